Source: an optimization exercise on an open RTL-to-GDS flow (aim: small area, a short achievable clock period and few clock cycles per item). Production flows keep margins and buffers that such runs may drop.
Only simulation tests tie the RTL to the original design; equivalence was not proved.
Runs are listed by start time; runs that overlapped did not see each other's results, and the first one shown may already differ from the original design.
Not every run is shown, and edits may drop behaviour that the tests do not exercise.
Power and IR drop assume default switching activity.

===== design/flow/design.v =====
module raycast_floor_texel_mapper_unit (
   input  logic        clock,
   input  logic        reset,
   input  logic        req_valid,
   output logic        req_ready,
   input  logic        req_func,
   input  logic [9:0]  req_column,
   input  logic [9:0]  req_start_row,
   input  logic        req_side,
   input  logic [1:0]  req_dir_x_sign,
   input  logic [1:0]  req_dir_y_sign,
   input  logic [5:0]  req_map_x,
   input  logic [5:0]  req_map_y,
   input  logic [15:0] req_wall_frac,
   input  logic [23:0] req_wall_dist,
   output logic        rsp_valid,
   input  logic        rsp_ready,
   output logic [9:0]  rsp_out_column,
   output logic [9:0]  rsp_floor_row,
   output logic [10:0] rsp_sky_row,
   output logic [9:0]  rsp_tex_x,
   output logic [9:0]  rsp_tex_y,
   output logic        rsp_last,
   input  logic        csr_we,
   input  logic [2:0]  csr_index,
   input  logic [21:0] csr_wdata
);
   localparam int N_DIV1  = 27;                  
   localparam int S_WINIT = N_DIV1;              
   localparam int S_DIV2  = N_DIV1 + 1;          
   localparam int N_DIV2  = 18;                  
   localparam int S_LERP  = S_DIV2 + N_DIV2;     
   localparam int S_TEX   = S_LERP + 1;          
   localparam int NSTEP   = S_TEX + 1;
   localparam logic [NSTEP-1:0] CUTS = 48'h724924888888;
   logic [10:0] screen_rows_ff;
   logic [21:0] cam_x_ff, cam_y_ff;
   logic [10:0] tex_width_ff, tex_height_ff;
   logic [10:0] h;
   logic [1:0][23:0] sl_dist;
   logic [1:0]       sl_dzero;
   logic [1:0][22:0] sl_px, sl_py;
   logic [1:0][9:0]  sl_col, sl_y0;
   logic        live_ff, slot_ff, fresh_ff;
   logic [9:0]  row_ff;
   logic        accept, setup_go, row_go, issue;
   logic [10:0] y, y_next;
   logic        row_ok;
   logic [11:0] d_val;
   logic        blocked, adv;
   logic [NSTEP:0]        p_v;       
   logic [NSTEP:0]        p_tag;     
   logic [NSTEP:0]        p_first;   
   logic [NSTEP:0]        p_sat;     
   logic [NSTEP:0][9:0]   p_d;       
   logic [NSTEP:0][9:0]   p_r1;      
   logic [NSTEP:0][26:0]  p_q1;      
   logic [NSTEP:0][23:0]  p_r2;      
   logic [NSTEP:0][17:0]  p_q2;      
   logic [NSTEP:0][15:0]  p_fx;      
   logic [NSTEP:0][15:0]  p_fy;      
   logic [NSTEP:0][9:0]   p_tx;      
   logic [NSTEP:0][9:0]   p_ty;
   logic [NSTEP:0]        busy_new;  
   logic        rsp_valid_ff;
   logic [9:0]  rsp_column_ff, rsp_row_ff, rsp_tx_ff, rsp_ty_ff;
   logic [10:0] rsp_sky_ff;
   logic        rsp_last_ff;
   assign h = (screen_rows_ff > 11'd1024) ? 11'd1024 : screen_rows_ff;
   always_ff @(posedge clock) begin
      if (reset) begin
         screen_rows_ff <= 11'd480;
         cam_x_ff       <= '0;
         cam_y_ff       <= '0;
         tex_width_ff   <= 11'd64;
         tex_height_ff  <= 11'd64;
      end else if (csr_we) begin
         case (csr_index)
            3'd0: screen_rows_ff <= csr_wdata[10:0];
            3'd1: cam_x_ff       <= csr_wdata;
            3'd2: cam_y_ff       <= csr_wdata;
            3'd3: tex_width_ff   <= csr_wdata[10:0];
            3'd4: tex_height_ff  <= csr_wdata[10:0];
            default: ;
         endcase
      end
   end
   assign adv      = !rsp_valid_ff || rsp_ready;
   assign req_ready = adv && !(req_func == 1'b0 && blocked);
   assign accept   = req_valid && req_ready && !reset;
   assign setup_go = accept && (req_func == 1'b0);
   assign row_go   = accept && (req_func == 1'b1) && live_ff;
   assign y        = {1'b0, row_ff} + 11'd1;
   assign y_next   = {1'b0, row_ff} + 11'd2;
   assign row_ok   = y < h;
   assign issue    = row_go && row_ok;
   assign d_val    = {y, 1'b0} - {1'b0, h};
   always_ff @(posedge clock) begin
      if (reset) begin
         live_ff <= 1'b0;
      end else if (setup_go) begin
         slot_ff  <= !slot_ff;
         row_ff   <= req_start_row;
         live_ff  <= ({1'b0, req_start_row} + 11'd1) < h;
         fresh_ff <= 1'b1;
      end else if (row_go) begin
         if (!row_ok) begin
            live_ff <= 1'b0;
         end else begin
            row_ff   <= y[9:0];
            fresh_ff <= 1'b0;
            if (y_next >= {1'b0, h})
               live_ff <= 1'b0;
         end
      end
   end
   always_ff @(posedge clock) begin
      if (setup_go) begin
         sl_dist[!slot_ff]  <= req_wall_dist;
         sl_dzero[!slot_ff] <= (req_wall_dist == '0);
         sl_col[!slot_ff]   <= req_column;
         sl_y0[!slot_ff]    <= req_start_row + 10'd1;
         if (req_side == 1'b0 && req_dir_x_sign == 2'd1) begin
            sl_px[!slot_ff] <= {1'b0, req_map_x, 16'b0};
            sl_py[!slot_ff] <= {1'b0, req_map_y, req_wall_frac};
         end else if (req_side == 1'b0 && req_dir_x_sign == 2'd2) begin
            sl_px[!slot_ff] <= {{1'b0, req_map_x} + 7'd1, 16'b0};
            sl_py[!slot_ff] <= {1'b0, req_map_y, req_wall_frac};
         end else if (req_side == 1'b1 && req_dir_y_sign == 2'd1) begin
            sl_px[!slot_ff] <= {1'b0, req_map_x, req_wall_frac};
            sl_py[!slot_ff] <= {1'b0, req_map_y, 16'b0};
         end else begin
            sl_px[!slot_ff] <= {1'b0, req_map_x, req_wall_frac};
            sl_py[!slot_ff] <= {{1'b0, req_map_y} + 7'd1, 16'b0};
         end
      end
   end
   logic       i_v, i_tag, i_first, i_sat;
   logic [9:0] i_d;
   always_ff @(posedge clock) begin
      if (reset) begin
         i_v <= 1'b0;
      end else if (adv) begin
         i_v <= issue;
      end
   end
   always_ff @(posedge clock) begin
      if (adv) begin
         i_tag   <= slot_ff;
         i_first <= fresh_ff;
         i_sat   <= d_val[11] || (d_val == '0) || sl_dzero[slot_ff];
         i_d     <= d_val[9:0];
      end
   end
   assign p_v[0]      = i_v;
   assign p_tag[0]    = i_tag;
   assign p_first[0]  = i_first;
   assign p_sat[0]    = i_sat;
   assign p_d[0]      = i_d;
   assign p_r1[0]     = '0;
   assign p_q1[0]     = '0;
   assign p_r2[0]     = '0;
   assign p_q2[0]     = '0;
   assign p_fx[0]     = '0;
   assign p_fy[0]     = '0;
   assign p_tx[0]     = '0;
   assign p_ty[0]     = '0;
   assign busy_new[0] = i_v && (i_tag != slot_ff);
   for (genvar i = 0; i < NSTEP; i++) begin : g_step
      logic        n_sat;
      logic [9:0]  n_r1;
      logic [26:0] n_q1;
      logic [23:0] n_r2;
      logic [17:0] n_q2;
      logic [15:0] n_fx, n_fy;
      logic [9:0]  n_tx, n_ty;
      logic [23:0] dsel;
      assign dsel = p_tag[i] ? sl_dist[1] : sl_dist[0];
      if (i < N_DIV1) begin : g_div1
         localparam logic [9:0] MASK_IN  = (i >= 10) ? 10'h3FF : 10'((1 << i) - 1);
         localparam logic [9:0] MASK_OUT = (i >= 9)  ? 10'h3FF : 10'((1 << (i + 1)) - 1);
         logic [26:0] num;
         logic [10:0] trial;
         logic [11:0] dif;
         assign num   = {h, 16'b0};
         assign trial = {p_r1[i] & MASK_IN, num[N_DIV1-1-i]};
         assign dif   = {1'b0, trial} - {2'b0, p_d[i]};
         assign n_q1  = {p_q1[i][25:0], !dif[11]};
         assign n_r1  = (dif[11] ? trial[9:0] : dif[9:0]) & MASK_OUT;
      end else begin : g_div1_pass
         assign n_q1  = p_q1[i];
         assign n_r1  = p_r1[i];
      end
      if (i == S_WINIT) begin : g_winit
         logic [25:0] dif;
         assign dif   = {1'b0, p_q1[i][26:2]} - {2'b0, dsel};
         assign n_sat = p_sat[i] || !dif[25];
         assign n_r2  = p_q1[i][25:2];
         assign n_q2  = p_q2[i];
      end else if (i > S_WINIT && i < S_LERP) begin : g_div2
         localparam int J = i - S_DIV2;
         logic        nb;
         logic [24:0] trial;
         logic [25:0] dif;
         assign nb    = (J == 0) ? p_q1[i][1] : (J == 1) ? p_q1[i][0] : 1'b0;
         assign trial = {p_r2[i], nb};
         assign dif   = {1'b0, trial} - {2'b0, dsel};
         assign n_sat = p_sat[i];
         assign n_q2  = {p_q2[i][16:0], !dif[25]};
         assign n_r2  = dif[25] ? trial[23:0] : dif[23:0];
      end else begin : g_div2_pass
         assign n_sat = p_sat[i];
         assign n_q2  = p_q2[i];
         assign n_r2  = p_r2[i];
      end
      if (i == S_LERP) begin : g_lerp
         logic [17:0] w;
         logic [22:0] px, py;
         logic [31:0] dx, dy, lx, ly;
         assign w    = p_sat[i] ? 18'h3FFFF : p_q2[i];
         assign px   = p_tag[i] ? sl_px[1] : sl_px[0];
         assign py   = p_tag[i] ? sl_py[1] : sl_py[0];
         assign dx   = 32'(px) - 32'(cam_x_ff);
         assign dy   = 32'(py) - 32'(cam_y_ff);
         assign lx   = {cam_x_ff[15:0], 16'b0} + 32'(w) * dx;
         assign ly   = {cam_y_ff[15:0], 16'b0} + 32'(w) * dy;
         assign n_fx = lx[31:16];
         assign n_fy = ly[31:16];
      end else begin : g_lerp_pass
         assign n_fx = p_fx[i];
         assign n_fy = p_fy[i];
      end
      if (i == S_TEX) begin : g_tex
         logic [26:0] mx, my;
         assign mx   = 27'(p_fx[i]) * 27'(tex_width_ff);
         assign my   = 27'(p_fy[i]) * 27'(tex_height_ff);
         assign n_tx = mx[25:16];
         assign n_ty = my[25:16];
      end else begin : g_tex_pass
         assign n_tx = p_tx[i];
         assign n_ty = p_ty[i];
      end
      if (CUTS[i]) begin : g_reg
         logic        v, tag, first, sat;
         logic [9:0]  d, r1, tx, ty;
         logic [26:0] q1;
         logic [23:0] r2;
         logic [17:0] q2;
         logic [15:0] fx, fy;
         always_ff @(posedge clock) begin
            if (reset) begin
               v <= 1'b0;
            end else if (adv) begin
               v <= p_v[i];
            end
         end
         always_ff @(posedge clock) begin
            if (adv) begin
               tag   <= p_tag[i];
               first <= p_first[i];
               sat   <= n_sat;
               d     <= p_d[i];
               r1    <= n_r1;
               q1    <= n_q1;
               r2    <= n_r2;
               q2    <= n_q2;
               fx    <= n_fx;
               fy    <= n_fy;
               tx    <= n_tx;
               ty    <= n_ty;
            end
         end
         assign p_v[i+1]      = v;
         assign p_tag[i+1]    = tag;
         assign p_first[i+1]  = first;
         assign p_sat[i+1]    = sat;
         assign p_d[i+1]      = d;
         assign p_r1[i+1]     = r1;
         assign p_q1[i+1]     = q1;
         assign p_r2[i+1]     = r2;
         assign p_q2[i+1]     = q2;
         assign p_fx[i+1]     = fx;
         assign p_fy[i+1]     = fy;
         assign p_tx[i+1]     = tx;
         assign p_ty[i+1]     = ty;
         assign busy_new[i+1] = v && (tag != slot_ff);
      end else begin : g_wire
         assign p_v[i+1]      = p_v[i];
         assign p_tag[i+1]    = p_tag[i];
         assign p_first[i+1]  = p_first[i];
         assign p_sat[i+1]    = n_sat;
         assign p_d[i+1]      = p_d[i];
         assign p_r1[i+1]     = n_r1;
         assign p_q1[i+1]     = n_q1;
         assign p_r2[i+1]     = n_r2;
         assign p_q2[i+1]     = n_q2;
         assign p_fx[i+1]     = n_fx;
         assign p_fy[i+1]     = n_fy;
         assign p_tx[i+1]     = n_tx;
         assign p_ty[i+1]     = n_ty;
         assign busy_new[i+1] = 1'b0;
      end
   end
   assign blocked = |busy_new;
   logic [9:0]  out_y;
   logic        out_tag, out_v, out_first;
   assign out_v     = p_v[NSTEP];
   assign out_tag   = p_tag[NSTEP];
   assign out_first = p_first[NSTEP];
   assign out_y   = out_first ? (out_tag ? sl_y0[1] : sl_y0[0]) : rsp_row_ff + 10'd1;
   always_ff @(posedge clock) begin
      if (reset) begin
         rsp_valid_ff <= 1'b0;
      end else if (adv) begin
         rsp_valid_ff <= out_v;
      end
   end
   always_ff @(posedge clock) begin
      if (adv && out_v) begin
         rsp_column_ff <= out_tag ? sl_col[1] : sl_col[0];
         rsp_row_ff    <= out_y;
         rsp_sky_ff    <= h - {1'b0, out_y};
         rsp_last_ff   <= ({1'b0, out_y} + 11'd1) >= h;
         rsp_tx_ff     <= p_tx[NSTEP];
         rsp_ty_ff     <= p_ty[NSTEP];
      end
   end
   assign rsp_valid      = rsp_valid_ff;
   assign rsp_out_column = rsp_column_ff;
   assign rsp_floor_row  = rsp_row_ff;
   assign rsp_sky_row    = rsp_sky_ff;
   assign rsp_tex_x      = rsp_tx_ff;
   assign rsp_tex_y      = rsp_ty_ff;
   assign rsp_last       = rsp_last_ff;
endmodule

===== design/flow/run.sh =====
#!/bin/bash
# synth_recipe.tcl (not shown) runs the flow's synth.tcl, then flattens the netlist and writes it again
# the make line also repeats each setting of config.mk as NAME=value (left out here)
make -C /OpenROAD-flow-scripts/flow DESIGN_CONFIG=/design/flow/config.mk WORK_HOME=/design/flow/orfs CLKGATE_MAP_FILE= SYNTH_SCRIPT=/design/flow/synth_recipe.tcl finish

===== design/flow/config.mk =====
export PLATFORM = sky130hd
export DESIGN_NAME = raycast_floor_texel_mapper_unit
export DESIGN_NICKNAME = raycast_floor_texel_mapper_unit
export VERILOG_FILES = /design/flow/design.v
export SDC_FILE = /design/flow/constraint.sdc
export NUM_CORES = 4
export LEC_CHECK = 0
export CAP_MARGIN = 20
export CORE_MARGIN = 2
export CORE_UTILIZATION = 45
export PLACE_DENSITY = 0.6
export SLEW_MARGIN = 20

===== design/flow/constraint.sdc =====
create_clock -name core_clock -period 5.0 [get_ports {clock}]
set_input_delay 1.0000 -clock core_clock [delete_from_list [all_inputs] [get_ports {clock}]]
set_output_delay 1.0000 -clock core_clock [all_outputs]
set_load 0.01 [all_outputs]

==> results of run 1 <==
[layout make-up]
cell class / instances / share of cell area [%]
Multi-Input combinational cell: 8347 / 53.9
Timing Repair Buffer: 3385 / 19.1
Sequential cell: 872 / 17.9
Inverter: 1489 / 3.98
Tap cell: 3009 / 2.66
Clock buffer: 121 / 1.91
Clock inverter: 78 / 0.636
Antenna cell: 4 / 0.00708
[routing by layer]
metal | routed length, um | global-route usage [%] | part of all wire [%]
met5 | 35 | 0 | 0.010
met4 | 16400 | 11.5 | 4.8
met3 | 19000 | 3.88 | 5.5
met2 | 166000 | 49.5 | 48
met1 | 142000 | 36.2 | 41
[synthesized netlist by cell type (25+ instances only)]
master    count
a211oi_1     38
a31oi_1      36
mux2_1       47
nand2_1    1200
nand3_1     119
mux2i_1     239
nor3_1      141
buf_2        29
and3_1       47
fa_1        952
edfxtp_1    777
a21o_1      245
dfxtp_1      95
nor2_1      976
o221ai_1     42
o31ai_1      51
a21oi_1     560
o21a_1      190
and2_1      185
ha_1       1068
clkbuf_1    282
or3_1        44
inv_1      1472
nor2b_1     122
mux2_2      283
o21ai_0     411
nand4_1      25
xor2_1      205
a21boi_0     42
or2_2        45
nand2b_1    152
xnor2_1     424
o21bai_1     46
o21ai_1      36
o211ai_1     36
[metrics by stage]
| stage | setup WS (ns) | cells | area [um^2] |
|---|---|---|---|
| 2_1_floorplan | -4.57 | 11100 | 106000 |
| 3_3_place_gp | -4.61 | 16800 | 132000 |
| 3_5_place_dp | -4.78 | 16800 | 132000 |
| 4_1_cts | -4.37 | 17200 | 138000 |
| 5_1_grt | -4.84 | 17300 | 141000 |
| 6_report | -4.43 | 17300 | 141000 |
[path summary, 6_finish.rpt]
| path | startpoint | to | slack [ns] | cells past startpoint |
|---|---|---|---|---|
| max | g_step[45].g_reg.tag | g_step[46].g_reg.fy[15] | -4.43 | 39 |
| min reg2reg | g_step[19].g_reg.q1[18] | g_step[23].g_reg.q1[22] | 0.42 | 0 |
| min | g_step[19].g_reg.q1[18] | g_step[23].g_reg.q1[22] | 0.42 | 0 |
| max reg2reg | g_step[45].g_reg.tag | g_step[46].g_reg.fy[15] | -4.43 | 39 |
[timing repair]
item,4_1_cts,5_1_grt
setup endpoints to repair,269,276
pin swaps,159,235
resized for setup,256,447
cloned,12,11
setup buffers,154,153
[critical path: cells and delay by family (launching register included)]
kind	cells	cell delay, ns
and+or+nand+nor	3	0.49
AOI/OAI and AO/OA	9	1.79
DFF	1	0.37
muxes	1	0.34
adders and majority gates	8	3.67
buffers and inverters	7	0.59
xor gates and xnor gates	11	1.92
[cell families (layout without fill, tap and decap cells)]
family,count (synthesis),in the layout
AOI/OAI and AO/OA,1962,1962
xor gates and xnor gates,633,633
adders and majority gates,2020,2020
buffers and inverters,1837,5073
DFF,872,872
muxes,589,589
other,0,4
and+or+nand+nor,3142,3143
==> impl_metrics.env, run 1 <==
export IMPL_worst_path_max_fanout=5
export IMPL_yosys_area_share_adder_pct=31.4
export IMPL_timing_final_max_slew_violations=0
export IMPL_syn2layout_area_growth_pct=36.9
export IMPL_timing_slew_headroom_pct=23.5
export IMPL_number_of_synthesized_register_bits=872
export IMPL_grt_pass1_wl_mm=529
export IMPL_synth_avg_cell_area_um2=9.34
export IMPL_period_minus_slack_ns=9.43
export IMPL_clock_fmax_mhz=106
export IMPL_num_rows=175
export IMPL_synth_top_cells_by_area="edfxtp_1 23%, fa_1 18%, ha_1 13%"
export IMPL_syn_inst=11100
export IMPL_final_hold_viol_count=0
export IMPL_final_cell_mix="3074 x buf_4, 1447 x inv_1, 1161 x nand2_1, 979 x ha_1, 933 x fa_1"
export IMPL_finalClockSkew_ns=0.0535
export IMPL_gr_total_overflow=0
export IMPL_dr_total_vias=91900
export IMPL_fill_cells=19000
export IMPL_vias_per_cell=5.31
export IMPL_netlist_top_cell_by_area="edfxtp_1"
export IMPL_async_reset_ff_share_pct=0
export IMPL_drive_above_1_share_pct=31.5
export IMPL_cts_hold_fix_buffers=0
export IMPL_grt_start_max_net_pins=113
export IMPL_die_height_um=483
export IMPL_drt_total_wl_mm=343
export IMPL_cts_tree="built"
export IMPL_seq_area_frac_synth_pct=24.4
export IMPL_die_area_um2=233000
export IMPL_checkFailReasons="negative setup slack"
export IMPL_synth_comb_area_leader="adder cells"
export IMPL_grt_antenna_before_repair=16
export IMPL_layout_cells_most_common="buf_4"
export IMPL_vias_in_the_first_global_route=96100
export IMPL_worst_path_max_delay_cell="fa_1"
export IMPL_clock_sink_count=872
export IMPL_cell_area_after_synthesis_um2=103000
export IMPL_cts_root_buffer="clkbuf_16"
export IMPL_placeableCoreArea_um2=228000
export IMPL_synth_ff_type="edfxtp_1"
export IMPL_drc=0
export IMPL_final_weighted_congestion_in_routability_driven_placement=0.987
export IMPL_crit_arrival_ns=9.95
export IMPL_crit_path_max_incr_delay_ns=0.56
export IMPL_cts_made_buffers=105
export IMPL_synthMuxAreaShare_pct=6.20
export IMPL_clk_insertion_delay_late_ns=0.78
export IMPL_cts_max_level=3
export IMPL_yosysWarningCount=1
export IMPL_detailedRoute_firstPassIterationCount=6
export IMPL_drt_first_iter_violations=5709
export IMPL_synth_compound_gate_area_share_pct=12.2
export IMPL_mappedNetlistNets=13200
export IMPL_post_drt_wl_per_cell_um=19.8
export IMPL_worstSetupPathType="reg2reg"
export IMPL_area_sequential_um2=25200
export IMPL_hold_path_class="reg2reg"
export IMPL_transition_time_at_the_pin_with_the_least_slew_margin_ns=1.14
export IMPL_initial_core_util_pct=45.4
export IMPL_startpoint_type="flip-flop"
export IMPL_timing_max_cap_violations=0
export IMPL_yosys_area_share_simple_pct=13.6
export IMPL_sum_neg_setup_slack_ns=-934.85
export IMPL_rsz0062_at_grt="true"
export IMPL_synth_xor_xnor_area_share_pct=5.42
export IMPL_floorplan_die_width_um=483
export IMPL_setup_worst_path_end_class="flip-flop"
export IMPL_num_io_pins=162
export IMPL_maximum_number_of_buffers_from_clock_root_to_sink=3
export IMPL_yosysTopAreaCellShare_pct=22.6
export IMPL_critical_path_top_cell_by_count="xnor2_1"
export IMPL_clk_transition_reported_paths_ns=0.06
export IMPL_hold_worst_slack_ns=0.416
export IMPL_timing_final_setup_violations=269
export IMPL_final_core_utilization_pct=62.1
export IMPL_worst_endpoint_required_ns=5.52
export IMPL_finalCritPeriodShare_pct=189
export IMPL_globalRouteTotalUtil_pct=28.7
export IMPL_detailedPlacementHpwl_mm=279
export IMPL_io_buffers=161
export IMPL_fin_nets=16300
export IMPL_result_of_the_run="failed layout checks"
export IMPL_synth_edf_count=777
export IMPL_yosys_cell_types_count=102
export IMPL_final_antenna_net_count=0
export IMPL_setup_slack_after_layout_ns=-4.43
export IMPL_multiInputGateArea_um2=76100
Testbench counts, summed over its fixed seeds: cycles 18,718, items 18,465.
Power of run 1 is not shown: default switching activity piles up to over one toggle a cycle in this logic, so the estimate is an artifact.
==> run 2: changes to the inputs <==
==> design/flow/design.v (replaced) <==
module rfm_csa #(
   parameter int N = 3,
   parameter int W = 8
) (
   input  logic [N-1:0][W-1:0] rows,
   output logic [W-1:0]        s,
   output logic [W-1:0]        c
);
   function automatic int rows_after(input int n0, input int lev);
      int n;
      n = n0;
      for (int i = 0; i < 16; i++)
         if (i < lev && n > 2)
            n = (n / 3) * 2 + n % 3;
      rows_after = n;
   endfunction
   function automatic int levels(input int n0);
      int n, l;
      n = n0;
      l = 0;
      for (int i = 0; i < 16; i++)
         if (n > 2) begin
            n = (n / 3) * 2 + n % 3;
            l = l + 1;
         end
      levels = l;
   endfunction
   localparam int L = levels(N);
   logic [L:0][N-1:0][W-1:0] t;
   assign t[0] = rows;
   for (genvar l = 0; l < L; l++) begin : g_lev
      localparam int NI = rows_after(N, l);
      localparam int NG = NI / 3;
      localparam int NO = rows_after(N, l + 1);
      for (genvar g = 0; g < NG; g++) begin : g_fa
         logic [W-1:0] a, b, d, m;
         assign a = t[l][3*g];
         assign b = t[l][3*g+1];
         assign d = t[l][3*g+2];
         assign m = (a & b) | (a & d) | (b & d);
         assign t[l+1][2*g]   = a ^ b ^ d;
         assign t[l+1][2*g+1] = {m[W-2:0], 1'b0};
      end
      for (genvar r = 3 * NG; r < NI; r++) begin : g_pass
         assign t[l+1][2*NG+r-3*NG] = t[l][r];
      end
      for (genvar r = NO; r < N; r++) begin : g_zero
         assign t[l+1][r] = '0;
      end
   end
   assign s = t[L][0];
   assign c = (N > 1) ? t[L][1] : '0;
endmodule
module raycast_floor_texel_mapper_unit (
   input  logic        clock,
   input  logic        reset,
   input  logic        req_valid,
   output logic        req_ready,
   input  logic        req_func,
   input  logic [9:0]  req_column,
   input  logic [9:0]  req_start_row,
   input  logic        req_side,
   input  logic [1:0]  req_dir_x_sign,
   input  logic [1:0]  req_dir_y_sign,
   input  logic [5:0]  req_map_x,
   input  logic [5:0]  req_map_y,
   input  logic [15:0] req_wall_frac,
   input  logic [23:0] req_wall_dist,
   output logic        rsp_valid,
   input  logic        rsp_ready,
   output logic [9:0]  rsp_out_column,
   output logic [9:0]  rsp_floor_row,
   output logic [10:0] rsp_sky_row,
   output logic [9:0]  rsp_tex_x,
   output logic [9:0]  rsp_tex_y,
   output logic        rsp_last,
   input  logic        csr_we,
   input  logic [2:0]  csr_index,
   input  logic [21:0] csr_wdata
);
   localparam int N1 = 14;    
   localparam int N2 = 9;     
   localparam logic [N1-1:0] CUT1 = 14'h3FFF;
   localparam logic [N2-1:0] CUT2 = 9'h1FF;
   logic [10:0] screen_rows_ff;
   logic [21:0] cam_x_ff, cam_y_ff;
   logic [10:0] tex_width_ff, tex_height_ff;
   logic [10:0] h;
   logic [1:0][23:0] sl_dist;
   logic [1:0]       sl_dzero;
   logic [1:0][22:0] sl_px, sl_py;
   logic [1:0][9:0]  sl_col, sl_y0;
   logic [1:0][25:0] sl_dist3;     
   logic [1:0][23:0] sl_dx, sl_dy;  
   logic [1:0][25:0] sl_dx3, sl_dy3;  
   logic        live_ff, slot_ff, fresh_ff;
   logic [9:0]  row_ff;
   logic        accept, setup_go, row_go, issue;
   logic [10:0] y, y_next;
   logic        row_ok;
   logic [11:0] d_val;
   logic        blocked, adv;
   logic        rsp_valid_ff;
   logic [9:0]  rsp_column_ff, rsp_row_ff, rsp_tx_ff, rsp_ty_ff;
   logic [10:0] rsp_sky_ff;
   logic        rsp_last_ff;
   assign h = (screen_rows_ff > 11'd1024) ? 11'd1024 : screen_rows_ff;
   always_ff @(posedge clock) begin
      if (reset) begin
         screen_rows_ff <= 11'd480;
         cam_x_ff       <= '0;
         cam_y_ff       <= '0;
         tex_width_ff   <= 11'd64;
         tex_height_ff  <= 11'd64;
      end else if (csr_we) begin
         case (csr_index)
            3'd0: screen_rows_ff <= csr_wdata[10:0];
            3'd1: cam_x_ff       <= csr_wdata;
            3'd2: cam_y_ff       <= csr_wdata;
            3'd3: tex_width_ff   <= csr_wdata[10:0];
            3'd4: tex_height_ff  <= csr_wdata[10:0];
            default: ;
         endcase
      end
   end
   assign adv       = !rsp_valid_ff || rsp_ready;
   assign req_ready = adv && !(req_func == 1'b0 && blocked);
   assign accept    = req_valid && req_ready && !reset;
   assign setup_go  = accept && (req_func == 1'b0);
   assign row_go    = accept && (req_func == 1'b1) && live_ff;
   assign y         = {1'b0, row_ff} + 11'd1;
   assign y_next    = {1'b0, row_ff} + 11'd2;
   assign row_ok    = y < h;
   assign issue     = row_go && row_ok;
   assign d_val     = {y, 1'b0} - {1'b0, h};
   always_ff @(posedge clock) begin
      if (reset) begin
         live_ff <= 1'b0;
      end else if (setup_go) begin
         slot_ff  <= !slot_ff;
         row_ff   <= req_start_row;
         live_ff  <= ({1'b0, req_start_row} + 11'd1) < h;
         fresh_ff <= 1'b1;
      end else if (row_go) begin
         if (!row_ok) begin
            live_ff <= 1'b0;
         end else begin
            row_ff   <= y[9:0];
            fresh_ff <= 1'b0;
            if (y_next >= h)
               live_ff <= 1'b0;
         end
      end
   end
   always_ff @(posedge clock) begin
      if (setup_go) begin
         sl_dist[!slot_ff]  <= req_wall_dist;
         sl_dzero[!slot_ff] <= (req_wall_dist == '0);
         sl_col[!slot_ff]   <= req_column;
         sl_y0[!slot_ff]    <= req_start_row + 10'd1;
         if (req_side == 1'b0 && req_dir_x_sign == 2'd1) begin
            sl_px[!slot_ff] <= {1'b0, req_map_x, 16'b0};
            sl_py[!slot_ff] <= {1'b0, req_map_y, req_wall_frac};
         end else if (req_side == 1'b0 && req_dir_x_sign == 2'd2) begin
            sl_px[!slot_ff] <= {{1'b0, req_map_x} + 7'd1, 16'b0};
            sl_py[!slot_ff] <= {1'b0, req_map_y, req_wall_frac};
         end else if (req_side == 1'b1 && req_dir_y_sign == 2'd1) begin
            sl_px[!slot_ff] <= {1'b0, req_map_x, req_wall_frac};
            sl_py[!slot_ff] <= {1'b0, req_map_y, 16'b0};
         end else begin
            sl_px[!slot_ff] <= {1'b0, req_map_x, req_wall_frac};
            sl_py[!slot_ff] <= {{1'b0, req_map_y} + 7'd1, 16'b0};
         end
      end
   end
   always_ff @(posedge clock) begin
      for (int s = 0; s < 2; s++) begin
         sl_dist3[s] <= {2'b00, sl_dist[s]} + {1'b0, sl_dist[s], 1'b0};
         sl_dx[s]    <= {1'b0, sl_px[s]} - {2'b00, cam_x_ff};
         sl_dy[s]    <= {1'b0, sl_py[s]} - {2'b00, cam_y_ff};
         sl_dx3[s]   <= {{2{sl_dx[s][23]}}, sl_dx[s]} + {sl_dx[s][23], sl_dx[s], 1'b0};
         sl_dy3[s]   <= {{2{sl_dy[s][23]}}, sl_dy[s]} + {sl_dy[s][23], sl_dy[s], 1'b0};
      end
   end
   logic       i_v, i_tag, i_first, i_sat;
   logic [9:0] i_d;
   always_ff @(posedge clock) begin
      if (reset) begin
         i_v <= 1'b0;
      end else if (adv) begin
         i_v <= issue;
      end
   end
   always_ff @(posedge clock) begin
      if (adv) begin
         i_tag   <= slot_ff;
         i_first <= fresh_ff;
         i_sat   <= d_val[11] || (d_val == '0) || sl_dzero[slot_ff];
         i_d     <= d_val[9:0];
      end
   end
   logic [N1:0]        a1_v, a1_tag, a1_first, a1_sat;
   logic [N1:0][9:0]   a1_d, a1_r;
   logic [N1:0][11:0]  a1_d3;
   logic [N1:0][27:0]  a1_q;
   logic [N1:0]        a1_busy;
   logic [27:0]        num1;
   assign num1 = {1'b0, h, 16'b0};
   assign a1_v[0]     = i_v;
   assign a1_tag[0]   = i_tag;
   assign a1_first[0] = i_first;
   assign a1_sat[0]   = i_sat;
   assign a1_d[0]     = i_d;
   assign a1_d3[0]    = {2'b00, i_d} + {1'b0, i_d, 1'b0};
   assign a1_r[0]     = '0;
   assign a1_q[0]     = '0;
   assign a1_busy[0]  = i_v && (i_tag != slot_ff);
   for (genvar k = 0; k < N1; k++) begin : g_div1
      localparam logic [9:0] MASK_IN  = (k >= 5) ? 10'h3FF : 10'((1 << (2 * k)) - 1);
      localparam logic [9:0] MASK_OUT = (k >= 4) ? 10'h3FF : 10'((1 << (2 * k + 2)) - 1);
      logic [11:0] trial;
      logic [12:0] t1, t2, t3;
      logic [9:0]  r_n;
      logic [1:0]  q_n;
      assign trial = {a1_r[k] & MASK_IN, num1[27-2*k -: 2]};
      assign t1    = {1'b0, trial} - {3'b000, a1_d[k]};
      assign t2    = {1'b0, trial} - {2'b00, a1_d[k], 1'b0};
      assign t3    = {1'b0, trial} - {1'b0, a1_d3[k]};
      always_comb begin
         if (!t3[12]) begin
            q_n = 2'd3;
            r_n = t3[9:0];
         end else if (!t2[12]) begin
            q_n = 2'd2;
            r_n = t2[9:0];
         end else if (!t1[12]) begin
            q_n = 2'd1;
            r_n = t1[9:0];
         end else begin
            q_n = 2'd0;
            r_n = trial[9:0];
         end
      end
      if (CUT1[k]) begin : g_reg
         logic        v, tag, first, sat;
         logic [9:0]  d, r;
         logic [11:0] d3;
         logic [27:0] q;
         always_ff @(posedge clock) begin
            if (reset) begin
               v <= 1'b0;
            end else if (adv) begin
               v <= a1_v[k];
            end
         end
         always_ff @(posedge clock) begin
            if (adv) begin
               tag   <= a1_tag[k];
               first <= a1_first[k];
               sat   <= a1_sat[k];
               d     <= a1_d[k];
               d3    <= a1_d3[k];
               r     <= r_n & MASK_OUT;
               q     <= {a1_q[k][25:0], q_n};
            end
         end
         assign a1_v[k+1]     = v;
         assign a1_tag[k+1]   = tag;
         assign a1_first[k+1] = first;
         assign a1_sat[k+1]   = sat;
         assign a1_d[k+1]     = d;
         assign a1_d3[k+1]    = d3;
         assign a1_r[k+1]     = r;
         assign a1_q[k+1]     = q;
         assign a1_busy[k+1]  = v && (tag != slot_ff);
      end else begin : g_wire
         assign a1_v[k+1]     = a1_v[k];
         assign a1_tag[k+1]   = a1_tag[k];
         assign a1_first[k+1] = a1_first[k];
         assign a1_sat[k+1]   = a1_sat[k];
         assign a1_d[k+1]     = a1_d[k];
         assign a1_d3[k+1]    = a1_d3[k];
         assign a1_r[k+1]     = r_n & MASK_OUT;
         assign a1_q[k+1]     = {a1_q[k][25:0], q_n};
         assign a1_busy[k+1]  = 1'b0;
      end
   end
   logic [N2:0]        a2_v, a2_tag, a2_first, a2_sat;
   logic [N2:0][23:0]  a2_r;
   logic [N2:0][17:0]  a2_q;
   logic [N2:0]        a2_busy;
   logic [27:0]        dist1;
   logic [25:0]        sat_dif;
   assign dist1       = a1_q[N1];
   assign sat_dif     = {1'b0, dist1[26:2]} - {2'b00, a1_tag[N1] ? sl_dist[1] : sl_dist[0]};
   assign a2_v[0]     = a1_v[N1];
   assign a2_tag[0]   = a1_tag[N1];
   assign a2_first[0] = a1_first[N1];
   assign a2_sat[0]   = a1_sat[N1] || !sat_dif[25];
   assign a2_r[0]     = dist1[25:2];
   assign a2_q[0]     = '0;
   assign a2_busy[0]  = 1'b0;
   for (genvar k = 0; k < N2; k++) begin : g_div2
      logic [23:0] dv;
      logic [25:0] dv3;
      logic [25:0] trial;
      logic [26:0] t1, t2, t3;
      logic [23:0] r_n;
      logic [1:0]  q_n;
      assign dv    = a2_tag[k] ? sl_dist[1] : sl_dist[0];
      assign dv3   = a2_tag[k] ? sl_dist3[1] : sl_dist3[0];
      assign trial = {a2_r[k], (k == 0) ? dist1[1:0] : 2'b00};
      assign t1    = {1'b0, trial} - {3'b000, dv};
      assign t2    = {1'b0, trial} - {2'b00, dv, 1'b0};
      assign t3    = {1'b0, trial} - {1'b0, dv3};
      always_comb begin
         if (!t3[26]) begin
            q_n = 2'd3;
            r_n = t3[23:0];
         end else if (!t2[26]) begin
            q_n = 2'd2;
            r_n = t2[23:0];
         end else if (!t1[26]) begin
            q_n = 2'd1;
            r_n = t1[23:0];
         end else begin
            q_n = 2'd0;
            r_n = trial[23:0];
         end
      end
      if (CUT2[k]) begin : g_reg
         logic        v, tag, first, sat;
         logic [23:0] r;
         logic [17:0] q;
         always_ff @(posedge clock) begin
            if (reset) begin
               v <= 1'b0;
            end else if (adv) begin
               v <= a2_v[k];
            end
         end
         always_ff @(posedge clock) begin
            if (adv) begin
               tag   <= a2_tag[k];
               first <= a2_first[k];
               sat   <= a2_sat[k];
               r     <= r_n;
               q     <= {a2_q[k][15:0], a2_sat[k] ? 2'd3 : q_n};
            end
         end
         assign a2_v[k+1]     = v;
         assign a2_tag[k+1]   = tag;
         assign a2_first[k+1] = first;
         assign a2_sat[k+1]   = sat;
         assign a2_r[k+1]     = r;
         assign a2_q[k+1]     = q;
         assign a2_busy[k+1]  = v && (tag != slot_ff);
      end else begin : g_wire
         assign a2_v[k+1]     = a2_v[k];
         assign a2_tag[k+1]   = a2_tag[k];
         assign a2_first[k+1] = a2_first[k];
         assign a2_sat[k+1]   = a2_sat[k];
         assign a2_r[k+1]     = r_n;
         assign a2_q[k+1]     = {a2_q[k][15:0], a2_sat[k] ? 2'd3 : q_n};
         assign a2_busy[k+1]  = 1'b0;
      end
   end
   logic [17:0]      w;
   logic [1:0][31:0] dm1, dm3;
   logic [1:0][21:0] csel;
   logic [1:0][31:0] l1_s_n, l1_c_n;
   logic [1:0][23:0] dpick;
   logic [1:0][25:0] dpick3;
   assign w         = a2_q[N2];
   assign dpick[0]  = a2_tag[N2] ? sl_dx[1] : sl_dx[0];
   assign dpick[1]  = a2_tag[N2] ? sl_dy[1] : sl_dy[0];
   assign dpick3[0] = a2_tag[N2] ? sl_dx3[1] : sl_dx3[0];
   assign dpick3[1] = a2_tag[N2] ? sl_dy3[1] : sl_dy3[0];
   assign dm1[0]    = {{8{dpick[0][23]}}, dpick[0]};
   assign dm1[1]    = {{8{dpick[1][23]}}, dpick[1]};
   assign dm3[0]    = {{6{dpick3[0][25]}}, dpick3[0]};
   assign dm3[1]    = {{6{dpick3[1][25]}}, dpick3[1]};
   assign csel[0]   = cam_x_ff;
   assign csel[1]   = cam_y_ff;
   logic [1:0][9:0][31:0] lrows;
   for (genvar ax = 0; ax < 2; ax++) begin : g_lerp
      for (genvar i = 0; i < 9; i++) begin : g_digit
         logic [31:0] mult;
         always_comb begin
            case (w[2*i+1 -: 2])
               2'd0:    mult = 32'd0;
               2'd1:    mult = dm1[ax];
               2'd2:    mult = {dm1[ax][30:0], 1'b0};
               default: mult = dm3[ax];
            endcase
         end
         assign lrows[ax][i] = mult << (2 * i);
      end
      assign lrows[ax][9] = {csel[ax][15:0], 16'b0};
      rfm_csa #(.N(10), .W(32)) u_csa (
         .rows (lrows[ax]),
         .s    (l1_s_n[ax]),
         .c    (l1_c_n[ax])
      );
   end
   logic             l1_v, l1_tag, l1_first;
   logic [1:0][31:0] l1_s, l1_c;
   always_ff @(posedge clock) begin
      if (reset) begin
         l1_v <= 1'b0;
      end else if (adv) begin
         l1_v <= a2_v[N2];
      end
   end
   always_ff @(posedge clock) begin
      if (adv) begin
         l1_tag   <= a2_tag[N2];
         l1_first <= a2_first[N2];
         l1_s     <= l1_s_n;
         l1_c     <= l1_c_n;
      end
   end
   logic [1:0][31:0] l2_sum;
   assign l2_sum[0] = l1_s[0] + l1_c[0];
   assign l2_sum[1] = l1_s[1] + l1_c[1];
   logic             l2_v, l2_tag, l2_first;
   logic [1:0][15:0] l2_f;
   always_ff @(posedge clock) begin
      if (reset) begin
         l2_v <= 1'b0;
      end else if (adv) begin
         l2_v <= l1_v;
      end
   end
   always_ff @(posedge clock) begin
      if (adv) begin
         l2_tag   <= l1_tag;
         l2_first <= l1_first;
         l2_f[0]  <= l2_sum[0][31:16];
         l2_f[1]  <= l2_sum[1][31:16];
      end
   end
   logic [1:0][10:0] ssel;
   logic [1:0][25:0] t1_s_n, t1_c_n;
   assign ssel[0] = tex_width_ff;
   assign ssel[1] = tex_height_ff;
   logic [1:0][10:0][25:0] trows;
   for (genvar ax = 0; ax < 2; ax++) begin : g_tex
      for (genvar j = 0; j < 11; j++) begin : g_row
         assign trows[ax][j] = ssel[ax][j] ? (26'(l2_f[ax]) << j) : 26'd0;
      end
      rfm_csa #(.N(11), .W(26)) u_csa (
         .rows (trows[ax]),
         .s    (t1_s_n[ax]),
         .c    (t1_c_n[ax])
      );
   end
   logic             t1_v, t1_tag, t1_first;
   logic [1:0][25:0] t1_s, t1_c;
   always_ff @(posedge clock) begin
      if (reset) begin
         t1_v <= 1'b0;
      end else if (adv) begin
         t1_v <= l2_v;
      end
   end
   always_ff @(posedge clock) begin
      if (adv) begin
         t1_tag   <= l2_tag;
         t1_first <= l2_first;
         t1_s     <= t1_s_n;
         t1_c     <= t1_c_n;
      end
   end
   logic [1:0][25:0] t2_sum;
   assign t2_sum[0] = t1_s[0] + t1_c[0];
   assign t2_sum[1] = t1_s[1] + t1_c[1];
   assign blocked = (|a1_busy) || (|a2_busy)
                 || (l1_v && (l1_tag != slot_ff))
                 || (l2_v && (l2_tag != slot_ff))
                 || (t1_v && (t1_tag != slot_ff));
   logic [9:0] out_y;
   assign out_y = t1_first ? (t1_tag ? sl_y0[1] : sl_y0[0]) : rsp_row_ff + 10'd1;
   always_ff @(posedge clock) begin
      if (reset) begin
         rsp_valid_ff <= 1'b0;
      end else if (adv) begin
         rsp_valid_ff <= t1_v;
      end
   end
   always_ff @(posedge clock) begin
      if (adv && t1_v) begin
         rsp_column_ff <= t1_tag ? sl_col[1] : sl_col[0];
         rsp_row_ff    <= out_y;
         rsp_sky_ff    <= h - {1'b0, out_y};
         rsp_last_ff   <= ({1'b0, out_y} + 11'd1) >= h;
         rsp_tx_ff     <= t2_sum[0][25:16];
         rsp_ty_ff     <= t2_sum[1][25:16];
      end
   end
   assign rsp_valid      = rsp_valid_ff;
   assign rsp_out_column = rsp_column_ff;
   assign rsp_floor_row  = rsp_row_ff;
   assign rsp_sky_row    = rsp_sky_ff;
   assign rsp_tex_x      = rsp_tx_ff;
   assign rsp_tex_y      = rsp_ty_ff;
   assign rsp_last       = rsp_last_ff;
endmodule
==> run 2 against run 1 <==
Effect of this change: the run now finishes clean; sequential share of layout area up 12 points; global-route usage down 2.5 points; setup slack better by 4.5 ns; synthesized area up 43%; maximum frequency up 93%; synthesized cell count up 38%; wire length up 29%; worst hold slack worse by 0.022 ns; critical endpoint is now g_div2[4].g_reg.r[14]; highest routed layer unchanged.
==> impl_metrics.env, run 2 <==
export IMPL_fin_nets=17700
export IMPL_setup_slack_after_layout_ns=0.110
export IMPL_critical_path_top_delay_family="compound AO/OA/AOI/OAI gates"
export IMPL_final_cell_mix="1502 x ha_1, 1406 x edfxtp_1, 1375 x a21oi_1, 1186 x inv_1, 1087 x nand2_1"
export IMPL_dr_total_vias=115000
export IMPL_timing_final_max_slew_violations=0
export IMPL_cts_tree="built"
export IMPL_transition_time_at_the_pin_with_the_least_slew_margin_ns=1.03
export IMPL_period_minus_slack_ns=4.89
export IMPL_final_weighted_congestion_in_routability_driven_placement=0.961
export IMPL_rr_worst_depth=15
export IMPL_rsz0062_at_grt="false"
export IMPL_cell_area_after_synthesis_um2=147000
export IMPL_synth_avg_cell_area_um2=9.69
export IMPL_drt_total_wl_mm=444
export IMPL_final_antenna_net_count=0
export IMPL_mappedNetlistNets=17400
export IMPL_p_per_area_nw_per_um2=684
export IMPL_final_hold_viol_count=0
export IMPL_drive_above_1_share_pct=7.20
export IMPL_timing_final_setup_violations=0
export IMPL_fill_cells=30200
export IMPL_io_buffers=161
export IMPL_p_sw_share_pct=43.4
export IMPL_drc=0
export IMPL_vias_in_the_first_global_route=113000
export IMPL_clock_fmax_mhz=204
export IMPL_post_synth_top_count_cell="ha_1"
export IMPL_dp_cells=19600
export IMPL_floorplan_die_width_um=576
export IMPL_num_rows=210
export IMPL_clk_transition_reported_paths_ns=0.06
export IMPL_worst_hold_path_num_cells=0
export IMPL_worstSetupPathType="reg2reg"
export IMPL_internal_power_w=0.0637
export IMPL_cts_made_buffers=209
export IMPL_netlist_top_cell_by_area="edfxtp_1"
export IMPL_finalCritPeriodShare_pct=97.8
export IMPL_leading_post_synthesis_cells_by_instance_count="1502 x ha_1, 1406 x edfxtp_1, 1380 x a21oi_1"
export IMPL_yosysWarningCount=1
export IMPL_synth_top_cells_by_area="edfxtp_1 29%, ha_1 13%, fa_1 8.4%"
export IMPL_grt_antenna_before_repair=11
export IMPL_gr_total_overflow=0
export IMPL_total_leakage_power_nw=71.4
export IMPL_syn2layout_area_growth_pct=11.6
export IMPL_post_route_cell_area_um2=164000
export IMPL_number_of_synthesized_register_bits=1764
export IMPL_power_frac_comb_pct=61.2
export IMPL_hold_path_class="reg2reg"
export IMPL_portion_of_total_power_attributed_to_sequential_cells_pct=24.4
export IMPL_sum_neg_setup_slack_ns=0
export IMPL_timing_critical_path_depth=15
export IMPL_synth_ff_type="edfxtp_1"
export IMPL_multiInputGateArea_um2=91200
export IMPL_die_height_um=576
export IMPL_syn_inst=15200
export IMPL_grt_start_max_net_pins=143
export IMPL_worst_path_max_fanout=33
export IMPL_worst_path_max_delay_cell="o31a_1"
export IMPL_async_reset_ff_share_pct=0
export IMPL_initial_core_util_pct=45.1
export IMPL_cell_by_cell_listing_of_the_critical_path="buf_12 > mux2i_1 > ha_1 > a21oi_1 > o21a_1 > nand3b_1 > o21ai_1 > nor2b_1 > buf_4 > a41oi_1 > o2bb2ai_1 > o31a_1 > nand2_1 > buf_4 > o21ai_0"
export IMPL_post_drt_wl_per_cell_um=22.2
export IMPL_detailedRoute_firstPassIterationCount=6
export IMPL_startpoint_type="flip-flop"
export IMPL_cts_max_level=4
export IMPL_yosys_cell_types_count=104
export IMPL_postPlaceCellArea_um2=157000
export IMPL_synth_edf_count=1406
export IMPL_yosysTopAreaCellShare_pct=28.6
export IMPL_seq_area_frac_synth_pct=33.5
export IMPL_clk_insertion_delay_late_ns=0.94
export IMPL_maximum_number_of_buffers_from_clock_root_to_sink=4
export IMPL_vdd_drop_max_mv=0.940
export IMPL_detailedPlacementHpwl_mm=349
export IMPL_layout_cells_most_common="ha_1"
export IMPL_worst_endpoint_required_ns=5.60
export IMPL_result_of_the_run="finished clean"
export IMPL_drt_first_iter_violations=9144
export IMPL_die_area_um2=332000
export IMPL_crit_buf_inv=3
export IMPL_cts_root_buffer="clkbuf_16"
export IMPL_timing_slew_headroom_pct=30.2
export IMPL_dp_worst_setup_slack_ns=0.246
export IMPL_critical_path_top_cell_by_count="buf_4"
export IMPL_vias_per_cell=5.73
export IMPL_power_switching_w=0.0488
export IMPL_grt_pass1_wl_mm=675
export IMPL_clock_power_share_pct=14.4
export IMPL_layout_cells_non_filler=20000
export IMPL_area_sequential_um2=49400
export IMPL_finalClockSkew_ns=0.0963
export IMPL_clock_sink_count=1764
export IMPL_setup_worst_path_end_class="flip-flop"
export IMPL_crit_path_max_incr_delay_ns=0.55
export IMPL_timing_max_cap_violations=0
export IMPL_num_io_pins=162
export IMPL_largest_register_ff_count=196
export IMPL_placeableCoreArea_um2=327000
export IMPL_globalRouteTotalUtil_pct=26.2
export IMPL_cts_hold_fix_buffers=0
export IMPL_crit_arrival_ns=5.49
export IMPL_timing_reg2reg_setup_slack_ns=0.11
## run 2: changes by cell type after synthesis, moves of 134 or more
cell / previous run / this run
a21oi_1: 560 / 1380
fa_1: 952 / 618
inv_1: 1472 / 1186
o21ai_0: 411 / 778
clkbuf_1: 282 / 449
ha_1: 1068 / 1502
mux2_2: 283 / 113
edfxtp_1: 777 / 1406
dfxtp_1: 95 / 358
mux2i_1: 239 / 630
a21o_1: 245 / 415
xnor2_1: 424 / 681
a22oi_1: 8 / 231
buf_1: 20 / 154
## run 2: cell type report
class,instances,share of cell area [%]
multi-input combinational,11600,55.5
sequential,1764,30.0
timing repair buffer,718,4.04
clock buffer,249,3.38
tap,4346,3.31
inverter,1189,2.72
clock inverter,141,1.02
antenna,4,0.00609
## run 2: power by group through the flow
stage	registers (W)	logic [W]	clock network, W
after global routing	0.0278	0.0787	0.0171
after CTS	0.0274	0.0690	0.0166
final	0.0274	0.0689	0.0162
after floorplan	0.0255	0.0515	0
after detailed placement	0.0276	0.0685	0
after global placement	0.0277	0.0674	0
## run 2: path summary, 6_finish.rpt
path / startpoint / endpoint
worst max register to register: g_div2[3].g_reg.tag / g_div2[4].g_reg.r[14]
worst max-delay path: g_div2[3].g_reg.tag / g_div2[4].g_reg.r[14]
worst min-delay path: a2_q[116] / a2_q[136]
worst min register to register: a2_q[116] / a2_q[136]
## run 2: what timing repair did
| action | 4_1_cts | 5_1_grt |
|---|---|---|
| gates resized for setup | 1 | 7 |
| endpoints found under the setup margin | 1 | 15 |
| cloned | 0 | 1 |
| setup buffers | 1 | 6 |
| pin swaps | 0 | 2 |
## run 2: per-stage QoR
step	total power [W]	utilization, %	hold WS, ns
2_1_floorplan	0.0771	-	0.352
5_1_grt	0.124	50.3	0.393
4_1_cts	0.113	50.3	0.390
6_report	0.113	50.3	0.394
3_5_place_dp	0.0962	48.1	0.384
3_3_place_gp	0.0951	48.1	0.376
## run 2: routing by layer
metal | track usage, % | wire length [um]
met5 | 0 | 17
met4 | 8.22 | 15200
met3 | 3.44 | 27500
met2 | 43.2 | 204000
met1 | 35.5 | 197000
## run 2: cell families (layout without fill, tap and decap cells)
family,count (synthesis),count (layout),share of synthesized area [%]
XOR/XNOR,975,975,5.79
other,0,4,0
adder cells (fa/ha/maj),2126,2126,21.2
AND/OR/NAND/NOR,3560,3560,11.4
multiplexers,744,744,5.15
flip-flops,1764,1764,33.5
buffers and inverters,1843,2297,4.76
AO/OA/AOI/OAI,4205,4205,18.2
Testbench counts for the RTL of run 2, summed over its fixed seeds: cycles 18,828, items 18,465.
==> run 3: changes to the inputs <==
--- a/design/flow/design.v
+++ b/design/flow/design.v
@@ -93,13 +93,21 @@
    logic [1:0][25:0] sl_dist3;     
    logic [1:0][23:0] sl_dx, sl_dy;  
    logic [1:0][25:0] sl_dx3, sl_dy3;  
-   logic        live_ff, slot_ff, fresh_ff;
+   logic [1:0][9:0]  sl_row;      
+   logic [1:0]       sl_fresh;    
+   logic        live_ff, slot_ff;
    logic [9:0]  row_ff;
-   logic        accept, setup_go, row_go, issue;
+   logic        accept, setup_go, row_go, n_issue;
    logic [10:0] y, y_next;
    logic        row_ok;
+   logic        blocked;
+   logic        epoch_ff, rp_active, rp_slot;
+   logic [9:0]  rp_row;
+   logic        rp_first, rp_end;
+   logic        arrive, out_free, drop_now, load;
+   logic        iss_v, iss_tag, iss_first;
+   logic [10:0] iss_y;
    logic [11:0] d_val;
-   logic        blocked, adv;
    logic        rsp_valid_ff;
    logic [9:0]  rsp_column_ff, rsp_row_ff, rsp_tx_ff, rsp_ty_ff;
    logic [10:0] rsp_sky_ff;
@@ -123,32 +131,56 @@
          endcase
       end
    end
-   assign adv       = !rsp_valid_ff || rsp_ready;
-   assign req_ready = adv && !(req_func == 1'b0 && blocked);
+   assign row_ff    = sl_row[slot_ff];
+   assign req_ready = !rp_active && !drop_now && (req_func || !blocked);
    assign accept    = req_valid && req_ready && !reset;
    assign setup_go  = accept && (req_func == 1'b0);
    assign row_go    = accept && (req_func == 1'b1) && live_ff;
    assign y         = {1'b0, row_ff} + 11'd1;
    assign y_next    = {1'b0, row_ff} + 11'd2;
    assign row_ok    = y < h;
-   assign issue     = row_go && row_ok;
-   assign d_val     = {y, 1'b0} - {1'b0, h};
+   assign n_issue   = row_go && row_ok;
+   assign rp_first  = rp_row == (rp_slot ? sl_y0[1] : sl_y0[0]);
+   assign rp_end    = rp_row == (rp_slot ? sl_row[1] : sl_row[0]);
+   assign iss_v     = rp_active || n_issue;
+   assign iss_tag   = rp_active ? rp_slot : slot_ff;
+   assign iss_first = rp_active ? rp_first : sl_fresh[slot_ff];
+   assign iss_y     = rp_active ? {1'b0, rp_row} : y;
+   assign d_val     = {iss_y, 1'b0} - {1'b0, h};
    always_ff @(posedge clock) begin
       if (reset) begin
-         live_ff <= 1'b0;
-      end else if (setup_go) begin
-         slot_ff  <= !slot_ff;
-         row_ff   <= req_start_row;
-         live_ff  <= ({1'b0, req_start_row} + 11'd1) < h;
-         fresh_ff <= 1'b1;
-      end else if (row_go) begin
-         if (!row_ok) begin
-            live_ff <= 1'b0;
-         end else begin
-            row_ff   <= y[9:0];
-            fresh_ff <= 1'b0;
-            if (y_next >= h)
+         live_ff   <= 1'b0;
+         rp_active <= 1'b0;
+      end else begin
+         if (setup_go) begin
+            slot_ff            <= !slot_ff;
+            sl_row[!slot_ff]   <= req_start_row;
+            sl_fresh[!slot_ff] <= 1'b1;
+            live_ff            <= ({1'b0, req_start_row} + 11'd1) < h;
+         end else if (row_go) begin
+            if (!row_ok) begin
                live_ff <= 1'b0;
+            end else begin
+               sl_row[slot_ff]   <= y[9:0];
+               sl_fresh[slot_ff] <= 1'b0;
+               if (y_next >= h)
+                  live_ff <= 1'b0;
+            end
+         end
+         if (drop_now) begin
+            epoch_ff  <= !epoch_ff;
+            rp_active <= 1'b1;
+            rp_slot   <= t1_tag;
+            rp_row    <= out_y;
+         end else if (rp_active) begin
+            if (!rp_end) begin
+               rp_row <= rp_row + 10'd1;
+            end else if (rp_slot != slot_ff && !sl_fresh[slot_ff]) begin
+               rp_slot <= slot_ff;
+               rp_row  <= slot_ff ? sl_y0[1] : sl_y0[0];
+            end else begin
+               rp_active <= 1'b0;
+            end
          end
       end
    end
@@ -182,24 +214,23 @@
          sl_dy3[s]   <= {{2{sl_dy[s][23]}}, sl_dy[s]} + {sl_dy[s][23], sl_dy[s], 1'b0};
       end
    end
-   logic       i_v, i_tag, i_first, i_sat;
+   logic       i_v, i_ep, i_tag, i_first, i_sat;
    logic [9:0] i_d;
    always_ff @(posedge clock) begin
       if (reset) begin
          i_v <= 1'b0;
-      end else if (adv) begin
-         i_v <= issue;
+      end else begin
+         i_v <= iss_v;
       end
    end
    always_ff @(posedge clock) begin
-      if (adv) begin
-         i_tag   <= slot_ff;
-         i_first <= fresh_ff;
-         i_sat   <= d_val[11] || (d_val == '0) || sl_dzero[slot_ff];
-         i_d     <= d_val[9:0];
-      end
+      i_ep    <= epoch_ff;
+      i_tag   <= iss_tag;
+      i_first <= iss_first;
+      i_sat   <= d_val[11] || (d_val == '0) || (iss_tag ? sl_dzero[1] : sl_dzero[0]);
+      i_d     <= d_val[9:0];
    end
-   logic [N1:0]        a1_v, a1_tag, a1_first, a1_sat;
+   logic [N1:0]        a1_v, a1_ep, a1_tag, a1_first, a1_sat;
    logic [N1:0][9:0]   a1_d, a1_r;
    logic [N1:0][11:0]  a1_d3;
    logic [N1:0][27:0]  a1_q;
@@ -207,6 +238,7 @@
    logic [27:0]        num1;
    assign num1 = {1'b0, h, 16'b0};
    assign a1_v[0]     = i_v;
+   assign a1_ep[0]    = i_ep;
    assign a1_tag[0]   = i_tag;
    assign a1_first[0] = i_first;
    assign a1_sat[0]   = i_sat;
@@ -242,19 +274,20 @@
          end
       end
       if (CUT1[k]) begin : g_reg
-         logic        v, tag, first, sat;
+         logic        v, ep, tag, first, sat;
          logic [9:0]  d, r;
          logic [11:0] d3;
          logic [27:0] q;
          always_ff @(posedge clock) begin
             if (reset) begin
                v <= 1'b0;
-            end else if (adv) begin
+            end else begin
                v <= a1_v[k];
             end
          end
          always_ff @(posedge clock) begin
-            if (adv) begin
+            begin
+               ep    <= a1_ep[k];
                tag   <= a1_tag[k];
                first <= a1_first[k];
                sat   <= a1_sat[k];
@@ -265,6 +298,7 @@
             end
          end
          assign a1_v[k+1]     = v;
+         assign a1_ep[k+1]    = ep;
          assign a1_tag[k+1]   = tag;
          assign a1_first[k+1] = first;
          assign a1_sat[k+1]   = sat;
@@ -275,6 +309,7 @@
          assign a1_busy[k+1]  = v && (tag != slot_ff);
       end else begin : g_wire
          assign a1_v[k+1]     = a1_v[k];
+         assign a1_ep[k+1]    = a1_ep[k];
          assign a1_tag[k+1]   = a1_tag[k];
          assign a1_first[k+1] = a1_first[k];
          assign a1_sat[k+1]   = a1_sat[k];
@@ -285,7 +320,7 @@
          assign a1_busy[k+1]  = 1'b0;
       end
    end
-   logic [N2:0]        a2_v, a2_tag, a2_first, a2_sat;
+   logic [N2:0]        a2_v, a2_ep, a2_tag, a2_first, a2_sat;
    logic [N2:0][23:0]  a2_r;
    logic [N2:0][17:0]  a2_q;
    logic [N2:0]        a2_busy;
@@ -294,6 +329,7 @@
    assign dist1       = a1_q[N1];
    assign sat_dif     = {1'b0, dist1[26:2]} - {2'b00, a1_tag[N1] ? sl_dist[1] : sl_dist[0]};
    assign a2_v[0]     = a1_v[N1];
+   assign a2_ep[0]    = a1_ep[N1];
    assign a2_tag[0]   = a1_tag[N1];
    assign a2_first[0] = a1_first[N1];
    assign a2_sat[0]   = a1_sat[N1] || !sat_dif[25];
@@ -329,18 +365,19 @@
          end
       end
       if (CUT2[k]) begin : g_reg
-         logic        v, tag, first, sat;
+         logic        v, ep, tag, first, sat;
          logic [23:0] r;
          logic [17:0] q;
          always_ff @(posedge clock) begin
             if (reset) begin
                v <= 1'b0;
-            end else if (adv) begin
+            end else begin
                v <= a2_v[k];
             end
          end
          always_ff @(posedge clock) begin
-            if (adv) begin
+            begin
+               ep    <= a2_ep[k];
                tag   <= a2_tag[k];
                first <= a2_first[k];
                sat   <= a2_sat[k];
@@ -349,6 +386,7 @@
             end
          end
          assign a2_v[k+1]     = v;
+         assign a2_ep[k+1]    = ep;
          assign a2_tag[k+1]   = tag;
          assign a2_first[k+1] = first;
          assign a2_sat[k+1]   = sat;
@@ -357,6 +395,7 @@
          assign a2_busy[k+1]  = v && (tag != slot_ff);
       end else begin : g_wire
          assign a2_v[k+1]     = a2_v[k];
+         assign a2_ep[k+1]    = a2_ep[k];
          assign a2_tag[k+1]   = a2_tag[k];
          assign a2_first[k+1] = a2_first[k];
          assign a2_sat[k+1]   = a2_sat[k];
@@ -403,17 +442,18 @@
          .c    (l1_c_n[ax])
       );
    end
-   logic             l1_v, l1_tag, l1_first;
+   logic             l1_v, l1_ep, l1_tag, l1_first;
    logic [1:0][31:0] l1_s, l1_c;
    always_ff @(posedge clock) begin
       if (reset) begin
          l1_v <= 1'b0;
-      end else if (adv) begin
+      end else begin
          l1_v <= a2_v[N2];
       end
    end
    always_ff @(posedge clock) begin
-      if (adv) begin
+      begin
+         l1_ep    <= a2_ep[N2];
          l1_tag   <= a2_tag[N2];
          l1_first <= a2_first[N2];
          l1_s     <= l1_s_n;
@@ -423,17 +463,18 @@
    logic [1:0][31:0] l2_sum;
    assign l2_sum[0] = l1_s[0] + l1_c[0];
    assign l2_sum[1] = l1_s[1] + l1_c[1];
-   logic             l2_v, l2_tag, l2_first;
+   logic             l2_v, l2_ep, l2_tag, l2_first;
    logic [1:0][15:0] l2_f;
    always_ff @(posedge clock) begin
       if (reset) begin
          l2_v <= 1'b0;
-      end else if (adv) begin
+      end else begin
          l2_v <= l1_v;
       end
    end
    always_ff @(posedge clock) begin
-      if (adv) begin
+      begin
+         l2_ep    <= l1_ep;
          l2_tag   <= l1_tag;
          l2_first <= l1_first;
          l2_f[0]  <= l2_sum[0][31:16];
@@ -455,17 +496,18 @@
          .c    (t1_c_n[ax])
       );
    end
-   logic             t1_v, t1_tag, t1_first;
+   logic             t1_v, t1_ep, t1_tag, t1_first;
    logic [1:0][25:0] t1_s, t1_c;
    always_ff @(posedge clock) begin
       if (reset) begin
          t1_v <= 1'b0;
-      end else if (adv) begin
+      end else begin
          t1_v <= l2_v;
       end
    end
    always_ff @(posedge clock) begin
-      if (adv) begin
+      begin
+         t1_ep    <= l2_ep;
          t1_tag   <= l2_tag;
          t1_first <= l2_first;
          t1_s     <= t1_s_n;
@@ -480,16 +522,22 @@
                  || (l2_v && (l2_tag != slot_ff))
                  || (t1_v && (t1_tag != slot_ff));
    logic [9:0] out_y;
-   assign out_y = t1_first ? (t1_tag ? sl_y0[1] : sl_y0[0]) : rsp_row_ff + 10'd1;
+   assign out_y    = t1_first ? (t1_tag ? sl_y0[1] : sl_y0[0]) : rsp_row_ff + 10'd1;
+   assign arrive   = t1_v && (t1_ep == epoch_ff);
+   assign out_free = !rsp_valid_ff || rsp_ready;
+   assign drop_now = arrive && !out_free;
+   assign load     = arrive && out_free;
    always_ff @(posedge clock) begin
       if (reset) begin
          rsp_valid_ff <= 1'b0;
-      end else if (adv) begin
-         rsp_valid_ff <= t1_v;
+      end else if (load) begin
+         rsp_valid_ff <= 1'b1;
+      end else if (rsp_ready) begin
+         rsp_valid_ff <= 1'b0;
       end
    end
    always_ff @(posedge clock) begin
-      if (adv && t1_v) begin
+      if (load) begin
          rsp_column_ff <= t1_tag ? sl_col[1] : sl_col[0];
          rsp_row_ff    <= out_y;
          rsp_sky_ff    <= h - {1'b0, out_y};
==> run 3 against run 2 <==
Effect of this change: final cell count is 0.82% lower; die area shrank 6.4%; final area shrank 6.3%; count of clock-buffer cells in the layout up 28; via count shrank 0.74%; register-to-register slack better by 0.06 ns; clock skew down 0.023 ns; sequential share of layout area shrank 4.6 points; utilization up 0.098 points; largest cell class unchanged.
==> impl_metrics.env, run 3 <==
export IMPL_async_reset_ff_share_pct=0
export IMPL_synth_ff_type="dfxtp_1"
export IMPL_worst_hold_path_num_cells=0
export IMPL_post_synth_top_count_cell="dfxtp_1"
export IMPL_transition_time_at_the_pin_with_the_least_slew_margin_ns=1.25
export IMPL_final_hold_viol_count=0
export IMPL_floorplan_die_width_um=558
export IMPL_num_rows=203
export IMPL_die_area_um2=311000
export IMPL_rsz0062_at_grt="false"
export IMPL_clock_fmax_mhz=206
export IMPL_synth_edf_count=269
export IMPL_largest_register_ff_count=196
export IMPL_worstSetupPathType="reg2out"
export IMPL_period_minus_slack_ns=4.87
export IMPL_die_height_um=558
export IMPL_setup_worst_path_end_class="primary output"
export IMPL_final_core_utilization_pct=50.4
export IMPL_worst_path_max_fanout=22
export IMPL_number_of_synthesized_register_bits=1815
export IMPL_final_weighted_congestion_in_routability_driven_placement=1.01
export IMPL_io_buffers=161
export IMPL_hold_path_class="reg2reg"
export IMPL_synth_avg_cell_area_um2=9.00
export IMPL_grt_pass1_wl_mm=678
export IMPL_timing_max_cap_violations=0
export IMPL_drive_above_1_share_pct=7.58
export IMPL_dr_total_vias=114000
export IMPL_cell_area_after_synthesis_um2=138000
export IMPL_setup_slack_after_layout_ns=0.134
export IMPL_drc=0
export IMPL_layout_cells_non_filler=19900
export IMPL_yosysWarningCount=1
export IMPL_timing_reg2reg_setup_slack_ns=0.17
export IMPL_netlist_top_cell_by_area="dfxtp_1"
export IMPL_cts_root_buffer="clkbuf_16"
export IMPL_syn2layout_area_growth_pct=11.7
export IMPL_worst_endpoint_required_ns=4.00
export IMPL_num_io_pins=162
export IMPL_initial_core_util_pct=45.2
export IMPL_dp_cells=19500
export IMPL_crit_arrival_ns=3.87
export IMPL_yosys_cell_types_count=109
export IMPL_leading_post_synthesis_cells_by_instance_count="1546 x dfxtp_1, 1512 x ha_1, 1273 x a21oi_1"
export IMPL_gr_total_overflow=0
export IMPL_placeableCoreArea_um2=305000
export IMPL_maximum_number_of_buffers_from_clock_root_to_sink=4
export IMPL_layout_cells_most_common="dfxtp_1"
export IMPL_timing_final_setup_violations=0
export IMPL_mappedNetlistNets=17600
export IMPL_result_of_the_run="finished clean"
export IMPL_vias_in_the_first_global_route=107000
export IMPL_final_antenna_net_count=0
export IMPL_startpoint_type="flip-flop"
export IMPL_detailedRoute_firstPassIterationCount=6
export IMPL_drt_first_iter_violations=11600
export IMPL_sum_neg_setup_slack_ns=0
export IMPL_yosysTopAreaCellShare_pct=22.4
export IMPL_cts_max_level=4
export IMPL_finalClockSkew_ns=0.0736
export IMPL_syn_inst=15300
export IMPL_post_drt_wl_per_cell_um=23.0
export IMPL_clk_insertion_delay_late_ns=0.92
export IMPL_timing_slew_headroom_pct=16.4
export IMPL_fin_nets=17800
export IMPL_dp_worst_setup_slack_ns=0.142
export IMPL_grt_start_max_net_pins=99
export IMPL_cts_made_buffers=209
export IMPL_finalCritPeriodShare_pct=97.3
export IMPL_vias_per_cell=5.74
export IMPL_detailedPlacementHpwl_mm=357
export IMPL_clk_transition_reported_paths_ns=0.07
export IMPL_synth_top_cells_by_area="dfxtp_1 22%, ha_1 14%, fa_1 9.0%"
export IMPL_final_cell_mix="1520 x dfxtp_1, 1510 x ha_1, 1268 x a21oi_1, 1232 x inv_1, 1092 x nand2_1"
export IMPL_seq_area_frac_synth_pct=28.3
export IMPL_timing_final_max_slew_violations=0
export IMPL_globalRouteTotalUtil_pct=28.5
export IMPL_rr_worst_depth=11
export IMPL_drt_total_wl_mm=456
export IMPL_grt_antenna_before_repair=18
export IMPL_cts_hold_fix_buffers=0
export IMPL_clock_sink_count=1815
export IMPL_cts_tree="built"
[run 3: cell count changes in the layout (fill, tap and decap cells not counted), sizes merged, moves of 57 or more]
cell    change
nand3      +62
dfxtp    +1188
o21ai      -66
edfxtp   -1137
xor2       +57
a21oi     -107
mux2i      +67
[run 3: layout make-up]
type | count | area (um^2)
Multi-Input combinational cell | 11600 | 91900
Fill cell | 29000 | 151000
Antenna cell | 16 | 40.0
Tap cell | 4100 | 5130
Clock inverter | 109 | 1120
Timing Repair Buffer | 687 | 6170
Inverter | 1234 | 4630
Sequential cell | 1815 | 39100
Clock buffer | 277 | 5930
[run 3: timing repair]
action / 4_1_cts / 5_1_grt
pin swaps: 0 / 0
gates resized for setup: 2 / 8
setup buffers: 1 / 1
endpoints found under the setup margin: 1 / 38
[run 3: critical path, cell delays in order (launching register included)]
cell and delay, ns:
dfxtp_4 0.61, o22ai_1 0.22, a221oi_1 0.29, nand4_1 0.15
nor4_1 0.36, o22a_1 0.40, o21ai_1 0.26, inv_1 0.11
clkdlybuf4s50_1 0.55
[run 3: logic make-up after synthesis]
| group | share of synthesized area (%) |
|---|---|
| DFF | 28.3 |
| AOI/OAI and AO/OA | 19.1 |
| and+or+nand+nor | 12.2 |
| xor gates and xnor gates | 6.41 |
| buffers and inverters | 5.21 |
| muxes | 6.15 |
| adders and majority gates | 22.7 |
[run 3: path summary, 6_finish.rpt]
check / from / to
max reg2reg: flip-flop / g_div2[5].g_reg.r[21]
max: g_div2[0].g_reg.tag / req_ready
min: a1_q[348] / a1_q[378]
min reg2reg: a1_q[348] / a1_q[378]
[run 3: layer usage]
| layer | global-route usage, % | wire (um) | vias up |
|---|---|---|---|
| met2 | 39.4 | 177000 | 4432 |
| met4 | 8.18 | 13900 | 6 |
| met5 | 0.247 | 46 | - |
| met3 | 7.19 | 48200 | 669 |
| met1 | 43.1 | 217000 | 54300 |
| li1 | - | - | 54500 |
[run 3: metrics by stage]
step	hold slack, ns	cell area (um^2)
global route	0.304	154000
CTS	0.281	154000
detailed placement	0.312	147000
global placement	0.310	147000
floorplan	0.310	138000
finish	0.299	154000
Testbench counts for the RTL of run 3, summed over its fixed seeds: cycles 18,828, items 18,465.
Power of run 3 is not shown: the default activity estimate is doubtful for this run.
==> run 4: changes to the inputs <==
--- a/design/flow/design.v
+++ b/design/flow/design.v
@@ -78,10 +78,10 @@
    input  logic [2:0]  csr_index,
    input  logic [21:0] csr_wdata
 );
-   localparam int N1 = 14;    
-   localparam int N2 = 9;     
-   localparam logic [N1-1:0] CUT1 = 14'h3FFF;
-   localparam logic [N2-1:0] CUT2 = 9'h1FF;
+   localparam int N1 = 27;    
+   localparam int N2 = 18;    
+   localparam logic [N1-1:0] CUT1 = 27'h7FFFFFA;
+   localparam logic [N2-1:0] CUT2 = 18'h3FFFF;
    logic [10:0] screen_rows_ff;
    logic [21:0] cam_x_ff, cam_y_ff;
    logic [10:0] tex_width_ff, tex_height_ff;
@@ -90,7 +90,6 @@
    logic [1:0]       sl_dzero;
    logic [1:0][22:0] sl_px, sl_py;
    logic [1:0][9:0]  sl_col, sl_y0;
-   logic [1:0][25:0] sl_dist3;     
    logic [1:0][23:0] sl_dx, sl_dy;  
    logic [1:0][25:0] sl_dx3, sl_dy3;  
    logic [1:0][9:0]  sl_row;      
@@ -132,7 +131,7 @@
       end
    end
    assign row_ff    = sl_row[slot_ff];
-   assign req_ready = !rp_active && !drop_now && (req_func || !blocked);
+   assign req_ready = !rp_active && (req_func || !blocked);
    assign accept    = req_valid && req_ready && !reset;
    assign setup_go  = accept && (req_func == 1'b0);
    assign row_go    = accept && (req_func == 1'b1) && live_ff;
@@ -207,7 +206,6 @@
    end
    always_ff @(posedge clock) begin
       for (int s = 0; s < 2; s++) begin
-         sl_dist3[s] <= {2'b00, sl_dist[s]} + {1'b0, sl_dist[s], 1'b0};
          sl_dx[s]    <= {1'b0, sl_px[s]} - {2'b00, cam_x_ff};
          sl_dy[s]    <= {1'b0, sl_py[s]} - {2'b00, cam_y_ff};
          sl_dx3[s]   <= {{2{sl_dx[s][23]}}, sl_dx[s]} + {sl_dx[s][23], sl_dx[s], 1'b0};
@@ -232,51 +230,33 @@
    end
    logic [N1:0]        a1_v, a1_ep, a1_tag, a1_first, a1_sat;
    logic [N1:0][9:0]   a1_d, a1_r;
-   logic [N1:0][11:0]  a1_d3;
-   logic [N1:0][27:0]  a1_q;
+   logic [N1:0][26:0]  a1_q;
    logic [N1:0]        a1_busy;
-   logic [27:0]        num1;
-   assign num1 = {1'b0, h, 16'b0};
+   logic [26:0]        num1;
+   assign num1 = {h, 16'b0};
    assign a1_v[0]     = i_v;
    assign a1_ep[0]    = i_ep;
    assign a1_tag[0]   = i_tag;
    assign a1_first[0] = i_first;
    assign a1_sat[0]   = i_sat;
    assign a1_d[0]     = i_d;
-   assign a1_d3[0]    = {2'b00, i_d} + {1'b0, i_d, 1'b0};
    assign a1_r[0]     = '0;
    assign a1_q[0]     = '0;
    assign a1_busy[0]  = i_v && (i_tag != slot_ff);
    for (genvar k = 0; k < N1; k++) begin : g_div1
-      localparam logic [9:0] MASK_IN  = (k >= 5) ? 10'h3FF : 10'((1 << (2 * k)) - 1);
-      localparam logic [9:0] MASK_OUT = (k >= 4) ? 10'h3FF : 10'((1 << (2 * k + 2)) - 1);
-      logic [11:0] trial;
-      logic [12:0] t1, t2, t3;
+      localparam logic [9:0] MASK_IN  = (k >= 10) ? 10'h3FF : 10'((1 << k) - 1);
+      localparam logic [9:0] MASK_OUT = (k >= 9)  ? 10'h3FF : 10'((1 << (k + 1)) - 1);
+      logic [10:0] trial;
+      logic [11:0] t1;
       logic [9:0]  r_n;
-      logic [1:0]  q_n;
-      assign trial = {a1_r[k] & MASK_IN, num1[27-2*k -: 2]};
-      assign t1    = {1'b0, trial} - {3'b000, a1_d[k]};
-      assign t2    = {1'b0, trial} - {2'b00, a1_d[k], 1'b0};
-      assign t3    = {1'b0, trial} - {1'b0, a1_d3[k]};
-      always_comb begin
-         if (!t3[12]) begin
-            q_n = 2'd3;
-            r_n = t3[9:0];
-         end else if (!t2[12]) begin
-            q_n = 2'd2;
-            r_n = t2[9:0];
-         end else if (!t1[12]) begin
-            q_n = 2'd1;
-            r_n = t1[9:0];
-         end else begin
-            q_n = 2'd0;
-            r_n = trial[9:0];
-         end
-      end
+      logic        q_n;
+      assign trial = {a1_r[k] & MASK_IN, num1[26-k]};
+      assign t1    = {1'b0, trial} - {2'b00, a1_d[k]};
+      assign q_n   = !t1[11];
+      assign r_n   = q_n ? t1[9:0] : trial[9:0];
       if (CUT1[k]) begin : g_reg
          logic        v, ep, tag, first, sat;
          logic [9:0]  d, r;
-         logic [11:0] d3;
          logic [27:0] q;
          always_ff @(posedge clock) begin
             if (reset) begin
@@ -292,7 +272,6 @@
                first <= a1_first[k];
                sat   <= a1_sat[k];
                d     <= a1_d[k];
-               d3    <= a1_d3[k];
                r     <= r_n & MASK_OUT;
                q     <= {a1_q[k][25:0], q_n};
             end
@@ -303,7 +282,6 @@
          assign a1_first[k+1] = first;
          assign a1_sat[k+1]   = sat;
          assign a1_d[k+1]     = d;
-         assign a1_d3[k+1]    = d3;
          assign a1_r[k+1]     = r;
          assign a1_q[k+1]     = q;
          assign a1_busy[k+1]  = v && (tag != slot_ff);
@@ -314,17 +292,16 @@
          assign a1_first[k+1] = a1_first[k];
          assign a1_sat[k+1]   = a1_sat[k];
          assign a1_d[k+1]     = a1_d[k];
-         assign a1_d3[k+1]    = a1_d3[k];
          assign a1_r[k+1]     = r_n & MASK_OUT;
          assign a1_q[k+1]     = {a1_q[k][25:0], q_n};
          assign a1_busy[k+1]  = 1'b0;
       end
    end
-   logic [N2:0]        a2_v, a2_ep, a2_tag, a2_first, a2_sat;
+   logic [N2:0]        a2_v, a2_ep, a2_tag, a2_first, a2_sat, a2_x;
    logic [N2:0][23:0]  a2_r;
    logic [N2:0][17:0]  a2_q;
    logic [N2:0]        a2_busy;
-   logic [27:0]        dist1;
+   logic [26:0]        dist1;
    logic [25:0]        sat_dif;
    assign dist1       = a1_q[N1];
    assign sat_dif     = {1'b0, dist1[26:2]} - {2'b00, a1_tag[N1] ? sl_dist[1] : sl_dist[0]};
@@ -335,37 +312,21 @@
    assign a2_sat[0]   = a1_sat[N1] || !sat_dif[25];
    assign a2_r[0]     = dist1[25:2];
    assign a2_q[0]     = '0;
+   assign a2_x[0]     = dist1[0];
    assign a2_busy[0]  = 1'b0;
    for (genvar k = 0; k < N2; k++) begin : g_div2
       logic [23:0] dv;
-      logic [25:0] dv3;
-      logic [25:0] trial;
-      logic [26:0] t1, t2, t3;
+      logic [24:0] trial;
+      logic [25:0] t1;
       logic [23:0] r_n;
-      logic [1:0]  q_n;
+      logic        q_n;
       assign dv    = a2_tag[k] ? sl_dist[1] : sl_dist[0];
-      assign dv3   = a2_tag[k] ? sl_dist3[1] : sl_dist3[0];
-      assign trial = {a2_r[k], (k == 0) ? dist1[1:0] : 2'b00};
-      assign t1    = {1'b0, trial} - {3'b000, dv};
-      assign t2    = {1'b0, trial} - {2'b00, dv, 1'b0};
-      assign t3    = {1'b0, trial} - {1'b0, dv3};
-      always_comb begin
-         if (!t3[26]) begin
-            q_n = 2'd3;
-            r_n = t3[23:0];
-         end else if (!t2[26]) begin
-            q_n = 2'd2;
-            r_n = t2[23:0];
-         end else if (!t1[26]) begin
-            q_n = 2'd1;
-            r_n = t1[23:0];
-         end else begin
-            q_n = 2'd0;
-            r_n = trial[23:0];
-         end
-      end
+      assign trial = {a2_r[k], (k == 0) ? dist1[1] : (k == 1) ? a2_x[k] : 1'b0};
+      assign t1    = {1'b0, trial} - {2'b00, dv};
+      assign q_n   = !t1[25];
+      assign r_n   = q_n ? t1[23:0] : trial[23:0];
       if (CUT2[k]) begin : g_reg
-         logic        v, ep, tag, first, sat;
+         logic        v, ep, tag, first, sat, x;
          logic [23:0] r;
          logic [17:0] q;
          always_ff @(posedge clock) begin
@@ -381,8 +342,9 @@
                tag   <= a2_tag[k];
                first <= a2_first[k];
                sat   <= a2_sat[k];
+               x     <= a2_x[k];
                r     <= r_n;
-               q     <= {a2_q[k][15:0], a2_sat[k] ? 2'd3 : q_n};
+               q     <= {a2_q[k][16:0], a2_sat[k] || q_n};
             end
          end
          assign a2_v[k+1]     = v;
@@ -390,6 +352,7 @@
          assign a2_tag[k+1]   = tag;
          assign a2_first[k+1] = first;
          assign a2_sat[k+1]   = sat;
+         assign a2_x[k+1]     = x;
          assign a2_r[k+1]     = r;
          assign a2_q[k+1]     = q;
          assign a2_busy[k+1]  = v && (tag != slot_ff);
@@ -399,8 +362,9 @@
          assign a2_tag[k+1]   = a2_tag[k];
          assign a2_first[k+1] = a2_first[k];
          assign a2_sat[k+1]   = a2_sat[k];
+         assign a2_x[k+1]     = a2_x[k];
          assign a2_r[k+1]     = r_n;
-         assign a2_q[k+1]     = {a2_q[k][15:0], a2_sat[k] ? 2'd3 : q_n};
+         assign a2_q[k+1]     = {a2_q[k][16:0], a2_sat[k] || q_n};
          assign a2_busy[k+1]  = 1'b0;
       end
    end
@@ -411,10 +375,12 @@
    logic [1:0][23:0] dpick;
    logic [1:0][25:0] dpick3;
    assign w         = a2_q[N2];
-   assign dpick[0]  = a2_tag[N2] ? sl_dx[1] : sl_dx[0];
-   assign dpick[1]  = a2_tag[N2] ? sl_dy[1] : sl_dy[0];
-   assign dpick3[0] = a2_tag[N2] ? sl_dx3[1] : sl_dx3[0];
-   assign dpick3[1] = a2_tag[N2] ? sl_dy3[1] : sl_dy3[0];
+   always_ff @(posedge clock) begin
+      dpick[0]  <= a2_tag[N2-1] ? sl_dx[1] : sl_dx[0];
+      dpick[1]  <= a2_tag[N2-1] ? sl_dy[1] : sl_dy[0];
+      dpick3[0] <= a2_tag[N2-1] ? sl_dx3[1] : sl_dx3[0];
+      dpick3[1] <= a2_tag[N2-1] ? sl_dy3[1] : sl_dy3[0];
+   end
    assign dm1[0]    = {{8{dpick[0][23]}}, dpick[0]};
    assign dm1[1]    = {{8{dpick[1][23]}}, dpick[1]};
    assign dm3[0]    = {{6{dpick3[0][25]}}, dpick3[0]};
==> run 4 against run 3 <==
Effect of this change: still clean on timing, DRC and antenna; register-to-register slack gained 0.34 ns; count of clock-buffer cells in the layout grew 101; first-iteration DRC count shrank 39%; maximum frequency grew 8.3%; setup slack gained 0.37 ns; critical path depth grew 6; synthesized area shrank 0.15%.
==> impl_metrics.env, run 4 <==
export IMPL_grt_pass1_wl_mm=582
export IMPL_hold_path_class="reg2reg"
export IMPL_synth_ff_type="dfxtp_1"
export IMPL_syn2layout_area_growth_pct=12.2
export IMPL_async_reset_ff_share_pct=0
export IMPL_grt_antenna_before_repair=24
export IMPL_cts_hold_fix_buffers=0
export IMPL_grt_met3_usage_pct=3.33
export IMPL_vdd_drop_max_mv=0.816
export IMPL_worstSetupPathType="reg2reg"
export IMPL_detailedRoute_firstPassIterationCount=7
export IMPL_grt_start_max_net_pins=84
export IMPL_timing_final_setup_violations=0
export IMPL_post_drt_wl_per_cell_um=21.4
export IMPL_finalPower_w=0.104
export IMPL_drive_above_1_share_pct=13.3
export IMPL_num_rows=203
export IMPL_portion_of_total_power_attributed_to_sequential_cells_pct=28.7
export IMPL_startpoint_type="flip-flop"
export IMPL_cts_tree="built"
export IMPL_post_synth_top_count_cell="dfxtp_1"
export IMPL_result_of_the_run="finished clean"
export IMPL_met2_usage_pct=39.3
export IMPL_clk_transition_reported_paths_ns=0.06
export IMPL_drc=0
export IMPL_cell_area_after_synthesis_um2=138000
export IMPL_ctsResizeCount=4
export IMPL_clock_fmax_mhz=223
export IMPL_cell_by_cell_listing_of_the_critical_path="nand2b_1 > nand2_1 > a22oi_1 > fa_1 > inv_1 > fa_1 > inv_1 > fa_1 > fa_1 > xnor2_1 > xnor2_1 > xnor2_1 > xnor2_1 > xnor2_1"
export IMPL_crit_arrival_ns=5.27
export IMPL_timing_max_cap_violations=0
export IMPL_grt_met1_usage_pct=32.0
export IMPL_rsz0062_at_grt="false"
export IMPL_gr_total_overflow=0
export IMPL_cts_max_level=5
export IMPL_worst_path_max_fanout=17
export IMPL_clock_power_share_pct=21.4
export IMPL_final_cell_mix="2212 x dfxtp_1, 1093 x inv_1, 1089 x ha_1, 934 x mux2_2, 800 x nand2_1"
export IMPL_finalCritPeriodShare_pct=89.8
export IMPL_globalRouteTotalUtil_pct=24.0
export IMPL_timing_final_max_slew_violations=0
export IMPL_final_weighted_congestion_in_routability_driven_placement=0.915
export IMPL_final_antenna_net_count=0
export IMPL_fin_nets=15200
export IMPL_worst_path_max_delay_cell="a22oi_1"
export IMPL_finalClockSkew_ns=0.0971
export IMPL_p_sw_share_pct=38.4
export IMPL_post_cts_setup_buffers=0
export IMPL_grt_busiest_layer="met2"
export IMPL_crit_path_max_incr_delay_ns=0.75
export IMPL_cts_made_buffers=282
export IMPL_synth_avg_cell_area_um2=10.4
export IMPL_die_height_um=557
export IMPL_io_buffers=161
export IMPL_dr_total_vias=97700
export IMPL_clock_sink_count=2507
export IMPL_timing_slew_headroom_pct=17.9
export IMPL_leading_post_synthesis_cells_by_instance_count="2238 x dfxtp_1, 1094 x inv_1, 1089 x ha_1"
export IMPL_power_switching_w=0.0397
export IMPL_critical_path_top_cell_by_count="xnor2_1"
export IMPL_detailedPlacementHpwl_mm=286
export IMPL_internal_power_w=0.0638
export IMPL_seq_area_frac_synth_pct=38.4
export IMPL_largest_register_ff_count=408
export IMPL_final_core_utilization_pct=50.6
export IMPL_sum_neg_setup_slack_ns=0
export IMPL_yosysTopAreaCellShare_pct=32.5
export IMPL_die_area_um2=310000
export IMPL_vias_per_cell=5.50
export IMPL_synth_edf_count=269
export IMPL_worst_endpoint_required_ns=5.77
export IMPL_p_per_area_nw_per_um2=670
export IMPL_layout_cells_most_common="dfxtp_1"
export IMPL_syn_inst=13300
export IMPL_total_leakage_power_nw=67.6
export IMPL_number_of_synthesized_register_bits=2507
export IMPL_initial_core_util_pct=45.1
export IMPL_transition_time_at_the_pin_with_the_least_slew_margin_ns=1.23
export IMPL_period_minus_slack_ns=4.49
export IMPL_clk_insertion_delay_late_ns=0.95
export IMPL_synth_top_cells_by_area="dfxtp_1 33%, ha_1 9.9%, fa_1 9.1%"
export IMPL_vias_in_the_first_global_route=99200
export IMPL_drt_total_wl_mm=380
export IMPL_num_io_pins=162
export IMPL_power_frac_comb_pct=49.8
export IMPL_floorplan_die_width_um=557
export IMPL_timing_reg2reg_setup_slack_ns=0.51
export IMPL_drt_first_iter_violations=7095
export IMPL_placeableCoreArea_um2=305000
export IMPL_netlist_top_cell_by_area="dfxtp_1"
export IMPL_mappedNetlistNets=15100
export IMPL_yosys_cell_types_count=103
export IMPL_cts_root_buffer="clkbuf_16"
export IMPL_yosysWarningCount=1
export IMPL_maximum_number_of_buffers_from_clock_root_to_sink=4
export IMPL_final_hold_viol_count=0
export IMPL_setup_worst_path_end_class="flip-flop"
## run 4: layer usage
metal  wire, um  share of wire [%]
met2     174000                 46
met4      15900                4.2
met1     169000                 45
met5         40              0.011
met3      21100                5.6
## run 4: final cells by class
type | count | area, um^2
fill | 27200 | 151000
multi-input combinational | 9091 | 78400
sequential | 2507 | 52900
clock buffer | 378 | 8210
tap | 4100 | 5130
inverter | 1095 | 4110
timing repair buffer | 421 | 3760
clock inverter | 138 | 1890
antenna | 17 | 42.5
## run 4: path summary, 6_finish.rpt
path / from / end / depth (start not counted)
worst max register to register: dpick[47] / l1_s[63] / 14
worst min-delay path: g_div1[8].g_reg.ep / g_div1[9].g_reg.ep / 0
worst min register to register: g_div1[8].g_reg.ep / g_div1[9].g_reg.ep / 0
worst max-delay path: dpick[47] / l1_s[63] / 14
## run 4: per-stage QoR
| step | cells | area, um^2 | hold slack [ns] | setup WS [ns] |
|---|---|---|---|---|
| after floorplan | 13300 | 138000 | 0.310 | 0.0793 |
| after global placement | 17200 | 144000 | 0.310 | 0.524 |
| after detailed placement | 17200 | 144000 | 0.312 | 0.549 |
| after CTS | 17700 | 154000 | 0.282 | 0.0220 |
| after global routing | 17700 | 154000 | 0.288 | 0.132 |
| final | 17700 | 154000 | 0.284 | 0.508 |
## run 4: worst max-delay path: cells and delay by family, from the launching register on
| family | cells | cell delay [ns] |
|---|---|---|
| adder cells (fa/ha/maj) | 4 | 1.85 |
| XOR/XNOR | 5 | 0.82 |
| AO/OA/AOI/OAI | 1 | 0.75 |
| flip-flops | 1 | 0.48 |
| AND/OR/NAND/NOR | 2 | 0.25 |
| buffers and inverters | 2 | 0.25 |
## run 4: cells by family (layout without fill, tap and decap cells)
logic type | after synthesis | count (layout) | synth area share, %
fa+ha+maj | 1717 | 1717 | 19.0
other cells | 0 | 17 | 0
flops | 2507 | 2507 | 38.4
buf+inv | 1681 | 2032 | 4.72
mux | 1492 | 1492 | 11.8
simple gates | 2636 | 2636 | 9.29
xor+xnor | 708 | 708 | 4.50
compound gates | 2538 | 2538 | 12.3
## run 4: power by group through the flow
stage,Clock [W],Sequential [W],Combinational (W)
after floorplan,0,0.0280,0.0407
after global placement,0,0.0301,0.0498
after detailed placement,0,0.0301,0.0518
after CTS,0.0227,0.0297,0.0523
after global routing,0.0235,0.0302,0.0594
final,0.0222,0.0298,0.0516
Testbench counts for the RTL of run 4, summed over its fixed seeds: cycles 19,039, items 18,465.
==> run 5: changes to the inputs <==
--- a/design/flow/design.v
+++ b/design/flow/design.v
@@ -78,10 +78,10 @@
    input  logic [2:0]  csr_index,
    input  logic [21:0] csr_wdata
 );
-   localparam int N1 = 27;    
-   localparam int N2 = 18;    
-   localparam logic [N1-1:0] CUT1 = 27'h7FFFFFA;
-   localparam logic [N2-1:0] CUT2 = 18'h3FFFF;
+   localparam int N1 = 14;    
+   localparam int N2 = 9;     
+   localparam logic [N1-1:0] CUT1 = 14'h3FFF;
+   localparam logic [N2-1:0] CUT2 = 9'h1FF;
    logic [10:0] screen_rows_ff;
    logic [21:0] cam_x_ff, cam_y_ff;
    logic [10:0] tex_width_ff, tex_height_ff;
@@ -90,8 +90,7 @@
    logic [1:0]       sl_dzero;
    logic [1:0][22:0] sl_px, sl_py;
    logic [1:0][9:0]  sl_col, sl_y0;
-   logic [1:0][23:0] sl_dx, sl_dy;  
-   logic [1:0][25:0] sl_dx3, sl_dy3;  
+   logic [1:0][25:0] sl_dist3;     
    logic [1:0][9:0]  sl_row;      
    logic [1:0]       sl_fresh;    
    logic        live_ff, slot_ff;
@@ -206,10 +205,7 @@
    end
    always_ff @(posedge clock) begin
       for (int s = 0; s < 2; s++) begin
-         sl_dx[s]    <= {1'b0, sl_px[s]} - {2'b00, cam_x_ff};
-         sl_dy[s]    <= {1'b0, sl_py[s]} - {2'b00, cam_y_ff};
-         sl_dx3[s]   <= {{2{sl_dx[s][23]}}, sl_dx[s]} + {sl_dx[s][23], sl_dx[s], 1'b0};
-         sl_dy3[s]   <= {{2{sl_dy[s][23]}}, sl_dy[s]} + {sl_dy[s][23], sl_dy[s], 1'b0};
+         sl_dist3[s] <= {2'b00, sl_dist[s]} + {1'b0, sl_dist[s], 1'b0};
       end
    end
    logic       i_v, i_ep, i_tag, i_first, i_sat;
@@ -230,10 +226,10 @@
    end
    logic [N1:0]        a1_v, a1_ep, a1_tag, a1_first, a1_sat;
    logic [N1:0][9:0]   a1_d, a1_r;
-   logic [N1:0][26:0]  a1_q;
+   logic [N1:0][27:0]  a1_q;
    logic [N1:0]        a1_busy;
-   logic [26:0]        num1;
-   assign num1 = {h, 16'b0};
+   logic [27:0]        num1;
+   assign num1 = {1'b0, h, 16'b0};
    assign a1_v[0]     = i_v;
    assign a1_ep[0]    = i_ep;
    assign a1_tag[0]   = i_tag;
@@ -244,16 +240,31 @@
    assign a1_q[0]     = '0;
    assign a1_busy[0]  = i_v && (i_tag != slot_ff);
    for (genvar k = 0; k < N1; k++) begin : g_div1
-      localparam logic [9:0] MASK_IN  = (k >= 10) ? 10'h3FF : 10'((1 << k) - 1);
-      localparam logic [9:0] MASK_OUT = (k >= 9)  ? 10'h3FF : 10'((1 << (k + 1)) - 1);
-      logic [10:0] trial;
-      logic [11:0] t1;
+      localparam logic [9:0] MASK_IN  = (k >= 5) ? 10'h3FF : 10'((1 << (2 * k)) - 1);
+      localparam logic [9:0] MASK_OUT = (k >= 4) ? 10'h3FF : 10'((1 << (2 * k + 2)) - 1);
+      logic [11:0] trial;
+      logic [12:0] t1, t2, t3;
       logic [9:0]  r_n;
-      logic        q_n;
-      assign trial = {a1_r[k] & MASK_IN, num1[26-k]};
-      assign t1    = {1'b0, trial} - {2'b00, a1_d[k]};
-      assign q_n   = !t1[11];
-      assign r_n   = q_n ? t1[9:0] : trial[9:0];
+      logic [1:0]  q_n;
+      assign trial = {a1_r[k] & MASK_IN, num1[27-2*k -: 2]};
+      assign t1    = {1'b0, trial} - {3'b000, a1_d[k]};
+      assign t2    = {1'b0, trial} - {2'b00, a1_d[k], 1'b0};
+      assign t3    = {1'b0, trial} - {3'b000, a1_d[k]} - {2'b00, a1_d[k], 1'b0};
+      always_comb begin
+         if (!t3[12]) begin
+            q_n = 2'd3;
+            r_n = t3[9:0];
+         end else if (!t2[12]) begin
+            q_n = 2'd2;
+            r_n = t2[9:0];
+         end else if (!t1[12]) begin
+            q_n = 2'd1;
+            r_n = t1[9:0];
+         end else begin
+            q_n = 2'd0;
+            r_n = trial[9:0];
+         end
+      end
       if (CUT1[k]) begin : g_reg
          logic        v, ep, tag, first, sat;
          logic [9:0]  d, r;
@@ -297,11 +308,11 @@
          assign a1_busy[k+1]  = 1'b0;
       end
    end
-   logic [N2:0]        a2_v, a2_ep, a2_tag, a2_first, a2_sat, a2_x;
+   logic [N2:0]        a2_v, a2_ep, a2_tag, a2_first, a2_sat;
    logic [N2:0][23:0]  a2_r;
    logic [N2:0][17:0]  a2_q;
    logic [N2:0]        a2_busy;
-   logic [26:0]        dist1;
+   logic [27:0]        dist1;
    logic [25:0]        sat_dif;
    assign dist1       = a1_q[N1];
    assign sat_dif     = {1'b0, dist1[26:2]} - {2'b00, a1_tag[N1] ? sl_dist[1] : sl_dist[0]};
@@ -312,21 +323,37 @@
    assign a2_sat[0]   = a1_sat[N1] || !sat_dif[25];
    assign a2_r[0]     = dist1[25:2];
    assign a2_q[0]     = '0;
-   assign a2_x[0]     = dist1[0];
    assign a2_busy[0]  = 1'b0;
    for (genvar k = 0; k < N2; k++) begin : g_div2
       logic [23:0] dv;
-      logic [24:0] trial;
-      logic [25:0] t1;
+      logic [25:0] dv3;
+      logic [25:0] trial;
+      logic [26:0] t1, t2, t3;
       logic [23:0] r_n;
-      logic        q_n;
+      logic [1:0]  q_n;
       assign dv    = a2_tag[k] ? sl_dist[1] : sl_dist[0];
-      assign trial = {a2_r[k], (k == 0) ? dist1[1] : (k == 1) ? a2_x[k] : 1'b0};
-      assign t1    = {1'b0, trial} - {2'b00, dv};
-      assign q_n   = !t1[25];
-      assign r_n   = q_n ? t1[23:0] : trial[23:0];
+      assign dv3   = a2_tag[k] ? sl_dist3[1] : sl_dist3[0];
+      assign trial = {a2_r[k], (k == 0) ? dist1[1:0] : 2'b00};
+      assign t1    = {1'b0, trial} - {3'b000, dv};
+      assign t2    = {1'b0, trial} - {2'b00, dv, 1'b0};
+      assign t3    = {1'b0, trial} - {1'b0, dv3};
+      always_comb begin
+         if (!t3[26]) begin
+            q_n = 2'd3;
+            r_n = t3[23:0];
+         end else if (!t2[26]) begin
+            q_n = 2'd2;
+            r_n = t2[23:0];
+         end else if (!t1[26]) begin
+            q_n = 2'd1;
+            r_n = t1[23:0];
+         end else begin
+            q_n = 2'd0;
+            r_n = trial[23:0];
+         end
+      end
       if (CUT2[k]) begin : g_reg
-         logic        v, ep, tag, first, sat, x;
+         logic        v, ep, tag, first, sat;
          logic [23:0] r;
          logic [17:0] q;
          always_ff @(posedge clock) begin
@@ -342,9 +369,8 @@
                tag   <= a2_tag[k];
                first <= a2_first[k];
                sat   <= a2_sat[k];
-               x     <= a2_x[k];
                r     <= r_n;
-               q     <= {a2_q[k][16:0], a2_sat[k] || q_n};
+               q     <= {a2_q[k][15:0], a2_sat[k] ? 2'd3 : q_n};
             end
          end
          assign a2_v[k+1]     = v;
@@ -352,7 +378,6 @@
          assign a2_tag[k+1]   = tag;
          assign a2_first[k+1] = first;
          assign a2_sat[k+1]   = sat;
-         assign a2_x[k+1]     = x;
          assign a2_r[k+1]     = r;
          assign a2_q[k+1]     = q;
          assign a2_busy[k+1]  = v && (tag != slot_ff);
@@ -362,9 +387,8 @@
          assign a2_tag[k+1]   = a2_tag[k];
          assign a2_first[k+1] = a2_first[k];
          assign a2_sat[k+1]   = a2_sat[k];
-         assign a2_x[k+1]     = a2_x[k];
          assign a2_r[k+1]     = r_n;
-         assign a2_q[k+1]     = {a2_q[k][16:0], a2_sat[k] || q_n};
+         assign a2_q[k+1]     = {a2_q[k][15:0], a2_sat[k] ? 2'd3 : q_n};
          assign a2_busy[k+1]  = 1'b0;
       end
    end
@@ -375,11 +399,15 @@
    logic [1:0][23:0] dpick;
    logic [1:0][25:0] dpick3;
    assign w         = a2_q[N2];
+   logic [1:0][22:0] ppick;
+   assign ppick[0] = a2_tag[N2-1] ? sl_px[1] : sl_px[0];
+   assign ppick[1] = a2_tag[N2-1] ? sl_py[1] : sl_py[0];
    always_ff @(posedge clock) begin
-      dpick[0]  <= a2_tag[N2-1] ? sl_dx[1] : sl_dx[0];
-      dpick[1]  <= a2_tag[N2-1] ? sl_dy[1] : sl_dy[0];
-      dpick3[0] <= a2_tag[N2-1] ? sl_dx3[1] : sl_dx3[0];
-      dpick3[1] <= a2_tag[N2-1] ? sl_dy3[1] : sl_dy3[0];
+      for (int ax = 0; ax < 2; ax++) begin
+         dpick[ax]  <= {1'b0, ppick[ax]} - {2'b00, csel[ax]};
+         dpick3[ax] <= {3'b000, ppick[ax]} + {2'b00, ppick[ax], 1'b0}
+                     - {4'b0000, csel[ax]} - {3'b000, csel[ax], 1'b0};
+      end
    end
    assign dm1[0]    = {{8{dpick[0][23]}}, dpick[0]};
    assign dm1[1]    = {{8{dpick[1][23]}}, dpick[1]};
==> run 5 against run 4 <==
Effect of this change: worst hold slack better by 0.0057 ns; highest routed layer is now met4; maximum frequency decreased by 5.3%; utilization down 0.44 points; first-iteration DRC count is 4.5% higher; non-clock buffer count grew 133; final cell count up 4.0%; wire length up 1.8%; largest cell class unchanged; final area down 5.3%; register-to-register slack got worse by 0.25 ns; sequential share of layout area is 11 points lower.
==> impl_metrics.env, run 5 <==
export IMPL_cts_tree="built"
export IMPL_cell_area_after_synthesis_um2=132000
export IMPL_leading_post_synthesis_cells_by_instance_count="1429 x ha_1, 1301 x dfxtp_1, 1198 x inv_1"
export IMPL_cell_by_cell_listing_of_the_critical_path="mux2i_4 > inv_1 > fa_1 > fa_1 > ha_1 > a21o_1 > a21oi_1 > o21ai_0 > a31o_2 > a21boi_0 > o211ai_1 > nand2_1 > o2111ai_1 > a31o_2 > a21oi_1 > xnor2_1"
export IMPL_yosys_cell_types_count=93
export IMPL_result_of_the_run="finished clean"
export IMPL_crit_path_max_incr_delay_ns=0.53
export IMPL_worstSetupPathType="reg2reg"
export IMPL_layout_cells_most_common="ha_1"
export IMPL_setup_worst_path_end_class="flip-flop"
export IMPL_num_io_pins=162
export IMPL_gr_total_overflow=0
export IMPL_drc=0
export IMPL_initial_core_util_pct=45.3
export IMPL_worst_endpoint_required_ns=5.80
export IMPL_timing_final_setup_violations=0
export IMPL_grt_pass1_wl_mm=600
export IMPL_placeableCoreArea_um2=291000
export IMPL_worst_path_max_delay_cell="fa_1"
export IMPL_startpoint_type="flip-flop"
export IMPL_detailedRoute_firstPassIterationCount=6
export IMPL_timing_max_cap_violations=0
export IMPL_worst_path_max_fanout=11
export IMPL_rsz0062_at_grt="false"
export IMPL_post_drt_wl_per_cell_um=20.9
export IMPL_cts_made_buffers=186
export IMPL_cts_max_level=4
export IMPL_clk_insertion_delay_late_ns=0.87
export IMPL_detailedPlacementHpwl_mm=304
export IMPL_finalClockSkew_ns=0.0593
export IMPL_clk_transition_reported_paths_ns=0.06
export IMPL_final_weighted_congestion_in_routability_driven_placement=0.934
export IMPL_synth_edf_count=269
export IMPL_syn_inst=14300
export IMPL_hold_path_class="reg2reg"
export IMPL_timing_slew_headroom_pct=22.0
export IMPL_synth_top_cells_by_area="dfxtp_1 20%, ha_1 14%, fa_1 11%"
export IMPL_drive_above_1_share_pct=9.44
export IMPL_final_core_utilization_pct=50.2
export IMPL_grt_start_max_net_pins=88
export IMPL_sum_neg_setup_slack_ns=0
export IMPL_crit_arrival_ns=5.54
export IMPL_dr_wl_met2_mm=169
export IMPL_period_minus_slack_ns=4.75
export IMPL_post_synth_top_count_cell="ha_1"
export IMPL_final_cell_mix="1427 x ha_1, 1279 x dfxtp_1, 1197 x inv_1, 996 x nand2_1, 927 x a21oi_1"
export IMPL_clock_fmax_mhz=211
export IMPL_num_rows=198
export IMPL_mappedNetlistNets=16500
export IMPL_die_area_um2=297000
export IMPL_globalRouteTotalUtil_pct=25.3
export IMPL_maximum_number_of_buffers_from_clock_root_to_sink=4
export IMPL_route_met3_wl_mm=25.6
export IMPL_fin_nets=16600
export IMPL_io_buffers=161
export IMPL_seq_area_frac_synth_pct=25.9
export IMPL_synth_ff_type="dfxtp_1"
export IMPL_cts_root_buffer="clkbuf_16"
export IMPL_final_antenna_net_count=0
export IMPL_largest_register_ff_count=196
export IMPL_finalCritPeriodShare_pct=94.9
export IMPL_async_reset_ff_share_pct=0
export IMPL_drt_first_iter_violations=7411
export IMPL_clock_sink_count=1570
export IMPL_timing_final_max_slew_violations=0
export IMPL_netlist_top_cell_by_area="dfxtp_1"
export IMPL_drt_total_wl_mm=387
export IMPL_synth_avg_cell_area_um2=9.23
export IMPL_area_sequential_um2=34200
export IMPL_number_of_synthesized_register_bits=1570
export IMPL_dr_total_vias=105000
export IMPL_floorplan_die_width_um=545
export IMPL_die_height_um=545
export IMPL_routed_top_layer="met4"
export IMPL_multiInputGateArea_um2=91100
export IMPL_vias_per_cell=5.67
export IMPL_yosysWarningCount=1
export IMPL_final_hold_viol_count=0
export IMPL_fill_cells=27600
export IMPL_grt_antenna_before_repair=21
export IMPL_yosysTopAreaCellShare_pct=19.7
export IMPL_vias_in_the_first_global_route=104000
export IMPL_route_layer_met1_wl_mm=180
export IMPL_transition_time_at_the_pin_with_the_least_slew_margin_ns=1.16
export IMPL_syn2layout_area_growth_pct=10.9
[run 5: cell count changes in the layout (fill, tap and decap cells not counted), sizes merged, moves of 92 or more]
cell and delta:
dfxtp -937, mux2 -445, a21oi +378, ha +340, nand2 +195, o21ai +141
clkbuf -134, buf +133, mux2i +129, xnor2 +126, xor2 +116, inv +101
a211oi +92, a21o +92
[run 5: metal layers]
layer	track usage, %	vias to the layer above
li1	-	50700
met1	35.8	50600
met2	39.8	2929
met3	3.47	514
met4	8.24	0
met5	0.0481	-
[run 5: final timing paths]
kind | slack (ns) | end | depth (start not counted) | startpoint
worst max-delay path | 0.25 | dpick3[50] | 16 | g_div2[7].g_reg.tag
worst min-delay path | 0.29 | a2_q[76] | 0 | a2_q[56]
worst max register to register | 0.25 | dpick3[50] | 16 | g_div2[7].g_reg.tag
worst min register to register | 0.29 | a2_q[76] | 0 | a2_q[56]
[run 5: area by class of cell]
type,instances,area share (%)
Tap cell,3900,3.34
Timing Repair Buffer,554,3.51
Antenna cell,16,0.0274
Sequential cell,1570,23.4
Clock buffer,244,3.63
Multi-Input combinational cell,10900,62.3
Inverter,1198,3.08
Clock inverter,99,0.750
[run 5: stage by stage]
stage	cell area (um^2)	std cells	setup WS (ns)	hold slack (ns)
after floorplan	132000	14300	0.0457	0.310
after global placement	140000	18100	0.0762	0.310
after detailed placement	140000	18100	0.103	0.312
after CTS	146000	18400	0.00273	0.275
after global routing	146000	18500	0.00811	0.283
final	146000	18500	0.254	0.289
[run 5: timing repair]
action / CTS / global route
hold buffers: 0 / 0
resized for setup: 5 / 15
setup buffers: 3 / 0
endpoints found under the hold margin: 0 / 0
setup endpoints to repair: 1 / 18
pin swaps: 0 / 2
cloned: 0 / 0
[run 5: kinds of logic after synthesis]
| group | share of synthesized area, % |
|---|---|
| xor+xnor | 6.31 |
| buf+inv | 5.29 |
| simple gates | 11.2 |
| fa+ha+maj | 24.3 |
| mux | 9.42 |
| compound gates | 17.7 |
| flops | 25.9 |
[run 5: critical path, delay by kind of cell, from the launching register on]
family	cells	cell delay [ns]
AND/OR/NAND/NOR	1	0.12
AO/OA/AOI/OAI	9	2.12
XOR/XNOR	1	0.13
multiplexers	1	0.35
adder cells (fa/ha/maj)	3	1.29
flip-flops	1	0.50
buffers and inverters	1	0.14
Testbench counts for the RTL of run 5, summed over its fixed seeds: cycles 18,828, items 18,465.
Power of run 5 is not shown: the default activity estimate is doubtful for this run.
==> run 6: changes to the inputs <==
--- a/design/flow/design.v
+++ b/design/flow/design.v
@@ -78,10 +78,10 @@
    input  logic [2:0]  csr_index,
    input  logic [21:0] csr_wdata
 );
-   localparam int N1 = 14;    
-   localparam int N2 = 9;     
-   localparam logic [N1-1:0] CUT1 = 14'h3FFF;
-   localparam logic [N2-1:0] CUT2 = 9'h1FF;
+   localparam int N1 = 27;    
+   localparam int N2 = 18;    
+   localparam logic [N1-1:0] CUT1 = 27'h7FFFFFA;
+   localparam logic [N2-1:0] CUT2 = 18'h3FFFF;
    logic [10:0] screen_rows_ff;
    logic [21:0] cam_x_ff, cam_y_ff;
    logic [10:0] tex_width_ff, tex_height_ff;
@@ -90,7 +90,6 @@
    logic [1:0]       sl_dzero;
    logic [1:0][22:0] sl_px, sl_py;
    logic [1:0][9:0]  sl_col, sl_y0;
-   logic [1:0][25:0] sl_dist3;     
    logic [1:0][9:0]  sl_row;      
    logic [1:0]       sl_fresh;    
    logic        live_ff, slot_ff;
@@ -205,7 +204,6 @@
    end
    always_ff @(posedge clock) begin
       for (int s = 0; s < 2; s++) begin
-         sl_dist3[s] <= {2'b00, sl_dist[s]} + {1'b0, sl_dist[s], 1'b0};
       end
    end
    logic       i_v, i_ep, i_tag, i_first, i_sat;
@@ -226,10 +224,10 @@
    end
    logic [N1:0]        a1_v, a1_ep, a1_tag, a1_first, a1_sat;
    logic [N1:0][9:0]   a1_d, a1_r;
-   logic [N1:0][27:0]  a1_q;
-   logic [N1:0]        a1_busy;
-   logic [27:0]        num1;
-   assign num1 = {1'b0, h, 16'b0};
+   logic [N1:0][26:0]  a1_q;
+   logic [N1:0]        a1_b0, a1_b1;    
+   logic [26:0]        num1;
+   assign num1 = {h, 16'b0};
    assign a1_v[0]     = i_v;
    assign a1_ep[0]    = i_ep;
    assign a1_tag[0]   = i_tag;
@@ -238,33 +236,19 @@
    assign a1_d[0]     = i_d;
    assign a1_r[0]     = '0;
    assign a1_q[0]     = '0;
-   assign a1_busy[0]  = i_v && (i_tag != slot_ff);
+   assign a1_b0[0]    = 1'b0;
+   assign a1_b1[0]    = 1'b0;
    for (genvar k = 0; k < N1; k++) begin : g_div1
-      localparam logic [9:0] MASK_IN  = (k >= 5) ? 10'h3FF : 10'((1 << (2 * k)) - 1);
-      localparam logic [9:0] MASK_OUT = (k >= 4) ? 10'h3FF : 10'((1 << (2 * k + 2)) - 1);
-      logic [11:0] trial;
-      logic [12:0] t1, t2, t3;
+      localparam logic [9:0] MASK_IN  = (k >= 10) ? 10'h3FF : 10'((1 << k) - 1);
+      localparam logic [9:0] MASK_OUT = (k >= 9)  ? 10'h3FF : 10'((1 << (k + 1)) - 1);
+      logic [10:0] trial;
+      logic [11:0] t1;
       logic [9:0]  r_n;
-      logic [1:0]  q_n;
-      assign trial = {a1_r[k] & MASK_IN, num1[27-2*k -: 2]};
-      assign t1    = {1'b0, trial} - {3'b000, a1_d[k]};
-      assign t2    = {1'b0, trial} - {2'b00, a1_d[k], 1'b0};
-      assign t3    = {1'b0, trial} - {3'b000, a1_d[k]} - {2'b00, a1_d[k], 1'b0};
-      always_comb begin
-         if (!t3[12]) begin
-            q_n = 2'd3;
-            r_n = t3[9:0];
-         end else if (!t2[12]) begin
-            q_n = 2'd2;
-            r_n = t2[9:0];
-         end else if (!t1[12]) begin
-            q_n = 2'd1;
-            r_n = t1[9:0];
-         end else begin
-            q_n = 2'd0;
-            r_n = trial[9:0];
-         end
-      end
+      logic        q_n;
+      assign trial = {a1_r[k] & MASK_IN, num1[26-k]};
+      assign t1    = {1'b0, trial} - {2'b00, a1_d[k]};
+      assign q_n   = !t1[11];
+      assign r_n   = q_n ? t1[9:0] : trial[9:0];
       if (CUT1[k]) begin : g_reg
          logic        v, ep, tag, first, sat;
          logic [9:0]  d, r;
@@ -295,7 +279,8 @@
          assign a1_d[k+1]     = d;
          assign a1_r[k+1]     = r;
          assign a1_q[k+1]     = q;
-         assign a1_busy[k+1]  = v && (tag != slot_ff);
+         assign a1_b0[k+1]    = a1_v[k] && !a1_tag[k];
+         assign a1_b1[k+1]    = a1_v[k] && a1_tag[k];
       end else begin : g_wire
          assign a1_v[k+1]     = a1_v[k];
          assign a1_ep[k+1]    = a1_ep[k];
@@ -305,14 +290,15 @@
          assign a1_d[k+1]     = a1_d[k];
          assign a1_r[k+1]     = r_n & MASK_OUT;
          assign a1_q[k+1]     = {a1_q[k][25:0], q_n};
-         assign a1_busy[k+1]  = 1'b0;
+         assign a1_b0[k+1]    = 1'b0;
+         assign a1_b1[k+1]    = 1'b0;
       end
    end
-   logic [N2:0]        a2_v, a2_ep, a2_tag, a2_first, a2_sat;
+   logic [N2:0]        a2_v, a2_ep, a2_tag, a2_first, a2_sat, a2_x;
    logic [N2:0][23:0]  a2_r;
    logic [N2:0][17:0]  a2_q;
-   logic [N2:0]        a2_busy;
-   logic [27:0]        dist1;
+   logic [N2:0]        a2_b0, a2_b1;
+   logic [26:0]        dist1;
    logic [25:0]        sat_dif;
    assign dist1       = a1_q[N1];
    assign sat_dif     = {1'b0, dist1[26:2]} - {2'b00, a1_tag[N1] ? sl_dist[1] : sl_dist[0]};
@@ -323,37 +309,22 @@
    assign a2_sat[0]   = a1_sat[N1] || !sat_dif[25];
    assign a2_r[0]     = dist1[25:2];
    assign a2_q[0]     = '0;
-   assign a2_busy[0]  = 1'b0;
+   assign a2_x[0]     = dist1[0];
+   assign a2_b0[0]    = 1'b0;
+   assign a2_b1[0]    = 1'b0;
    for (genvar k = 0; k < N2; k++) begin : g_div2
       logic [23:0] dv;
-      logic [25:0] dv3;
-      logic [25:0] trial;
-      logic [26:0] t1, t2, t3;
+      logic [24:0] trial;
+      logic [25:0] t1;
       logic [23:0] r_n;
-      logic [1:0]  q_n;
+      logic        q_n;
       assign dv    = a2_tag[k] ? sl_dist[1] : sl_dist[0];
-      assign dv3   = a2_tag[k] ? sl_dist3[1] : sl_dist3[0];
-      assign trial = {a2_r[k], (k == 0) ? dist1[1:0] : 2'b00};
-      assign t1    = {1'b0, trial} - {3'b000, dv};
-      assign t2    = {1'b0, trial} - {2'b00, dv, 1'b0};
-      assign t3    = {1'b0, trial} - {1'b0, dv3};
-      always_comb begin
-         if (!t3[26]) begin
-            q_n = 2'd3;
-            r_n = t3[23:0];
-         end else if (!t2[26]) begin
-            q_n = 2'd2;
-            r_n = t2[23:0];
-         end else if (!t1[26]) begin
-            q_n = 2'd1;
-            r_n = t1[23:0];
-         end else begin
-            q_n = 2'd0;
-            r_n = trial[23:0];
-         end
-      end
+      assign trial = {a2_r[k], (k == 0) ? dist1[1] : (k == 1) ? a2_x[k] : 1'b0};
+      assign t1    = {1'b0, trial} - {2'b00, dv};
+      assign q_n   = !t1[25];
+      assign r_n   = q_n ? t1[23:0] : trial[23:0];
       if (CUT2[k]) begin : g_reg
-         logic        v, ep, tag, first, sat;
+         logic        v, ep, tag, first, sat, x;
          logic [23:0] r;
          logic [17:0] q;
          always_ff @(posedge clock) begin
@@ -369,8 +340,9 @@
                tag   <= a2_tag[k];
                first <= a2_first[k];
                sat   <= a2_sat[k];
+               x     <= a2_x[k];
                r     <= r_n;
-               q     <= {a2_q[k][15:0], a2_sat[k] ? 2'd3 : q_n};
+               q     <= {a2_q[k][16:0], a2_sat[k] || q_n};
             end
          end
          assign a2_v[k+1]     = v;
@@ -378,18 +350,22 @@
          assign a2_tag[k+1]   = tag;
          assign a2_first[k+1] = first;
          assign a2_sat[k+1]   = sat;
+         assign a2_x[k+1]     = x;
          assign a2_r[k+1]     = r;
          assign a2_q[k+1]     = q;
-         assign a2_busy[k+1]  = v && (tag != slot_ff);
+         assign a2_b0[k+1]    = a2_v[k] && !a2_tag[k];
+         assign a2_b1[k+1]    = a2_v[k] && a2_tag[k];
       end else begin : g_wire
          assign a2_v[k+1]     = a2_v[k];
          assign a2_ep[k+1]    = a2_ep[k];
          assign a2_tag[k+1]   = a2_tag[k];
          assign a2_first[k+1] = a2_first[k];
          assign a2_sat[k+1]   = a2_sat[k];
+         assign a2_x[k+1]     = a2_x[k];
          assign a2_r[k+1]     = r_n;
-         assign a2_q[k+1]     = {a2_q[k][15:0], a2_sat[k] ? 2'd3 : q_n};
-         assign a2_busy[k+1]  = 1'b0;
+         assign a2_q[k+1]     = {a2_q[k][16:0], a2_sat[k] || q_n};
+         assign a2_b0[k+1]    = 1'b0;
+         assign a2_b1[k+1]    = 1'b0;
       end
    end
    logic [17:0]      w;
@@ -400,13 +376,14 @@
    logic [1:0][25:0] dpick3;
    assign w         = a2_q[N2];
    logic [1:0][22:0] ppick;
-   assign ppick[0] = a2_tag[N2-1] ? sl_px[1] : sl_px[0];
-   assign ppick[1] = a2_tag[N2-1] ? sl_py[1] : sl_py[0];
+   logic [1:0][23:0] dpre;
+   assign ppick[0] = a2_tag[N2-2] ? sl_px[1] : sl_px[0];
+   assign ppick[1] = a2_tag[N2-2] ? sl_py[1] : sl_py[0];
    always_ff @(posedge clock) begin
       for (int ax = 0; ax < 2; ax++) begin
-         dpick[ax]  <= {1'b0, ppick[ax]} - {2'b00, csel[ax]};
-         dpick3[ax] <= {3'b000, ppick[ax]} + {2'b00, ppick[ax], 1'b0}
-                     - {4'b0000, csel[ax]} - {3'b000, csel[ax], 1'b0};
+         dpre[ax]   <= {1'b0, ppick[ax]} - {2'b00, csel[ax]};
+         dpick[ax]  <= dpre[ax];
+         dpick3[ax] <= {{2{dpre[ax][23]}}, dpre[ax]} + {dpre[ax][23], dpre[ax], 1'b0};
       end
    end
    assign dm1[0]    = {{8{dpick[0][23]}}, dpick[0]};
@@ -415,7 +392,7 @@
    assign dm3[1]    = {{6{dpick3[1][25]}}, dpick3[1]};
    assign csel[0]   = cam_x_ff;
    assign csel[1]   = cam_y_ff;
-   logic [1:0][9:0][31:0] lrows;
+   logic [1:0][8:0][31:0] lrows;
    for (genvar ax = 0; ax < 2; ax++) begin : g_lerp
       for (genvar i = 0; i < 9; i++) begin : g_digit
          logic [31:0] mult;
@@ -429,8 +406,7 @@
          end
          assign lrows[ax][i] = mult << (2 * i);
       end
-      assign lrows[ax][9] = {csel[ax][15:0], 16'b0};
-      rfm_csa #(.N(10), .W(32)) u_csa (
+      rfm_csa #(.N(9), .W(32)) u_csa (
          .rows (lrows[ax]),
          .s    (l1_s_n[ax]),
          .c    (l1_c_n[ax])
@@ -455,8 +431,8 @@
       end
    end
    logic [1:0][31:0] l2_sum;
-   assign l2_sum[0] = l1_s[0] + l1_c[0];
-   assign l2_sum[1] = l1_s[1] + l1_c[1];
+   assign l2_sum[0] = l1_s[0] + l1_c[0] + {cam_x_ff[15:0], 16'b0};
+   assign l2_sum[1] = l1_s[1] + l1_c[1] + {cam_y_ff[15:0], 16'b0};
    logic             l2_v, l2_ep, l2_tag, l2_first;
    logic [1:0][15:0] l2_f;
    always_ff @(posedge clock) begin
@@ -511,10 +487,21 @@
    logic [1:0][25:0] t2_sum;
    assign t2_sum[0] = t1_s[0] + t1_c[0];
    assign t2_sum[1] = t1_s[1] + t1_c[1];
-   assign blocked = (|a1_busy) || (|a2_busy)
-                 || (l1_v && (l1_tag != slot_ff))
-                 || (l2_v && (l2_tag != slot_ff))
-                 || (t1_v && (t1_tag != slot_ff));
+   logic busy0_ff, busy1_ff, busy0_n, busy1_n;
+   assign busy0_n = (iss_v && !iss_tag) || (|a1_b0) || (|a2_b0)
+                 || (a2_v[N2] && !a2_tag[N2]) || (l1_v && !l1_tag) || (l2_v && !l2_tag);
+   assign busy1_n = (iss_v && iss_tag) || (|a1_b1) || (|a2_b1)
+                 || (a2_v[N2] && a2_tag[N2]) || (l1_v && l1_tag) || (l2_v && l2_tag);
+   always_ff @(posedge clock) begin
+      if (reset) begin
+         busy0_ff <= 1'b0;
+         busy1_ff <= 1'b0;
+      end else begin
+         busy0_ff <= busy0_n;
+         busy1_ff <= busy1_n;
+      end
+   end
+   assign blocked = slot_ff ? busy0_ff : busy1_ff;
    logic [9:0] out_y;
    assign out_y    = t1_first ? (t1_tag ? sl_y0[1] : sl_y0[0]) : rsp_row_ff + 10'd1;
    assign arrive   = t1_v && (t1_ep == epoch_ff);
==> run 6 against run 5 <==
Effect of this change: critical path depth fell by 5; critical endpoint is now g_div2[0].g_reg.r[5]; sequential share of layout area rose by 11 points; synthesized cell count fell by 12%; largest cell class unchanged; worst hold slack improved by 0.0073 ns.
==> impl_metrics.env, run 6 <==
export IMPL_result_of_the_run="finished clean"
export IMPL_sum_neg_setup_slack_ns=0
export IMPL_globalRouteTotalUtil_pct=23.5
export IMPL_timing_reg2reg_setup_slack_ns=0.42
export IMPL_period_minus_slack_ns=4.58
export IMPL_grt_antenna_before_repair=13
export IMPL_synth_ff_type="dfxtp_1"
export IMPL_transition_time_at_the_pin_with_the_least_slew_margin_ns=1.20
export IMPL_setup_slack_after_layout_ns=0.420
export IMPL_syn2layout_area_growth_pct=11.5
export IMPL_dp_cells=16200
export IMPL_clock_fmax_mhz=218
export IMPL_vias_in_the_first_global_route=94000
export IMPL_drc=0
export IMPL_timing_final_max_slew_violations=0
export IMPL_timing_max_cap_violations=0
export IMPL_mappedNetlistNets=14200
export IMPL_floorplan_die_width_um=543
export IMPL_worst_path_max_delay_cell="dfxtp_1"
export IMPL_cts_hold_fix_buffers=0
export IMPL_leading_post_synthesis_cells_by_instance_count="2088 x dfxtp_1, 1037 x inv_1, 1000 x ha_1"
export IMPL_cts_made_buffers=268
export IMPL_drt_total_wl_mm=353
export IMPL_num_io_pins=162
export IMPL_grt_pass1_wl_mm=544
export IMPL_die_area_um2=295000
export IMPL_post_cts_setup_buffers=0
export IMPL_layout_cells_non_filler=16700
export IMPL_clk_insertion_delay_late_ns=0.92
export IMPL_hold_path_class="reg2reg"
export IMPL_ctsResizeCount=0
export IMPL_drt_first_iter_violations=6528
export IMPL_dp_worst_setup_slack_ns=0.481
export IMPL_startpoint_type="flip-flop"
export IMPL_crit_end="g_div2[0].g_reg.r[5]"
export IMPL_cts_tree="built"
export IMPL_timing_critical_path_depth=11
export IMPL_area_sequential_um2=49900
export IMPL_synth_avg_cell_area_um2=10.5
export IMPL_clk_transition_reported_paths_ns=0.06
export IMPL_netlist_top_cell_by_area="dfxtp_1"
export IMPL_die_height_um=543
export IMPL_initial_core_util_pct=45.1
export IMPL_finalCritPeriodShare_pct=91.6
export IMPL_crit_buf_inv=2
export IMPL_finalClockSkew_ns=0.0758
export IMPL_detailedRoute_firstPassIterationCount=6
export IMPL_multiInputGateArea_um2=74900
export IMPL_largest_register_ff_count=408
export IMPL_cts_root_buffer="clkbuf_16"
export IMPL_io_buffers=161
export IMPL_placeableCoreArea_um2=290000
export IMPL_rsz0062_at_grt="false"
export IMPL_vias_per_cell=5.52
export IMPL_final_antenna_net_count=0
export IMPL_synth_top_cells_by_area="dfxtp_1 32%, ha_1 9.6%, fa_1 9.5%"
export IMPL_source_of_the_worst_register_to_register_timing_path="g_div1[26].g_reg.tag"
export IMPL_timing_slew_headroom_pct=19.9
export IMPL_critPathLaunch="g_div1[26].g_reg.tag"
export IMPL_detailedPlacementHpwl_mm=262
export IMPL_final_cell_mix="2070 x dfxtp_1, 1036 x inv_1, 998 x ha_1, 854 x mux2_2, 712 x nand2_1"
export IMPL_gr_total_overflow=0
export IMPL_yosys_cell_types_count=105
export IMPL_grt_start_max_net_pins=109
export IMPL_setup_worst_path_end_class="flip-flop"
export IMPL_worst_path_max_fanout=31
export IMPL_syn_inst=12500
export IMPL_num_rows=198
export IMPL_synth_edf_count=269
export IMPL_critical_path_top_delay_family="compound AO/OA/AOI/OAI gates"
export IMPL_cell_area_after_synthesis_um2=131000
export IMPL_maximum_number_of_buffers_from_clock_root_to_sink=4
export IMPL_cts_max_level=5
export IMPL_timing_final_setup_violations=0
export IMPL_layout_cells_most_common="dfxtp_1"
export IMPL_final_weighted_congestion_in_routability_driven_placement=0.938
export IMPL_worstSetupPathType="reg2reg"
export IMPL_number_of_synthesized_register_bits=2357
export IMPL_seq_area_frac_synth_pct=38.1
export IMPL_drive_above_1_share_pct=13.0
export IMPL_async_reset_ff_share_pct=0
export IMPL_final_hold_viol_count=0
export IMPL_crit_path_max_incr_delay_ns=0.85
export IMPL_dr_total_vias=92200
export IMPL_fin_nets=14300
export IMPL_worst_endpoint_required_ns=5.78
export IMPL_post_drt_wl_per_cell_um=21.1
export IMPL_clock_sink_count=2357
export IMPL_crit_arrival_ns=5.36
export IMPL_yosysWarningCount=1
export IMPL_post_synth_top_count_cell="dfxtp_1"
export IMPL_yosysTopAreaCellShare_pct=31.9
export IMPL_regToRegEndpoint="g_div2[0].g_reg.r[5]"
export IMPL_fill_cells=25800
export IMPL_rr_worst_depth=11
export IMPL_cell_by_cell_listing_of_the_critical_path="buf_4 > mux2i_1 > ha_1 > a21oi_1 > a21oi_1 > nor4_1 > o32ai_1 > o31ai_2 > o2111ai_2 > buf_4 > mux2_2"
## run 6: worst min-delay path by stage
stage / endpoint / cells past startpoint / slack, ns / startpoint
floorplan: g_div1[10].g_reg.ep / 0 / 0.31 / g_div1[9].g_reg.ep
global placement: g_div2[2].g_reg.q[1] / 0 / 0.31 / g_div2[1].g_reg.q[0]
detailed placement: g_div1[12].g_reg.sat / 0 / 0.31 / g_div1[11].g_reg.sat
CTS: g_div1[16].g_reg.sat / 0 / 0.29 / g_div1[15].g_reg.sat
global route: g_div1[17].g_reg.q[10] / 0 / 0.30 / g_div1[16].g_reg.q[9]
finish: g_div1[16].g_reg.sat / 0 / 0.30 / g_div1[15].g_reg.sat
## run 6: layout make-up
class	count	share of cell area [%]
antenna	7	0.0120
inverter	1039	2.67
sequential	2357	34.2
multi-input combinational	8568	51.3
clock inverter	136	1.19
timing repair buffer	353	2.22
clock buffer	349	5.11
tap	3900	3.34
## run 6: cells by family after synthesis
group | count (synthesis) | synth area share, %
xor+xnor | 644 | 4.31
flops | 2357 | 38.1
simple gates | 2474 | 9.23
buf+inv | 1590 | 4.77
compound gates | 2390 | 12.5
mux | 1436 | 12.0
fa+ha+maj | 1624 | 19.1
## run 6: per-stage QoR
step	hold WS [ns]	util (%)	cell area, um^2
after floorplan	0.310	-	131000
after global placement	0.310	47.1	137000
after detailed placement	0.312	47.1	137000
after CTS	0.289	50.3	146000
after global routing	0.302	50.3	146000
final	0.297	50.3	146000
## run 6: per-layer routing
layer	GRT usage (%)	wire length, um	part of all wire [%]
met1	30.6	154000	44
met2	38.4	161000	46
met3	4.22	22600	6.4
met4	9.34	14700	4.2
met5	0	40	0.011
## run 6: worst reg2reg max path, delay by kind of cell, from the launching register on
| family | cells | cell delay [ns] |
|---|---|---|
| AO/OA/AOI/OAI | 5 | 1.41 |
| flip-flops | 1 | 0.85 |
| buffers and inverters | 2 | 0.62 |
| AND/OR/NAND/NOR | 1 | 0.63 |
| multiplexers | 2 | 0.61 |
| adder cells (fa/ha/maj) | 1 | 0.35 |
Testbench counts for the RTL of run 6, summed over its fixed seeds: cycles 19,039, items 18,465.
Power of run 6 is not shown: the default activity estimate is doubtful for this run.
==> run 7: changes to the inputs <==
--- a/design/flow/design.v
+++ b/design/flow/design.v
@@ -87,22 +87,21 @@
    logic [10:0] tex_width_ff, tex_height_ff;
    logic [10:0] h;
    logic [1:0][23:0] sl_dist;
-   logic [1:0]       sl_dzero;
    logic [1:0][22:0] sl_px, sl_py;
    logic [1:0][9:0]  sl_col, sl_y0;
    logic [1:0][9:0]  sl_row;      
    logic [1:0]       sl_fresh;    
    logic        live_ff, slot_ff;
-   logic [9:0]  row_ff;
+   logic [10:0] y_ff;           
    logic        accept, setup_go, row_go, n_issue;
    logic [10:0] y, y_next;
    logic        row_ok;
    logic        blocked;
-   logic        epoch_ff, rp_active, rp_slot;
+   logic        rp_active, rp_slot;
    logic [9:0]  rp_row;
-   logic        rp_first, rp_end;
+   logic        rp_end;
    logic        arrive, out_free, drop_now, load;
-   logic        iss_v, iss_tag, iss_first;
+   logic        iss_v, iss_tag;
    logic [10:0] iss_y;
    logic [11:0] d_val;
    logic        rsp_valid_ff;
@@ -128,20 +127,17 @@
          endcase
       end
    end
-   assign row_ff    = sl_row[slot_ff];
    assign req_ready = !rp_active && (req_func || !blocked);
    assign accept    = req_valid && req_ready && !reset;
    assign setup_go  = accept && (req_func == 1'b0);
    assign row_go    = accept && (req_func == 1'b1) && live_ff;
-   assign y         = {1'b0, row_ff} + 11'd1;
-   assign y_next    = {1'b0, row_ff} + 11'd2;
+   assign y         = y_ff;
+   assign y_next    = y_ff + 11'd1;
    assign row_ok    = y < h;
    assign n_issue   = row_go && row_ok;
-   assign rp_first  = rp_row == (rp_slot ? sl_y0[1] : sl_y0[0]);
    assign rp_end    = rp_row == (rp_slot ? sl_row[1] : sl_row[0]);
    assign iss_v     = rp_active || n_issue;
    assign iss_tag   = rp_active ? rp_slot : slot_ff;
-   assign iss_first = rp_active ? rp_first : sl_fresh[slot_ff];
    assign iss_y     = rp_active ? {1'b0, rp_row} : y;
    assign d_val     = {iss_y, 1'b0} - {1'b0, h};
    always_ff @(posedge clock) begin
@@ -152,6 +148,7 @@
          if (setup_go) begin
             slot_ff            <= !slot_ff;
             sl_row[!slot_ff]   <= req_start_row;
+            y_ff               <= {1'b0, req_start_row} + 11'd1;
             sl_fresh[!slot_ff] <= 1'b1;
             live_ff            <= ({1'b0, req_start_row} + 11'd1) < h;
          end else if (row_go) begin
@@ -159,13 +156,13 @@
                live_ff <= 1'b0;
             end else begin
                sl_row[slot_ff]   <= y[9:0];
+               y_ff              <= y_next;
                sl_fresh[slot_ff] <= 1'b0;
                if (y_next >= h)
                   live_ff <= 1'b0;
             end
          end
          if (drop_now) begin
-            epoch_ff  <= !epoch_ff;
             rp_active <= 1'b1;
             rp_slot   <= t1_tag;
             rp_row    <= out_y;
@@ -184,7 +181,6 @@
    always_ff @(posedge clock) begin
       if (setup_go) begin
          sl_dist[!slot_ff]  <= req_wall_dist;
-         sl_dzero[!slot_ff] <= (req_wall_dist == '0);
          sl_col[!slot_ff]   <= req_column;
          sl_y0[!slot_ff]    <= req_start_row + 10'd1;
          if (req_side == 1'b0 && req_dir_x_sign == 2'd1) begin
@@ -206,33 +202,27 @@
       for (int s = 0; s < 2; s++) begin
       end
    end
-   logic       i_v, i_ep, i_tag, i_first, i_sat;
+   logic       i_v, i_tag;
    logic [9:0] i_d;
    always_ff @(posedge clock) begin
-      if (reset) begin
+      if (reset || drop_now) begin
          i_v <= 1'b0;
       end else begin
          i_v <= iss_v;
       end
    end
    always_ff @(posedge clock) begin
-      i_ep    <= epoch_ff;
       i_tag   <= iss_tag;
-      i_first <= iss_first;
-      i_sat   <= d_val[11] || (d_val == '0) || (iss_tag ? sl_dzero[1] : sl_dzero[0]);
-      i_d     <= d_val[9:0];
+      i_d     <= (d_val[11] || d_val == '0) ? 10'd0 : d_val[9:0];
    end
-   logic [N1:0]        a1_v, a1_ep, a1_tag, a1_first, a1_sat;
+   logic [N1:0]        a1_v, a1_tag;
    logic [N1:0][9:0]   a1_d, a1_r;
    logic [N1:0][26:0]  a1_q;
    logic [N1:0]        a1_b0, a1_b1;    
    logic [26:0]        num1;
    assign num1 = {h, 16'b0};
    assign a1_v[0]     = i_v;
-   assign a1_ep[0]    = i_ep;
    assign a1_tag[0]   = i_tag;
-   assign a1_first[0] = i_first;
-   assign a1_sat[0]   = i_sat;
    assign a1_d[0]     = i_d;
    assign a1_r[0]     = '0;
    assign a1_q[0]     = '0;
@@ -250,11 +240,11 @@
       assign q_n   = !t1[11];
       assign r_n   = q_n ? t1[9:0] : trial[9:0];
       if (CUT1[k]) begin : g_reg
-         logic        v, ep, tag, first, sat;
+         logic        v, tag;
          logic [9:0]  d, r;
          logic [27:0] q;
          always_ff @(posedge clock) begin
-            if (reset) begin
+            if (reset || drop_now) begin
                v <= 1'b0;
             end else begin
                v <= a1_v[k];
@@ -262,20 +252,14 @@
          end
          always_ff @(posedge clock) begin
             begin
-               ep    <= a1_ep[k];
                tag   <= a1_tag[k];
-               first <= a1_first[k];
-               sat   <= a1_sat[k];
                d     <= a1_d[k];
                r     <= r_n & MASK_OUT;
                q     <= {a1_q[k][25:0], q_n};
             end
          end
          assign a1_v[k+1]     = v;
-         assign a1_ep[k+1]    = ep;
          assign a1_tag[k+1]   = tag;
-         assign a1_first[k+1] = first;
-         assign a1_sat[k+1]   = sat;
          assign a1_d[k+1]     = d;
          assign a1_r[k+1]     = r;
          assign a1_q[k+1]     = q;
@@ -283,10 +267,7 @@
          assign a1_b1[k+1]    = a1_v[k] && a1_tag[k];
       end else begin : g_wire
          assign a1_v[k+1]     = a1_v[k];
-         assign a1_ep[k+1]    = a1_ep[k];
          assign a1_tag[k+1]   = a1_tag[k];
-         assign a1_first[k+1] = a1_first[k];
-         assign a1_sat[k+1]   = a1_sat[k];
          assign a1_d[k+1]     = a1_d[k];
          assign a1_r[k+1]     = r_n & MASK_OUT;
          assign a1_q[k+1]     = {a1_q[k][25:0], q_n};
@@ -294,7 +275,7 @@
          assign a1_b1[k+1]    = 1'b0;
       end
    end
-   logic [N2:0]        a2_v, a2_ep, a2_tag, a2_first, a2_sat, a2_x;
+   logic [N2:0]        a2_v, a2_tag, a2_sat, a2_x;
    logic [N2:0][23:0]  a2_r;
    logic [N2:0][17:0]  a2_q;
    logic [N2:0]        a2_b0, a2_b1;
@@ -303,10 +284,8 @@
    assign dist1       = a1_q[N1];
    assign sat_dif     = {1'b0, dist1[26:2]} - {2'b00, a1_tag[N1] ? sl_dist[1] : sl_dist[0]};
    assign a2_v[0]     = a1_v[N1];
-   assign a2_ep[0]    = a1_ep[N1];
    assign a2_tag[0]   = a1_tag[N1];
-   assign a2_first[0] = a1_first[N1];
-   assign a2_sat[0]   = a1_sat[N1] || !sat_dif[25];
+   assign a2_sat[0]   = !sat_dif[25];
    assign a2_r[0]     = dist1[25:2];
    assign a2_q[0]     = '0;
    assign a2_x[0]     = dist1[0];
@@ -324,11 +303,11 @@
       assign q_n   = !t1[25];
       assign r_n   = q_n ? t1[23:0] : trial[23:0];
       if (CUT2[k]) begin : g_reg
-         logic        v, ep, tag, first, sat, x;
+         logic        v, tag, sat, x;
          logic [23:0] r;
          logic [17:0] q;
          always_ff @(posedge clock) begin
-            if (reset) begin
+            if (reset || drop_now) begin
                v <= 1'b0;
             end else begin
                v <= a2_v[k];
@@ -336,9 +315,7 @@
          end
          always_ff @(posedge clock) begin
             begin
-               ep    <= a2_ep[k];
                tag   <= a2_tag[k];
-               first <= a2_first[k];
                sat   <= a2_sat[k];
                x     <= a2_x[k];
                r     <= r_n;
@@ -346,9 +323,7 @@
             end
          end
          assign a2_v[k+1]     = v;
-         assign a2_ep[k+1]    = ep;
          assign a2_tag[k+1]   = tag;
-         assign a2_first[k+1] = first;
          assign a2_sat[k+1]   = sat;
          assign a2_x[k+1]     = x;
          assign a2_r[k+1]     = r;
@@ -357,9 +332,7 @@
          assign a2_b1[k+1]    = a2_v[k] && a2_tag[k];
       end else begin : g_wire
          assign a2_v[k+1]     = a2_v[k];
-         assign a2_ep[k+1]    = a2_ep[k];
          assign a2_tag[k+1]   = a2_tag[k];
-         assign a2_first[k+1] = a2_first[k];
          assign a2_sat[k+1]   = a2_sat[k];
          assign a2_x[k+1]     = a2_x[k];
          assign a2_r[k+1]     = r_n;
@@ -412,10 +385,10 @@
          .c    (l1_c_n[ax])
       );
    end
-   logic             l1_v, l1_ep, l1_tag, l1_first;
+   logic             l1_v, l1_tag;
    logic [1:0][31:0] l1_s, l1_c;
    always_ff @(posedge clock) begin
-      if (reset) begin
+      if (reset || drop_now) begin
          l1_v <= 1'b0;
       end else begin
          l1_v <= a2_v[N2];
@@ -423,9 +396,7 @@
    end
    always_ff @(posedge clock) begin
       begin
-         l1_ep    <= a2_ep[N2];
          l1_tag   <= a2_tag[N2];
-         l1_first <= a2_first[N2];
          l1_s     <= l1_s_n;
          l1_c     <= l1_c_n;
       end
@@ -433,10 +404,10 @@
    logic [1:0][31:0] l2_sum;
    assign l2_sum[0] = l1_s[0] + l1_c[0] + {cam_x_ff[15:0], 16'b0};
    assign l2_sum[1] = l1_s[1] + l1_c[1] + {cam_y_ff[15:0], 16'b0};
-   logic             l2_v, l2_ep, l2_tag, l2_first;
+   logic             l2_v, l2_tag;
    logic [1:0][15:0] l2_f;
    always_ff @(posedge clock) begin
-      if (reset) begin
+      if (reset || drop_now) begin
          l2_v <= 1'b0;
       end else begin
          l2_v <= l1_v;
@@ -444,9 +415,7 @@
    end
    always_ff @(posedge clock) begin
       begin
-         l2_ep    <= l1_ep;
          l2_tag   <= l1_tag;
-         l2_first <= l1_first;
          l2_f[0]  <= l2_sum[0][31:16];
          l2_f[1]  <= l2_sum[1][31:16];
       end
@@ -466,10 +435,10 @@
          .c    (t1_c_n[ax])
       );
    end
-   logic             t1_v, t1_ep, t1_tag, t1_first;
+   logic             t1_v, t1_tag;
    logic [1:0][25:0] t1_s, t1_c;
    always_ff @(posedge clock) begin
-      if (reset) begin
+      if (reset || drop_now) begin
          t1_v <= 1'b0;
       end else begin
          t1_v <= l2_v;
@@ -477,9 +446,7 @@
    end
    always_ff @(posedge clock) begin
       begin
-         t1_ep    <= l2_ep;
          t1_tag   <= l2_tag;
-         t1_first <= l2_first;
          t1_s     <= t1_s_n;
          t1_c     <= t1_c_n;
       end
@@ -493,7 +460,7 @@
    assign busy1_n = (iss_v && iss_tag) || (|a1_b1) || (|a2_b1)
                  || (a2_v[N2] && a2_tag[N2]) || (l1_v && l1_tag) || (l2_v && l2_tag);
    always_ff @(posedge clock) begin
-      if (reset) begin
+      if (reset || drop_now) begin
          busy0_ff <= 1'b0;
          busy1_ff <= 1'b0;
       end else begin
@@ -503,8 +470,10 @@
    end
    assign blocked = slot_ff ? busy0_ff : busy1_ff;
    logic [9:0] out_y;
+   logic       out_none, out_tag, t1_first;
+   assign t1_first = out_none || (t1_tag != out_tag);
    assign out_y    = t1_first ? (t1_tag ? sl_y0[1] : sl_y0[0]) : rsp_row_ff + 10'd1;
-   assign arrive   = t1_v && (t1_ep == epoch_ff);
+   assign arrive   = t1_v;
    assign out_free = !rsp_valid_ff || rsp_ready;
    assign drop_now = arrive && !out_free;
    assign load     = arrive && out_free;
@@ -518,7 +487,17 @@
       end
    end
    always_ff @(posedge clock) begin
+      if (reset) begin
+         out_none <= 1'b1;
+      end else if (load) begin
+         out_none <= 1'b0;
+      end else if (setup_go && (slot_ff != out_tag)) begin
+         out_none <= 1'b1;
+      end
+   end
+   always_ff @(posedge clock) begin
       if (load) begin
+         out_tag       <= t1_tag;
          rsp_column_ff <= t1_tag ? sl_col[1] : sl_col[0];
          rsp_row_ff    <= out_y;
          rsp_sky_ff    <= h - {1'b0, out_y};
==> run 7 against run 6 <==
Effect of this change: worst hold slack worse by 0.00071 ns; count of clock-buffer cells in the layout down 40; largest cell class unchanged; critical path depth up 1.
==> impl_metrics.env, run 7 <==
export IMPL_setup_worst_path_end_class="flip-flop"
export IMPL_syn2layout_area_growth_pct=11.3
export IMPL_clock_fmax_mhz=225
export IMPL_num_io_pins=162
export IMPL_finalCritPeriodShare_pct=89.0
export IMPL_post_synth_top_count_cell="dfxtp_1"
export IMPL_critical_path_top_delay_family="compound AO/OA/AOI/OAI gates"
export IMPL_crit_buf_inv=2
export IMPL_sum_neg_setup_slack_ns=0
export IMPL_final_weighted_congestion_in_routability_driven_placement=0.928
export IMPL_cts_hold_fix_buffers=0
export IMPL_timing_final_setup_violations=0
export IMPL_synth_ff_type="dfxtp_1"
export IMPL_detailedRoute_firstPassIterationCount=6
export IMPL_cts_tree="built"
export IMPL_result_of_the_run="finished clean"
export IMPL_startpoint_type="flip-flop"
export IMPL_min_delay_start="g_div2[6].g_reg.q[5]"
export IMPL_timing_slew_headroom_pct=13.1
export IMPL_worst_path_max_fanout=24
export IMPL_vias_in_the_first_global_route=93300
export IMPL_floorplan_die_width_um=537
export IMPL_syn_inst=12500
export IMPL_yosysWarningCount=1
export IMPL_area_sequential_um2=47800
export IMPL_timing_final_max_slew_violations=0
export IMPL_synth_avg_cell_area_um2=10.2
export IMPL_layout_cells_most_common="dfxtp_1"
export IMPL_post_cts_setup_buffers=0
export IMPL_timing_max_cap_violations=0
export IMPL_cell_area_after_synthesis_um2=128000
export IMPL_grt_start_max_net_pins=93
export IMPL_drt_total_wl_mm=350
export IMPL_placeableCoreArea_um2=283000
export IMPL_fill_cells=25400
export IMPL_yosys_cell_types_count=93
export IMPL_ctsResizeCount=0
export IMPL_clock_sink_count=2247
export IMPL_worst_endpoint_required_ns=5.80
export IMPL_largest_register_ff_count=408
export IMPL_cell_by_cell_listing_of_the_critical_path="buf_4 > mux2i_1 > ha_1 > a21o_1 > a21oi_1 > nor2_1 > nor2_1 > nand4_1 > a311oi_1 > o31a_1 > buf_4 > mux2_2"
export IMPL_yosysTopAreaCellShare_pct=30.8
export IMPL_crit_path_max_incr_delay_ns=0.61
export IMPL_dr_total_vias=91800
export IMPL_initial_core_util_pct=45.3
export IMPL_grt_pass1_wl_mm=539
export IMPL_die_area_um2=289000
export IMPL_async_reset_ff_share_pct=0
export IMPL_cts_made_buffers=240
export IMPL_leading_post_synthesis_cells_by_instance_count="1969 x dfxtp_1, 1050 x inv_1, 998 x ha_1"
export IMPL_synth_edf_count=278
export IMPL_gr_total_overflow=0
export IMPL_clk_transition_reported_paths_ns=0.06
export IMPL_crit_arrival_ns=5.25
export IMPL_hold_path_class="reg2reg"
export IMPL_worst_path_max_delay_cell="dfxtp_1"
export IMPL_multiInputGateArea_um2=74300
export IMPL_num_rows=195
export IMPL_worstSetupPathType="reg2reg"
export IMPL_seq_area_frac_synth_pct=37.3
export IMPL_source_of_the_worst_register_to_register_timing_path="g_div1[26].g_reg.tag"
export IMPL_mappedNetlistNets=14200
export IMPL_transition_time_at_the_pin_with_the_least_slew_margin_ns=1.30
export IMPL_die_height_um=537
export IMPL_netlist_top_cell_by_area="dfxtp_1"
export IMPL_post_drt_wl_per_cell_um=21.2
export IMPL_final_antenna_net_count=0
export IMPL_period_minus_slack_ns=4.45
export IMPL_maximum_number_of_buffers_from_clock_root_to_sink=4
export IMPL_number_of_synthesized_register_bits=2247
export IMPL_cts_max_level=4
export IMPL_clk_insertion_delay_late_ns=0.93
export IMPL_final_hold_viol_count=0
export IMPL_critPathLaunch="g_div1[26].g_reg.tag"
export IMPL_rsz0062_at_grt="false"
export IMPL_detailedPlacementHpwl_mm=261
export IMPL_vias_per_cell=5.56
export IMPL_synth_top_cells_by_area="dfxtp_1 31%, ha_1 9.8%, fa_1 9.7%"
export IMPL_final_cell_mix="1942 x dfxtp_1, 1048 x inv_1, 996 x ha_1, 870 x mux2_2, 776 x nand2_1"
export IMPL_grt_antenna_before_repair=19
export IMPL_cts_root_buffer="clkbuf_16"
export IMPL_drt_first_iter_violations=6223
export IMPL_globalRouteTotalUtil_pct=23.8
export IMPL_drc=0
export IMPL_finalClockSkew_ns=0.100
export IMPL_drive_above_1_share_pct=12.6
export IMPL_fin_nets=14300
export IMPL_io_buffers=161
[run 7: cell count changes in the layout (fill, tap and decap cells not counted), sizes merged, moves of 33 or more]
| cell | delta |
|---|---|
| clkbuf | -40 |
| nor2 | +79 |
| dfxtp | -119 |
| nand2 | +64 |
| a21o | -104 |
| o21ai | +49 |
| a21oi | +33 |
[run 7: logic make-up (layout without fill, tap and decap cells)]
logic type / after synthesis / in the layout / share of synthesized area, %
other cells: 0 / 13 / 0
xor+xnor: 597 / 597 / 4.09
fa+ha+maj: 1621 / 1621 / 19.5
mux: 1406 / 1406 / 11.9
simple gates: 2602 / 2602 / 9.81
compound gates: 2432 / 2432 / 12.7
flops: 2247 / 2247 / 37.3
buf+inv: 1594 / 1855 / 4.74
[run 7: per-layer routing]
| metal | wire length (um) | share of wire (%) | vias up | global-route usage [%] |
|---|---|---|---|---|
| li1 | - | - | 43500 | - |
| met1 | 157000 | 45 | 44800 | 32.0 |
| met2 | 157000 | 45 | 2837 | 38.4 |
| met3 | 21700 | 6.2 | 716 | 3.58 |
| met4 | 14400 | 4.1 | 6 | 9.21 |
| met5 | 28 | 0.0080 | - | 0 |
[run 7: area by class of cell]
class	instances	share of cell area (%)
antenna	13	0.0228
tap	3743	3.29
clock inverter	142	1.20
timing repair buffer	354	2.25
clock buffer	309	4.75
sequential	2247	33.6
inverter	1050	2.77
multi-input combinational	8658	52.2
[run 7: stage by stage]
stage / setup slack [ns] / hold slack [ns] / std cells / cell area (um^2) / utilization [%]
6_report: 0.548 / 0.296 / 16500 / 142000 / 50.4
5_1_grt: 0.364 / 0.295 / 16500 / 142000 / 50.4
3_3_place_gp: 0.743 / 0.310 / 16100 / 134000 / 47.4
4_1_cts: 0.659 / 0.296 / 16500 / 142000 / 50.4
2_1_floorplan: 0.260 / 0.310 / 12500 / 128000 / -
3_5_place_dp: 0.679 / 0.312 / 16100 / 134000 / 47.4
[run 7: path summary, 6_finish.rpt]
kind	endpoint	slack, ns	cells after the start
min	g_div2[7].g_reg.q[6]	0.30	0
min reg2reg	g_div2[7].g_reg.q[6]	0.30	0
max reg2reg	g_div2[0].g_reg.r[8]	0.55	12
max	g_div2[0].g_reg.r[8]	0.55	12
Testbench counts for the RTL of run 7, summed over its fixed seeds: cycles 19,039, items 18,465.
Power of run 7 is not shown: the default activity estimate is doubtful for this run.
==> run 8: changes to the inputs <==
--- a/design/flow/design.v
+++ b/design/flow/design.v
@@ -78,9 +78,9 @@
    input  logic [2:0]  csr_index,
    input  logic [21:0] csr_wdata
 );
-   localparam int N1 = 27;    
+   localparam int N1 = 14;    
    localparam int N2 = 18;    
-   localparam logic [N1-1:0] CUT1 = 27'h7FFFFFA;
+   localparam logic [N1-1:0] CUT1 = 14'h3FFF;
    localparam logic [N2-1:0] CUT2 = 18'h3FFFF;
    logic [10:0] screen_rows_ff;
    logic [21:0] cam_x_ff, cam_y_ff;
@@ -217,10 +217,10 @@
    end
    logic [N1:0]        a1_v, a1_tag;
    logic [N1:0][9:0]   a1_d, a1_r;
-   logic [N1:0][26:0]  a1_q;
+   logic [N1:0][27:0]  a1_q;
    logic [N1:0]        a1_b0, a1_b1;    
-   logic [26:0]        num1;
-   assign num1 = {h, 16'b0};
+   logic [27:0]        num1;
+   assign num1 = {1'b0, h, 16'b0};
    assign a1_v[0]     = i_v;
    assign a1_tag[0]   = i_tag;
    assign a1_d[0]     = i_d;
@@ -229,16 +229,31 @@
    assign a1_b0[0]    = 1'b0;
    assign a1_b1[0]    = 1'b0;
    for (genvar k = 0; k < N1; k++) begin : g_div1
-      localparam logic [9:0] MASK_IN  = (k >= 10) ? 10'h3FF : 10'((1 << k) - 1);
-      localparam logic [9:0] MASK_OUT = (k >= 9)  ? 10'h3FF : 10'((1 << (k + 1)) - 1);
-      logic [10:0] trial;
-      logic [11:0] t1;
+      localparam logic [9:0] MASK_IN  = (k >= 5) ? 10'h3FF : 10'((1 << (2 * k)) - 1);
+      localparam logic [9:0] MASK_OUT = (k >= 4) ? 10'h3FF : 10'((1 << (2 * k + 2)) - 1);
+      logic [11:0] trial;
+      logic [12:0] t1, t2, t3;
       logic [9:0]  r_n;
-      logic        q_n;
-      assign trial = {a1_r[k] & MASK_IN, num1[26-k]};
-      assign t1    = {1'b0, trial} - {2'b00, a1_d[k]};
-      assign q_n   = !t1[11];
-      assign r_n   = q_n ? t1[9:0] : trial[9:0];
+      logic [1:0]  q_n;
+      assign trial = {a1_r[k] & MASK_IN, num1[27-2*k -: 2]};
+      assign t1    = {1'b0, trial} - {3'b000, a1_d[k]};
+      assign t2    = {1'b0, trial} - {2'b00, a1_d[k], 1'b0};
+      assign t3    = {1'b0, trial} - {3'b000, a1_d[k]} - {2'b00, a1_d[k], 1'b0};
+      always_comb begin
+         if (!t3[12]) begin
+            q_n = 2'd3;
+            r_n = t3[9:0];
+         end else if (!t2[12]) begin
+            q_n = 2'd2;
+            r_n = t2[9:0];
+         end else if (!t1[12]) begin
+            q_n = 2'd1;
+            r_n = t1[9:0];
+         end else begin
+            q_n = 2'd0;
+            r_n = trial[9:0];
+         end
+      end
       if (CUT1[k]) begin : g_reg
          logic        v, tag;
          logic [9:0]  d, r;
@@ -279,7 +294,7 @@
    logic [N2:0][23:0]  a2_r;
    logic [N2:0][17:0]  a2_q;
    logic [N2:0]        a2_b0, a2_b1;
-   logic [26:0]        dist1;
+   logic [27:0]        dist1;
    logic [25:0]        sat_dif;
    assign dist1       = a1_q[N1];
    assign sat_dif     = {1'b0, dist1[26:2]} - {2'b00, a1_tag[N1] ? sl_dist[1] : sl_dist[0]};
==> run 8 against run 7 <==
Effect of this change: largest cell class unchanged; count of clock-buffer cells in the layout down 37; final area down 3.4%; die area down 3.2%; still clean; maximum frequency is 4.6% lower; synthesized cell count increased by 0.33%; non-clock buffer count grew 89; final cell count fell by 0.73%; utilization shrank 0.15 points; wire length is 5.3% higher.
==> impl_metrics.env, run 8 <==
export IMPL_vias_in_the_first_global_route=93800
export IMPL_grt_pass1_wl_mm=560
export IMPL_cts_made_buffers=210
export IMPL_drt_first_iter_violations=7008
export IMPL_clock_sink_count=1836
export IMPL_finalCritPeriodShare_pct=93.3
export IMPL_floorplan_die_width_um=529
export IMPL_seq_area_frac_synth_pct=31.9
export IMPL_yosysWarningCount=1
export IMPL_synth_ff_type="dfxtp_1"
export IMPL_timing_slew_headroom_pct=18.8
export IMPL_drc=0
export IMPL_result_of_the_run="finished clean"
export IMPL_maximum_number_of_buffers_from_clock_root_to_sink=4
export IMPL_cts_root_buffer="clkbuf_16"
export IMPL_fin_nets=14500
export IMPL_cell_area_after_synthesis_um2=124000
export IMPL_transition_time_at_the_pin_with_the_least_slew_margin_ns=1.21
export IMPL_final_hold_viol_count=0
export IMPL_final_cell_mix="1543 x dfxtp_1, 1139 x ha_1, 936 x inv_1, 769 x a21oi_1, 768 x nand2_1"
export IMPL_post_synth_top_count_cell="dfxtp_1"
export IMPL_rsz0062_at_grt="false"
export IMPL_die_area_um2=280000
export IMPL_mappedNetlistNets=14400
export IMPL_final_antenna_net_count=0
export IMPL_leading_post_synthesis_cells_by_instance_count="1558 x dfxtp_1, 1141 x ha_1, 937 x inv_1"
export IMPL_drt_total_wl_mm=369
export IMPL_vias_per_cell=5.72
export IMPL_yosys_cell_types_count=87
export IMPL_yosysTopAreaCellShare_pct=25.2
export IMPL_detailedPlacementHpwl_mm=274
export IMPL_clk_insertion_delay_late_ns=0.89
export IMPL_async_reset_ff_share_pct=0
export IMPL_synth_avg_cell_area_um2=9.88
export IMPL_clock_fmax_mhz=214
export IMPL_worst_path_max_fanout=15
export IMPL_gr_total_overflow=0
export IMPL_finalClockSkew_ns=0.0511
export IMPL_final_weighted_congestion_in_routability_driven_placement=0.926
export IMPL_hold_path_class="reg2reg"
export IMPL_globalRouteTotalUtil_pct=25.7
export IMPL_die_height_um=529
export IMPL_io_buffers=161
export IMPL_timing_final_setup_violations=0
export IMPL_timing_max_cap_violations=0
export IMPL_layout_cells_most_common="dfxtp_1"
export IMPL_placeableCoreArea_um2=274000
export IMPL_dr_total_vias=93700
export IMPL_cts_max_level=4
export IMPL_final_core_utilization_pct=50.3
export IMPL_cts_hold_fix_buffers=0
export IMPL_setup_worst_path_end_class="flip-flop"
export IMPL_startpoint_type="flip-flop"
export IMPL_number_of_synthesized_register_bits=1836
export IMPL_synth_top_cells_by_area="dfxtp_1 25%, ha_1 12%, fa_1 10%"
export IMPL_post_drt_wl_per_cell_um=22.5
export IMPL_largest_register_ff_count=408
export IMPL_netlist_top_cell_by_area="dfxtp_1"
export IMPL_num_rows=192
export IMPL_num_io_pins=162
export IMPL_syn2layout_area_growth_pct=11.1
export IMPL_worst_endpoint_required_ns=5.77
export IMPL_period_minus_slack_ns=4.67
export IMPL_grt_start_max_net_pins=114
export IMPL_crit_arrival_ns=5.44
export IMPL_grt_antenna_before_repair=19
export IMPL_sum_neg_setup_slack_ns=0
export IMPL_syn_inst=12500
export IMPL_detailedRoute_firstPassIterationCount=6
export IMPL_initial_core_util_pct=45.2
export IMPL_clk_transition_reported_paths_ns=0.06
export IMPL_post_cts_setup_buffers=0
export IMPL_drive_above_1_share_pct=12.1
export IMPL_hold_worst_slack_ns=0.296
export IMPL_cts_tree="built"
export IMPL_worstSetupPathType="reg2reg"
export IMPL_timing_final_max_slew_violations=0
export IMPL_synth_edf_count=278
run 8: cell type report:
type | count | area [um^2]
Fill cell | 24800 | 136000
Multi-Input combinational cell | 9190 | 78700
Sequential cell | 1836 | 39600
Clock buffer | 272 | 5970
Tap cell | 3589 | 4490
Timing Repair Buffer | 443 | 3900
Inverter | 938 | 3520
Clock inverter | 116 | 1490
Antenna cell | 11 | 27.5
run 8: worst max-delay path, cell delays in order, from the launching register on:
cell	delay, ns
dfxtp_1	0.34
inv_1	0.08
ha_1	0.32
or3b_2	0.49
a2111oi_0	0.59
o21ai_0	0.23
nand2b_1	0.12
a21oi_1	0.08
xnor2_1	0.23
ha_1	0.31
and3_1	0.18
a21oi_1	0.10
o21ai_0	0.14
o21a_1	0.24
nor2_1	0.68
mux2_2	0.41
run 8: path summary, 6_finish.rpt:
| kind | start | endpoint | slack [ns] | cells after the start |
|---|---|---|---|---|
| setup reg to reg | g_div1[8].g_reg.d[2] | g_div1[9].g_reg.r[2] | 0.33 | 15 |
| hold reg to reg | g_div2[14].g_reg.q[9] | g_div2[15].g_reg.q[10] | 0.30 | 0 |
| setup / recovery | g_div1[8].g_reg.d[2] | g_div1[9].g_reg.r[2] | 0.33 | 15 |
| hold / removal | g_div2[14].g_reg.q[9] | g_div2[15].g_reg.q[10] | 0.30 | 0 |
run 8: cell families (layout without fill, tap and decap cells):
kind of cell / count (synthesis) / in the layout / synth area share (%)
compound gates: 2780 / 2780 / 14.8
xor+xnor: 788 / 788 / 5.57
fa+ha+maj: 1768 / 1768 / 21.6
buf+inv: 1514 / 1769 / 4.66
flops: 1836 / 1836 / 31.9
mux: 1327 / 1327 / 11.6
other cells: 0 / 11 / 0
simple gates: 2527 / 2527 / 9.76
run 8: per-stage QoR:
step                      cells  area, um^2  worst slack [ns]
final                     16400      138000             0.335
after global routing      16400      138000            0.0291
after CTS                 16400      138000             0.372
after detailed placement  16000      130000             0.421
after global placement    16000      130000             0.403
after floorplan           12500      124000             0.135
run 8: layer usage:
metal	global-route usage (%)	vias up	part of all wire, %	wire, um
li1	-	44200	-	-
met5	0	-	0.0081	30
met1	34.5	45800	44	163000
met4	8.67	4	3.5	12800
met2	41.5	3047	45	166000
met3	4.57	687	7.4	27200
run 8: repair_timing:
item / in CTS / in global routing
endpoints found under the setup margin: 0 / 2
gates resized for setup: 0 / 2
endpoints found under the hold margin: 0 / 0
Testbench counts for the RTL of run 8, summed over its fixed seeds: cycles 18,918, items 18,465.
Power of run 8 is not shown: the default activity estimate is doubtful for this run.
==> run 9: changes to the inputs <==
--- a/design/flow/design.v
+++ b/design/flow/design.v
@@ -78,9 +78,9 @@
    input  logic [2:0]  csr_index,
    input  logic [21:0] csr_wdata
 );
-   localparam int N1 = 14;    
+   localparam int N1 = 27;    
    localparam int N2 = 18;    
-   localparam logic [N1-1:0] CUT1 = 14'h3FFF;
+   localparam logic [N1-1:0] CUT1 = 27'h7FFFFFA;
    localparam logic [N2-1:0] CUT2 = 18'h3FFFF;
    logic [10:0] screen_rows_ff;
    logic [21:0] cam_x_ff, cam_y_ff;
@@ -217,10 +217,10 @@
    end
    logic [N1:0]        a1_v, a1_tag;
    logic [N1:0][9:0]   a1_d, a1_r;
-   logic [N1:0][27:0]  a1_q;
+   logic [N1:0][26:0]  a1_q;
    logic [N1:0]        a1_b0, a1_b1;    
-   logic [27:0]        num1;
-   assign num1 = {1'b0, h, 16'b0};
+   logic [26:0]        num1;
+   assign num1 = {h, 16'b0};
    assign a1_v[0]     = i_v;
    assign a1_tag[0]   = i_tag;
    assign a1_d[0]     = i_d;
@@ -229,31 +229,16 @@
    assign a1_b0[0]    = 1'b0;
    assign a1_b1[0]    = 1'b0;
    for (genvar k = 0; k < N1; k++) begin : g_div1
-      localparam logic [9:0] MASK_IN  = (k >= 5) ? 10'h3FF : 10'((1 << (2 * k)) - 1);
-      localparam logic [9:0] MASK_OUT = (k >= 4) ? 10'h3FF : 10'((1 << (2 * k + 2)) - 1);
-      logic [11:0] trial;
-      logic [12:0] t1, t2, t3;
+      localparam logic [9:0] MASK_IN  = (k >= 10) ? 10'h3FF : 10'((1 << k) - 1);
+      localparam logic [9:0] MASK_OUT = (k >= 9)  ? 10'h3FF : 10'((1 << (k + 1)) - 1);
+      logic [10:0] trial;
+      logic [11:0] t1;
       logic [9:0]  r_n;
-      logic [1:0]  q_n;
-      assign trial = {a1_r[k] & MASK_IN, num1[27-2*k -: 2]};
-      assign t1    = {1'b0, trial} - {3'b000, a1_d[k]};
-      assign t2    = {1'b0, trial} - {2'b00, a1_d[k], 1'b0};
-      assign t3    = {1'b0, trial} - {3'b000, a1_d[k]} - {2'b00, a1_d[k], 1'b0};
-      always_comb begin
-         if (!t3[12]) begin
-            q_n = 2'd3;
-            r_n = t3[9:0];
-         end else if (!t2[12]) begin
-            q_n = 2'd2;
-            r_n = t2[9:0];
-         end else if (!t1[12]) begin
-            q_n = 2'd1;
-            r_n = t1[9:0];
-         end else begin
-            q_n = 2'd0;
-            r_n = trial[9:0];
-         end
-      end
+      logic        q_n;
+      assign trial = {a1_r[k] & MASK_IN, num1[26-k]};
+      assign t1    = {1'b0, trial} - {2'b00, a1_d[k]};
+      assign q_n   = !t1[11];
+      assign r_n   = q_n ? t1[9:0] : trial[9:0];
       if (CUT1[k]) begin : g_reg
          logic        v, tag;
          logic [9:0]  d, r;
@@ -294,13 +279,16 @@
    logic [N2:0][23:0]  a2_r;
    logic [N2:0][17:0]  a2_q;
    logic [N2:0]        a2_b0, a2_b1;
-   logic [27:0]        dist1;
+   logic [26:0]        dist1;
    logic [25:0]        sat_dif;
    assign dist1       = a1_q[N1];
-   assign sat_dif     = {1'b0, dist1[26:2]} - {2'b00, a1_tag[N1] ? sl_dist[1] : sl_dist[0]};
+   logic               sat1_ff;
+   assign sat_dif     = {1'b0, a1_q[N1-1][25:1]} - {2'b00, a1_tag[N1-1] ? sl_dist[1] : sl_dist[0]};
+   always_ff @(posedge clock)
+      sat1_ff <= !sat_dif[25];
    assign a2_v[0]     = a1_v[N1];
    assign a2_tag[0]   = a1_tag[N1];
-   assign a2_sat[0]   = !sat_dif[25];
+   assign a2_sat[0]   = sat1_ff;
    assign a2_r[0]     = dist1[25:2];
    assign a2_q[0]     = '0;
    assign a2_x[0]     = dist1[0];
==> run 9 against run 8 <==
Effect of this change: first-iteration DRC count fell by 15%; maximum frequency grew 2.8%; synthesized area increased by 2.4%; highest routed layer unchanged.
==> impl_metrics.env, run 9 <==
export IMPL_result_of_the_run="finished clean"
export IMPL_drc=0
export IMPL_gr_total_overflow=0
export IMPL_cts_root_buffer="clkbuf_16"
export IMPL_yosysWarningCount=1
export IMPL_grt_start_max_net_pins=93
export IMPL_async_reset_ff_share_pct=0
export IMPL_fill_cells=25000
export IMPL_layout_cells_most_common="dfxtp_1"
export IMPL_placeableCoreArea_um2=280000
export IMPL_drt_first_iter_violations=5975
export IMPL_die_height_um=535
export IMPL_final_cell_mix="1955 x dfxtp_1, 1032 x inv_1, 996 x ha_1, 797 x nand2_1, 772 x mux2_2"
export IMPL_area_sequential_um2=47800
export IMPL_multiInputGateArea_um2=73100
export IMPL_syn2layout_area_growth_pct=11.3
export IMPL_ctsResizeCount=0
export IMPL_period_minus_slack_ns=4.54
export IMPL_grt_pass1_wl_mm=523
export IMPL_hold_path_class="reg2reg"
export IMPL_floorplan_die_width_um=535
export IMPL_grt_antenna_before_repair=10
export IMPL_clk_insertion_delay_late_ns=0.94
export IMPL_post_cts_setup_buffers=0
export IMPL_final_antenna_net_count=0
export IMPL_clock_sink_count=2247
export IMPL_die_area_um2=286000
export IMPL_post_synth_top_count_cell="dfxtp_1"
export IMPL_timing_final_setup_violations=0
export IMPL_syn_inst=12300
export IMPL_detailedPlacementHpwl_mm=252
export IMPL_globalRouteTotalUtil_pct=23.0
export IMPL_vias_in_the_first_global_route=90900
export IMPL_worstSetupPathType="reg2reg"
export IMPL_cell_area_after_synthesis_um2=127000
export IMPL_timing_slew_headroom_pct=21.0
export IMPL_cts_max_level=4
export IMPL_timing_final_max_slew_violations=0
export IMPL_sum_neg_setup_slack_ns=0
export IMPL_largest_register_ff_count=408
export IMPL_grt_met3_usage_pct=3.62
export IMPL_maximum_number_of_buffers_from_clock_root_to_sink=4
export IMPL_cts_tree="built"
export IMPL_fin_nets=14100
export IMPL_setup_worst_path_end_class="flip-flop"
export IMPL_num_io_pins=162
export IMPL_io_buffers=161
export IMPL_drt_total_wl_mm=335
export IMPL_rsz0062_at_grt="false"
export IMPL_worst_path_max_fanout=17
export IMPL_seq_area_frac_synth_pct=37.6
export IMPL_synth_ff_type="dfxtp_1"
export IMPL_synth_avg_cell_area_um2=10.3
export IMPL_synth_edf_count=278
export IMPL_drive_above_1_share_pct=12.0
export IMPL_yosysTopAreaCellShare_pct=31.1
export IMPL_final_hold_viol_count=0
export IMPL_worst_endpoint_required_ns=5.86
export IMPL_timing_max_cap_violations=0
export IMPL_grt_met1_usage_pct=30.9
export IMPL_clk_transition_reported_paths_ns=0.06
export IMPL_mappedNetlistNets=14100
export IMPL_netlist_top_cell_by_area="dfxtp_1"
export IMPL_finalClockSkew_ns=0.103
export IMPL_cts_made_buffers=237
export IMPL_vias_per_cell=5.52
export IMPL_leading_post_synthesis_cells_by_instance_count="1969 x dfxtp_1, 1034 x inv_1, 998 x ha_1"
export IMPL_post_drt_wl_per_cell_um=20.6
export IMPL_final_weighted_congestion_in_routability_driven_placement=0.902
export IMPL_number_of_synthesized_register_bits=2247
export IMPL_clock_fmax_mhz=220
export IMPL_initial_core_util_pct=45.4
export IMPL_startpoint_type="flip-flop"
export IMPL_grt_busiest_layer="met2"
export IMPL_transition_time_at_the_pin_with_the_least_slew_margin_ns=1.16
export IMPL_dr_total_vias=90000
export IMPL_crit_arrival_ns=5.40
export IMPL_cts_hold_fix_buffers=0
export IMPL_finalCritPeriodShare_pct=90.8
export IMPL_met2_usage_pct=37.7
export IMPL_num_rows=194
export IMPL_yosys_cell_types_count=95
export IMPL_synth_top_cells_by_area="dfxtp_1 31%, ha_1 9.8%, fa_1 9.8%"
export IMPL_detailedRoute_firstPassIterationCount=9
-- run 9: final timing paths --
path / startpoint / endpoint / slack [ns] / cells past startpoint
worst min register to register: g_div1[20].g_reg.q[14] / g_div1[21].g_reg.q[15] / 0.24 / 0
worst max register to register: g_div2[3].g_reg.tag / g_div2[4].g_reg.r[23] / 0.46 / 12
worst max-delay path: g_div2[3].g_reg.tag / g_div2[4].g_reg.r[23] / 0.46 / 12
worst min-delay path: g_div1[20].g_reg.q[14] / g_div1[21].g_reg.q[15] / 0.24 / 0
-- run 9: metal layers --
metal,share of wire [%],wire length (um)
met5,0.016,54
met4,3.3,11200
met3,6.3,21100
met2,46,153000
met1,45,150000
-- run 9: logic make-up after synthesis --
family	count (synthesis)	share of synthesized area [%]
AOI/OAI and AO/OA	2466	12.9
and+or+nand+nor	2444	9.17
DFF	2247	37.6
adders and majority gates	1621	19.7
buffers and inverters	1603	4.83
muxes	1331	11.4
xor gates and xnor gates	633	4.37
-- run 9: per-stage QoR --
stage	hold slack, ns	instances	utilization (%)	worst slack (ns)	area (um^2)
final	0.236	16300	50.5	0.462	141000
after detailed placement	0.312	15900	47.4	0.373	133000
after floorplan	0.310	12300	-	0.165	127000
after CTS	0.231	16300	50.5	0.493	141000
after global placement	0.310	15900	47.4	0.382	133000
after global routing	0.247	16300	50.5	0.240	141000
-- run 9: area by class of cell --
cell class	instances	share of cell area (%)
Multi-Input combinational cell	8495	51.8
Sequential cell	2247	33.8
Clock buffer	307	4.70
Tap cell	3724	3.30
Inverter	1035	2.75
Timing Repair Buffer	364	2.35
Clock inverter	132	1.29
Antenna cell	4	0.00709
-- run 9: worst max-delay path, stage by stage (launching register included) --
cell and delay, ns:
dfxtp_1 0.75, buf_4 0.42, mux2i_1 0.24, ha_1 0.32
a21o_1 0.22, or3_1 0.36, o221ai_2 0.29, nor3_1 0.13
a2111oi_4 0.36, o2111ai_1 0.21, o311a_1 0.36, o21ai_0 0.49
o311a_1 0.29
Testbench counts for the RTL of run 9, summed over its fixed seeds: cycles 19,039, items 18,465.
Power of run 9 is not shown: the default activity estimate is doubtful for this run.
==> run 10: changes to the inputs <==
--- a/design/flow/design.v
+++ b/design/flow/design.v
@@ -78,14 +78,15 @@
    input  logic [2:0]  csr_index,
    input  logic [21:0] csr_wdata
 );
-   localparam int N1 = 27;    
+   localparam int N1 = 14;    
    localparam int N2 = 18;    
-   localparam logic [N1-1:0] CUT1 = 27'h7FFFFFA;
+   localparam logic [N1-1:0] CUT1 = 14'h3FFF;
    localparam logic [N2-1:0] CUT2 = 18'h3FFFF;
    logic [10:0] screen_rows_ff;
    logic [21:0] cam_x_ff, cam_y_ff;
    logic [10:0] tex_width_ff, tex_height_ff;
    logic [10:0] h;
+   logic [11:0] h3_ff;          
    logic [1:0][23:0] sl_dist;
    logic [1:0][22:0] sl_px, sl_py;
    logic [1:0][9:0]  sl_col, sl_y0;
@@ -112,13 +113,18 @@
    always_ff @(posedge clock) begin
       if (reset) begin
          screen_rows_ff <= 11'd480;
+         h3_ff          <= 12'd1440;
          cam_x_ff       <= '0;
          cam_y_ff       <= '0;
          tex_width_ff   <= 11'd64;
          tex_height_ff  <= 11'd64;
       end else if (csr_we) begin
          case (csr_index)
-            3'd0: screen_rows_ff <= csr_wdata[10:0];
+            3'd0: begin
+               screen_rows_ff <= csr_wdata[10:0];
+               h3_ff          <= (csr_wdata[10:0] > 11'd1024) ? 12'd3072
+                               : {1'b0, csr_wdata[10:0]} + {csr_wdata[10:0], 1'b0};
+            end
             3'd1: cam_x_ff       <= csr_wdata;
             3'd2: cam_y_ff       <= csr_wdata;
             3'd3: tex_width_ff   <= csr_wdata[10:0];
@@ -198,12 +204,9 @@
          end
       end
    end
-   always_ff @(posedge clock) begin
-      for (int s = 0; s < 2; s++) begin
-      end
-   end
    logic       i_v, i_tag;
    logic [9:0] i_d;
+   logic [11:0] i_d3;
    always_ff @(posedge clock) begin
       if (reset || drop_now) begin
          i_v <= 1'b0;
@@ -214,34 +217,53 @@
    always_ff @(posedge clock) begin
       i_tag   <= iss_tag;
       i_d     <= (d_val[11] || d_val == '0) ? 10'd0 : d_val[9:0];
+      i_d3    <= (d_val[11] || d_val == '0) ? 12'd0 : 12'({iss_y, 2'b00} + {iss_y, 1'b0} - {1'b0, h3_ff});
    end
    logic [N1:0]        a1_v, a1_tag;
    logic [N1:0][9:0]   a1_d, a1_r;
-   logic [N1:0][26:0]  a1_q;
+   logic [N1:0][11:0]  a1_d3;           
+   logic [N1:0][27:0]  a1_q;
    logic [N1:0]        a1_b0, a1_b1;    
-   logic [26:0]        num1;
-   assign num1 = {h, 16'b0};
+   logic [27:0]        num1;
+   assign num1 = {1'b0, h, 16'b0};
    assign a1_v[0]     = i_v;
    assign a1_tag[0]   = i_tag;
    assign a1_d[0]     = i_d;
+   assign a1_d3[0]    = i_d3;
    assign a1_r[0]     = '0;
    assign a1_q[0]     = '0;
    assign a1_b0[0]    = 1'b0;
    assign a1_b1[0]    = 1'b0;
    for (genvar k = 0; k < N1; k++) begin : g_div1
-      localparam logic [9:0] MASK_IN  = (k >= 10) ? 10'h3FF : 10'((1 << k) - 1);
-      localparam logic [9:0] MASK_OUT = (k >= 9)  ? 10'h3FF : 10'((1 << (k + 1)) - 1);
-      logic [10:0] trial;
-      logic [11:0] t1;
+      localparam logic [9:0] MASK_IN  = (k >= 5) ? 10'h3FF : 10'((1 << (2 * k)) - 1);
+      localparam logic [9:0] MASK_OUT = (k >= 4) ? 10'h3FF : 10'((1 << (2 * k + 2)) - 1);
+      logic [11:0] trial;
+      logic [12:0] t1, t2, t3;
       logic [9:0]  r_n;
-      logic        q_n;
-      assign trial = {a1_r[k] & MASK_IN, num1[26-k]};
-      assign t1    = {1'b0, trial} - {2'b00, a1_d[k]};
-      assign q_n   = !t1[11];
-      assign r_n   = q_n ? t1[9:0] : trial[9:0];
+      logic [1:0]  q_n;
+      assign trial = {a1_r[k] & MASK_IN, num1[27-2*k -: 2]};
+      assign t1    = {1'b0, trial} - {3'b000, a1_d[k]};
+      assign t2    = {1'b0, trial} - {2'b00, a1_d[k], 1'b0};
+      assign t3    = {1'b0, trial} - {1'b0, a1_d3[k]};
+      always_comb begin
+         if (!t3[12]) begin
+            q_n = 2'd3;
+            r_n = t3[9:0];
+         end else if (!t2[12]) begin
+            q_n = 2'd2;
+            r_n = t2[9:0];
+         end else if (!t1[12]) begin
+            q_n = 2'd1;
+            r_n = t1[9:0];
+         end else begin
+            q_n = 2'd0;
+            r_n = trial[9:0];
+         end
+      end
       if (CUT1[k]) begin : g_reg
          logic        v, tag;
          logic [9:0]  d, r;
+         logic [11:0] d3;
          logic [27:0] q;
          always_ff @(posedge clock) begin
             if (reset || drop_now) begin
@@ -254,6 +276,7 @@
             begin
                tag   <= a1_tag[k];
                d     <= a1_d[k];
+               d3    <= a1_d3[k];
                r     <= r_n & MASK_OUT;
                q     <= {a1_q[k][25:0], q_n};
             end
@@ -261,6 +284,7 @@
          assign a1_v[k+1]     = v;
          assign a1_tag[k+1]   = tag;
          assign a1_d[k+1]     = d;
+         assign a1_d3[k+1]    = d3;
          assign a1_r[k+1]     = r;
          assign a1_q[k+1]     = q;
          assign a1_b0[k+1]    = a1_v[k] && !a1_tag[k];
@@ -269,6 +293,7 @@
          assign a1_v[k+1]     = a1_v[k];
          assign a1_tag[k+1]   = a1_tag[k];
          assign a1_d[k+1]     = a1_d[k];
+         assign a1_d3[k+1]    = a1_d3[k];
          assign a1_r[k+1]     = r_n & MASK_OUT;
          assign a1_q[k+1]     = {a1_q[k][25:0], q_n};
          assign a1_b0[k+1]    = 1'b0;
@@ -279,11 +304,11 @@
    logic [N2:0][23:0]  a2_r;
    logic [N2:0][17:0]  a2_q;
    logic [N2:0]        a2_b0, a2_b1;
-   logic [26:0]        dist1;
+   logic [27:0]        dist1;
    logic [25:0]        sat_dif;
    assign dist1       = a1_q[N1];
    logic               sat1_ff;
-   assign sat_dif     = {1'b0, a1_q[N1-1][25:1]} - {2'b00, a1_tag[N1-1] ? sl_dist[1] : sl_dist[0]};
+   assign sat_dif     = {1'b0, a1_q[N1-1][24:0]} - {2'b00, a1_tag[N1-1] ? sl_dist[1] : sl_dist[0]};
    always_ff @(posedge clock)
       sat1_ff <= !sat_dif[25];
    assign a2_v[0]     = a1_v[N1];
--- a/design/flow/config.mk
+++ b/design/flow/config.mk
@@ -8,5 +8,8 @@
 export CAP_MARGIN = 20
 export CORE_MARGIN = 2
 export CORE_UTILIZATION = 45
+export CTS_BUF_LIST = sky130_fd_sc_hd__clkbuf_16
+export CTS_CLUSTER_DIAMETER = 70
+export CTS_CLUSTER_SIZE = 22
 export PLACE_DENSITY = 0.6
 export SLEW_MARGIN = 20
==> run 10 against run 9 <==
Effect of this change: sequential cell count down 231; setup slack worse by 0.12 ns; via count up 6.2%; die area up 0.93%; synthesized area up 0.94%; first-iteration DRC count up 21%; highest routed layer unchanged; non-clock buffer count up 76.
==> impl_metrics.env, run 10 <==
export IMPL_result_of_the_run="finished clean"
export IMPL_drc=0
export IMPL_post_drt_wl_per_cell_um=21.8
export IMPL_globalRouteTotalUtil_pct=25.0
export IMPL_yosys_cell_types_count=90
export IMPL_gr_total_overflow=0
export IMPL_synth_avg_cell_area_um2=9.81
export IMPL_sum_neg_setup_slack_ns=0
export IMPL_period_minus_slack_ns=4.65
export IMPL_cts_root_buffer="clkbuf_16"
export IMPL_drive_above_1_share_pct=9.78
export IMPL_cts_hold_fix_buffers=0
export IMPL_worst_endpoint_required_ns=5.75
export IMPL_drt_total_wl_mm=369
export IMPL_fin_nets=15000
export IMPL_ctsResizeCount=0
export IMPL_timing_max_cap_violations=0
export IMPL_async_reset_ff_share_pct=0
export IMPL_die_height_um=538
export IMPL_clk_transition_reported_paths_ns=0.09
export IMPL_dp_worst_setup_slack_ns=0.513
export IMPL_vias_per_cell=5.64
export IMPL_cts_max_level=4
export IMPL_timing_slew_headroom_pct=26.3
export IMPL_postPlaceCellArea_um2=135000
export IMPL_cts_made_buffers=157
export IMPL_final_cell_mix="1722 x dfxtp_1, 1161 x ha_1, 1135 x inv_1, 917 x nand2_1, 721 x o21ai_0"
export IMPL_final_antenna_net_count=0
export IMPL_timing_final_setup_violations=0
export IMPL_leading_post_synthesis_cells_by_instance_count="1738 x dfxtp_1, 1163 x ha_1, 1120 x inv_1"
export IMPL_seq_area_frac_synth_pct=33.7
export IMPL_post_cts_setup_buffers=0
export IMPL_number_of_synthesized_register_bits=2016
export IMPL_syn2layout_area_growth_pct=9.36
export IMPL_timing_final_max_slew_violations=0
export IMPL_die_area_um2=289000
export IMPL_fill_cells=25800
export IMPL_cts_tree="built"
export IMPL_synth_ff_type="dfxtp_1"
export IMPL_cell_area_after_synthesis_um2=128000
export IMPL_netlist_top_cell_by_area="dfxtp_1"
export IMPL_largest_register_ff_count=408
export IMPL_crit_end="g_div2[3].g_reg.r[15]"
export IMPL_finalClockSkew_ns=0.0721
export IMPL_grt_busiest_layer="met2"
export IMPL_clock_fmax_mhz=215
export IMPL_mappedNetlistNets=15000
export IMPL_post_synth_top_count_cell="dfxtp_1"
export IMPL_regToRegEndpoint="g_div2[3].g_reg.r[15]"
export IMPL_worstSetupPathType="reg2reg"
export IMPL_grt_pass1_wl_mm=564
export IMPL_transition_time_at_the_pin_with_the_least_slew_margin_ns=1.11
export IMPL_hold_path_class="reg2reg"
export IMPL_num_io_pins=162
export IMPL_clk_insertion_delay_late_ns=0.89
export IMPL_setup_worst_path_end_class="flip-flop"
export IMPL_met2_usage_pct=39.5
export IMPL_rr_worst_depth=13
export IMPL_grt_met3_usage_pct=4.74
export IMPL_floorplan_die_width_um=538
export IMPL_layout_cells_most_common="dfxtp_1"
export IMPL_grt_met1_usage_pct=34.4
export IMPL_detailedRoute_firstPassIterationCount=8
export IMPL_vias_in_the_first_global_route=95800
export IMPL_drt_first_iter_violations=7204
export IMPL_final_hold_viol_count=0
export IMPL_final_weighted_congestion_in_routability_driven_placement=0.923
export IMPL_syn_inst=13100
export IMPL_yosysTopAreaCellShare_pct=27.2
export IMPL_finalCritPeriodShare_pct=93.1
export IMPL_crit_arrival_ns=5.40
export IMPL_maximum_number_of_buffers_from_clock_root_to_sink=4
export IMPL_post_route_cell_area_um2=140000
export IMPL_clock_sink_count=2016
export IMPL_setup_slack_after_layout_ns=0.347
export IMPL_detailedPlacementHpwl_mm=282
export IMPL_dr_total_vias=95500
export IMPL_initial_core_util_pct=45.3
export IMPL_yosysWarningCount=1
export IMPL_worst_path_max_fanout=13
export IMPL_grt_antenna_before_repair=24
export IMPL_synth_edf_count=278
export IMPL_timing_reg2reg_setup_slack_ns=0.35
export IMPL_num_rows=195
export IMPL_startpoint_type="flip-flop"
export IMPL_placeableCoreArea_um2=283000
export IMPL_grt_start_max_net_pins=95
export IMPL_io_buffers=161
export IMPL_synth_top_cells_by_area="dfxtp_1 27%, ha_1 11%, fa_1 9.8%"
export IMPL_rsz0062_at_grt="false"
[run 10: changes by cell type after synthesis, sizes merged, moves of 87 or more]
cell	before	now
dfxtp	1969	1738
a21oi	577	711
ha	998	1163
mux2i	520	609
mux2	811	641
inv	1035	1122
o21ai	533	733
nand2	797	917
[run 10: layout make-up]
| cell class | instances | area, um^2 | area share (%) |
|---|---|---|---|
| multi-input combinational | 9334 | 78700 | 56.2 |
| antenna | 9 | 22.5 | 0.0161 |
| timing repair buffer | 440 | 3920 | 2.80 |
| inverter | 1123 | 4220 | 3.01 |
| tap | 3743 | 4680 | 3.34 |
| clock inverter | 108 | 1220 | 0.870 |
| sequential | 2016 | 43200 | 30.8 |
| clock buffer | 167 | 4180 | 2.98 |
[run 10: worst max-delay path, cell delays in order (launching register included)]
cell and delay (ns):
edfxtp_1 0.53, buf_4 0.25, mux2i_1 0.20, ha_1 0.33, and3_1 0.19, a2111oi_1 0.62, o31ai_1 0.32, o31ai_1 0.36
a21oi_1 0.15, o21ai_1 0.24, a21oi_1 0.20, a2111oi_4 0.68, buf_4 0.30, o21ai_0 0.13
[run 10: worst min-delay path by stage]
stage | from | end | slack (ns) | cells after the start
3_5_place_dp | a1_q[198] | a1_q[228] | 0.31 | 0
4_1_cts | a1_q[253] | a1_q[283] | 0.29 | 0
5_1_grt | a1_q[253] | a1_q[283] | 0.30 | 0
6_report | a1_q[253] | a1_q[283] | 0.30 | 0
3_3_place_gp | g_div2[14].g_reg.q[14] | g_div2[15].g_reg.q[15] | 0.31 | 0
2_1_floorplan | a1_q[84] | a1_q[114] | 0.31 | 0
[run 10: per-layer routing]
layer  routed length [um]  up-vias
met2               163000     3005
met1               168000    46500
li1                     -    45300
met5                  358        -
met3                25800      689
met4                11900       16
[run 10: per-stage QoR]
stage | hold slack [ns] | instances | utilization [%]
after floorplan | 0.310 | 13100 | -
after global placement | 0.310 | 16700 | 47.6
after detailed placement | 0.312 | 16700 | 47.6
after CTS | 0.294 | 16900 | 49.5
after global routing | 0.304 | 16900 | 49.5
final | 0.299 | 16900 | 49.5
[run 10: kinds of logic after synthesis]
family | synth area share [%]
adders and majority gates | 21.2
xor gates and xnor gates | 4.89
and+or+nand+nor | 9.96
buffers and inverters | 5.07
AOI/OAI and AO/OA | 14.8
DFF | 33.7
muxes | 10.4
Testbench counts for the RTL of run 10, summed over its fixed seeds: cycles 18,918, items 18,465.
Power of run 10 is not shown: the default activity estimate is doubtful for this run.
==> run 11: changes to the inputs <==
==> design/flow/design.v: back to that of run 9 <==
==> run 11 against run 10 <==
Effect of this change: still clean; count of clock-buffer cells in the layout shrank 3; critical path depth shrank 1; synthesized cell count shrank 5.5%; synthesized area shrank 0.93%; worst hold slack lost 0.012 ns; setup slack gained 0.13 ns; largest cell class unchanged.
==> impl_metrics.env, run 11 <==
export IMPL_final_hold_viol_count=0
export IMPL_rsz0062_at_grt="false"
export IMPL_sum_neg_setup_slack_ns=0
export IMPL_layout_cells_most_common="dfxtp_1"
export IMPL_netlist_top_cell_by_area="dfxtp_1"
export IMPL_post_drt_wl_per_cell_um=20.6
export IMPL_worst_endpoint_required_ns=5.81
export IMPL_yosys_cell_types_count=95
export IMPL_transition_time_at_the_pin_with_the_least_slew_margin_ns=1.14
export IMPL_yosysTopAreaCellShare_pct=31.1
export IMPL_cts_made_buffers=161
export IMPL_mappedNetlistNets=14100
export IMPL_final_weighted_congestion_in_routability_driven_placement=0.902
export IMPL_drt_first_iter_violations=5920
export IMPL_cts_max_level=4
export IMPL_hold_path_class="reg2reg"
export IMPL_dr_total_vias=89400
export IMPL_vias_per_cell=5.54
export IMPL_gr_total_overflow=0
export IMPL_grt_pass1_wl_mm=519
export IMPL_timing_reg2reg_setup_slack_ns=0.48
export IMPL_timing_max_cap_violations=0
export IMPL_detailedPlacementHpwl_mm=252
export IMPL_result_of_the_run="finished clean"
export IMPL_placeableCoreArea_um2=280000
export IMPL_startpoint_type="flip-flop"
export IMPL_multiInputGateArea_um2=73100
export IMPL_seq_area_frac_synth_pct=37.6
export IMPL_final_cell_mix="1955 x dfxtp_1, 1046 x inv_1, 996 x ha_1, 797 x nand2_1, 772 x mux2_2"
export IMPL_rr_worst_depth=12
export IMPL_drive_above_1_share_pct=10.9
export IMPL_cts_hold_fix_buffers=0
export IMPL_timing_final_max_slew_violations=0
export IMPL_num_io_pins=162
export IMPL_timing_final_setup_violations=0
export IMPL_num_rows=194
export IMPL_ctsResizeCount=0
export IMPL_cell_area_after_synthesis_um2=127000
export IMPL_setup_worst_path_end_class="flip-flop"
export IMPL_vias_in_the_first_global_route=90000
export IMPL_area_sequential_um2=47800
export IMPL_synth_edf_count=278
export IMPL_fill_cells=25300
export IMPL_fin_nets=14000
export IMPL_largest_register_ff_count=408
export IMPL_final_antenna_net_count=0
export IMPL_cts_tree="built"
export IMPL_globalRouteTotalUtil_pct=22.8
export IMPL_timing_slew_headroom_pct=22.3
export IMPL_post_synth_top_count_cell="dfxtp_1"
export IMPL_finalClockSkew_ns=0.0902
export IMPL_detailedRoute_firstPassIterationCount=6
export IMPL_async_reset_ff_share_pct=0
export IMPL_initial_core_util_pct=45.4
export IMPL_drc=0
export IMPL_grt_antenna_before_repair=7
export IMPL_maximum_number_of_buffers_from_clock_root_to_sink=4
export IMPL_floorplan_die_width_um=535
export IMPL_crit_arrival_ns=5.33
export IMPL_synth_avg_cell_area_um2=10.3
export IMPL_worst_path_max_fanout=17
export IMPL_die_height_um=535
export IMPL_io_buffers=161
export IMPL_clk_transition_reported_paths_ns=0.09
export IMPL_drt_total_wl_mm=333
export IMPL_post_cts_setup_buffers=0
export IMPL_leading_post_synthesis_cells_by_instance_count="1969 x dfxtp_1, 1034 x inv_1, 998 x ha_1"
export IMPL_finalCritPeriodShare_pct=90.5
export IMPL_clk_insertion_delay_late_ns=0.90
export IMPL_clock_fmax_mhz=221
export IMPL_synth_ff_type="dfxtp_1"
export IMPL_synth_top_cells_by_area="dfxtp_1 31%, ha_1 9.8%, fa_1 9.8%"
export IMPL_clock_sink_count=2247
export IMPL_number_of_synthesized_register_bits=2247
export IMPL_period_minus_slack_ns=4.52
export IMPL_worst_hold_path_num_cells=0
export IMPL_yosysWarningCount=1
export IMPL_worstSetupPathType="reg2reg"
export IMPL_syn_inst=12300
export IMPL_cts_root_buffer="clkbuf_16"
export IMPL_die_area_um2=286000
export IMPL_grt_start_max_net_pins=93
export IMPL_syn2layout_area_growth_pct=8.77
==> run 11: changes by cell type in the layout (fill, tap and decap cells not counted), moves of 62 or more <==
cell,before,now
a21o_1,239,301
a21oi_1,707,575
buf_4,263,189
dfxtp_1,1722,1955
ha_1,1161,996
inv_1,1135,1046
mux2_2,623,772
mux2i_1,609,520
nand2_1,917,797
o21ai_0,721,519
==> run 11: kinds of logic after synthesis <==
group | share of synthesized area (%)
DFF | 37.6
buffers and inverters | 4.83
muxes | 11.4
AOI/OAI and AO/OA | 12.9
adders and majority gates | 19.7
and+or+nand+nor | 9.17
xor gates and xnor gates | 4.37
==> run 11: final timing paths <==
kind | startpoint | endpoint
max | g_div2[3].g_reg.tag | g_div2[4].g_reg.r[23]
min | g_div1[20].g_reg.q[19] | g_div1[21].g_reg.q[20]
max reg2reg | g_div2[3].g_reg.tag | g_div2[4].g_reg.r[23]
min reg2reg | g_div1[20].g_reg.q[19] | g_div1[21].g_reg.q[20]
==> run 11: worst max-delay path, cell delays in order, from the launching register on <==
cell,delay [ns]
dfxtp_1,0.75
buf_4,0.42
mux2i_1,0.24
ha_1,0.32
a21o_1,0.22
or3_1,0.36
o221ai_2,0.28
nor3_1,0.13
a2111oi_4,0.36
o2111ai_1,0.21
o311a_1,0.37
o21ai_0,0.50
o311a_1,0.29
==> run 11: cell type report <==
type,count,share of cell area [%]
Antenna cell,4,0.00725
Clock buffer,164,2.97
Clock inverter,106,0.853
Inverter,1035,2.82
Multi-Input combinational cell,8495,53.0
Sequential cell,2247,34.6
Tap cell,3724,3.37
Timing Repair Buffer,364,2.40
==> run 11: stage by stage <==
step / setup WS [ns] / cells / area, um^2 / hold WS (ns) / util (%)
final: 0.476 / 16100 / 138000 / 0.287 / 49.3
after detailed placement: 0.373 / 15900 / 133000 / 0.312 / 47.4
after global placement: 0.382 / 15900 / 133000 / 0.310 / 47.4
after floorplan: 0.165 / 12300 / 127000 / 0.310 / -
after CTS: 0.489 / 16100 / 138000 / 0.291 / 49.3
after global routing: 0.243 / 16100 / 138000 / 0.312 / 49.3
==> run 11: layer usage <==
layer	GRT usage, %	up-vias	wire [um]
met5	0	-	14
met4	7.65	2	11600
met3	3.41	609	19300
met2	37.3	2484	152000
met1	30.8	43800	150000
li1	-	42500	-
Testbench counts for the RTL of run 11, summed over its fixed seeds: cycles 19,039, items 18,465.
Power of run 11 is not shown: the default activity estimate is doubtful for this run.
==> run 12: changes to the inputs <==
--- a/design/flow/design.v
+++ b/design/flow/design.v
@@ -78,9 +78,9 @@
    input  logic [2:0]  csr_index,
    input  logic [21:0] csr_wdata
 );
-   localparam int N1 = 27;    
+   localparam int N1 = 14;    
    localparam int N2 = 18;    
-   localparam logic [N1-1:0] CUT1 = 27'h7FFFFFA;
+   localparam logic [N1-1:0] CUT1 = 14'h3FFF;
    localparam logic [N2-1:0] CUT2 = 18'h3FFFF;
    logic [10:0] screen_rows_ff;
    logic [21:0] cam_x_ff, cam_y_ff;
@@ -144,6 +144,7 @@
       if (reset) begin
          live_ff   <= 1'b0;
          rp_active <= 1'b0;
+         slot_ff   <= 1'b0;
       end else begin
          if (setup_go) begin
             slot_ff            <= !slot_ff;
@@ -198,10 +199,6 @@
          end
       end
    end
-   always_ff @(posedge clock) begin
-      for (int s = 0; s < 2; s++) begin
-      end
-   end
    logic       i_v, i_tag;
    logic [9:0] i_d;
    always_ff @(posedge clock) begin
@@ -217,10 +214,10 @@
    end
    logic [N1:0]        a1_v, a1_tag;
    logic [N1:0][9:0]   a1_d, a1_r;
-   logic [N1:0][26:0]  a1_q;
+   logic [N1:0][27:0]  a1_q;
    logic [N1:0]        a1_b0, a1_b1;    
-   logic [26:0]        num1;
-   assign num1 = {h, 16'b0};
+   logic [27:0]        num1;
+   assign num1 = {1'b0, h, 16'b0};
    assign a1_v[0]     = i_v;
    assign a1_tag[0]   = i_tag;
    assign a1_d[0]     = i_d;
@@ -229,16 +226,31 @@
    assign a1_b0[0]    = 1'b0;
    assign a1_b1[0]    = 1'b0;
    for (genvar k = 0; k < N1; k++) begin : g_div1
-      localparam logic [9:0] MASK_IN  = (k >= 10) ? 10'h3FF : 10'((1 << k) - 1);
-      localparam logic [9:0] MASK_OUT = (k >= 9)  ? 10'h3FF : 10'((1 << (k + 1)) - 1);
-      logic [10:0] trial;
-      logic [11:0] t1;
+      localparam logic [9:0] MASK_IN  = (k >= 5) ? 10'h3FF : 10'((1 << (2 * k)) - 1);
+      localparam logic [9:0] MASK_OUT = (k >= 4) ? 10'h3FF : 10'((1 << (2 * k + 2)) - 1);
+      logic [11:0] trial;
+      logic [12:0] t1, t2, t3;
       logic [9:0]  r_n;
-      logic        q_n;
-      assign trial = {a1_r[k] & MASK_IN, num1[26-k]};
-      assign t1    = {1'b0, trial} - {2'b00, a1_d[k]};
-      assign q_n   = !t1[11];
-      assign r_n   = q_n ? t1[9:0] : trial[9:0];
+      logic [1:0]  q_n;
+      assign trial = {a1_r[k] & MASK_IN, num1[27-2*k -: 2]};
+      assign t1    = {1'b0, trial} - {3'b000, a1_d[k]};
+      assign t2    = {1'b0, trial} - {2'b00, a1_d[k], 1'b0};
+      assign t3    = {1'b0, trial} - {3'b000, a1_d[k]} - {2'b00, a1_d[k], 1'b0};
+      always_comb begin
+         if (!t3[12]) begin
+            q_n = 2'd3;
+            r_n = t3[9:0];
+         end else if (!t2[12]) begin
+            q_n = 2'd2;
+            r_n = t2[9:0];
+         end else if (!t1[12]) begin
+            q_n = 2'd1;
+            r_n = t1[9:0];
+         end else begin
+            q_n = 2'd0;
+            r_n = trial[9:0];
+         end
+      end
       if (CUT1[k]) begin : g_reg
          logic        v, tag;
          logic [9:0]  d, r;
@@ -279,11 +291,11 @@
    logic [N2:0][23:0]  a2_r;
    logic [N2:0][17:0]  a2_q;
    logic [N2:0]        a2_b0, a2_b1;
-   logic [26:0]        dist1;
+   logic [27:0]        dist1;
    logic [25:0]        sat_dif;
    assign dist1       = a1_q[N1];
    logic               sat1_ff;
-   assign sat_dif     = {1'b0, a1_q[N1-1][25:1]} - {2'b00, a1_tag[N1-1] ? sl_dist[1] : sl_dist[0]};
+   assign sat_dif     = {1'b0, a1_q[N1-1][24:0]} - {2'b00, a1_tag[N1-1] ? sl_dist[1] : sl_dist[0]};
    always_ff @(posedge clock)
       sat1_ff <= !sat_dif[25];
    assign a2_v[0]     = a1_v[N1];
==> run 12 against run 11 <==
Effect of this change: die area is 2.5% lower; register-to-register slack lost 0.07 ns; synthesized cell count increased by 3.6%; via count grew 4.9%.
==> impl_metrics.env, run 12 <==
export IMPL_clock_fmax_mhz=218
export IMPL_drc=0
export IMPL_hold_path_class="reg2reg"
export IMPL_final_weighted_congestion_in_routability_driven_placement=0.914
export IMPL_final_cell_mix="1544 x dfxtp_1, 1140 x ha_1, 1005 x inv_1, 900 x nand2_1, 797 x a21oi_1"
export IMPL_detailedRoute_firstPassIterationCount=9
export IMPL_timing_max_cap_violations=0
export IMPL_yosysTopAreaCellShare_pct=25.2
export IMPL_vias_per_cell=5.69
export IMPL_gr_total_overflow=0
export IMPL_initial_core_util_pct=45.2
export IMPL_cts_tree="built"
export IMPL_crit_path_max_incr_delay_ns=1.03
export IMPL_largest_register_ff_count=408
export IMPL_dr_total_vias=93800
export IMPL_cts_made_buffers=150
export IMPL_yosys_cell_types_count=103
export IMPL_worst_path_max_delay_cell="edfxtp_1"
export IMPL_yosysWarningCount=1
export IMPL_timing_final_max_slew_violations=0
export IMPL_worst_path_max_fanout=14
export IMPL_final_hold_viol_count=0
export IMPL_setup_worst_path_end_class="flip-flop"
export IMPL_worst_endpoint_required_ns=5.80
export IMPL_min_delay_start="a1_q[280]"
export IMPL_maximum_number_of_buffers_from_clock_root_to_sink=4
export IMPL_io_buffers=161
export IMPL_regToRegEndpoint="g_div2[1].g_reg.r[1]"
export IMPL_grt_pass1_wl_mm=548
export IMPL_startpoint_type="flip-flop"
export IMPL_clk_transition_reported_paths_ns=0.08
export IMPL_clk_insertion_delay_late_ns=0.87
export IMPL_die_area_um2=279000
export IMPL_die_height_um=528
export IMPL_synth_ff_type="dfxtp_1"
export IMPL_floorplan_die_width_um=528
export IMPL_num_rows=192
export IMPL_synth_edf_count=277
export IMPL_sum_neg_setup_slack_ns=0
export IMPL_fin_nets=14600
export IMPL_drt_first_iter_violations=6588
export IMPL_clock_sink_count=1836
export IMPL_cts_root_buffer="clkbuf_16"
export IMPL_synth_top_cells_by_area="dfxtp_1 25%, ha_1 12%, fa_1 10%"
export IMPL_dp_cells=16200
export IMPL_mappedNetlistNets=14700
export IMPL_transition_time_at_the_pin_with_the_least_slew_margin_ns=1.09
export IMPL_synth_avg_cell_area_um2=9.67
export IMPL_leading_post_synthesis_cells_by_instance_count="1559 x dfxtp_1, 1142 x ha_1, 995 x inv_1"
export IMPL_post_drt_wl_per_cell_um=21.5
export IMPL_syn2layout_area_growth_pct=8.95
export IMPL_worstHoldEndpoint="a1_q[310]"
export IMPL_drive_above_1_share_pct=9.87
export IMPL_num_io_pins=162
export IMPL_crit_arrival_ns=5.39
export IMPL_period_minus_slack_ns=4.59
export IMPL_netlist_top_cell_by_area="dfxtp_1"
export IMPL_final_antenna_net_count=0
export IMPL_finalClockSkew_ns=0.0639
export IMPL_post_synth_top_count_cell="dfxtp_1"
export IMPL_timing_reg2reg_setup_slack_ns=0.41
export IMPL_rr_worst_depth=13
export IMPL_worstSetupPathType="reg2reg"
export IMPL_vias_in_the_first_global_route=94300
export IMPL_rsz0062_at_grt="false"
export IMPL_final_core_utilization_pct=49.3
export IMPL_result_of_the_run="finished clean"
export IMPL_timing_slew_headroom_pct=27.4
export IMPL_layout_cells_non_filler=16500
export IMPL_grt_start_max_net_pins=121
export IMPL_critical_path_top_cell_by_count="o21a_1"
export IMPL_timing_final_setup_violations=0
export IMPL_seq_area_frac_synth_pct=31.9
export IMPL_layout_cells_most_common="dfxtp_1"
export IMPL_drt_total_wl_mm=355
export IMPL_cts_max_level=4
export IMPL_number_of_synthesized_register_bits=1836
export IMPL_globalRouteTotalUtil_pct=24.8
export IMPL_async_reset_ff_share_pct=0
export IMPL_worst_hold_path_num_cells=0
export IMPL_placeableCoreArea_um2=274000
export IMPL_detailedPlacementHpwl_mm=268
export IMPL_syn_inst=12800
export IMPL_finalCritPeriodShare_pct=91.8
export IMPL_cell_by_cell_listing_of_the_critical_path="mux2_2 > ha_1 > nor2b_1 > o21a_1 > o21ai_0 > a211oi_1 > o21a_1 > a221oi_2 > o31ai_1 > or4_4 > a31oi_4 > buf_4 > mux2i_1"
export IMPL_cell_area_after_synthesis_um2=124000
export IMPL_grt_antenna_before_repair=13
-- run 12: cell types whose count changed after synthesis, sizes merged, moves of 47 or more --
cell,change
a21o,-71
o21bai,+54
o21ai,+137
a21oi,+224
nand2,+103
ha,+144
xnor2,+52
mux2,-175
nor2,+87
dfxtp,-410
nand2b,+72
xor2,+47
-- run 12: layout make-up --
cell class	instances	area (um^2)
Antenna cell	8	20.0
Clock buffer	154	3850
Clock inverter	110	1190
Fill cell	25100	139000
Inverter	995	3740
Multi-Input combinational cell	9364	78200
Sequential cell	1836	39600
Tap cell	3589	4490
Timing Repair Buffer	420	3750
-- run 12: critical path: cells and delay by family (launching register included) --
family | cells | cell delay (ns)
AND/OR/NAND/NOR | 2 | 0.52
multiplexers | 2 | 0.50
AO/OA/AOI/OAI | 7 | 2.01
buffers and inverters | 1 | 0.26
flip-flops | 1 | 1.03
adder cells (fa/ha/maj) | 1 | 0.18
-- run 12: how the worst max path moves through the flow --
stage | startpoint | end | slack, ns | cells after the start
floorplan | req_func | flip-flop | 0.01 | 8
detailed placement | screen_rows_ff[10] | g_div1[4].g_reg.r[3] | 0.31 | 20
finish | flip-flop | g_div2[1].g_reg.r[1] | 0.41 | 13
global route | g_div1[9].g_reg.d[2] | g_div1[10].g_reg.r[8] | 0.03 | 18
CTS | screen_rows_ff[10] | g_div1[4].g_reg.r[3] | 0.24 | 20
global placement | screen_rows_ff[10] | g_div1[4].g_reg.r[3] | 0.20 | 20
-- run 12: timing repair --
action                                  in CTS  in global routing
hold buffers                                 0                  0
resized for setup                            0                  1
setup buffers                                0                  3
endpoints found under the setup margin       0                  4
-- run 12: kinds of logic (layout without fill, tap and decap cells) --
group | after synthesis | after routing | share of synthesized area (%)
multiplexers | 1182 | 1182 | 10.2
flip-flops | 1836 | 1836 | 31.9
buffers and inverters | 1590 | 1679 | 4.97
AO/OA/AOI/OAI | 2898 | 2898 | 15.2
XOR/XNOR | 732 | 732 | 5.19
other | 0 | 8 | 0
adder cells (fa/ha/maj) | 1770 | 1770 | 21.7
AND/OR/NAND/NOR | 2782 | 2782 | 10.7
-- run 12: metrics by stage --
| stage | instance area, um^2 | hold slack, ns | worst slack [ns] |
|---|---|---|---|
| 3_3_place_gp | 130000 | 0.310 | 0.205 |
| 6_report | 135000 | 0.316 | 0.411 |
| 2_1_floorplan | 124000 | 0.310 | 0.0130 |
| 4_1_cts | 135000 | 0.323 | 0.240 |
| 3_5_place_dp | 130000 | 0.312 | 0.312 |
| 5_1_grt | 135000 | 0.326 | 0.0340 |
-- run 12: routing by layer --
metal | global-route usage, % | routed length, um
met1 | 33.8 | 160000
met2 | 40.2 | 160000
met3 | 3.06 | 20400
met4 | 9.46 | 14100
met5 | 0 | 16
Testbench counts for the RTL of run 12, summed over its fixed seeds: cycles 18,918, items 18,465.
Power of run 12 is not shown: the default activity estimate is doubtful for this run.
==> run 13: changes to the inputs <==
--- a/design/flow/design.v
+++ b/design/flow/design.v
@@ -78,9 +78,9 @@
    input  logic [2:0]  csr_index,
    input  logic [21:0] csr_wdata
 );
-   localparam int N1 = 14;    
+   localparam int N1 = 27;    
    localparam int N2 = 18;    
-   localparam logic [N1-1:0] CUT1 = 14'h3FFF;
+   localparam logic [N1-1:0] CUT1 = 27'h7FFFFFA;
    localparam logic [N2-1:0] CUT2 = 18'h3FFFF;
    logic [10:0] screen_rows_ff;
    logic [21:0] cam_x_ff, cam_y_ff;
@@ -214,10 +214,10 @@
    end
    logic [N1:0]        a1_v, a1_tag;
    logic [N1:0][9:0]   a1_d, a1_r;
-   logic [N1:0][27:0]  a1_q;
+   logic [N1:0][26:0]  a1_q;
    logic [N1:0]        a1_b0, a1_b1;    
-   logic [27:0]        num1;
-   assign num1 = {1'b0, h, 16'b0};
+   logic [26:0]        num1;
+   assign num1 = {h, 16'b0};
    assign a1_v[0]     = i_v;
    assign a1_tag[0]   = i_tag;
    assign a1_d[0]     = i_d;
@@ -226,31 +226,16 @@
    assign a1_b0[0]    = 1'b0;
    assign a1_b1[0]    = 1'b0;
    for (genvar k = 0; k < N1; k++) begin : g_div1
-      localparam logic [9:0] MASK_IN  = (k >= 5) ? 10'h3FF : 10'((1 << (2 * k)) - 1);
-      localparam logic [9:0] MASK_OUT = (k >= 4) ? 10'h3FF : 10'((1 << (2 * k + 2)) - 1);
-      logic [11:0] trial;
-      logic [12:0] t1, t2, t3;
+      localparam logic [9:0] MASK_IN  = (k >= 10) ? 10'h3FF : 10'((1 << k) - 1);
+      localparam logic [9:0] MASK_OUT = (k >= 9)  ? 10'h3FF : 10'((1 << (k + 1)) - 1);
+      logic [10:0] trial;
+      logic [11:0] t1;
       logic [9:0]  r_n;
-      logic [1:0]  q_n;
-      assign trial = {a1_r[k] & MASK_IN, num1[27-2*k -: 2]};
-      assign t1    = {1'b0, trial} - {3'b000, a1_d[k]};
-      assign t2    = {1'b0, trial} - {2'b00, a1_d[k], 1'b0};
-      assign t3    = {1'b0, trial} - {3'b000, a1_d[k]} - {2'b00, a1_d[k], 1'b0};
-      always_comb begin
-         if (!t3[12]) begin
-            q_n = 2'd3;
-            r_n = t3[9:0];
-         end else if (!t2[12]) begin
-            q_n = 2'd2;
-            r_n = t2[9:0];
-         end else if (!t1[12]) begin
-            q_n = 2'd1;
-            r_n = t1[9:0];
-         end else begin
-            q_n = 2'd0;
-            r_n = trial[9:0];
-         end
-      end
+      logic        q_n;
+      assign trial = {a1_r[k] & MASK_IN, num1[26-k]};
+      assign t1    = {1'b0, trial} - {2'b00, a1_d[k]};
+      assign q_n   = !t1[11];
+      assign r_n   = q_n ? t1[9:0] : trial[9:0];
       if (CUT1[k]) begin : g_reg
          logic        v, tag;
          logic [9:0]  d, r;
@@ -291,11 +276,11 @@
    logic [N2:0][23:0]  a2_r;
    logic [N2:0][17:0]  a2_q;
    logic [N2:0]        a2_b0, a2_b1;
-   logic [27:0]        dist1;
+   logic [26:0]        dist1;
    logic [25:0]        sat_dif;
    assign dist1       = a1_q[N1];
    logic               sat1_ff;
-   assign sat_dif     = {1'b0, a1_q[N1-1][24:0]} - {2'b00, a1_tag[N1-1] ? sl_dist[1] : sl_dist[0]};
+   assign sat_dif     = {1'b0, a1_q[N1-1][25:1]} - {2'b00, a1_tag[N1-1] ? sl_dist[1] : sl_dist[0]};
    always_ff @(posedge clock)
       sat1_ff <= !sat_dif[25];
    assign a2_v[0]     = a1_v[N1];
==> run 13 against run 12 <==
Effect of this change: die area is 2.9% higher; final area increased by 3.0%; synthesized area grew 2.9%; via count decreased by 5.5%; critical path type unchanged; sequential cell count increased by 411; clock skew increased by 0.017 ns; maximum frequency increased by 1.1%; register-to-register slack gained 0.05 ns.
==> impl_metrics.env, run 13 <==
export IMPL_setup_worst_path_end_class="flip-flop"
export IMPL_synth_avg_cell_area_um2=10.4
export IMPL_timing_max_cap_violations=0
export IMPL_synth_ff_type="dfxtp_1"
export IMPL_drc=0
export IMPL_period_minus_slack_ns=4.54
export IMPL_vias_per_cell=5.50
export IMPL_worst_endpoint_required_ns=5.73
export IMPL_dr_total_vias=88600
export IMPL_syn_inst=12300
export IMPL_clock_fmax_mhz=220
export IMPL_detailedRoute_firstPassIterationCount=5
export IMPL_io_buffers=161
export IMPL_sum_neg_setup_slack_ns=0
export IMPL_result_of_the_run="finished clean"
export IMPL_leading_post_synthesis_cells_by_instance_count="1970 x dfxtp_1, 1013 x inv_1, 998 x ha_1"
export IMPL_post_synth_top_count_cell="dfxtp_1"
export IMPL_drive_above_1_share_pct=12.1
export IMPL_mappedNetlistNets=14000
export IMPL_final_cell_mix="1954 x dfxtp_1, 1023 x inv_1, 996 x ha_1, 871 x mux2_2, 751 x nand2_1"
export IMPL_finalClockSkew_ns=0.0814
export IMPL_yosysWarningCount=1
export IMPL_cts_made_buffers=162
export IMPL_detailedPlacementHpwl_mm=252
export IMPL_worstSetupPathType="reg2reg"
export IMPL_seq_area_frac_synth_pct=37.5
export IMPL_cell_area_after_synthesis_um2=127000
export IMPL_globalRouteTotalUtil_pct=22.9
export IMPL_die_height_um=536
export IMPL_clk_insertion_delay_late_ns=0.89
export IMPL_synth_edf_count=277
export IMPL_source_of_the_worst_register_to_register_timing_path="g_div2[15].g_reg.tag"
export IMPL_yosys_cell_types_count=92
export IMPL_timing_slew_headroom_pct=17.6
export IMPL_rsz0062_at_grt="false"
export IMPL_final_hold_viol_count=0
export IMPL_startpoint_type="flip-flop"
export IMPL_timing_final_max_slew_violations=0
export IMPL_crit_arrival_ns=5.27
export IMPL_clock_sink_count=2247
export IMPL_post_drt_wl_per_cell_um=20.7
export IMPL_critPathLaunch="g_div2[15].g_reg.tag"
export IMPL_die_area_um2=287000
export IMPL_clk_transition_reported_paths_ns=0.08
export IMPL_drt_first_iter_violations=6001
export IMPL_post_cts_setup_buffers=0
export IMPL_netlist_top_cell_by_area="dfxtp_1"
export IMPL_placeableCoreArea_um2=282000
export IMPL_cts_root_buffer="clkbuf_16"
export IMPL_grt_pass1_wl_mm=520
export IMPL_hold_path_class="reg2reg"
export IMPL_fin_nets=14000
export IMPL_min_delay_start="g_div2[11].g_reg.q[6]"
export IMPL_largest_register_ff_count=408
export IMPL_layout_cells_most_common="dfxtp_1"
export IMPL_syn2layout_area_growth_pct=9.07
export IMPL_cts_tree="built"
export IMPL_floorplan_die_width_um=536
export IMPL_async_reset_ff_share_pct=0
export IMPL_grt_antenna_before_repair=14
export IMPL_yosysTopAreaCellShare_pct=31.0
export IMPL_maximum_number_of_buffers_from_clock_root_to_sink=4
export IMPL_num_rows=195
export IMPL_vias_in_the_first_global_route=90400
export IMPL_num_io_pins=162
export IMPL_number_of_synthesized_register_bits=2247
export IMPL_initial_core_util_pct=45.2
export IMPL_transition_time_at_the_pin_with_the_least_slew_margin_ns=1.23
export IMPL_timing_final_setup_violations=0
export IMPL_finalCritPeriodShare_pct=90.8
export IMPL_cts_max_level=4
export IMPL_final_weighted_congestion_in_routability_driven_placement=0.917
export IMPL_final_antenna_net_count=0
export IMPL_worst_path_max_fanout=24
export IMPL_drt_total_wl_mm=334
export IMPL_synth_top_cells_by_area="dfxtp_1 31%, ha_1 9.8%, fa_1 9.8%"
export IMPL_grt_start_max_net_pins=91
export IMPL_gr_total_overflow=0
[run 13: changes by cell type after synthesis, moves of 47 or more]
cell	delta
a21oi_1	-307
dfxtp_1	+411
ha_1	-144
mux2_2	+238
mux2_4	+50
nand2_1	-149
nor2_1	-103
o21ai_0	-178
xnor2_1	-82
xor2_1	-47
[run 13: what timing repair did]
action	CTS	global route
gates resized for setup	0	2
endpoints found under the setup margin	0	17
hold buffers	0	0
[run 13: logic make-up (layout without fill, tap and decap cells)]
kind of cell | count (synthesis) | count (layout) | synth area share, %
DFF | 2247 | 2247 | 37.5
xor gates and xnor gates | 602 | 602 | 4.14
buffers and inverters | 1559 | 1672 | 4.68
muxes | 1463 | 1463 | 12.6
other | 0 | 11 | 0
adders and majority gates | 1621 | 1621 | 19.6
AOI/OAI and AO/OA | 2277 | 2277 | 12.0
and+or+nand+nor | 2482 | 2482 | 9.47
[run 13: metal layers]
metal,part of all wire [%],GRT usage (%)
met5,0.078,0.466
met4,3.8,8.24
met3,6.3,4.40
met2,47,38.2
met1,43,29.4
[run 13: final timing paths]
check	to	slack, ns	depth (start not counted)
setup / recovery	g_div2[16].g_reg.r[8]	0.46	12
hold / removal	g_div2[12].g_reg.q[7]	0.29	0
setup reg to reg	g_div2[16].g_reg.r[8]	0.46	12
hold reg to reg	g_div2[12].g_reg.q[7]	0.29	0
[run 13: area by class of cell]
class	count	area, um^2
fill	25400	143000
multi-input combinational	8445	73700
sequential	2247	47800
tap	3743	4680
clock buffer	166	4150
inverter	1014	3810
timing repair buffer	382	3400
clock inverter	110	1300
antenna	11	27.5
[run 13: critical path, stage by stage, from the launching register on]
cell and delay (ns):
dfxtp_4 0.69, mux2i_1 0.38, ha_1 0.33, and3_1 0.23
a221o_1 0.29, a21oi_1 0.40, o22ai_1 0.25, o41ai_2 0.39
o211ai_1 0.20, a211oi_1 0.33, o31a_1 0.20, buf_4 0.34
mux2_2 0.38
[run 13: per-stage QoR]
stage	utilization [%]	hold slack, ns	area [um^2]	setup WS [ns]	instances
after floorplan	-	0.310	127000	0.00474	12300
after global placement	47.3	0.311	133000	0.467	15800
after detailed placement	47.3	0.312	133000	0.317	15800
after CTS	49.3	0.294	139000	0.276	16100
after global routing	49.3	0.309	139000	0.114	16100
final	49.3	0.293	139000	0.460	16100
Testbench counts for the RTL of run 13, summed over its fixed seeds: cycles 19,039, items 18,465.
Power of run 13 is not shown: the default activity estimate is doubtful for this run.
==> run 14: changes to the inputs <==
==> design/flow/design.v: back to that of run 12 <==
--- a/design/flow/config.mk
+++ b/design/flow/config.mk
@@ -5,11 +5,11 @@
 export SDC_FILE = /design/flow/constraint.sdc
 export NUM_CORES = 4
 export LEC_CHECK = 0
-export CAP_MARGIN = 20
+export CAP_MARGIN = 10
 export CORE_MARGIN = 2
 export CORE_UTILIZATION = 45
 export CTS_BUF_LIST = sky130_fd_sc_hd__clkbuf_16
 export CTS_CLUSTER_DIAMETER = 70
 export CTS_CLUSTER_SIZE = 22
 export PLACE_DENSITY = 0.6
-export SLEW_MARGIN = 20
+export SLEW_MARGIN = 10
==> run 14 against run 13 <==
Effect of this change: critical path depth rose by 1; setup slack got worse by 0.049 ns; clock skew fell by 0.017 ns; count of clock-buffer cells in the layout fell by 12; global-route usage rose by 1.9 points; synthesized area fell by 2.8%; first-iteration DRC count rose by 9.8%; maximum frequency fell by 1.1%; critical path type unchanged.
==> impl_metrics.env, run 14 <==
export IMPL_syn2layout_area_growth_pct=8.95
export IMPL_drive_above_1_share_pct=9.87
export IMPL_timing_final_max_slew_violations=0
export IMPL_finalCritPeriodShare_pct=91.8
export IMPL_num_io_pins=162
export IMPL_netlist_top_cell_by_area="dfxtp_1"
export IMPL_cell_area_after_synthesis_um2=124000
export IMPL_drc=0
export IMPL_clk_insertion_delay_late_ns=0.87
export IMPL_timing_critical_path_depth=13
export IMPL_finalClockSkew_ns=0.0639
export IMPL_hold_path_class="reg2reg"
export IMPL_hold_worst_slack_ns=0.316
export IMPL_synth_avg_cell_area_um2=9.67
export IMPL_worst_hold_path_num_cells=0
export IMPL_final_cell_mix="1544 x dfxtp_1, 1140 x ha_1, 1005 x inv_1, 900 x nand2_1, 797 x a21oi_1"
export IMPL_drt_first_iter_violations=6588
export IMPL_synth_edf_count=277
export IMPL_async_reset_ff_share_pct=0
export IMPL_globalRouteTotalUtil_pct=24.8
export IMPL_cts_tree="built"
export IMPL_setup_worst_path_end_class="flip-flop"
export IMPL_layout_cells_most_common="dfxtp_1"
export IMPL_number_of_synthesized_register_bits=1836
export IMPL_timing_max_cap_violations=0
export IMPL_crit_buf_inv=1
export IMPL_cts_root_buffer="clkbuf_16"
export IMPL_critical_path_top_cell_by_count="o21a_1"
export IMPL_startpoint_type="flip-flop"
export IMPL_synth_top_cells_by_area="dfxtp_1 25%, ha_1 12%, fa_1 10%"
export IMPL_num_rows=192
export IMPL_gr_total_overflow=0
export IMPL_synth_ff_type="dfxtp_1"
export IMPL_detailedRoute_firstPassIterationCount=9
export IMPL_yosys_cell_types_count=103
export IMPL_critical_path_top_delay_family="compound AO/OA/AOI/OAI gates"
export IMPL_worst_path_max_fanout=14
export IMPL_cts_max_level=4
export IMPL_timing_slew_headroom_pct=27.4
export IMPL_yosysTopAreaCellShare_pct=25.2
export IMPL_final_hold_viol_count=0
export IMPL_seq_area_frac_synth_pct=31.9
export IMPL_cell_by_cell_listing_of_the_critical_path="mux2_2 > ha_1 > nor2b_1 > o21a_1 > o21ai_0 > a211oi_1 > o21a_1 > a221oi_2 > o31ai_1 > or4_4 > a31oi_4 > buf_4 > mux2i_1"
export IMPL_crit_path_max_incr_delay_ns=1.03
export IMPL_mappedNetlistNets=14700
export IMPL_grt_antenna_before_repair=13
export IMPL_cts_made_buffers=150
export IMPL_detailedPlacementHpwl_mm=268
export IMPL_post_route_cell_area_um2=135000
export IMPL_final_weighted_congestion_in_routability_driven_placement=0.914
export IMPL_transition_time_at_the_pin_with_the_least_slew_margin_ns=1.09
export IMPL_yosysWarningCount=1
export IMPL_setup_slack_after_layout_ns=0.411
export IMPL_placeableCoreArea_um2=274000
export IMPL_die_area_um2=279000
export IMPL_rsz0062_at_grt="false"
export IMPL_dr_total_vias=93800
export IMPL_clk_transition_reported_paths_ns=0.08
export IMPL_sum_neg_setup_slack_ns=0
export IMPL_period_minus_slack_ns=4.59
export IMPL_clock_fmax_mhz=218
export IMPL_vias_in_the_first_global_route=94300
export IMPL_worst_path_max_delay_cell="edfxtp_1"
export IMPL_post_drt_wl_per_cell_um=21.5
export IMPL_vias_per_cell=5.69
export IMPL_drt_total_wl_mm=355
export IMPL_fin_nets=14600
export IMPL_syn_inst=12800
export IMPL_die_height_um=528
export IMPL_cts_hold_fix_buffers=0
export IMPL_clock_sink_count=1836
export IMPL_leading_post_synthesis_cells_by_instance_count="1559 x dfxtp_1, 1142 x ha_1, 995 x inv_1"
export IMPL_floorplan_die_width_um=528
export IMPL_worst_endpoint_required_ns=5.80
export IMPL_crit_arrival_ns=5.39
export IMPL_post_synth_top_count_cell="dfxtp_1"
export IMPL_maximum_number_of_buffers_from_clock_root_to_sink=4
export IMPL_initial_core_util_pct=45.2
export IMPL_io_buffers=161
export IMPL_dp_worst_setup_slack_ns=0.312
export IMPL_result_of_the_run="finished clean"
export IMPL_grt_pass1_wl_mm=548
export IMPL_timing_final_setup_violations=0
export IMPL_final_antenna_net_count=0
export IMPL_rr_worst_depth=13
export IMPL_grt_start_max_net_pins=121
export IMPL_largest_register_ff_count=408
export IMPL_postPlaceCellArea_um2=130000
export IMPL_worstSetupPathType="reg2reg"
run 14: changes by cell type after synthesis, sizes merged, moves of 40 or more:
cell,before,now
dfxtp,1970,1559
xnor2,382,465
a21oi,490,801
mux2,922,636
nand2,751,900
nand2b,132,178
xor2,220,267
buf,119,170
o21ai,484,670
ha,998,1142
nor2,572,676
o21bai,62,102
o21a,86,129
run 14: worst paths after layout:
check	from	slack [ns]	to
min reg2reg	a1_q[280]	0.32	a1_q[310]
max	flip-flop	0.41	g_div2[1].g_reg.r[1]
min	a1_q[280]	0.32	a1_q[310]
max reg2reg	flip-flop	0.41	g_div2[1].g_reg.r[1]
run 14: per-layer routing:
layer,global-route usage (%),up-vias,routed length [um],share of wire [%]
li1,-,44500,-,-
met1,33.8,45800,160000,45
met2,40.2,2741,160000,45
met3,3.06,662,20400,5.8
met4,9.46,2,14100,4.0
met5,0,-,16,0.0045
run 14: worst reg2reg max path, delay by kind of cell, from the launching register on:
| family | cells | cell delay, ns |
|---|---|---|
| compound gates | 7 | 2.02 |
| flops | 1 | 1.03 |
| simple gates | 2 | 0.52 |
| mux | 2 | 0.50 |
| buf+inv | 1 | 0.27 |
| fa+ha+maj | 1 | 0.18 |
run 14: through the flow:
step | std cells | util (%)
2_1_floorplan | 12800 | -
3_3_place_gp | 16200 | 47.4
3_5_place_dp | 16200 | 47.4
4_1_cts | 16500 | 49.2
5_1_grt | 16500 | 49.3
6_report | 16500 | 49.3
run 14: final cells by class:
cell class	instances	area [um^2]
Fill cell	25100	139000
Tap cell	3589	4490
Inverter	995	3740
Clock inverter	110	1190
Clock buffer	154	3850
Multi-Input combinational cell	9364	78200
Sequential cell	1836	39600
Timing Repair Buffer	420	3750
Antenna cell	8	20.0
run 14: logic make-up (layout without fill, tap and decap cells):
kind of cell | count (synthesis) | in the layout | synth area share [%]
compound gates | 2898 | 2898 | 15.2
simple gates | 2782 | 2782 | 10.7
flops | 1836 | 1836 | 31.9
fa+ha+maj | 1770 | 1770 | 21.7
buf+inv | 1590 | 1679 | 4.97
mux | 1182 | 1182 | 10.2
xor+xnor | 732 | 732 | 5.19
other cells | 0 | 8 | 0
run 14: timing repair:
action / CTS / global route
setup buffers: 0 / 3
gates resized for setup: 0 / 2
hold endpoints to repair: 0 / 0
endpoints found under the setup margin: 0 / 14
Testbench counts for the RTL of run 14, summed over its fixed seeds: cycles 18,918, items 18,465.
Power of run 14 is not shown: the default activity estimate is doubtful for this run.
==> run 15: changes to the inputs <==
--- a/design/flow/design.v
+++ b/design/flow/design.v
@@ -86,6 +86,7 @@
    logic [21:0] cam_x_ff, cam_y_ff;
    logic [10:0] tex_width_ff, tex_height_ff;
    logic [10:0] h;
+   logic [11:0] h3_ff;          
    logic [1:0][23:0] sl_dist;
    logic [1:0][22:0] sl_px, sl_py;
    logic [1:0][9:0]  sl_col, sl_y0;
@@ -112,13 +113,18 @@
    always_ff @(posedge clock) begin
       if (reset) begin
          screen_rows_ff <= 11'd480;
+         h3_ff          <= 12'd1440;
          cam_x_ff       <= '0;
          cam_y_ff       <= '0;
          tex_width_ff   <= 11'd64;
          tex_height_ff  <= 11'd64;
       end else if (csr_we) begin
          case (csr_index)
-            3'd0: screen_rows_ff <= csr_wdata[10:0];
+            3'd0: begin
+               screen_rows_ff <= csr_wdata[10:0];
+               h3_ff          <= (csr_wdata[10:0] > 11'd1024) ? 12'd3072
+                               : {1'b0, csr_wdata[10:0]} + {csr_wdata[10:0], 1'b0};
+            end
             3'd1: cam_x_ff       <= csr_wdata;
             3'd2: cam_y_ff       <= csr_wdata;
             3'd3: tex_width_ff   <= csr_wdata[10:0];
@@ -201,6 +207,7 @@
    end
    logic       i_v, i_tag;
    logic [9:0] i_d;
+   logic [11:0] i_d3;
    always_ff @(posedge clock) begin
       if (reset || drop_now) begin
          i_v <= 1'b0;
@@ -211,9 +218,11 @@
    always_ff @(posedge clock) begin
       i_tag   <= iss_tag;
       i_d     <= (d_val[11] || d_val == '0) ? 10'd0 : d_val[9:0];
+      i_d3    <= (d_val[11] || d_val == '0) ? 12'd0 : 12'({iss_y, 2'b00} + {iss_y, 1'b0} - {1'b0, h3_ff});
    end
    logic [N1:0]        a1_v, a1_tag;
    logic [N1:0][9:0]   a1_d, a1_r;
+   logic [N1:0][11:0]  a1_d3;           
    logic [N1:0][27:0]  a1_q;
    logic [N1:0]        a1_b0, a1_b1;    
    logic [27:0]        num1;
@@ -221,6 +230,7 @@
    assign a1_v[0]     = i_v;
    assign a1_tag[0]   = i_tag;
    assign a1_d[0]     = i_d;
+   assign a1_d3[0]    = i_d3;
    assign a1_r[0]     = '0;
    assign a1_q[0]     = '0;
    assign a1_b0[0]    = 1'b0;
@@ -235,7 +245,7 @@
       assign trial = {a1_r[k] & MASK_IN, num1[27-2*k -: 2]};
       assign t1    = {1'b0, trial} - {3'b000, a1_d[k]};
       assign t2    = {1'b0, trial} - {2'b00, a1_d[k], 1'b0};
-      assign t3    = {1'b0, trial} - {3'b000, a1_d[k]} - {2'b00, a1_d[k], 1'b0};
+      assign t3    = {1'b0, trial} - {1'b0, a1_d3[k]};
       always_comb begin
          if (!t3[12]) begin
             q_n = 2'd3;
@@ -254,6 +264,7 @@
       if (CUT1[k]) begin : g_reg
          logic        v, tag;
          logic [9:0]  d, r;
+         logic [11:0] d3;
          logic [27:0] q;
          always_ff @(posedge clock) begin
             if (reset || drop_now) begin
@@ -266,6 +277,7 @@
             begin
                tag   <= a1_tag[k];
                d     <= a1_d[k];
+               d3    <= a1_d3[k];
                r     <= r_n & MASK_OUT;
                q     <= {a1_q[k][25:0], q_n};
             end
@@ -273,6 +285,7 @@
          assign a1_v[k+1]     = v;
          assign a1_tag[k+1]   = tag;
          assign a1_d[k+1]     = d;
+         assign a1_d3[k+1]    = d3;
          assign a1_r[k+1]     = r;
          assign a1_q[k+1]     = q;
          assign a1_b0[k+1]    = a1_v[k] && !a1_tag[k];
@@ -281,13 +294,14 @@
          assign a1_v[k+1]     = a1_v[k];
          assign a1_tag[k+1]   = a1_tag[k];
          assign a1_d[k+1]     = a1_d[k];
+         assign a1_d3[k+1]    = a1_d3[k];
          assign a1_r[k+1]     = r_n & MASK_OUT;
          assign a1_q[k+1]     = {a1_q[k][25:0], q_n};
          assign a1_b0[k+1]    = 1'b0;
          assign a1_b1[k+1]    = 1'b0;
       end
    end
-   logic [N2:0]        a2_v, a2_tag, a2_sat, a2_x;
+   logic [N2:0]        a2_v, a2_tag, a2_ntag, a2_sat, a2_x;    
    logic [N2:0][23:0]  a2_r;
    logic [N2:0][17:0]  a2_q;
    logic [N2:0]        a2_b0, a2_b1;
@@ -300,6 +314,7 @@
       sat1_ff <= !sat_dif[25];
    assign a2_v[0]     = a1_v[N1];
    assign a2_tag[0]   = a1_tag[N1];
+   assign a2_ntag[0]  = !a1_tag[N1];
    assign a2_sat[0]   = sat1_ff;
    assign a2_r[0]     = dist1[25:2];
    assign a2_q[0]     = '0;
@@ -312,13 +327,14 @@
       logic [25:0] t1;
       logic [23:0] r_n;
       logic        q_n;
-      assign dv    = a2_tag[k] ? sl_dist[1] : sl_dist[0];
+      assign dv    = {a2_ntag[k] ? sl_dist[0][23:12] : sl_dist[1][23:12],
+                      a2_tag[k] ? sl_dist[1][11:0] : sl_dist[0][11:0]};
       assign trial = {a2_r[k], (k == 0) ? dist1[1] : (k == 1) ? a2_x[k] : 1'b0};
       assign t1    = {1'b0, trial} - {2'b00, dv};
       assign q_n   = !t1[25];
       assign r_n   = q_n ? t1[23:0] : trial[23:0];
       if (CUT2[k]) begin : g_reg
-         logic        v, tag, sat, x;
+         logic        v, tag, ntag, sat, x;
          logic [23:0] r;
          logic [17:0] q;
          always_ff @(posedge clock) begin
@@ -331,6 +347,7 @@
          always_ff @(posedge clock) begin
             begin
                tag   <= a2_tag[k];
+               ntag  <= a2_ntag[k];
                sat   <= a2_sat[k];
                x     <= a2_x[k];
                r     <= r_n;
@@ -339,6 +356,7 @@
          end
          assign a2_v[k+1]     = v;
          assign a2_tag[k+1]   = tag;
+         assign a2_ntag[k+1]  = ntag;
          assign a2_sat[k+1]   = sat;
          assign a2_x[k+1]     = x;
          assign a2_r[k+1]     = r;
@@ -348,6 +366,7 @@
       end else begin : g_wire
          assign a2_v[k+1]     = a2_v[k];
          assign a2_tag[k+1]   = a2_tag[k];
+         assign a2_ntag[k+1]  = a2_ntag[k];
          assign a2_sat[k+1]   = a2_sat[k];
          assign a2_x[k+1]     = a2_x[k];
          assign a2_r[k+1]     = r_n;
--- a/design/flow/config.mk
+++ b/design/flow/config.mk
@@ -5,11 +5,11 @@
 export SDC_FILE = /design/flow/constraint.sdc
 export NUM_CORES = 4
 export LEC_CHECK = 0
-export CAP_MARGIN = 10
+export CAP_MARGIN = 20
 export CORE_MARGIN = 2
 export CORE_UTILIZATION = 45
 export CTS_BUF_LIST = sky130_fd_sc_hd__clkbuf_16
 export CTS_CLUSTER_DIAMETER = 70
 export CTS_CLUSTER_SIZE = 22
 export PLACE_DENSITY = 0.6
-export SLEW_MARGIN = 10
+export SLEW_MARGIN = 20
==> run 15 against run 14 <==
Effect of this change: wire length rose by 5.1%; count of clock-buffer cells in the layout rose by 12; maximum frequency fell by 1.7%; utilization barely moved; clock skew fell by 0.0022 ns; sequential cell count rose by 197; critical path depth fell by 1; setup slack got worse by 0.078 ns; final cell count rose by 2.9%; worst hold slack got worse by 0.046 ns; critical endpoint is now g_div2[14].g_reg.r[1].
==> impl_metrics.env, run 15 <==
export IMPL_result_of_the_run="finished clean"
export IMPL_cts_max_level=4
export IMPL_num_io_pins=162
export IMPL_rsz0062_at_grt="false"
export IMPL_worst_endpoint_required_ns=5.76
export IMPL_initial_core_util_pct=45.1
export IMPL_seq_area_frac_synth_pct=33.5
export IMPL_netlist_top_cell_by_area="dfxtp_1"
export IMPL_finalClockSkew_ns=0.0617
export IMPL_die_area_um2=292000
export IMPL_detailedRoute_firstPassIterationCount=6
export IMPL_grt_pass1_wl_mm=571
export IMPL_globalRouteTotalUtil_pct=24.9
export IMPL_layout_cells_most_common="dfxtp_1"
export IMPL_timing_final_setup_violations=0
export IMPL_ctsResizeCount=0
export IMPL_cts_tree="built"
export IMPL_num_rows=197
export IMPL_dp_cells=16700
export IMPL_number_of_synthesized_register_bits=2033
export IMPL_synth_edf_count=277
export IMPL_floorplan_die_width_um=541
export IMPL_period_minus_slack_ns=4.67
export IMPL_cell_by_cell_listing_of_the_critical_path="mux2i_1 > ha_1 > and2_1 > a221oi_1 > o21ai_0 > a311oi_1 > a211oi_1 > o21a_1 > o31a_1 > nor3_4 > buf_12 > mux2_2"
export IMPL_post_drt_wl_per_cell_um=22.0
export IMPL_worstSetupPathType="reg2reg"
export IMPL_cell_area_after_synthesis_um2=130000
export IMPL_clock_sink_count=2033
export IMPL_yosysTopAreaCellShare_pct=27.1
export IMPL_hold_worst_slack_ns=0.270
export IMPL_synth_avg_cell_area_um2=9.94
export IMPL_clk_insertion_delay_late_ns=0.91
export IMPL_gr_total_overflow=0
export IMPL_mappedNetlistNets=14900
export IMPL_placeableCoreArea_um2=287000
export IMPL_yosys_cell_types_count=99
export IMPL_maximum_number_of_buffers_from_clock_root_to_sink=4
export IMPL_grt_antenna_before_repair=26
export IMPL_clk_transition_reported_paths_ns=0.08
export IMPL_dr_total_vias=95400
export IMPL_post_synth_top_count_cell="dfxtp_1"
export IMPL_final_weighted_congestion_in_routability_driven_placement=0.921
export IMPL_clock_fmax_mhz=214
export IMPL_final_hold_viol_count=0
export IMPL_crit_arrival_ns=5.43
export IMPL_leading_post_synthesis_cells_by_instance_count="1756 x dfxtp_1, 1163 x ha_1, 1135 x inv_1"
export IMPL_cts_root_buffer="clkbuf_16"
export IMPL_fill_cells=26300
export IMPL_cts_made_buffers=160
export IMPL_vias_per_cell=5.63
export IMPL_fin_nets=14900
export IMPL_drt_first_iter_violations=6469
export IMPL_finalCritPeriodShare_pct=93.3
export IMPL_hold_path_class="reg2reg"
export IMPL_detailedPlacementHpwl_mm=285
export IMPL_drc=0
export IMPL_timing_final_max_slew_violations=0
export IMPL_timing_slew_headroom_pct=29.2
export IMPL_die_height_um=541
export IMPL_drt_total_wl_mm=373
export IMPL_sum_neg_setup_slack_ns=0
export IMPL_transition_time_at_the_pin_with_the_least_slew_margin_ns=1.06
export IMPL_setup_worst_path_end_class="flip-flop"
export IMPL_startpoint_type="flip-flop"
export IMPL_worst_path_max_delay_cell="dfxtp_1"
export IMPL_vias_in_the_first_global_route=96000
export IMPL_final_cell_mix="1739 x dfxtp_1, 1161 x ha_1, 1142 x inv_1, 838 x nand2_1, 685 x a21oi_1"
export IMPL_yosysWarningCount=1
export IMPL_postPlaceCellArea_um2=136000
export IMPL_timing_max_cap_violations=0
export IMPL_largest_register_ff_count=408
export IMPL_grt_start_max_net_pins=99
export IMPL_crit_path_max_incr_delay_ns=0.99
export IMPL_final_antenna_net_count=0
export IMPL_syn2layout_area_growth_pct=9.26
export IMPL_io_buffers=161
export IMPL_layout_cells_non_filler=17000
export IMPL_syn_inst=13000
export IMPL_drive_above_1_share_pct=10.9
export IMPL_synth_top_cells_by_area="dfxtp_1 27%, ha_1 11%, fa_1 9.7%"
export IMPL_post_route_cell_area_um2=142000
export IMPL_async_reset_ff_share_pct=0
export IMPL_worst_path_max_fanout=34
export IMPL_synth_ff_type="dfxtp_1"
run 15: cell types whose count changed after synthesis, sizes merged, moves of 52 or more:
cell | previous run | this run
a21oi | 801 | 685
dfxtp | 1559 | 1756
inv | 995 | 1135
mux2 | 636 | 748
mux2i | 546 | 598
nand2 | 900 | 838
nand2b | 178 | 126
o21ai | 670 | 576
run 15: final timing paths:
kind	cells after the start	endpoint	from	slack (ns)
max reg2reg	12	g_div2[14].g_reg.r[1]	g_div2[13].g_reg.tag	0.33
min reg2reg	0	a1_q[377]	a1_q[347]	0.27
min	0	a1_q[377]	a1_q[347]	0.27
max	12	g_div2[14].g_reg.r[1]	g_div2[13].g_reg.tag	0.33
run 15: cell type report:
cell class                 instances  area (um^2)  area share [%]
multi-input combinational       9278        79600            56.2
sequential                      2033        43500            30.7
clock inverter                   116         1400           0.989
timing repair buffer             436         3910            2.76
clock buffer                     166         4150            2.93
inverter                        1136         4270            3.01
tap                             3781         4730            3.34
antenna                           10         25.0          0.0177
run 15: worst max-delay path, delay by kind of cell, from the launching register on:
family / cells / cell delay [ns]
muxes: 2 / 0.65
and+or+nand+nor: 2 / 0.34
buffers and inverters: 1 / 0.20
adders and majority gates: 1 / 0.29
AOI/OAI and AO/OA: 6 / 2.06
DFF: 1 / 0.99
run 15: timing repair:
item	CTS	global route
setup endpoints to repair	0	2
hold buffers	0	0
setup buffers	0	6
run 15: routing by layer:
layer  up-vias  global-route usage [%]  wire length (um)
met5         -                       0                71
met4        12                    7.33             12000
met3       638                    4.84             26300
met2      2939                    39.3            164000
met1     46500                    34.5            170000
li1      45300                       -                 -
run 15: kinds of logic after synthesis:
logic type / count (synthesis) / share of synthesized area, %
AOI/OAI and AO/OA: 2711 / 13.9
and+or+nand+nor: 2694 / 10.0
DFF: 2033 / 33.5
adders and majority gates: 1795 / 21.0
buffers and inverters: 1734 / 5.16
muxes: 1346 / 11.4
xor gates and xnor gates: 732 / 4.95
run 15: stage by stage:
step,util (%),setup slack [ns]
after global routing,49.3,0.00635
after floorplan,-,0.0209
after global placement,47.3,0.374
final,49.3,0.333
after detailed placement,47.3,0.338
after CTS,49.2,0.277
Testbench counts for the RTL of run 15, summed over its fixed seeds: cycles 18,918, items 18,465.
Power of run 15 is not shown: the default activity estimate is doubtful for this run.
==> run 16: changes to the inputs <==
--- a/design/flow/design.v
+++ b/design/flow/design.v
@@ -86,7 +86,6 @@
    logic [21:0] cam_x_ff, cam_y_ff;
    logic [10:0] tex_width_ff, tex_height_ff;
    logic [10:0] h;
-   logic [11:0] h3_ff;          
    logic [1:0][23:0] sl_dist;
    logic [1:0][22:0] sl_px, sl_py;
    logic [1:0][9:0]  sl_col, sl_y0;
@@ -113,18 +112,13 @@
    always_ff @(posedge clock) begin
       if (reset) begin
          screen_rows_ff <= 11'd480;
-         h3_ff          <= 12'd1440;
          cam_x_ff       <= '0;
          cam_y_ff       <= '0;
          tex_width_ff   <= 11'd64;
          tex_height_ff  <= 11'd64;
       end else if (csr_we) begin
          case (csr_index)
-            3'd0: begin
-               screen_rows_ff <= csr_wdata[10:0];
-               h3_ff          <= (csr_wdata[10:0] > 11'd1024) ? 12'd3072
-                               : {1'b0, csr_wdata[10:0]} + {csr_wdata[10:0], 1'b0};
-            end
+            3'd0: screen_rows_ff <= csr_wdata[10:0];
             3'd1: cam_x_ff       <= csr_wdata;
             3'd2: cam_y_ff       <= csr_wdata;
             3'd3: tex_width_ff   <= csr_wdata[10:0];
@@ -207,7 +201,6 @@
    end
    logic       i_v, i_tag;
    logic [9:0] i_d;
-   logic [11:0] i_d3;
    always_ff @(posedge clock) begin
       if (reset || drop_now) begin
          i_v <= 1'b0;
@@ -218,11 +211,9 @@
    always_ff @(posedge clock) begin
       i_tag   <= iss_tag;
       i_d     <= (d_val[11] || d_val == '0) ? 10'd0 : d_val[9:0];
-      i_d3    <= (d_val[11] || d_val == '0) ? 12'd0 : 12'({iss_y, 2'b00} + {iss_y, 1'b0} - {1'b0, h3_ff});
    end
    logic [N1:0]        a1_v, a1_tag;
    logic [N1:0][9:0]   a1_d, a1_r;
-   logic [N1:0][11:0]  a1_d3;           
    logic [N1:0][27:0]  a1_q;
    logic [N1:0]        a1_b0, a1_b1;    
    logic [27:0]        num1;
@@ -230,7 +221,6 @@
    assign a1_v[0]     = i_v;
    assign a1_tag[0]   = i_tag;
    assign a1_d[0]     = i_d;
-   assign a1_d3[0]    = i_d3;
    assign a1_r[0]     = '0;
    assign a1_q[0]     = '0;
    assign a1_b0[0]    = 1'b0;
@@ -245,7 +235,7 @@
       assign trial = {a1_r[k] & MASK_IN, num1[27-2*k -: 2]};
       assign t1    = {1'b0, trial} - {3'b000, a1_d[k]};
       assign t2    = {1'b0, trial} - {2'b00, a1_d[k], 1'b0};
-      assign t3    = {1'b0, trial} - {1'b0, a1_d3[k]};
+      assign t3    = {1'b0, trial} - {3'b000, a1_d[k]} - {2'b00, a1_d[k], 1'b0};
       always_comb begin
          if (!t3[12]) begin
             q_n = 2'd3;
@@ -264,7 +254,6 @@
       if (CUT1[k]) begin : g_reg
          logic        v, tag;
          logic [9:0]  d, r;
-         logic [11:0] d3;
          logic [27:0] q;
          always_ff @(posedge clock) begin
             if (reset || drop_now) begin
@@ -277,7 +266,6 @@
             begin
                tag   <= a1_tag[k];
                d     <= a1_d[k];
-               d3    <= a1_d3[k];
                r     <= r_n & MASK_OUT;
                q     <= {a1_q[k][25:0], q_n};
             end
@@ -285,7 +273,6 @@
          assign a1_v[k+1]     = v;
          assign a1_tag[k+1]   = tag;
          assign a1_d[k+1]     = d;
-         assign a1_d3[k+1]    = d3;
          assign a1_r[k+1]     = r;
          assign a1_q[k+1]     = q;
          assign a1_b0[k+1]    = a1_v[k] && !a1_tag[k];
@@ -294,7 +281,6 @@
          assign a1_v[k+1]     = a1_v[k];
          assign a1_tag[k+1]   = a1_tag[k];
          assign a1_d[k+1]     = a1_d[k];
-         assign a1_d3[k+1]    = a1_d3[k];
          assign a1_r[k+1]     = r_n & MASK_OUT;
          assign a1_q[k+1]     = {a1_q[k][25:0], q_n};
          assign a1_b0[k+1]    = 1'b0;
==> run 16 against run 15 <==
Effect of this change: still clean; synthesized cell count is 0.61% lower; global-route usage is 0.16 points lower; utilization is 0.14 points higher; critical path type unchanged.
==> impl_metrics.env, run 16 <==
export IMPL_rsz0062_at_grt="false"
export IMPL_startpoint_type="flip-flop"
export IMPL_initial_core_util_pct=45.3
export IMPL_period_minus_slack_ns=4.56
export IMPL_fin_nets=14800
export IMPL_cts_root_buffer="clkbuf_16"
export IMPL_timing_max_cap_violations=0
export IMPL_grt_antenna_before_repair=19
export IMPL_synth_comb_area_leader="adder cells"
export IMPL_dr_total_vias=95000
export IMPL_vias_per_cell=5.66
export IMPL_globalRouteTotalUtil_pct=24.8
export IMPL_worst_path_max_fanout=6
export IMPL_drt_first_iter_violations=7171
export IMPL_post_drt_wl_per_cell_um=21.4
export IMPL_final_cell_mix="1561 x dfxtp_1, 1140 x ha_1, 1036 x inv_1, 974 x nand2_1, 713 x a21oi_1"
export IMPL_synth_top_cells_by_area="dfxtp_1 25%, ha_1 11%, fa_1 10%"
export IMPL_timing_slew_headroom_pct=23.2
export IMPL_drive_above_1_share_pct=9.91
export IMPL_cts_made_buffers=153
export IMPL_mappedNetlistNets=14800
export IMPL_syn_inst=13000
export IMPL_synth_compound_gate_area_share_pct=15.1
export IMPL_clk_insertion_delay_late_ns=0.86
export IMPL_timing_final_max_slew_violations=0
export IMPL_timing_reg2reg_setup_slack_ns=0.44
export IMPL_sum_neg_setup_slack_ns=0
export IMPL_transition_time_at_the_pin_with_the_least_slew_margin_ns=1.14
export IMPL_syn2layout_area_growth_pct=9.18
export IMPL_worst_hold_path_num_cells=0
export IMPL_worst_path_max_delay_cell="fa_1"
export IMPL_crit_buf_inv=2
export IMPL_drc=0
export IMPL_drt_total_wl_mm=360
export IMPL_yosys_cell_types_count=103
export IMPL_seq_area_frac_synth_pct=31.8
export IMPL_hold_path_class="reg2reg"
export IMPL_placeableCoreArea_um2=277000
export IMPL_layout_cells_most_common="dfxtp_1"
export IMPL_source_of_the_worst_register_to_register_timing_path="screen_rows_ff[10]"
export IMPL_result_of_the_run="finished clean"
export IMPL_min_delay_start="a1_q[254]"
export IMPL_num_io_pins=162
export IMPL_yosys_area_share_simple_pct=11.0
export IMPL_final_weighted_congestion_in_routability_driven_placement=0.927
export IMPL_yosysTopAreaCellShare_pct=25.2
export IMPL_io_buffers=161
export IMPL_number_of_synthesized_register_bits=1853
export IMPL_critical_path_top_delay_family="compound AO/OA/AOI/OAI gates"
export IMPL_maximum_number_of_buffers_from_clock_root_to_sink=4
export IMPL_synthMuxAreaShare_pct=10.6
export IMPL_num_rows=193
export IMPL_yosys_area_share_adder_pct=21.4
export IMPL_vias_in_the_first_global_route=95300
export IMPL_cell_area_after_synthesis_um2=125000
export IMPL_die_area_um2=283000
export IMPL_final_hold_viol_count=0
export IMPL_post_cts_setup_buffers=0
export IMPL_async_reset_ff_share_pct=0
export IMPL_die_height_um=532
export IMPL_grt_start_max_net_pins=111
export IMPL_hold_worst_slack_ns=0.309
export IMPL_worst_endpoint_required_ns=5.74
export IMPL_clock_sink_count=1853
export IMPL_critical_path_top_cell_by_count="a21oi_1"
export IMPL_synth_edf_count=277
export IMPL_regToRegEndpoint="g_div1[5].g_reg.r[1]"
export IMPL_setup_worst_path_end_class="flip-flop"
export IMPL_detailedRoute_firstPassIterationCount=6
export IMPL_yosysWarningCount=1
export IMPL_detailedPlacementHpwl_mm=274
export IMPL_ctsResizeCount=0
export IMPL_netlist_top_cell_by_area="dfxtp_1"
export IMPL_finalClockSkew_ns=0.0394
export IMPL_cell_by_cell_listing_of_the_critical_path="nand2b_1 > ha_1 > inv_1 > fa_1 > a21o_1 > a21oi_1 > o21bai_1 > a211o_1 > a31oi_1 > o21bai_1 > a21oi_1 > xor2_1 > ha_1 > or3_1 > o21ai_0 > a21oi_1 > o21ai_0 > o31ai_4 > buf_4 > mux2i_1"
export IMPL_post_synth_top_count_cell="dfxtp_1"
export IMPL_synth_xor_xnor_area_share_pct=5.03
export IMPL_finalCritPeriodShare_pct=91.2
export IMPL_crit_path_max_incr_delay_ns=0.43
export IMPL_largest_register_ff_count=408
export IMPL_leading_post_synthesis_cells_by_instance_count="1576 x dfxtp_1, 1142 x ha_1, 1024 x inv_1"
export IMPL_grt_pass1_wl_mm=558
export IMPL_clock_fmax_mhz=219
export IMPL_gr_total_overflow=0
export IMPL_floorplan_die_width_um=532
export IMPL_cts_tree="built"
export IMPL_final_antenna_net_count=0
export IMPL_rr_worst_depth=20
export IMPL_synth_avg_cell_area_um2=9.66
export IMPL_cts_hold_fix_buffers=0
export IMPL_crit_arrival_ns=5.30
export IMPL_synth_ff_type="dfxtp_1"
export IMPL_cts_max_level=4
export IMPL_timing_final_setup_violations=0
export IMPL_worstHoldEndpoint="a1_q[284]"
export IMPL_worstSetupPathType="reg2reg"
export IMPL_clk_transition_reported_paths_ns=0.08
[run 16: worst max path at each step]
stage	startpoint	endpoint	slack, ns	cells after the start
2_1_floorplan	req_func	flip-flop	0.34	9
3_3_place_gp	screen_rows_ff[10]	g_div1[5].g_reg.r[5]	0.29	19
3_5_place_dp	screen_rows_ff[10]	g_div1[5].g_reg.r[1]	0.40	19
4_1_cts	screen_rows_ff[10]	g_div1[5].g_reg.r[1]	0.37	19
5_1_grt	screen_rows_ff[10]	g_div1[5].g_reg.r[1]	0.03	20
6_report	screen_rows_ff[10]	g_div1[5].g_reg.r[1]	0.44	20
[run 16: kinds of logic (layout without fill, tap and decap cells)]
group / after synthesis / count (layout)
simple gates: 2882 / 2882
xor+xnor: 720 / 720
mux: 1229 / 1229
buf+inv: 1614 / 1715
other cells: 0 / 13
flops: 1853 / 1853
compound gates: 2898 / 2898
fa+ha+maj: 1769 / 1769
[run 16: per-stage QoR]
step | cell area [um^2] | std cells | util (%) | worst slack (ns)
after global routing | 137000 | 16800 | 49.4 | 0.0265
after detailed placement | 131000 | 16500 | 47.5 | 0.403
final | 137000 | 16800 | 49.4 | 0.442
after global placement | 131000 | 16500 | 47.5 | 0.293
after floorplan | 125000 | 13000 | - | 0.337
after CTS | 137000 | 16800 | 49.4 | 0.372
[run 16: layout make-up]
class	instances	area, um^2
Fill cell	25500	140000
Multi-Input combinational cell	9498	79300
Sequential cell	1853	39900
Tap cell	3705	4640
Clock buffer	157	3930
Inverter	1024	3850
Timing Repair Buffer	419	3830
Clock inverter	115	1270
Antenna cell	13	32.5
[run 16: per-layer routing]
layer,part of all wire [%],wire [um],global-route usage [%]
met2,46,166000,40.6
met3,5.4,19600,3.30
met1,44,158000,32.7
met5,0.0036,13,0
met4,4.5,16100,10.7
Testbench counts for the RTL of run 16, summed over its fixed seeds: cycles 18,918, items 18,465.
Power of run 16 is not shown: the default activity estimate is doubtful for this run.
==> run 17: changes to the inputs <==
--- a/design/flow/design.v
+++ b/design/flow/design.v
@@ -287,8 +287,8 @@
          assign a1_b1[k+1]    = 1'b0;
       end
    end
-   logic [N2:0]        a2_v, a2_tag, a2_ntag, a2_sat, a2_x;    
-   logic [N2:0][23:0]  a2_r;
+   logic [N2:0]        a2_v, a2_tag, a2_sat, a2_x;
+   logic [N2:0][24:0]  a2_r;
    logic [N2:0][17:0]  a2_q;
    logic [N2:0]        a2_b0, a2_b1;
    logic [27:0]        dist1;
@@ -300,28 +300,25 @@
       sat1_ff <= !sat_dif[25];
    assign a2_v[0]     = a1_v[N1];
    assign a2_tag[0]   = a1_tag[N1];
-   assign a2_ntag[0]  = !a1_tag[N1];
    assign a2_sat[0]   = sat1_ff;
-   assign a2_r[0]     = dist1[25:2];
+   assign a2_r[0]     = {1'b0, dist1[25:2]};
    assign a2_q[0]     = '0;
    assign a2_x[0]     = dist1[0];
    assign a2_b0[0]    = 1'b0;
    assign a2_b1[0]    = 1'b0;
    for (genvar k = 0; k < N2; k++) begin : g_div2
       logic [23:0] dv;
-      logic [24:0] trial;
-      logic [25:0] t1;
-      logic [23:0] r_n;
+      logic [25:0] trial, dadd;
+      logic [24:0] r_n;
       logic        q_n;
-      assign dv    = {a2_ntag[k] ? sl_dist[0][23:12] : sl_dist[1][23:12],
-                      a2_tag[k] ? sl_dist[1][11:0] : sl_dist[0][11:0]};
+      assign dv    = a2_tag[k] ? sl_dist[1] : sl_dist[0];
       assign trial = {a2_r[k], (k == 0) ? dist1[1] : (k == 1) ? a2_x[k] : 1'b0};
-      assign t1    = {1'b0, trial} - {2'b00, dv};
-      assign q_n   = !t1[25];
-      assign r_n   = q_n ? t1[23:0] : trial[23:0];
+      assign dadd  = a2_r[k][24] ? {2'b00, dv} : ~{2'b00, dv};
+      assign r_n   = 25'(trial + dadd + {25'd0, !a2_r[k][24]});
+      assign q_n   = !r_n[24];
       if (CUT2[k]) begin : g_reg
-         logic        v, tag, ntag, sat, x;
-         logic [23:0] r;
+         logic        v, tag, sat, x;
+         logic [24:0] r;
          logic [17:0] q;
          always_ff @(posedge clock) begin
             if (reset || drop_now) begin
@@ -333,7 +330,6 @@
          always_ff @(posedge clock) begin
             begin
                tag   <= a2_tag[k];
-               ntag  <= a2_ntag[k];
                sat   <= a2_sat[k];
                x     <= a2_x[k];
                r     <= r_n;
@@ -342,7 +338,6 @@
          end
          assign a2_v[k+1]     = v;
          assign a2_tag[k+1]   = tag;
-         assign a2_ntag[k+1]  = ntag;
          assign a2_sat[k+1]   = sat;
          assign a2_x[k+1]     = x;
          assign a2_r[k+1]     = r;
@@ -352,7 +347,6 @@
       end else begin : g_wire
          assign a2_v[k+1]     = a2_v[k];
          assign a2_tag[k+1]   = a2_tag[k];
-         assign a2_ntag[k+1]  = a2_ntag[k];
          assign a2_sat[k+1]   = a2_sat[k];
          assign a2_x[k+1]     = a2_x[k];
          assign a2_r[k+1]     = r_n;
==> run 17 against run 16 <==
Effect of this change: setup slack lost 0.044 ns; die area shrank 0.55%; synthesized area shrank 0.56%; final cell count shrank 1.8%; first-iteration DRC count shrank 12%; clock skew grew 0.014 ns; worst hold slack lost 0.010 ns; largest cell class unchanged.
==> impl_metrics.env, run 17 <==
export IMPL_final_hold_viol_count=0
export IMPL_maximum_number_of_buffers_from_clock_root_to_sink=4
export IMPL_seq_area_frac_synth_pct=32.0
export IMPL_drive_above_1_share_pct=9.02
export IMPL_syn_inst=12700
export IMPL_drt_total_wl_mm=349
export IMPL_drc=0
export IMPL_post_cts_setup_buffers=0
export IMPL_timing_final_setup_violations=0
export IMPL_post_drt_wl_per_cell_um=21.2
export IMPL_cts_max_level=4
export IMPL_netlist_top_cell_by_area="dfxtp_1"
export IMPL_vias_per_cell=5.58
export IMPL_synth_edf_count=277
export IMPL_worstSetupPathType="reg2reg"
export IMPL_initial_core_util_pct=45.1
export IMPL_worst_path_max_delay_cell="nand2b_1"
export IMPL_grt_antenna_before_repair=10
export IMPL_sum_neg_setup_slack_ns=0
export IMPL_timing_max_cap_violations=0
export IMPL_gr_total_overflow=0
export IMPL_finalCritPeriodShare_pct=92.0
export IMPL_cell_by_cell_listing_of_the_critical_path="inv_1 > buf_4 > nand2_1 > buf_4 > inv_1 > ha_1 > nor2b_1 > o21ai_0 > a21boi_0 > o21ai_0 > nor2b_1 > xnor2_1 > ha_1 > inv_1 > o21ai_0 > a21oi_1 > o21bai_1 > a31oi_1 > nand2b_1 > mux2_2"
export IMPL_layout_cells_most_common="dfxtp_1"
export IMPL_ctsResizeCount=0
export IMPL_grt_start_max_net_pins=97
export IMPL_worst_path_max_fanout=14
export IMPL_largest_register_ff_count=425
export IMPL_synth_ff_type="dfxtp_1"
export IMPL_transition_time_at_the_pin_with_the_least_slew_margin_ns=1.19
export IMPL_hold_path_class="reg2reg"
export IMPL_placeableCoreArea_um2=276000
export IMPL_num_rows=193
export IMPL_synth_avg_cell_area_um2=9.82
export IMPL_cts_made_buffers=153
export IMPL_cts_hold_fix_buffers=0
export IMPL_crit_path_max_incr_delay_ns=0.49
export IMPL_clock_sink_count=1853
export IMPL_clk_insertion_delay_late_ns=0.87
export IMPL_result_of_the_run="finished clean"
export IMPL_num_io_pins=162
export IMPL_leading_post_synthesis_cells_by_instance_count="1576 x dfxtp_1, 1156 x ha_1, 1008 x inv_1"
export IMPL_timing_final_max_slew_violations=0
export IMPL_detailedPlacementHpwl_mm=264
export IMPL_cts_root_buffer="clkbuf_16"
export IMPL_period_minus_slack_ns=4.60
export IMPL_clock_fmax_mhz=217
export IMPL_startpoint_type="flip-flop"
export IMPL_yosys_cell_types_count=104
export IMPL_clk_transition_reported_paths_ns=0.08
export IMPL_mappedNetlistNets=14600
export IMPL_number_of_synthesized_register_bits=1853
export IMPL_worst_endpoint_required_ns=5.77
export IMPL_syn2layout_area_growth_pct=9.04
export IMPL_final_cell_mix="1561 x dfxtp_1, 1154 x ha_1, 1018 x inv_1, 963 x xnor2_1, 797 x nand2_1"
export IMPL_fill_cells=25300
export IMPL_cell_area_after_synthesis_um2=125000
export IMPL_timing_slew_headroom_pct=20.6
export IMPL_rsz0062_at_grt="false"
export IMPL_vias_in_the_first_global_route=94200
export IMPL_yosysTopAreaCellShare_pct=25.3
export IMPL_synth_top_cells_by_area="dfxtp_1 25%, ha_1 12%, fa_1 10%"
export IMPL_die_height_um=530
export IMPL_async_reset_ff_share_pct=0
export IMPL_grt_pass1_wl_mm=543
export IMPL_final_weighted_congestion_in_routability_driven_placement=0.922
export IMPL_post_synth_top_count_cell="dfxtp_1"
export IMPL_die_area_um2=281000
export IMPL_io_buffers=161
export IMPL_yosysWarningCount=1
export IMPL_crit_arrival_ns=5.37
export IMPL_fin_nets=14500
export IMPL_finalClockSkew_ns=0.0536
export IMPL_floorplan_die_width_um=530
export IMPL_drt_first_iter_violations=6345
export IMPL_globalRouteTotalUtil_pct=24.5
export IMPL_setup_worst_path_end_class="flip-flop"
export IMPL_final_antenna_net_count=0
export IMPL_dr_total_vias=91900
export IMPL_cts_tree="built"
export IMPL_detailedRoute_firstPassIterationCount=6
-- run 17: cell types whose count changed in the layout (fill, tap and decap cells not counted), moves of 37 or more --
cell / change
mux2_2: -87
mux2_4: -51
nand2_1: -177
nor3_1: -37
o21ai_0: -193
xnor2_1: +485
-- run 17: logic make-up after synthesis --
| kind of cell | synth area share, % |
|---|---|
| AO/OA/AOI/OAI | 14.3 |
| AND/OR/NAND/NOR | 9.59 |
| flip-flops | 32.0 |
| adder cells (fa/ha/maj) | 21.7 |
| buffers and inverters | 4.87 |
| XOR/XNOR | 8.37 |
| multiplexers | 9.20 |
-- run 17: metal layers --
layer  vias up  track usage [%]  part of all wire [%]
met5         -                0                0.0074
met3       638             3.10                   5.4
met1     45000             32.2                    44
met4         4             8.63                   3.7
li1      43700                -                     -
met2      2603             41.3                    47
-- run 17: layout make-up --
class,instances,area [um^2],area share (%)
diodes,1,2.50,0.00184
flip-flops and latches,1853,39900,29.4
inverters,1026,3850,2.84
clock buffers,157,3930,2.89
clock inverters,114,1290,0.953
repair buffers,387,3480,2.56
well taps,3705,4640,3.41
multi-input cells,9234,78700,58.0
-- run 17: per-stage QoR --
step / instances / setup slack [ns] / hold WS, ns / util [%] / cell area [um^2]
floorplan: 12700 / 0.219 / 0.310 / - / 125000
global placement: 16200 / 0.468 / 0.310 / 47.3 / 131000
detailed placement: 16200 / 0.430 / 0.312 / 47.3 / 131000
CTS: 16500 / 0.451 / 0.306 / 49.2 / 136000
global route: 16500 / 0.108 / 0.310 / 49.2 / 136000
finish: 16500 / 0.398 / 0.299 / 49.2 / 136000
-- run 17: final timing paths --
kind,startpoint,to,slack (ns),cells past startpoint
worst max register to register,screen_rows_ff[10],g_div1[4].g_reg.r[2],0.40,20
worst min-delay path,a1_q[342],a1_q[372],0.30,0
worst max-delay path,screen_rows_ff[10],g_div1[4].g_reg.r[2],0.40,20
worst min register to register,a1_q[342],a1_q[372],0.30,0
-- run 17: worst max-delay path: cells and delay by family, from the launching register on --
family | cells | cell delay, ns
xor gates and xnor gates | 1 | 0.16
and+or+nand+nor | 4 | 0.92
AOI/OAI and AO/OA | 7 | 1.32
buffers and inverters | 5 | 0.79
DFF | 1 | 0.34
muxes | 1 | 0.39
adders and majority gates | 2 | 0.56
Testbench counts for the RTL of run 17, summed over its fixed seeds: cycles 18,918, items 18,465.
Power of run 17 is not shown: the default activity estimate is doubtful for this run.
==> run 18: changes to the inputs <==
--- a/design/flow/design.v
+++ b/design/flow/design.v
@@ -288,7 +288,7 @@
       end
    end
    logic [N2:0]        a2_v, a2_tag, a2_sat, a2_x;
-   logic [N2:0][24:0]  a2_r;
+   logic [N2:0][23:0]  a2_r;
    logic [N2:0][17:0]  a2_q;
    logic [N2:0]        a2_b0, a2_b1;
    logic [27:0]        dist1;
@@ -301,24 +301,25 @@
    assign a2_v[0]     = a1_v[N1];
    assign a2_tag[0]   = a1_tag[N1];
    assign a2_sat[0]   = sat1_ff;
-   assign a2_r[0]     = {1'b0, dist1[25:2]};
+   assign a2_r[0]     = dist1[25:2];
    assign a2_q[0]     = '0;
    assign a2_x[0]     = dist1[0];
    assign a2_b0[0]    = 1'b0;
    assign a2_b1[0]    = 1'b0;
    for (genvar k = 0; k < N2; k++) begin : g_div2
       logic [23:0] dv;
-      logic [25:0] trial, dadd;
-      logic [24:0] r_n;
+      logic [24:0] trial;
+      logic [25:0] t1;
+      logic [23:0] r_n;
       logic        q_n;
       assign dv    = a2_tag[k] ? sl_dist[1] : sl_dist[0];
       assign trial = {a2_r[k], (k == 0) ? dist1[1] : (k == 1) ? a2_x[k] : 1'b0};
-      assign dadd  = a2_r[k][24] ? {2'b00, dv} : ~{2'b00, dv};
-      assign r_n   = 25'(trial + dadd + {25'd0, !a2_r[k][24]});
-      assign q_n   = !r_n[24];
+      assign t1    = {1'b0, trial} - {2'b00, dv};
+      assign q_n   = !t1[25];
+      assign r_n   = q_n ? t1[23:0] : trial[23:0];
       if (CUT2[k]) begin : g_reg
          logic        v, tag, sat, x;
-         logic [24:0] r;
+         logic [23:0] r;
          logic [17:0] q;
          always_ff @(posedge clock) begin
             if (reset || drop_now) begin
--- a/design/flow/config.mk
+++ b/design/flow/config.mk
@@ -9,7 +9,7 @@
 export CORE_MARGIN = 2
 export CORE_UTILIZATION = 45
 export CTS_BUF_LIST = sky130_fd_sc_hd__clkbuf_16
-export CTS_CLUSTER_DIAMETER = 70
-export CTS_CLUSTER_SIZE = 22
+export CTS_CLUSTER_DIAMETER = 75
+export CTS_CLUSTER_SIZE = 26
 export PLACE_DENSITY = 0.6
 export SLEW_MARGIN = 20
==> run 18 against run 17 <==
Effect of this change: highest routed layer unchanged; setup slack better by 0.030 ns; via count rose by 2.0%; sequential cell count down 17; first-iteration DRC count is 7.1% higher; wire length grew 1.4%; final cell count is 0.12% lower; still clean on timing, DRC and antenna; critical path depth down 7.
==> impl_metrics.env, run 18 <==
export IMPL_source_of_the_worst_register_to_register_timing_path="g_div2[8].g_reg.tag"
export IMPL_detailedRoute_firstPassIterationCount=6
export IMPL_timing_critical_path_depth=13
export IMPL_mappedNetlistNets=14700
export IMPL_worst_path_max_fanout=25
export IMPL_floorplan_die_width_um=528
export IMPL_setup_slack_after_layout_ns=0.428
export IMPL_synth_top_cells_by_area="dfxtp_1 25%, ha_1 12%, fa_1 10%"
export IMPL_placeableCoreArea_um2=274000
export IMPL_crit_path_max_incr_delay_ns=0.89
export IMPL_worst_path_max_delay_cell="dfxtp_1"
export IMPL_post_synth_top_count_cell="dfxtp_1"
export IMPL_clk_insertion_delay_late_ns=0.86
export IMPL_crit_arrival_ns=5.25
export IMPL_async_reset_ff_share_pct=0
export IMPL_critPathLaunch="g_div2[8].g_reg.tag"
export IMPL_timing_slew_headroom_pct=28.9
export IMPL_gr_total_overflow=0
export IMPL_startpoint_type="flip-flop"
export IMPL_worstSetupPathType="reg2reg"
export IMPL_layout_cells_non_filler=16500
export IMPL_final_cell_mix="1544 x dfxtp_1, 1140 x ha_1, 1003 x inv_1, 900 x nand2_1, 797 x a21oi_1"
export IMPL_yosys_cell_types_count=103
export IMPL_dp_worst_setup_slack_ns=0.312
export IMPL_multiInputGateArea_um2=78200
export IMPL_num_io_pins=162
export IMPL_crit_end="g_div2[9].g_reg.r[11]"
export IMPL_drive_above_1_share_pct=9.81
export IMPL_sum_neg_setup_slack_ns=0
export IMPL_critical_path_top_delay_family="compound AO/OA/AOI/OAI gates"
export IMPL_timing_final_max_slew_violations=0
export IMPL_drc=0
export IMPL_seq_area_frac_synth_pct=31.9
export IMPL_globalRouteTotalUtil_pct=24.8
export IMPL_drt_first_iter_violations=6794
export IMPL_fin_nets=14600
export IMPL_rr_worst_depth=13
export IMPL_min_delay_start="a1_q[280]"
export IMPL_result_of_the_run="finished clean"
export IMPL_maximum_number_of_buffers_from_clock_root_to_sink=4
export IMPL_clock_sink_count=1836
export IMPL_clock_fmax_mhz=219
export IMPL_vias_per_cell=5.70
export IMPL_rsz0062_at_grt="false"
export IMPL_die_area_um2=279000
export IMPL_grt_start_max_net_pins=121
export IMPL_finalClockSkew_ns=0.0669
export IMPL_cts_max_level=4
export IMPL_cts_tree="built"
export IMPL_worst_hold_path_num_cells=0
export IMPL_largest_register_ff_count=408
export IMPL_dp_cells=16200
export IMPL_number_of_synthesized_register_bits=1836
export IMPL_final_weighted_congestion_in_routability_driven_placement=0.914
export IMPL_post_drt_wl_per_cell_um=21.5
export IMPL_dr_total_vias=93800
export IMPL_die_height_um=528
export IMPL_transition_time_at_the_pin_with_the_least_slew_margin_ns=1.07
export IMPL_final_antenna_net_count=0
export IMPL_yosysTopAreaCellShare_pct=25.2
export IMPL_timing_final_setup_violations=0
export IMPL_timing_reg2reg_setup_slack_ns=0.43
export IMPL_regToRegEndpoint="g_div2[9].g_reg.r[11]"
export IMPL_cell_area_after_synthesis_um2=124000
export IMPL_syn2layout_area_growth_pct=8.88
export IMPL_synth_avg_cell_area_um2=9.67
export IMPL_yosysWarningCount=1
export IMPL_io_buffers=161
export IMPL_clk_transition_reported_paths_ns=0.10
export IMPL_leading_post_synthesis_cells_by_instance_count="1559 x dfxtp_1, 1142 x ha_1, 995 x inv_1"
export IMPL_detailedPlacementHpwl_mm=268
export IMPL_netlist_top_cell_by_area="dfxtp_1"
export IMPL_final_hold_viol_count=0
export IMPL_period_minus_slack_ns=4.57
export IMPL_synth_ff_type="dfxtp_1"
export IMPL_crit_buf_inv=1
export IMPL_worst_endpoint_required_ns=5.68
export IMPL_cts_made_buffers=143
export IMPL_cell_by_cell_listing_of_the_critical_path="mux2i_1 > ha_1 > a21o_1 > a21o_1 > a21oi_1 > a21boi_1 > o31ai_1 > o21ai_1 > o21ai_0 > a31o_2 > o21ai_4 > buf_4 > o21ai_0"
export IMPL_grt_antenna_before_repair=12
export IMPL_cts_root_buffer="clkbuf_16"
export IMPL_initial_core_util_pct=45.2
export IMPL_drt_total_wl_mm=354
export IMPL_cts_hold_fix_buffers=0
export IMPL_timing_max_cap_violations=0
export IMPL_syn_inst=12800
export IMPL_finalCritPeriodShare_pct=91.4
export IMPL_grt_pass1_wl_mm=547
export IMPL_layout_cells_most_common="dfxtp_1"
export IMPL_hold_path_class="reg2reg"
export IMPL_area_sequential_um2=39600
export IMPL_vias_in_the_first_global_route=94200
export IMPL_synth_edf_count=277
export IMPL_num_rows=192
export IMPL_setup_worst_path_end_class="flip-flop"
export IMPL_fill_cells=25100
-- run 18: worst min path at each step --
| stage | endpoint |
|---|---|
| 2_1_floorplan | a1_q[114] |
| 3_3_place_gp | g_div2[17].g_reg.q[2] |
| 3_5_place_dp | g_div2[17].g_reg.q[1] |
| 4_1_cts | a1_q[310] |
| 5_1_grt | a1_q[310] |
| 6_report | a1_q[310] |
-- run 18: layer usage --
| metal | wire length (um) | track usage (%) | vias up |
|---|---|---|---|
| met4 | 14300 | 9.34 | 2 |
| met2 | 160000 | 40.1 | 2840 |
| met5 | 13 | 0 | - |
| li1 | - | - | 44500 |
| met1 | 159000 | 33.6 | 45700 |
| met3 | 21000 | 3.26 | 645 |
-- run 18: through the flow --
step | hold slack (ns) | util (%) | area [um^2]
after floorplan | 0.310 | - | 124000
after global placement | 0.310 | 47.4 | 130000
after detailed placement | 0.312 | 47.4 | 130000
after CTS | 0.297 | 49.2 | 135000
after global routing | 0.301 | 49.2 | 135000
final | 0.295 | 49.2 | 135000
-- run 18: what timing repair did --
action | CTS | global route
setup endpoints to repair | 0 | 2
resized for setup | 0 | 1
setup buffers | 0 | 3
-- run 18: layout make-up --
type	count	area share, %
clock inverters	100	0.975
repair buffers	420	2.79
well taps	3589	3.33
flip-flops and latches	1836	29.4
inverters	995	2.78
diodes	8	0.0149
clock buffers	146	2.71
multi-input cells	9364	58.0
-- run 18: logic make-up (layout without fill, tap and decap cells) --
family,Yosys count,after routing,share of synthesized area (%)
compound gates,2898,2898,15.2
simple gates,2782,2782,10.7
flops,1836,1836,31.9
fa+ha+maj,1770,1770,21.7
buf+inv,1590,1661,4.97
mux,1182,1182,10.2
xor+xnor,732,732,5.19
other cells,0,8,0
Testbench counts for the RTL of run 18, summed over its fixed seeds: cycles 18,918, items 18,465.
Power of run 18 is not shown: the default activity estimate is doubtful for this run.
==> run 19: changes to the inputs <==
--- a/design/flow/config.mk
+++ b/design/flow/config.mk
@@ -7,9 +7,9 @@
 export LEC_CHECK = 0
 export CAP_MARGIN = 20
 export CORE_MARGIN = 2
-export CORE_UTILIZATION = 45
+export CORE_UTILIZATION = 60
 export CTS_BUF_LIST = sky130_fd_sc_hd__clkbuf_16
-export CTS_CLUSTER_DIAMETER = 75
-export CTS_CLUSTER_SIZE = 26
-export PLACE_DENSITY = 0.6
+export CTS_CLUSTER_DIAMETER = 70
+export CTS_CLUSTER_SIZE = 22
+export PLACE_DENSITY = 0.72
 export SLEW_MARGIN = 20
==> run 19 against run 18 <==
Effect of this change: still clean; final area down 1.0%; synthesized cell count unchanged; maximum frequency is 2.2% higher; sequential share of layout area rose by 0.30 points; final cell count fell by 5.5%; first-iteration DRC count up 9.0%; sequential cell count stayed put; critical path depth is 4 higher; utilization grew 16 points; setup slack gained 0.099 ns; register-to-register slack better by 0.099 ns; global-route usage rose by 7.1 points; critical path type unchanged.
==> impl_metrics.env, run 19 <==
export IMPL_cts_hold_fix_buffers=0
export IMPL_final_weighted_congestion_in_routability_driven_placement=0.945
export IMPL_cts_max_level=4
export IMPL_number_of_synthesized_register_bits=1836
export IMPL_io_buffers=161
export IMPL_critical_path_top_delay_family="compound AO/OA/AOI/OAI gates"
export IMPL_synth_ff_type="dfxtp_1"
export IMPL_yosysWarningCount=1
export IMPL_hold_path_class="reg2reg"
export IMPL_drt_total_wl_mm=341
export IMPL_seq_area_frac_synth_pct=31.9
export IMPL_vias_per_cell=6.07
export IMPL_post_synth_top_count_cell="dfxtp_1"
export IMPL_timing_final_max_slew_violations=0
export IMPL_grt_met1_usage_pct=41.7
export IMPL_final_antenna_net_count=0
export IMPL_synth_top_cells_by_area="dfxtp_1 25%, ha_1 12%, fa_1 10%"
export IMPL_drc=0
export IMPL_finalCritPeriodShare_pct=89.5
export IMPL_final_hold_viol_count=0
export IMPL_drive_above_1_share_pct=9.75
export IMPL_synth_edf_count=277
export IMPL_grt_antenna_before_repair=10
export IMPL_fin_nets=14600
export IMPL_grt_start_max_net_pins=92
export IMPL_maximum_number_of_buffers_from_clock_root_to_sink=3
export IMPL_period_minus_slack_ns=4.47
export IMPL_netlist_top_cell_by_area="dfxtp_1"
export IMPL_layout_cells_most_common="dfxtp_1"
export IMPL_drt_first_iter_violations=7404
export IMPL_post_cts_setup_buffers=0
export IMPL_final_cell_mix="1545 x dfxtp_1, 1140 x ha_1, 1004 x inv_1, 900 x nand2_1, 796 x a21oi_1"
export IMPL_syn_inst=12800
export IMPL_globalRouteTotalUtil_pct=31.8
export IMPL_yosys_cell_types_count=103
export IMPL_rsz0062_at_grt="false"
export IMPL_die_height_um=458
export IMPL_clock_sink_count=1836
export IMPL_mappedNetlistNets=14700
export IMPL_vias_in_the_first_global_route=94900
export IMPL_startpoint_type="flip-flop"
export IMPL_cts_made_buffers=143
export IMPL_worst_path_max_fanout=18
export IMPL_worst_endpoint_required_ns=5.73
export IMPL_crit_path_max_incr_delay_ns=0.63
export IMPL_floorplan_die_width_um=458
export IMPL_crit_buf_inv=1
export IMPL_timing_final_setup_violations=0
export IMPL_result_of_the_run="finished clean"
export IMPL_met2_usage_pct=53.0
export IMPL_syn2layout_area_growth_pct=7.79
export IMPL_ctsResizeCount=0
export IMPL_placeableCoreArea_um2=205000
export IMPL_async_reset_ff_share_pct=0
export IMPL_worstSetupPathType="reg2reg"
export IMPL_clock_fmax_mhz=224
export IMPL_leading_post_synthesis_cells_by_instance_count="1559 x dfxtp_1, 1142 x ha_1, 995 x inv_1"
export IMPL_critical_path_top_cell_by_count="o21ai_0"
export IMPL_grt_pass1_wl_mm=531
export IMPL_clk_insertion_delay_late_ns=0.84
export IMPL_clk_transition_reported_paths_ns=0.08
export IMPL_timing_max_cap_violations=0
export IMPL_worst_path_max_delay_cell="xnor2_2"
export IMPL_detailedPlacementHpwl_mm=260
export IMPL_cell_area_after_synthesis_um2=124000
export IMPL_crit_arrival_ns=5.21
export IMPL_grt_busiest_layer="met2"
export IMPL_synth_avg_cell_area_um2=9.67
export IMPL_cell_by_cell_listing_of_the_critical_path="inv_1 > ha_1 > nor3b_1 > o21ai_0 > a21oi_1 > o21ai_0 > nand2b_1 > a21oi_1 > xnor2_1 > ha_1 > a21o_1 > a31o_2 > a2111oi_0 > o21ai_0 > xnor2_2 > o22ai_1 > a211oi_1"
export IMPL_finalClockSkew_ns=0.0372
export IMPL_largest_register_ff_count=408
export IMPL_cts_tree="built"
export IMPL_sum_neg_setup_slack_ns=0
export IMPL_num_io_pins=162
export IMPL_post_drt_wl_per_cell_um=21.9
export IMPL_yosysTopAreaCellShare_pct=25.2
export IMPL_initial_core_util_pct=60.4
export IMPL_cts_root_buffer="clkbuf_16"
export IMPL_detailedRoute_firstPassIterationCount=6
export IMPL_gr_total_overflow=0
export IMPL_setup_worst_path_end_class="flip-flop"
export IMPL_transition_time_at_the_pin_with_the_least_slew_margin_ns=1.18
export IMPL_dr_total_vias=94300
export IMPL_timing_slew_headroom_pct=21.3
export IMPL_die_area_um2=210000
export IMPL_fill_cells=16600
export IMPL_grt_met3_usage_pct=4.44
export IMPL_num_rows=166
[run 19: layout make-up]
class | count | area (um^2) | share of cell area (%)
Multi-Input combinational cell | 9364 | 78200 | 58.6
Sequential cell | 1836 | 39600 | 29.7
Clock buffer | 150 | 3750 | 2.81
Inverter | 995 | 3740 | 2.80
Timing Repair Buffer | 402 | 3550 | 2.66
Tap cell | 2688 | 3360 | 2.52
Clock inverter | 108 | 1220 | 0.918
Antenna cell | 4 | 10.0 | 0.00751
[run 19: cell families after synthesis]
kind of cell	share of synthesized area (%)
AOI/OAI and AO/OA	15.2
and+or+nand+nor	10.7
DFF	31.9
adders and majority gates	21.7
buffers and inverters	4.97
muxes	10.2
xor gates and xnor gates	5.19
[run 19: path summary, 6_finish.rpt]
kind | start | to | slack (ns) | cells after the start
min | a1_q[87] | a1_q[117] | 0.32 | 0
max | g_div1[9].g_reg.d[2] | g_div1[10].g_reg.r[1] | 0.53 | 17
min reg2reg | a1_q[87] | a1_q[117] | 0.32 | 0
max reg2reg | g_div1[9].g_reg.d[2] | g_div1[10].g_reg.r[1] | 0.53 | 17
[run 19: worst reg2reg max path, stage by stage, from the launching register on]
cell and delay (ns):
dfxtp_1 0.37, inv_1 0.10, ha_1 0.33, nor3b_1 0.27, o21ai_0 0.14, a21oi_1 0.27
o21ai_0 0.12, nand2b_1 0.08, a21oi_1 0.08, xnor2_1 0.19, ha_1 0.31, a21o_1 0.20
a31o_2 0.23, a2111oi_0 0.39, o21ai_0 0.32, xnor2_2 0.63, o22ai_1 0.15, a211oi_1 0.23
[run 19: stage by stage]
| step | cells | area (um^2) | setup slack, ns | util (%) | hold WS (ns) |
|---|---|---|---|---|---|
| final | 15500 | 133000 | 0.527 | 65.1 | 0.319 |
| after global routing | 15500 | 133000 | 0.146 | 65.1 | 0.327 |
| after CTS | 15500 | 133000 | 0.569 | 65.1 | 0.322 |
| after detailed placement | 15300 | 128000 | 0.599 | 62.7 | 0.312 |
| after global placement | 15300 | 128000 | 0.644 | 62.7 | 0.310 |
| after floorplan | 12800 | 124000 | 0.0130 | - | 0.310 |
[run 19: layer usage]
layer / up-vias / share of wire, %
li1: 44500 / -
met3: 792 / 6.1
met1: 45800 / 43
met2: 3188 / 47
met4: 4 / 4.5
met5: - / 0.0068
Power of run 19 is not shown: the default activity estimate is doubtful for this run.
==> run 20: changes to the inputs <==
--- a/design/flow/config.mk
+++ b/design/flow/config.mk
@@ -7,9 +7,9 @@
 export LEC_CHECK = 0
 export CAP_MARGIN = 20
 export CORE_MARGIN = 2
-export CORE_UTILIZATION = 60
+export CORE_UTILIZATION = 70
 export CTS_BUF_LIST = sky130_fd_sc_hd__clkbuf_16
 export CTS_CLUSTER_DIAMETER = 70
 export CTS_CLUSTER_SIZE = 22
-export PLACE_DENSITY = 0.72
+export PLACE_DENSITY = 0.82
 export SLEW_MARGIN = 20
==> run 20 against run 19 <==
Effect of this change: still clean on timing, DRC and antenna; count of clock-buffer cells in the layout fell by 13; utilization rose by 10 points; via count rose by 1.8%; synthesized cell count did not move; wire length fell by 2.4%; non-clock buffer count shrank 5; worst hold slack improved by 0.0021 ns.
==> impl_metrics.env, run 20 <==
export IMPL_detailedPlacementHpwl_mm=254
export IMPL_grt_antenna_before_repair=9
export IMPL_crit_path_max_incr_delay_ns=0.72
export IMPL_cts_max_level=4
export IMPL_fin_nets=14600
export IMPL_timing_final_max_slew_violations=0
export IMPL_drc=0
export IMPL_clock_sink_count=1836
export IMPL_largest_register_ff_count=408
export IMPL_period_minus_slack_ns=4.64
export IMPL_transition_time_at_the_pin_with_the_least_slew_margin_ns=1.12
export IMPL_initial_core_util_pct=70.3
export IMPL_regToRegEndpoint="g_div2[16].g_reg.r[1]"
export IMPL_final_cell_mix="1545 x dfxtp_1, 1140 x ha_1, 1009 x inv_1, 900 x nand2_1, 797 x a21oi_1"
export IMPL_vias_per_cell=6.32
export IMPL_finalCritPeriodShare_pct=92.7
export IMPL_layout_cells_most_common="dfxtp_1"
export IMPL_placeableCoreArea_um2=176000
export IMPL_synth_avg_cell_area_um2=9.67
export IMPL_min_delay_start="a1_q[206]"
export IMPL_floorplan_die_width_um=424
export IMPL_route_met3_wl_mm=26.2
export IMPL_cts_hold_fix_buffers=0
export IMPL_detailedRoute_firstPassIterationCount=16
export IMPL_critical_path_top_cell_by_count="a21oi_1"
export IMPL_dp_worst_setup_slack_ns=0.532
export IMPL_yosysWarningCount=1
export IMPL_leading_post_synthesis_cells_by_instance_count="1559 x dfxtp_1, 1142 x ha_1, 995 x inv_1"
export IMPL_grt_pass1_wl_mm=521
export IMPL_clock_fmax_mhz=216
export IMPL_die_area_um2=180000
export IMPL_drt_total_wl_mm=333
export IMPL_number_of_synthesized_register_bits=1836
export IMPL_final_core_utilization_pct=75.3
export IMPL_cell_area_after_synthesis_um2=124000
export IMPL_io_buffers=161
export IMPL_dr_total_vias=96000
export IMPL_worst_path_max_fanout=43
export IMPL_gr_total_overflow=0
export IMPL_cts_tree="built"
export IMPL_num_io_pins=162
export IMPL_cell_by_cell_listing_of_the_critical_path="buf_4 > mux2i_1 > ha_1 > a21oi_1 > nor2b_1 > o21ai_0 > nand2b_1 > a21oi_1 > o21ai_0 > a41oi_1 > a21oi_1 > nor3_4 > buf_4 > mux2_2"
export IMPL_dr_wl_met2_mm=155
export IMPL_mappedNetlistNets=14700
export IMPL_final_hold_viol_count=0
export IMPL_critPathLaunch="g_div2[15].g_reg.tag"
export IMPL_syn2layout_area_growth_pct=7.08
export IMPL_drt_first_iter_violations=9304
export IMPL_sum_neg_setup_slack_ns=0
export IMPL_ctsResizeCount=0
export IMPL_crit_arrival_ns=5.34
export IMPL_post_cts_setup_buffers=0
export IMPL_worstSetupPathType="reg2reg"
export IMPL_async_reset_ff_share_pct=0
export IMPL_post_drt_wl_per_cell_um=21.9
export IMPL_final_weighted_congestion_in_routability_driven_placement=0.998
export IMPL_syn_inst=12800
export IMPL_worst_path_max_delay_cell="dfxtp_4"
export IMPL_timing_slew_headroom_pct=25.3
export IMPL_worstHoldEndpoint="a1_q[236]"
export IMPL_cts_made_buffers=137
export IMPL_drive_above_1_share_pct=9.55
export IMPL_route_layer_met1_wl_mm=134
export IMPL_hold_path_class="reg2reg"
export IMPL_yosysTopAreaCellShare_pct=25.2
export IMPL_seq_area_frac_synth_pct=31.9
export IMPL_vias_in_the_first_global_route=96600
export IMPL_post_synth_top_count_cell="dfxtp_1"
export IMPL_startpoint_type="flip-flop"
export IMPL_worst_hold_path_num_cells=0
export IMPL_timing_reg2reg_setup_slack_ns=0.36
export IMPL_worst_endpoint_required_ns=5.70
export IMPL_timing_final_setup_violations=0
export IMPL_finalClockSkew_ns=0.0480
export IMPL_num_rows=154
export IMPL_rr_worst_depth=14
export IMPL_synth_ff_type="dfxtp_1"
export IMPL_source_of_the_worst_register_to_register_timing_path="g_div2[15].g_reg.tag"
export IMPL_grt_start_max_net_pins=91
export IMPL_netlist_top_cell_by_area="dfxtp_1"
export IMPL_synth_edf_count=277
export IMPL_setup_slack_after_layout_ns=0.365
export IMPL_routed_top_layer="met5"
export IMPL_timing_max_cap_violations=0
export IMPL_die_height_um=424
export IMPL_cts_root_buffer="clkbuf_16"
export IMPL_setup_worst_path_end_class="flip-flop"
export IMPL_yosys_cell_types_count=103
export IMPL_maximum_number_of_buffers_from_clock_root_to_sink=3
export IMPL_result_of_the_run="finished clean"
export IMPL_clk_insertion_delay_late_ns=0.84
export IMPL_rsz0062_at_grt="false"
export IMPL_final_antenna_net_count=0
export IMPL_clk_transition_reported_paths_ns=0.08
export IMPL_globalRouteTotalUtil_pct=36.3
export IMPL_synth_top_cells_by_area="dfxtp_1 25%, ha_1 12%, fa_1 10%"
## run 20: cell counts after synthesis
No cell type changed its count.
## run 20: critical path: cells and delay by family (launching register included)
kind | cells | cell delay [ns]
compound gates | 6 | 1.09
mux | 2 | 1.07
buf+inv | 2 | 0.84
fa+ha+maj | 1 | 0.44
simple gates | 3 | 0.26
flops | 1 | 0.72
## run 20: cells by family after synthesis
family / count (synthesis) / share of synthesized area (%)
AOI/OAI and AO/OA: 2898 / 15.2
xor gates and xnor gates: 732 / 5.19
adders and majority gates: 1770 / 21.7
buffers and inverters: 1590 / 4.97
DFF: 1836 / 31.9
muxes: 1182 / 10.2
and+or+nand+nor: 2782 / 10.7
## run 20: stage by stage
stage	hold WS (ns)	cells	instance area (um^2)
after floorplan	0.310	12800	124000
after global placement	0.310	14900	128000
after detailed placement	0.312	14900	128000
after CTS	0.323	15200	132000
after global routing	0.329	15200	132000
final	0.321	15200	132000
## run 20: final cells by class
| class | instances | area, um^2 |
|---|---|---|
| fill | 12300 | 43400 |
| clock inverter | 108 | 1200 |
| clock buffer | 137 | 3430 |
| antenna | 3 | 7.51 |
| sequential | 1836 | 39600 |
| inverter | 995 | 3740 |
| tap | 2340 | 2930 |
| timing repair buffer | 397 | 3480 |
| multi-input combinational | 9364 | 78100 |
## run 20: worst max-delay path by stage
stage,to,depth (start not counted)
floorplan,flip-flop,8
global placement,g_div1[5].g_reg.r[1],22
detailed placement,g_div2[16].g_reg.r[1],14
CTS,g_div2[16].g_reg.r[1],14
global route,g_div1[10].g_reg.r[1],18
finish,g_div2[16].g_reg.r[1],14
## run 20: metal layers
metal,vias up,global-route usage (%)
met1,46400,46.5
li1,44500,-
met5,-,0
met3,1008,5.67
met2,4104,60.2
met4,4,17.2
Power of run 20 is not shown: the default activity estimate is doubtful for this run.
==> run 21: changes to the inputs <==
--- a/design/flow/config.mk
+++ b/design/flow/config.mk
@@ -7,9 +7,9 @@
 export LEC_CHECK = 0
 export CAP_MARGIN = 20
 export CORE_MARGIN = 2
-export CORE_UTILIZATION = 70
+export CORE_UTILIZATION = 65
 export CTS_BUF_LIST = sky130_fd_sc_hd__clkbuf_16
 export CTS_CLUSTER_DIAMETER = 70
 export CTS_CLUSTER_SIZE = 22
-export PLACE_DENSITY = 0.82
+export PLACE_DENSITY = 0.75
 export SLEW_MARGIN = 20
==> run 21 against run 20 <==
Effect of this change: final cell count increased by 1.3%; clock skew down 0.013 ns; synthesized area stayed put; synthesized cell count unchanged; register-to-register slack got worse by 0.07 ns; sequential cell count stayed put; final area rose by 0.59%; worst hold slack better by 0.0028 ns; die area grew 7.6%; setup slack lost 0.071 ns; sequential share of layout area fell by 0.17 points; critical path type unchanged; highest routed layer unchanged.
==> impl_metrics.env, run 21 <==
export IMPL_grt_pass1_wl_mm=527
export IMPL_rsz0062_at_grt="false"
export IMPL_synth_edf_count=277
export IMPL_post_synth_top_count_cell="dfxtp_1"
export IMPL_dr_total_vias=94900
export IMPL_final_weighted_congestion_in_routability_driven_placement=0.962
export IMPL_detailedPlacementHpwl_mm=262
export IMPL_final_hold_viol_count=0
export IMPL_io_buffers=161
export IMPL_clk_transition_reported_paths_ns=0.09
export IMPL_synth_avg_cell_area_um2=9.67
export IMPL_drc=0
export IMPL_finalClockSkew_ns=0.0345
export IMPL_initial_core_util_pct=65.3
export IMPL_async_reset_ff_share_pct=0
export IMPL_synth_top_cells_by_area="dfxtp_1 25%, ha_1 12%, fa_1 10%"
export IMPL_cts_made_buffers=138
export IMPL_crit_arrival_ns=5.41
export IMPL_fin_nets=14600
export IMPL_synth_ff_type="dfxtp_1"
export IMPL_clk_insertion_delay_late_ns=0.85
export IMPL_startpoint_type="flip-flop"
export IMPL_mappedNetlistNets=14700
export IMPL_leading_post_synthesis_cells_by_instance_count="1559 x dfxtp_1, 1142 x ha_1, 995 x inv_1"
export IMPL_clock_sink_count=1836
export IMPL_grt_antenna_before_repair=16
export IMPL_timing_max_cap_violations=0
export IMPL_syn2layout_area_growth_pct=7.71
export IMPL_maximum_number_of_buffers_from_clock_root_to_sink=3
export IMPL_post_route_cell_area_um2=133000
export IMPL_sum_neg_setup_slack_ns=0
export IMPL_vias_in_the_first_global_route=94700
export IMPL_post_cts_setup_buffers=0
export IMPL_yosysWarningCount=1
export IMPL_die_area_um2=194000
export IMPL_drive_above_1_share_pct=9.80
export IMPL_globalRouteTotalUtil_pct=34.5
export IMPL_timing_final_max_slew_violations=0
export IMPL_worstSetupPathType="reg2reg"
export IMPL_cts_hold_fix_buffers=0
export IMPL_num_io_pins=162
export IMPL_postPlaceCellArea_um2=128000
export IMPL_hold_path_class="reg2reg"
export IMPL_yosysTopAreaCellShare_pct=25.2
export IMPL_seq_area_frac_synth_pct=31.9
export IMPL_timing_slew_headroom_pct=27.7
export IMPL_grt_start_max_net_pins=93
export IMPL_drt_total_wl_mm=340
export IMPL_result_of_the_run="finished clean"
export IMPL_setup_worst_path_end_class="flip-flop"
export IMPL_vias_per_cell=6.17
export IMPL_cts_max_level=4
export IMPL_yosys_cell_types_count=103
export IMPL_cts_root_buffer="clkbuf_16"
export IMPL_cell_area_after_synthesis_um2=124000
export IMPL_drt_first_iter_violations=7626
export IMPL_post_drt_wl_per_cell_um=22.1
export IMPL_cts_tree="built"
export IMPL_final_antenna_net_count=0
export IMPL_netlist_top_cell_by_area="dfxtp_1"
export IMPL_number_of_synthesized_register_bits=1836
export IMPL_clock_fmax_mhz=212
export IMPL_floorplan_die_width_um=440
export IMPL_ctsResizeCount=0
export IMPL_largest_register_ff_count=408
export IMPL_transition_time_at_the_pin_with_the_least_slew_margin_ns=1.05
export IMPL_detailedRoute_firstPassIterationCount=8
export IMPL_layout_cells_most_common="dfxtp_1"
export IMPL_num_rows=160
export IMPL_placeableCoreArea_um2=190000
export IMPL_timing_final_setup_violations=0
export IMPL_gr_total_overflow=0
export IMPL_syn_inst=12800
export IMPL_period_minus_slack_ns=4.71
export IMPL_worst_endpoint_required_ns=5.71
export IMPL_final_cell_mix="1543 x dfxtp_1, 1140 x ha_1, 1001 x inv_1, 900 x nand2_1, 797 x a21oi_1"
export IMPL_die_height_um=440
export IMPL_worst_path_max_fanout=16
export IMPL_finalCritPeriodShare_pct=94.1
[run 21: worst max-delay path, stage by stage, from the launching register on]
cell	delay (ns)
dfxtp_2	0.75
buf_4	0.50
mux2i_1	0.92
ha_1	0.44
and3_1	0.19
a221o_1	0.31
nand2_1	0.07
o21ai_1	0.09
nand3_1	0.13
a21boi_1	0.11
nor3_4	0.40
buf_6	0.27
mux2_2	0.37
[run 21: stage by stage]
step | setup WS [ns] | hold WS, ns | std cells | utilization [%]
2_1_floorplan | 0.0130 | 0.310 | 12800 | -
3_3_place_gp | 0.217 | 0.310 | 15100 | 67.7
3_5_place_dp | 0.133 | 0.312 | 15100 | 67.7
4_1_cts | 0.0966 | 0.324 | 15400 | 70.3
5_1_grt | 0.107 | 0.327 | 15400 | 70.3
6_report | 0.294 | 0.324 | 15400 | 70.3
[run 21: cell type report]
class                      instances  area, um^2
antenna                            5        12.5
clock buffer                     143        3580
clock inverter                   102        1300
fill                           14400       56300
inverter                         995        3740
multi-input combinational       9364       78200
sequential                      1836       39600
tap                             2511        3140
timing repair buffer             423        3780
[run 21: path summary, 6_finish.rpt]
kind	from	slack, ns	depth (start not counted)	endpoint
worst min register to register	a1_q[87]	0.32	0	a1_q[117]
worst max-delay path	g_div2[14].g_reg.tag	0.29	12	g_div2[15].g_reg.r[4]
worst min-delay path	a1_q[87]	0.32	0	a1_q[117]
worst max register to register	g_div2[14].g_reg.tag	0.29	12	g_div2[15].g_reg.r[4]
[run 21: cells by family (layout without fill, tap and decap cells)]
kind of cell    count (synthesis)  after routing  share of synthesized area [%]
compound gates               2898           2898                           15.2
xor+xnor                      732            732                           5.19
fa+ha+maj                    1770           1770                           21.7
buf+inv                      1590           1663                           4.97
flops                        1836           1836                           31.9
mux                          1182           1182                           10.2
other cells                     0              5                              0
simple gates                 2782           2782                           10.7
[run 21: metal layers]
metal	global-route usage [%]	vias to the layer above	part of all wire, %
li1	-	44600	-
met4	15.2	12	4.7
met1	45.1	45900	42
met2	56.5	3574	46
met3	5.40	872	7.4
met5	0	-	0.021
Power of run 21 is not shown: the default activity estimate is doubtful for this run.

static timing again, ports no longer ideal:
How much do the figures lean on ideal ports? The routed layouts below were timed once more, with nothing changed but the port constraints. Step 1 (the two cells are an assumption about what drives the block):
set clk [get_ports {clock}]
set_driving_cell -lib_cell sky130_fd_sc_hd__clkbuf_16 $clk
set_driving_cell -lib_cell sky130_fd_sc_hd__buf_2 [delete_from_list [all_inputs] $clk]
Step 2 times the ports against the registers' clock, not the clock port: input delays grow and output delays shrink by t, the midpoint of the rising clock arrivals with the driver on. Three values: no drivers, after step 1, after step 2; two values: the first two.
run	shift t [ns]	setup WS [ns]	clock arrival spread, ns
run 1	0.857	-4.432 / -4.432 / -4.432	0.066 / 0.066
run 2	0.998	0.110 / 0.110 / 0.110	0.103 / 0.104
run 3	0.986	0.134 / 0.024 / 0.168	0.084 / 0.084
run 4	1.002	0.508 / 0.473 / 0.508	0.101 / 0.102
run 5	0.944	0.254 / 0.166 / 0.254	0.065 / 0.065
run 6	0.976	0.420 / 0.420 / 0.420	0.083 / 0.082
run 7	0.990	0.548 / 0.548 / 0.548	0.116 / 0.116
run 8	0.966	0.335 / 0.335 / 0.335	0.053 / 0.053
run 9	0.996	0.462 / 0.462 / 0.156	0.104 / 0.105
run 10	0.954	0.347 / 0.347 / 0.338	0.086 / 0.086
run 11	0.957	0.476 / 0.476 / 0.112	0.092 / 0.092
run 12	0.936	0.411 / 0.411 / 0.411	0.069 / 0.069
run 13	0.949	0.460 / 0.460 / 0.460	0.118 / 0.119
run 14	0.936	0.411 / 0.411 / 0.411	0.069 / 0.069
run 15	0.974	0.333 / 0.333 / 0.333	0.093 / 0.093
run 16	0.950	0.442 / 0.442 / 0.442	0.050 / 0.050
run 17	0.958	0.398 / 0.398 / 0.368	0.066 / 0.066
run 18	0.929	0.428 / 0.428 / 0.428	0.085 / 0.084
run 19	0.915	0.527 / 0.527 / 0.527	0.037 / 0.037
run 20	0.906	0.365 / 0.365 / 0.365	0.052 / 0.052
run 21	0.921	0.294 / 0.294 / 0.294	0.041 / 0.041
For run 11, which loses most, drivers alone change the setup slack by 0.000 ns; drivers and shift together by -0.364 ns.
